What follows belongs to an exercise in optimizing a design on an open flow for small area, a short achievable clock period and few clock cycles per item; a production flow would make more cautious choices.
Where RTL was checked, it was by simulation tests only, not by an equivalence proof against the original.
Order is by start time. A run may have started before the one above it ended, and the first run may already hold edits.
Some runs may be left out. An edit can pass the tests and still lose a function that they never use.
For runs 8, 9, 11, 14 and 23, only the layout was checked, not whether the RTL still works.
Power is estimated from default activity; no workload was simulated.

<file path="design/flow/design.v">
package mul_arith_pkg;
    localparam int XLEN   = 32;
    localparam int PROD_W = 2 * XLEN;
    localparam int NUM_PP = XLEN;
    typedef logic [XLEN-1:0]   word_t;
    typedef logic [PROD_W-1:0] product_t;
    localparam int TREE_LEVELS = $clog2(NUM_PP) - 1;
    localparam int TREE_ROWS = 2 * NUM_PP - 2;
endpackage
package mul_op_pkg;
    localparam int FUNC3_W = 3;
    typedef logic [FUNC3_W-1:0] func3_t;
    localparam func3_t MUL_F3    = 3'd0;
    localparam func3_t MULH_F3   = 3'd1;
    localparam func3_t MULHSU_F3 = 3'd2;
    localparam func3_t MULHU_F3  = 3'd3;
endpackage
`timescale 1ns/1ps
module mul_pp_gen (
    input  mul_arith_pkg::word_t                    op_a_i,
    input  mul_arith_pkg::word_t                    op_b_i,
    input  mul_op_pkg::func3_t                      func3_i,
    output mul_arith_pkg::product_t [mul_arith_pkg::NUM_PP-1:0] rows_o
);
    logic  signed_a;
    logic  signed_b;
    logic  a_sign;
    mul_arith_pkg::word_t neg_a;
    mul_arith_pkg::word_t top_mult;
    always_comb begin
        case (func3_i)
            mul_op_pkg::MUL_F3, mul_op_pkg::MULH_F3: begin
                signed_a = 1'b1;
                signed_b = 1'b1;
            end
            mul_op_pkg::MULHSU_F3: begin
                signed_a = 1'b1;
                signed_b = 1'b0;
            end
            mul_op_pkg::MULHU_F3: begin
                signed_a = 1'b0;
                signed_b = 1'b0;
            end
            default: begin
                signed_a = 1'b1;
                signed_b = 1'b1;
            end
        endcase
    end
    assign a_sign = signed_a & op_a_i[mul_arith_pkg::XLEN-1];
    assign neg_a  = ~op_a_i + 1'b1;
    always_comb begin
        for (int i = 0; i < mul_arith_pkg::NUM_PP - 1; i++) begin
            rows_o[i] = ({{mul_arith_pkg::XLEN{a_sign}}, op_a_i} & {mul_arith_pkg::PROD_W{op_b_i[i]}}) << i;
        end
        top_mult = (signed_b ? neg_a : op_a_i) & {mul_arith_pkg::XLEN{op_b_i[mul_arith_pkg::XLEN-1]}};
        rows_o[mul_arith_pkg::NUM_PP-1] = '0;
        rows_o[mul_arith_pkg::NUM_PP-1][mul_arith_pkg::PROD_W-2 -: mul_arith_pkg::XLEN] = top_mult;
        rows_o[mul_arith_pkg::NUM_PP-1][mul_arith_pkg::PROD_W-1] = (a_sign ^ (signed_b & op_b_i[mul_arith_pkg::XLEN-1]))
                                     & op_b_i[mul_arith_pkg::XLEN-1] & top_mult[mul_arith_pkg::XLEN-1];
    end
endmodule
`timescale 1ns/1ps
module mul_compress_stage #(
    parameter int ROWS = 32
) (
    input  mul_arith_pkg::product_t [ROWS-1:0]   rows_i,
    output mul_arith_pkg::product_t [ROWS/2-1:0] rows_o
);
    localparam int GROUPS = ROWS / 4;
    function automatic logic [1:0] full_add(
        input logic a,
        input logic b,
        input logic c
    );
        full_add = {(a & b) | (a & c) | (b & c), a ^ b ^ c};
    endfunction
    for (genvar g = 0; g < GROUPS; g++) begin : g_group
        mul_arith_pkg::product_t in1;
        mul_arith_pkg::product_t in2;
        mul_arith_pkg::product_t in3;
        mul_arith_pkg::product_t in4;
        mul_arith_pkg::product_t mid;
        mul_arith_pkg::product_t cout;
        mul_arith_pkg::product_t sum_row;
        mul_arith_pkg::product_t carry_hi;
        assign in1 = rows_i[4*g];
        assign in2 = rows_i[4*g+1];
        assign in3 = rows_i[4*g+2];
        assign in4 = rows_i[4*g+3];
        for (genvar j = 0; j < mul_arith_pkg::PROD_W; j++) begin : g_col
            logic cin;
            if (j == 0) begin : g_first
                assign cin = 1'b0;
            end else begin : g_next
                assign cin = cout[j-1];
            end
            assign {cout[j], mid[j]}         = full_add(in1[j], in2[j], in3[j]);
            assign {carry_hi[j], sum_row[j]} = full_add(mid[j], in4[j], cin);
        end
        assign rows_o[2*g]   = sum_row;
        assign rows_o[2*g+1] = {carry_hi[mul_arith_pkg::PROD_W-2:0], 1'b0};
    end
endmodule
`timescale 1ns/1ps
module mul_req_ack_ctrl (
    input  logic                 clk_i,
    input  logic                 rst_i,
    input  logic                 req_i,
    input  mul_arith_pkg::word_t op_a_i,
    input  mul_arith_pkg::word_t op_b_i,
    input  mul_op_pkg::func3_t   func3_i,
    output logic                 ack_o,
    output mul_arith_pkg::word_t result_o,
    output mul_arith_pkg::word_t op_a_q_o,
    output mul_arith_pkg::word_t op_b_q_o,
    output mul_op_pkg::func3_t   func3_q_o,
    input  mul_arith_pkg::product_t sum_row_i,
    input  mul_arith_pkg::product_t carry_row_i
);
    typedef enum logic [1:0] {
        IDLE,
        BUSY,
        DONE
    } state_t;
    state_t   state;
    mul_arith_pkg::product_t product;
    mul_arith_pkg::word_t    result_sel;
    assign product = sum_row_i + carry_row_i;
    always_comb begin
        case (func3_q_o)
            mul_op_pkg::MULH_F3, mul_op_pkg::MULHSU_F3, mul_op_pkg::MULHU_F3: result_sel = product[mul_arith_pkg::PROD_W-1:mul_arith_pkg::XLEN];
            default:                      result_sel = product[mul_arith_pkg::XLEN-1:0];
        endcase
    end
    always_ff @(posedge clk_i) begin
        if (rst_i) begin
            state    <= IDLE;
            ack_o    <= 1'b0;
            result_o <= '0;
        end else begin
            case (state)
                IDLE: begin
                    if (req_i) begin
                        state <= BUSY;
                    end
                end
                BUSY: begin
                    state    <= DONE;
                    ack_o    <= 1'b1;
                    result_o <= result_sel;
                end
                DONE: begin
                    if (!req_i) begin
                        state <= IDLE;
                        ack_o <= 1'b0;
                    end
                end
                default: state <= IDLE;
            endcase
        end
    end
    always_ff @(posedge clk_i) begin
        if (state == IDLE && req_i) begin
            op_a_q_o  <= op_a_i;
            op_b_q_o  <= op_b_i;
            func3_q_o <= func3_i;
        end
    end
endmodule
`timescale 1ns/1ps
module mul_top (
    input  logic                 clk_i,
    input  logic                 rst_i,
    input  logic                 req_i,
    input  mul_arith_pkg::word_t op_a_i,
    input  mul_arith_pkg::word_t op_b_i,
    input  mul_op_pkg::func3_t   func3_i,
    output logic                 ack_o,
    output mul_arith_pkg::word_t result_o
);
    mul_arith_pkg::product_t [mul_arith_pkg::TREE_ROWS-1:0] tree_rows;
    mul_arith_pkg::word_t    op_a_q;
    mul_arith_pkg::word_t    op_b_q;
    mul_op_pkg::func3_t func3_q;
    mul_req_ack_ctrl u_ctrl (
        .clk_i    (clk_i),
        .rst_i    (rst_i),
        .req_i    (req_i),
        .op_a_i   (op_a_i),
        .op_b_i   (op_b_i),
        .func3_i  (func3_i),
        .ack_o    (ack_o),
        .result_o (result_o),
        .op_a_q_o    (op_a_q),
        .op_b_q_o    (op_b_q),
        .func3_q_o   (func3_q),
        .sum_row_i   (tree_rows[mul_arith_pkg::TREE_ROWS-2]),
        .carry_row_i (tree_rows[mul_arith_pkg::TREE_ROWS-1])
    );
    mul_pp_gen u_pp_gen (
        .op_a_i  (op_a_q),
        .op_b_i  (op_b_q),
        .func3_i (func3_q),
        .rows_o (tree_rows[mul_arith_pkg::NUM_PP-1:0])
    );
    for (genvar k = 0; k < mul_arith_pkg::TREE_LEVELS; k++) begin : g_level
        localparam int ROWS     = mul_arith_pkg::NUM_PP >> k;
        localparam int IN_BASE  = mul_arith_pkg::TREE_ROWS + 2 - 2 * ROWS;
        localparam int OUT_BASE = IN_BASE + ROWS;
        mul_compress_stage #(
            .ROWS (ROWS)
        ) u_stage (
            .rows_i (tree_rows[IN_BASE +: ROWS]),
            .rows_o (tree_rows[OUT_BASE +: ROWS/2])
        );
    end
endmodule
</file>
<file path="design/flow/run.sh">
#!/bin/bash
# synth_recipe.tcl (not shown) runs the flow's synth.tcl, then flattens the netlist and writes it again
# the make line also repeats each setting of config.mk as NAME=value (left out here)
make -C /OpenROAD-flow-scripts/flow DESIGN_CONFIG=/design/flow/config.mk WORK_HOME=/design/flow/orfs CLKGATE_MAP_FILE= SYNTH_SCRIPT=/design/flow/synth_recipe.tcl finish
</file>
<file path="design/flow/config.mk">
export PLATFORM = sky130hd
export DESIGN_NAME = mul_top
export DESIGN_NICKNAME = mul_top
export VERILOG_FILES = /design/flow/design.v
export SDC_FILE = /design/flow/constraint.sdc
export NUM_CORES = 4
export LEC_CHECK = 0
export CAP_MARGIN = 20
export CORE_MARGIN = 2
export CORE_UTILIZATION = 45
export PLACE_DENSITY = 0.6
export SLEW_MARGIN = 20
</file>
<file path="design/flow/constraint.sdc">
create_clock -name core_clock -period 8.2 [get_ports {clk_i}]
set_input_delay 1.6400 -clock core_clock [delete_from_list [all_inputs] [get_ports {clk_i}]]
set_output_delay 1.6400 -clock core_clock [all_outputs]
set_load 0.01 [all_outputs]
</file>
==> impl_metrics.env, run 1 <==
export IMPL_gp_congestion=0.918
export IMPL_root_buffer_cell="clkbuf_16"
export IMPL_min_delay_start="u_ctrl.result_o[11]$_SDFFE_PP0P_"
export IMPL_nets=5378
export IMPL_routed_via_count=27500
export IMPL_reg2regPathDepth=26
export IMPL_yosys_register_bits=102
export IMPL_postSynthCellCount=4088
export IMPL_timing_hold_worst_class="flip-flop to flip-flop"
export IMPL_critical_path_top_cell_by_count="fa_1"
export IMPL_max_cap_violations=0
export IMPL_share_of_final_layout_standard_cells_stronger_than_drive_strength_1_pct=6.79
export IMPL_setup_violations=0
export IMPL_drt_antenna_violating_nets=0
export IMPL_netlist_top_cells_count="fa_1, inv_1, and2_1, nand2_1, clkbuf_1"
export IMPL_synth_enable_flop_cells=67
export IMPL_timing_reg2reg_setup_slack_ns=0.26
export IMPL_cts_inserted_buffers=9
export IMPL_netlist_cell_type_count=73
export IMPL_worst_skew_pair_late_latency_ns=0.43
export IMPL_mappedNetlistArea_sq_mm=0.0394
export IMPL_first_global_vias=30700
export IMPL_post_drt_wl_per_cell_um=20.3
export IMPL_ctsHoldBuffers=0
export IMPL_wire_length_of_the_first_global_routing_pass_mm=175
export IMPL_finished_core_util_pct=50.1
export IMPL_area_growth_pct=10.2
export IMPL_synth_warnings=6
export IMPL_tightest_slew_ns=1.01
export IMPL_most_repeated_cell_in_the_gate_level_netlist_after_synthesis="fa_1"
export IMPL_initialDrtViolationCount=1224
export IMPL_cts_sinks=102
export IMPL_r2r_end="u_ctrl.result_o[17]$_SDFFE_PP0P_"
export IMPL_critical_path_max_fanout=34
export IMPL_synth_largest_type_area_fraction_pct=52.7
export IMPL_cts_htree_levels=3
export IMPL_crit_path_max_incr_delay_ns=0.57
export IMPL_placementRows=108
export IMPL_crit_arrival_ns=8.26
export IMPL_r2r_start="u_ctrl.op_a_q_o[16]$_DFFE_PP_"
export IMPL_firstDrtPassIters=5
export IMPL_end_kind="flip-flop"
export IMPL_status="finished clean"
export IMPL_drcViolationCount=0
export IMPL_maximum_operating_frequency_ghz=0.126
export IMPL_maximum_clock_insertion_buffer_count=2
export IMPL_postRouteWirelength_mm=107
export IMPL_critical_path_buffers_and_inverters=8
export IMPL_worstSetupPathDepth=26
export IMPL_timing_clock_skew_ns=0.0201
export IMPL_num_io_pins=103
export IMPL_tritoncts="built"
export IMPL_clk_pin_slew_worst_paths_ns=0.08
export IMPL_chipWidth_um=300
export IMPL_number_of_port_buffers=102
export IMPL_drv_slew=0
export IMPL_share_of_async_settable_or_async_resettable_flops_after_synthesis_pct=0
export IMPL_track_usage_pct=25.4
export IMPL_avgViaCountPerCell=5.19
export IMPL_synth_area_top_cells="fa_1, and2_1, inv_1, edfxtp_1, ha_1"
export IMPL_hold_viol=0
export IMPL_core_area_sq_mm=0.0868
export IMPL_number_of_antenna_violations_at_the_first_check_in_global_routing=5
export IMPL_yosysSeqAreaShare_pct=6.88
export IMPL_cell_count_of_the_worst_hold_path=2
export IMPL_dieHeight_um=300
export IMPL_critical_path_top_delay_family="adder cells"
export IMPL_worst_endpoint_required_ns=8.51
export IMPL_synth_nets=5330
export IMPL_worst_setup_path_type="flip-flop to flip-flop"
export IMPL_dominant_register_cell_in_the_synthesized_netlist="edfxtp_1"
export IMPL_floorplan_initialDensity_pct=45.4
export IMPL_startpoint_type="flip-flop"
export IMPL_detailedPlacementHpwl_mm=87.4
export IMPL_largest_area_contributor_in_the_netlist="fa_1"
export IMPL_timing_max_slew_rel_slack_pct=32.8
export IMPL_gr_total_overflow=0
export IMPL_worstHoldEndpoint="u_ctrl.result_o[11]$_SDFFE_PP0P_"
export IMPL_grt_setup_unrepaired="yes"
export IMPL_syn_avg_cell_area_sq_um=9.64
export IMPL_timing_final_crit_share_pct=96.9
export IMPL_post_route_min_period_ns=7.94
export IMPL_grt_max_degree=54
export IMPL_cp_slowest_cell="fa_1"
export IMPL_fp_dieArea_sq_mm=0.0900
-- worst register-to-register path: cells and delay by family (launching register included) --
kind	cells	cell delay (ns)
fa+ha+maj	9	4.62
compound gates	6	1.42
buf+inv	8	0.91
flops	1	0.45
simple gates	3	0.44
-- registers in the layout (all words and copies together), names as in the netlist --
name,flops
u_ctrl.op_a_q_o,32
u_ctrl.op_b_q_o,32
u_ctrl.func3_q_o,3
u_ctrl.ack_o,1
u_ctrl.result_o,32
u_ctrl.state,2
-- per-stage QoR --
step                setup slack (ns)   TNS, ns  cells  hold slack [ns]  cell area, sq um
finish                         0.256         0   5298            0.458             43500
floorplan                     0.0365         0   4088            0.476             39400
CTS                         -0.00858  -0.00858   5288            0.461             43100
global route                 -0.0358   -0.0942   5296            0.494             43400
global placement             -0.0129   -0.0129   5272            0.446             42800
detailed placement            -0.142    -0.220   5272            0.450             42800
-- final cells by class --
cell class / instances / area (sq um)
repair buffers: 293 / 3000
multi-input cells: 2839 / 32700
flip-flops and latches: 102 / 2710
diodes: 2 / 5.00
clock buffers: 9 / 225
clock inverters: 7 / 67.6
inverters: 891 / 3340
fillers: 8195 / 43300
well taps: 1155 / 1450
-- cells by family after synthesis --
| family | Yosys count | synth area share, % |
|---|---|---|
| AO/OA/AOI/OAI | 289 | 4.83 |
| XOR/XNOR | 80 | 1.78 |
| adder cells (fa/ha/maj) | 1172 | 57.0 |
| buffers and inverters | 1147 | 10.9 |
| flip-flops | 102 | 6.88 |
| multiplexers | 8 | 0.210 |
| AND/OR/NAND/NOR | 1290 | 18.4 |
-- cell usage in the layout (no fill, tap or decap), types with 9 or more instances in the layout --
master	n
nor3_1	20
xor2_1	27
fa_1	1033
and3_1	24
nand3_1	14
a21o_1	22
ha_1	133
and2_1	831
edfxtp_1	67
o21ai_0	58
nand2_1	262
buf_4	142
nand2b_1	13
inv_1	891
a21oi_1	82
o21ai_1	10
nand4_1	10
o21a_1	9
clkdlybuf4s50_1	102
buf_12	41
xnor2_1	53
a211oi_1	15
dfxtp_1	35
clkbuf_16	9
nor2_1	61
-- layer usage --
metal	vias up	GRT usage (%)	wire, um
met4	0	6.99	3080
met2	645	43.2	53200
met1	14700	34.2	46200
li1	12000	-	-
met5	-	0	0
met3	137	3.27	5000
-- repair_timing --
item / in CTS / in global routing
setup buffers: 0 / 8
pin swaps: 0 / 13
setup endpoints to repair: 4 / 15
gates resized for setup: 5 / 62
hold endpoints to repair: 0 / 0
-- how the worst max path moves through the flow --
stage / start / to / slack (ns)
2_1_floorplan: u_ctrl.func3_q_o[1]$_DFFE_PP_ / u_ctrl.result_o[31]$_SDFFE_PP0P_ / 0.04
3_3_place_gp: u_ctrl.op_a_q_o[3]$_DFFE_PP_ / u_ctrl.result_o[31]$_SDFFE_PP0P_ / -0.01
3_5_place_dp: u_ctrl.op_a_q_o[3]$_DFFE_PP_ / u_ctrl.result_o[31]$_SDFFE_PP0P_ / -0.14
4_1_cts: u_ctrl.op_a_q_o[3]$_DFFE_PP_ / u_ctrl.result_o[31]$_SDFFE_PP0P_ / -0.009
5_1_grt: u_ctrl.op_a_q_o[16]$_DFFE_PP_ / u_ctrl.result_o[12]$_SDFFE_PP0P_ / -0.04
6_report: u_ctrl.op_a_q_o[16]$_DFFE_PP_ / u_ctrl.result_o[17]$_SDFFE_PP0P_ / 0.26
Testbench counts, summed over its fixed seeds: cycles 14,400, items 4,800.
Power of run 1 is not shown: default switching activity piles up to over one toggle a cycle in this logic, so the estimate is an artifact.
==> run 2, diff against run 1 <==
==> design/flow/design.v (replaced) <==
`timescale 1ns/1ps
module mul_top (
    input  logic        clk_i,
    input  logic        rst_i,
    input  logic        req_i,
    input  logic [31:0] op_a_i,
    input  logic [31:0] op_b_i,
    input  logic [2:0]  func3_i,
    output logic        ack_o,
    output logic [31:0] result_o
);
    logic              busy_q;     
    logic              fin_q;      
    logic [2:0]        cnt_q;
    logic              last_q;     
    logic [31:0]       a_q;
    logic              a32_q;      
    logic              ub_q;       
    logic              hi_q;       
    logic [31:0]       lo_q;       
    logic [46:0]       s_q;
    logic [46:0]       c_q;
    logic              cin_q;
    logic [3:0]        bone_q;     
    logic [3:0]        btwo_q;
    logic [3:0]        bneg_q;
    logic [33:0]       a_ext;
    logic [8:0]        win_cap;    
    logic [8:0]        win_nxt;    
    logic [3:0]        cone, ctwo, cneg, none, ntwo, nneg;
    logic [46:0]       s_d;
    logic [46:0]       c_d;
    logic [8:0]        low_sum;
    logic [46:0]       fsum;
    logic              ub_d;
    logic              nxt_extra;
    logic              nxt_last;
    assign a_ext = {a32_q, a32_q, a_q};
    assign ub_d      = op_b_i[31] & ((func3_i == 3'd2) | (func3_i == 3'd3));
    assign nxt_extra = (cnt_q == 3'd3);
    assign nxt_last  = ub_q ? nxt_extra : (cnt_q == 3'd2);
    assign win_cap   = {op_b_i[7:0], 1'b0};
    assign win_nxt   = {lo_q[15:8] & {8{~nxt_extra}}, lo_q[7]};
    always_comb begin
        cone[0] = win_cap[1] ^ win_cap[0];
        ctwo[0] = (win_cap[2] & ~win_cap[1] & ~win_cap[0]) | (~win_cap[2] & win_cap[1] & win_cap[0]);
        cneg[0] = win_cap[2];
        cone[1] = win_cap[3] ^ win_cap[2];
        ctwo[1] = (win_cap[4] & ~win_cap[3] & ~win_cap[2]) | (~win_cap[4] & win_cap[3] & win_cap[2]);
        cneg[1] = win_cap[4];
        cone[2] = win_cap[5] ^ win_cap[4];
        ctwo[2] = (win_cap[6] & ~win_cap[5] & ~win_cap[4]) | (~win_cap[6] & win_cap[5] & win_cap[4]);
        cneg[2] = win_cap[6];
        cone[3] = win_cap[7] ^ win_cap[6];
        ctwo[3] = (win_cap[8] & ~win_cap[7] & ~win_cap[6]) | (~win_cap[8] & win_cap[7] & win_cap[6]);
        cneg[3] = win_cap[8];
        none[0] = win_nxt[1] ^ win_nxt[0];
        ntwo[0] = (win_nxt[2] & ~win_nxt[1] & ~win_nxt[0]) | (~win_nxt[2] & win_nxt[1] & win_nxt[0]);
        nneg[0] = win_nxt[2];
        none[1] = win_nxt[3] ^ win_nxt[2];
        ntwo[1] = (win_nxt[4] & ~win_nxt[3] & ~win_nxt[2]) | (~win_nxt[4] & win_nxt[3] & win_nxt[2]);
        nneg[1] = win_nxt[4];
        none[2] = win_nxt[5] ^ win_nxt[4];
        ntwo[2] = (win_nxt[6] & ~win_nxt[5] & ~win_nxt[4]) | (~win_nxt[6] & win_nxt[5] & win_nxt[4]);
        nneg[2] = win_nxt[6];
        none[3] = win_nxt[7] ^ win_nxt[6];
        ntwo[3] = (win_nxt[8] & ~win_nxt[7] & ~win_nxt[6]) | (~win_nxt[8] & win_nxt[7] & win_nxt[6]);
        nneg[3] = win_nxt[8];
    end
    wire [33:0] pv0 = (({34{bone_q[0]}} & a_ext) | ({34{btwo_q[0]}} & {a_ext[32:0], 1'b0})) ^ {34{bneg_q[0]}};
    wire [33:0] pp0 = {~pv0[33], pv0[32:0]};
    wire [33:0] pv1 = (({34{bone_q[1]}} & a_ext) | ({34{btwo_q[1]}} & {a_ext[32:0], 1'b0})) ^ {34{bneg_q[1]}};
    wire [33:0] pp1 = {~pv1[33], pv1[32:0]};
    wire [33:0] pv2 = (({34{bone_q[2]}} & a_ext) | ({34{btwo_q[2]}} & {a_ext[32:0], 1'b0})) ^ {34{bneg_q[2]}};
    wire [33:0] pp2 = {~pv2[33], pv2[32:0]};
    wire [33:0] pv3 = (({34{bone_q[3]}} & a_ext) | ({34{btwo_q[3]}} & {a_ext[32:0], 1'b0})) ^ {34{bneg_q[3]}};
    wire [33:0] pp3 = {~pv3[33], pv3[32:0]};
    wire hs1 = s_q[14] ^ c_q[14];
    wire hc2 = s_q[14] & c_q[14];
    wire hs3 = s_q[15] ^ c_q[15];
    wire hc4 = s_q[15] & c_q[15];
    wire hs5 = s_q[16] ^ c_q[16];
    wire hc6 = s_q[16] & c_q[16];
    wire hs7 = s_q[17] ^ c_q[17];
    wire hc8 = s_q[17] & c_q[17];
    wire hs9 = s_q[18] ^ c_q[18];
    wire hc10 = s_q[18] & c_q[18];
    wire hs11 = s_q[19] ^ c_q[19];
    wire hc12 = s_q[19] & c_q[19];
    wire hs13 = s_q[20] ^ c_q[20];
    wire hc14 = s_q[20] & c_q[20];
    wire hs15 = s_q[21] ^ c_q[21];
    wire hc16 = s_q[21] & c_q[21];
    wire hs17 = s_q[22] ^ c_q[22];
    wire hc18 = s_q[22] & c_q[22];
    wire hs19 = s_q[23] ^ c_q[23];
    wire hc20 = s_q[23] & c_q[23];
    wire hs21 = s_q[24] ^ c_q[24];
    wire hc22 = s_q[24] & c_q[24];
    wire hs23 = s_q[25] ^ c_q[25];
    wire hc24 = s_q[25] & c_q[25];
    wire hs25 = s_q[26] ^ c_q[26];
    wire hc26 = s_q[26] & c_q[26];
    wire hs27 = s_q[27] ^ c_q[27];
    wire hc28 = s_q[27] & c_q[27];
    wire hs29 = s_q[28] ^ c_q[28];
    wire hc30 = s_q[28] & c_q[28];
    wire hs31 = s_q[29] ^ c_q[29];
    wire hc32 = s_q[29] & c_q[29];
    wire hs33 = s_q[30] ^ c_q[30];
    wire hc34 = s_q[30] & c_q[30];
    wire hs35 = s_q[31] ^ c_q[31];
    wire hc36 = s_q[31] & c_q[31];
    wire hs37 = s_q[32] ^ c_q[32];
    wire hc38 = s_q[32] & c_q[32];
    wire hs39 = s_q[33] ^ c_q[33];
    wire hc40 = s_q[33] & c_q[33];
    wire hs41 = s_q[34] ^ c_q[34];
    wire hc42 = s_q[34] & c_q[34];
    wire hs43 = s_q[35] ^ c_q[35];
    wire hc44 = s_q[35] & c_q[35];
    wire hs45 = s_q[36] ^ c_q[36];
    wire hc46 = s_q[36] & c_q[36];
    wire hs47 = s_q[37] ^ c_q[37];
    wire hc48 = s_q[37] & c_q[37];
    wire hs49 = s_q[38] ^ c_q[38];
    wire hc50 = s_q[38] & c_q[38];
    wire hs51 = s_q[39] ^ c_q[39];
    wire hc52 = s_q[39] & c_q[39];
    wire hs53 = s_q[40] ^ c_q[40];
    wire hc54 = s_q[40] & c_q[40];
    wire hs55 = s_q[41] ^ c_q[41];
    wire hc56 = s_q[41] & c_q[41];
    wire hs57 = s_q[10] ^ c_q[10];
    wire hc58 = s_q[10] & c_q[10];
    wire hs59 = s_q[11] ^ c_q[11];
    wire hc60 = s_q[11] & c_q[11];
    wire fs61 = s_q[12] ^ c_q[12] ^ bneg_q[2];
    wire fc62 = (s_q[12] & c_q[12]) | (s_q[12] & bneg_q[2]) | (c_q[12] & bneg_q[2]);
    wire hs63 = pp0[4] ^ pp1[2];
    wire hc64 = pp0[4] & pp1[2];
    wire fs65 = s_q[13] ^ c_q[13] ^ pp0[5];
    wire fc66 = (s_q[13] & c_q[13]) | (s_q[13] & pp0[5]) | (c_q[13] & pp0[5]);
    wire hs67 = pp1[3] ^ pp2[1];
    wire hc68 = pp1[3] & pp2[1];
    wire fs69 = bneg_q[3] ^ hs1 ^ pp0[6];
    wire fc70 = (bneg_q[3] & hs1) | (bneg_q[3] & pp0[6]) | (hs1 & pp0[6]);
    wire fs71 = pp1[4] ^ pp2[2] ^ pp3[0];
    wire fc72 = (pp1[4] & pp2[2]) | (pp1[4] & pp3[0]) | (pp2[2] & pp3[0]);
    wire fs73 = hc2 ^ hs3 ^ pp0[7];
    wire fc74 = (hc2 & hs3) | (hc2 & pp0[7]) | (hs3 & pp0[7]);
    wire fs75 = pp1[5] ^ pp2[3] ^ pp3[1];
    wire fc76 = (pp1[5] & pp2[3]) | (pp1[5] & pp3[1]) | (pp2[3] & pp3[1]);
    wire fs77 = hc4 ^ hs5 ^ pp0[8];
    wire fc78 = (hc4 & hs5) | (hc4 & pp0[8]) | (hs5 & pp0[8]);
    wire fs79 = pp1[6] ^ pp2[4] ^ pp3[2];
    wire fc80 = (pp1[6] & pp2[4]) | (pp1[6] & pp3[2]) | (pp2[4] & pp3[2]);
    wire fs81 = hc6 ^ hs7 ^ pp0[9];
    wire fc82 = (hc6 & hs7) | (hc6 & pp0[9]) | (hs7 & pp0[9]);
    wire fs83 = pp1[7] ^ pp2[5] ^ pp3[3];
    wire fc84 = (pp1[7] & pp2[5]) | (pp1[7] & pp3[3]) | (pp2[5] & pp3[3]);
    wire fs85 = hc8 ^ hs9 ^ pp0[10];
    wire fc86 = (hc8 & hs9) | (hc8 & pp0[10]) | (hs9 & pp0[10]);
    wire fs87 = pp1[8] ^ pp2[6] ^ pp3[4];
    wire fc88 = (pp1[8] & pp2[6]) | (pp1[8] & pp3[4]) | (pp2[6] & pp3[4]);
    wire fs89 = hc10 ^ hs11 ^ pp0[11];
    wire fc90 = (hc10 & hs11) | (hc10 & pp0[11]) | (hs11 & pp0[11]);
    wire fs91 = pp1[9] ^ pp2[7] ^ pp3[5];
    wire fc92 = (pp1[9] & pp2[7]) | (pp1[9] & pp3[5]) | (pp2[7] & pp3[5]);
    wire fs93 = hc12 ^ hs13 ^ pp0[12];
    wire fc94 = (hc12 & hs13) | (hc12 & pp0[12]) | (hs13 & pp0[12]);
    wire fs95 = pp1[10] ^ pp2[8] ^ pp3[6];
    wire fc96 = (pp1[10] & pp2[8]) | (pp1[10] & pp3[6]) | (pp2[8] & pp3[6]);
    wire fs97 = hc14 ^ hs15 ^ pp0[13];
    wire fc98 = (hc14 & hs15) | (hc14 & pp0[13]) | (hs15 & pp0[13]);
    wire fs99 = pp1[11] ^ pp2[9] ^ pp3[7];
    wire fc100 = (pp1[11] & pp2[9]) | (pp1[11] & pp3[7]) | (pp2[9] & pp3[7]);
    wire fs101 = hc16 ^ hs17 ^ pp0[14];
    wire fc102 = (hc16 & hs17) | (hc16 & pp0[14]) | (hs17 & pp0[14]);
    wire fs103 = pp1[12] ^ pp2[10] ^ pp3[8];
    wire fc104 = (pp1[12] & pp2[10]) | (pp1[12] & pp3[8]) | (pp2[10] & pp3[8]);
    wire fs105 = hc18 ^ hs19 ^ pp0[15];
    wire fc106 = (hc18 & hs19) | (hc18 & pp0[15]) | (hs19 & pp0[15]);
    wire fs107 = pp1[13] ^ pp2[11] ^ pp3[9];
    wire fc108 = (pp1[13] & pp2[11]) | (pp1[13] & pp3[9]) | (pp2[11] & pp3[9]);
    wire fs109 = hc20 ^ hs21 ^ pp0[16];
    wire fc110 = (hc20 & hs21) | (hc20 & pp0[16]) | (hs21 & pp0[16]);
    wire fs111 = pp1[14] ^ pp2[12] ^ pp3[10];
    wire fc112 = (pp1[14] & pp2[12]) | (pp1[14] & pp3[10]) | (pp2[12] & pp3[10]);
    wire fs113 = hc22 ^ hs23 ^ pp0[17];
    wire fc114 = (hc22 & hs23) | (hc22 & pp0[17]) | (hs23 & pp0[17]);
    wire fs115 = pp1[15] ^ pp2[13] ^ pp3[11];
    wire fc116 = (pp1[15] & pp2[13]) | (pp1[15] & pp3[11]) | (pp2[13] & pp3[11]);
    wire fs117 = hc24 ^ hs25 ^ pp0[18];
    wire fc118 = (hc24 & hs25) | (hc24 & pp0[18]) | (hs25 & pp0[18]);
    wire fs119 = pp1[16] ^ pp2[14] ^ pp3[12];
    wire fc120 = (pp1[16] & pp2[14]) | (pp1[16] & pp3[12]) | (pp2[14] & pp3[12]);
    wire fs121 = hc26 ^ hs27 ^ pp0[19];
    wire fc122 = (hc26 & hs27) | (hc26 & pp0[19]) | (hs27 & pp0[19]);
    wire fs123 = pp1[17] ^ pp2[15] ^ pp3[13];
    wire fc124 = (pp1[17] & pp2[15]) | (pp1[17] & pp3[13]) | (pp2[15] & pp3[13]);
    wire fs125 = hc28 ^ hs29 ^ pp0[20];
    wire fc126 = (hc28 & hs29) | (hc28 & pp0[20]) | (hs29 & pp0[20]);
    wire fs127 = pp1[18] ^ pp2[16] ^ pp3[14];
    wire fc128 = (pp1[18] & pp2[16]) | (pp1[18] & pp3[14]) | (pp2[16] & pp3[14]);
    wire fs129 = hc30 ^ hs31 ^ pp0[21];
    wire fc130 = (hc30 & hs31) | (hc30 & pp0[21]) | (hs31 & pp0[21]);
    wire fs131 = pp1[19] ^ pp2[17] ^ pp3[15];
    wire fc132 = (pp1[19] & pp2[17]) | (pp1[19] & pp3[15]) | (pp2[17] & pp3[15]);
    wire fs133 = hc32 ^ hs33 ^ pp0[22];
    wire fc134 = (hc32 & hs33) | (hc32 & pp0[22]) | (hs33 & pp0[22]);
    wire fs135 = pp1[20] ^ pp2[18] ^ pp3[16];
    wire fc136 = (pp1[20] & pp2[18]) | (pp1[20] & pp3[16]) | (pp2[18] & pp3[16]);
    wire fs137 = hc34 ^ hs35 ^ pp0[23];
    wire fc138 = (hc34 & hs35) | (hc34 & pp0[23]) | (hs35 & pp0[23]);
    wire fs139 = pp1[21] ^ pp2[19] ^ pp3[17];
    wire fc140 = (pp1[21] & pp2[19]) | (pp1[21] & pp3[17]) | (pp2[19] & pp3[17]);
    wire fs141 = hc36 ^ hs37 ^ pp0[24];
    wire fc142 = (hc36 & hs37) | (hc36 & pp0[24]) | (hs37 & pp0[24]);
    wire fs143 = pp1[22] ^ pp2[20] ^ pp3[18];
    wire fc144 = (pp1[22] & pp2[20]) | (pp1[22] & pp3[18]) | (pp2[20] & pp3[18]);
    wire fs145 = hc38 ^ hs39 ^ pp0[25];
    wire fc146 = (hc38 & hs39) | (hc38 & pp0[25]) | (hs39 & pp0[25]);
    wire fs147 = pp1[23] ^ pp2[21] ^ pp3[19];
    wire fc148 = (pp1[23] & pp2[21]) | (pp1[23] & pp3[19]) | (pp2[21] & pp3[19]);
    wire fs149 = hc40 ^ hs41 ^ pp0[26];
    wire fc150 = (hc40 & hs41) | (hc40 & pp0[26]) | (hs41 & pp0[26]);
    wire fs151 = pp1[24] ^ pp2[22] ^ pp3[20];
    wire fc152 = (pp1[24] & pp2[22]) | (pp1[24] & pp3[20]) | (pp2[22] & pp3[20]);
    wire fs153 = hc42 ^ hs43 ^ pp0[27];
    wire fc154 = (hc42 & hs43) | (hc42 & pp0[27]) | (hs43 & pp0[27]);
    wire fs155 = pp1[25] ^ pp2[23] ^ pp3[21];
    wire fc156 = (pp1[25] & pp2[23]) | (pp1[25] & pp3[21]) | (pp2[23] & pp3[21]);
    wire fs157 = hc44 ^ hs45 ^ pp0[28];
    wire fc158 = (hc44 & hs45) | (hc44 & pp0[28]) | (hs45 & pp0[28]);
    wire fs159 = pp1[26] ^ pp2[24] ^ pp3[22];
    wire fc160 = (pp1[26] & pp2[24]) | (pp1[26] & pp3[22]) | (pp2[24] & pp3[22]);
    wire fs161 = hc46 ^ hs47 ^ pp0[29];
    wire fc162 = (hc46 & hs47) | (hc46 & pp0[29]) | (hs47 & pp0[29]);
    wire fs163 = pp1[27] ^ pp2[25] ^ pp3[23];
    wire fc164 = (pp1[27] & pp2[25]) | (pp1[27] & pp3[23]) | (pp2[25] & pp3[23]);
    wire fs165 = hc48 ^ hs49 ^ pp0[30];
    wire fc166 = (hc48 & hs49) | (hc48 & pp0[30]) | (hs49 & pp0[30]);
    wire fs167 = pp1[28] ^ pp2[26] ^ pp3[24];
    wire fc168 = (pp1[28] & pp2[26]) | (pp1[28] & pp3[24]) | (pp2[26] & pp3[24]);
    wire fs169 = hc50 ^ hs51 ^ pp0[31];
    wire fc170 = (hc50 & hs51) | (hc50 & pp0[31]) | (hs51 & pp0[31]);
    wire fs171 = pp1[29] ^ pp2[27] ^ pp3[25];
    wire fc172 = (pp1[29] & pp2[27]) | (pp1[29] & pp3[25]) | (pp2[27] & pp3[25]);
    wire fs173 = hc52 ^ hs53 ^ pp0[32];
    wire fc174 = (hc52 & hs53) | (hc52 & pp0[32]) | (hs53 & pp0[32]);
    wire fs175 = pp1[30] ^ pp2[28] ^ pp3[26];
    wire fc176 = (pp1[30] & pp2[28]) | (pp1[30] & pp3[26]) | (pp2[28] & pp3[26]);
    wire fs177 = hc54 ^ hs55 ^ pp0[33];
    wire fc178 = (hc54 & hs55) | (hc54 & pp0[33]) | (hs55 & pp0[33]);
    wire fs179 = pp1[31] ^ pp2[29] ^ pp3[27];
    wire fc180 = (pp1[31] & pp2[29]) | (pp1[31] & pp3[27]) | (pp2[29] & pp3[27]);
    wire fs181 = s_q[42] ^ c_q[42] ^ hc56;
    wire fc182 = (s_q[42] & c_q[42]) | (s_q[42] & hc56) | (c_q[42] & hc56);
    wire fs183 = pp1[32] ^ pp2[30] ^ pp3[28];
    wire fc184 = (pp1[32] & pp2[30]) | (pp1[32] & pp3[28]) | (pp2[30] & pp3[28]);
    wire fs185 = s_q[43] ^ c_q[43] ^ pp1[33];
    wire fc186 = (s_q[43] & c_q[43]) | (s_q[43] & pp1[33]) | (c_q[43] & pp1[33]);
    wire hs187 = pp2[31] ^ pp3[29];
    wire hc188 = pp2[31] & pp3[29];
    wire fs189 = s_q[44] ^ c_q[44] ^ pp2[32];
    wire fc190 = (s_q[44] & c_q[44]) | (s_q[44] & pp2[32]) | (c_q[44] & pp2[32]);
    wire hs191 = s_q[45] ^ c_q[45];
    wire hc192 = s_q[45] & c_q[45];
    wire hs193 = s_q[8] ^ c_q[8];
    wire hc194 = s_q[8] & c_q[8];
    wire hs195 = s_q[9] ^ c_q[9];
    wire hc196 = s_q[9] & c_q[9];
    wire fs197 = bneg_q[1] ^ hs57 ^ pp0[2];
    wire fc198 = (bneg_q[1] & hs57) | (bneg_q[1] & pp0[2]) | (hs57 & pp0[2]);
    wire fs199 = hc58 ^ hs59 ^ pp0[3];
    wire fc200 = (hc58 & hs59) | (hc58 & pp0[3]) | (hs59 & pp0[3]);
    wire fs201 = hc60 ^ pp2[0] ^ fs61;
    wire fc202 = (hc60 & pp2[0]) | (hc60 & fs61) | (pp2[0] & fs61);
    wire fs203 = fc62 ^ hc64 ^ hs67;
    wire fc204 = (fc62 & hc64) | (fc62 & hs67) | (hc64 & hs67);
    wire fs205 = hc68 ^ fc66 ^ fs69;
    wire fc206 = (hc68 & fc66) | (hc68 & fs69) | (fc66 & fs69);
    wire fs207 = fc70 ^ fc72 ^ fs73;
    wire fc208 = (fc70 & fc72) | (fc70 & fs73) | (fc72 & fs73);
    wire fs209 = fc74 ^ fc76 ^ fs77;
    wire fc210 = (fc74 & fc76) | (fc74 & fs77) | (fc76 & fs77);
    wire fs211 = fc78 ^ fc80 ^ fs81;
    wire fc212 = (fc78 & fc80) | (fc78 & fs81) | (fc80 & fs81);
    wire fs213 = fc82 ^ fc84 ^ fs85;
    wire fc214 = (fc82 & fc84) | (fc82 & fs85) | (fc84 & fs85);
    wire fs215 = fc86 ^ fc88 ^ fs89;
    wire fc216 = (fc86 & fc88) | (fc86 & fs89) | (fc88 & fs89);
    wire fs217 = fc90 ^ fc92 ^ fs93;
    wire fc218 = (fc90 & fc92) | (fc90 & fs93) | (fc92 & fs93);
    wire fs219 = fc94 ^ fc96 ^ fs97;
    wire fc220 = (fc94 & fc96) | (fc94 & fs97) | (fc96 & fs97);
    wire fs221 = fc98 ^ fc100 ^ fs101;
    wire fc222 = (fc98 & fc100) | (fc98 & fs101) | (fc100 & fs101);
    wire fs223 = fc102 ^ fc104 ^ fs105;
    wire fc224 = (fc102 & fc104) | (fc102 & fs105) | (fc104 & fs105);
    wire fs225 = fc106 ^ fc108 ^ fs109;
    wire fc226 = (fc106 & fc108) | (fc106 & fs109) | (fc108 & fs109);
    wire fs227 = fc110 ^ fc112 ^ fs113;
    wire fc228 = (fc110 & fc112) | (fc110 & fs113) | (fc112 & fs113);
    wire fs229 = fc114 ^ fc116 ^ fs117;
    wire fc230 = (fc114 & fc116) | (fc114 & fs117) | (fc116 & fs117);
    wire fs231 = fc118 ^ fc120 ^ fs121;
    wire fc232 = (fc118 & fc120) | (fc118 & fs121) | (fc120 & fs121);
    wire fs233 = fc122 ^ fc124 ^ fs125;
    wire fc234 = (fc122 & fc124) | (fc122 & fs125) | (fc124 & fs125);
    wire fs235 = fc126 ^ fc128 ^ fs129;
    wire fc236 = (fc126 & fc128) | (fc126 & fs129) | (fc128 & fs129);
    wire fs237 = fc130 ^ fc132 ^ fs133;
    wire fc238 = (fc130 & fc132) | (fc130 & fs133) | (fc132 & fs133);
    wire fs239 = fc134 ^ fc136 ^ fs137;
    wire fc240 = (fc134 & fc136) | (fc134 & fs137) | (fc136 & fs137);
    wire fs241 = fc138 ^ fc140 ^ fs141;
    wire fc242 = (fc138 & fc140) | (fc138 & fs141) | (fc140 & fs141);
    wire fs243 = fc142 ^ fc144 ^ fs145;
    wire fc244 = (fc142 & fc144) | (fc142 & fs145) | (fc144 & fs145);
    wire fs245 = fc146 ^ fc148 ^ fs149;
    wire fc246 = (fc146 & fc148) | (fc146 & fs149) | (fc148 & fs149);
    wire fs247 = fc150 ^ fc152 ^ fs153;
    wire fc248 = (fc150 & fc152) | (fc150 & fs153) | (fc152 & fs153);
    wire fs249 = fc154 ^ fc156 ^ fs157;
    wire fc250 = (fc154 & fc156) | (fc154 & fs157) | (fc156 & fs157);
    wire fs251 = fc158 ^ fc160 ^ fs161;
    wire fc252 = (fc158 & fc160) | (fc158 & fs161) | (fc160 & fs161);
    wire fs253 = fc162 ^ fc164 ^ fs165;
    wire fc254 = (fc162 & fc164) | (fc162 & fs165) | (fc164 & fs165);
    wire fs255 = fc166 ^ fc168 ^ fs169;
    wire fc256 = (fc166 & fc168) | (fc166 & fs169) | (fc168 & fs169);
    wire fs257 = fc170 ^ fc172 ^ fs173;
    wire fc258 = (fc170 & fc172) | (fc170 & fs173) | (fc172 & fs173);
    wire fs259 = fc174 ^ fc176 ^ fs177;
    wire fc260 = (fc174 & fc176) | (fc174 & fs177) | (fc176 & fs177);
    wire fs261 = fc178 ^ fc180 ^ fs181;
    wire fc262 = (fc178 & fc180) | (fc178 & fs181) | (fc180 & fs181);
    wire fs263 = hs187 ^ fc182 ^ fc184;
    wire fc264 = (hs187 & fc182) | (hs187 & fc184) | (fc182 & fc184);
    wire fs265 = pp3[30] ^ hc188 ^ fc186;
    wire fc266 = (pp3[30] & hc188) | (pp3[30] & fc186) | (hc188 & fc186);
    wire fs267 = hs191 ^ pp2[33] ^ pp3[31];
    wire fc268 = (hs191 & pp2[33]) | (hs191 & pp3[31]) | (pp2[33] & pp3[31]);
    wire fs269 = s_q[46] ^ c_q[46] ^ hc192;
    wire fc270 = (s_q[46] & c_q[46]) | (s_q[46] & hc192) | (c_q[46] & hc192);
    wire hs271 = bneg_q[0] ^ hs193;
    wire hc272 = bneg_q[0] & hs193;
    wire fs273 = hc194 ^ hs195 ^ pp0[1];
    wire fc274 = (hc194 & hs195) | (hc194 & pp0[1]) | (hs195 & pp0[1]);
    wire fs275 = hc196 ^ pp1[0] ^ fs197;
    wire fc276 = (hc196 & pp1[0]) | (hc196 & fs197) | (pp1[0] & fs197);
    wire fs277 = pp1[1] ^ fc198 ^ fs199;
    wire fc278 = (pp1[1] & fc198) | (pp1[1] & fs199) | (fc198 & fs199);
    wire fs279 = hs63 ^ fc200 ^ fs201;
    wire fc280 = (hs63 & fc200) | (hs63 & fs201) | (fc200 & fs201);
    wire fs281 = fs65 ^ fc202 ^ fs203;
    wire fc282 = (fs65 & fc202) | (fs65 & fs203) | (fc202 & fs203);
    wire fs283 = fs71 ^ fc204 ^ fs205;
    wire fc284 = (fs71 & fc204) | (fs71 & fs205) | (fc204 & fs205);
    wire fs285 = fs75 ^ fc206 ^ fs207;
    wire fc286 = (fs75 & fc206) | (fs75 & fs207) | (fc206 & fs207);
    wire fs287 = fs79 ^ fc208 ^ fs209;
    wire fc288 = (fs79 & fc208) | (fs79 & fs209) | (fc208 & fs209);
    wire fs289 = fs83 ^ fc210 ^ fs211;
    wire fc290 = (fs83 & fc210) | (fs83 & fs211) | (fc210 & fs211);
    wire fs291 = fs87 ^ fc212 ^ fs213;
    wire fc292 = (fs87 & fc212) | (fs87 & fs213) | (fc212 & fs213);
    wire fs293 = fs91 ^ fc214 ^ fs215;
    wire fc294 = (fs91 & fc214) | (fs91 & fs215) | (fc214 & fs215);
    wire fs295 = fs95 ^ fc216 ^ fs217;
    wire fc296 = (fs95 & fc216) | (fs95 & fs217) | (fc216 & fs217);
    wire fs297 = fs99 ^ fc218 ^ fs219;
    wire fc298 = (fs99 & fc218) | (fs99 & fs219) | (fc218 & fs219);
    wire fs299 = fs103 ^ fc220 ^ fs221;
    wire fc300 = (fs103 & fc220) | (fs103 & fs221) | (fc220 & fs221);
    wire fs301 = fs107 ^ fc222 ^ fs223;
    wire fc302 = (fs107 & fc222) | (fs107 & fs223) | (fc222 & fs223);
    wire fs303 = fs111 ^ fc224 ^ fs225;
    wire fc304 = (fs111 & fc224) | (fs111 & fs225) | (fc224 & fs225);
    wire fs305 = fs115 ^ fc226 ^ fs227;
    wire fc306 = (fs115 & fc226) | (fs115 & fs227) | (fc226 & fs227);
    wire fs307 = fs119 ^ fc228 ^ fs229;
    wire fc308 = (fs119 & fc228) | (fs119 & fs229) | (fc228 & fs229);
    wire fs309 = fs123 ^ fc230 ^ fs231;
    wire fc310 = (fs123 & fc230) | (fs123 & fs231) | (fc230 & fs231);
    wire fs311 = fs127 ^ fc232 ^ fs233;
    wire fc312 = (fs127 & fc232) | (fs127 & fs233) | (fc232 & fs233);
    wire fs313 = fs131 ^ fc234 ^ fs235;
    wire fc314 = (fs131 & fc234) | (fs131 & fs235) | (fc234 & fs235);
    wire fs315 = fs135 ^ fc236 ^ fs237;
    wire fc316 = (fs135 & fc236) | (fs135 & fs237) | (fc236 & fs237);
    wire fs317 = fs139 ^ fc238 ^ fs239;
    wire fc318 = (fs139 & fc238) | (fs139 & fs239) | (fc238 & fs239);
    wire fs319 = fs143 ^ fc240 ^ fs241;
    wire fc320 = (fs143 & fc240) | (fs143 & fs241) | (fc240 & fs241);
    wire fs321 = fs147 ^ fc242 ^ fs243;
    wire fc322 = (fs147 & fc242) | (fs147 & fs243) | (fc242 & fs243);
    wire fs323 = fs151 ^ fc244 ^ fs245;
    wire fc324 = (fs151 & fc244) | (fs151 & fs245) | (fc244 & fs245);
    wire fs325 = fs155 ^ fc246 ^ fs247;
    wire fc326 = (fs155 & fc246) | (fs155 & fs247) | (fc246 & fs247);
    wire fs327 = fs159 ^ fc248 ^ fs249;
    wire fc328 = (fs159 & fc248) | (fs159 & fs249) | (fc248 & fs249);
    wire fs329 = fs163 ^ fc250 ^ fs251;
    wire fc330 = (fs163 & fc250) | (fs163 & fs251) | (fc250 & fs251);
    wire fs331 = fs167 ^ fc252 ^ fs253;
    wire fc332 = (fs167 & fc252) | (fs167 & fs253) | (fc252 & fs253);
    wire fs333 = fs171 ^ fc254 ^ fs255;
    wire fc334 = (fs171 & fc254) | (fs171 & fs255) | (fc254 & fs255);
    wire fs335 = fs175 ^ fc256 ^ fs257;
    wire fc336 = (fs175 & fc256) | (fs175 & fs257) | (fc256 & fs257);
    wire fs337 = fs179 ^ fc258 ^ fs259;
    wire fc338 = (fs179 & fc258) | (fs179 & fs259) | (fc258 & fs259);
    wire fs339 = fs183 ^ fc260 ^ fs261;
    wire fc340 = (fs183 & fc260) | (fs183 & fs261) | (fc260 & fs261);
    wire fs341 = fs185 ^ fc262 ^ fs263;
    wire fc342 = (fs185 & fc262) | (fs185 & fs263) | (fc262 & fs263);
    wire fs343 = fs189 ^ fc264 ^ fs265;
    wire fc344 = (fs189 & fc264) | (fs189 & fs265) | (fc264 & fs265);
    wire fs345 = fs267 ^ fc190 ^ fc266;
    wire fc346 = (fs267 & fc190) | (fs267 & fc266) | (fc190 & fc266);
    wire fs347 = pp3[32] ^ fc268 ^ fs269;
    wire fc348 = (pp3[32] & fc268) | (pp3[32] & fs269) | (fc268 & fs269);
    wire hs349 = pp3[33] ^ fc270;
    wire hc350 = pp3[33] & fc270;
    assign s_d = {1'b1, 1'b0, 1'b1, 1'b0, 1'b1, 1'b0, hc350, fc348, fc346, fc344, fc342, fc340, fc338, fc336, fc334, fc332, fc330, fc328, fc326, fc324, fc322, fc320, fc318, fc316, fc314, fc312, fc310, fc308, fc306, fc304, fc302, fc300, fc298, fc296, fc294, fc292, fc290, fc288, fc286, fc284, fc282, fc280, fc278, fc276, fc274, hc272, hs271};
    assign c_d = {1'b0, 1'b0, 1'b0, 1'b0, 1'b0, 1'b0, 1'b1, hs349, fs347, fs345, fs343, fs341, fs339, fs337, fs335, fs333, fs331, fs329, fs327, fs325, fs323, fs321, fs319, fs317, fs315, fs313, fs311, fs309, fs307, fs305, fs303, fs301, fs299, fs297, fs295, fs293, fs291, fs289, fs287, fs285, fs283, fs281, fs279, fs277, fs275, fs273, pp0[0]};
    wire [9:0] low_x = {1'b0, s_q[7:0], 1'b1} + {1'b0, c_q[7:0], cin_q};
    assign low_sum = low_x[9:1];
    wire [47:0] fsum_x = {s_q, 1'b1} + {c_q, cin_q};
    assign fsum = fsum_x[47:1];
    always_ff @(posedge clk_i) begin
        if (rst_i) begin
            busy_q <= 1'b0;
            fin_q  <= 1'b0;
            ack_o  <= 1'b0;
        end else begin
            if (!busy_q && !fin_q && !ack_o && req_i) begin
                busy_q <= 1'b1;
            end
            if (busy_q && last_q) begin
                busy_q <= 1'b0;
                fin_q  <= 1'b1;
            end
            if (fin_q) begin
                fin_q <= 1'b0;
                ack_o <= 1'b1;
            end
            if (ack_o && !req_i) begin
                ack_o <= 1'b0;
            end
        end
    end
    always_ff @(posedge clk_i) begin
        if (!busy_q && !fin_q && !ack_o) begin
            cnt_q   <= '0;
            last_q  <= 1'b0;
            a_q     <= op_a_i;
            a32_q   <= op_a_i[31] & (func3_i != 3'd3);
            ub_q    <= ub_d;
            hi_q    <= (func3_i == 3'd1) | (func3_i == 3'd2) | (func3_i == 3'd3);
            lo_q    <= op_b_i;
            s_q     <= 47'h560000000000;
            c_q     <= '0;
            cin_q   <= 1'b0;
            bone_q  <= cone;
            btwo_q  <= ctwo;
            bneg_q  <= cneg;
        end else if (busy_q) begin
            cnt_q   <= cnt_q + 1'b1;
            last_q  <= nxt_last;
            lo_q    <= {low_sum[7:0], lo_q[31:8]};
            s_q     <= s_d;
            c_q     <= c_d;
            cin_q   <= low_sum[8];
            bone_q  <= none;
            btwo_q  <= ntwo;
            bneg_q  <= nneg;
        end else if (fin_q) begin
            if (!hi_q)
                lo_q <= {fsum[7:0], lo_q[31:8]};
            else if (ub_q)
                lo_q <= fsum[31:0];
            else
                lo_q <= fsum[39:8];
        end
    end
    assign result_o = lo_q;
endmodule
==> run 2 against run 1 <==
Compared with the run above: fmax increased by 140%; design area decreased by 62%; critical path depth decreased by 17; clock skew decreased by 0.0035 ns; critical path type unchanged; largest cell class unchanged.
==> impl_metrics.env, run 2 <==
export IMPL_yosys_register_bits=169
export IMPL_gr_total_overflow=0
export IMPL_synth_nets=1806
export IMPL_clk_pin_slew_worst_paths_ns=0.08
export IMPL_grt_max_degree=75
export IMPL_num_io_pins=103
export IMPL_drt_antenna_violating_nets=0
export IMPL_syn_avg_cell_area_sq_um=9.68
export IMPL_maximum_clock_insertion_buffer_count=2
export IMPL_irDropWorstVdd_v=0.000183
export IMPL_drv_slew=0
export IMPL_max_cap_violations=0
export IMPL_timing_setup_tns_ns=0
export IMPL_multi_input_combinational_cell_area_sq_mm=0.00933
export IMPL_nets=1826
export IMPL_area_growth_pct=12.3
export IMPL_finalInstanceArea_sq_mm=0.0166
export IMPL_root_buffer_cell="clkbuf_16"
export IMPL_cts_inserted_buffers=17
export IMPL_preCtsSetupSlack_ns=4.58
export IMPL_critical_path_top_delay_family="simple AND/OR/NAND/NOR gates"
export IMPL_initialDrtViolationCount=922
export IMPL_timing_final_crit_share_pct=41.0
export IMPL_fp_dieArea_sq_mm=0.0344
export IMPL_largest_area_contributor_in_the_netlist="fa_1"
export IMPL_post_drt_wl_per_cell_um=20.9
export IMPL_most_repeated_cell_in_the_gate_level_netlist_after_synthesis="inv_1"
export IMPL_critical_path_buffers_and_inverters=0
export IMPL_startpoint_type="flip-flop"
export IMPL_share_of_async_settable_or_async_resettable_flops_after_synthesis_pct=0
export IMPL_cts_sinks=169
export IMPL_ctsHoldBuffers=0
export IMPL_postRouteWirelength_mm=41.9
export IMPL_postSynthCellCount=1529
export IMPL_maximum_operating_frequency_ghz=0.298
export IMPL_timing_max_slew_rel_slack_pct=42.5
export IMPL_lkg_pwr_uw=0.00666
export IMPL_synth_largest_type_area_fraction_pct=20.7
export IMPL_p_per_area_mw_per_mm2=320
export IMPL_avgViaCountPerCell=5.66
export IMPL_number_of_port_buffers=102
export IMPL_netlist_top_cells_count="inv_1, fa_1, xnor2_1, a22oi_1, nand2_1"
export IMPL_mostFrequentLayoutCell="inv_1"
export IMPL_filler_cell_count=2985
export IMPL_hold_viol=0
export IMPL_track_usage_pct=25.6
export IMPL_timing_clock_skew_ns=0.0166
export IMPL_postCtsSetupBuffers=0
export IMPL_registers_top_by_ff_count="c_q"
export IMPL_tritoncts="built"
export IMPL_worst_endpoint_required_ns=8.50
export IMPL_chipWidth_um=185
export IMPL_synth_enable_flop_cells=79
export IMPL_cp_cell_sequence="ha_1 -> nand4_1 -> or2_0 -> or3_1 -> o21ai_2 -> a41o_1 -> a31oi_4 -> or4_1 -> a31oi_1"
export IMPL_cp_slowest_cell="ha_1"
export IMPL_drcViolationCount=0
export IMPL_critical_path_max_fanout=7
export IMPL_finished_core_util_pct=51.2
export IMPL_worst_setup_path_type="flip-flop to flip-flop"
export IMPL_netlist_cell_type_count=67
export IMPL_placementRows=66
export IMPL_synth_warnings=1
export IMPL_hold_worst_slack_ns=0.460
export IMPL_wire_length_of_the_first_global_routing_pass_mm=66.8
export IMPL_crit_path_max_incr_delay_ns=0.49
export IMPL_setup_violations=0
export IMPL_gp_congestion=0.866
export IMPL_mostFrequentLayoutCells="inv_1, fa_1, xnor2_1"
export IMPL_yosysSeqAreaShare_pct=28.2
export IMPL_status="finished clean"
export IMPL_floorplan_initialDensity_pct=45.6
export IMPL_cts_repair_resized=0
export IMPL_detailedPlacementHpwl_mm=30.9
export IMPL_dieHeight_um=185
export IMPL_post_route_min_period_ns=3.36
export IMPL_number_of_antenna_violations_at_the_first_check_in_global_routing=0
export IMPL_cts_htree_levels=4
export IMPL_first_global_vias=12000
export IMPL_synth_area_top_cells="fa_1, edfxtp_1, dfxtp_1, xnor2_1, a22oi_1"
export IMPL_postPlaceCellArea_sq_mm=0.0160
export IMPL_crit_arrival_ns=3.66
export IMPL_share_of_final_layout_standard_cells_stronger_than_drive_strength_1_pct=4.74
export IMPL_largest_reg_flops=41
export IMPL_core_area_sq_mm=0.0325
export IMPL_end_kind="flip-flop"
export IMPL_dominant_register_cell_in_the_synthesized_netlist="dfxtp_1"
export IMPL_grt_setup_unrepaired="no"
export IMPL_timing_reg2reg_setup_slack_ns=4.84
export IMPL_seq_area_sq_mm=0.00418
export IMPL_largest_registers_ranked_by_flip_flop_count="c_q x41, s_q x40"
export IMPL_routed_via_count=11400
export IMPL_tightest_slew_ns=0.863
export IMPL_mappedNetlistArea_sq_mm=0.0148
export IMPL_worst_slack_ns=4.84
export IMPL_timing_hold_worst_class="flip-flop to flip-flop"
export IMPL_firstDrtPassIters=6
export IMPL_worst_skew_pair_late_latency_ns=0.45
## run 2: cells by family after synthesis
family                   count (synthesis)  synth area share [%]
buffers and inverters                  327                  8.78
multiplexers                            12                 0.829
AO/OA/AOI/OAI                          427                  20.2
flip-flops                             169                  28.2
XOR/XNOR                               173                  10.2
AND/OR/NAND/NOR                        214                  6.46
adder cells (fa/ha/maj)                207                  25.3
## run 2: metal layers
layer	part of all wire [%]	track usage (%)	vias up
met1	41	31.2	5721
met3	4.8	4.46	79
met4	2.9	9.78	0
li1	-	-	5248
met5	0	0	-
met2	52	44.9	308
## run 2: tightest hold or removal path: stages (launching register included)
cell	delay, ns
dfxtp_1	0.32
nand2_1	0.06
nor3_1	0.04
## run 2: per-stage QoR
stage | power (uW) | std cells
2_1_floorplan | 3570 | 1529
3_3_place_gp | 4440 | 1969
3_5_place_dp | 4520 | 1970
4_1_cts | 5350 | 2002
5_1_grt | 5880 | 2004
6_report | 5320 | 2005
## run 2: final timing paths
kind	startpoint	to	cells past startpoint
hold / removal	last_q$_SDFFE_PP0P_	fin_q$_SDFF_PP0_	2
setup reg to reg	c_q[8]$_SDFFE_PP0P_	lo_q[31]$_DFFE_PP_	9
setup / recovery	c_q[8]$_SDFFE_PP0P_	lo_q[31]$_DFFE_PP_	9
hold reg to reg	last_q$_SDFFE_PP0P_	fin_q$_SDFF_PP0_	2
## run 2: cell type report
type,count,share of cell area [%]
Multi-Input combinational cell,1033,56.2
Sequential cell,169,25.1
Timing Repair Buffer,123,7.23
Inverter,205,4.63
Tap cell,442,3.33
Clock buffer,24,3.16
Clock inverter,8,0.339
Antenna cell,1,0.0151
## run 2: power by group
part | total, uW | switching, uW | internal (uW) | leakage [uW]
Clock | 820 | 369 | 451 | 0.000290
Combinational | 3230 | 1860 | 1370 | 0.00480
Sequential | 1260 | 180 | 1080 | 0.00157
Total | 5320 | 2410 | 2910 | 0.00666
Testbench counts for the RTL of run 2, summed over its fixed seeds: cycles 34,455, items 4,800.
==> run 3, diff against run 2 <==
--- a/design/flow/config.mk
+++ b/design/flow/config.mk
@@ -10,3 +10,4 @@
 export CORE_UTILIZATION = 45
 export PLACE_DENSITY = 0.6
+export SETUP_SLACK_MARGIN = 5
 export SLEW_MARGIN = 20
==> run 3 against run 2 <==
Compared with the run above: register-to-register slack gained 0.25 ns; combinational power grew 4%; design area grew 0.16%; critical endpoint is now result_o[12]; critical path depth shrank 8; clock skew is essentially flat; first-iteration DRC count shrank 15%; count of clock-buffer cells in the layout shrank 6; worst hold slack gained 0.0026 ns; final cell count is essentially flat; synthesized cell count is the same; non-clock buffer count grew 3; worst setup slack gained 0.24 ns.
==> impl_metrics.env, run 3 <==
export IMPL_track_usage_pct=25.1
export IMPL_largest_registers_ranked_by_flip_flop_count="c_q x41, s_q x40"
export IMPL_end_kind="output pin"
export IMPL_post_synth_mux_area_share_pct=0.829
export IMPL_status="finished clean"
export IMPL_gr_total_overflow=0
export IMPL_firstDrtPassIters=5
export IMPL_core_area_sq_mm=0.0325
export IMPL_cp_slowest_cell="clkdlybuf4s50_1"
export IMPL_routed_via_count=11300
export IMPL_num_io_pins=103
export IMPL_ctsHoldBuffers=0
export IMPL_synth_largest_type_area_fraction_pct=20.7
export IMPL_mostFrequentLayoutCells="inv_1, fa_1, xnor2_1"
export IMPL_area_growth_pct=12.5
export IMPL_largest_area_contributor_in_the_netlist="fa_1"
export IMPL_yosysSeqAreaShare_pct=28.2
export IMPL_worstHoldEndpoint="fin_q$_SDFF_PP0_"
export IMPL_timing_max_slew_rel_slack_pct=35.0
export IMPL_reg2regPathDepth=8
export IMPL_irDropWorstVdd_v=0.000180
export IMPL_synth_nets=1806
export IMPL_setup_violations=0
export IMPL_post_route_min_period_ns=3.12
export IMPL_number_of_port_buffers=102
export IMPL_p_total_uw=5410
export IMPL_initialDrtViolationCount=788
export IMPL_timing_reg2reg_setup_slack_ns=5.09
export IMPL_drcViolationCount=0
export IMPL_maximum_clock_insertion_buffer_count=2
export IMPL_cts_sinks=169
export IMPL_share_of_async_settable_or_async_resettable_flops_after_synthesis_pct=0
export IMPL_synth_area_top_cells="fa_1, edfxtp_1, dfxtp_1, xnor2_1, a22oi_1"
export IMPL_place_detailed_instances=1971
export IMPL_registers_top_by_ff_count="c_q"
export IMPL_worst_setup_path_type="flip-flop to output pin"
export IMPL_synthSimpleGateAreaFrac_pct=6.46
export IMPL_cell_count_of_the_worst_hold_path=2
export IMPL_largest_reg_flops=41
export IMPL_placementRows=66
export IMPL_grt_max_degree=79
export IMPL_finalInstanceArea_sq_mm=0.0166
export IMPL_clk_pin_slew_worst_paths_ns=0.07
export IMPL_critical_path_top_delay_family="buffers and inverters"
export IMPL_synth_adder_area_share_pct=25.3
export IMPL_maximum_operating_frequency_ghz=0.321
export IMPL_netlist_top_cells_count="inv_1, fa_1, xnor2_1, a22oi_1, nand2_1"
export IMPL_wire_length_of_the_first_global_routing_pass_mm=65.1
export IMPL_timing_final_crit_share_pct=38.0
export IMPL_timing_clock_skew_ns=0.0169
export IMPL_cts_inserted_buffers=17
export IMPL_critical_path_max_fanout=5
export IMPL_startpoint_type="flip-flop"
export IMPL_crit_arrival_ns=1.48
export IMPL_postSynthCellCount=1529
export IMPL_syn_avg_cell_area_sq_um=9.68
export IMPL_fp_dieArea_sq_mm=0.0344
export IMPL_synth_compound_area_share_pct=20.2
export IMPL_p_per_area_mw_per_mm2=325
export IMPL_crit_path_max_incr_delay_ns=0.57
export IMPL_worst_skew_pair_late_latency_ns=0.46
export IMPL_tritoncts="built"
export IMPL_timing_setup_tns_ns=0
export IMPL_post_drt_wl_per_cell_um=20.5
export IMPL_detailedPlacementHpwl_mm=30.7
export IMPL_timing_hold_worst_class="flip-flop to flip-flop"
export IMPL_number_of_antenna_violations_at_the_first_check_in_global_routing=1
export IMPL_yosys_register_bits=169
export IMPL_synth_comb_area_leader="adder cells"
export IMPL_critical_path_buffers_and_inverters=1
export IMPL_lkg_pwr_uw=0.00667
export IMPL_nets=1829
export IMPL_finish_cell_count_without_fillers=2007
export IMPL_r2r_start="s_q[5]$_SDFFE_PP0P_"
export IMPL_synth_warnings=1
export IMPL_share_of_final_layout_standard_cells_stronger_than_drive_strength_1_pct=5.37
export IMPL_netlist_cell_type_count=67
export IMPL_dominant_register_cell_in_the_synthesized_netlist="dfxtp_1"
export IMPL_r2r_end="lo_q[4]$_DFFE_PP_"
export IMPL_synth_xor_xnor_area_share_pct=10.2
export IMPL_grt_setup_unrepaired="yes"
export IMPL_postRouteWirelength_mm=41.1
export IMPL_drt_antenna_violating_nets=0
export IMPL_first_global_vias=11600
export IMPL_floorplan_initialDensity_pct=45.6
export IMPL_synth_enable_flop_cells=79
export IMPL_dieHeight_um=185
export IMPL_worst_endpoint_required_ns=6.56
export IMPL_postPlaceCellArea_sq_mm=0.0160
export IMPL_tightest_slew_ns=0.976
export IMPL_root_buffer_cell="clkbuf_16"
export IMPL_gp_congestion=0.880
export IMPL_drv_slew=0
export IMPL_max_cap_violations=0
export IMPL_avgViaCountPerCell=5.63
export IMPL_cts_htree_levels=4
export IMPL_hold_viol=0
export IMPL_cp_cell_sequence="clkdlybuf4s50_1"
export IMPL_mostFrequentLayoutCell="inv_1"
export IMPL_min_delay_start="last_q$_SDFFE_PP0P_"
export IMPL_most_repeated_cell_in_the_gate_level_netlist_after_synthesis="inv_1"
export IMPL_mappedNetlistArea_sq_mm=0.0148
export IMPL_chipWidth_um=185
export IMPL_n_antenna_cell=0
## run 3: cell type report
type | count | area, sq um
clock inverters | 14 | 121
inverters | 205 | 769
well taps | 442 | 553
repair buffers | 126 | 1210
clock buffers | 18 | 439
fillers | 2997 | 15800
multi-input cells | 1033 | 9370
flip-flops and latches | 169 | 4180
## run 3: through the flow
stage	utilization (%)	hold slack, ns	worst slack [ns]
4_1_cts	51.1	0.465	5.01
5_1_grt	51.3	0.479	4.94
2_1_floorplan	-	0.429	5.11
3_3_place_gp	49.3	0.442	5.01
3_5_place_dp	49.3	0.452	4.95
6_report	51.3	0.462	5.08
## run 3: power by group
| part | leakage (uW) | total [uW] | internal (uW) | switching, uW |
|---|---|---|---|---|
| Clock | 0.000281 | 804 | 410 | 395 |
| Combinational | 0.00481 | 3370 | 1420 | 1940 |
| Sequential | 0.00157 | 1240 | 1080 | 161 |
| Total | 0.00667 | 5410 | 2910 | 2500 |
## run 3: timing repair
action                     4_1_cts  5_1_grt
pin swaps                        0        0
gates resized for setup          2        9
setup buffers                    1        3
cloned                           0        0
setup endpoints to repair        3       20
hold endpoints to repair         0        0
## run 3: kinds of logic after synthesis
kind of cell,count (synthesis)
buf+inv,327
mux,12
fa+ha+maj,207
xor+xnor,173
flops,169
simple gates,214
compound gates,427
## run 3: worst max-delay path by stage
stage,start,to,slack (ns),depth (start not counted)
after floorplan,bneg_q[0]$_DFFE_PP_,c_q[15]$_SDFFE_PP0P_,5.11,9
after global placement,busy_q$_SDFFE_PP0P_,lo_q[30]$_DFFE_PP_,5.01,7
after detailed placement,busy_q$_SDFFE_PP0P_,lo_q[30]$_DFFE_PP_,4.95,7
after CTS,lo_q[9]$_DFFE_PP_,result_o[9],5.01,1
after global routing,c_q[8]$_SDFFE_PP0P_,lo_q[31]$_DFFE_PP_,4.94,9
final,lo_q[12]$_DFFE_PP_,result_o[12],5.08,1
## run 3: routing by layer
layer / global-route usage (%) / wire (um) / part of all wire (%)
met1: 31.1 / 16900 / 41
met2: 44.0 / 21300 / 52
met3: 4.17 / 1820 / 4.4
met4: 9.05 / 1110 / 2.7
met5: 0 / 0 / 0
==> run 4, diff against run 3 <==
==> design/flow/design.v (replaced) <==
`timescale 1ns/1ps
module mul_top (
    input  logic        clk_i,
    input  logic        rst_i,
    input  logic        req_i,
    input  logic [31:0] op_a_i,
    input  logic [31:0] op_b_i,
    input  logic [2:0]  func3_i,
    output logic        ack_o,
    output logic [31:0] result_o
);
    logic              busy_q;     
    logic              fin_q;      
    logic [2:0]        cnt_q;
    logic              last_q;     
    logic [31:0]       a_q;
    logic              a32_q;      
    logic              ub_q;       
    logic              hi_q;       
    logic [31:0]       lo_q;       
    logic [40:0]       s_q;
    logic [40:0]       c_q;
    logic              cin_q;
    logic [3:0]        bone_q;     
    logic [3:0]        btwo_q;
    logic [3:0]        bneg_q;
    logic [33:0]       a_ext;
    logic [8:0]        win_cap;    
    logic [8:0]        win_nxt;    
    logic [3:0]        cone, ctwo, cneg, none, ntwo, nneg;
    logic [40:0]       s_d;
    logic [40:0]       c_d;
    logic [8:0]        low_sum;
    logic [40:0]       fsum;
    logic              ub_d;
    logic              nxt_extra;
    logic              nxt_last;
    assign a_ext = {a32_q, a32_q, a_q};
    assign ub_d      = op_b_i[31] & ((func3_i == 3'd2) | (func3_i == 3'd3));
    assign nxt_extra = (cnt_q == 3'd3);
    assign nxt_last  = ub_q ? nxt_extra : (cnt_q == 3'd2);
    assign win_cap   = {op_b_i[7:0], 1'b0};
    assign win_nxt   = {lo_q[15:8] & {8{~nxt_extra}}, lo_q[7]};
    always_comb begin
        cone[0] = win_cap[1] ^ win_cap[0];
        ctwo[0] = (win_cap[2] & ~win_cap[1] & ~win_cap[0]) | (~win_cap[2] & win_cap[1] & win_cap[0]);
        cneg[0] = win_cap[2];
        cone[1] = win_cap[3] ^ win_cap[2];
        ctwo[1] = (win_cap[4] & ~win_cap[3] & ~win_cap[2]) | (~win_cap[4] & win_cap[3] & win_cap[2]);
        cneg[1] = win_cap[4];
        cone[2] = win_cap[5] ^ win_cap[4];
        ctwo[2] = (win_cap[6] & ~win_cap[5] & ~win_cap[4]) | (~win_cap[6] & win_cap[5] & win_cap[4]);
        cneg[2] = win_cap[6];
        cone[3] = win_cap[7] ^ win_cap[6];
        ctwo[3] = (win_cap[8] & ~win_cap[7] & ~win_cap[6]) | (~win_cap[8] & win_cap[7] & win_cap[6]);
        cneg[3] = win_cap[8];
        none[0] = win_nxt[1] ^ win_nxt[0];
        ntwo[0] = (win_nxt[2] & ~win_nxt[1] & ~win_nxt[0]) | (~win_nxt[2] & win_nxt[1] & win_nxt[0]);
        nneg[0] = win_nxt[2];
        none[1] = win_nxt[3] ^ win_nxt[2];
        ntwo[1] = (win_nxt[4] & ~win_nxt[3] & ~win_nxt[2]) | (~win_nxt[4] & win_nxt[3] & win_nxt[2]);
        nneg[1] = win_nxt[4];
        none[2] = win_nxt[5] ^ win_nxt[4];
        ntwo[2] = (win_nxt[6] & ~win_nxt[5] & ~win_nxt[4]) | (~win_nxt[6] & win_nxt[5] & win_nxt[4]);
        nneg[2] = win_nxt[6];
        none[3] = win_nxt[7] ^ win_nxt[6];
        ntwo[3] = (win_nxt[8] & ~win_nxt[7] & ~win_nxt[6]) | (~win_nxt[8] & win_nxt[7] & win_nxt[6]);
        nneg[3] = win_nxt[8];
    end
    wire [33:0] pv0 = (({34{bone_q[0]}} & a_ext) | ({34{btwo_q[0]}} & {a_ext[32:0], 1'b0})) ^ {34{bneg_q[0]}};
    wire [33:0] pp0 = {~pv0[33], pv0[32:0]};
    wire [33:0] pv1 = (({34{bone_q[1]}} & a_ext) | ({34{btwo_q[1]}} & {a_ext[32:0], 1'b0})) ^ {34{bneg_q[1]}};
    wire [33:0] pp1 = {~pv1[33], pv1[32:0]};
    wire [33:0] pv2 = (({34{bone_q[2]}} & a_ext) | ({34{btwo_q[2]}} & {a_ext[32:0], 1'b0})) ^ {34{bneg_q[2]}};
    wire [33:0] pp2 = {~pv2[33], pv2[32:0]};
    wire [33:0] pv3 = (({34{bone_q[3]}} & a_ext) | ({34{btwo_q[3]}} & {a_ext[32:0], 1'b0})) ^ {34{bneg_q[3]}};
    wire [33:0] pp3 = {~pv3[33], pv3[32:0]};
    wire hs1 = s_q[14] ^ c_q[14];
    wire hc2 = s_q[14] & c_q[14];
    wire hs3 = s_q[15] ^ c_q[15];
    wire hc4 = s_q[15] & c_q[15];
    wire hs5 = s_q[16] ^ c_q[16];
    wire hc6 = s_q[16] & c_q[16];
    wire hs7 = s_q[17] ^ c_q[17];
    wire hc8 = s_q[17] & c_q[17];
    wire hs9 = s_q[18] ^ c_q[18];
    wire hc10 = s_q[18] & c_q[18];
    wire hs11 = s_q[19] ^ c_q[19];
    wire hc12 = s_q[19] & c_q[19];
    wire hs13 = s_q[20] ^ c_q[20];
    wire hc14 = s_q[20] & c_q[20];
    wire hs15 = s_q[21] ^ c_q[21];
    wire hc16 = s_q[21] & c_q[21];
    wire hs17 = s_q[22] ^ c_q[22];
    wire hc18 = s_q[22] & c_q[22];
    wire hs19 = s_q[23] ^ c_q[23];
    wire hc20 = s_q[23] & c_q[23];
    wire hs21 = s_q[24] ^ c_q[24];
    wire hc22 = s_q[24] & c_q[24];
    wire hs23 = s_q[25] ^ c_q[25];
    wire hc24 = s_q[25] & c_q[25];
    wire hs25 = s_q[26] ^ c_q[26];
    wire hc26 = s_q[26] & c_q[26];
    wire hs27 = s_q[27] ^ c_q[27];
    wire hc28 = s_q[27] & c_q[27];
    wire hs29 = s_q[28] ^ c_q[28];
    wire hc30 = s_q[28] & c_q[28];
    wire hs31 = s_q[29] ^ c_q[29];
    wire hc32 = s_q[29] & c_q[29];
    wire hs33 = s_q[30] ^ c_q[30];
    wire hc34 = s_q[30] & c_q[30];
    wire hs35 = s_q[31] ^ c_q[31];
    wire hc36 = s_q[31] & c_q[31];
    wire hs37 = s_q[32] ^ c_q[32];
    wire hc38 = s_q[32] & c_q[32];
    wire hs39 = s_q[33] ^ c_q[33];
    wire hc40 = s_q[33] & c_q[33];
    wire hs41 = s_q[34] ^ c_q[34];
    wire hc42 = s_q[34] & c_q[34];
    wire hs43 = s_q[35] ^ c_q[35];
    wire hc44 = s_q[35] & c_q[35];
    wire hs45 = s_q[36] ^ c_q[36];
    wire hc46 = s_q[36] & c_q[36];
    wire hs47 = s_q[37] ^ c_q[37];
    wire hc48 = s_q[37] & c_q[37];
    wire hs49 = s_q[38] ^ c_q[38];
    wire hc50 = s_q[38] & c_q[38];
    wire hs51 = s_q[39] ^ c_q[39];
    wire hc52 = s_q[39] & c_q[39];
    wire fs53 = ~(c_q[40] ^ s_q[40]);
    wire fc54 = c_q[40] | s_q[40];
    wire hs55 = s_q[10] ^ c_q[10];
    wire hc56 = s_q[10] & c_q[10];
    wire hs57 = s_q[11] ^ c_q[11];
    wire hc58 = s_q[11] & c_q[11];
    wire fs59 = s_q[12] ^ c_q[12] ^ bneg_q[2];
    wire fc60 = (s_q[12] & c_q[12]) | (s_q[12] & bneg_q[2]) | (c_q[12] & bneg_q[2]);
    wire hs61 = pp0[4] ^ pp1[2];
    wire hc62 = pp0[4] & pp1[2];
    wire fs63 = s_q[13] ^ c_q[13] ^ pp0[5];
    wire fc64 = (s_q[13] & c_q[13]) | (s_q[13] & pp0[5]) | (c_q[13] & pp0[5]);
    wire hs65 = pp1[3] ^ pp2[1];
    wire hc66 = pp1[3] & pp2[1];
    wire fs67 = bneg_q[3] ^ hs1 ^ pp0[6];
    wire fc68 = (bneg_q[3] & hs1) | (bneg_q[3] & pp0[6]) | (hs1 & pp0[6]);
    wire fs69 = pp1[4] ^ pp2[2] ^ pp3[0];
    wire fc70 = (pp1[4] & pp2[2]) | (pp1[4] & pp3[0]) | (pp2[2] & pp3[0]);
    wire fs71 = hc2 ^ hs3 ^ pp0[7];
    wire fc72 = (hc2 & hs3) | (hc2 & pp0[7]) | (hs3 & pp0[7]);
    wire fs73 = pp1[5] ^ pp2[3] ^ pp3[1];
    wire fc74 = (pp1[5] & pp2[3]) | (pp1[5] & pp3[1]) | (pp2[3] & pp3[1]);
    wire fs75 = hc4 ^ hs5 ^ pp0[8];
    wire fc76 = (hc4 & hs5) | (hc4 & pp0[8]) | (hs5 & pp0[8]);
    wire fs77 = pp1[6] ^ pp2[4] ^ pp3[2];
    wire fc78 = (pp1[6] & pp2[4]) | (pp1[6] & pp3[2]) | (pp2[4] & pp3[2]);
    wire fs79 = hc6 ^ hs7 ^ pp0[9];
    wire fc80 = (hc6 & hs7) | (hc6 & pp0[9]) | (hs7 & pp0[9]);
    wire fs81 = pp1[7] ^ pp2[5] ^ pp3[3];
    wire fc82 = (pp1[7] & pp2[5]) | (pp1[7] & pp3[3]) | (pp2[5] & pp3[3]);
    wire fs83 = hc8 ^ hs9 ^ pp0[10];
    wire fc84 = (hc8 & hs9) | (hc8 & pp0[10]) | (hs9 & pp0[10]);
    wire fs85 = pp1[8] ^ pp2[6] ^ pp3[4];
    wire fc86 = (pp1[8] & pp2[6]) | (pp1[8] & pp3[4]) | (pp2[6] & pp3[4]);
    wire fs87 = hc10 ^ hs11 ^ pp0[11];
    wire fc88 = (hc10 & hs11) | (hc10 & pp0[11]) | (hs11 & pp0[11]);
    wire fs89 = pp1[9] ^ pp2[7] ^ pp3[5];
    wire fc90 = (pp1[9] & pp2[7]) | (pp1[9] & pp3[5]) | (pp2[7] & pp3[5]);
    wire fs91 = hc12 ^ hs13 ^ pp0[12];
    wire fc92 = (hc12 & hs13) | (hc12 & pp0[12]) | (hs13 & pp0[12]);
    wire fs93 = pp1[10] ^ pp2[8] ^ pp3[6];
    wire fc94 = (pp1[10] & pp2[8]) | (pp1[10] & pp3[6]) | (pp2[8] & pp3[6]);
    wire fs95 = hc14 ^ hs15 ^ pp0[13];
    wire fc96 = (hc14 & hs15) | (hc14 & pp0[13]) | (hs15 & pp0[13]);
    wire fs97 = pp1[11] ^ pp2[9] ^ pp3[7];
    wire fc98 = (pp1[11] & pp2[9]) | (pp1[11] & pp3[7]) | (pp2[9] & pp3[7]);
    wire fs99 = hc16 ^ hs17 ^ pp0[14];
    wire fc100 = (hc16 & hs17) | (hc16 & pp0[14]) | (hs17 & pp0[14]);
    wire fs101 = pp1[12] ^ pp2[10] ^ pp3[8];
    wire fc102 = (pp1[12] & pp2[10]) | (pp1[12] & pp3[8]) | (pp2[10] & pp3[8]);
    wire fs103 = hc18 ^ hs19 ^ pp0[15];
    wire fc104 = (hc18 & hs19) | (hc18 & pp0[15]) | (hs19 & pp0[15]);
    wire fs105 = pp1[13] ^ pp2[11] ^ pp3[9];
    wire fc106 = (pp1[13] & pp2[11]) | (pp1[13] & pp3[9]) | (pp2[11] & pp3[9]);
    wire fs107 = hc20 ^ hs21 ^ pp0[16];
    wire fc108 = (hc20 & hs21) | (hc20 & pp0[16]) | (hs21 & pp0[16]);
    wire fs109 = pp1[14] ^ pp2[12] ^ pp3[10];
    wire fc110 = (pp1[14] & pp2[12]) | (pp1[14] & pp3[10]) | (pp2[12] & pp3[10]);
    wire fs111 = hc22 ^ hs23 ^ pp0[17];
    wire fc112 = (hc22 & hs23) | (hc22 & pp0[17]) | (hs23 & pp0[17]);
    wire fs113 = pp1[15] ^ pp2[13] ^ pp3[11];
    wire fc114 = (pp1[15] & pp2[13]) | (pp1[15] & pp3[11]) | (pp2[13] & pp3[11]);
    wire fs115 = hc24 ^ hs25 ^ pp0[18];
    wire fc116 = (hc24 & hs25) | (hc24 & pp0[18]) | (hs25 & pp0[18]);
    wire fs117 = pp1[16] ^ pp2[14] ^ pp3[12];
    wire fc118 = (pp1[16] & pp2[14]) | (pp1[16] & pp3[12]) | (pp2[14] & pp3[12]);
    wire fs119 = hc26 ^ hs27 ^ pp0[19];
    wire fc120 = (hc26 & hs27) | (hc26 & pp0[19]) | (hs27 & pp0[19]);
    wire fs121 = pp1[17] ^ pp2[15] ^ pp3[13];
    wire fc122 = (pp1[17] & pp2[15]) | (pp1[17] & pp3[13]) | (pp2[15] & pp3[13]);
    wire fs123 = hc28 ^ hs29 ^ pp0[20];
    wire fc124 = (hc28 & hs29) | (hc28 & pp0[20]) | (hs29 & pp0[20]);
    wire fs125 = pp1[18] ^ pp2[16] ^ pp3[14];
    wire fc126 = (pp1[18] & pp2[16]) | (pp1[18] & pp3[14]) | (pp2[16] & pp3[14]);
    wire fs127 = hc30 ^ hs31 ^ pp0[21];
    wire fc128 = (hc30 & hs31) | (hc30 & pp0[21]) | (hs31 & pp0[21]);
    wire fs129 = pp1[19] ^ pp2[17] ^ pp3[15];
    wire fc130 = (pp1[19] & pp2[17]) | (pp1[19] & pp3[15]) | (pp2[17] & pp3[15]);
    wire fs131 = hc32 ^ hs33 ^ pp0[22];
    wire fc132 = (hc32 & hs33) | (hc32 & pp0[22]) | (hs33 & pp0[22]);
    wire fs133 = pp1[20] ^ pp2[18] ^ pp3[16];
    wire fc134 = (pp1[20] & pp2[18]) | (pp1[20] & pp3[16]) | (pp2[18] & pp3[16]);
    wire fs135 = hc34 ^ hs35 ^ pp0[23];
    wire fc136 = (hc34 & hs35) | (hc34 & pp0[23]) | (hs35 & pp0[23]);
    wire fs137 = pp1[21] ^ pp2[19] ^ pp3[17];
    wire fc138 = (pp1[21] & pp2[19]) | (pp1[21] & pp3[17]) | (pp2[19] & pp3[17]);
    wire fs139 = hc36 ^ hs37 ^ pp0[24];
    wire fc140 = (hc36 & hs37) | (hc36 & pp0[24]) | (hs37 & pp0[24]);
    wire fs141 = pp1[22] ^ pp2[20] ^ pp3[18];
    wire fc142 = (pp1[22] & pp2[20]) | (pp1[22] & pp3[18]) | (pp2[20] & pp3[18]);
    wire fs143 = hc38 ^ hs39 ^ pp0[25];
    wire fc144 = (hc38 & hs39) | (hc38 & pp0[25]) | (hs39 & pp0[25]);
    wire fs145 = pp1[23] ^ pp2[21] ^ pp3[19];
    wire fc146 = (pp1[23] & pp2[21]) | (pp1[23] & pp3[19]) | (pp2[21] & pp3[19]);
    wire fs147 = hc40 ^ hs41 ^ pp0[26];
    wire fc148 = (hc40 & hs41) | (hc40 & pp0[26]) | (hs41 & pp0[26]);
    wire fs149 = pp1[24] ^ pp2[22] ^ pp3[20];
    wire fc150 = (pp1[24] & pp2[22]) | (pp1[24] & pp3[20]) | (pp2[22] & pp3[20]);
    wire fs151 = hc42 ^ hs43 ^ pp0[27];
    wire fc152 = (hc42 & hs43) | (hc42 & pp0[27]) | (hs43 & pp0[27]);
    wire fs153 = pp1[25] ^ pp2[23] ^ pp3[21];
    wire fc154 = (pp1[25] & pp2[23]) | (pp1[25] & pp3[21]) | (pp2[23] & pp3[21]);
    wire fs155 = hc44 ^ hs45 ^ pp0[28];
    wire fc156 = (hc44 & hs45) | (hc44 & pp0[28]) | (hs45 & pp0[28]);
    wire fs157 = pp1[26] ^ pp2[24] ^ pp3[22];
    wire fc158 = (pp1[26] & pp2[24]) | (pp1[26] & pp3[22]) | (pp2[24] & pp3[22]);
    wire fs159 = hc46 ^ hs47 ^ pp0[29];
    wire fc160 = (hc46 & hs47) | (hc46 & pp0[29]) | (hs47 & pp0[29]);
    wire fs161 = pp1[27] ^ pp2[25] ^ pp3[23];
    wire fc162 = (pp1[27] & pp2[25]) | (pp1[27] & pp3[23]) | (pp2[25] & pp3[23]);
    wire fs163 = hc48 ^ hs49 ^ pp0[30];
    wire fc164 = (hc48 & hs49) | (hc48 & pp0[30]) | (hs49 & pp0[30]);
    wire fs165 = pp1[28] ^ pp2[26] ^ pp3[24];
    wire fc166 = (pp1[28] & pp2[26]) | (pp1[28] & pp3[24]) | (pp2[26] & pp3[24]);
    wire fs167 = hc50 ^ hs51 ^ pp0[31];
    wire fc168 = (hc50 & hs51) | (hc50 & pp0[31]) | (hs51 & pp0[31]);
    wire fs169 = pp1[29] ^ pp2[27] ^ pp3[25];
    wire fc170 = (pp1[29] & pp2[27]) | (pp1[29] & pp3[25]) | (pp2[27] & pp3[25]);
    wire fs171 = hc52 ^ pp0[32] ^ pp1[30];
    wire fc172 = (hc52 & pp0[32]) | (hc52 & pp1[30]) | (pp0[32] & pp1[30]);
    wire fs173 = pp2[28] ^ pp3[26] ^ fs53;
    wire fc174 = (pp2[28] & pp3[26]) | (pp2[28] & fs53) | (pp3[26] & fs53);
    wire fs175 = pp0[33] ^ pp1[31] ^ pp2[29];
    wire fc176 = (pp0[33] & pp1[31]) | (pp0[33] & pp2[29]) | (pp1[31] & pp2[29]);
    wire hs177 = pp3[27] ^ fc54;
    wire hc178 = pp3[27] & fc54;
    wire fs179 = ~(pp2[30] ^ pp1[32]);
    wire fc180 = pp2[30] | pp1[32];
    wire hs181 = s_q[8] ^ c_q[8];
    wire hc182 = s_q[8] & c_q[8];
    wire hs183 = s_q[9] ^ c_q[9];
    wire hc184 = s_q[9] & c_q[9];
    wire fs185 = bneg_q[1] ^ hs55 ^ pp0[2];
    wire fc186 = (bneg_q[1] & hs55) | (bneg_q[1] & pp0[2]) | (hs55 & pp0[2]);
    wire fs187 = hc56 ^ hs57 ^ pp0[3];
    wire fc188 = (hc56 & hs57) | (hc56 & pp0[3]) | (hs57 & pp0[3]);
    wire fs189 = hc58 ^ pp2[0] ^ fs59;
    wire fc190 = (hc58 & pp2[0]) | (hc58 & fs59) | (pp2[0] & fs59);
    wire fs191 = fc60 ^ hc62 ^ hs65;
    wire fc192 = (fc60 & hc62) | (fc60 & hs65) | (hc62 & hs65);
    wire fs193 = hc66 ^ fc64 ^ fs67;
    wire fc194 = (hc66 & fc64) | (hc66 & fs67) | (fc64 & fs67);
    wire fs195 = fc68 ^ fc70 ^ fs71;
    wire fc196 = (fc68 & fc70) | (fc68 & fs71) | (fc70 & fs71);
    wire fs197 = fc72 ^ fc74 ^ fs75;
    wire fc198 = (fc72 & fc74) | (fc72 & fs75) | (fc74 & fs75);
    wire fs199 = fc76 ^ fc78 ^ fs79;
    wire fc200 = (fc76 & fc78) | (fc76 & fs79) | (fc78 & fs79);
    wire fs201 = fc80 ^ fc82 ^ fs83;
    wire fc202 = (fc80 & fc82) | (fc80 & fs83) | (fc82 & fs83);
    wire fs203 = fc84 ^ fc86 ^ fs87;
    wire fc204 = (fc84 & fc86) | (fc84 & fs87) | (fc86 & fs87);
    wire fs205 = fc88 ^ fc90 ^ fs91;
    wire fc206 = (fc88 & fc90) | (fc88 & fs91) | (fc90 & fs91);
    wire fs207 = fc92 ^ fc94 ^ fs95;
    wire fc208 = (fc92 & fc94) | (fc92 & fs95) | (fc94 & fs95);
    wire fs209 = fc96 ^ fc98 ^ fs99;
    wire fc210 = (fc96 & fc98) | (fc96 & fs99) | (fc98 & fs99);
    wire fs211 = fc100 ^ fc102 ^ fs103;
    wire fc212 = (fc100 & fc102) | (fc100 & fs103) | (fc102 & fs103);
    wire fs213 = fc104 ^ fc106 ^ fs107;
    wire fc214 = (fc104 & fc106) | (fc104 & fs107) | (fc106 & fs107);
    wire fs215 = fc108 ^ fc110 ^ fs111;
    wire fc216 = (fc108 & fc110) | (fc108 & fs111) | (fc110 & fs111);
    wire fs217 = fc112 ^ fc114 ^ fs115;
    wire fc218 = (fc112 & fc114) | (fc112 & fs115) | (fc114 & fs115);
    wire fs219 = fc116 ^ fc118 ^ fs119;
    wire fc220 = (fc116 & fc118) | (fc116 & fs119) | (fc118 & fs119);
    wire fs221 = fc120 ^ fc122 ^ fs123;
    wire fc222 = (fc120 & fc122) | (fc120 & fs123) | (fc122 & fs123);
    wire fs223 = fc124 ^ fc126 ^ fs127;
    wire fc224 = (fc124 & fc126) | (fc124 & fs127) | (fc126 & fs127);
    wire fs225 = fc128 ^ fc130 ^ fs131;
    wire fc226 = (fc128 & fc130) | (fc128 & fs131) | (fc130 & fs131);
    wire fs227 = fc132 ^ fc134 ^ fs135;
    wire fc228 = (fc132 & fc134) | (fc132 & fs135) | (fc134 & fs135);
    wire fs229 = fc136 ^ fc138 ^ fs139;
    wire fc230 = (fc136 & fc138) | (fc136 & fs139) | (fc138 & fs139);
    wire fs231 = fc140 ^ fc142 ^ fs143;
    wire fc232 = (fc140 & fc142) | (fc140 & fs143) | (fc142 & fs143);
    wire fs233 = fc144 ^ fc146 ^ fs147;
    wire fc234 = (fc144 & fc146) | (fc144 & fs147) | (fc146 & fs147);
    wire fs235 = fc148 ^ fc150 ^ fs151;
    wire fc236 = (fc148 & fc150) | (fc148 & fs151) | (fc150 & fs151);
    wire fs237 = fc152 ^ fc154 ^ fs155;
    wire fc238 = (fc152 & fc154) | (fc152 & fs155) | (fc154 & fs155);
    wire fs239 = fc156 ^ fc158 ^ fs159;
    wire fc240 = (fc156 & fc158) | (fc156 & fs159) | (fc158 & fs159);
    wire fs241 = fc160 ^ fc162 ^ fs163;
    wire fc242 = (fc160 & fc162) | (fc160 & fs163) | (fc162 & fs163);
    wire fs243 = fc164 ^ fc166 ^ fs167;
    wire fc244 = (fc164 & fc166) | (fc164 & fs167) | (fc166 & fs167);
    wire fs245 = fc168 ^ fc170 ^ fs171;
    wire fc246 = (fc168 & fc170) | (fc168 & fs171) | (fc170 & fs171);
    wire fs247 = fc172 ^ fs175 ^ hs177;
    wire fc248 = (fc172 & fs175) | (fc172 & hs177) | (fs175 & hs177);
    wire fs249 = pp3[28] ^ fc176 ^ hc178;
    wire fc250 = (pp3[28] & fc176) | (pp3[28] & hc178) | (fc176 & hc178);
    wire fs251 = pp1[33] ^ pp2[31] ^ pp3[29];
    wire fc252 = (pp1[33] & pp2[31]) | (pp1[33] & pp3[29]) | (pp2[31] & pp3[29]);
    wire hs253 = ~pp2[32];
    wire hc254 = pp2[32];
    wire hs255 = bneg_q[0] ^ hs181;
    wire hc256 = bneg_q[0] & hs181;
    wire fs257 = hc182 ^ hs183 ^ pp0[1];
    wire fc258 = (hc182 & hs183) | (hc182 & pp0[1]) | (hs183 & pp0[1]);
    wire fs259 = hc184 ^ pp1[0] ^ fs185;
    wire fc260 = (hc184 & pp1[0]) | (hc184 & fs185) | (pp1[0] & fs185);
    wire fs261 = pp1[1] ^ fc186 ^ fs187;
    wire fc262 = (pp1[1] & fc186) | (pp1[1] & fs187) | (fc186 & fs187);
    wire fs263 = hs61 ^ fc188 ^ fs189;
    wire fc264 = (hs61 & fc188) | (hs61 & fs189) | (fc188 & fs189);
    wire fs265 = fs63 ^ fc190 ^ fs191;
    wire fc266 = (fs63 & fc190) | (fs63 & fs191) | (fc190 & fs191);
    wire fs267 = fs69 ^ fc192 ^ fs193;
    wire fc268 = (fs69 & fc192) | (fs69 & fs193) | (fc192 & fs193);
    wire fs269 = fs73 ^ fc194 ^ fs195;
    wire fc270 = (fs73 & fc194) | (fs73 & fs195) | (fc194 & fs195);
    wire fs271 = fs77 ^ fc196 ^ fs197;
    wire fc272 = (fs77 & fc196) | (fs77 & fs197) | (fc196 & fs197);
    wire fs273 = fs81 ^ fc198 ^ fs199;
    wire fc274 = (fs81 & fc198) | (fs81 & fs199) | (fc198 & fs199);
    wire fs275 = fs85 ^ fc200 ^ fs201;
    wire fc276 = (fs85 & fc200) | (fs85 & fs201) | (fc200 & fs201);
    wire fs277 = fs89 ^ fc202 ^ fs203;
    wire fc278 = (fs89 & fc202) | (fs89 & fs203) | (fc202 & fs203);
    wire fs279 = fs93 ^ fc204 ^ fs205;
    wire fc280 = (fs93 & fc204) | (fs93 & fs205) | (fc204 & fs205);
    wire fs281 = fs97 ^ fc206 ^ fs207;
    wire fc282 = (fs97 & fc206) | (fs97 & fs207) | (fc206 & fs207);
    wire fs283 = fs101 ^ fc208 ^ fs209;
    wire fc284 = (fs101 & fc208) | (fs101 & fs209) | (fc208 & fs209);
    wire fs285 = fs105 ^ fc210 ^ fs211;
    wire fc286 = (fs105 & fc210) | (fs105 & fs211) | (fc210 & fs211);
    wire fs287 = fs109 ^ fc212 ^ fs213;
    wire fc288 = (fs109 & fc212) | (fs109 & fs213) | (fc212 & fs213);
    wire fs289 = fs113 ^ fc214 ^ fs215;
    wire fc290 = (fs113 & fc214) | (fs113 & fs215) | (fc214 & fs215);
    wire fs291 = fs117 ^ fc216 ^ fs217;
    wire fc292 = (fs117 & fc216) | (fs117 & fs217) | (fc216 & fs217);
    wire fs293 = fs121 ^ fc218 ^ fs219;
    wire fc294 = (fs121 & fc218) | (fs121 & fs219) | (fc218 & fs219);
    wire fs295 = fs125 ^ fc220 ^ fs221;
    wire fc296 = (fs125 & fc220) | (fs125 & fs221) | (fc220 & fs221);
    wire fs297 = fs129 ^ fc222 ^ fs223;
    wire fc298 = (fs129 & fc222) | (fs129 & fs223) | (fc222 & fs223);
    wire fs299 = fs133 ^ fc224 ^ fs225;
    wire fc300 = (fs133 & fc224) | (fs133 & fs225) | (fc224 & fs225);
    wire fs301 = fs137 ^ fc226 ^ fs227;
    wire fc302 = (fs137 & fc226) | (fs137 & fs227) | (fc226 & fs227);
    wire fs303 = fs141 ^ fc228 ^ fs229;
    wire fc304 = (fs141 & fc228) | (fs141 & fs229) | (fc228 & fs229);
    wire fs305 = fs145 ^ fc230 ^ fs231;
    wire fc306 = (fs145 & fc230) | (fs145 & fs231) | (fc230 & fs231);
    wire fs307 = fs149 ^ fc232 ^ fs233;
    wire fc308 = (fs149 & fc232) | (fs149 & fs233) | (fc232 & fs233);
    wire fs309 = fs153 ^ fc234 ^ fs235;
    wire fc310 = (fs153 & fc234) | (fs153 & fs235) | (fc234 & fs235);
    wire fs311 = fs157 ^ fc236 ^ fs237;
    wire fc312 = (fs157 & fc236) | (fs157 & fs237) | (fc236 & fs237);
    wire fs313 = fs161 ^ fc238 ^ fs239;
    wire fc314 = (fs161 & fc238) | (fs161 & fs239) | (fc238 & fs239);
    wire fs315 = fs165 ^ fc240 ^ fs241;
    wire fc316 = (fs165 & fc240) | (fs165 & fs241) | (fc240 & fs241);
    wire fs317 = fs169 ^ fc242 ^ fs243;
    wire fc318 = (fs169 & fc242) | (fs169 & fs243) | (fc242 & fs243);
    wire fs319 = fs173 ^ fc244 ^ fs245;
    wire fc320 = (fs173 & fc244) | (fs173 & fs245) | (fc244 & fs245);
    wire fs321 = fc174 ^ fc246 ^ fs247;
    wire fc322 = (fc174 & fc246) | (fc174 & fs247) | (fc246 & fs247);
    wire fs323 = fs179 ^ fc248 ^ fs249;
    wire fc324 = (fs179 & fc248) | (fs179 & fs249) | (fc248 & fs249);
    wire fs325 = fs251 ^ fc180 ^ fc250;
    wire fc326 = (fs251 & fc180) | (fs251 & fc250) | (fc180 & fc250);
    wire fs327 = pp3[30] ^ hs253 ^ fc252;
    wire fc328 = (pp3[30] & hs253) | (pp3[30] & fc252) | (hs253 & fc252);
    wire fs329 = pp2[33] ^ pp3[31] ^ hc254;
    wire fc330 = (pp2[33] & pp3[31]) | (pp2[33] & hc254) | (pp3[31] & hc254);
    wire hs331 = ~pp3[32];
    wire hc332 = pp3[32];
    assign s_d = {1'b0, hc332, fc330, fc328, fc326, fc324, fc322, fc320, fc318, fc316, fc314, fc312, fc310, fc308, fc306, fc304, fc302, fc300, fc298, fc296, fc294, fc292, fc290, fc288, fc286, fc284, fc282, fc280, fc278, fc276, fc274, fc272, fc270, fc268, fc266, fc264, fc262, fc260, fc258, hc256, hs255};
    assign c_d = {1'b0, pp3[33], hs331, fs329, fs327, fs325, fs323, fs321, fs319, fs317, fs315, fs313, fs311, fs309, fs307, fs305, fs303, fs301, fs299, fs297, fs295, fs293, fs291, fs289, fs287, fs285, fs283, fs281, fs279, fs277, fs275, fs273, fs271, fs269, fs267, fs265, fs263, fs261, fs259, fs257, pp0[0]};
    wire [9:0] low_x = {1'b0, s_q[7:0], 1'b1} + {1'b0, c_q[7:0], cin_q};
    assign low_sum = low_x[9:1];
    wire [41:0] fsum_x = {s_q, 1'b1} + {c_q, cin_q};
    assign fsum = fsum_x[41:1];
    always_ff @(posedge clk_i) begin
        if (rst_i) begin
            busy_q <= 1'b0;
            fin_q  <= 1'b0;
            ack_o  <= 1'b0;
        end else begin
            if (!busy_q && !fin_q && !ack_o && req_i) begin
                busy_q <= 1'b1;
            end
            if (busy_q && last_q) begin
                busy_q <= 1'b0;
                fin_q  <= 1'b1;
            end
            if (fin_q) begin
                fin_q <= 1'b0;
                ack_o <= 1'b1;
            end
            if (ack_o && !req_i) begin
                ack_o <= 1'b0;
            end
        end
    end
    always_ff @(posedge clk_i) begin
        if (!busy_q && !fin_q && !ack_o) begin
            cnt_q   <= '0;
            last_q  <= 1'b0;
            a_q     <= op_a_i;
            a32_q   <= op_a_i[31] & (func3_i != 3'd3);
            ub_q    <= ub_d;
            hi_q    <= (func3_i == 3'd1) | (func3_i == 3'd2) | (func3_i == 3'd3);
            lo_q    <= op_b_i;
            s_q     <= 41'h10000000000;
            c_q     <= '0;
            cin_q   <= 1'b0;
            bone_q  <= cone;
            btwo_q  <= ctwo;
            bneg_q  <= cneg;
        end else if (busy_q) begin
            cnt_q   <= cnt_q + 1'b1;
            last_q  <= nxt_last;
            lo_q    <= {low_sum[7:0], lo_q[31:8]};
            s_q     <= s_d;
            c_q     <= c_d;
            cin_q   <= low_sum[8];
            bone_q  <= none;
            btwo_q  <= ntwo;
            bneg_q  <= nneg;
        end else if (fin_q) begin
            if (!hi_q)
                lo_q <= {fsum[7:0], lo_q[31:8]};
            else if (ub_q)
                lo_q <= fsum[31:0];
            else
                lo_q <= fsum[39:8];
        end
    end
    assign result_o = lo_q;
endmodule
==> run 4 against run 3 <==
Compared with the run above: fmax down 1.3%; worst setup slack worse by 0.041 ns; largest power group unchanged; count of clock-buffer cells in the layout up 2; register-to-register slack worse by 0.04 ns; combinational power up 2%; utilization up 0.76 points; critical path depth unchanged; first-iteration DRC count up 12%; clock power down 2%; highest routed layer unchanged.
==> impl_metrics.env, run 4 <==
export IMPL_num_io_pins=103
export IMPL_syn_avg_cell_area_sq_um=9.83
export IMPL_netlist_cell_type_count=65
export IMPL_irDropWorstVdd_v=0.000184
export IMPL_r2r_start="c_q[11]$_SDFFE_PP0P_"
export IMPL_synth_largest_type_area_fraction_pct=21.2
export IMPL_track_usage_pct=25.6
export IMPL_registers_top_by_ff_count="s_q"
export IMPL_timing_hold_worst_class="flip-flop to flip-flop"
export IMPL_floorplan_initialDensity_pct=46.0
export IMPL_placementRows=65
export IMPL_number_of_antenna_violations_at_the_first_check_in_global_routing=0
export IMPL_grt_setup_unrepaired="yes"
export IMPL_critical_path_buffers_and_inverters=1
export IMPL_critical_path_max_fanout=5
export IMPL_postRouteWirelength_mm=42.0
export IMPL_setup_violations=0
export IMPL_gp_congestion=0.899
export IMPL_grt_max_degree=83
export IMPL_chipWidth_um=184
export IMPL_initialDrtViolationCount=880
export IMPL_tightest_slew_ns=0.995
export IMPL_drt_antenna_violating_nets=0
export IMPL_timing_max_slew_rel_slack_pct=33.6
export IMPL_timing_final_crit_share_pct=38.5
export IMPL_largest_registers_ranked_by_flip_flop_count="s_q x41, c_q x40"
export IMPL_firstDrtPassIters=5
export IMPL_drcViolationCount=0
export IMPL_min_delay_start="s_q[39]$_SDFFE_PP0P_"
export IMPL_largest_reg_flops=41
export IMPL_n_antenna_cell=0
export IMPL_share_of_async_settable_or_async_resettable_flops_after_synthesis_pct=0
export IMPL_cp_cell_sequence="clkdlybuf4s50_1"
export IMPL_gr_total_overflow=0
export IMPL_fp_dieArea_sq_mm=0.0338
export IMPL_p_total_uw=5490
export IMPL_cts_inserted_buffers=17
export IMPL_wire_length_of_the_first_global_routing_pass_mm=65.5
export IMPL_area_growth_pct=13.3
export IMPL_post_route_min_period_ns=3.16
export IMPL_synth_nets=1756
export IMPL_largest_area_contributor_in_the_netlist="fa_1"
export IMPL_worstHoldEndpoint="s_q[39]$_SDFFE_PP0P_"
export IMPL_use_met1_pct=32.9
export IMPL_p_per_area_mw_per_mm2=333
export IMPL_most_repeated_cell_in_the_gate_level_netlist_after_synthesis="inv_1"
export IMPL_max_cap_violations=0
export IMPL_yosys_register_bits=168
export IMPL_timing_setup_tns_ns=0
export IMPL_synth_warnings=1
export IMPL_postSynthCellCount=1483
export IMPL_clk_pin_slew_worst_paths_ns=0.08
export IMPL_worst_setup_path_type="flip-flop to output pin"
export IMPL_detailedPlacementHpwl_mm=30.6
export IMPL_critical_path_top_delay_family="buffers and inverters"
export IMPL_mostFrequentLayoutCells="inv_1, fa_1, xnor2_1"
export IMPL_share_of_final_layout_standard_cells_stronger_than_drive_strength_1_pct=7.45
export IMPL_hold_viol=0
export IMPL_reg2regPathDepth=11
export IMPL_cts_sinks=168
export IMPL_end_kind="output pin"
export IMPL_mappedNetlistArea_sq_mm=0.0146
export IMPL_nets=1777
export IMPL_netlist_top_cells_count="inv_1, fa_1, xnor2_1, a22oi_1, nand2_1"
export IMPL_number_of_port_buffers=102
export IMPL_grt_use_met2_pct=42.4
export IMPL_r2r_end="lo_q[28]$_DFFE_PP_"
export IMPL_post_drt_wl_per_cell_um=21.9
export IMPL_maximum_operating_frequency_ghz=0.317
export IMPL_first_global_vias=11500
export IMPL_cell_count_of_the_worst_hold_path=2
export IMPL_core_area_sq_mm=0.0317
export IMPL_mostFrequentLayoutCell="inv_1"
export IMPL_crit_arrival_ns=1.52
export IMPL_worst_endpoint_required_ns=6.56
export IMPL_tritoncts="built"
export IMPL_worst_slack_ns=5.04
export IMPL_worst_skew_pair_late_latency_ns=0.46
export IMPL_startpoint_type="flip-flop"
export IMPL_cts_htree_levels=4
export IMPL_routed_via_count=11100
export IMPL_dieHeight_um=184
export IMPL_lkg_pwr_uw=0.00656
export IMPL_top_usage_layer="met2"
export IMPL_drv_slew=0
export IMPL_grtUsageMet3_pct=4.66
export IMPL_cp_slowest_cell="clkdlybuf4s50_1"
export IMPL_timing_clock_skew_ns=0.0138
export IMPL_maximum_clock_insertion_buffer_count=2
export IMPL_timing_reg2reg_setup_slack_ns=5.05
export IMPL_crit_path_max_incr_delay_ns=0.59
export IMPL_synth_area_top_cells="fa_1, edfxtp_1, dfxtp_1, xnor2_1, a22oi_1"
export IMPL_avgViaCountPerCell=5.80
export IMPL_dominant_register_cell_in_the_synthesized_netlist="dfxtp_1"
export IMPL_yosysSeqAreaShare_pct=28.5
export IMPL_preCtsSetupSlack_ns=4.82
export IMPL_root_buffer_cell="clkbuf_16"
export IMPL_status="finished clean"
export IMPL_synth_enable_flop_cells=79
run 4: cell count changes after synthesis, sizes merged, moves of 9 or more:
cell,before,now
inv,203,176
a22o,52,67
o21ai,84,70
buf,13,22
run 4: what timing repair did:
action	in CTS	in global routing
pin swaps	1	11
endpoints found under the setup margin	15	37
resized for setup	7	39
hold buffers	0	0
setup buffers	2	7
run 4: worst max-delay path by stage:
stage                                     from                   end  slack, ns  cells after the start
after floorplan            bneg_q[1]$_DFFE_PP_  c_q[33]$_SDFFE_PP0P_       5.10                      9
after global placement    s_q[15]$_SDFFE_PP0P_    lo_q[31]$_DFFE_PP_       4.86                     12
after detailed placement  s_q[15]$_SDFFE_PP0P_    lo_q[31]$_DFFE_PP_       4.82                     12
after CTS                 s_q[15]$_SDFFE_PP0P_    lo_q[31]$_DFFE_PP_       4.96                     12
after global routing       c_q[9]$_SDFFE_PP0P_    lo_q[28]$_DFFE_PP_       4.87                     11
final                        lo_q[8]$_DFFE_PP_           result_o[8]       5.04                      1
run 4: logic make-up (layout without fill, tap and decap cells):
logic type | Yosys count | in the layout | share of synthesized area [%]
AOI/OAI and AO/OA | 412 | 412 | 20.0
buffers and inverters | 303 | 337 | 8.20
and+or+nand+nor | 209 | 209 | 6.55
adders and majority gates | 203 | 203 | 25.4
xor gates and xnor gates | 178 | 178 | 10.7
DFF | 168 | 168 | 28.5
muxes | 10 | 10 | 0.695
run 4: report_power, final:
group / switching, uW / internal [uW]
combinational: 1950 / 1490
sequential: 188 / 1080
clock: 380 / 408
total: 2520 / 2980
run 4: final cells by class:
class	instances	area (sq um)
clock inverters	12	91.3
flip-flops and latches	168	4170
well taps	402	503
inverters	176	661
fillers	2953	15200
clock buffers	20	458
repair buffers	129	1240
multi-input cells	1012	9390
run 4: layer usage:
metal | wire (um) | part of all wire (%)
met4 | 1470 | 3.5
met5 | 0 | 0
met2 | 20700 | 49
met1 | 17800 | 42
met3 | 2070 | 4.9
run 4: per-stage QoR:
| step | hold slack [ns] | instances | cell area [sq um] | utilization (%) |
|---|---|---|---|---|
| after floorplan | 0.427 | 1483 | 14600 | - |
| after global placement | 0.441 | 1878 | 15700 | 49.5 |
| after detailed placement | 0.448 | 1878 | 15700 | 49.5 |
| after CTS | 0.457 | 1912 | 16300 | 51.4 |
| after global routing | 0.489 | 1919 | 16500 | 52.0 |
| final | 0.458 | 1919 | 16500 | 52.0 |
Testbench counts for the RTL of run 4, summed over its fixed seeds: cycles 34,455, items 4,800.
==> run 5, diff against run 4 <==
--- a/design/flow/config.mk
+++ b/design/flow/config.mk
@@ -8,6 +8,6 @@
 export CAP_MARGIN = 20
 export CORE_MARGIN = 2
-export CORE_UTILIZATION = 45
-export PLACE_DENSITY = 0.6
+export CORE_UTILIZATION = 60
+export PLACE_DENSITY = 0.7
 export SETUP_SLACK_MARGIN = 5
 export SLEW_MARGIN = 20
==> run 5 against run 4 <==
Compared with the run above: clock power is 0.5% lower; via count is 5.2% higher; register-to-register slack worse by 0.05 ns; largest cell class unchanged; design area is 1.8% higher; critical path type is now flip-flop to flip-flop; still clean; fmax is 1.3% lower; sequential cell count stayed put; first-iteration DRC count is 45% higher.
==> impl_metrics.env, run 5 <==
export IMPL_synth_largest_type_area_fraction_pct=21.2
export IMPL_share_of_async_settable_or_async_resettable_flops_after_synthesis_pct=0
export IMPL_largest_registers_ranked_by_flip_flop_count="s_q x41, c_q x40"
export IMPL_dominant_register_cell_in_the_synthesized_netlist="dfxtp_1"
export IMPL_maximum_operating_frequency_ghz=0.312
export IMPL_placementRows=57
export IMPL_min_delay_start="s_q[39]$_SDFFE_PP0P_"
export IMPL_postPlaceCellArea_sq_mm=0.0156
export IMPL_synth_enable_flop_cells=79
export IMPL_share_of_final_layout_standard_cells_stronger_than_drive_strength_1_pct=10.3
export IMPL_timing_reg2reg_setup_slack_ns=5.00
export IMPL_p_per_area_mw_per_mm2=332
export IMPL_gp_congestion=0.881
export IMPL_cts_inserted_buffers=17
export IMPL_synth_nets=1756
export IMPL_avgViaCountPerCell=6.30
export IMPL_firstDrtPassIters=8
export IMPL_number_of_port_buffers=102
export IMPL_crit_arrival_ns=3.39
export IMPL_status="finished clean"
export IMPL_r2r_end="lo_q[29]$_DFFE_PP_"
export IMPL_root_buffer_cell="clkbuf_16"
export IMPL_grt_max_degree=80
export IMPL_timing_final_crit_share_pct=39.0
export IMPL_cts_sinks=168
export IMPL_cts_htree_levels=4
export IMPL_hold_viol=0
export IMPL_num_io_pins=103
export IMPL_cell_count_of_the_worst_hold_path=2
export IMPL_tritoncts="built"
export IMPL_n_antenna_cell=0
export IMPL_dieHeight_um=160
export IMPL_end_kind="flip-flop"
export IMPL_worstHoldEndpoint="s_q[39]$_SDFFE_PP0P_"
export IMPL_lkg_pwr_uw=0.00670
export IMPL_preCtsSetupSlack_ns=4.54
export IMPL_netlist_top_cells_count="inv_1, fa_1, xnor2_1, a22oi_1, nand2_1"
export IMPL_startpoint_type="flip-flop"
export IMPL_yosys_register_bits=168
export IMPL_multi_input_combinational_cell_area_sq_mm=0.00958
export IMPL_yosysSeqAreaShare_pct=28.5
export IMPL_finalInstanceArea_sq_mm=0.0168
export IMPL_irDropWorstVdd_v=0.000178
export IMPL_maximum_clock_insertion_buffer_count=2
export IMPL_postRouteWirelength_mm=42.1
export IMPL_number_of_antenna_violations_at_the_first_check_in_global_routing=1
export IMPL_mappedNetlistArea_sq_mm=0.0146
export IMPL_timing_clock_skew_ns=0.0150
export IMPL_initialDrtViolationCount=1280
export IMPL_largest_reg_flops=41
export IMPL_most_repeated_cell_in_the_gate_level_netlist_after_synthesis="inv_1"
export IMPL_drt_antenna_violating_nets=0
export IMPL_detailedPlacementHpwl_mm=29.7
export IMPL_worst_skew_pair_late_latency_ns=0.45
export IMPL_track_usage_pct=33.5
export IMPL_worst_slack_ns=5.00
export IMPL_mostFrequentLayoutCells="inv_1, fa_1, xnor2_1"
export IMPL_syn_avg_cell_area_sq_um=9.83
export IMPL_drv_slew=0
export IMPL_worst_endpoint_required_ns=8.39
export IMPL_core_area_sq_mm=0.0241
export IMPL_seq_area_sq_mm=0.00418
export IMPL_worst_setup_path_type="flip-flop to flip-flop"
export IMPL_reg2regPathDepth=13
export IMPL_clk_pin_slew_worst_paths_ns=0.07
export IMPL_timing_hold_worst_class="flip-flop to flip-flop"
export IMPL_setup_violations=0
export IMPL_registers_top_by_ff_count="s_q"
export IMPL_floorplan_initialDensity_pct=60.5
export IMPL_routed_via_count=11700
export IMPL_netlist_cell_type_count=65
export IMPL_filler_cell_count=1918
export IMPL_ctsHoldBuffers=0
export IMPL_grt_setup_unrepaired="yes"
export IMPL_r2r_start="s_q[19]$_SDFFE_PP0P_"
export IMPL_critical_path_max_fanout=4
export IMPL_max_cap_violations=0
export IMPL_drcViolationCount=0
export IMPL_tightest_slew_ns=0.951
export IMPL_chipWidth_um=160
export IMPL_post_route_min_period_ns=3.20
export IMPL_synth_area_top_cells="fa_1, edfxtp_1, dfxtp_1, xnor2_1, a22oi_1"
export IMPL_mostFrequentLayoutCell="inv_1"
export IMPL_first_global_vias=12000
export IMPL_post_drt_wl_per_cell_um=22.6
export IMPL_nets=1797
export IMPL_area_growth_pct=15.3
export IMPL_wire_length_of_the_first_global_routing_pass_mm=66.0
export IMPL_timing_max_slew_rel_slack_pct=36.6
export IMPL_synth_warnings=1
export IMPL_hold_worst_slack_ns=0.474
export IMPL_largest_area_contributor_in_the_netlist="fa_1"
export IMPL_gr_total_overflow=0
export IMPL_postSynthCellCount=1483
export IMPL_timing_setup_tns_ns=0
export IMPL_fp_dieArea_sq_mm=0.0256
## run 5: cell types whose count changed in the layout (fill, tap and decap cells not counted), sizes merged
| cell | change |
|---|---|
| buf | +19 |
| inv | +4 |
| clkbuf | -1 |
| clkinv | -2 |
## run 5: critical path: stages (launching register included)
cell	delay (ns)
dfxtp_2	0.35
ha_4	0.18
fa_2	0.44
a31oi_4	0.17
o31ai_2	0.10
nand3_1	0.09
o21ai_1	0.08
or3b_4	0.44
buf_4	0.16
o41ai_4	0.32
xnor2_2	0.17
a311oi_1	0.13
a21oi_1	0.25
a21oi_1	0.07
## run 5: metrics by stage
stage / util (%) / std cells / power [uW]
3_5_place_dp: 64.8 / 1800 / 4570
3_3_place_gp: 64.7 / 1799 / 4480
6_report: 69.7 / 1861 / 5580
4_1_cts: 68.3 / 1843 / 5450
5_1_grt: 69.7 / 1861 / 6050
2_1_floorplan: - / 1483 / 3630
## run 5: power breakdown
group / switching, uW / internal (uW) / total (uW)
clock network: 388 / 397 / 785
registers: 213 / 1080 / 1300
logic: 1950 / 1540 / 3500
total: 2550 / 3020 / 5580
## run 5: routing by layer
metal	GRT usage, %	up-vias	wire length [um]
li1	-	5154	-
met1	43.1	5806	16500
met2	55.1	618	20200
met3	7.79	139	3770
met4	13.4	0	1710
met5	0	-	0
## run 5: logic make-up (layout without fill, tap and decap cells)
| family | Yosys count | after routing | synth area share (%) |
|---|---|---|---|
| simple gates | 209 | 209 | 6.55 |
| xor+xnor | 178 | 178 | 10.7 |
| fa+ha+maj | 203 | 203 | 25.4 |
| buf+inv | 303 | 357 | 8.20 |
| flops | 168 | 168 | 28.5 |
| compound gates | 412 | 412 | 20.0 |
| mux | 10 | 10 | 0.695 |
## run 5: how the worst max path moves through the flow
| stage | from | end | depth (start not counted) |
|---|---|---|---|
| after floorplan | bneg_q[1]$_DFFE_PP_ | c_q[33]$_SDFFE_PP0P_ | 9 |
| after global placement | btwo_q[0]$_DFFE_PP_ | c_q[8]$_SDFFE_PP0P_ | 8 |
| after detailed placement | busy_q$_SDFFE_PP0P_ | lo_q[4]$_DFFE_PP_ | 7 |
| after CTS | c_q[11]$_SDFFE_PP0P_ | lo_q[28]$_DFFE_PP_ | 11 |
| after global routing | s_q[19]$_SDFFE_PP0P_ | lo_q[29]$_DFFE_PP_ | 13 |
| final | s_q[19]$_SDFFE_PP0P_ | lo_q[29]$_DFFE_PP_ | 13 |
## run 5: timing repair
item / in CTS / in global routing
setup buffers: 11 / 17
pin swaps: 5 / 20
cloned: 0 / 1
endpoints found under the setup margin: 72 / 57
gates resized for setup: 35 / 53
## run 5: final cells by class
type,instances,share of cell area (%)
Tap cell,324,2.41
Timing Repair inverter,1,0.0447
Inverter,176,3.98
Sequential cell,168,24.8
Multi-Input combinational cell,1012,57.0
Clock buffer,19,2.58
Clock inverter,13,0.655
Timing Repair Buffer,148,8.44
==> run 6, diff against run 5 <==
==> design/flow/flow/run.sh (new file) <==
#!/bin/bash
set -euo pipefail
sed -e 's/ SETUP_SLACK_MARGIN=[^ ]*//' -e 's/ "\${@:-finish}"/ SETUP_SLACK_MARGIN=5.7 "\${@:-finish}"/' standard.sh > standard_margin.sh
grep -q "SETUP_SLACK_MARGIN=5.7" standard_margin.sh
bash standard_margin.sh > standard.log 2>&1
==> design/flow/standard.sh (new file) <==
#!/bin/bash
# synth_recipe.tcl (not shown) runs the flow's synth.tcl, then flattens the netlist and writes it again
# the make line also repeats each setting of config.mk as NAME=value (left out here)
make -C /OpenROAD-flow-scripts/flow DESIGN_CONFIG=/design/flow/config.mk WORK_HOME=/design/flow/orfs CLKGATE_MAP_FILE= SYNTH_SCRIPT=/design/flow/synth_recipe.tcl "${@:-finish}"
--- a/design/flow/config.mk
+++ b/design/flow/config.mk
@@ -8,6 +8,5 @@
 export CAP_MARGIN = 20
 export CORE_MARGIN = 2
-export CORE_UTILIZATION = 60
-export PLACE_DENSITY = 0.7
-export SETUP_SLACK_MARGIN = 5
+export CORE_UTILIZATION = 45
+export PLACE_DENSITY = 0.6
 export SLEW_MARGIN = 20
removed: design/flow/run.sh
==> run 6 against run 5 <==
Compared with the run above: area after synthesis is the same; largest power group unchanged; highest routed layer unchanged; final cell count grew 7.9%; via count grew 2.1%; critical path type unchanged; non-clock buffer count grew 68; global-route usage shrank 6.1 points; utilization shrank 11 points; sequential share of layout area shrank 2.4 points; fmax grew 6.1%; first-iteration DRC count shrank 30%; clock power grew 7.4%; die area grew 32%; worst setup slack gained 0.18 ns.
==> impl_metrics.env, run 6 <==
export IMPL_status="finished clean"
export IMPL_synth_nets=1756
export IMPL_detailedPlacementHpwl_mm=30.6
export IMPL_end_kind="flip-flop"
export IMPL_setup_violations=0
export IMPL_postRouteWirelength_mm=48.3
export IMPL_dieHeight_um=184
export IMPL_gp_congestion=0.874
export IMPL_chipWidth_um=184
export IMPL_cell_count_of_the_worst_hold_path=2
export IMPL_worst_endpoint_required_ns=8.55
export IMPL_synth_enable_flop_cells=79
export IMPL_worst_slack_ns=5.18
export IMPL_timing_clock_skew_ns=0.0206
export IMPL_synthSimpleGateAreaFrac_pct=6.55
export IMPL_startpoint_type="flip-flop"
export IMPL_worstSetupPathDepth=9
export IMPL_timing_setup_tns_ns=0
export IMPL_max_cap_violations=0
export IMPL_root_buffer_cell="clkbuf_16"
export IMPL_synth_largest_type_area_fraction_pct=21.2
export IMPL_largest_reg_flops=41
export IMPL_share_of_async_settable_or_async_resettable_flops_after_synthesis_pct=0
export IMPL_timing_final_crit_share_pct=36.8
export IMPL_use_met1_pct=35.9
export IMPL_postPlaceCellArea_sq_mm=0.0162
export IMPL_reg2regPathDepth=9
export IMPL_cp_slowest_cell="fa_2"
export IMPL_firstDrtPassIters=5
export IMPL_post_drt_wl_per_cell_um=24.1
export IMPL_largest_registers_ranked_by_flip_flop_count="s_q x41, c_q x40"
export IMPL_crit_arrival_ns=3.37
export IMPL_syn_avg_cell_area_sq_um=9.83
export IMPL_nets=1866
export IMPL_worst_setup_path_type="flip-flop to flip-flop"
export IMPL_post_synth_mux_area_share_pct=0.695
export IMPL_area_growth_pct=28.0
export IMPL_maximum_clock_insertion_buffer_count=2
export IMPL_synth_comb_area_leader="adder cells"
export IMPL_timing_max_slew_rel_slack_pct=37.3
export IMPL_netlist_top_cells_count="inv_1, fa_1, xnor2_1, a22oi_1, nand2_1"
export IMPL_grtUsageMet3_pct=4.42
export IMPL_synth_area_top_cells="fa_1, edfxtp_1, dfxtp_1, xnor2_1, a22oi_1"
export IMPL_first_global_vias=12100
export IMPL_maximum_operating_frequency_ghz=0.331
export IMPL_crit_path_max_incr_delay_ns=0.55
export IMPL_p_per_area_mw_per_mm2=334
export IMPL_largest_area_contributor_in_the_netlist="fa_1"
export IMPL_number_of_antenna_violations_at_the_first_check_in_global_routing=0
export IMPL_synth_adder_area_share_pct=25.4
export IMPL_registers_top_by_ff_count="s_q"
export IMPL_critical_path_top_delay_family="adder cells"
export IMPL_track_usage_pct=27.3
export IMPL_clk_pin_slew_worst_paths_ns=0.08
export IMPL_mostFrequentLayoutCells="inv_1, xnor2_1, fa_1"
export IMPL_yosys_register_bits=168
export IMPL_mostFrequentLayoutCell="inv_1"
export IMPL_filler_cell_count=2702
export IMPL_share_of_final_layout_standard_cells_stronger_than_drive_strength_1_pct=28.1
export IMPL_multi_input_combinational_cell_area_sq_mm=0.0106
export IMPL_number_of_port_buffers=102
export IMPL_post_route_min_period_ns=3.02
export IMPL_tightest_slew_ns=0.940
export IMPL_lkg_pwr_uw=0.00733
export IMPL_cts_htree_levels=4
export IMPL_seq_area_sq_mm=0.00419
export IMPL_timing_hold_worst_class="flip-flop to flip-flop"
export IMPL_critical_path_max_fanout=7
export IMPL_mappedNetlistArea_sq_mm=0.0146
export IMPL_worst_skew_pair_late_latency_ns=0.46
export IMPL_dominant_register_cell_in_the_synthesized_netlist="dfxtp_1"
export IMPL_cts_sinks=168
export IMPL_floorplan_initialDensity_pct=46.0
export IMPL_place_detailed_instances=1879
export IMPL_drt_antenna_violating_nets=0
export IMPL_yosysSeqAreaShare_pct=28.5
export IMPL_finalInstanceArea_sq_mm=0.0187
export IMPL_core_area_sq_mm=0.0317
export IMPL_grt_setup_unrepaired="yes"
export IMPL_cts_inserted_buffers=17
export IMPL_num_io_pins=103
export IMPL_synth_xor_xnor_area_share_pct=10.7
export IMPL_placementRows=65
export IMPL_avgViaCountPerCell=5.96
export IMPL_synth_compound_area_share_pct=20.0
export IMPL_routed_via_count=12000
export IMPL_gr_total_overflow=0
export IMPL_top_usage_layer="met2"
export IMPL_critical_path_top_cell_by_count="fa_2"
export IMPL_timing_reg2reg_setup_slack_ns=5.18
export IMPL_cp_cell_sequence="buf_6 -> clkbuf_16 -> a22oi_2 -> xor2_1 -> fa_2 -> fa_2 -> inv_2 -> fa_2 -> a22o_1"
export IMPL_tritoncts="built"
export IMPL_n_antenna_cell=0
export IMPL_grt_use_met2_pct=46.5
export IMPL_hold_viol=0
export IMPL_preCtsSetupSlack_ns=4.79
export IMPL_postSynthCellCount=1483
export IMPL_synth_warnings=1
export IMPL_drv_slew=0
export IMPL_wire_length_of_the_first_global_routing_pass_mm=69.8
export IMPL_irDropWorstVdd_v=0.000193
export IMPL_grt_max_degree=80
export IMPL_drcViolationCount=0
export IMPL_most_repeated_cell_in_the_gate_level_netlist_after_synthesis="inv_1"
export IMPL_netlist_cell_type_count=65
export IMPL_p_total_uw=6230
export IMPL_finish_cell_count_without_fillers=2008
export IMPL_critical_path_buffers_and_inverters=3
export IMPL_initialDrtViolationCount=900
export IMPL_fp_dieArea_sq_mm=0.0338
run 6: timing repair:
| item | 4_1_cts | 5_1_grt |
|---|---|---|
| pin swaps | 71 | 67 |
| setup endpoints to repair | 177 | 158 |
| hold buffers | 0 | 0 |
| gates cloned | 2 | 10 |
| gates resized for setup | 276 | 134 |
| setup buffers | 57 | 28 |
run 6: kinds of logic (layout without fill, tap and decap cells):
group / count (synthesis) / in the layout
buf+inv: 303 / 425
compound gates: 412 / 412
mux: 10 / 10
fa+ha+maj: 203 / 203
simple gates: 209 / 210
flops: 168 / 168
xor+xnor: 178 / 178
run 6: per-stage QoR:
stage,hold slack [ns],utilization [%]
after floorplan,0.427,-
after global placement,0.437,50.9
after detailed placement,0.445,50.9
after CTS,0.458,55.9
after global routing,0.488,58.8
final,0.459,58.8
run 6: worst register-to-register path, cell delays in order (launching register included):
cell and delay, ns:
edfxtp_1 0.44, buf_6 0.18, clkbuf_16 0.19, a22oi_2 0.21
xor2_1 0.23, fa_2 0.48, fa_2 0.55, inv_2 0.04
fa_2 0.39, a22o_1 0.23
run 6: power by group:
part	switching [uW]	leakage, uW	internal, uW
registers	212	0.00157	1090
clock network	398	0.000289	445
logic	2230	0.00547	1860
run 6: final timing paths:
check	endpoint	startpoint
worst max-delay path	c_q[28]$_SDFFE_PP0P_	btwo_q[0]$_DFFE_PP_
worst min-delay path	s_q[39]$_SDFFE_PP0P_	s_q[39]$_SDFFE_PP0P_
worst max register to register	c_q[28]$_SDFFE_PP0P_	btwo_q[0]$_DFFE_PP_
worst min register to register	s_q[39]$_SDFFE_PP0P_	s_q[39]$_SDFFE_PP0P_
run 6: final cells by class:
type                    count  area share [%]
clock inverters            13           0.731
repair buffers            216            11.4
clock buffers              19            2.44
well taps                 402            2.70
multi-input cells        1013            56.6
flip-flops and latches    168            22.5
inverters                 176            3.67
repair inverters            1          0.0402
run 6: routing by layer:
metal	vias up	part of all wire (%)
li1	5300	-
met1	6086	41
met2	469	50
met3	106	6.9
met4	0	3.0
met5	-	0
==> run 7, diff against run 6 <==
--- a/design/flow/design.v
+++ b/design/flow/design.v
@@ -437,12 +437,13 @@
     end
     always_ff @(posedge clk_i) begin
+        a_q   <= op_a_i;
+        a32_q <= op_a_i[31] & (func3_i != 3'd3);
+        ub_q  <= ub_d;
+        hi_q  <= (func3_i == 3'd1) | (func3_i == 3'd2) | (func3_i == 3'd3);
+    end
+    always_ff @(posedge clk_i) begin
         if (!busy_q && !fin_q && !ack_o) begin
             cnt_q   <= '0;
             last_q  <= 1'b0;
-            a_q     <= op_a_i;
-            a32_q   <= op_a_i[31] & (func3_i != 3'd3);
-            ub_q    <= ub_d;
-            hi_q    <= (func3_i == 3'd1) | (func3_i == 3'd2) | (func3_i == 3'd3);
-            lo_q    <= op_b_i;
             s_q     <= 41'h10000000000;
             c_q     <= '0;
@@ -451,8 +452,7 @@
             btwo_q  <= ctwo;
             bneg_q  <= cneg;
-        end else if (busy_q) begin
+        end else begin
             cnt_q   <= cnt_q + 1'b1;
             last_q  <= nxt_last;
-            lo_q    <= {low_sum[7:0], lo_q[31:8]};
             s_q     <= s_d;
             c_q     <= c_d;
@@ -461,4 +461,11 @@
             btwo_q  <= ntwo;
             bneg_q  <= nneg;
+        end
+    end
+    always_ff @(posedge clk_i) begin
+        if (!busy_q && !fin_q && !ack_o) begin
+            lo_q <= op_b_i;
+        end else if (busy_q) begin
+            lo_q <= {low_sum[7:0], lo_q[31:8]};
         end else if (fin_q) begin
             if (!hi_q)
==> design/flow/run.sh (new file) <==
#!/bin/bash
# synth_recipe.tcl (not shown) runs the flow's synth.tcl, then flattens the netlist and writes it again
# the make line also repeats each setting of config.mk as NAME=value (left out here)
make -C /OpenROAD-flow-scripts/flow DESIGN_CONFIG=/design/flow/config.mk WORK_HOME=/design/flow/orfs CLKGATE_MAP_FILE= SYNTH_SCRIPT=/design/flow/synth_recipe.tcl finish
--- a/design/flow/config.mk
+++ b/design/flow/config.mk
@@ -10,3 +10,4 @@
 export CORE_UTILIZATION = 45
 export PLACE_DENSITY = 0.6
+export SETUP_SLACK_MARGIN = 5
 export SLEW_MARGIN = 20
removed: design/flow/flow/run.sh
removed: design/flow/standard.sh
==> run 7 against run 6 <==
Compared with the run above: worst setup slack lost 0.094 ns; combinational power decreased by 28%; wire length shrank 22%; utilization shrank 6.5 points; final cell count fell by 7.2%; area after synthesis is 6.1% lower; fmax shrank 3.0%; clock skew fell by 0.0094 ns; global-route usage decreased by 2.7 points; critical path type is now flip-flop to output pin; critical endpoint is now result_o[10]; largest cell class unchanged; highest routed layer unchanged.
==> impl_metrics.env, run 7 <==
export IMPL_worst_setup_path_type="flip-flop to output pin"
export IMPL_mappedNetlistArea_sq_mm=0.0137
export IMPL_mostFrequentLayoutCells="inv_1, fa_1, xnor2_1"
export IMPL_wire_length_of_the_first_global_routing_pass_mm=59.2
export IMPL_gr_total_overflow=0
export IMPL_timing_final_crit_share_pct=37.9
export IMPL_timing_hold_worst_class="flip-flop to flip-flop"
export IMPL_timing_clock_skew_ns=0.0112
export IMPL_maximum_clock_insertion_buffer_count=2
export IMPL_grt_setup_unrepaired="no"
export IMPL_critical_path_buffers_and_inverters=1
export IMPL_nets=1734
export IMPL_reg2regPathDepth=10
export IMPL_grt_max_degree=114
export IMPL_max_cap_violations=0
export IMPL_cts_inserted_buffers=17
export IMPL_chipWidth_um=178
export IMPL_power_internal_uw=2740
export IMPL_postSynthCellCount=1429
export IMPL_setup_violations=0
export IMPL_share_of_async_settable_or_async_resettable_flops_after_synthesis_pct=0
export IMPL_startpoint="lo_q[10]$_DFFE_PP_"
export IMPL_largest_registers_ranked_by_flip_flop_count="s_q x41, c_q x40"
export IMPL_detailedPlacementHpwl_mm=28.0
export IMPL_worst_endpoint_required_ns=6.56
export IMPL_routed_via_count=10200
export IMPL_netlist_top_cells_count="inv_1, fa_1, xnor2_1, dfxtp_1, a22oi_1"
export IMPL_cp_cell_sequence="clkdlybuf4s50_1"
export IMPL_timing_setup_tns_ns=0
export IMPL_synth_warnings=1
export IMPL_finished_core_util_pct=52.3
export IMPL_power_sequential_fraction_pct=24.3
export IMPL_synth_area_top_cells="fa_1, dfxtp_1, xnor2_1, a22oi_1, edfxtp_1"
export IMPL_critical_path_max_fanout=5
export IMPL_cts_sinks=168
export IMPL_first_global_vias=10300
export IMPL_registers_top_by_ff_count="s_q"
export IMPL_synth_nets=1702
export IMPL_status="finished clean"
export IMPL_firstDrtPassIters=7
export IMPL_timing_reg2reg_setup_slack_ns=5.11
export IMPL_crit_arrival_ns=1.47
export IMPL_startpoint_type="flip-flop"
export IMPL_preCtsSetupSlack_ns=5.00
export IMPL_avgViaCountPerCell=5.46
export IMPL_number_of_port_buffers=102
export IMPL_dominant_register_cell_in_the_synthesized_netlist="dfxtp_1"
export IMPL_r2r_start="s_q[18]$_SDFF_PP0_"
export IMPL_largest_reg_flops=41
export IMPL_worstHoldEndpoint="cnt_q[0]$_SDFF_PP0_"
export IMPL_area_growth_pct=13.8
export IMPL_n_antenna_cell=0
export IMPL_syn_avg_cell_area_sq_um=9.58
export IMPL_hold_viol=0
export IMPL_comb_power_share_pct=59.4
export IMPL_r2r_end="lo_q[28]$_DFFE_PP_"
export IMPL_cp_slowest_cell="clkdlybuf4s50_1"
export IMPL_root_buffer_cell="clkbuf_16"
export IMPL_dieHeight_um=178
export IMPL_p_per_area_mw_per_mm2=319
export IMPL_postRouteWirelength_mm=37.8
export IMPL_yosys_register_bits=168
export IMPL_clk_pin_slew_worst_paths_ns=0.07
export IMPL_floorplan_initialDensity_pct=45.9
export IMPL_ctsHoldBuffers=0
export IMPL_crit_path_max_incr_delay_ns=0.58
export IMPL_num_io_pins=103
export IMPL_yosysSeqAreaShare_pct=26.9
export IMPL_initialDrtViolationCount=827
export IMPL_hold_worst_slack_ns=0.453
export IMPL_lkg_pwr_uw=0.00645
export IMPL_post_route_min_period_ns=3.11
export IMPL_maximum_operating_frequency_ghz=0.321
export IMPL_synth_enable_flop_cells=32
export IMPL_critical_path_top_delay_family="buffers and inverters"
export IMPL_worst_slack_ns=5.09
export IMPL_worst_skew_pair_late_latency_ns=0.44
export IMPL_gp_congestion=0.855
export IMPL_irDropWorstVdd_v=0.000155
export IMPL_drt_antenna_violating_nets=0
export IMPL_post_drt_wl_per_cell_um=20.3
export IMPL_power_switching_uw=2230
export IMPL_mostFrequentLayoutCell="inv_1"
export IMPL_min_delay_start="cnt_q[0]$_SDFF_PP0_"
export IMPL_placementRows=63
export IMPL_share_of_final_layout_standard_cells_stronger_than_drive_strength_1_pct=6.11
export IMPL_largest_area_contributor_in_the_netlist="fa_1"
export IMPL_cts_htree_levels=4
export IMPL_netlist_cell_type_count=70
export IMPL_drv_slew=0
export IMPL_cell_count_of_the_worst_hold_path=1
export IMPL_track_usage_pct=24.6
export IMPL_tritoncts="built"
export IMPL_number_of_antenna_violations_at_the_first_check_in_global_routing=0
export IMPL_most_repeated_cell_in_the_gate_level_netlist_after_synthesis="inv_1"
export IMPL_fp_dieArea_sq_mm=0.0318
export IMPL_drcViolationCount=0
export IMPL_timing_max_slew_rel_slack_pct=39.7
export IMPL_clkPwrFrac_pct=16.3
export IMPL_core_area_sq_mm=0.0298
export IMPL_tightest_slew_ns=0.905
export IMPL_netSwitchingFraction_pct=44.9
export IMPL_end_kind="output pin"
export IMPL_synth_largest_type_area_fraction_pct=22.5
## run 7: changes by cell type after synthesis, sizes merged, moves of 6 or more
cell	previous run	this run
clkbuf	105	99
and3	10	16
a31o	7	1
o21ai	70	55
o211ai	7	1
and2	3	77
a22o	67	1
buf	22	11
dfxtp	89	136
xnor2	145	139
edfxtp	79	32
nand2	94	64
nor2	47	58
## run 7: worst max-delay path by stage
stage / slack (ns) / end / cells past startpoint
after floorplan: 5.12 / c_q[7]$_SDFF_PP0_ / 9
after global placement: 5.04 / lo_q[28]$_DFFE_PP_ / 12
after detailed placement: 5.00 / lo_q[28]$_DFFE_PP_ / 12
after CTS: 4.98 / lo_q[28]$_DFFE_PP_ / 12
after global routing: 4.96 / lo_q[28]$_DFFE_PP_ / 11
final: 5.09 / result_o[10] / 1
## run 7: worst register-to-register path, delay by kind of cell (launching register included)
family,cells,cell delay [ns]
AO/OA/AOI/OAI,4,1.21
adder cells (fa/ha/maj),2,0.68
flip-flops,1,0.33
multiplexers,1,0.35
AND/OR/NAND/NOR,3,0.37
## run 7: logic make-up (layout without fill, tap and decap cells)
kind of cell | Yosys count | after routing | share of synthesized area [%]
compound gates | 315 | 315 | 15.5
fa+ha+maj | 203 | 203 | 27.0
simple gates | 271 | 271 | 10.2
xor+xnor | 172 | 172 | 11.0
mux | 13 | 13 | 0.969
flops | 168 | 168 | 26.9
buf+inv | 287 | 332 | 8.40
## run 7: cell type report
cell class / count / area (sq um)
multi-input cells: 974 / 8970
clock inverters: 12 / 125
repair buffers: 123 / 1180
clock buffers: 20 / 450
well taps: 390 / 488
fillers: 2708 / 14200
flip-flops and latches: 168 / 3700
inverters: 177 / 664
## run 7: power by group through the flow
stage / clock [uW] / sequential (uW) / combinational [uW]
3_3_place_gp: 0 / 1230 / 2870
3_5_place_dp: 0 / 1230 / 2920
4_1_cts: 824 / 1210 / 2950
6_report: 811 / 1210 / 2960
5_1_grt: 853 / 1230 / 3410
2_1_floorplan: 0 / 1150 / 2080
## run 7: per-layer routing
layer / GRT usage [%] / part of all wire (%)
met4: 8.43 / 2.3
met3: 4.13 / 6.9
met5: 0 / 0
met2: 37.6 / 44
met1: 35.3 / 47
## run 7: stage by stage
stage          power, uW  cell area, sq um  std cells
2_1_floorplan       3230             13700       1429
3_3_place_gp        4100             14800       1824
3_5_place_dp        4150             14800       1824
4_1_cts             4980             15400       1858
5_1_grt             5500             15600       1864
6_report            4980             15600       1864
## run 7: repair_timing
action | CTS | global route
pin swaps | 0 | 9
setup endpoints to repair | 4 | 22
setup buffers | 2 | 6
gates resized for setup | 1 | 20
endpoints found under the hold margin | 0 | 0
Testbench counts for the RTL of run 7, summed over its fixed seeds: cycles 34,455, items 4,800.
==> run 8, diff against run 7 <==
--- a/design/flow/design.v
+++ b/design/flow/design.v
@@ -22,4 +22,5 @@
     logic [40:0]       c_q;
     logic              cin_q;
+    logic              first_q;    
     logic [3:0]        bone_q;     
     logic [3:0]        btwo_q;
@@ -29,4 +30,6 @@
     logic [8:0]        win_nxt;    
     logic [3:0]        cone, ctwo, cneg, none, ntwo, nneg;
+    logic [32:0]       s_in;       
+    logic [32:0]       c_in;
     logic [40:0]       s_d;
     logic [40:0]       c_d;
@@ -76,68 +79,70 @@
     wire [33:0] pv3 = (({34{bone_q[3]}} & a_ext) | ({34{btwo_q[3]}} & {a_ext[32:0], 1'b0})) ^ {34{bneg_q[3]}};
     wire [33:0] pp3 = {~pv3[33], pv3[32:0]};
-    wire hs1 = s_q[14] ^ c_q[14];
-    wire hc2 = s_q[14] & c_q[14];
-    wire hs3 = s_q[15] ^ c_q[15];
-    wire hc4 = s_q[15] & c_q[15];
-    wire hs5 = s_q[16] ^ c_q[16];
-    wire hc6 = s_q[16] & c_q[16];
-    wire hs7 = s_q[17] ^ c_q[17];
-    wire hc8 = s_q[17] & c_q[17];
-    wire hs9 = s_q[18] ^ c_q[18];
-    wire hc10 = s_q[18] & c_q[18];
-    wire hs11 = s_q[19] ^ c_q[19];
-    wire hc12 = s_q[19] & c_q[19];
-    wire hs13 = s_q[20] ^ c_q[20];
-    wire hc14 = s_q[20] & c_q[20];
-    wire hs15 = s_q[21] ^ c_q[21];
-    wire hc16 = s_q[21] & c_q[21];
-    wire hs17 = s_q[22] ^ c_q[22];
-    wire hc18 = s_q[22] & c_q[22];
-    wire hs19 = s_q[23] ^ c_q[23];
-    wire hc20 = s_q[23] & c_q[23];
-    wire hs21 = s_q[24] ^ c_q[24];
-    wire hc22 = s_q[24] & c_q[24];
-    wire hs23 = s_q[25] ^ c_q[25];
-    wire hc24 = s_q[25] & c_q[25];
-    wire hs25 = s_q[26] ^ c_q[26];
-    wire hc26 = s_q[26] & c_q[26];
-    wire hs27 = s_q[27] ^ c_q[27];
-    wire hc28 = s_q[27] & c_q[27];
-    wire hs29 = s_q[28] ^ c_q[28];
-    wire hc30 = s_q[28] & c_q[28];
-    wire hs31 = s_q[29] ^ c_q[29];
-    wire hc32 = s_q[29] & c_q[29];
-    wire hs33 = s_q[30] ^ c_q[30];
-    wire hc34 = s_q[30] & c_q[30];
-    wire hs35 = s_q[31] ^ c_q[31];
-    wire hc36 = s_q[31] & c_q[31];
-    wire hs37 = s_q[32] ^ c_q[32];
-    wire hc38 = s_q[32] & c_q[32];
-    wire hs39 = s_q[33] ^ c_q[33];
-    wire hc40 = s_q[33] & c_q[33];
-    wire hs41 = s_q[34] ^ c_q[34];
-    wire hc42 = s_q[34] & c_q[34];
-    wire hs43 = s_q[35] ^ c_q[35];
-    wire hc44 = s_q[35] & c_q[35];
-    wire hs45 = s_q[36] ^ c_q[36];
-    wire hc46 = s_q[36] & c_q[36];
-    wire hs47 = s_q[37] ^ c_q[37];
-    wire hc48 = s_q[37] & c_q[37];
-    wire hs49 = s_q[38] ^ c_q[38];
-    wire hc50 = s_q[38] & c_q[38];
-    wire hs51 = s_q[39] ^ c_q[39];
-    wire hc52 = s_q[39] & c_q[39];
-    wire fs53 = ~(c_q[40] ^ s_q[40]);
-    wire fc54 = c_q[40] | s_q[40];
-    wire hs55 = s_q[10] ^ c_q[10];
-    wire hc56 = s_q[10] & c_q[10];
-    wire hs57 = s_q[11] ^ c_q[11];
-    wire hc58 = s_q[11] & c_q[11];
-    wire fs59 = s_q[12] ^ c_q[12] ^ bneg_q[2];
-    wire fc60 = (s_q[12] & c_q[12]) | (s_q[12] & bneg_q[2]) | (c_q[12] & bneg_q[2]);
+    assign s_in = first_q ? 33'h100000000 : s_q[40:8];
+    assign c_in = first_q ? 33'h0 : c_q[40:8];
+    wire hs1 = s_in[6] ^ c_in[6];
+    wire hc2 = s_in[6] & c_in[6];
+    wire hs3 = s_in[7] ^ c_in[7];
+    wire hc4 = s_in[7] & c_in[7];
+    wire hs5 = s_in[8] ^ c_in[8];
+    wire hc6 = s_in[8] & c_in[8];
+    wire hs7 = s_in[9] ^ c_in[9];
+    wire hc8 = s_in[9] & c_in[9];
+    wire hs9 = s_in[10] ^ c_in[10];
+    wire hc10 = s_in[10] & c_in[10];
+    wire hs11 = s_in[11] ^ c_in[11];
+    wire hc12 = s_in[11] & c_in[11];
+    wire hs13 = s_in[12] ^ c_in[12];
+    wire hc14 = s_in[12] & c_in[12];
+    wire hs15 = s_in[13] ^ c_in[13];
+    wire hc16 = s_in[13] & c_in[13];
+    wire hs17 = s_in[14] ^ c_in[14];
+    wire hc18 = s_in[14] & c_in[14];
+    wire hs19 = s_in[15] ^ c_in[15];
+    wire hc20 = s_in[15] & c_in[15];
+    wire hs21 = s_in[16] ^ c_in[16];
+    wire hc22 = s_in[16] & c_in[16];
+    wire hs23 = s_in[17] ^ c_in[17];
+    wire hc24 = s_in[17] & c_in[17];
+    wire hs25 = s_in[18] ^ c_in[18];
+    wire hc26 = s_in[18] & c_in[18];
+    wire hs27 = s_in[19] ^ c_in[19];
+    wire hc28 = s_in[19] & c_in[19];
+    wire hs29 = s_in[20] ^ c_in[20];
+    wire hc30 = s_in[20] & c_in[20];
+    wire hs31 = s_in[21] ^ c_in[21];
+    wire hc32 = s_in[21] & c_in[21];
+    wire hs33 = s_in[22] ^ c_in[22];
+    wire hc34 = s_in[22] & c_in[22];
+    wire hs35 = s_in[23] ^ c_in[23];
+    wire hc36 = s_in[23] & c_in[23];
+    wire hs37 = s_in[24] ^ c_in[24];
+    wire hc38 = s_in[24] & c_in[24];
+    wire hs39 = s_in[25] ^ c_in[25];
+    wire hc40 = s_in[25] & c_in[25];
+    wire hs41 = s_in[26] ^ c_in[26];
+    wire hc42 = s_in[26] & c_in[26];
+    wire hs43 = s_in[27] ^ c_in[27];
+    wire hc44 = s_in[27] & c_in[27];
+    wire hs45 = s_in[28] ^ c_in[28];
+    wire hc46 = s_in[28] & c_in[28];
+    wire hs47 = s_in[29] ^ c_in[29];
+    wire hc48 = s_in[29] & c_in[29];
+    wire hs49 = s_in[30] ^ c_in[30];
+    wire hc50 = s_in[30] & c_in[30];
+    wire hs51 = s_in[31] ^ c_in[31];
+    wire hc52 = s_in[31] & c_in[31];
+    wire fs53 = ~(c_in[32] ^ s_in[32]);
+    wire fc54 = c_in[32] | s_in[32];
+    wire hs55 = s_in[2] ^ c_in[2];
+    wire hc56 = s_in[2] & c_in[2];
+    wire hs57 = s_in[3] ^ c_in[3];
+    wire hc58 = s_in[3] & c_in[3];
+    wire fs59 = s_in[4] ^ c_in[4] ^ bneg_q[2];
+    wire fc60 = (s_in[4] & c_in[4]) | (s_in[4] & bneg_q[2]) | (c_in[4] & bneg_q[2]);
     wire hs61 = pp0[4] ^ pp1[2];
     wire hc62 = pp0[4] & pp1[2];
-    wire fs63 = s_q[13] ^ c_q[13] ^ pp0[5];
-    wire fc64 = (s_q[13] & c_q[13]) | (s_q[13] & pp0[5]) | (c_q[13] & pp0[5]);
+    wire fs63 = s_in[5] ^ c_in[5] ^ pp0[5];
+    wire fc64 = (s_in[5] & c_in[5]) | (s_in[5] & pp0[5]) | (c_in[5] & pp0[5]);
     wire hs65 = pp1[3] ^ pp2[1];
     wire hc66 = pp1[3] & pp2[1];
@@ -256,8 +261,8 @@
     wire fs179 = ~(pp2[30] ^ pp1[32]);
     wire fc180 = pp2[30] | pp1[32];
-    wire hs181 = s_q[8] ^ c_q[8];
-    wire hc182 = s_q[8] & c_q[8];
-    wire hs183 = s_q[9] ^ c_q[9];
-    wire hc184 = s_q[9] & c_q[9];
+    wire hs181 = s_in[0] ^ c_in[0];
+    wire hc182 = s_in[0] & c_in[0];
+    wire hs183 = s_in[1] ^ c_in[1];
+    wire hc184 = s_in[1] & c_in[1];
     wire fs185 = bneg_q[1] ^ hs55 ^ pp0[2];
     wire fc186 = (bneg_q[1] & hs55) | (bneg_q[1] & pp0[2]) | (hs55 & pp0[2]);
@@ -443,10 +448,11 @@
     end
     always_ff @(posedge clk_i) begin
+        first_q <= !busy_q && !fin_q && !ack_o;
+        s_q     <= s_d;
+        c_q     <= c_d;
+        cin_q   <= low_sum[8] & ~first_q;
         if (!busy_q && !fin_q && !ack_o) begin
             cnt_q   <= '0;
             last_q  <= 1'b0;
-            s_q     <= 41'h10000000000;
-            c_q     <= '0;
-            cin_q   <= 1'b0;
             bone_q  <= cone;
             btwo_q  <= ctwo;
@@ -455,7 +461,4 @@
             cnt_q   <= cnt_q + 1'b1;
             last_q  <= nxt_last;
-            s_q     <= s_d;
-            c_q     <= c_d;
-            cin_q   <= low_sum[8];
             bone_q  <= none;
             btwo_q  <= ntwo;
==> run 8 against run 7 <==
Compared with the run above: still clean; sequential share of layout area decreased by 0.63 points; die area increased by 4.2%; register-to-register slack improved by 0.02 ns; wire length increased by 4.6%; non-clock buffer count decreased by 5; worst hold slack improved by 0.0053 ns; design area increased by 2.7%.
==> impl_metrics.env, run 8 <==
export IMPL_status="finished clean"
export IMPL_crit_path_max_incr_delay_ns=0.58
export IMPL_mappedNetlistArea_sq_mm=0.0143
export IMPL_placementRows=65
export IMPL_gp_congestion=0.900
export IMPL_mostFrequentLayoutCell="inv_1"
export IMPL_n_antenna_cell=0
export IMPL_post_route_min_period_ns=3.12
export IMPL_cts_inserted_buffers=17
export IMPL_chipWidth_um=182
export IMPL_maximum_operating_frequency_ghz=0.320
export IMPL_hold_viol=0
export IMPL_maximum_clock_insertion_buffer_count=2
export IMPL_postSynthCellCount=1553
export IMPL_mostFrequentLayoutCells="inv_1, xnor2_1, a22oi_1"
export IMPL_netlist_top_cells_count="inv_1, xnor2_1, dfxtp_1, a22oi_1, fa_1"
export IMPL_cts_htree_levels=4
export IMPL_synthSimpleGateAreaFrac_pct=11.4
export IMPL_cts_sinks=168
export IMPL_gr_total_overflow=0
export IMPL_postRouteWirelength_mm=39.6
export IMPL_most_repeated_cell_in_the_gate_level_netlist_after_synthesis="inv_1"
export IMPL_synth_nets=1829
export IMPL_drt_antenna_violating_nets=0
export IMPL_yosysSeqAreaShare_pct=25.8
export IMPL_area_growth_pct=12.1
export IMPL_tightest_slew_ns=0.964
export IMPL_critical_path_max_fanout=5
export IMPL_firstDrtPassIters=5
export IMPL_grt_setup_unrepaired="no"
export IMPL_synth_comb_area_leader="adder cells"
export IMPL_timing_clock_skew_ns=0.0137
export IMPL_drv_slew=0
export IMPL_grt_max_degree=68
export IMPL_synth_largest_type_area_fraction_pct=19.1
export IMPL_timing_setup_tns_ns=0
export IMPL_critical_path_top_delay_family="buffers and inverters"
export IMPL_timing_final_crit_share_pct=38.1
export IMPL_end_kind="output pin"
export IMPL_track_usage_pct=24.2
export IMPL_max_cap_violations=0
export IMPL_fp_dieArea_sq_mm=0.0332
export IMPL_netlist_cell_type_count=73
export IMPL_multi_input_combinational_cell_area_sq_mm=0.00949
export IMPL_setup_violations=0
export IMPL_num_io_pins=103
export IMPL_yosys_register_bits=168
export IMPL_timing_hold_worst_class="flip-flop to flip-flop"
export IMPL_number_of_antenna_violations_at_the_first_check_in_global_routing=0
export IMPL_post_drt_wl_per_cell_um=20.0
export IMPL_tritoncts="built"
export IMPL_startpoint_type="flip-flop"
export IMPL_post_synth_mux_area_share_pct=1.03
export IMPL_worst_slack_ns=5.08
export IMPL_first_global_vias=11300
export IMPL_crit_arrival_ns=1.48
export IMPL_synth_adder_area_share_pct=24.8
export IMPL_syn_avg_cell_area_sq_um=9.19
export IMPL_cp_cell_sequence="clkdlybuf4s50_1"
export IMPL_share_of_async_settable_or_async_resettable_flops_after_synthesis_pct=0
export IMPL_initialDrtViolationCount=1093
export IMPL_cp_slowest_cell="clkdlybuf4s50_1"
export IMPL_wire_length_of_the_first_global_routing_pass_mm=62.4
export IMPL_avgViaCountPerCell=5.70
export IMPL_drcViolationCount=0
export IMPL_preCtsSetupSlack_ns=4.53
export IMPL_largest_area_contributor_in_the_netlist="dfxtp_1"
export IMPL_worst_endpoint_required_ns=6.56
export IMPL_synth_xor_xnor_area_share_pct=10.5
export IMPL_detailedPlacementHpwl_mm=29.5
export IMPL_nets=1840
export IMPL_dominant_register_cell_in_the_synthesized_netlist="dfxtp_1"
export IMPL_synth_compound_area_share_pct=18.5
export IMPL_worst_skew_pair_late_latency_ns=0.45
export IMPL_core_area_sq_mm=0.0314
export IMPL_timing_max_slew_rel_slack_pct=35.7
export IMPL_number_of_port_buffers=102
export IMPL_synth_area_top_cells="dfxtp_1, fa_1, xnor2_1, a22oi_1, ha_1"
export IMPL_filler_cell_count=2909
export IMPL_clk_pin_slew_worst_paths_ns=0.07
export IMPL_largest_registers_ranked_by_flip_flop_count="c_q x40, s_q x40"
export IMPL_seq_area_sq_mm=0.00370
export IMPL_dieHeight_um=182
export IMPL_share_of_final_layout_standard_cells_stronger_than_drive_strength_1_pct=5.45
export IMPL_worst_setup_path_type="flip-flop to output pin"
export IMPL_routed_via_count=11300
export IMPL_root_buffer_cell="clkbuf_16"
export IMPL_critical_path_buffers_and_inverters=1
export IMPL_synth_warnings=1
export IMPL_synth_enable_flop_cells=32
export IMPL_floorplan_initialDensity_pct=45.5
## run 8: changes by cell type after synthesis, moves of 11 or more
cell	change
nand2_1	+14
a31oi_1	-11
a21o_1	+12
o21ai_1	+12
ha_1	+28
a21oi_1	+11
nor2b_1	+67
and2_1	-74
fa_1	-25
inv_1	-13
## run 8: cells by family (layout without fill, tap and decap cells)
| family | after synthesis | count (layout) |
|---|---|---|
| XOR/XNOR | 171 | 171 |
| multiplexers | 14 | 14 |
| AO/OA/AOI/OAI | 384 | 384 |
| AND/OR/NAND/NOR | 320 | 320 |
| buffers and inverters | 290 | 314 |
| flip-flops | 168 | 168 |
| adder cells (fa/ha/maj) | 206 | 206 |
## run 8: area by class of cell
cell class	count	share of cell area, %
multi-input combinational	1095	59.3
inverter	164	3.86
timing repair buffer	118	7.15
clock buffer	18	2.68
sequential	168	23.1
clock inverter	14	0.774
tap	402	3.14
## run 8: metal layers
metal / global-route usage, % / wire length, um / share of wire, %
met3: 5.19 / 2570 / 6.5
met1: 34.1 / 18700 / 47
met5: 0 / 0 / 0
met4: 9.00 / 1260 / 3.2
met2: 36.7 / 17000 / 43
## run 8: stage by stage
step	utilization [%]	area (sq um)	cells	hold slack, ns
final	51.0	16000	1979	0.459
after global routing	51.0	16000	1979	0.485
after CTS	50.8	15900	1974	0.469
after detailed placement	49.0	15400	1942	0.460
after global placement	49.0	15400	1942	0.434
after floorplan	-	14300	1553	0.417
## run 8: path summary, 6_finish.rpt
kind                        from  slack, ns  depth (start not counted)                  end
min reg2reg  cnt_q[0]$_SDFF_PP0_       0.46                          1  cnt_q[0]$_SDFF_PP0_
min          cnt_q[0]$_SDFF_PP0_       0.46                          1  cnt_q[0]$_SDFF_PP0_
max           lo_q[14]$_DFFE_PP_       5.08                          1         result_o[14]
max reg2reg    bone_q[1]$_DFF_P_       5.13                          7      c_q[33]$_DFF_P_
## run 8: what timing repair did
item                       4_1_cts  5_1_grt
setup endpoints to repair        4       29
setup buffers                    0        5
gates resized for setup          2       10
hold buffers                     0        0
Power of run 8 is not shown: the default activity estimate is doubtful for this run.
==> run 9, diff against run 8 <==
==> design/flow/design.v (replaced) <==
`timescale 1ns/1ps
module mul_top (
    input  logic        clk_i,
    input  logic        rst_i,
    input  logic        req_i,
    input  logic [31:0] op_a_i,
    input  logic [31:0] op_b_i,
    input  logic [2:0]  func3_i,
    output logic        ack_o,
    output logic [31:0] result_o
);
    logic              busy_q;     
    logic              fin_q;      
    logic [2:0]        cnt_q;
    logic              last_q;     
    logic [31:0]       a_q;
    logic              a32_q;      
    logic              ub_q;       
    logic              hi_q;       
    logic [31:0]       lo_q;       
    logic [40:0]       s_q;
    logic [40:0]       c_q;
    logic              cin_q;
    logic [3:0]        bone_q;     
    logic [3:0]        btwo_q;
    logic [3:0]        bneg_q;
    logic [33:0]       a_ext;
    logic [8:0]        win_cap;    
    logic [8:0]        win_nxt;    
    logic [3:0]        cone, ctwo, cneg, none, ntwo, nneg;
    logic [40:0]       s_d;
    logic [40:0]       c_d;
    logic [8:0]        low_sum;
    logic [40:0]       fsum;
    logic              ub_d;
    logic              nxt_extra;
    logic              nxt_last;
    assign a_ext = {a32_q, a32_q, a_q};
    assign ub_d      = op_b_i[31] & ((func3_i == 3'd2) | (func3_i == 3'd3));
    assign nxt_extra = (cnt_q == 3'd3);
    assign nxt_last  = ub_q ? nxt_extra : (cnt_q == 3'd2);
    assign win_cap   = {op_b_i[7:0], 1'b0};
    assign win_nxt   = {lo_q[15:8] & {8{~nxt_extra}}, lo_q[7]};
    always_comb begin
        cone[0] = win_cap[1] ^ win_cap[0];
        ctwo[0] = (win_cap[2] & ~win_cap[1] & ~win_cap[0]) | (~win_cap[2] & win_cap[1] & win_cap[0]);
        cneg[0] = win_cap[2];
        cone[1] = win_cap[3] ^ win_cap[2];
        ctwo[1] = (win_cap[4] & ~win_cap[3] & ~win_cap[2]) | (~win_cap[4] & win_cap[3] & win_cap[2]);
        cneg[1] = win_cap[4];
        cone[2] = win_cap[5] ^ win_cap[4];
        ctwo[2] = (win_cap[6] & ~win_cap[5] & ~win_cap[4]) | (~win_cap[6] & win_cap[5] & win_cap[4]);
        cneg[2] = win_cap[6];
        cone[3] = win_cap[7] ^ win_cap[6];
        ctwo[3] = (win_cap[8] & ~win_cap[7] & ~win_cap[6]) | (~win_cap[8] & win_cap[7] & win_cap[6]);
        cneg[3] = win_cap[8];
        none[0] = win_nxt[1] ^ win_nxt[0];
        ntwo[0] = (win_nxt[2] & ~win_nxt[1] & ~win_nxt[0]) | (~win_nxt[2] & win_nxt[1] & win_nxt[0]);
        nneg[0] = win_nxt[2];
        none[1] = win_nxt[3] ^ win_nxt[2];
        ntwo[1] = (win_nxt[4] & ~win_nxt[3] & ~win_nxt[2]) | (~win_nxt[4] & win_nxt[3] & win_nxt[2]);
        nneg[1] = win_nxt[4];
        none[2] = win_nxt[5] ^ win_nxt[4];
        ntwo[2] = (win_nxt[6] & ~win_nxt[5] & ~win_nxt[4]) | (~win_nxt[6] & win_nxt[5] & win_nxt[4]);
        nneg[2] = win_nxt[6];
        none[3] = win_nxt[7] ^ win_nxt[6];
        ntwo[3] = (win_nxt[8] & ~win_nxt[7] & ~win_nxt[6]) | (~win_nxt[8] & win_nxt[7] & win_nxt[6]);
        nneg[3] = win_nxt[8];
    end
    wire [33:0] pv0 = (({34{bone_q[0]}} & a_ext) | ({34{btwo_q[0]}} & {a_ext[32:0], 1'b0})) ^ {34{bneg_q[0]}};
    wire [33:0] pp0 = {~pv0[33], pv0[32:0]};
    wire [33:0] pv1 = (({34{bone_q[1]}} & a_ext) | ({34{btwo_q[1]}} & {a_ext[32:0], 1'b0})) ^ {34{bneg_q[1]}};
    wire [33:0] pp1 = {~pv1[33], pv1[32:0]};
    wire [33:0] pv2 = (({34{bone_q[2]}} & a_ext) | ({34{btwo_q[2]}} & {a_ext[32:0], 1'b0})) ^ {34{bneg_q[2]}};
    wire [33:0] pp2 = {~pv2[33], pv2[32:0]};
    wire [33:0] pv3 = (({34{bone_q[3]}} & a_ext) | ({34{btwo_q[3]}} & {a_ext[32:0], 1'b0})) ^ {34{bneg_q[3]}};
    wire [33:0] pp3 = {~pv3[33], pv3[32:0]};
    wire hs1 = s_q[14] ^ c_q[14];
    wire hc2 = s_q[14] & c_q[14];
    wire hs3 = s_q[15] ^ c_q[15];
    wire hc4 = s_q[15] & c_q[15];
    wire hs5 = s_q[16] ^ c_q[16];
    wire hc6 = s_q[16] & c_q[16];
    wire hs7 = s_q[17] ^ c_q[17];
    wire hc8 = s_q[17] & c_q[17];
    wire hs9 = s_q[18] ^ c_q[18];
    wire hc10 = s_q[18] & c_q[18];
    wire hs11 = s_q[19] ^ c_q[19];
    wire hc12 = s_q[19] & c_q[19];
    wire hs13 = s_q[20] ^ c_q[20];
    wire hc14 = s_q[20] & c_q[20];
    wire hs15 = s_q[21] ^ c_q[21];
    wire hc16 = s_q[21] & c_q[21];
    wire hs17 = s_q[22] ^ c_q[22];
    wire hc18 = s_q[22] & c_q[22];
    wire hs19 = s_q[23] ^ c_q[23];
    wire hc20 = s_q[23] & c_q[23];
    wire hs21 = s_q[24] ^ c_q[24];
    wire hc22 = s_q[24] & c_q[24];
    wire hs23 = s_q[25] ^ c_q[25];
    wire hc24 = s_q[25] & c_q[25];
    wire hs25 = s_q[26] ^ c_q[26];
    wire hc26 = s_q[26] & c_q[26];
    wire hs27 = s_q[27] ^ c_q[27];
    wire hc28 = s_q[27] & c_q[27];
    wire hs29 = s_q[28] ^ c_q[28];
    wire hc30 = s_q[28] & c_q[28];
    wire hs31 = s_q[29] ^ c_q[29];
    wire hc32 = s_q[29] & c_q[29];
    wire hs33 = s_q[30] ^ c_q[30];
    wire hc34 = s_q[30] & c_q[30];
    wire hs35 = s_q[31] ^ c_q[31];
    wire hc36 = s_q[31] & c_q[31];
    wire hs37 = s_q[32] ^ c_q[32];
    wire hc38 = s_q[32] & c_q[32];
    wire hs39 = s_q[33] ^ c_q[33];
    wire hc40 = s_q[33] & c_q[33];
    wire hs41 = s_q[34] ^ c_q[34];
    wire hc42 = s_q[34] & c_q[34];
    wire hs43 = s_q[35] ^ c_q[35];
    wire hc44 = s_q[35] & c_q[35];
    wire hs45 = s_q[36] ^ c_q[36];
    wire hc46 = s_q[36] & c_q[36];
    wire hs47 = s_q[37] ^ c_q[37];
    wire hc48 = s_q[37] & c_q[37];
    wire hs49 = s_q[38] ^ c_q[38];
    wire hc50 = s_q[38] & c_q[38];
    wire hs51 = s_q[39] ^ c_q[39];
    wire hc52 = s_q[39] & c_q[39];
    wire fs53 = ~(c_q[40] ^ s_q[40]);
    wire fc54 = c_q[40] | s_q[40];
    wire hs55 = s_q[10] ^ c_q[10];
    wire hc56 = s_q[10] & c_q[10];
    wire hs57 = s_q[11] ^ c_q[11];
    wire hc58 = s_q[11] & c_q[11];
    wire fs59, fc60;
    assign {fc60, fs59} = {1'b0, s_q[12]} + {1'b0, c_q[12]} + {1'b0, bneg_q[2]};
    wire hs61 = pp0[4] ^ pp1[2];
    wire hc62 = pp0[4] & pp1[2];
    wire fs63, fc64;
    assign {fc64, fs63} = {1'b0, s_q[13]} + {1'b0, c_q[13]} + {1'b0, pp0[5]};
    wire hs65 = pp1[3] ^ pp2[1];
    wire hc66 = pp1[3] & pp2[1];
    wire fs67, fc68;
    assign {fc68, fs67} = {1'b0, bneg_q[3]} + {1'b0, hs1} + {1'b0, pp0[6]};
    wire fs69, fc70;
    assign {fc70, fs69} = {1'b0, pp1[4]} + {1'b0, pp2[2]} + {1'b0, pp3[0]};
    wire fs71, fc72;
    assign {fc72, fs71} = {1'b0, hc2} + {1'b0, hs3} + {1'b0, pp0[7]};
    wire fs73, fc74;
    assign {fc74, fs73} = {1'b0, pp1[5]} + {1'b0, pp2[3]} + {1'b0, pp3[1]};
    wire fs75, fc76;
    assign {fc76, fs75} = {1'b0, hc4} + {1'b0, hs5} + {1'b0, pp0[8]};
    wire fs77, fc78;
    assign {fc78, fs77} = {1'b0, pp1[6]} + {1'b0, pp2[4]} + {1'b0, pp3[2]};
    wire fs79, fc80;
    assign {fc80, fs79} = {1'b0, hc6} + {1'b0, hs7} + {1'b0, pp0[9]};
    wire fs81, fc82;
    assign {fc82, fs81} = {1'b0, pp1[7]} + {1'b0, pp2[5]} + {1'b0, pp3[3]};
    wire fs83, fc84;
    assign {fc84, fs83} = {1'b0, hc8} + {1'b0, hs9} + {1'b0, pp0[10]};
    wire fs85, fc86;
    assign {fc86, fs85} = {1'b0, pp1[8]} + {1'b0, pp2[6]} + {1'b0, pp3[4]};
    wire fs87, fc88;
    assign {fc88, fs87} = {1'b0, hc10} + {1'b0, hs11} + {1'b0, pp0[11]};
    wire fs89, fc90;
    assign {fc90, fs89} = {1'b0, pp1[9]} + {1'b0, pp2[7]} + {1'b0, pp3[5]};
    wire fs91, fc92;
    assign {fc92, fs91} = {1'b0, hc12} + {1'b0, hs13} + {1'b0, pp0[12]};
    wire fs93, fc94;
    assign {fc94, fs93} = {1'b0, pp1[10]} + {1'b0, pp2[8]} + {1'b0, pp3[6]};
    wire fs95, fc96;
    assign {fc96, fs95} = {1'b0, hc14} + {1'b0, hs15} + {1'b0, pp0[13]};
    wire fs97, fc98;
    assign {fc98, fs97} = {1'b0, pp1[11]} + {1'b0, pp2[9]} + {1'b0, pp3[7]};
    wire fs99, fc100;
    assign {fc100, fs99} = {1'b0, hc16} + {1'b0, hs17} + {1'b0, pp0[14]};
    wire fs101, fc102;
    assign {fc102, fs101} = {1'b0, pp1[12]} + {1'b0, pp2[10]} + {1'b0, pp3[8]};
    wire fs103, fc104;
    assign {fc104, fs103} = {1'b0, hc18} + {1'b0, hs19} + {1'b0, pp0[15]};
    wire fs105, fc106;
    assign {fc106, fs105} = {1'b0, pp1[13]} + {1'b0, pp2[11]} + {1'b0, pp3[9]};
    wire fs107, fc108;
    assign {fc108, fs107} = {1'b0, hc20} + {1'b0, hs21} + {1'b0, pp0[16]};
    wire fs109, fc110;
    assign {fc110, fs109} = {1'b0, pp1[14]} + {1'b0, pp2[12]} + {1'b0, pp3[10]};
    wire fs111, fc112;
    assign {fc112, fs111} = {1'b0, hc22} + {1'b0, hs23} + {1'b0, pp0[17]};
    wire fs113, fc114;
    assign {fc114, fs113} = {1'b0, pp1[15]} + {1'b0, pp2[13]} + {1'b0, pp3[11]};
    wire fs115, fc116;
    assign {fc116, fs115} = {1'b0, hc24} + {1'b0, hs25} + {1'b0, pp0[18]};
    wire fs117, fc118;
    assign {fc118, fs117} = {1'b0, pp1[16]} + {1'b0, pp2[14]} + {1'b0, pp3[12]};
    wire fs119, fc120;
    assign {fc120, fs119} = {1'b0, hc26} + {1'b0, hs27} + {1'b0, pp0[19]};
    wire fs121, fc122;
    assign {fc122, fs121} = {1'b0, pp1[17]} + {1'b0, pp2[15]} + {1'b0, pp3[13]};
    wire fs123, fc124;
    assign {fc124, fs123} = {1'b0, hc28} + {1'b0, hs29} + {1'b0, pp0[20]};
    wire fs125, fc126;
    assign {fc126, fs125} = {1'b0, pp1[18]} + {1'b0, pp2[16]} + {1'b0, pp3[14]};
    wire fs127, fc128;
    assign {fc128, fs127} = {1'b0, hc30} + {1'b0, hs31} + {1'b0, pp0[21]};
    wire fs129, fc130;
    assign {fc130, fs129} = {1'b0, pp1[19]} + {1'b0, pp2[17]} + {1'b0, pp3[15]};
    wire fs131, fc132;
    assign {fc132, fs131} = {1'b0, hc32} + {1'b0, hs33} + {1'b0, pp0[22]};
    wire fs133, fc134;
    assign {fc134, fs133} = {1'b0, pp1[20]} + {1'b0, pp2[18]} + {1'b0, pp3[16]};
    wire fs135, fc136;
    assign {fc136, fs135} = {1'b0, hc34} + {1'b0, hs35} + {1'b0, pp0[23]};
    wire fs137, fc138;
    assign {fc138, fs137} = {1'b0, pp1[21]} + {1'b0, pp2[19]} + {1'b0, pp3[17]};
    wire fs139, fc140;
    assign {fc140, fs139} = {1'b0, hc36} + {1'b0, hs37} + {1'b0, pp0[24]};
    wire fs141, fc142;
    assign {fc142, fs141} = {1'b0, pp1[22]} + {1'b0, pp2[20]} + {1'b0, pp3[18]};
    wire fs143, fc144;
    assign {fc144, fs143} = {1'b0, hc38} + {1'b0, hs39} + {1'b0, pp0[25]};
    wire fs145, fc146;
    assign {fc146, fs145} = {1'b0, pp1[23]} + {1'b0, pp2[21]} + {1'b0, pp3[19]};
    wire fs147, fc148;
    assign {fc148, fs147} = {1'b0, hc40} + {1'b0, hs41} + {1'b0, pp0[26]};
    wire fs149, fc150;
    assign {fc150, fs149} = {1'b0, pp1[24]} + {1'b0, pp2[22]} + {1'b0, pp3[20]};
    wire fs151, fc152;
    assign {fc152, fs151} = {1'b0, hc42} + {1'b0, hs43} + {1'b0, pp0[27]};
    wire fs153, fc154;
    assign {fc154, fs153} = {1'b0, pp1[25]} + {1'b0, pp2[23]} + {1'b0, pp3[21]};
    wire fs155, fc156;
    assign {fc156, fs155} = {1'b0, hc44} + {1'b0, hs45} + {1'b0, pp0[28]};
    wire fs157, fc158;
    assign {fc158, fs157} = {1'b0, pp1[26]} + {1'b0, pp2[24]} + {1'b0, pp3[22]};
    wire fs159, fc160;
    assign {fc160, fs159} = {1'b0, hc46} + {1'b0, hs47} + {1'b0, pp0[29]};
    wire fs161, fc162;
    assign {fc162, fs161} = {1'b0, pp1[27]} + {1'b0, pp2[25]} + {1'b0, pp3[23]};
    wire fs163, fc164;
    assign {fc164, fs163} = {1'b0, hc48} + {1'b0, hs49} + {1'b0, pp0[30]};
    wire fs165, fc166;
    assign {fc166, fs165} = {1'b0, pp1[28]} + {1'b0, pp2[26]} + {1'b0, pp3[24]};
    wire fs167, fc168;
    assign {fc168, fs167} = {1'b0, hc50} + {1'b0, hs51} + {1'b0, pp0[31]};
    wire fs169, fc170;
    assign {fc170, fs169} = {1'b0, pp1[29]} + {1'b0, pp2[27]} + {1'b0, pp3[25]};
    wire fs171, fc172;
    assign {fc172, fs171} = {1'b0, hc52} + {1'b0, pp0[32]} + {1'b0, pp1[30]};
    wire fs173, fc174;
    assign {fc174, fs173} = {1'b0, pp2[28]} + {1'b0, pp3[26]} + {1'b0, fs53};
    wire fs175, fc176;
    assign {fc176, fs175} = {1'b0, pp0[33]} + {1'b0, pp1[31]} + {1'b0, pp2[29]};
    wire hs177 = pp3[27] ^ fc54;
    wire hc178 = pp3[27] & fc54;
    wire fs179 = ~(pp2[30] ^ pp1[32]);
    wire fc180 = pp2[30] | pp1[32];
    wire hs181 = s_q[8] ^ c_q[8];
    wire hc182 = s_q[8] & c_q[8];
    wire hs183 = s_q[9] ^ c_q[9];
    wire hc184 = s_q[9] & c_q[9];
    wire fs185, fc186;
    assign {fc186, fs185} = {1'b0, bneg_q[1]} + {1'b0, hs55} + {1'b0, pp0[2]};
    wire fs187, fc188;
    assign {fc188, fs187} = {1'b0, hc56} + {1'b0, hs57} + {1'b0, pp0[3]};
    wire fs189, fc190;
    assign {fc190, fs189} = {1'b0, hc58} + {1'b0, pp2[0]} + {1'b0, fs59};
    wire fs191, fc192;
    assign {fc192, fs191} = {1'b0, fc60} + {1'b0, hc62} + {1'b0, hs65};
    wire fs193, fc194;
    assign {fc194, fs193} = {1'b0, hc66} + {1'b0, fc64} + {1'b0, fs67};
    wire fs195, fc196;
    assign {fc196, fs195} = {1'b0, fc68} + {1'b0, fc70} + {1'b0, fs71};
    wire fs197, fc198;
    assign {fc198, fs197} = {1'b0, fc72} + {1'b0, fc74} + {1'b0, fs75};
    wire fs199, fc200;
    assign {fc200, fs199} = {1'b0, fc76} + {1'b0, fc78} + {1'b0, fs79};
    wire fs201, fc202;
    assign {fc202, fs201} = {1'b0, fc80} + {1'b0, fc82} + {1'b0, fs83};
    wire fs203, fc204;
    assign {fc204, fs203} = {1'b0, fc84} + {1'b0, fc86} + {1'b0, fs87};
    wire fs205, fc206;
    assign {fc206, fs205} = {1'b0, fc88} + {1'b0, fc90} + {1'b0, fs91};
    wire fs207, fc208;
    assign {fc208, fs207} = {1'b0, fc92} + {1'b0, fc94} + {1'b0, fs95};
    wire fs209, fc210;
    assign {fc210, fs209} = {1'b0, fc96} + {1'b0, fc98} + {1'b0, fs99};
    wire fs211, fc212;
    assign {fc212, fs211} = {1'b0, fc100} + {1'b0, fc102} + {1'b0, fs103};
    wire fs213, fc214;
    assign {fc214, fs213} = {1'b0, fc104} + {1'b0, fc106} + {1'b0, fs107};
    wire fs215, fc216;
    assign {fc216, fs215} = {1'b0, fc108} + {1'b0, fc110} + {1'b0, fs111};
    wire fs217, fc218;
    assign {fc218, fs217} = {1'b0, fc112} + {1'b0, fc114} + {1'b0, fs115};
    wire fs219, fc220;
    assign {fc220, fs219} = {1'b0, fc116} + {1'b0, fc118} + {1'b0, fs119};
    wire fs221, fc222;
    assign {fc222, fs221} = {1'b0, fc120} + {1'b0, fc122} + {1'b0, fs123};
    wire fs223, fc224;
    assign {fc224, fs223} = {1'b0, fc124} + {1'b0, fc126} + {1'b0, fs127};
    wire fs225, fc226;
    assign {fc226, fs225} = {1'b0, fc128} + {1'b0, fc130} + {1'b0, fs131};
    wire fs227, fc228;
    assign {fc228, fs227} = {1'b0, fc132} + {1'b0, fc134} + {1'b0, fs135};
    wire fs229, fc230;
    assign {fc230, fs229} = {1'b0, fc136} + {1'b0, fc138} + {1'b0, fs139};
    wire fs231, fc232;
    assign {fc232, fs231} = {1'b0, fc140} + {1'b0, fc142} + {1'b0, fs143};
    wire fs233, fc234;
    assign {fc234, fs233} = {1'b0, fc144} + {1'b0, fc146} + {1'b0, fs147};
    wire fs235, fc236;
    assign {fc236, fs235} = {1'b0, fc148} + {1'b0, fc150} + {1'b0, fs151};
    wire fs237, fc238;
    assign {fc238, fs237} = {1'b0, fc152} + {1'b0, fc154} + {1'b0, fs155};
    wire fs239, fc240;
    assign {fc240, fs239} = {1'b0, fc156} + {1'b0, fc158} + {1'b0, fs159};
    wire fs241, fc242;
    assign {fc242, fs241} = {1'b0, fc160} + {1'b0, fc162} + {1'b0, fs163};
    wire fs243, fc244;
    assign {fc244, fs243} = {1'b0, fc164} + {1'b0, fc166} + {1'b0, fs167};
    wire fs245, fc246;
    assign {fc246, fs245} = {1'b0, fc168} + {1'b0, fc170} + {1'b0, fs171};
    wire fs247, fc248;
    assign {fc248, fs247} = {1'b0, fc172} + {1'b0, fs175} + {1'b0, hs177};
    wire fs249, fc250;
    assign {fc250, fs249} = {1'b0, pp3[28]} + {1'b0, fc176} + {1'b0, hc178};
    wire fs251, fc252;
    assign {fc252, fs251} = {1'b0, pp1[33]} + {1'b0, pp2[31]} + {1'b0, pp3[29]};
    wire hs253 = ~pp2[32];
    wire hc254 = pp2[32];
    wire hs255 = bneg_q[0] ^ hs181;
    wire hc256 = bneg_q[0] & hs181;
    wire fs257, fc258;
    assign {fc258, fs257} = {1'b0, hc182} + {1'b0, hs183} + {1'b0, pp0[1]};
    wire fs259, fc260;
    assign {fc260, fs259} = {1'b0, hc184} + {1'b0, pp1[0]} + {1'b0, fs185};
    wire fs261, fc262;
    assign {fc262, fs261} = {1'b0, pp1[1]} + {1'b0, fc186} + {1'b0, fs187};
    wire fs263, fc264;
    assign {fc264, fs263} = {1'b0, hs61} + {1'b0, fc188} + {1'b0, fs189};
    wire fs265, fc266;
    assign {fc266, fs265} = {1'b0, fs63} + {1'b0, fc190} + {1'b0, fs191};
    wire fs267, fc268;
    assign {fc268, fs267} = {1'b0, fs69} + {1'b0, fc192} + {1'b0, fs193};
    wire fs269, fc270;
    assign {fc270, fs269} = {1'b0, fs73} + {1'b0, fc194} + {1'b0, fs195};
    wire fs271, fc272;
    assign {fc272, fs271} = {1'b0, fs77} + {1'b0, fc196} + {1'b0, fs197};
    wire fs273, fc274;
    assign {fc274, fs273} = {1'b0, fs81} + {1'b0, fc198} + {1'b0, fs199};
    wire fs275, fc276;
    assign {fc276, fs275} = {1'b0, fs85} + {1'b0, fc200} + {1'b0, fs201};
    wire fs277, fc278;
    assign {fc278, fs277} = {1'b0, fs89} + {1'b0, fc202} + {1'b0, fs203};
    wire fs279, fc280;
    assign {fc280, fs279} = {1'b0, fs93} + {1'b0, fc204} + {1'b0, fs205};
    wire fs281, fc282;
    assign {fc282, fs281} = {1'b0, fs97} + {1'b0, fc206} + {1'b0, fs207};
    wire fs283, fc284;
    assign {fc284, fs283} = {1'b0, fs101} + {1'b0, fc208} + {1'b0, fs209};
    wire fs285, fc286;
    assign {fc286, fs285} = {1'b0, fs105} + {1'b0, fc210} + {1'b0, fs211};
    wire fs287, fc288;
    assign {fc288, fs287} = {1'b0, fs109} + {1'b0, fc212} + {1'b0, fs213};
    wire fs289, fc290;
    assign {fc290, fs289} = {1'b0, fs113} + {1'b0, fc214} + {1'b0, fs215};
    wire fs291, fc292;
    assign {fc292, fs291} = {1'b0, fs117} + {1'b0, fc216} + {1'b0, fs217};
    wire fs293, fc294;
    assign {fc294, fs293} = {1'b0, fs121} + {1'b0, fc218} + {1'b0, fs219};
    wire fs295, fc296;
    assign {fc296, fs295} = {1'b0, fs125} + {1'b0, fc220} + {1'b0, fs221};
    wire fs297, fc298;
    assign {fc298, fs297} = {1'b0, fs129} + {1'b0, fc222} + {1'b0, fs223};
    wire fs299, fc300;
    assign {fc300, fs299} = {1'b0, fs133} + {1'b0, fc224} + {1'b0, fs225};
    wire fs301, fc302;
    assign {fc302, fs301} = {1'b0, fs137} + {1'b0, fc226} + {1'b0, fs227};
    wire fs303, fc304;
    assign {fc304, fs303} = {1'b0, fs141} + {1'b0, fc228} + {1'b0, fs229};
    wire fs305, fc306;
    assign {fc306, fs305} = {1'b0, fs145} + {1'b0, fc230} + {1'b0, fs231};
    wire fs307, fc308;
    assign {fc308, fs307} = {1'b0, fs149} + {1'b0, fc232} + {1'b0, fs233};
    wire fs309, fc310;
    assign {fc310, fs309} = {1'b0, fs153} + {1'b0, fc234} + {1'b0, fs235};
    wire fs311, fc312;
    assign {fc312, fs311} = {1'b0, fs157} + {1'b0, fc236} + {1'b0, fs237};
    wire fs313, fc314;
    assign {fc314, fs313} = {1'b0, fs161} + {1'b0, fc238} + {1'b0, fs239};
    wire fs315, fc316;
    assign {fc316, fs315} = {1'b0, fs165} + {1'b0, fc240} + {1'b0, fs241};
    wire fs317, fc318;
    assign {fc318, fs317} = {1'b0, fs169} + {1'b0, fc242} + {1'b0, fs243};
    wire fs319, fc320;
    assign {fc320, fs319} = {1'b0, fs173} + {1'b0, fc244} + {1'b0, fs245};
    wire fs321, fc322;
    assign {fc322, fs321} = {1'b0, fc174} + {1'b0, fc246} + {1'b0, fs247};
    wire fs323, fc324;
    assign {fc324, fs323} = {1'b0, fs179} + {1'b0, fc248} + {1'b0, fs249};
    wire fs325, fc326;
    assign {fc326, fs325} = {1'b0, fs251} + {1'b0, fc180} + {1'b0, fc250};
    wire fs327, fc328;
    assign {fc328, fs327} = {1'b0, pp3[30]} + {1'b0, hs253} + {1'b0, fc252};
    wire fs329, fc330;
    assign {fc330, fs329} = {1'b0, pp2[33]} + {1'b0, pp3[31]} + {1'b0, hc254};
    wire hs331 = ~pp3[32];
    wire hc332 = pp3[32];
    assign s_d = {1'b0, hc332, fc330, fc328, fc326, fc324, fc322, fc320, fc318, fc316, fc314, fc312, fc310, fc308, fc306, fc304, fc302, fc300, fc298, fc296, fc294, fc292, fc290, fc288, fc286, fc284, fc282, fc280, fc278, fc276, fc274, fc272, fc270, fc268, fc266, fc264, fc262, fc260, fc258, hc256, hs255};
    assign c_d = {1'b0, pp3[33], hs331, fs329, fs327, fs325, fs323, fs321, fs319, fs317, fs315, fs313, fs311, fs309, fs307, fs305, fs303, fs301, fs299, fs297, fs295, fs293, fs291, fs289, fs287, fs285, fs283, fs281, fs279, fs277, fs275, fs273, fs271, fs269, fs267, fs265, fs263, fs261, fs259, fs257, pp0[0]};
    wire [9:0] low_x = {1'b0, s_q[7:0], 1'b1} + {1'b0, c_q[7:0], cin_q};
    assign low_sum = low_x[9:1];
    wire [41:0] fsum_x = {s_q, 1'b1} + {c_q, cin_q};
    assign fsum = fsum_x[41:1];
    always_ff @(posedge clk_i) begin
        if (rst_i) begin
            busy_q <= 1'b0;
            fin_q  <= 1'b0;
            ack_o  <= 1'b0;
        end else begin
            if (!busy_q && !fin_q && !ack_o && req_i) begin
                busy_q <= 1'b1;
            end
            if (busy_q && last_q) begin
                busy_q <= 1'b0;
                fin_q  <= 1'b1;
            end
            if (fin_q) begin
                fin_q <= 1'b0;
                ack_o <= 1'b1;
            end
            if (ack_o && !req_i) begin
                ack_o <= 1'b0;
            end
        end
    end
    always_ff @(posedge clk_i) begin
        a_q   <= op_a_i;
        a32_q <= op_a_i[31] & (func3_i != 3'd3);
        ub_q  <= ub_d;
        hi_q  <= (func3_i == 3'd1) | (func3_i == 3'd2) | (func3_i == 3'd3);
    end
    always_ff @(posedge clk_i) begin
        if (!busy_q && !fin_q && !ack_o) begin
            cnt_q   <= '0;
            last_q  <= 1'b0;
            s_q     <= 41'h10000000000;
            c_q     <= '0;
            cin_q   <= 1'b0;
            bone_q  <= cone;
            btwo_q  <= ctwo;
            bneg_q  <= cneg;
        end else begin
            cnt_q   <= cnt_q + 1'b1;
            last_q  <= nxt_last;
            s_q     <= s_d;
            c_q     <= c_d;
            cin_q   <= low_sum[8];
            bone_q  <= none;
            btwo_q  <= ntwo;
            bneg_q  <= nneg;
        end
    end
    always_ff @(posedge clk_i) begin
        if (!busy_q && !fin_q && !ack_o) begin
            lo_q <= op_b_i;
        end else if (busy_q) begin
            lo_q <= {low_sum[7:0], lo_q[31:8]};
        end else if (fin_q) begin
            if (!hi_q)
                lo_q <= {fsum[7:0], lo_q[31:8]};
            else if (ub_q)
                lo_q <= fsum[31:0];
            else
                lo_q <= fsum[39:8];
        end
    end
    assign result_o = lo_q;
endmodule
==> run 9 against run 8 <==
Compared with the run above: worst hold slack worse by 0.0084 ns; non-clock buffer count is 8 higher; die area fell by 7.9%; still clean on timing, DRC and antenna; largest cell class unchanged; count of clock-buffer cells in the layout rose by 2; utilization up 1.2 points; design area fell by 6.4%; sequential cell count is the same; sequential share of layout area rose by 1.5 points; global-route usage grew 0.39 points; worst setup slack worse by 0.037 ns.
==> impl_metrics.env, run 9 <==
export IMPL_status="finished clean"
export IMPL_crit_arrival_ns=3.35
export IMPL_timing_setup_tns_ns=0
export IMPL_tritoncts="built"
export IMPL_p_per_area_mw_per_mm2=329
export IMPL_mostFrequentLayoutCell="dfxtp_1"
export IMPL_largest_area_contributor_in_the_netlist="dfxtp_1"
export IMPL_max_cap_violations=0
export IMPL_number_of_antenna_violations_at_the_first_check_in_global_routing=0
export IMPL_nets=1670
export IMPL_share_of_final_layout_standard_cells_stronger_than_drive_strength_1_pct=6.27
export IMPL_drcViolationCount=0
export IMPL_postRouteWirelength_mm=36.8
export IMPL_yosysSeqAreaShare_pct=28.1
export IMPL_grt_setup_unrepaired="yes"
export IMPL_area_growth_pct=14.2
export IMPL_cts_htree_levels=4
export IMPL_most_repeated_cell_in_the_gate_level_netlist_after_synthesis="dfxtp_1"
export IMPL_routed_via_count=10300
export IMPL_gr_total_overflow=0
export IMPL_firstDrtPassIters=5
export IMPL_n_antenna_cell=0
export IMPL_synth_nets=1642
export IMPL_chipWidth_um=175
export IMPL_cp_cell_sequence="ha_1 -> and3_1 -> nand4_1 -> a21oi_1 -> o2111ai_2 -> a211oi_1 -> o211ai_4 -> and3_4 -> xnor2_1 -> o32ai_1 -> a21oi_1"
export IMPL_hold_viol=0
export IMPL_number_of_port_buffers=102
export IMPL_wire_length_of_the_first_global_routing_pass_mm=58.4
export IMPL_first_global_vias=10100
export IMPL_startpoint_type="flip-flop"
export IMPL_placementRows=62
export IMPL_num_io_pins=103
export IMPL_end_kind="flip-flop"
export IMPL_synth_warnings=1
export IMPL_gp_congestion=0.840
export IMPL_critical_path_top_cell_by_count="a21oi_1"
export IMPL_mostFrequentLayoutCells="dfxtp_1, a22oi_1, fa_1"
export IMPL_fp_dieArea_sq_mm=0.0305
export IMPL_dominant_register_cell_in_the_synthesized_netlist="dfxtp_1"
export IMPL_grt_max_degree=61
export IMPL_yosys_register_bits=168
export IMPL_mappedNetlistArea_sq_mm=0.0131
export IMPL_ctsHoldBuffers=0
export IMPL_dieHeight_um=175
export IMPL_syn_avg_cell_area_sq_um=9.41
export IMPL_timing_clock_skew_ns=0.0145
export IMPL_timing_final_crit_share_pct=38.6
export IMPL_registers_top_by_ff_count="s_q"
export IMPL_root_buffer_cell="clkbuf_16"
export IMPL_maximum_clock_insertion_buffer_count=2
export IMPL_largest_registers_ranked_by_flip_flop_count="s_q x41, c_q x40"
export IMPL_drv_slew=0
export IMPL_synth_enable_flop_cells=32
export IMPL_share_of_async_settable_or_async_resettable_flops_after_synthesis_pct=0
export IMPL_avgViaCountPerCell=5.66
export IMPL_postSynthCellCount=1395
export IMPL_setup_violations=0
export IMPL_core_area_sq_mm=0.0287
export IMPL_worst_skew_pair_late_latency_ns=0.45
export IMPL_track_usage_pct=24.6
export IMPL_hold_worst_slack_ns=0.450
export IMPL_netlist_cell_type_count=63
export IMPL_maximum_operating_frequency_ghz=0.316
export IMPL_post_route_min_period_ns=3.16
export IMPL_timing_max_slew_rel_slack_pct=45.5
export IMPL_crit_path_max_incr_delay_ns=0.46
export IMPL_post_drt_wl_per_cell_um=20.2
export IMPL_floorplan_initialDensity_pct=45.7
export IMPL_cp_slowest_cell="a211oi_1"
export IMPL_synth_area_top_cells="dfxtp_1, fa_1, a22oi_1, xor2_1, edfxtp_1"
export IMPL_clk_pin_slew_worst_paths_ns=0.07
export IMPL_netlist_top_cells_count="dfxtp_1, a22oi_1, fa_1, nor2_1, xor2_1"
export IMPL_cts_sinks=168
export IMPL_worst_endpoint_required_ns=8.39
export IMPL_worst_setup_path_type="flip-flop to flip-flop"
export IMPL_irDropWorstVdd_v=0.000162
export IMPL_synth_largest_type_area_fraction_pct=20.7
export IMPL_detailedPlacementHpwl_mm=26.8
export IMPL_critical_path_max_fanout=7
export IMPL_initialDrtViolationCount=1046
export IMPL_largest_reg_flops=41
export IMPL_tightest_slew_ns=0.817
export IMPL_lkg_pwr_uw=0.00600
export IMPL_timing_hold_worst_class="flip-flop to flip-flop"
export IMPL_cts_inserted_buffers=17
export IMPL_drt_antenna_violating_nets=0
[run 9: cell families after synthesis]
family                     Yosys count  synth area share (%)
DFF                                168                  28.1
adders and majority gates          177                  24.2
and+or+nand+nor                    278                  9.57
AOI/OAI and AO/OA                  357                  18.3
buffers and inverters              219                  6.59
muxes                               19                  1.46
xor gates and xnor gates           177                  11.8
[run 9: report_power, final]
part / internal [uW] / switching [uW]
Clock: 448 / 364
Sequential: 1030 / 105
Combinational: 1260 / 1720
Total: 2730 / 2190
[run 9: worst max-delay path, delay by kind of cell, from the launching register on]
kind | cells | cell delay [ns]
AO/OA/AOI/OAI | 6 | 1.47
XOR/XNOR | 1 | 0.14
adder cells (fa/ha/maj) | 1 | 0.45
flip-flops | 1 | 0.31
AND/OR/NAND/NOR | 3 | 0.52
[run 9: final timing paths]
check / start / endpoint / slack (ns) / depth (start not counted)
worst max-delay path: s_q[9]$_SDFF_PP0_ / lo_q[22]$_DFFE_PP_ / 5.04 / 11
worst min-delay path: cnt_q[0]$_SDFF_PP0_ / cnt_q[0]$_SDFF_PP0_ / 0.45 / 1
worst max register to register: s_q[9]$_SDFF_PP0_ / lo_q[22]$_DFFE_PP_ / 5.04 / 11
worst min register to register: cnt_q[0]$_SDFF_PP0_ / cnt_q[0]$_SDFF_PP0_ / 0.45 / 1
[run 9: cell type report]
class                           instances  area, sq um
Clock inverter                         12          113
Clock buffer                           20          468
Inverter                              102          390
Multi-Input combinational cell       1008         8630
Timing Repair Buffer                  126         1200
Tap cell                              384          480
Sequential cell                       168         3690
Fill cell                            2668        13700
[run 9: per-layer routing]
layer | global-route usage (%) | up-vias | share of wire [%]
li1 | - | 4787 | -
met1 | 37.9 | 5082 | 49
met2 | 35.0 | 392 | 43
met3 | 4.00 | 36 | 6.4
met4 | 7.92 | 0 | 2.1
met5 | 0 | - | 0
[run 9: stage by stage]
stage               instance area [sq um]  utilization (%)  setup WS (ns)  total power, uW  std cells
floorplan                           13100                -           5.22             3220       1395
global placement                    14300             49.7           4.81             4070       1780
detailed placement                  14300             49.7           4.75             4090       1780
CTS                                 14900             51.9           5.00             4940       1815
global route                        15000             52.2           4.91             5360       1820
finish                              15000             52.2           5.04             4930       1820
[run 9: what timing repair did]
action                                  4_1_cts  5_1_grt
endpoints found under the hold margin         0        0
pin swaps                                     1        3
resized for setup                             4       14
endpoints found under the setup margin       11       17
setup buffers                                 3        5
==> run 10, diff against run 9 <==
==> design/flow/design.v: back to that of run 7 <==
==> design/flow/flow/run.sh (new file) <==
#!/bin/bash
# The standard layout (standard.sh: same make targets and settings),
# except that the port buffers are the plain buf_1 instead of the buffer
# that buffer_ports picks by default.
set -euo pipefail
export BUFFER_PORTS_ARGS="-buffer_cell sky130_fd_sc_hd__buf_1"
bash standard.sh > standard.log 2>&1
==> design/flow/standard.sh (new file) <==
#!/bin/bash
# synth_recipe.tcl (not shown) runs the flow's synth.tcl, then flattens the netlist and writes it again
# the make line also repeats each setting of config.mk as NAME=value (left out here)
make -C /OpenROAD-flow-scripts/flow DESIGN_CONFIG=/design/flow/config.mk WORK_HOME=/design/flow/orfs CLKGATE_MAP_FILE= SYNTH_SCRIPT=/design/flow/synth_recipe.tcl "${@:-finish}"
removed: design/flow/run.sh
==> run 10 against run 9 <==
Compared with the run above: worst setup slack improved by 0.040 ns; sequential share of layout area rose by 0.23 points; critical path depth did not move; wire length rose by 1.6%; utilization fell by 2.3 points; combinational power fell by 4%; clock power fell by 2%; total power fell by 1.1%; non-clock buffer count fell by 10.
==> impl_metrics.env, run 10 <==
export IMPL_worstSetupPathDepth=11
export IMPL_crit_arrival_ns=3.31
export IMPL_cts_htree_levels=4
export IMPL_timing_clock_skew_ns=0.0169
export IMPL_fp_dieArea_sq_mm=0.0318
export IMPL_detailedPlacementHpwl_mm=27.9
export IMPL_nets=1727
export IMPL_number_of_port_buffers=102
export IMPL_largest_area_contributor_in_the_netlist="fa_1"
export IMPL_most_repeated_cell_in_the_gate_level_netlist_after_synthesis="inv_1"
export IMPL_startpoint="s_q[2]$_SDFF_PP0_"
export IMPL_wire_length_of_the_first_global_routing_pass_mm=58.5
export IMPL_netlist_cell_type_count=70
export IMPL_maximum_operating_frequency_ghz=0.320
export IMPL_initialDrtViolationCount=950
export IMPL_synth_warnings=1
export IMPL_mappedNetlistArea_sq_mm=0.0137
export IMPL_floorplan_initialDensity_pct=45.9
export IMPL_postPlaceCellArea_sq_mm=0.0142
export IMPL_cp_cell_sequence="ha_1 -> a21o_1 -> a21oi_2 -> a2111oi_4 -> o21ai_2 -> nand3_2 -> a211o_4 -> a211o_4 -> a21oi_4 -> a21oi_1 -> a32o_1"
export IMPL_post_route_min_period_ns=3.12
export IMPL_chipWidth_um=178
export IMPL_cp_slowest_cell="ha_1"
export IMPL_critical_path_buffers_and_inverters=0
export IMPL_tritoncts="built"
export IMPL_hold_worst_slack_ns=0.466
export IMPL_cts_inserted_buffers=17
export IMPL_avgViaCountPerCell=5.51
export IMPL_timing_max_slew_rel_slack_pct=33.1
export IMPL_synth_largest_type_area_fraction_pct=22.5
export IMPL_gp_congestion=0.859
export IMPL_power_internal_uw=2640
export IMPL_timing_reg2reg_setup_slack_ns=5.08
export IMPL_placementRows=63
export IMPL_mostFrequentLayoutCell="inv_1"
export IMPL_cell_count_of_the_worst_hold_path=1
export IMPL_cts_sinks=168
export IMPL_hold_viol=0
export IMPL_power_sequential_fraction_pct=25.1
export IMPL_postSynthCellCount=1429
export IMPL_dominant_register_cell_in_the_synthesized_netlist="dfxtp_1"
export IMPL_crit_path_max_incr_delay_ns=0.39
export IMPL_postRouteWirelength_mm=37.4
export IMPL_ctsHoldBuffers=0
export IMPL_irDropWorstVdd_v=0.000157
export IMPL_drt_antenna_violating_nets=0
export IMPL_synth_nets=1702
export IMPL_finalInstanceArea_sq_mm=0.0149
export IMPL_drv_slew=0
export IMPL_core_area_sq_mm=0.0298
export IMPL_largest_reg_flops=41
export IMPL_share_of_final_layout_standard_cells_stronger_than_drive_strength_1_pct=5.86
export IMPL_power_switching_uw=2230
export IMPL_min_delay_start="cnt_q[0]$_SDFF_PP0_"
export IMPL_reg2regPathDepth=11
export IMPL_share_of_async_settable_or_async_resettable_flops_after_synthesis_pct=0
export IMPL_grt_setup_unrepaired="no"
export IMPL_timing_setup_tns_ns=0
export IMPL_synth_enable_flop_cells=32
export IMPL_netSwitchingFraction_pct=45.7
export IMPL_timing_hold_worst_class="flip-flop to flip-flop"
export IMPL_syn_avg_cell_area_sq_um=9.58
export IMPL_max_cap_violations=0
export IMPL_timing_final_crit_share_pct=38.1
export IMPL_critical_path_top_delay_family="compound AO/OA/AOI/OAI gates"
export IMPL_firstDrtPassIters=5
export IMPL_status="finished clean"
export IMPL_first_global_vias=10200
export IMPL_drcViolationCount=0
export IMPL_num_io_pins=103
export IMPL_gr_total_overflow=0
export IMPL_worst_setup_path_type="flip-flop to flip-flop"
export IMPL_dieHeight_um=178
export IMPL_yosysSeqAreaShare_pct=26.9
export IMPL_end_kind="flip-flop"
export IMPL_worst_endpoint_required_ns=8.39
export IMPL_area_growth_pct=8.69
export IMPL_root_buffer_cell="clkbuf_16"
export IMPL_r2r_start="s_q[2]$_SDFF_PP0_"
export IMPL_worst_skew_pair_late_latency_ns=0.45
export IMPL_p_per_area_mw_per_mm2=328
export IMPL_n_antenna_cell=0
export IMPL_lkg_pwr_uw=0.00613
export IMPL_post_drt_wl_per_cell_um=20.1
export IMPL_filler_cell_count=2794
export IMPL_grt_max_degree=114
export IMPL_startpoint_type="flip-flop"
export IMPL_netlist_top_cells_count="inv_1, fa_1, xnor2_1, dfxtp_1, a22oi_1"
export IMPL_synth_area_top_cells="fa_1, dfxtp_1, xnor2_1, a22oi_1, edfxtp_1"
export IMPL_setup_violations=0
export IMPL_number_of_antenna_violations_at_the_first_check_in_global_routing=1
export IMPL_largest_registers_ranked_by_flip_flop_count="s_q x41, c_q x40"
export IMPL_clk_pin_slew_worst_paths_ns=0.07
export IMPL_tightest_slew_ns=1.00
export IMPL_registers_top_by_ff_count="s_q"
export IMPL_mostFrequentLayoutCells="inv_1, fa_1, xnor2_1"
export IMPL_yosys_register_bits=168
export IMPL_critical_path_top_cell_by_count="a211o_4"
export IMPL_comb_power_share_pct=58.6
export IMPL_critical_path_max_fanout=5
export IMPL_track_usage_pct=24.3
export IMPL_maximum_clock_insertion_buffer_count=2
export IMPL_clkPwrFrac_pct=16.3
export IMPL_routed_via_count=10200
## run 10: cell count changes after synthesis, moves of 16 or more
cell	before	now
and2_1	15	76
fa_1	128	154
xnor2_1	67	139
xor2_1	110	33
a21o_1	22	6
nor2_1	127	58
inv_1	101	176
## run 10: what timing repair did
| item | CTS | global route |
|---|---|---|
| pin swaps | 1 | 8 |
| gates resized for setup | 2 | 19 |
| setup buffers | 0 | 1 |
| endpoints found under the setup margin | 2 | 26 |
## run 10: layout make-up
| cell class | instances | area [sq um] | area share [%] |
|---|---|---|---|
| clock inverters | 13 | 120 | 0.808 |
| flip-flops and latches | 168 | 3700 | 24.9 |
| well taps | 390 | 488 | 3.28 |
| clock buffers | 19 | 443 | 2.98 |
| repair buffers | 116 | 488 | 3.28 |
| multi-input cells | 974 | 8970 | 60.3 |
| inverters | 177 | 664 | 4.47 |
## run 10: power groups by stage
stage | clock, uW | sequential, uW | combinational (uW)
finish | 794 | 1220 | 2850
global route | 838 | 1240 | 3310
CTS | 809 | 1220 | 2850
detailed placement | 0 | 1240 | 2840
global placement | 0 | 1230 | 2770
floorplan | 0 | 1150 | 2080
## run 10: final timing paths
check,to
hold reg to reg,cnt_q[0]$_SDFF_PP0_
setup reg to reg,lo_q[26]$_DFFE_PP_
setup / recovery,lo_q[26]$_DFFE_PP_
hold / removal,cnt_q[0]$_SDFF_PP0_
## run 10: metrics by stage
stage	instances	util, %	total power [uW]	worst slack (ns)
final	1857	49.9	4870	5.08
after global routing	1857	49.9	5390	4.98
after CTS	1856	49.5	4880	5.00
after detailed placement	1824	47.6	4080	4.96
after global placement	1824	47.6	4000	5.06
after floorplan	1429	-	3230	5.12
## run 10: kinds of logic after synthesis
group	count (synthesis)	share of synthesized area (%)
buf+inv	287	8.40
fa+ha+maj	203	27.0
simple gates	271	10.2
mux	13	0.969
xor+xnor	172	11.0
compound gates	315	15.5
flops	168	26.9
## run 10: worst register-to-register path, cell delays in order (launching register included)
cell and delay (ns):
dfxtp_1 0.32, ha_1 0.39, a21o_1 0.21, a21oi_2 0.24, a2111oi_4 0.13, o21ai_2 0.17, nand3_2 0.13, a211o_4 0.37
a211o_4 0.39, a21oi_4 0.18, a21oi_1 0.09, a32o_1 0.27
## run 10: layer usage
metal  track usage, %  vias to the layer above  routed length, um
li1                 -                     4750                  -
met1             35.5                     5053              17700
met2             37.4                      378              16400
met3             3.64                       43               2480
met4             6.71                        0                773
met5                0                        -                  0
Testbench counts for the RTL of run 10, summed over its fixed seeds: cycles 34,455, items 4,800.
==> run 11, diff against run 10 <==
==> design/flow/design.v: back to that of run 9 <==
==> design/flow/run.sh (new file) <==
#!/bin/bash
# synth_recipe.tcl (not shown) runs the flow's synth.tcl, then flattens the netlist and writes it again
# the make line also repeats each setting of config.mk as NAME=value (left out here)
make -C /OpenROAD-flow-scripts/flow DESIGN_CONFIG=/design/flow/config.mk WORK_HOME=/design/flow/orfs CLKGATE_MAP_FILE= SYNTH_SCRIPT=/design/flow/synth_recipe.tcl finish
--- a/design/flow/config.mk
+++ b/design/flow/config.mk
@@ -9,4 +9,5 @@
 export CORE_MARGIN = 2
 export CORE_UTILIZATION = 45
+export CTS_BUF_LIST = sky130_fd_sc_hd__clkbuf_4 sky130_fd_sc_hd__clkbuf_8
 export PLACE_DENSITY = 0.6
 export SETUP_SLACK_MARGIN = 5
removed: design/flow/flow/run.sh
removed: design/flow/standard.sh
==> run 11 against run 10 <==
Compared with the run above: global-route usage is 0.28 points higher; sequential cell count did not move; first-iteration DRC count shrank 1.2%; critical endpoint is now lo_q[22]$_DFFE_PP_; total power shrank 2.7%; still clean on timing, DRC and antenna; clock skew up 0.0056 ns; worst hold slack worse by 0.0094 ns; sequential share of layout area is 0.065 points higher; design area down 0.43%; critical path type unchanged.
==> impl_metrics.env, run 11 <==
export IMPL_status="finished clean"
export IMPL_netlist_top_cells_count="dfxtp_1, a22oi_1, fa_1, nor2_1, xor2_1"
export IMPL_floorplan_initialDensity_pct=45.7
export IMPL_filler_cell_count=2698
export IMPL_num_io_pins=103
export IMPL_root_buffer_cell="clkbuf_8"
export IMPL_critical_path_top_delay_family="compound AO/OA/AOI/OAI gates"
export IMPL_timing_setup_tns_ns=0
export IMPL_setup_violations=0
export IMPL_gr_total_overflow=0
export IMPL_core_area_sq_mm=0.0287
export IMPL_number_of_port_buffers=102
export IMPL_timing_reg2reg_setup_slack_ns=5.04
export IMPL_postSynthCellCount=1395
export IMPL_critical_path_top_cell_by_count="a21oi_1"
export IMPL_most_repeated_cell_in_the_gate_level_netlist_after_synthesis="dfxtp_1"
export IMPL_chipWidth_um=175
export IMPL_area_growth_pct=12.8
export IMPL_fp_dieArea_sq_mm=0.0305
export IMPL_finish_cell_count_without_fillers=1821
export IMPL_drcViolationCount=0
export IMPL_maximum_clock_insertion_buffer_count=2
export IMPL_cp_slowest_cell="a211oi_1"
export IMPL_timing_clock_skew_ns=0.0225
export IMPL_hold_worst_slack_ns=0.457
export IMPL_largest_area_contributor_in_the_netlist="dfxtp_1"
export IMPL_crit_path_max_incr_delay_ns=0.46
export IMPL_postRouteWirelength_mm=36.8
export IMPL_top_usage_layer="met1"
export IMPL_placementRows=62
export IMPL_grt_use_met2_pct=35.1
export IMPL_grt_setup_unrepaired="yes"
export IMPL_post_drt_wl_per_cell_um=20.2
export IMPL_maximum_operating_frequency_ghz=0.316
export IMPL_use_met1_pct=37.8
export IMPL_grt_max_degree=61
export IMPL_synth_enable_flop_cells=32
export IMPL_drt_antenna_violating_nets=0
export IMPL_avgViaCountPerCell=5.65
export IMPL_number_of_antenna_violations_at_the_first_check_in_global_routing=0
export IMPL_critical_path_max_fanout=7
export IMPL_firstDrtPassIters=5
export IMPL_startpoint_type="flip-flop"
export IMPL_synth_area_top_cells="dfxtp_1, fa_1, a22oi_1, xor2_1, edfxtp_1"
export IMPL_cp_cell_sequence="ha_1 -> and3_1 -> nand4_1 -> a21oi_1 -> o2111ai_2 -> a211oi_1 -> o211ai_4 -> and3_4 -> xnor2_1 -> o32ai_1 -> a21oi_1"
export IMPL_registers_top_by_ff_count="s_q"
export IMPL_hold_viol=0
export IMPL_tritoncts="built"
export IMPL_gp_congestion=0.840
export IMPL_synth_warnings=1
export IMPL_max_cap_violations=0
export IMPL_mostFrequentLayoutCells="dfxtp_1, a22oi_1, fa_1"
export IMPL_initialDrtViolationCount=939
export IMPL_largest_registers_ranked_by_flip_flop_count="s_q x41, c_q x40"
export IMPL_mappedNetlistArea_sq_mm=0.0131
export IMPL_timing_hold_worst_class="flip-flop to flip-flop"
export IMPL_worst_skew_pair_late_latency_ns=0.48
export IMPL_dieHeight_um=175
export IMPL_largest_reg_flops=41
export IMPL_worst_setup_path_type="flip-flop to flip-flop"
export IMPL_yosysSeqAreaShare_pct=28.1
export IMPL_nets=1671
export IMPL_drv_slew=0
export IMPL_tightest_slew_ns=0.793
export IMPL_synth_largest_type_area_fraction_pct=20.7
export IMPL_share_of_final_layout_standard_cells_stronger_than_drive_strength_1_pct=6.40
export IMPL_track_usage_pct=24.6
export IMPL_netlist_cell_type_count=63
export IMPL_synth_nets=1642
export IMPL_syn_avg_cell_area_sq_um=9.41
export IMPL_yosys_register_bits=168
export IMPL_worst_endpoint_required_ns=8.42
export IMPL_cts_inserted_buffers=17
export IMPL_mostFrequentLayoutCell="dfxtp_1"
export IMPL_cts_htree_levels=4
export IMPL_share_of_async_settable_or_async_resettable_flops_after_synthesis_pct=0
export IMPL_wire_length_of_the_first_global_routing_pass_mm=58.3
export IMPL_grtUsageMet3_pct=3.94
export IMPL_irDropWorstVdd_v=0.000124
export IMPL_lkg_pwr_uw=0.00592
export IMPL_cts_sinks=168
export IMPL_p_total_uw=4740
export IMPL_post_route_min_period_ns=3.16
export IMPL_ctsHoldBuffers=0
export IMPL_timing_max_slew_rel_slack_pct=47.2
export IMPL_routed_via_count=10300
export IMPL_detailedPlacementHpwl_mm=26.8
export IMPL_p_per_area_mw_per_mm2=320
export IMPL_crit_arrival_ns=3.39
export IMPL_place_detailed_instances=1780
export IMPL_n_antenna_cell=0
export IMPL_clk_pin_slew_worst_paths_ns=0.09
export IMPL_critical_path_buffers_and_inverters=0
export IMPL_timing_final_crit_share_pct=38.6
export IMPL_first_global_vias=10100
export IMPL_dominant_register_cell_in_the_synthesized_netlist="dfxtp_1"
export IMPL_end_kind="flip-flop"
==> run 11: changes by cell type in the layout (fill, tap and decap cells not counted), moves of 14 or more <==
cell             previous run  this run
clkbuf_8                    1        18
fa_1                      153       128
a21oi_1                    55        69
xor2_1                     33       109
and2_1                     76        15
buf_1                     102         0
clkdlybuf4s50_1             0       102
inv_1                     176        99
a21o_1                      6        22
xnor2_1                   138        66
nor2_1                     57       127
clkbuf_16                  17         0
==> run 11: final cells by class <==
cell class	count	area, sq um	share of cell area [%]
clock inverter	13	143	0.963
sequential	168	3690	24.9
clock buffer	19	255	1.72
inverter	102	390	2.64
timing repair buffer	127	1210	8.19
tap	384	480	3.24
multi-input combinational	1008	8630	58.3
==> run 11: worst reg2reg max path, stage by stage, from the launching register on <==
cell and delay, ns:
dfxtp_1 0.32, ha_1 0.45, and3_1 0.24, nand4_1 0.10
a21oi_1 0.27, o2111ai_2 0.22, a211oi_1 0.46, o211ai_4 0.14
and3_4 0.18, xnor2_1 0.14, o32ai_1 0.31, a21oi_1 0.08
==> run 11: worst paths after layout <==
kind              depth (start not counted)           startpoint             endpoint
hold reg to reg                           1  cnt_q[0]$_SDFF_PP0_  cnt_q[0]$_SDFF_PP0_
setup / recovery                         11    s_q[9]$_SDFF_PP0_   lo_q[22]$_DFFE_PP_
hold / removal                            1  cnt_q[0]$_SDFF_PP0_  cnt_q[0]$_SDFF_PP0_
setup reg to reg                         11    s_q[9]$_SDFF_PP0_   lo_q[22]$_DFFE_PP_
==> run 11: metrics by stage <==
step | setup WS (ns) | util, % | instance area, sq um
detailed placement | 4.75 | 49.7 | 14300
global route | 4.91 | 51.6 | 14800
global placement | 4.81 | 49.7 | 14300
CTS | 5.01 | 51.3 | 14700
floorplan | 5.22 | - | 13100
finish | 5.04 | 51.6 | 14800
==> run 11: where the power goes <==
| part | leakage [uW] | internal, uW | switching (uW) |
|---|---|---|---|
| Sequential | 0.00147 | 1020 | 103 |
| Clock | 0.000198 | 286 | 335 |
| Combinational | 0.00426 | 1260 | 1730 |
| Total | 0.00592 | 2570 | 2170 |
==> run 11: logic make-up (layout without fill, tap and decap cells) <==
kind of cell / Yosys count / after routing / synth area share (%)
AO/OA/AOI/OAI: 357 / 357 / 18.3
XOR/XNOR: 177 / 177 / 11.8
adder cells (fa/ha/maj): 177 / 177 / 24.2
buffers and inverters: 219 / 261 / 6.59
flip-flops: 168 / 168 / 28.1
multiplexers: 19 / 19 / 1.46
AND/OR/NAND/NOR: 278 / 278 / 9.57
==> run 11: layer usage <==
metal / part of all wire (%) / vias up
li1: - / 4785
met1: 49 / 5067
met2: 43 / 420
met3: 6.9 / 25
met4: 1.8 / 0
met5: 0 / -
==> run 11: timing repair <==
action	in CTS	in global routing
endpoints found under the hold margin	0	0
resized for setup	4	14
pin swaps	1	3
cloned	0	0
setup buffers	4	5
endpoints found under the setup margin	13	18
==> run 12, diff against run 11 <==
--- a/design/flow/design.v
+++ b/design/flow/design.v
@@ -466,13 +466,8 @@
         if (!busy_q && !fin_q && !ack_o) begin
             lo_q <= op_b_i;
-        end else if (busy_q) begin
+        end else if (busy_q || (fin_q && !hi_q)) begin
             lo_q <= {low_sum[7:0], lo_q[31:8]};
         end else if (fin_q) begin
-            if (!hi_q)
-                lo_q <= {fsum[7:0], lo_q[31:8]};
-            else if (ub_q)
-                lo_q <= fsum[31:0];
-            else
-                lo_q <= fsum[39:8];
+            lo_q <= ub_q ? fsum[31:0] : fsum[39:8];
         end
     end
==> design/flow/flow/run.sh (new file) <==
#!/bin/bash
# The standard layout (standard.sh: same make targets and settings),
# except that the port buffers are the plain buf_1 instead of the buffer
# that buffer_ports picks by default.
set -euo pipefail
export BUFFER_PORTS_ARGS="-buffer_cell sky130_fd_sc_hd__buf_1"
bash standard.sh > standard.log 2>&1
==> design/flow/standard.sh (new file) <==
#!/bin/bash
# synth_recipe.tcl (not shown) runs the flow's synth.tcl, then flattens the netlist and writes it again
# the make line also repeats each setting of config.mk as NAME=value (left out here)
make -C /OpenROAD-flow-scripts/flow DESIGN_CONFIG=/design/flow/config.mk WORK_HOME=/design/flow/orfs CLKGATE_MAP_FILE= SYNTH_SCRIPT=/design/flow/synth_recipe.tcl "${@:-finish}"
--- a/design/flow/config.mk
+++ b/design/flow/config.mk
@@ -9,5 +9,4 @@
 export CORE_MARGIN = 2
 export CORE_UTILIZATION = 45
-export CTS_BUF_LIST = sky130_fd_sc_hd__clkbuf_4 sky130_fd_sc_hd__clkbuf_8
 export PLACE_DENSITY = 0.6
 export SETUP_SLACK_MARGIN = 5
removed: design/flow/run.sh
==> run 12 against run 11 <==
Compared with the run above: first-iteration DRC count grew 10%; die area shrank 0.53%; worst setup slack gained 0.066 ns; largest cell class unchanged; highest routed layer unchanged; critical endpoint is now lo_q[25]$_DFFE_PP_; register-to-register slack gained 0.07 ns; design area shrank 4.2%; combinational power is essentially flat.
==> impl_metrics.env, run 12 <==
export IMPL_area_growth_pct=8.71
export IMPL_dieHeight_um=174
export IMPL_grt_max_degree=62
export IMPL_tritoncts="built"
export IMPL_chipWidth_um=174
export IMPL_cp_slowest_cell="a2111oi_4"
export IMPL_postRouteWirelength_mm=36.6
export IMPL_end_kind="flip-flop"
export IMPL_detailedPlacementHpwl_mm=26.9
export IMPL_maximum_clock_insertion_buffer_count=2
export IMPL_floorplan_initialDensity_pct=45.6
export IMPL_share_of_final_layout_standard_cells_stronger_than_drive_strength_1_pct=5.38
export IMPL_max_cap_violations=0
export IMPL_share_of_async_settable_or_async_resettable_flops_after_synthesis_pct=0
export IMPL_maximum_operating_frequency_ghz=0.323
export IMPL_avgViaCountPerCell=5.63
export IMPL_wire_length_of_the_first_global_routing_pass_mm=58.1
export IMPL_n_antenna_cell=0
export IMPL_filler_cell_count=2724
export IMPL_worst_slack_ns=5.10
export IMPL_largest_registers_ranked_by_flip_flop_count="s_q x41, c_q x40"
export IMPL_synth_area_top_cells="dfxtp_1, fa_1, a22oi_1, xor2_1, edfxtp_1"
export IMPL_worst_skew_pair_late_latency_ns=0.43
export IMPL_synth_enable_flop_cells=32
export IMPL_critical_path_max_fanout=3
export IMPL_syn_avg_cell_area_sq_um=9.46
export IMPL_synth_largest_type_area_fraction_pct=20.9
export IMPL_finish_cell_count_without_fillers=1796
export IMPL_seq_area_sq_mm=0.00370
export IMPL_synth_warnings=1
export IMPL_gr_total_overflow=0
export IMPL_hold_worst_slack_ns=0.452
export IMPL_yosysSeqAreaShare_pct=28.2
export IMPL_core_area_sq_mm=0.0286
export IMPL_placementRows=62
export IMPL_num_io_pins=103
export IMPL_timing_max_slew_rel_slack_pct=39.8
export IMPL_timing_hold_worst_class="flip-flop to flip-flop"
export IMPL_startpoint="s_q[0]$_SDFF_PP0_"
export IMPL_yosys_register_bits=168
export IMPL_registers_top_by_ff_count="s_q"
export IMPL_first_global_vias=9982
export IMPL_multi_input_combinational_cell_area_sq_mm=0.00856
export IMPL_r2r_start="s_q[0]$_SDFF_PP0_"
export IMPL_tightest_slew_ns=0.903
export IMPL_post_drt_wl_per_cell_um=20.4
export IMPL_drv_slew=0
export IMPL_gp_congestion=0.873
export IMPL_routed_via_count=10100
export IMPL_cts_inserted_buffers=17
export IMPL_mappedNetlistArea_sq_mm=0.0131
export IMPL_worst_setup_path_type="flip-flop to flip-flop"
export IMPL_postSynthCellCount=1380
export IMPL_timing_clock_skew_ns=0.0151
export IMPL_track_usage_pct=24.5
export IMPL_r2r_end="lo_q[25]$_DFFE_PP_"
export IMPL_clk_pin_slew_worst_paths_ns=0.07
export IMPL_preCtsSetupSlack_ns=5.08
export IMPL_dominant_register_cell_in_the_synthesized_netlist="dfxtp_1"
export IMPL_timing_final_crit_share_pct=37.8
export IMPL_netlist_top_cells_count="dfxtp_1, a22oi_1, fa_1, nor2_1, xor2_1"
export IMPL_largest_reg_flops=41
export IMPL_number_of_antenna_violations_at_the_first_check_in_global_routing=0
export IMPL_crit_path_max_incr_delay_ns=0.48
export IMPL_netlist_cell_type_count=64
export IMPL_drcViolationCount=0
export IMPL_cts_htree_levels=4
export IMPL_p_per_area_mw_per_mm2=350
export IMPL_drt_antenna_violating_nets=0
export IMPL_worst_setup_path_endpoint="lo_q[25]$_DFFE_PP_"
export IMPL_firstDrtPassIters=6
export IMPL_place_detailed_instances=1763
export IMPL_cts_sinks=168
export IMPL_root_buffer_cell="clkbuf_16"
export IMPL_reg2regPathDepth=11
export IMPL_irDropWorstVdd_v=0.000170
export IMPL_startpoint_type="flip-flop"
export IMPL_grt_setup_unrepaired="yes"
export IMPL_ctsHoldBuffers=0
export IMPL_synth_nets=1627
export IMPL_mostFrequentLayoutCell="a22oi_1"
export IMPL_crit_arrival_ns=3.37
export IMPL_cp_cell_sequence="inv_1 -> fa_1 -> and2b_4 -> o2111ai_2 -> a2111oi_4 -> o31a_1 -> o31a_4 -> a21o_4 -> nand4_1 -> mux2_4 -> a211oi_2"
export IMPL_timing_reg2reg_setup_slack_ns=5.10
export IMPL_lkg_pwr_uw=0.00571
export IMPL_status="finished clean"
export IMPL_most_repeated_cell_in_the_gate_level_netlist_after_synthesis="dfxtp_1"
export IMPL_setup_violations=0
export IMPL_post_route_min_period_ns=3.10
export IMPL_mostFrequentLayoutCells="a22oi_1, fa_1, dfxtp_1"
export IMPL_hold_viol=0
export IMPL_number_of_port_buffers=102
export IMPL_timing_setup_tns_ns=0
export IMPL_largest_area_contributor_in_the_netlist="dfxtp_1"
export IMPL_worst_endpoint_required_ns=8.47
export IMPL_nets=1646
export IMPL_fp_dieArea_sq_mm=0.0304
export IMPL_initialDrtViolationCount=1033
-- run 12: changes by cell type in the layout (fill, tap and decap cells not counted), sizes merged, moves of 5 or more --
cell           delta
clkdlybuf4s50   -102
buf              +92
nor2             -12
nand2             +9
a31oi             -8
inv               -6
a22oi             +5
nand2b            -5
o22ai             +5
or3               -5
-- run 12: kinds of logic after synthesis --
family	share of synthesized area, %
XOR/XNOR	11.9
AND/OR/NAND/NOR	8.75
multiplexers	1.27
AO/OA/AOI/OAI	19.0
adder cells (fa/ha/maj)	24.3
flip-flops	28.2
buffers and inverters	6.44
-- run 12: layer usage --
metal  vias up  GRT usage, %  wire length [um]
li1       4738             -                 -
met1      4919          36.8             17400
met2       426          36.8             16000
met3        35          4.33              2630
met4         0          5.50               545
met5         -             0                 0
-- run 12: how the worst min path moves through the flow --
stage,startpoint,end,slack (ns),cells past startpoint
floorplan,cnt_q[0]$_SDFF_PP0_,cnt_q[0]$_SDFF_PP0_,0.42,1
global placement,cnt_q[0]$_SDFF_PP0_,cnt_q[0]$_SDFF_PP0_,0.43,1
detailed placement,cnt_q[0]$_SDFF_PP0_,cnt_q[0]$_SDFF_PP0_,0.44,1
CTS,cnt_q[0]$_SDFF_PP0_,cnt_q[0]$_SDFF_PP0_,0.46,1
global route,cnt_q[0]$_SDFF_PP0_,cnt_q[0]$_SDFF_PP0_,0.49,1
finish,cnt_q[0]$_SDFF_PP0_,cnt_q[0]$_SDFF_PP0_,0.45,1
-- run 12: cell type report --
class,instances,share of cell area [%]
Tap cell,384,3.39
Multi-Input combinational cell,998,60.4
Sequential cell,168,26.1
Clock inverter,14,0.943
Clock buffer,18,3.17
Timing Repair Buffer,117,3.49
Inverter,97,2.57
-- run 12: repair_timing --
item	4_1_cts	5_1_grt
endpoints found under the hold margin	0	0
gates resized for setup	0	12
setup endpoints to repair	0	12
setup buffers	0	1
-- run 12: per-stage QoR --
stage,util [%],power (uW),area [sq um]
after floorplan,-,3320,13100
final,49.6,4970,14200
after global placement,47.4,4090,13600
after detailed placement,47.4,4120,13600
after CTS,49.4,4980,14100
after global routing,49.6,5460,14200
-- run 12: power by group --
part	leakage [uW]	internal, uW	switching [uW]
logic	0.00395	1220	1740
clock network	0.000282	444	379
registers	0.00148	1040	150
total	0.00571	2700	2270
-- run 12: worst max-delay path, delay by kind of cell (launching register included) --
family | cells | cell delay (ns)
compound gates | 6 | 1.37
fa+ha+maj | 1 | 0.44
simple gates | 2 | 0.39
mux | 1 | 0.34
flops | 1 | 0.33
buf+inv | 1 | 0.06
Testbench counts for the RTL of run 12, summed over its fixed seeds: cycles 34,455, items 4,800.
==> run 13, diff against run 12 <==
--- a/design/flow/config.mk
+++ b/design/flow/config.mk
@@ -9,4 +9,5 @@
 export CORE_MARGIN = 2
 export CORE_UTILIZATION = 45
+export CTS_BUF_LIST = sky130_fd_sc_hd__clkbuf_4 sky130_fd_sc_hd__clkbuf_8
 export PLACE_DENSITY = 0.6
 export SETUP_SLACK_MARGIN = 5
==> run 13 against run 12 <==
Compared with the run above: largest cell class unchanged; total power is 4.4% lower; critical path depth shrank 5; still clean; design area is 1.4% lower; critical endpoint is now c_q[17]$_SDFF_PP0_; wire length is 1.1% lower; count of clock-buffer cells in the layout decreased by 1; clock power down 24%.
==> impl_metrics.env, run 13 <==
export IMPL_status="finished clean"
export IMPL_gr_total_overflow=0
export IMPL_worstHoldEndpoint="cnt_q[0]$_SDFF_PP0_"
export IMPL_cell_count_of_the_worst_hold_path=1
export IMPL_largest_reg_flops=41
export IMPL_largest_area_contributor_in_the_netlist="dfxtp_1"
export IMPL_synth_largest_type_area_fraction_pct=20.9
export IMPL_postPlaceCellArea_sq_mm=0.0136
export IMPL_firstDrtPassIters=5
export IMPL_routed_via_count=10000
export IMPL_irDropWorstVdd_v=0.000118
export IMPL_power_sequential_fraction_pct=25.0
export IMPL_postSynthCellCount=1380
export IMPL_syn_avg_cell_area_sq_um=9.46
export IMPL_p_total_uw=4750
export IMPL_ctsHoldBuffers=0
export IMPL_post_route_min_period_ns=3.08
export IMPL_timing_final_crit_share_pct=37.5
export IMPL_setup_violations=0
export IMPL_gp_congestion=0.873
export IMPL_avgViaCountPerCell=5.59
export IMPL_fp_dieArea_sq_mm=0.0304
export IMPL_critical_path_top_cell_by_count="fa_1"
export IMPL_worst_skew_pair_late_latency_ns=0.46
export IMPL_r2r_end="c_q[17]$_SDFF_PP0_"
export IMPL_end_kind="flip-flop"
export IMPL_yosys_register_bits=168
export IMPL_synth_nets=1627
export IMPL_registers_top_by_ff_count="s_q"
export IMPL_detailedPlacementHpwl_mm=26.9
export IMPL_mappedNetlistArea_sq_mm=0.0131
export IMPL_timing_reg2reg_setup_slack_ns=5.12
export IMPL_cts_sinks=168
export IMPL_cts_repair_resized=0
export IMPL_number_of_port_buffers=102
export IMPL_dominant_register_cell_in_the_synthesized_netlist="dfxtp_1"
export IMPL_num_io_pins=103
export IMPL_placementRows=62
export IMPL_mostFrequentLayoutCell="a22oi_1"
export IMPL_crit_arrival_ns=3.41
export IMPL_filler_cell_count=2755
export IMPL_synth_area_top_cells="dfxtp_1, fa_1, a22oi_1, xor2_1, edfxtp_1"
export IMPL_initialDrtViolationCount=999
export IMPL_clkPwrFrac_pct=13.2
export IMPL_yosysSeqAreaShare_pct=28.2
export IMPL_share_of_final_layout_standard_cells_stronger_than_drive_strength_1_pct=5.24
export IMPL_postCtsSetupBuffers=0
export IMPL_place_detailed_instances=1763
export IMPL_number_of_antenna_violations_at_the_first_check_in_global_routing=0
export IMPL_cts_htree_levels=4
export IMPL_netlist_top_cells_count="dfxtp_1, a22oi_1, fa_1, nor2_1, xor2_1"
export IMPL_timing_hold_worst_class="flip-flop to flip-flop"
export IMPL_grt_max_degree=62
export IMPL_netSwitchingFraction_pct=46.8
export IMPL_timing_setup_tns_ns=0
export IMPL_comb_power_share_pct=61.8
export IMPL_tritoncts="built"
export IMPL_cp_slowest_cell="dfxtp_2"
export IMPL_synth_warnings=1
export IMPL_largest_registers_ranked_by_flip_flop_count="s_q x41, c_q x40"
export IMPL_dieHeight_um=174
export IMPL_finalInstanceArea_sq_mm=0.0140
export IMPL_critical_path_max_fanout=34
export IMPL_first_global_vias=9956
export IMPL_finish_cell_count_without_fillers=1795
export IMPL_reg2regPathDepth=6
export IMPL_maximum_clock_insertion_buffer_count=2
export IMPL_timing_max_slew_rel_slack_pct=42.0
export IMPL_root_buffer_cell="clkbuf_8"
export IMPL_synth_enable_flop_cells=32
export IMPL_share_of_async_settable_or_async_resettable_flops_after_synthesis_pct=0
export IMPL_core_area_sq_mm=0.0286
export IMPL_r2r_start="bone_q[3]$_DFF_P_"
export IMPL_power_switching_uw=2220
export IMPL_grt_setup_unrepaired="yes"
export IMPL_floorplan_initialDensity_pct=45.6
export IMPL_crit_path_max_incr_delay_ns=0.90
export IMPL_postRouteWirelength_mm=36.2
export IMPL_cts_inserted_buffers=17
export IMPL_drcViolationCount=0
export IMPL_power_internal_uw=2530
export IMPL_wire_length_of_the_first_global_routing_pass_mm=57.7
export IMPL_netlist_cell_type_count=64
export IMPL_drt_antenna_violating_nets=0
export IMPL_lkg_pwr_uw=0.00562
export IMPL_n_antenna_cell=0
export IMPL_drv_slew=0
export IMPL_max_cap_violations=0
export IMPL_area_growth_pct=7.16
export IMPL_most_repeated_cell_in_the_gate_level_netlist_after_synthesis="dfxtp_1"
export IMPL_hold_viol=0
export IMPL_clk_pin_slew_worst_paths_ns=0.10
export IMPL_mostFrequentLayoutCells="a22oi_1, fa_1, dfxtp_1"
export IMPL_p_per_area_mw_per_mm2=340
export IMPL_worst_setup_path_type="flip-flop to flip-flop"
export IMPL_chipWidth_um=174
export IMPL_maximum_operating_frequency_ghz=0.325
export IMPL_tightest_slew_ns=0.870
export IMPL_startpoint_type="flip-flop"
export IMPL_min_delay_start="cnt_q[0]$_SDFF_PP0_"
export IMPL_nets=1645
export IMPL_track_usage_pct=24.3
export IMPL_worst_endpoint_required_ns=8.53
export IMPL_post_drt_wl_per_cell_um=20.1
export IMPL_timing_clock_skew_ns=0.0203
export IMPL_cp_cell_sequence="a22oi_1 -> xor2_1 -> fa_1 -> fa_1 -> fa_1 -> nor2_1"
==> run 13: metrics by stage <==
stage          utilization, %  setup WS [ns]  hold WS (ns)
6_report                 48.9           5.12         0.457
5_1_grt                  48.9           4.94         0.495
4_1_cts                  48.8           5.07         0.464
3_5_place_dp             47.4           5.08         0.441
3_3_place_gp             47.4           5.12         0.428
2_1_floorplan               -           5.22         0.417
==> run 13: routing by layer <==
metal / share of wire [%] / vias to the layer above / global-route usage (%)
li1: - / 4735 / -
met1: 48 / 4880 / 36.3
met2: 43 / 381 / 36.2
met3: 6.6 / 38 / 4.48
met4: 1.8 / 0 / 6.37
met5: 0 / - / 0
==> run 13: worst max-delay path: cells and delay by family, from the launching register on <==
family	cells	cell delay, ns
AO/OA/AOI/OAI	1	0.22
adder cells (fa/ha/maj)	3	1.55
flip-flops	1	0.90
AND/OR/NAND/NOR	1	0.04
XOR/XNOR	1	0.22
==> run 13: area by class of cell <==
type / instances / area (sq um) / area share [%]
clock inverter: 15 / 164 / 1.17
multi-input combinational: 998 / 8560 / 61.2
timing repair buffer: 116 / 488 / 3.49
sequential: 168 / 3700 / 26.5
inverter: 97 / 365 / 2.61
tap: 384 / 480 / 3.43
clock buffer: 17 / 234 / 1.67
==> run 13: logic make-up after synthesis <==
logic type,after synthesis,share of synthesized area [%]
adders and majority gates,177,24.3
buffers and inverters,214,6.44
AOI/OAI and AO/OA,368,19.0
xor gates and xnor gates,178,11.9
DFF,168,28.2
and+or+nand+nor,259,8.75
muxes,16,1.27
==> run 13: worst max-delay path by stage <==
| stage | from | endpoint | slack (ns) | cells after the start |
|---|---|---|---|---|
| 5_1_grt | s_q[0]$_SDFF_PP0_ | lo_q[19]$_DFFE_PP_ | 4.94 | 11 |
| 3_5_place_dp | bneg_q[0]$_DFF_P_ | c_q[8]$_SDFF_PP0_ | 5.08 | 7 |
| 2_1_floorplan | bneg_q[1]$_DFF_P_ | c_q[32]$_SDFF_PP0_ | 5.22 | 8 |
| 4_1_cts | bneg_q[0]$_DFF_P_ | c_q[8]$_SDFF_PP0_ | 5.07 | 7 |
| 6_report | bone_q[3]$_DFF_P_ | c_q[17]$_SDFF_PP0_ | 5.12 | 6 |
| 3_3_place_gp | bneg_q[0]$_DFF_P_ | c_q[7]$_SDFF_PP0_ | 5.12 | 7 |
==> run 13: power by group through the flow <==
stage	clock network, uW	registers (uW)	logic (uW)
5_1_grt	668	1210	3390
2_1_floorplan	0	1130	2190
3_5_place_dp	0	1200	2920
6_report	627	1190	2940
4_1_cts	640	1190	2940
3_3_place_gp	0	1200	2890
==> run 14, diff against run 13 <==
--- a/design/flow/design.v
+++ b/design/flow/design.v
@@ -25,4 +25,7 @@
     logic [3:0]        btwo_q;
     logic [3:0]        bneg_q;
+    logic [3:0]        bone_nq;    
+    logic [3:0]        btwo_nq;    
+    logic [3:0]        bneg_nq;    
     logic [33:0]       a_ext;
     logic [8:0]        win_cap;    
@@ -68,11 +71,19 @@
         nneg[3] = win_nxt[8];
     end
-    wire [33:0] pv0 = (({34{bone_q[0]}} & a_ext) | ({34{btwo_q[0]}} & {a_ext[32:0], 1'b0})) ^ {34{bneg_q[0]}};
+    wire [16:0] pvl0 = (({17{bone_q[0]}} & a_ext[16:0]) | ({17{btwo_q[0]}} & {a_ext[15:0], 1'b0})) ^ {17{bneg_q[0]}};
+    wire [16:0] pvh0 = (({17{~bone_nq[0]}} & a_ext[33:17]) | ({17{~btwo_nq[0]}} & a_ext[32:16])) ^ {17{~bneg_nq[0]}};
+    wire [33:0] pv0 = {pvh0, pvl0};
     wire [33:0] pp0 = {~pv0[33], pv0[32:0]};
-    wire [33:0] pv1 = (({34{bone_q[1]}} & a_ext) | ({34{btwo_q[1]}} & {a_ext[32:0], 1'b0})) ^ {34{bneg_q[1]}};
+    wire [16:0] pvl1 = (({17{bone_q[1]}} & a_ext[16:0]) | ({17{btwo_q[1]}} & {a_ext[15:0], 1'b0})) ^ {17{bneg_q[1]}};
+    wire [16:0] pvh1 = (({17{~bone_nq[1]}} & a_ext[33:17]) | ({17{~btwo_nq[1]}} & a_ext[32:16])) ^ {17{~bneg_nq[1]}};
+    wire [33:0] pv1 = {pvh1, pvl1};
     wire [33:0] pp1 = {~pv1[33], pv1[32:0]};
-    wire [33:0] pv2 = (({34{bone_q[2]}} & a_ext) | ({34{btwo_q[2]}} & {a_ext[32:0], 1'b0})) ^ {34{bneg_q[2]}};
+    wire [16:0] pvl2 = (({17{bone_q[2]}} & a_ext[16:0]) | ({17{btwo_q[2]}} & {a_ext[15:0], 1'b0})) ^ {17{bneg_q[2]}};
+    wire [16:0] pvh2 = (({17{~bone_nq[2]}} & a_ext[33:17]) | ({17{~btwo_nq[2]}} & a_ext[32:16])) ^ {17{~bneg_nq[2]}};
+    wire [33:0] pv2 = {pvh2, pvl2};
     wire [33:0] pp2 = {~pv2[33], pv2[32:0]};
-    wire [33:0] pv3 = (({34{bone_q[3]}} & a_ext) | ({34{btwo_q[3]}} & {a_ext[32:0], 1'b0})) ^ {34{bneg_q[3]}};
+    wire [16:0] pvl3 = (({17{bone_q[3]}} & a_ext[16:0]) | ({17{btwo_q[3]}} & {a_ext[15:0], 1'b0})) ^ {17{bneg_q[3]}};
+    wire [16:0] pvh3 = (({17{~bone_nq[3]}} & a_ext[33:17]) | ({17{~btwo_nq[3]}} & a_ext[32:16])) ^ {17{~bneg_nq[3]}};
+    wire [33:0] pv3 = {pvh3, pvl3};
     wire [33:0] pp3 = {~pv3[33], pv3[32:0]};
     wire hs1 = s_q[14] ^ c_q[14];
@@ -452,4 +463,7 @@
             btwo_q  <= ctwo;
             bneg_q  <= cneg;
+            bone_nq <= ~cone;
+            btwo_nq <= ~ctwo;
+            bneg_nq <= ~cneg;
         end else begin
             cnt_q   <= cnt_q + 1'b1;
@@ -461,4 +475,7 @@
             btwo_q  <= ntwo;
             bneg_q  <= nneg;
+            bone_nq <= ~none;
+            btwo_nq <= ~ntwo;
+            bneg_nq <= ~nneg;
         end
     end
==> run 14 against run 13 <==
Compared with the run above: sequential cell count increased by 12; highest routed layer unchanged; synthesized cell count increased by 2.6%; critical path depth increased by 1; sequential power increased by about 10%; clock skew increased by 0.0017 ns.
==> impl_metrics.env, run 14 <==
export IMPL_status="finished clean"
export IMPL_p_total_uw=4760
export IMPL_synth_xor_xnor_area_share_pct=11.6
export IMPL_number_of_port_buffers=102
export IMPL_timing_hold_worst_class="flip-flop to flip-flop"
export IMPL_registers_top_by_ff_count="s_q"
export IMPL_num_io_pins=103
export IMPL_setup_violations=0
export IMPL_avgViaCountPerCell=5.64
export IMPL_post_drt_wl_per_cell_um=19.7
export IMPL_finish_cell_count_without_fillers=1852
export IMPL_worst_skew_pair_late_latency_ns=0.50
export IMPL_timing_clock_skew_ns=0.0220
export IMPL_drcViolationCount=0
export IMPL_gp_congestion=0.884
export IMPL_gr_total_overflow=0
export IMPL_power_sequential_fraction_pct=27.5
export IMPL_max_cap_violations=0
export IMPL_routed_via_count=10400
export IMPL_tightest_slew_ns=0.866
export IMPL_hold_worst_slack_ns=0.451
export IMPL_postRouteWirelength_mm=36.4
export IMPL_netlist_cell_type_count=72
export IMPL_tritoncts="built"
export IMPL_synth_nets=1663
export IMPL_drt_antenna_violating_nets=0
export IMPL_cts_htree_levels=4
export IMPL_cts_sinks=180
export IMPL_hold_viol=0
export IMPL_clk_pin_slew_worst_paths_ns=0.11
export IMPL_worst_setup_path_type="flip-flop to flip-flop"
export IMPL_irDropWorstVdd_v=0.000148
export IMPL_synth_enable_flop_cells=32
export IMPL_synth_compound_area_share_pct=18.8
export IMPL_core_area_sq_mm=0.0294
export IMPL_synth_warnings=1
export IMPL_largest_registers_ranked_by_flip_flop_count="s_q x41, c_q x40"
export IMPL_comb_power_share_pct=59.8
export IMPL_startpoint_type="flip-flop"
export IMPL_filler_cell_count=2815
export IMPL_power_internal_uw=2570
export IMPL_most_repeated_cell_in_the_gate_level_netlist_after_synthesis="dfxtp_1"
export IMPL_synth_adder_area_share_pct=23.8
export IMPL_root_buffer_cell="clkbuf_8"
export IMPL_detailedPlacementHpwl_mm=27.9
export IMPL_mostFrequentLayoutCells="dfxtp_1, fa_1, inv_1"
export IMPL_number_of_antenna_violations_at_the_first_check_in_global_routing=1
export IMPL_floorplan_initialDensity_pct=45.4
export IMPL_r2r_end="c_q[30]$_SDFF_PP0_"
export IMPL_power_switching_uw=2190
export IMPL_nets=1696
export IMPL_post_route_min_period_ns=3.11
export IMPL_worstHoldEndpoint="cnt_q[0]$_SDFF_PP0_"
export IMPL_grt_setup_unrepaired="yes"
export IMPL_drv_slew=0
export IMPL_syn_avg_cell_area_sq_um=9.43
export IMPL_firstDrtPassIters=5
export IMPL_timing_reg2reg_setup_slack_ns=5.09
export IMPL_timing_setup_tns_ns=0
export IMPL_mappedNetlistArea_sq_mm=0.0134
export IMPL_placementRows=63
export IMPL_worst_endpoint_required_ns=8.57
export IMPL_wire_length_of_the_first_global_routing_pass_mm=58.0
export IMPL_place_detailed_instances=1818
export IMPL_largest_area_contributor_in_the_netlist="dfxtp_1"
export IMPL_yosys_register_bits=180
export IMPL_synth_comb_area_leader="adder cells"
export IMPL_clkPwrFrac_pct=12.7
export IMPL_share_of_async_settable_or_async_resettable_flops_after_synthesis_pct=0
export IMPL_mostFrequentLayoutCell="dfxtp_1"
export IMPL_cell_count_of_the_worst_hold_path=1
export IMPL_cts_inserted_buffers=17
export IMPL_synthSimpleGateAreaFrac_pct=9.22
export IMPL_maximum_clock_insertion_buffer_count=2
export IMPL_largest_reg_flops=41
export IMPL_reg2regPathDepth=7
export IMPL_critical_path_max_fanout=17
export IMPL_grt_max_degree=66
export IMPL_dominant_register_cell_in_the_synthesized_netlist="dfxtp_1"
export IMPL_postSynthCellCount=1416
export IMPL_maximum_operating_frequency_ghz=0.322
export IMPL_lkg_pwr_uw=0.00583
export IMPL_netSwitchingFraction_pct=46.0
export IMPL_dieHeight_um=176
export IMPL_r2r_start="btwo_nq[0]$_DFF_P_"
export IMPL_fp_dieArea_sq_mm=0.0311
export IMPL_crit_arrival_ns=3.48
export IMPL_timing_max_slew_rel_slack_pct=42.2
export IMPL_first_global_vias=10600
export IMPL_netlist_top_cells_count="dfxtp_1, fa_1, inv_1, nor2_1, xor2_1"
export IMPL_chipWidth_um=176
export IMPL_n_antenna_cell=0
export IMPL_end_kind="flip-flop"
export IMPL_track_usage_pct=24.0
export IMPL_share_of_final_layout_standard_cells_stronger_than_drive_strength_1_pct=4.65
export IMPL_p_per_area_mw_per_mm2=331
export IMPL_ctsHoldBuffers=0
export IMPL_yosysSeqAreaShare_pct=29.4
export IMPL_timing_final_crit_share_pct=37.9
export IMPL_finished_core_util_pct=48.8
export IMPL_post_synth_mux_area_share_pct=0.834
export IMPL_min_delay_start="cnt_q[0]$_SDFF_PP0_"
export IMPL_area_growth_pct=7.39
export IMPL_initialDrtViolationCount=737
export IMPL_synth_largest_type_area_fraction_pct=22.2
export IMPL_synth_area_top_cells="dfxtp_1, fa_1, xor2_1, edfxtp_1, ha_1"
[run 14: cell count changes after synthesis, sizes merged, moves of 5 or more]
| cell | delta |
|---|---|
| clkbuf | -17 |
| o21ai | -6 |
| inv | +27 |
| o22ai | +53 |
| a221oi | +5 |
| a31oi | +5 |
| dfxtp | +12 |
| a22oi | -62 |
| nor2 | +7 |
| and3 | -5 |
| a21oi | -7 |
| nand3 | +5 |
| o21a | +7 |
[run 14: repair_timing]
item	4_1_cts	5_1_grt
setup buffers	0	2
setup endpoints to repair	1	26
endpoints found under the hold margin	0	0
pin swaps	0	4
gates resized for setup	1	7
[run 14: metal layers]
layer / wire, um / vias up / track usage, %
li1: - / 4886 / -
met1: 16100 / 5225 / 31.9
met2: 17900 / 275 / 40.7
met3: 1520 / 52 / 2.65
met4: 888 / 0 / 8.40
met5: 0 / - / 0
[run 14: worst max-delay path by stage]
| stage | cells after the start | slack, ns | to | start |
|---|---|---|---|---|
| 2_1_floorplan | 8 | 5.17 | c_q[12]$_SDFF_PP0_ | bneg_q[0]$_DFF_P_ |
| 3_3_place_gp | 6 | 5.04 | c_q[29]$_SDFF_PP0_ | bneg_nq[0]$_DFF_P_ |
| 3_5_place_dp | 6 | 5.02 | c_q[32]$_SDFF_PP0_ | bneg_nq[1]$_DFF_P_ |
| 4_1_cts | 6 | 5.02 | c_q[32]$_SDFF_PP0_ | bneg_nq[1]$_DFF_P_ |
| 5_1_grt | 11 | 4.89 | lo_q[29]$_DFFE_PP_ | s_q[0]$_SDFF_PP0_ |
| 6_report | 7 | 5.09 | c_q[30]$_SDFF_PP0_ | btwo_nq[0]$_DFF_P_ |
[run 14: power by group through the flow]
| stage | registers [uW] | logic, uW | clock network, uW |
|---|---|---|---|
| floorplan | 1190 | 2180 | 0 |
| global placement | 1320 | 2810 | 0 |
| detailed placement | 1320 | 2850 | 0 |
| CTS | 1300 | 2880 | 621 |
| global route | 1330 | 3290 | 649 |
| finish | 1310 | 2840 | 605 |
[run 14: critical path, cell delays in order, from the launching register on]
cell and delay [ns]:
dfxtp_1 0.89, o22ai_1 0.22, xnor2_1 0.20, fa_1 0.55, inv_1 0.06, fa_1 0.49
fa_1 0.52, nor2_1 0.05
[run 14: cell families (layout without fill, tap and decap cells)]
| group | count (synthesis) | after routing |
|---|---|---|
| simple gates | 273 | 273 |
| mux | 11 | 11 |
| xor+xnor | 177 | 177 |
| flops | 180 | 180 |
| buf+inv | 226 | 272 |
| fa+ha+maj | 177 | 177 |
| compound gates | 372 | 372 |
[run 14: stage by stage]
| step | instance area, sq um | worst slack [ns] |
|---|---|---|
| 6_report | 14300 | 5.09 |
| 2_1_floorplan | 13400 | 5.17 |
| 4_1_cts | 14300 | 5.02 |
| 3_5_place_dp | 13900 | 5.02 |
| 5_1_grt | 14300 | 4.89 |
| 3_3_place_gp | 13900 | 5.04 |
[run 14: cell type report]
type	instances	area, sq um	share of cell area, %
Clock buffer	21	270	1.88
Clock inverter	11	104	0.724
Inverter	128	485	3.38
Multi-Input combinational cell	1010	8610	60.0
Sequential cell	180	3930	27.4
Tap cell	390	488	3.40
Timing Repair Buffer	112	458	3.19
==> run 15, diff against run 14 <==
==> design/flow/design.v: back to that of run 12 <==
--- a/design/flow/config.mk
+++ b/design/flow/config.mk
@@ -10,5 +10,5 @@
 export CORE_UTILIZATION = 45
 export CTS_BUF_LIST = sky130_fd_sc_hd__clkbuf_4 sky130_fd_sc_hd__clkbuf_8
-export PLACE_DENSITY = 0.6
+export PLACE_DENSITY = 0.5
 export SETUP_SLACK_MARGIN = 5
 export SLEW_MARGIN = 20
==> run 15 against run 14 <==
Compared with the run above: worst hold slack better by 0.015 ns; critical path depth increased by 3; clock power increased by 3.8%; wire length increased by 5.6%; fmax grew 0.14%; clock skew grew 0.00094 ns; global-route usage is 1.9 points higher; design area shrank 2.2%; die area fell by 2.2%.
==> impl_metrics.env, run 15 <==
export IMPL_timing_final_crit_share_pct=37.9
export IMPL_netlist_top_cells_count="dfxtp_1, a22oi_1, fa_1, nor2_1, xor2_1"
export IMPL_routed_via_count=10200
export IMPL_grt_use_met2_pct=39.9
export IMPL_largest_reg_flops=41
export IMPL_registers_top_by_ff_count="s_q"
export IMPL_timing_reg2reg_setup_slack_ns=5.10
export IMPL_largest_area_contributor_in_the_netlist="dfxtp_1"
export IMPL_floorplan_initialDensity_pct=45.6
export IMPL_initialDrtViolationCount=791
export IMPL_wire_length_of_the_first_global_routing_pass_mm=60.4
export IMPL_fp_dieArea_sq_mm=0.0304
export IMPL_core_area_sq_mm=0.0286
export IMPL_grtUsageMet3_pct=3.74
export IMPL_tightest_slew_ns=0.935
export IMPL_grt_setup_unrepaired="yes"
export IMPL_worst_setup_path_type="flip-flop to flip-flop"
export IMPL_preCtsSetupSlack_ns=5.09
export IMPL_hold_worst_slack_ns=0.466
export IMPL_share_of_async_settable_or_async_resettable_flops_after_synthesis_pct=0
export IMPL_root_buffer_cell="clkbuf_8"
export IMPL_cp_slowest_cell="a2111oi_1"
export IMPL_crit_arrival_ns=3.34
export IMPL_track_usage_pct=25.9
export IMPL_startpoint_type="flip-flop"
export IMPL_hold_viol=0
export IMPL_postRouteWirelength_mm=38.4
export IMPL_use_met1_pct=37.9
export IMPL_number_of_antenna_violations_at_the_first_check_in_global_routing=0
export IMPL_nets=1645
export IMPL_critical_path_max_fanout=6
export IMPL_maximum_operating_frequency_ghz=0.322
export IMPL_synth_warnings=1
export IMPL_dieHeight_um=174
export IMPL_syn_avg_cell_area_sq_um=9.46
export IMPL_share_of_final_layout_standard_cells_stronger_than_drive_strength_1_pct=5.74
export IMPL_worst_slack_ns=5.10
export IMPL_post_route_min_period_ns=3.10
export IMPL_postSynthCellCount=1380
export IMPL_postPlaceCellArea_sq_mm=0.0136
export IMPL_drv_slew=0
export IMPL_tritoncts="built"
export IMPL_chipWidth_um=174
export IMPL_clk_pin_slew_worst_paths_ns=0.12
export IMPL_yosys_register_bits=168
export IMPL_cp_cell_sequence="ha_1 -> a21oi_1 -> o21ai_1 -> a2111oi_1 -> a21oi_2 -> o211ai_2 -> o21ai_1 -> xnor2_1 -> o21ai_1 -> a221o_1"
export IMPL_n_antenna_cell=0
export IMPL_detailedPlacementHpwl_mm=28.6
export IMPL_timing_setup_tns_ns=0
export IMPL_p_per_area_mw_per_mm2=341
export IMPL_timing_max_slew_rel_slack_pct=37.7
export IMPL_avgViaCountPerCell=5.65
export IMPL_timing_hold_worst_class="flip-flop to flip-flop"
export IMPL_irDropWorstVdd_v=0.000122
export IMPL_largest_registers_ranked_by_flip_flop_count="s_q x41, c_q x40"
export IMPL_grt_max_degree=57
export IMPL_synth_largest_type_area_fraction_pct=20.9
export IMPL_placementRows=62
export IMPL_end_kind="flip-flop"
export IMPL_gp_congestion=0.855
export IMPL_yosysSeqAreaShare_pct=28.2
export IMPL_mostFrequentLayoutCells="a22oi_1, fa_1, dfxtp_1"
export IMPL_mappedNetlistArea_sq_mm=0.0131
export IMPL_number_of_port_buffers=102
export IMPL_synth_area_top_cells="dfxtp_1, fa_1, a22oi_1, xor2_1, edfxtp_1"
export IMPL_crit_path_max_incr_delay_ns=0.50
export IMPL_status="finished clean"
export IMPL_lkg_pwr_uw=0.00562
export IMPL_drcViolationCount=0
export IMPL_firstDrtPassIters=6
export IMPL_worst_endpoint_required_ns=8.44
export IMPL_drt_antenna_violating_nets=0
export IMPL_gr_total_overflow=0
export IMPL_area_growth_pct=7.50
export IMPL_netlist_cell_type_count=64
export IMPL_filler_cell_count=2776
export IMPL_max_cap_violations=0
export IMPL_post_drt_wl_per_cell_um=21.4
export IMPL_setup_violations=0
export IMPL_cts_htree_levels=4
export IMPL_ctsHoldBuffers=0
export IMPL_worst_skew_pair_late_latency_ns=0.47
export IMPL_num_io_pins=103
export IMPL_dominant_register_cell_in_the_synthesized_netlist="dfxtp_1"
export IMPL_synth_nets=1627
export IMPL_maximum_clock_insertion_buffer_count=2
export IMPL_critical_path_top_cell_by_count="o21ai_1"
export IMPL_first_global_vias=10000
export IMPL_cts_sinks=168
export IMPL_synth_enable_flop_cells=32
export IMPL_cts_inserted_buffers=17
export IMPL_top_usage_layer="met2"
export IMPL_finalInstanceArea_sq_mm=0.0140
export IMPL_mostFrequentLayoutCell="a22oi_1"
export IMPL_most_repeated_cell_in_the_gate_level_netlist_after_synthesis="dfxtp_1"
export IMPL_timing_clock_skew_ns=0.0229
==> run 15: metal layers <==
layer  vias to the layer above  part of all wire (%)
li1                       4730                     -
met3                        43                   5.8
met5                         -                     0
met2                       342                    44
met4                         0                   2.1
met1                      5035                    48
==> run 15: metrics by stage <==
step	total power (uW)	utilization [%]	instances
finish	4780	49.0	1795
global route	5250	49.0	1795
CTS	4820	48.8	1794
detailed placement	4150	47.4	1762
global placement	4130	47.4	1762
floorplan	3320	-	1380
==> run 15: final cells by class <==
type / count / area [sq um] / area share [%]
flip-flops and latches: 168 / 3700 / 26.4
repair buffers: 116 / 492 / 3.50
multi-input cells: 998 / 8580 / 61.2
clock buffers: 17 / 234 / 1.67
clock inverters: 15 / 176 / 1.26
inverters: 97 / 367 / 2.61
well taps: 384 / 480 / 3.42
==> run 15: path summary, 6_finish.rpt <==
path,cells after the start,end,startpoint
setup / recovery,10,lo_q[30]$_DFFE_PP_,s_q[7]$_SDFF_PP0_
setup reg to reg,10,lo_q[30]$_DFFE_PP_,s_q[7]$_SDFF_PP0_
hold / removal,1,cnt_q[0]$_SDFF_PP0_,cnt_q[0]$_SDFF_PP0_
hold reg to reg,1,cnt_q[0]$_SDFF_PP0_,cnt_q[0]$_SDFF_PP0_
==> run 15: critical path: cells and delay by family (launching register included) <==
kind / cells / cell delay (ns)
AO/OA/AOI/OAI: 8 / 2.01
XOR/XNOR: 1 / 0.15
adder cells (fa/ha/maj): 1 / 0.38
flip-flops: 1 / 0.32
==> run 15: timing repair <==
action	4_1_cts	5_1_grt
resized for setup	0	17
setup buffers	0	1
endpoints found under the setup margin	0	23
==> run 15: cells by family after synthesis <==
group                    after synthesis  synth area share [%]
AO/OA/AOI/OAI                        368                  19.0
XOR/XNOR                             178                  11.9
adder cells (fa/ha/maj)              177                  24.3
buffers and inverters                214                  6.44
flip-flops                           168                  28.2
multiplexers                          16                  1.27
AND/OR/NAND/NOR                      259                  8.75
==> run 15: power breakdown <==
group          total (uW)  leakage (uW)  switching (uW)  internal, uW
combinational        2940       0.00394            1730          1220
clock                 628      0.000205             370           259
sequential           1210       0.00148             174          1040
total                4780       0.00562            2270          2510
Testbench counts for the RTL of run 15, summed over its fixed seeds: cycles 34,455, items 4,800.
==> run 16, diff against run 15 <==
==> design/flow/flow/run.sh (replaced) <==
#!/bin/bash
set -euo pipefail
export BUFFER_PORTS_ARGS="-buffer_cell sky130_fd_sc_hd__buf_1"
sed -e 's/ SETUP_SLACK_MARGIN=[^ ]*//' -e 's/ "\${@:-finish}"/ SETUP_SLACK_MARGIN=5.5 "\${@:-finish}"/' standard.sh > standard_margin.sh
grep -q "SETUP_SLACK_MARGIN=5.5" standard_margin.sh
bash standard_margin.sh > standard.log 2>&1
--- a/design/flow/config.mk
+++ b/design/flow/config.mk
@@ -10,5 +10,4 @@
 export CORE_UTILIZATION = 45
 export CTS_BUF_LIST = sky130_fd_sc_hd__clkbuf_4 sky130_fd_sc_hd__clkbuf_8
-export PLACE_DENSITY = 0.5
-export SETUP_SLACK_MARGIN = 5
+export PLACE_DENSITY = 0.6
 export SLEW_MARGIN = 20
==> run 16 against run 15 <==
Compared with the run above: sequential power about the same; sequential cell count unchanged; worst setup slack better by 0.18 ns; clock skew down 0.0030 ns; global-route usage is 0.24 points lower; largest power group unchanged; critical endpoint is now lo_q[19]$_DFFE_PP_; die area did not move; sequential share of layout area is 2.6 points lower; count of clock-buffer cells in the layout is the same.
==> impl_metrics.env, run 16 <==
export IMPL_status="finished clean"
export IMPL_use_met1_pct=37.7
export IMPL_maximum_clock_insertion_buffer_count=2
export IMPL_netlist_top_cells_count="dfxtp_1, a22oi_1, fa_1, nor2_1, xor2_1"
export IMPL_nets=1716
export IMPL_root_buffer_cell="clkbuf_8"
export IMPL_yosysSeqAreaShare_pct=28.2
export IMPL_syn_avg_cell_area_sq_um=9.46
export IMPL_share_of_final_layout_standard_cells_stronger_than_drive_strength_1_pct=22.5
export IMPL_dieHeight_um=174
export IMPL_n_antenna_cell=0
export IMPL_yosys_register_bits=168
export IMPL_gp_congestion=0.865
export IMPL_largest_area_contributor_in_the_netlist="dfxtp_1"
export IMPL_worst_skew_pair_late_latency_ns=0.50
export IMPL_mostFrequentLayoutCells="fa_1, nor2_1, xor2_1"
export IMPL_critical_path_max_fanout=4
export IMPL_number_of_antenna_violations_at_the_first_check_in_global_routing=0
export IMPL_timing_hold_worst_class="flip-flop to flip-flop"
export IMPL_num_io_pins=103
export IMPL_number_of_port_buffers=102
export IMPL_mostFrequentLayoutCell="fa_1"
export IMPL_place_detailed_instances=1763
export IMPL_mappedNetlistArea_sq_mm=0.0131
export IMPL_grt_setup_unrepaired="yes"
export IMPL_setup_violations=0
export IMPL_maximum_operating_frequency_ghz=0.342
export IMPL_drv_slew=0
export IMPL_clk_pin_slew_worst_paths_ns=0.12
export IMPL_timing_clock_skew_ns=0.0200
export IMPL_placementRows=62
export IMPL_top_usage_layer="met2"
export IMPL_cts_sinks=168
export IMPL_firstDrtPassIters=5
export IMPL_hold_viol=0
export IMPL_cts_htree_levels=4
export IMPL_grt_max_degree=63
export IMPL_drt_antenna_violating_nets=0
export IMPL_crit_arrival_ns=3.16
export IMPL_core_area_sq_mm=0.0286
export IMPL_cts_inserted_buffers=17
export IMPL_first_global_vias=10300
export IMPL_chipWidth_um=174
export IMPL_registers_top_by_ff_count="s_q"
export IMPL_timing_setup_tns_ns=0
export IMPL_worst_endpoint_required_ns=8.44
export IMPL_dominant_register_cell_in_the_synthesized_netlist="dfxtp_1"
export IMPL_synth_warnings=1
export IMPL_area_growth_pct=21.2
export IMPL_floorplan_initialDensity_pct=45.6
export IMPL_postSynthCellCount=1380
export IMPL_most_repeated_cell_in_the_gate_level_netlist_after_synthesis="dfxtp_1"
export IMPL_finished_core_util_pct=55.2
export IMPL_routed_via_count=10800
export IMPL_wire_length_of_the_first_global_routing_pass_mm=60.2
export IMPL_grt_use_met2_pct=38.3
export IMPL_gr_total_overflow=0
export IMPL_largest_registers_ranked_by_flip_flop_count="s_q x41, c_q x40"
export IMPL_end_kind="flip-flop"
export IMPL_initialDrtViolationCount=1174
export IMPL_track_usage_pct=25.7
export IMPL_avgViaCountPerCell=5.79
export IMPL_synth_largest_type_area_fraction_pct=20.9
export IMPL_fp_dieArea_sq_mm=0.0304
export IMPL_p_total_uw=5220
export IMPL_max_cap_violations=0
export IMPL_post_route_min_period_ns=2.92
export IMPL_post_drt_wl_per_cell_um=22.3
export IMPL_netlist_cell_type_count=64
export IMPL_synth_area_top_cells="dfxtp_1, fa_1, a22oi_1, xor2_1, edfxtp_1"
export IMPL_lkg_pwr_uw=0.00630
export IMPL_synth_enable_flop_cells=32
export IMPL_startpoint_type="flip-flop"
export IMPL_p_per_area_mw_per_mm2=330
export IMPL_tritoncts="built"
export IMPL_worst_setup_path_type="flip-flop to flip-flop"
export IMPL_timing_max_slew_rel_slack_pct=52.7
export IMPL_finish_cell_count_without_fillers=1866
export IMPL_share_of_async_settable_or_async_resettable_flops_after_synthesis_pct=0
export IMPL_grtUsageMet3_pct=6.01
export IMPL_hold_worst_slack_ns=0.482
export IMPL_irDropWorstVdd_v=0.000147
export IMPL_postRouteWirelength_mm=41.6
export IMPL_synth_nets=1627
export IMPL_detailedPlacementHpwl_mm=27.0
export IMPL_filler_cell_count=2551
export IMPL_drcViolationCount=0
export IMPL_largest_reg_flops=41
export IMPL_timing_final_crit_share_pct=35.6
export IMPL_tightest_slew_ns=0.710
run 16: cell counts after synthesis:
Identical to the previous run, type by type.
run 16: logic make-up after synthesis:
group | after synthesis | synth area share, %
AO/OA/AOI/OAI | 368 | 19.0
AND/OR/NAND/NOR | 259 | 8.75
buffers and inverters | 214 | 6.44
XOR/XNOR | 178 | 11.9
adder cells (fa/ha/maj) | 177 | 24.3
flip-flops | 168 | 28.2
multiplexers | 16 | 1.27
run 16: worst max-delay path, cell delays in order (launching register included):
cell,delay [ns]
dfxtp_2,0.36
inv_2,0.04
fa_2,0.37
and2b_4,0.27
o2111ai_4,0.13
a2111oi_4,0.34
buf_4,0.18
nor2_4,0.05
o221a_4,0.24
o21bai_1,0.15
xor2_1,0.11
o31ai_1,0.30
o21ai_0,0.12
run 16: area by class of cell:
cell class                 instances  area, sq um  area share [%]
multi-input combinational        998         9430            59.6
clock inverter                    15          155           0.981
clock buffer                      17          234            1.48
inverter                          97          369            2.33
tap                              384          480            3.04
sequential                       168         3750            23.7
timing repair buffer             187         1390            8.81
run 16: final timing paths:
check | startpoint | endpoint | slack, ns | cells past startpoint
hold / removal | cnt_q[0]$_SDFF_PP0_ | cnt_q[0]$_SDFF_PP0_ | 0.48 | 1
setup reg to reg | s_q[0]$_SDFF_PP0_ | lo_q[19]$_DFFE_PP_ | 5.28 | 12
hold reg to reg | cnt_q[0]$_SDFF_PP0_ | cnt_q[0]$_SDFF_PP0_ | 0.48 | 1
setup / recovery | s_q[0]$_SDFF_PP0_ | lo_q[19]$_DFFE_PP_ | 5.28 | 12
run 16: layer usage:
metal,vias to the layer above,share of wire (%)
met5,-,0
met4,0,2.1
met3,57,9.6
met2,611,44
met1,5266,44
li1,4875,-
run 16: power by group:
group	switching [uW]	leakage [uW]	internal, uW
Sequential	137	0.00148	1040
Clock	377	0.000198	227
Combinational	1940	0.00462	1490
run 16: through the flow:
| step | area, sq um | setup WS, ns |
|---|---|---|
| after floorplan | 13100 | 5.45 |
| after global placement | 13600 | 5.19 |
| after detailed placement | 13600 | 5.12 |
| after CTS | 14700 | 5.34 |
| after global routing | 15800 | 5.18 |
| final | 15800 | 5.28 |
run 16: repair_timing:
| item | 4_1_cts | 5_1_grt |
|---|---|---|
| setup buffers | 31 | 31 |
| hold buffers | 0 | 0 |
| cloned | 1 | 8 |
| endpoints found under the setup margin | 108 | 94 |
| pin swaps | 25 | 107 |
| resized for setup | 93 | 177 |
==> run 17, diff against run 16 <==
==> design/flow/flow/run.sh (replaced) <==
#!/bin/bash
set -euo pipefail
export BUFFER_PORTS_ARGS="-buffer_cell sky130_fd_sc_hd__buf_1"
sed -e 's/ SETUP_SLACK_MARGIN=[^ ]*//' -e 's/ "\${@:-finish}"/ SETUP_SLACK_MARGIN=5.3 "\${@:-finish}"/' standard.sh > standard_margin.sh
grep -q "SETUP_SLACK_MARGIN=5.3" standard_margin.sh
bash standard_margin.sh > standard.log 2>&1
==> run 17 against run 16 <==
Compared with the run above: worst hold slack worse by 0.028 ns; sequential share of layout area increased by 2.0 points; synthesized cell count unchanged; sequential power hardly changed; clock power increased by 15%; worst setup slack better by 0.020 ns; wire length is 11% lower; utilization down 4.9 points; area after synthesis stayed put; largest cell class unchanged.
==> impl_metrics.env, run 17 <==
export IMPL_status="finished clean"
export IMPL_critical_path_max_fanout=3
export IMPL_tightest_slew_ns=1.10
export IMPL_fp_dieArea_sq_mm=0.0304
export IMPL_initialDrtViolationCount=1158
export IMPL_mappedNetlistArea_sq_mm=0.0131
export IMPL_preCtsSetupSlack_ns=5.11
export IMPL_gr_total_overflow=0
export IMPL_worst_skew_pair_late_latency_ns=0.47
export IMPL_synth_nets=1627
export IMPL_number_of_port_buffers=102
export IMPL_finalInstanceArea_sq_mm=0.0144
export IMPL_chipWidth_um=174
export IMPL_maximum_clock_insertion_buffer_count=2
export IMPL_registers_top_by_ff_count="s_q"
export IMPL_maximum_operating_frequency_ghz=0.344
export IMPL_most_repeated_cell_in_the_gate_level_netlist_after_synthesis="dfxtp_1"
export IMPL_track_usage_pct=24.1
export IMPL_n_antenna_cell=0
export IMPL_postSynthCellCount=1380
export IMPL_worst_setup_path_type="flip-flop to flip-flop"
export IMPL_synth_area_top_cells="dfxtp_1, fa_1, a22oi_1, xor2_1, edfxtp_1"
export IMPL_mostFrequentLayoutCell="a22oi_1"
export IMPL_share_of_final_layout_standard_cells_stronger_than_drive_strength_1_pct=8.33
export IMPL_max_cap_violations=0
export IMPL_area_growth_pct=10.5
export IMPL_wire_length_of_the_first_global_routing_pass_mm=57.1
export IMPL_largest_registers_ranked_by_flip_flop_count="s_q x41, c_q x40"
export IMPL_p_total_uw=4940
export IMPL_postPlaceCellArea_sq_mm=0.0136
export IMPL_netlist_top_cells_count="dfxtp_1, a22oi_1, fa_1, nor2_1, xor2_1"
export IMPL_hold_worst_slack_ns=0.454
export IMPL_largest_area_contributor_in_the_netlist="dfxtp_1"
export IMPL_number_of_antenna_violations_at_the_first_check_in_global_routing=0
export IMPL_timing_clock_skew_ns=0.0162
export IMPL_largest_reg_flops=41
export IMPL_grt_max_degree=103
export IMPL_use_met1_pct=36.3
export IMPL_worst_endpoint_required_ns=8.52
export IMPL_hold_viol=0
export IMPL_tritoncts="built"
export IMPL_drcViolationCount=0
export IMPL_lkg_pwr_uw=0.00570
export IMPL_gp_congestion=0.891
export IMPL_grt_setup_unrepaired="yes"
export IMPL_syn_avg_cell_area_sq_um=9.46
export IMPL_cts_inserted_buffers=17
export IMPL_setup_violations=0
export IMPL_irDropWorstVdd_v=0.000134
export IMPL_clk_pin_slew_worst_paths_ns=0.10
export IMPL_cts_sinks=168
export IMPL_seq_area_sq_mm=0.00371
export IMPL_multi_input_combinational_cell_area_sq_mm=0.00880
export IMPL_placementRows=62
export IMPL_top_usage_layer="met1"
export IMPL_dieHeight_um=174
export IMPL_yosysSeqAreaShare_pct=28.2
export IMPL_detailedPlacementHpwl_mm=26.5
export IMPL_crit_arrival_ns=3.23
export IMPL_postRouteWirelength_mm=36.9
export IMPL_p_per_area_mw_per_mm2=343
export IMPL_post_route_min_period_ns=2.90
export IMPL_mostFrequentLayoutCells="a22oi_1, fa_1, dfxtp_1"
export IMPL_floorplan_initialDensity_pct=45.6
export IMPL_netlist_cell_type_count=64
export IMPL_drt_antenna_violating_nets=0
export IMPL_filler_cell_count=2722
export IMPL_ctsHoldBuffers=0
export IMPL_post_drt_wl_per_cell_um=20.5
export IMPL_timing_setup_tns_ns=0
export IMPL_synth_warnings=1
export IMPL_synth_largest_type_area_fraction_pct=20.9
export IMPL_timing_hold_worst_class="flip-flop to flip-flop"
export IMPL_end_kind="flip-flop"
export IMPL_routed_via_count=10300
export IMPL_startpoint_type="flip-flop"
export IMPL_yosys_register_bits=168
export IMPL_timing_max_slew_rel_slack_pct=26.7
export IMPL_nets=1651
export IMPL_firstDrtPassIters=6
export IMPL_drv_slew=0
export IMPL_core_area_sq_mm=0.0286
export IMPL_worst_slack_ns=5.30
export IMPL_first_global_vias=9844
export IMPL_dominant_register_cell_in_the_synthesized_netlist="dfxtp_1"
export IMPL_root_buffer_cell="clkbuf_8"
export IMPL_share_of_async_settable_or_async_resettable_flops_after_synthesis_pct=0
export IMPL_cts_htree_levels=4
export IMPL_grtUsageMet3_pct=4.29
export IMPL_num_io_pins=103
export IMPL_timing_final_crit_share_pct=35.4
export IMPL_synth_enable_flop_cells=32
export IMPL_grt_use_met2_pct=35.8
export IMPL_avgViaCountPerCell=5.70
-- run 17: worst max-delay path, cell delays in order (launching register included) --
cell and delay (ns):
dfxtp_2 0.35, inv_2 0.05, fa_2 0.38, and2b_4 0.27
o2111ai_4 0.12, a2111oi_4 0.40, o31a_1 0.21, o31a_4 0.16
a21o_4 0.14, nand4_1 0.13, mux2_4 0.33, a211oi_2 0.21
-- run 17: repair_timing --
item,in CTS,in global routing
gates resized for setup,27,54
endpoints found under the setup margin,58,48
setup buffers,2,4
pin swaps,8,12
-- run 17: cell type report --
class	count	area share (%)
multi-input combinational	998	61.0
inverter	97	2.53
clock buffer	17	1.62
sequential	168	25.7
clock inverter	15	1.48
timing repair buffer	122	4.28
tap	384	3.33
-- run 17: metal layers --
metal	vias up	part of all wire, %
met2	472	43
met5	-	0
met4	0	1.7
met3	39	7.8
met1	5006	47
li1	4743	-
-- run 17: path summary, 6_finish.rpt --
check / to / cells past startpoint / slack, ns / from
worst max-delay path: lo_q[25]$_DFFE_PP_ / 11 / 5.30 / s_q[0]$_SDFF_PP0_
worst min-delay path: cnt_q[0]$_SDFF_PP0_ / 1 / 0.45 / cnt_q[0]$_SDFF_PP0_
worst max register to register: lo_q[25]$_DFFE_PP_ / 11 / 5.30 / s_q[0]$_SDFF_PP0_
worst min register to register: cnt_q[0]$_SDFF_PP0_ / 1 / 0.45 / cnt_q[0]$_SDFF_PP0_
-- run 17: kinds of logic (layout without fill, tap and decap cells) --
logic type	count (synthesis)	after routing	share of synthesized area, %
AO/OA/AOI/OAI	368	368	19.0
XOR/XNOR	178	178	11.9
adder cells (fa/ha/maj)	177	177	24.3
buffers and inverters	214	251	6.44
flip-flops	168	168	28.2
multiplexers	16	16	1.27
AND/OR/NAND/NOR	259	259	8.75
-- run 17: stage by stage --
stage | utilization [%] | std cells
floorplan | - | 1380
global placement | 47.4 | 1763
detailed placement | 47.4 | 1763
CTS | 49.3 | 1797
global route | 50.4 | 1801
finish | 50.4 | 1801
-- run 17: where the power goes --
group	internal, uW	switching (uW)
clock network	340	355
registers	1040	151
logic	1280	1780
total	2660	2280
==> run 18, diff against run 17 <==
==> design/flow/flow/run.sh (replaced) <==
#!/bin/bash
set -euo pipefail
export BUFFER_PORTS_ARGS="-buffer_cell sky130_fd_sc_hd__buf_1"
sed -e 's/ SETUP_SLACK_MARGIN=[^ ]*//' -e 's/ "\${@:-finish}"/ SETUP_SLACK_MARGIN=5.4 "\${@:-finish}"/' standard.sh > standard_margin.sh
grep -q "SETUP_SLACK_MARGIN=5.4" standard_margin.sh
bash standard_margin.sh > standard.log 2>&1
==> run 18 against run 17 <==
Compared with the run above: design area up 4.2%; total power up 2.8%; still clean; sequential share of layout area down 0.95 points; critical path type unchanged.
==> impl_metrics.env, run 18 <==
export IMPL_timing_hold_worst_class="flip-flop to flip-flop"
export IMPL_syn_avg_cell_area_sq_um=9.46
export IMPL_yosysSeqAreaShare_pct=28.2
export IMPL_share_of_final_layout_standard_cells_stronger_than_drive_strength_1_pct=12.9
export IMPL_largest_area_contributor_in_the_netlist="dfxtp_1"
export IMPL_routed_via_count=10500
export IMPL_timing_final_crit_share_pct=35.6
export IMPL_timing_clock_skew_ns=0.0153
export IMPL_cts_sinks=168
export IMPL_drcViolationCount=0
export IMPL_startpoint_type="flip-flop"
export IMPL_first_global_vias=9959
export IMPL_r2r_end="lo_q[25]$_DFFE_PP_"
export IMPL_wire_length_of_the_first_global_routing_pass_mm=57.6
export IMPL_tritoncts="built"
export IMPL_crit_arrival_ns=3.25
export IMPL_gr_total_overflow=0
export IMPL_setup_violations=0
export IMPL_chipWidth_um=174
export IMPL_finish_cell_count_without_fillers=1823
export IMPL_synthSimpleGateAreaFrac_pct=8.75
export IMPL_post_drt_wl_per_cell_um=21.1
export IMPL_crit_path_max_incr_delay_ns=0.38
export IMPL_cp_slowest_cell="o31a_4"
export IMPL_gp_congestion=0.884
export IMPL_dieHeight_um=174
export IMPL_detailedPlacementHpwl_mm=26.4
export IMPL_largest_registers_ranked_by_flip_flop_count="s_q x41, c_q x40"
export IMPL_maximum_operating_frequency_ghz=0.343
export IMPL_initialDrtViolationCount=1003
export IMPL_preCtsSetupSlack_ns=5.07
export IMPL_nets=1673
export IMPL_synth_largest_type_area_fraction_pct=20.9
export IMPL_mappedNetlistArea_sq_mm=0.0131
export IMPL_postRouteWirelength_mm=38.4
export IMPL_timing_setup_tns_ns=0
export IMPL_post_synth_mux_area_share_pct=1.27
export IMPL_floorplan_initialDensity_pct=45.6
export IMPL_core_area_sq_mm=0.0286
export IMPL_placementRows=62
export IMPL_grt_max_degree=103
export IMPL_tightest_slew_ns=1.09
export IMPL_number_of_antenna_violations_at_the_first_check_in_global_routing=0
export IMPL_mostFrequentLayoutCells="a22oi_1, fa_1, dfxtp_1"
export IMPL_r2r_start="c_q[10]$_SDFF_PP0_"
export IMPL_mostFrequentLayoutCell="a22oi_1"
export IMPL_synth_compound_area_share_pct=19.0
export IMPL_cts_htree_levels=4
export IMPL_n_antenna_cell=0
export IMPL_status="finished clean"
export IMPL_avgViaCountPerCell=5.75
export IMPL_synth_enable_flop_cells=32
export IMPL_p_per_area_mw_per_mm2=338
export IMPL_largest_reg_flops=41
export IMPL_synth_area_top_cells="dfxtp_1, fa_1, a22oi_1, xor2_1, edfxtp_1"
export IMPL_netlist_top_cells_count="dfxtp_1, a22oi_1, fa_1, nor2_1, xor2_1"
export IMPL_worst_slack_ns=5.28
export IMPL_hold_viol=0
export IMPL_irDropWorstVdd_v=0.000120
export IMPL_maximum_clock_insertion_buffer_count=2
export IMPL_share_of_async_settable_or_async_resettable_flops_after_synthesis_pct=0
export IMPL_registers_top_by_ff_count="s_q"
export IMPL_synth_adder_area_share_pct=24.3
export IMPL_cts_inserted_buffers=17
export IMPL_post_route_min_period_ns=2.92
export IMPL_drv_slew=0
export IMPL_postSynthCellCount=1380
export IMPL_worst_endpoint_required_ns=8.54
export IMPL_startpoint="c_q[10]$_SDFF_PP0_"
export IMPL_area_growth_pct=15.1
export IMPL_netlist_cell_type_count=64
export IMPL_yosys_register_bits=168
export IMPL_root_buffer_cell="clkbuf_8"
export IMPL_firstDrtPassIters=5
export IMPL_synth_warnings=1
export IMPL_ctsHoldBuffers=0
export IMPL_synth_nets=1627
export IMPL_cp_cell_sequence="ha_4 -> a21o_1 -> and3_4 -> a41o_1 -> o31a_1 -> o31a_4 -> a21o_4 -> nand4_1 -> mux2_4 -> a211oi_2"
export IMPL_postPlaceCellArea_sq_mm=0.0136
export IMPL_most_repeated_cell_in_the_gate_level_netlist_after_synthesis="dfxtp_1"
export IMPL_critical_path_max_fanout=5
export IMPL_dominant_register_cell_in_the_synthesized_netlist="dfxtp_1"
export IMPL_timing_max_slew_rel_slack_pct=27.6
export IMPL_drt_antenna_violating_nets=0
export IMPL_end_kind="flip-flop"
export IMPL_synth_xor_xnor_area_share_pct=11.9
export IMPL_grt_setup_unrepaired="yes"
export IMPL_worst_skew_pair_late_latency_ns=0.49
export IMPL_track_usage_pct=24.3
export IMPL_num_io_pins=103
export IMPL_lkg_pwr_uw=0.00589
export IMPL_finalInstanceArea_sq_mm=0.0150
export IMPL_synth_comb_area_leader="adder cells"
export IMPL_timing_reg2reg_setup_slack_ns=5.28
export IMPL_worst_setup_path_type="flip-flop to flip-flop"
export IMPL_place_detailed_instances=1763
export IMPL_max_cap_violations=0
export IMPL_worst_setup_path_endpoint="lo_q[25]$_DFFE_PP_"
export IMPL_fp_dieArea_sq_mm=0.0304
export IMPL_number_of_port_buffers=102
export IMPL_clk_pin_slew_worst_paths_ns=0.10
export IMPL_reg2regPathDepth=10
run 18: layout make-up:
cell class                 count  area, sq um
fill                        2628        13600
multi-input combinational    998         9090
sequential                   168         3720
timing repair buffer         144          945
tap                          384          480
inverter                      97          365
clock buffer                  17          234
clock inverter                15          186
run 18: worst min-delay path by stage:
stage,end,cells past startpoint,startpoint,slack [ns]
2_1_floorplan,cnt_q[0]$_SDFF_PP0_,1,cnt_q[0]$_SDFF_PP0_,0.42
3_3_place_gp,cnt_q[0]$_SDFF_PP0_,1,cnt_q[0]$_SDFF_PP0_,0.43
3_5_place_dp,cnt_q[0]$_SDFF_PP0_,1,cnt_q[0]$_SDFF_PP0_,0.44
4_1_cts,cnt_q[0]$_SDFF_PP0_,1,cnt_q[0]$_SDFF_PP0_,0.46
5_1_grt,cnt_q[0]$_SDFF_PP0_,1,cnt_q[0]$_SDFF_PP0_,0.49
6_report,cnt_q[0]$_SDFF_PP0_,1,cnt_q[0]$_SDFF_PP0_,0.46
run 18: cells by family after synthesis:
family	Yosys count
muxes	16
buffers and inverters	214
DFF	168
adders and majority gates	177
AOI/OAI and AO/OA	368
and+or+nand+nor	259
xor gates and xnor gates	178
run 18: report_power, final:
part,switching [uW],internal [uW]
Combinational,1860,1380
Clock,350,308
Sequential,137,1040
Total,2350,2730
run 18: metrics by stage:
stage | power [uW] | hold WS [ns] | util [%]
6_report | 5080 | 0.456 | 52.5
3_5_place_dp | 4150 | 0.440 | 47.4
5_1_grt | 5570 | 0.492 | 52.5
3_3_place_gp | 4120 | 0.429 | 47.4
4_1_cts | 4890 | 0.461 | 50.0
2_1_floorplan | 3320 | 0.417 | -
run 18: layer usage:
layer	routed length (um)	global-route usage [%]	share of wire (%)
met3	3290	4.94	8.6
met4	609	6.76	1.6
met1	18100	36.5	47
met2	16400	35.4	43
met5	0	0	0
run 18: repair_timing:
item,4_1_cts,5_1_grt
resized for setup,67,88
pin swaps,18,41
setup endpoints to repair,82,58
hold endpoints to repair,0,0
cloned,0,3
setup buffers,9,16
run 18: worst max-delay path: cells and delay by family, from the launching register on:
kind | cells | cell delay, ns
compound gates | 6 | 1.56
flops | 1 | 0.34
mux | 1 | 0.32
simple gates | 2 | 0.28
fa+ha+maj | 1 | 0.26
==> run 19, diff against run 18 <==
==> design/flow/flow/run.sh (replaced) <==
#!/bin/bash
set -euo pipefail
export BUFFER_PORTS_ARGS="-buffer_cell sky130_fd_sc_hd__buf_1"
sed -e 's/ SETUP_SLACK_MARGIN=[^ ]*//' -e 's/ "\${@:-finish}"/ SETUP_SLACK_MARGIN=5.3 "\${@:-finish}"/' standard.sh > standard_margin.sh
grep -q "SETUP_SLACK_MARGIN=5.3" standard_margin.sh
bash standard_margin.sh > standard.log 2>&1
--- a/design/flow/config.mk
+++ b/design/flow/config.mk
@@ -12,2 +12,3 @@
 export PLACE_DENSITY = 0.6
 export SLEW_MARGIN = 20
+export TNS_END_PERCENT = 10
==> run 19 against run 18 <==
Compared with the run above: still clean on timing, DRC and antenna; utilization is 2.8 points lower; first-iteration DRC count is 8.1% higher; global-route usage is 0.40 points higher; critical path type unchanged; sequential cell count stayed put; synthesized cell count stayed put; die area stayed put; fmax is 2.7% lower; area after synthesis stayed put; sequential power hardly changed; worst setup slack worse by 0.082 ns; clock power is 1% lower; highest routed layer unchanged; critical path depth stayed put.
==> impl_metrics.env, run 19 <==
export IMPL_fp_dieArea_sq_mm=0.0304
export IMPL_preCtsSetupSlack_ns=5.09
export IMPL_floorplan_initialDensity_pct=45.6
export IMPL_tritoncts="built"
export IMPL_worst_setup_path_type="flip-flop to flip-flop"
export IMPL_timing_max_slew_rel_slack_pct=50.5
export IMPL_timing_clock_skew_ns=0.0213
export IMPL_num_io_pins=103
export IMPL_synth_area_top_cells="dfxtp_1, fa_1, a22oi_1, xor2_1, edfxtp_1"
export IMPL_core_area_sq_mm=0.0286
export IMPL_largest_registers_ranked_by_flip_flop_count="s_q x41, c_q x40"
export IMPL_drv_slew=0
export IMPL_track_usage_pct=24.7
export IMPL_gp_congestion=0.867
export IMPL_drcViolationCount=0
export IMPL_gr_total_overflow=0
export IMPL_firstDrtPassIters=5
export IMPL_dominant_register_cell_in_the_synthesized_netlist="dfxtp_1"
export IMPL_startpoint_type="flip-flop"
export IMPL_max_cap_violations=0
export IMPL_filler_cell_count=2720
export IMPL_routed_via_count=10200
export IMPL_drt_antenna_violating_nets=0
export IMPL_critical_path_max_fanout=6
export IMPL_cp_slowest_cell="ha_1"
export IMPL_most_repeated_cell_in_the_gate_level_netlist_after_synthesis="dfxtp_1"
export IMPL_registers_top_by_ff_count="s_q"
export IMPL_nets=1654
export IMPL_lkg_pwr_uw=0.00567
export IMPL_post_drt_wl_per_cell_um=20.5
export IMPL_mappedNetlistArea_sq_mm=0.0131
export IMPL_critical_path_top_delay_family="compound AO/OA/AOI/OAI gates"
export IMPL_root_buffer_cell="clkbuf_8"
export IMPL_synth_warnings=1
export IMPL_worst_endpoint_required_ns=8.51
export IMPL_synth_enable_flop_cells=32
export IMPL_timing_setup_tns_ns=0
export IMPL_post_route_min_period_ns=3.00
export IMPL_ctsHoldBuffers=0
export IMPL_cts_sinks=168
export IMPL_hold_viol=0
export IMPL_number_of_antenna_violations_at_the_first_check_in_global_routing=0
export IMPL_crit_path_max_incr_delay_ns=0.38
export IMPL_largest_area_contributor_in_the_netlist="dfxtp_1"
export IMPL_largest_reg_flops=41
export IMPL_critical_path_buffers_and_inverters=0
export IMPL_yosys_register_bits=168
export IMPL_clk_pin_slew_worst_paths_ns=0.11
export IMPL_grt_setup_unrepaired="yes"
export IMPL_dieHeight_um=174
export IMPL_synth_nets=1627
export IMPL_share_of_final_layout_standard_cells_stronger_than_drive_strength_1_pct=7.54
export IMPL_avgViaCountPerCell=5.67
export IMPL_area_growth_pct=9.03
export IMPL_cts_htree_levels=4
export IMPL_chipWidth_um=174
export IMPL_placementRows=62
export IMPL_crit_arrival_ns=3.31
export IMPL_detailedPlacementHpwl_mm=27.1
export IMPL_postSynthCellCount=1380
export IMPL_timing_hold_worst_class="flip-flop to flip-flop"
export IMPL_end_kind="flip-flop"
export IMPL_initialDrtViolationCount=1084
export IMPL_timing_final_crit_share_pct=36.6
export IMPL_worst_skew_pair_late_latency_ns=0.49
export IMPL_cp_cell_sequence="ha_1 -> a21oi_1 -> o21ai_1 -> a41o_1 -> o31a_1 -> o31a_4 -> a21o_4 -> a31oi_1 -> xor2_1 -> a211oi_1"
export IMPL_synth_largest_type_area_fraction_pct=20.9
export IMPL_syn_avg_cell_area_sq_um=9.46
export IMPL_maximum_operating_frequency_ghz=0.334
export IMPL_yosysSeqAreaShare_pct=28.2
export IMPL_p_per_area_mw_per_mm2=341
export IMPL_netlist_top_cells_count="dfxtp_1, a22oi_1, fa_1, nor2_1, xor2_1"
export IMPL_cts_inserted_buffers=17
export IMPL_irDropWorstVdd_v=0.000165
export IMPL_number_of_port_buffers=102
export IMPL_first_global_vias=9937
export IMPL_grt_max_degree=61
export IMPL_netlist_cell_type_count=64
export IMPL_share_of_async_settable_or_async_resettable_flops_after_synthesis_pct=0
export IMPL_status="finished clean"
export IMPL_wire_length_of_the_first_global_routing_pass_mm=58.5
export IMPL_maximum_clock_insertion_buffer_count=2
export IMPL_worst_slack_ns=5.20
export IMPL_setup_violations=0
export IMPL_mostFrequentLayoutCells="a22oi_1, fa_1, dfxtp_1"
export IMPL_p_total_uw=4860
export IMPL_postRouteWirelength_mm=37.0
export IMPL_mostFrequentLayoutCell="a22oi_1"
export IMPL_tightest_slew_ns=0.742
export IMPL_n_antenna_cell=0
-- run 19: cell counts after synthesis --
No cell type changed its count.
-- run 19: cell families after synthesis --
group | Yosys count | synth area share, %
buf+inv | 214 | 6.44
compound gates | 368 | 19.0
xor+xnor | 178 | 11.9
mux | 16 | 1.27
fa+ha+maj | 177 | 24.3
flops | 168 | 28.2
simple gates | 259 | 8.75
-- run 19: metrics by stage --
step / util, % / hold slack (ns) / instance area (sq um) / std cells
floorplan: - / 0.417 / 13100 / 1380
global placement: 47.4 / 0.429 / 13600 / 1765
detailed placement: 47.4 / 0.436 / 13600 / 1765
CTS: 48.9 / 0.460 / 14000 / 1797
global route: 49.7 / 0.507 / 14200 / 1804
finish: 49.7 / 0.457 / 14200 / 1804
-- run 19: layout make-up --
type | count | area [sq um] | area share [%]
clock buffer | 17 | 234 | 1.64
clock inverter | 15 | 186 | 1.31
inverter | 97 | 367 | 2.58
multi-input combinational | 998 | 8700 | 61.2
sequential | 168 | 3700 | 26.0
tap | 384 | 480 | 3.38
timing repair buffer | 125 | 559 | 3.93
-- run 19: timing repair --
action / 4_1_cts / 5_1_grt
setup buffers: 0 / 7
resized for setup: 4 / 44
pin swaps: 0 / 14
endpoints found under the setup margin: 64 / 56
-- run 19: worst paths after layout --
path                       startpoint                  end  slack, ns  cells past startpoint
setup / recovery    s_q[6]$_SDFF_PP0_   lo_q[29]$_DFFE_PP_       5.20                     10
hold / removal    cnt_q[0]$_SDFF_PP0_  cnt_q[0]$_SDFF_PP0_       0.46                      1
setup reg to reg    s_q[6]$_SDFF_PP0_   lo_q[29]$_DFFE_PP_       5.20                     10
hold reg to reg   cnt_q[0]$_SDFF_PP0_  cnt_q[0]$_SDFF_PP0_       0.46                      1
-- run 19: where the power goes --
group          switching [uW]  leakage, uW  internal, uW
combinational            1790      0.00398          1250
clock                     364     0.000213           285
sequential                130      0.00148          1040
total                    2280      0.00567          2570
-- run 19: layer usage --
layer,up-vias,GRT usage (%),share of wire (%)
li1,4747,-,-
met1,5014,36.9,47
met2,426,37.0,44
met3,33,4.81,7.4
met4,0,5.60,1.4
met5,-,0,0
==> run 20, diff against run 19 <==
--- a/design/flow/config.mk
+++ b/design/flow/config.mk
@@ -10,5 +10,6 @@
 export CORE_UTILIZATION = 45
 export CTS_BUF_LIST = sky130_fd_sc_hd__clkbuf_4 sky130_fd_sc_hd__clkbuf_8
+export CTS_CLUSTER_DIAMETER = 100
+export CTS_CLUSTER_SIZE = 30
 export PLACE_DENSITY = 0.6
 export SLEW_MARGIN = 20
-export TNS_END_PERCENT = 10
==> run 20 against run 19 <==
Compared with the run above: die area did not move; largest cell class unchanged; global-route usage fell by 0.58 points; worst hold slack got worse by 0.0029 ns; register-to-register slack improved by 0.095 ns; wire length fell by 0.35%; highest routed layer unchanged; synthesized cell count did not move; critical path type unchanged; non-clock buffer count fell by 3; critical endpoint is now lo_q[25]$_DFFE_PP_.
==> impl_metrics.env, run 20 <==
export IMPL_timing_reg2reg_setup_slack_ns=5.30
export IMPL_worst_slack_ns=5.30
export IMPL_worst_setup_path_type="flip-flop to flip-flop"
export IMPL_mostFrequentLayoutCell="a22oi_1"
export IMPL_root_buffer_cell="clkbuf_8"
export IMPL_startpoint_type="flip-flop"
export IMPL_cp_slowest_cell="a2111oi_4"
export IMPL_number_of_port_buffers=102
export IMPL_worst_skew_pair_late_latency_ns=0.47
export IMPL_drv_slew=0
export IMPL_n_antenna_cell=0
export IMPL_critical_path_buffers_and_inverters=1
export IMPL_p_per_area_mw_per_mm2=343
export IMPL_fp_dieArea_sq_mm=0.0304
export IMPL_tritoncts="built"
export IMPL_most_repeated_cell_in_the_gate_level_netlist_after_synthesis="dfxtp_1"
export IMPL_maximum_clock_insertion_buffer_count=2
export IMPL_irDropWorstVdd_v=0.000134
export IMPL_dominant_register_cell_in_the_synthesized_netlist="dfxtp_1"
export IMPL_initialDrtViolationCount=1158
export IMPL_grt_setup_unrepaired="yes"
export IMPL_worst_endpoint_required_ns=8.52
export IMPL_synth_area_top_cells="dfxtp_1, fa_1, a22oi_1, xor2_1, edfxtp_1"
export IMPL_cp_cell_sequence="inv_2 -> fa_2 -> and2b_4 -> o2111ai_4 -> a2111oi_4 -> o31a_1 -> o31a_4 -> a21o_4 -> nand4_1 -> mux2_4 -> a211oi_2"
export IMPL_floorplan_initialDensity_pct=45.6
export IMPL_gp_congestion=0.891
export IMPL_grt_max_degree=103
export IMPL_wire_length_of_the_first_global_routing_pass_mm=57.1
export IMPL_critical_path_max_fanout=3
export IMPL_clk_pin_slew_worst_paths_ns=0.10
export IMPL_filler_cell_count=2722
export IMPL_worstHoldEndpoint="cnt_q[0]$_SDFF_PP0_"
export IMPL_end_kind="flip-flop"
export IMPL_drt_antenna_violating_nets=0
export IMPL_core_area_sq_mm=0.0286
export IMPL_mappedNetlistArea_sq_mm=0.0131
export IMPL_p_total_uw=4940
export IMPL_registers_top_by_ff_count="s_q"
export IMPL_num_io_pins=103
export IMPL_largest_reg_flops=41
export IMPL_track_usage_pct=24.1
export IMPL_largest_area_contributor_in_the_netlist="dfxtp_1"
export IMPL_netlist_cell_type_count=64
export IMPL_cts_sinks=168
export IMPL_avgViaCountPerCell=5.70
export IMPL_finished_core_util_pct=50.4
export IMPL_reg2regPathDepth=11
export IMPL_lkg_pwr_uw=0.00570
export IMPL_nets=1651
export IMPL_timing_setup_tns_ns=0
export IMPL_r2r_start="s_q[0]$_SDFF_PP0_"
export IMPL_first_global_vias=9844
export IMPL_detailedPlacementHpwl_mm=26.5
export IMPL_syn_avg_cell_area_sq_um=9.46
export IMPL_share_of_final_layout_standard_cells_stronger_than_drive_strength_1_pct=8.33
export IMPL_placementRows=62
export IMPL_routed_via_count=10300
export IMPL_setup_violations=0
export IMPL_timing_final_crit_share_pct=35.4
export IMPL_yosys_register_bits=168
export IMPL_area_growth_pct=10.5
export IMPL_post_drt_wl_per_cell_um=20.5
export IMPL_hold_viol=0
export IMPL_largest_registers_ranked_by_flip_flop_count="s_q x41, c_q x40"
export IMPL_number_of_antenna_violations_at_the_first_check_in_global_routing=0
export IMPL_share_of_async_settable_or_async_resettable_flops_after_synthesis_pct=0
export IMPL_preCtsSetupSlack_ns=5.11
export IMPL_firstDrtPassIters=6
export IMPL_r2r_end="lo_q[25]$_DFFE_PP_"
export IMPL_status="finished clean"
export IMPL_synth_nets=1627
export IMPL_timing_max_slew_rel_slack_pct=26.7
export IMPL_critical_path_top_delay_family="compound AO/OA/AOI/OAI gates"
export IMPL_min_delay_start="cnt_q[0]$_SDFF_PP0_"
export IMPL_crit_path_max_incr_delay_ns=0.40
export IMPL_timing_clock_skew_ns=0.0162
export IMPL_post_route_min_period_ns=2.90
export IMPL_maximum_operating_frequency_ghz=0.344
export IMPL_max_cap_violations=0
export IMPL_netlist_top_cells_count="dfxtp_1, a22oi_1, fa_1, nor2_1, xor2_1"
export IMPL_tightest_slew_ns=1.10
export IMPL_synth_enable_flop_cells=32
export IMPL_cts_inserted_buffers=17
export IMPL_drcViolationCount=0
export IMPL_yosysSeqAreaShare_pct=28.2
export IMPL_timing_hold_worst_class="flip-flop to flip-flop"
export IMPL_chipWidth_um=174
export IMPL_synth_largest_type_area_fraction_pct=20.9
export IMPL_postSynthCellCount=1380
export IMPL_postRouteWirelength_mm=36.9
export IMPL_cell_count_of_the_worst_hold_path=1
export IMPL_cts_htree_levels=4
export IMPL_ctsHoldBuffers=0
export IMPL_synth_warnings=1
export IMPL_dieHeight_um=174
export IMPL_mostFrequentLayoutCells="a22oi_1, fa_1, dfxtp_1"
export IMPL_crit_arrival_ns=3.23
export IMPL_gr_total_overflow=0
run 20: through the flow:
step,cells,area (sq um),hold slack [ns]
after floorplan,1380,13100,0.417
after global placement,1763,13600,0.428
after detailed placement,1763,13600,0.444
after CTS,1797,14100,0.461
after global routing,1801,14400,0.478
final,1801,14400,0.454
run 20: how the worst max path moves through the flow:
stage / slack, ns / endpoint / startpoint / cells after the start
3_3_place_gp: 5.07 / c_q[7]$_SDFF_PP0_ / bneg_q[0]$_DFF_P_ / 7
4_1_cts: 5.24 / lo_q[29]$_DFFE_PP_ / s_q[3]$_SDFF_PP0_ / 10
6_report: 5.30 / lo_q[25]$_DFFE_PP_ / s_q[0]$_SDFF_PP0_ / 11
5_1_grt: 5.19 / lo_q[25]$_DFFE_PP_ / s_q[0]$_SDFF_PP0_ / 11
3_5_place_dp: 5.11 / c_q[7]$_SDFF_PP0_ / bneg_q[0]$_DFF_P_ / 7
2_1_floorplan: 5.40 / c_q[21]$_SDFF_PP0_ / bneg_q[1]$_DFF_P_ / 7
run 20: repair_timing:
item                                    4_1_cts  5_1_grt
pin swaps                                     8       12
resized for setup                            27       54
cloned                                        0        0
hold endpoints to repair                      0        0
setup buffers                                 2        4
endpoints found under the setup margin       58       48
run 20: metal layers:
layer	wire [um]	part of all wire [%]	vias up	GRT usage (%)
li1	-	-	4743	-
met1	17400	47	5006	36.3
met2	16000	43	472	35.8
met3	2890	7.8	39	4.29
met4	633	1.7	0	6.06
met5	0	0	-	0
run 20: kinds of logic (layout without fill, tap and decap cells):
family	count (synthesis)	after routing	synth area share, %
buffers and inverters	214	251	6.44
flip-flops	168	168	28.2
XOR/XNOR	178	178	11.9
adder cells (fa/ha/maj)	177	177	24.3
AO/OA/AOI/OAI	368	368	19.0
AND/OR/NAND/NOR	259	259	8.75
multiplexers	16	16	1.27
run 20: report_power, final:
part | switching, uW | total, uW | internal, uW | leakage, uW
combinational | 1780 | 3050 | 1280 | 0.00400
sequential | 151 | 1190 | 1040 | 0.00148
clock | 355 | 695 | 340 | 0.000222
run 20: worst reg2reg max path, cell delays in order, from the launching register on:
cell       delay, ns
dfxtp_2         0.35
inv_2           0.05
fa_2            0.38
and2b_4         0.27
o2111ai_4       0.12
a2111oi_4       0.40
o31a_1          0.21
o31a_4          0.16
a21o_4          0.14
nand4_1         0.13
mux2_4          0.33
a211oi_2        0.21
run 20: layout make-up:
cell class                 count  area (sq um)  area share (%)
inverter                      97           365            2.53
sequential                   168          3710            25.7
clock inverter                15           213            1.48
timing repair buffer         122           617            4.28
multi-input combinational    998          8800            61.0
tap                          384           480            3.33
clock buffer                  17           234            1.62
==> run 21, diff against run 20 <==
--- a/design/flow/config.mk
+++ b/design/flow/config.mk
@@ -8,8 +8,6 @@
 export CAP_MARGIN = 20
 export CORE_MARGIN = 2
-export CORE_UTILIZATION = 45
+export CORE_UTILIZATION = 40
 export CTS_BUF_LIST = sky130_fd_sc_hd__clkbuf_4 sky130_fd_sc_hd__clkbuf_8
-export CTS_CLUSTER_DIAMETER = 100
-export CTS_CLUSTER_SIZE = 30
 export PLACE_DENSITY = 0.6
 export SLEW_MARGIN = 20
==> run 21 against run 20 <==
Compared with the run above: still clean; total power is 0.79% lower; worst hold slack better by 0.012 ns; wire length is 4.5% higher; sequential cell count stayed put; worst setup slack worse by 0.097 ns; highest routed layer unchanged.
==> impl_metrics.env, run 21 <==
export IMPL_status="finished clean"
export IMPL_drv_slew=0
export IMPL_floorplan_initialDensity_pct=40.3
export IMPL_synth_area_top_cells="dfxtp_1, fa_1, a22oi_1, xor2_1, edfxtp_1"
export IMPL_preCtsSetupSlack_ns=4.91
export IMPL_irDropWorstVdd_v=0.000128
export IMPL_routed_metal_1_wirelength_mm=18.2
export IMPL_synth_warnings=1
export IMPL_first_global_vias=10300
export IMPL_grt_max_degree=62
export IMPL_worst_slack_ns=5.20
export IMPL_setup_violations=0
export IMPL_area_growth_pct=12.3
export IMPL_cts_sinks=168
export IMPL_gr_total_overflow=0
export IMPL_initialDrtViolationCount=879
export IMPL_fp_dieArea_sq_mm=0.0341
export IMPL_reg2regPathDepth=11
export IMPL_worst_skew_pair_late_latency_ns=0.49
export IMPL_firstDrtPassIters=6
export IMPL_timing_clock_skew_ns=0.0198
export IMPL_core_area_sq_mm=0.0324
export IMPL_timing_hold_worst_class="flip-flop to flip-flop"
export IMPL_mappedNetlistArea_sq_mm=0.0131
export IMPL_mostFrequentLayoutCells="a22oi_1, fa_1, dfxtp_1"
export IMPL_hold_worst_slack_ns=0.466
export IMPL_route_met2_wl_mm=16.3
export IMPL_end_kind="flip-flop"
export IMPL_chipWidth_um=185
export IMPL_postSynthCellCount=1380
export IMPL_p_per_area_mw_per_mm2=334
export IMPL_lkg_pwr_uw=0.00578
export IMPL_tightest_slew_ns=0.783
export IMPL_nets=1666
export IMPL_worst_setup_path_type="flip-flop to flip-flop"
export IMPL_largest_area_contributor_in_the_netlist="dfxtp_1"
export IMPL_avgViaCountPerCell=5.54
export IMPL_dr_wl_met3_mm=3.41
export IMPL_critical_path_max_fanout=3
export IMPL_post_route_min_period_ns=3.00
export IMPL_syn_avg_cell_area_sq_um=9.46
export IMPL_top_layer="met4"
export IMPL_synth_enable_flop_cells=32
export IMPL_cp_cell_sequence="inv_2 -> fa_2 -> and2b_4 -> o2111ai_4 -> a2111oi_4 -> o31a_1 -> o31a_4 -> a21o_4 -> nand4_1 -> mux2_4 -> a211oi_2"
export IMPL_clk_pin_slew_worst_paths_ns=0.11
export IMPL_n_antenna_cell=0
export IMPL_cts_inserted_buffers=17
export IMPL_routed_via_count=10400
export IMPL_timing_final_crit_share_pct=36.6
export IMPL_detailedPlacementHpwl_mm=27.7
export IMPL_synth_largest_type_area_fraction_pct=20.9
export IMPL_cts_htree_levels=4
export IMPL_root_buffer_cell="clkbuf_8"
export IMPL_dieHeight_um=185
export IMPL_placementRows=66
export IMPL_finish_cell_count_without_fillers=1874
export IMPL_yosysSeqAreaShare_pct=28.2
export IMPL_netlist_top_cells_count="dfxtp_1, a22oi_1, fa_1, nor2_1, xor2_1"
export IMPL_cp_slowest_cell="a2111oi_4"
export IMPL_track_usage_pct=23.0
export IMPL_drt_antenna_violating_nets=0
export IMPL_registers_top_by_ff_count="s_q"
export IMPL_post_drt_wl_per_cell_um=20.6
export IMPL_yosys_register_bits=168
export IMPL_netlist_cell_type_count=64
export IMPL_largest_registers_ranked_by_flip_flop_count="s_q x41, c_q x40"
export IMPL_wire_length_of_the_first_global_routing_pass_mm=60.0
export IMPL_grt_setup_unrepaired="yes"
export IMPL_number_of_antenna_violations_at_the_first_check_in_global_routing=0
export IMPL_number_of_port_buffers=102
export IMPL_num_io_pins=103
export IMPL_startpoint_type="flip-flop"
export IMPL_timing_setup_tns_ns=0
export IMPL_hold_viol=0
export IMPL_share_of_final_layout_standard_cells_stronger_than_drive_strength_1_pct=10.9
export IMPL_worst_endpoint_required_ns=8.52
export IMPL_maximum_operating_frequency_ghz=0.333
export IMPL_tritoncts="built"
export IMPL_most_repeated_cell_in_the_gate_level_netlist_after_synthesis="dfxtp_1"
export IMPL_max_cap_violations=0
export IMPL_worstSetupPathDepth=11
export IMPL_mostFrequentLayoutCell="a22oi_1"
export IMPL_timing_max_slew_rel_slack_pct=47.7
export IMPL_maximum_clock_insertion_buffer_count=2
export IMPL_postRouteWirelength_mm=38.5
export IMPL_cell_count_of_the_worst_hold_path=1
export IMPL_crit_path_max_incr_delay_ns=0.45
export IMPL_critical_path_top_delay_family="compound AO/OA/AOI/OAI gates"
export IMPL_largest_reg_flops=41
export IMPL_dominant_register_cell_in_the_synthesized_netlist="dfxtp_1"
export IMPL_drcViolationCount=0
export IMPL_crit_arrival_ns=3.32
export IMPL_share_of_async_settable_or_async_resettable_flops_after_synthesis_pct=0
export IMPL_critical_path_buffers_and_inverters=1
export IMPL_gp_congestion=0.854
export IMPL_synth_nets=1627
export IMPL_place_detailed_instances=1823
-- run 21: cell counts after synthesis --
Identical to the previous run, type by type.
-- run 21: cells by family after synthesis --
kind of cell	share of synthesized area, %
mux	1.27
flops	28.2
fa+ha+maj	24.3
compound gates	19.0
simple gates	8.75
buf+inv	6.44
xor+xnor	11.9
-- run 21: per-stage QoR --
| step | power (uW) | instance area, sq um | utilization (%) |
|---|---|---|---|
| after detailed placement | 4110 | 13600 | 42.1 |
| after floorplan | 3320 | 13100 | - |
| after global placement | 4060 | 13600 | 42.1 |
| after CTS | 4820 | 14300 | 44.2 |
| final | 4900 | 14700 | 45.3 |
| after global routing | 5390 | 14700 | 45.3 |
-- run 21: cell type report --
cell class                      instances  area [sq um]
Timing Repair Buffer                  137           691
Clock buffer                           17           234
Tap cell                              442           553
Fill cell                            3190         17700
Multi-Input combinational cell        998          8930
Inverter                               97           364
Sequential cell                       168          3700
Clock inverter                         15           179
-- run 21: worst paths after layout --
check / from / endpoint / slack [ns]
worst min register to register: cnt_q[0]$_SDFF_PP0_ / cnt_q[0]$_SDFF_PP0_ / 0.47
worst min-delay path: cnt_q[0]$_SDFF_PP0_ / cnt_q[0]$_SDFF_PP0_ / 0.47
worst max-delay path: cin_q$_SDFF_PP0_ / lo_q[25]$_DFFE_PP_ / 5.20
worst max register to register: cin_q$_SDFF_PP0_ / lo_q[25]$_DFFE_PP_ / 5.20
-- run 21: report_power, final --
group | switching [uW] | internal, uW
combinational | 1810 | 1290
sequential | 125 | 1040
clock | 377 | 258
-- run 21: what timing repair did --
action,4_1_cts,5_1_grt
setup buffers,7,12
hold buffers,0,0
pin swaps,19,25
resized for setup,53,57
endpoints found under the setup margin,50,46
-- run 21: layer usage --
| metal | vias up | global-route usage, % |
|---|---|---|
| met2 | 471 | 33.3 |
| met4 | 0 | 5.40 |
| li1 | 4771 | - |
| met5 | - | 0 |
| met1 | 5104 | 34.6 |
| met3 | 39 | 5.26 |
==> run 22, diff against run 21 <==
--- a/design/flow/config.mk
+++ b/design/flow/config.mk
@@ -8,6 +8,6 @@
 export CAP_MARGIN = 20
 export CORE_MARGIN = 2
-export CORE_UTILIZATION = 40
+export CORE_UTILIZATION = 45
 export CTS_BUF_LIST = sky130_fd_sc_hd__clkbuf_4 sky130_fd_sc_hd__clkbuf_8
-export PLACE_DENSITY = 0.6
+export PLACE_DENSITY = 0.65
 export SLEW_MARGIN = 20
==> run 22 against run 21 <==
Compared with the run above: count of clock-buffer cells in the layout did not move; utilization rose by 5.0 points; global-route usage rose by 1.3 points; register-to-register slack improved by 0.07 ns; combinational power fell by 2%; critical endpoint unchanged; largest cell class unchanged; highest routed layer unchanged.
==> impl_metrics.env, run 22 <==
export IMPL_cp_cell_sequence="inv_2 -> fa_2 -> and2b_4 -> o2111ai_4 -> a2111oi_4 -> o31a_1 -> o31a_4 -> a21o_4 -> nand4_1 -> mux2_4 -> a211oi_2"
export IMPL_critical_path_buffers_and_inverters=1
export IMPL_cts_sinks=168
export IMPL_worst_setup_path_type="flip-flop to flip-flop"
export IMPL_clk_pin_slew_worst_paths_ns=0.12
export IMPL_detailedPlacementHpwl_mm=26.3
export IMPL_drt_antenna_violating_nets=0
export IMPL_yosys_register_bits=168
export IMPL_initialDrtViolationCount=1041
export IMPL_critical_path_top_delay_family="compound AO/OA/AOI/OAI gates"
export IMPL_largest_area_contributor_in_the_netlist="dfxtp_1"
export IMPL_synth_area_top_cells="dfxtp_1, fa_1, a22oi_1, xor2_1, edfxtp_1"
export IMPL_routed_via_count=10400
export IMPL_synth_largest_type_area_fraction_pct=20.9
export IMPL_hold_viol=0
export IMPL_postSynthCellCount=1380
export IMPL_max_cap_violations=0
export IMPL_registers_top_by_ff_count="s_q"
export IMPL_wire_length_of_the_first_global_routing_pass_mm=57.7
export IMPL_area_growth_pct=10.1
export IMPL_timing_clock_skew_ns=0.0244
export IMPL_core_area_sq_mm=0.0286
export IMPL_drv_slew=0
export IMPL_fp_dieArea_sq_mm=0.0304
export IMPL_post_route_min_period_ns=2.93
export IMPL_most_repeated_cell_in_the_gate_level_netlist_after_synthesis="dfxtp_1"
export IMPL_root_buffer_cell="clkbuf_8"
export IMPL_drcViolationCount=0
export IMPL_synth_warnings=1
export IMPL_avgViaCountPerCell=5.75
export IMPL_worst_skew_pair_late_latency_ns=0.49
export IMPL_share_of_async_settable_or_async_resettable_flops_after_synthesis_pct=0
export IMPL_synth_enable_flop_cells=32
export IMPL_netlist_cell_type_count=64
export IMPL_largest_registers_ranked_by_flip_flop_count="s_q x41, c_q x40"
export IMPL_p_per_area_mw_per_mm2=337
export IMPL_largest_reg_flops=41
export IMPL_grt_setup_unrepaired="yes"
export IMPL_n_antenna_cell=0
export IMPL_chipWidth_um=174
export IMPL_status="finished clean"
export IMPL_yosysSeqAreaShare_pct=28.2
export IMPL_ctsHoldBuffers=0
export IMPL_number_of_port_buffers=102
export IMPL_first_global_vias=10300
export IMPL_cp_slowest_cell="a2111oi_4"
export IMPL_worst_endpoint_required_ns=8.55
export IMPL_num_io_pins=103
export IMPL_track_usage_pct=24.3
export IMPL_lkg_pwr_uw=0.00571
export IMPL_netlist_top_cells_count="dfxtp_1, a22oi_1, fa_1, nor2_1, xor2_1"
export IMPL_end_kind="flip-flop"
export IMPL_tritoncts="built"
export IMPL_startpoint_type="flip-flop"
export IMPL_maximum_clock_insertion_buffer_count=2
export IMPL_maximum_operating_frequency_ghz=0.342
export IMPL_dieHeight_um=174
export IMPL_mostFrequentLayoutCell="a22oi_1"
export IMPL_timing_max_slew_rel_slack_pct=51.6
export IMPL_firstDrtPassIters=5
export IMPL_post_drt_wl_per_cell_um=20.2
export IMPL_placementRows=62
export IMPL_crit_path_max_incr_delay_ns=0.41
export IMPL_grt_max_degree=55
export IMPL_irDropWorstVdd_v=0.000149
export IMPL_cts_inserted_buffers=17
export IMPL_timing_setup_tns_ns=0
export IMPL_floorplan_initialDensity_pct=45.6
export IMPL_tightest_slew_ns=0.726
export IMPL_setup_violations=0
export IMPL_synth_nets=1627
export IMPL_number_of_antenna_violations_at_the_first_check_in_global_routing=0
export IMPL_finished_core_util_pct=50.2
export IMPL_share_of_final_layout_standard_cells_stronger_than_drive_strength_1_pct=8.98
export IMPL_mappedNetlistArea_sq_mm=0.0131
export IMPL_timing_hold_worst_class="flip-flop to flip-flop"
export IMPL_gp_congestion=0.912
export IMPL_gr_total_overflow=0
export IMPL_nets=1659
export IMPL_syn_avg_cell_area_sq_um=9.46
export IMPL_cts_htree_levels=4
export IMPL_critical_path_max_fanout=3
export IMPL_timing_final_crit_share_pct=35.7
export IMPL_crit_arrival_ns=3.27
export IMPL_postRouteWirelength_mm=36.5
export IMPL_mostFrequentLayoutCells="a22oi_1, fa_1, dfxtp_1"
export IMPL_dominant_register_cell_in_the_synthesized_netlist="dfxtp_1"
## run 22: final timing paths
| path | startpoint | end | slack [ns] | depth (start not counted) |
|---|---|---|---|---|
| min | cnt_q[0]$_SDFF_PP0_ | cnt_q[0]$_SDFF_PP0_ | 0.46 | 1 |
| max | cin_q$_SDFF_PP0_ | lo_q[25]$_DFFE_PP_ | 5.27 | 11 |
| min reg2reg | cnt_q[0]$_SDFF_PP0_ | cnt_q[0]$_SDFF_PP0_ | 0.46 | 1 |
| max reg2reg | cin_q$_SDFF_PP0_ | lo_q[25]$_DFFE_PP_ | 5.27 | 11 |
## run 22: layout make-up
cell class	count	area, sq um
Tap cell	384	480
Clock buffer	17	234
Multi-Input combinational cell	998	8780
Timing Repair Buffer	130	634
Inverter	97	367
Sequential cell	168	3700
Fill cell	2692	14200
Clock inverter	15	175
## run 22: metrics by stage
step	cell area (sq um)	hold WS [ns]	total power (uW)	std cells	setup WS, ns
after CTS	14100	0.465	4790	1802	5.24
after floorplan	13100	0.417	3320	1380	5.40
after detailed placement	13600	0.438	4120	1765	5.15
after global routing	14400	0.494	5310	1809	5.14
after global placement	13600	0.427	4070	1765	5.21
final	14400	0.457	4840	1809	5.27
## run 22: what timing repair did
| item | CTS | global route |
|---|---|---|
| setup endpoints to repair | 47 | 58 |
| gates cloned | 0 | 0 |
| setup buffers | 5 | 7 |
| hold endpoints to repair | 0 | 0 |
| gates resized for setup | 25 | 54 |
| pin swaps | 8 | 19 |
## run 22: cells by family (layout without fill, tap and decap cells)
kind of cell    count (synthesis)  after routing  share of synthesized area (%)
compound gates                368            368                           19.0
buf+inv                       214            259                           6.44
simple gates                  259            259                           8.75
fa+ha+maj                     177            177                           24.3
flops                         168            168                           28.2
mux                            16             16                           1.27
xor+xnor                      178            178                           11.9
## run 22: power by group
part	internal (uW)	leakage, uW	switching (uW)
Sequential	1040	0.00148	133
Combinational	1260	0.00402	1770
Clock	259	0.000210	378
Total	2560	0.00571	2280
## run 22: metal layers
metal / GRT usage [%] / vias to the layer above / part of all wire [%]
li1: - / 4756 / -
met1: 35.7 / 5086 / 47
met2: 34.8 / 485 / 42
met3: 5.62 / 66 / 8.0
met4: 8.40 / 0 / 2.7
met5: 0 / - / 0
==> run 23, diff against run 22 <==
--- a/design/flow/design.v
+++ b/design/flow/design.v
@@ -41,5 +41,12 @@
     assign nxt_last  = ub_q ? nxt_extra : (cnt_q == 3'd2);
     assign win_cap   = {op_b_i[7:0], 1'b0};
-    assign win_nxt   = {lo_q[15:8] & {8{~nxt_extra}}, lo_q[7]};
+    always_comb begin
+        case (cnt_q)
+            3'd0: win_nxt = {op_b_i[15:8], op_b_i[7]};
+            3'd1: win_nxt = {op_b_i[23:16], op_b_i[15]};
+            3'd2: win_nxt = {op_b_i[31:24], op_b_i[23]};
+            default: win_nxt = {8'd0, op_b_i[31]};
+        endcase
+    end
     always_comb begin
         cone[0] = win_cap[1] ^ win_cap[0];
--- a/design/flow/config.mk
+++ b/design/flow/config.mk
@@ -10,4 +10,4 @@
 export CORE_UTILIZATION = 45
 export CTS_BUF_LIST = sky130_fd_sc_hd__clkbuf_4 sky130_fd_sc_hd__clkbuf_8
-export PLACE_DENSITY = 0.65
+export PLACE_DENSITY = 0.6
 export SLEW_MARGIN = 20
==> run 23 against run 22 <==
Compared with the run above: via count is 3.7% higher; total power is 0.34% higher; area after synthesis is 1.7% higher; non-clock buffer count is 8 higher; critical path depth is 1 higher; sequential share of layout area is 0.61 points lower; wire length is 5.3% higher; fmax is 0.75% higher; worst hold slack better by 0.024 ns; critical endpoint is now lo_q[27]$_DFFE_PP_; largest cell class unchanged; largest power group unchanged.
==> impl_metrics.env, run 23 <==
export IMPL_wire_length_of_the_first_global_routing_pass_mm=60.9
export IMPL_syn_avg_cell_area_sq_um=9.35
export IMPL_cts_inserted_buffers=17
export IMPL_netlist_cell_type_count=68
export IMPL_gp_congestion=0.912
export IMPL_n_antenna_cell=0
export IMPL_timing_clock_skew_ns=0.0255
export IMPL_cts_sinks=168
export IMPL_grt_max_degree=85
export IMPL_dieHeight_um=176
export IMPL_timing_final_crit_share_pct=35.4
export IMPL_largest_registers_ranked_by_flip_flop_count="s_q x41, c_q x40"
export IMPL_drt_antenna_violating_nets=0
export IMPL_postRouteWirelength_mm=38.4
export IMPL_synth_largest_type_area_fraction_pct=20.5
export IMPL_yosys_register_bits=168
export IMPL_hold_viol=0
export IMPL_postSynthCellCount=1420
export IMPL_first_global_vias=10600
export IMPL_core_area_sq_mm=0.0289
export IMPL_area_growth_pct=11.1
export IMPL_tritoncts="built"
export IMPL_critical_path_max_fanout=4
export IMPL_maximum_operating_frequency_ghz=0.344
export IMPL_mostFrequentLayoutCells="a22oi_1, nor2_1, fa_1"
export IMPL_synth_enable_flop_cells=32
export IMPL_drcViolationCount=0
export IMPL_share_of_async_settable_or_async_resettable_flops_after_synthesis_pct=0
export IMPL_largest_area_contributor_in_the_netlist="dfxtp_1"
export IMPL_netlist_top_cells_count="dfxtp_1, a22oi_1, nor2_1, fa_1, xnor2_1"
export IMPL_detailedPlacementHpwl_mm=27.4
export IMPL_yosysSeqAreaShare_pct=27.7
export IMPL_synth_nets=1669
export IMPL_num_io_pins=103
export IMPL_worst_slack_ns=5.30
export IMPL_synth_warnings=1
export IMPL_status="finished clean"
export IMPL_nets=1704
export IMPL_irDropWorstVdd_v=0.000144
export IMPL_mostFrequentLayoutCell="a22oi_1"
export IMPL_number_of_antenna_violations_at_the_first_check_in_global_routing=0
export IMPL_startpoint_type="flip-flop"
export IMPL_cts_htree_levels=4
export IMPL_share_of_final_layout_standard_cells_stronger_than_drive_strength_1_pct=10.6
export IMPL_timing_max_slew_rel_slack_pct=44.9
export IMPL_end_kind="flip-flop"
export IMPL_timing_setup_tns_ns=0
export IMPL_root_buffer_cell="clkbuf_8"
export IMPL_post_drt_wl_per_cell_um=20.7
export IMPL_grt_setup_unrepaired="yes"
export IMPL_routed_via_count=10800
export IMPL_initialDrtViolationCount=962
export IMPL_track_usage_pct=25.1
export IMPL_max_cap_violations=0
export IMPL_drv_slew=0
export IMPL_worst_setup_path_type="flip-flop to flip-flop"
export IMPL_floorplan_initialDensity_pct=46.0
export IMPL_maximum_clock_insertion_buffer_count=2
export IMPL_firstDrtPassIters=6
export IMPL_worst_endpoint_required_ns=8.41
export IMPL_dominant_register_cell_in_the_synthesized_netlist="dfxtp_1"
export IMPL_worst_skew_pair_late_latency_ns=0.48
export IMPL_avgViaCountPerCell=5.82
export IMPL_crit_arrival_ns=3.12
export IMPL_number_of_port_buffers=102
export IMPL_fp_dieArea_sq_mm=0.0309
export IMPL_post_route_min_period_ns=2.90
export IMPL_filler_cell_count=2743
export IMPL_most_repeated_cell_in_the_gate_level_netlist_after_synthesis="dfxtp_1"
export IMPL_lkg_pwr_uw=0.00567
export IMPL_synth_area_top_cells="dfxtp_1, fa_1, a22oi_1, edfxtp_1, xnor2_1"
export IMPL_mappedNetlistArea_sq_mm=0.0133
export IMPL_timing_hold_worst_class="flip-flop to flip-flop"
export IMPL_registers_top_by_ff_count="s_q"
export IMPL_placementRows=62
export IMPL_ctsHoldBuffers=0
export IMPL_gr_total_overflow=0
export IMPL_p_per_area_mw_per_mm2=329
export IMPL_setup_violations=0
export IMPL_largest_reg_flops=41
export IMPL_tightest_slew_ns=0.824
export IMPL_chipWidth_um=176
export IMPL_clk_pin_slew_worst_paths_ns=0.12
export IMPL_preCtsSetupSlack_ns=4.87
run 23: changes by cell type in the layout (fill, tap and decap cells not counted), moves of 10 or more:
| cell | change |
|---|---|
| a21o_1 | -10 |
| xor2_1 | -26 |
| xnor2_1 | +23 |
| nor2_1 | +16 |
| a21oi_1 | +14 |
| o22ai_1 | -12 |
| nand2_1 | +15 |
run 23: logic make-up after synthesis:
family | Yosys count | synth area share, %
AOI/OAI and AO/OA | 377 | 19.2
and+or+nand+nor | 288 | 9.48
buffers and inverters | 218 | 6.83
xor gates and xnor gates | 180 | 11.9
adders and majority gates | 179 | 24.1
DFF | 168 | 27.7
muxes | 10 | 0.763
run 23: worst paths after layout:
path | cells past startpoint | slack (ns) | startpoint | to
worst min-delay path | 1 | 0.48 | cnt_q[0]$_SDFF_PP0_ | cnt_q[0]$_SDFF_PP0_
worst max register to register | 12 | 5.30 | s_q[0]$_SDFF_PP0_ | lo_q[27]$_DFFE_PP_
worst max-delay path | 12 | 5.30 | s_q[0]$_SDFF_PP0_ | lo_q[27]$_DFFE_PP_
worst min register to register | 1 | 0.48 | cnt_q[0]$_SDFF_PP0_ | cnt_q[0]$_SDFF_PP0_
run 23: critical path, cell delays in order (launching register included):
cell,delay (ns)
dfxtp_2,0.35
inv_2,0.06
fa_2,0.21
inv_2,0.04
a21o_4,0.22
a221oi_4,0.35
a211oi_4,0.14
a21oi_2,0.20
o31ai_2,0.10
a221o_2,0.42
a31oi_1,0.21
xor2_1,0.25
a221oi_2,0.08
run 23: area by class of cell:
cell class | instances | area (sq um) | area share (%)
timing repair buffer | 138 | 772 | 5.23
sequential | 168 | 3710 | 25.2
multi-input combinational | 1034 | 9000 | 61.0
clock inverter | 15 | 184 | 1.25
clock buffer | 17 | 234 | 1.59
tap | 384 | 480 | 3.26
inverter | 96 | 369 | 2.50
run 23: per-layer routing:
layer	GRT usage [%]	routed length (um)	share of wire [%]	vias up
li1	-	-	-	4908
met1	38.1	18100	47	5311
met2	37.5	16800	44	508
met3	3.55	2900	7.6	47
met4	6.10	668	1.7	0
met5	0	0	0	-
run 23: timing repair:
item | 4_1_cts | 5_1_grt
setup buffers | 11 | 6
setup endpoints to repair | 69 | 52
pin swaps | 15 | 33
resized for setup | 41 | 59
gates cloned | 0 | 2
run 23: stage by stage:
step                hold WS [ns]  instance area, sq um  utilization, %  instances  power (uW)
global route               0.513                 14700            51.1       1852        5360
floorplan                  0.433                 13300               -       1420        3340
global placement           0.448                 13700            47.6       1801        4030
detailed placement         0.462                 13700            47.6       1801        4090
CTS                        0.491                 14400            50.0       1844        4800
finish                     0.481                 14700            51.1       1852        4860
run 23: power breakdown:
group	leakage [uW]	internal [uW]	switching [uW]
Combinational	0.00399	1280	1770
Sequential	0.00148	1040	124
Clock	0.000209	261	382

[what the ideal ports hide]
In the flow no input, the clock included, has a driving cell. The finished layouts below were timed again as built, in two steps.
Step 1, drivers: a clkbuf_16 drives clk_i and a buf_2 each remaining input, both assumed.
Step 2, shift: input delay + t, output delay - t, t = (earliest + latest rising clock arrival at the registers) / 2. This alone moves slack from input paths to output paths.
a / b / c = ideal / step 1 / step 2; a / b = the first two.
run | t (ns) | setup slack, ns | worst hold slack (ns) | slew at the worst register clock pin (ns) | cell pins on the clock port's net
run 1 | 0.476 | 0.256 / 0.256 / 0.256 | 0.458 / 0.458 / 0.458 | 0.10 / 0.10 | 1
run 2 | 0.498 | 4.840 / 4.840 / 4.840 | 0.460 / 0.460 / 0.460 | 0.08 / 0.08 | 1
run 3 | 0.500 | 5.082 / 5.029 / 5.095 | 0.462 / 0.462 / 0.462 | 0.08 / 0.08 | 1
run 4 | 0.500 | 5.042 / 4.990 / 5.052 | 0.458 / 0.458 / 0.458 | 0.08 / 0.08 | 1
run 5 | 0.494 | 4.999 / 4.995 / 4.999 | 0.474 / 0.474 / 0.474 | 0.08 / 0.08 | 1
run 6 | 0.512 | 5.183 / 5.183 / 5.183 | 0.459 / 0.459 / 0.459 | 0.08 / 0.08 | 1
run 7 | 0.486 | 5.088 / 5.037 / 5.114 | 0.453 / 0.453 / 0.453 | 0.07 / 0.07 | 1
run 8 | 0.492 | 5.075 / 5.024 / 4.954 | 0.459 / 0.459 / 0.459 | 0.07 / 0.07 | 1
run 9 | 0.488 | 5.038 / 5.019 / 5.038 | 0.450 / 0.450 / 0.450 | 0.07 / 0.07 | 1
run 10 | 0.486 | 5.077 / 5.077 / 5.077 | 0.466 / 0.466 / 0.466 | 0.08 / 0.08 | 1
run 11 | 0.516 | 5.036 / 5.006 / 5.036 | 0.457 / 0.457 / 0.457 | 0.10 / 0.10 | 1
run 12 | 0.479 | 5.101 / 5.101 / 5.101 | 0.452 / 0.452 / 0.452 | 0.07 / 0.07 | 1
run 13 | 0.500 | 5.121 / 5.121 / 5.121 | 0.457 / 0.457 / 0.457 | 0.10 / 0.10 | 1
run 14 | 0.532 | 5.091 / 5.091 / 5.091 | 0.451 / 0.451 / 0.451 | 0.11 / 0.11 | 1
run 15 | 0.510 | 5.095 / 5.095 / 5.095 | 0.466 / 0.466 / 0.466 | 0.12 / 0.12 | 1
run 16 | 0.532 | 5.277 / 5.277 / 5.277 | 0.482 / 0.482 / 0.482 | 0.12 / 0.12 | 1
run 17 | 0.511 | 5.297 / 5.297 / 5.297 | 0.454 / 0.454 / 0.454 | 0.10 / 0.10 | 1
run 18 | 0.526 | 5.284 / 5.284 / 5.284 | 0.456 / 0.456 / 0.456 | 0.10 / 0.10 | 1
run 19 | 0.520 | 5.202 / 5.202 / 5.202 | 0.457 / 0.457 / 0.457 | 0.11 / 0.11 | 1
run 20 | 0.511 | 5.297 / 5.297 / 5.297 | 0.454 / 0.454 / 0.454 | 0.10 / 0.10 | 1
run 21 | 0.524 | 5.200 / 5.200 / 5.200 | 0.466 / 0.466 / 0.466 | 0.12 / 0.12 | 1
run 22 | 0.530 | 5.274 / 5.274 / 5.274 | 0.457 / 0.457 / 0.457 | 0.12 / 0.12 | 1
run 23 | 0.512 | 5.296 / 5.296 / 5.065 | 0.481 / 0.481 / 0.481 | 0.12 / 0.12 | 1
After both steps every run listed still meets setup and hold. The setup slack of run 23, which loses most, moves by 0.000 ns with the drivers and by -0.231 ns with both steps.
